This design comes from an exercise in tuning for small area, a short achievable clock period and few clock cycles per item on the open sky130 flow, not from production work.
RTL that was checked went through simulation tests only; none was proved equivalent to the original.
Runs are listed by start time; runs that overlapped did not see each other's results, and the first one shown may already differ from the original design.
The series may have gaps, and a smaller design here may also do less where the tests do not look.
For runs 10, 12, 13, 19, 23, 26 and 28, only the layout was checked, not whether the RTL still works.

==> flow/design.v <==
`timescale 1ns/10ps
module mm_load_buffer
(
  input  logic         clk_i,
  input  logic         rst_i,
  input  logic         in_valid_i,
  input  logic [35:0]  in_beat_i,
  output logic         in_ready_o,
  input  logic         busy_i,
  output logic [191:0] job_o,
  output logic         job_start_o
);
  localparam logic [1:0] BeatXRow = 2'd0;
  localparam logic [1:0] BeatWVec = 2'd1;
  localparam logic [1:0] BeatYVec = 2'd2;
  logic [1:0]   beat_kind;
  logic [1:0]   beat_row;
  logic [31:0]  beat_data;
  logic [127:0] x_q;
  logic [31:0]  w_q;
  logic [31:0]  y_q;
  logic [3:0]   x_written_q;
  logic         w_written_q;
  logic         y_written_q;
  logic         all_written;
  logic         accept;
  logic         job_start_q;
  assign beat_kind = in_beat_i[35:34];
  assign beat_row  = in_beat_i[33:32];
  assign beat_data = in_beat_i[31:0];
  assign all_written = (&x_written_q) & w_written_q & y_written_q;
  assign in_ready_o = !busy_i && !all_written;
  assign accept     = in_valid_i && in_ready_o;
  always_ff @(posedge clk_i) begin
    if (rst_i) begin
      x_written_q <= '0;
      w_written_q <= 1'b0;
      y_written_q <= 1'b0;
      job_start_q <= 1'b0;
    end else begin
      job_start_q <= all_written;
      if (all_written) begin
        x_written_q <= '0;
        w_written_q <= 1'b0;
        y_written_q <= 1'b0;
      end else if (accept) begin
        case (beat_kind)
          BeatXRow: x_written_q[beat_row] <= 1'b1;
          BeatWVec: w_written_q <= 1'b1;
          BeatYVec: y_written_q <= 1'b1;
          default: ;
        endcase
      end
    end
  end
  always_ff @(posedge clk_i) begin
    if (accept) begin
      case (beat_kind)
        BeatXRow: x_q[beat_row*32 +: 32] <= beat_data;
        BeatWVec: w_q <= beat_data;
        BeatYVec: y_q <= beat_data;
        default: ;
      endcase
    end
  end
  assign job_o       = {x_q, w_q, y_q};
  assign job_start_o = job_start_q;
endmodule
`timescale 1ns/10ps
module mm_pe_row
#(
  parameter int NumPipeRegs = 1
) (
  input  logic        clk_i,
  input  logic        rst_i,
  input  logic [7:0]  x_i,
  input  logic [7:0]  w_i,
  input  logic [7:0]  y_i,
  input  logic        issue_i,
  input  logic        first_i,
  output logic [19:0] acc_o
);
  localparam int ProdW = 16;
  logic signed [ProdW-1:0] prod_q [NumPipeRegs];
  logic [NumPipeRegs-1:0]  vld_q;
  logic [NumPipeRegs-1:0]  first_q;
  logic signed [19:0]      acc_q;
  logic signed [19:0]      prod_ext;
  logic signed [19:0]      y_ext;
  assign prod_ext = 20'(prod_q[NumPipeRegs-1]);
  assign y_ext    = {{12{y_i[7]}}, y_i};
  always_ff @(posedge clk_i) begin
    if (rst_i) begin
      vld_q   <= '0;
      first_q <= '0;
    end else begin
      vld_q[0]   <= issue_i;
      first_q[0] <= first_i;
      for (int i = 1; i < NumPipeRegs; i++) begin
        vld_q[i]   <= vld_q[i-1];
        first_q[i] <= first_q[i-1];
      end
    end
  end
  always_ff @(posedge clk_i) begin
    prod_q[0] <= $signed(x_i) * $signed(w_i);
    for (int i = 1; i < NumPipeRegs; i++) begin
      prod_q[i] <= prod_q[i-1];
    end
    if (vld_q[NumPipeRegs-1]) begin
      if (first_q[NumPipeRegs-1]) begin
        acc_q <= y_ext + prod_ext;
      end else begin
        acc_q <= acc_q + prod_ext;
      end
    end
  end
  assign acc_o = acc_q;
endmodule
`timescale 1ns/10ps
module mm_engine
#(
  parameter int NumPipeRegs = 1
) (
  input  logic         clk_i,
  input  logic         rst_i,
  input  logic         job_start_i,
  input  logic [191:0] job_i,
  output logic [79:0]  z_o,
  output logic         z_done_o
);
  localparam int ArrayDim = 4;
  localparam int IdxW     = 2;
  logic [IdxW-1:0]      k_q;
  logic                 issue_q;
  logic                 first_issue;
  logic                 last_issue;
  logic [NumPipeRegs:0] done_sr_q;
  logic [127:0]         job_x;
  logic [31:0]          job_w;
  logic [31:0]          job_y;
  assign job_x = job_i[191:64];
  assign job_w = job_i[63:32];
  assign job_y = job_i[31:0];
  assign first_issue = issue_q && (k_q == '0);
  assign last_issue  = issue_q && (k_q == IdxW'(ArrayDim - 1));
  always_ff @(posedge clk_i) begin
    if (rst_i) begin
      issue_q <= 1'b0;
      k_q     <= '0;
    end else if (job_start_i) begin
      issue_q <= 1'b1;
      k_q     <= '0;
    end else if (issue_q) begin
      if (last_issue) begin
        issue_q <= 1'b0;
        k_q     <= '0;
      end else begin
        k_q <= k_q + 1'b1;
      end
    end
  end
  always_ff @(posedge clk_i) begin
    if (rst_i) begin
      done_sr_q <= '0;
    end else begin
      done_sr_q <= {done_sr_q[NumPipeRegs-1:0], last_issue};
    end
  end
  assign z_done_o = done_sr_q[NumPipeRegs];
  for (genvar r = 0; r < ArrayDim; r++) begin : gen_rows
    mm_pe_row #(
      .NumPipeRegs ( NumPipeRegs                   )
    ) i_pe_row (
      .clk_i       ( clk_i                         ),
      .rst_i       ( rst_i                         ),
      .x_i         ( job_x[r*32 + k_q*8 +: 8]      ),
      .w_i         ( job_w[k_q*8 +: 8]             ),
      .y_i         ( job_y[r*8 +: 8]               ),
      .issue_i     ( issue_q                       ),
      .first_i     ( first_issue                   ),
      .acc_o       ( z_o[r*20 +: 20]               )
    );
  end
endmodule
`timescale 1ns/10ps
module mm_z_buffer
(
  input  logic   clk_i,
  input  logic   rst_i,
  input  logic   job_start_i,
  input  logic   z_done_i,
  input  logic [79:0] z_i,
  output logic   z_valid_o,
  output logic [79:0] z_o,
  input  logic   z_ready_i,
  output logic   busy_o
);
  logic [79:0] z_q;
  logic   z_valid_q;
  logic   busy_q;
  logic   handoff;
  assign handoff = z_valid_q && z_ready_i;
  always_ff @(posedge clk_i) begin
    if (rst_i) begin
      z_valid_q <= 1'b0;
      busy_q    <= 1'b0;
    end else begin
      if (z_done_i) begin
        z_valid_q <= 1'b1;
      end else if (handoff) begin
        z_valid_q <= 1'b0;
      end
      if (job_start_i) begin
        busy_q <= 1'b1;
      end else if (handoff) begin
        busy_q <= 1'b0;
      end
    end
  end
  always_ff @(posedge clk_i) begin
    if (z_done_i) begin
      z_q <= z_i;
    end
  end
  assign z_valid_o = z_valid_q;
  assign z_o       = z_q;
  assign busy_o    = busy_q | job_start_i;
endmodule
`timescale 1ns/10ps
module mm_top
#(
  parameter int NumPipeRegs = 1
) (
  input  logic     clk_i,
  input  logic     rst_i,
  input  logic     in_valid_i,
  input  logic [35:0] in_beat_i,
  output logic     in_ready_o,
  output logic     z_valid_o,
  output logic [79:0] z_o,
  input  logic     z_ready_i,
  output logic     busy_o
);
  logic [191:0] job;
  logic   job_start;
  logic [79:0] z_engine;
  logic   z_done;
  mm_load_buffer i_load_buffer (
    .clk_i       ( clk_i      ),
    .rst_i       ( rst_i      ),
    .in_valid_i  ( in_valid_i ),
    .in_beat_i   ( in_beat_i  ),
    .in_ready_o  ( in_ready_o ),
    .busy_i      ( busy_o     ),
    .job_o       ( job        ),
    .job_start_o ( job_start  )
  );
  mm_engine #(
    .NumPipeRegs ( NumPipeRegs )
  ) i_engine (
    .clk_i       ( clk_i       ),
    .rst_i       ( rst_i       ),
    .job_start_i ( job_start   ),
    .job_i       ( job         ),
    .z_o         ( z_engine    ),
    .z_done_o    ( z_done      )
  );
  mm_z_buffer i_z_buffer (
    .clk_i       ( clk_i       ),
    .rst_i       ( rst_i       ),
    .job_start_i ( job_start   ),
    .z_done_i    ( z_done      ),
    .z_i         ( z_engine    ),
    .z_valid_o   ( z_valid_o   ),
    .z_o         ( z_o         ),
    .z_ready_i   ( z_ready_i   ),
    .busy_o      ( busy_o      )
  );
endmodule
==> flow/run.sh <==
#!/bin/bash
# synth_recipe.tcl (not shown) runs the flow's synth.tcl, then flattens the netlist and writes it again
# the make line also repeats each setting of config.mk as NAME=value (left out here)
make -C /OpenROAD-flow-scripts/flow DESIGN_CONFIG=/design/flow/config.mk WORK_HOME=/design/flow/orfs CLKGATE_MAP_FILE= SYNTH_SCRIPT=/design/flow/synth_recipe.tcl finish
==> flow/config.mk <==
export PLATFORM = sky130hd
export DESIGN_NAME = mm_top
export DESIGN_NICKNAME = mm_top
export VERILOG_FILES = /design/flow/design.v
export SDC_FILE = /design/flow/constraint.sdc
export NUM_CORES = 4
export LEC_CHECK = 0
export CAP_MARGIN = 20
export CORE_MARGIN = 2
export CORE_UTILIZATION = 40
export SLEW_MARGIN = 20
==> flow/constraint.sdc <==
create_clock -name core_clock -period 7.0 [get_ports {clk_i}]
set_input_delay 1.4000 -clock core_clock [delete_from_list [all_inputs] [get_ports {clk_i}]]
set_output_delay 1.4000 -clock core_clock [all_outputs]
set_load 0.01 [all_outputs]
==> results of run 1 <==
==> how the worst min path moves through the flow <==
stage / from / endpoint / slack (ns) / cells after the start
after global placement: i_engine.gen_rows[1].i_pe_row.acc_q[8] / i_z_buffer.z_q[28] / 0.45 / 0
final: i_engine.done_sr_q[0] / i_engine.done_sr_q[1] / 0.45 / 1
after floorplan: i_engine.done_sr_q[0] / i_engine.done_sr_q[1] / 0.41 / 1
after CTS: i_engine.gen_rows[3].i_pe_row.acc_q[11] / i_z_buffer.z_q[71] / 0.45 / 0
after detailed placement: i_engine.gen_rows[3].i_pe_row.acc_q[11] / i_z_buffer.z_q[71] / 0.45 / 0
after global routing: i_engine.gen_rows[3].i_pe_row.acc_q[9] / i_z_buffer.z_q[69] / 0.47 / 0
==> per-layer routing <==
| metal | global-route usage [%] | part of all wire (%) | vias up | wire length [microns] |
|---|---|---|---|---|
| li1 | - | - | 10700 | - |
| met1 | 28.3 | 47 | 10600 | 36600 |
| met2 | 29.0 | 43 | 662 | 33600 |
| met3 | 2.83 | 7.2 | 111 | 5560 |
| met4 | 5.54 | 2.5 | 2 | 1950 |
| met5 | 0 | 0.030 | - | 23 |
==> stage by stage <==
step	instance area, sq um	setup slack [ns]
4_1_cts	36200	0.934
6_report	36200	0.936
3_5_place_dp	34400	0.950
5_1_grt	36200	0.475
2_1_floorplan	31900	1.06
3_3_place_gp	34400	1.04
==> flip-flops by register name, summed over array words and instances, names as in the netlist, 2 cells and up <==
signal / count
i_engine.done_sr_q: 2
i_load_buffer.x_written_q: 4
i_load_buffer.y_q: 32
i_load_buffer.w_q: 32
i_engine.gen_rows.i_pe_row.prod_q: 64
i_load_buffer.x_q: 128
i_engine.gen_rows.i_pe_row.acc_q: 80
i_z_buffer.z_q: 80
i_engine.k_q: 2
==> Yosys cell counts, types with 5 or more instances <==
library cell    n
inv_1         500
o21bai_1       21
nor2_1        162
a211o_1         7
a31oi_1        15
mux2_2         12
xnor2_1       120
edfxtp_1      352
o21ai_1        10
nor2b_1        19
nor3b_1         7
mux2i_1        19
dfxtp_1        80
fa_1          228
nor3_1         20
a21boi_0        5
or3_1           7
ha_1          262
o21ai_0       257
nand2_1       313
buf_1           6
nand4_1         6
o211ai_1       11
and4_1          5
a221oi_1        6
o21a_1         30
nand3_1        25
xor2_1         58
nand2b_1       30
a21oi_1       128
mux4_2         29
clkbuf_1       72
a2111oi_0       8
and2_1         96
a21o_1         70
or2_2           7
and3_1         10
a211oi_1       17
==> cell usage in the layout (no fill, tap or decap), types with 21 or more instances in the layout <==
cell / count
clkbuf_16: 54
buf_4: 31
ha_1: 259
xnor2_1: 120
dfxtp_1: 75
a21o_1: 70
mux4_2: 29
xor2_1: 58
nand2b_1: 30
a21oi_1: 128
nor2_1: 162
clkdlybuf4s50_1: 122
and2_1: 96
nand2_1: 313
o21ai_0: 256
edfxtp_1: 352
nand3_1: 25
o21bai_1: 21
fa_1: 228
o21a_1: 30
inv_1: 500
==> cells by family after synthesis <==
family | count (synthesis)
compound gates | 628
mux | 60
buf+inv | 582
simple gates | 718
flops | 432
xor+xnor | 178
fa+ha+maj | 490
==> layout make-up <==
type                            count  area, sq um  area share [%]
Multi-Input combinational cell   2074        17500            48.4
Sequential cell                   432        12200            33.7
Inverter                          500         1880            5.19
Clock buffer                       71         1510            4.16
Timing Repair Buffer              154         1470            4.07
Tap cell                         1050         1310            3.63
Clock inverter                     26          299           0.826
Antenna cell                        1         2.50         0.00691
==> critical path, cell delays in order (launching register included) <==
cell and delay [ns]:
dfxtp_4 0.53, buf_4 0.42, o21ai_0 0.20, o21ai_0 0.54, nor2_1 0.14, fa_1 0.48
fa_1 0.50, fa_1 0.54, inv_1 0.05, fa_1 0.48, inv_1 0.04, ha_1 0.32
or2_2 0.31, a21oi_1 0.15, a21oi_1 0.08, and4_1 0.21, a2111oi_0 0.61, a21oi_1 0.17
xnor2_1 0.16
==> impl_metrics.py, run 1 <==
metrics = {
    "clock_network": {
        "clock_path_buffers": 3,
        "cts_tree": "done",
        "cts_setup_buffers": 0,
        "cts.sinks": 432,
        "cts_resized": 0,
        "cts-buffers-inserted": 52,
        "clk_latency_ns": 0.62,
        "h-tree-depth": 2,
        "cts-root-buf": "clkbuf_16",
        "clk_pin_slew_ns": 0.06,
        "cts_hold_buf": 0,
    },
    "global_route": {
        "grt_pass1_wl_microns": 123000,
        "grt_use_total_pct": 19.1,
        "overflow": 0,
        "grt_max_degree": 133,
        "antenna_found_initial": 5,
        "grt_pass1_vias": 21700,
    },
    "setup_path": {
        "cp.required_ns": 7.49,
        "critPathKind": "reg -> reg",
        "worstSetupEndpoint": "i_engine.gen_rows[2].i_pe_row.prod_q[0][15]",
        "start_kind": "register",
        "cp_max_fo": 25,
        "rr_endpoint": "i_engine.gen_rows[2].i_pe_row.prod_q[0][15]",
        "startpoint": "i_engine.k_q[0]",
        "cp-end-kind": "register",
        "worstReg2RegStart": "i_engine.k_q[0]",
        "worstPathArrival_ns": 6.55,
        "r2r_cells": 18,
        "reg2reg_slack_ns": 0.94,
    },
    "route": {
        "drc_errors": 0,
        "wl_microns": 77700,
        "final_antenna_net_count": 0,
        "vias": 22100,
        "drt_iter0_markers": 1863,
        "firstDrtPassIters": 6,
        "routed_via_density": 5.12,
        "wl_per_cell_microns": 18.0,
    },
    "finish": {
        "nFillCells": 7378,
        "fin_util_pct": 45.9,
        "fin_cells": 4308,
        "final_layout_size_suffix_gt1_share_pct": 5.89,
        "final_nets": 3744,
        "syn_to_final_growth_pct": 13.7,
    },
    "sta": {
        "setup-tns-final_ns": 0,
        "finalSetupViolations": 0,
        "rsz0062_at_grt": "false",
        "drv_slew": 0,
        "tightest_slew_ns": 0.996,
        "post-route-period-util_pct": 86.6,
        "min_period_ns": 6.06,
        "slew_headroom_pct": 33.6,
        "fmax_mhz": 165,
        "final_hold_viol_count": 0,
        "fin_skew_ns": 0.0199,
        "holdWs_ns": 0.454,
    },
    "synth": {
        "async_flop_share_pct": 0,
        "ys.warnings.count": 5,
        "synth-edff-count": 352,
        "synth_simple_gate_area_share_pct": 10.3,
        "synth_area_sq_um": 31800,
        "syn_inst": 3088,
        "synth_comb_area_leader": "adder cells",
        "synth.lib_cells_used.distinct": 68,
        "synth_compound_area_share_pct": 12.0,
        "seq_area_frac_synth_pct": 38.2,
        "yosys_most_used_dff": "edfxtp_1",
        "muxShareOfSynthArea_pct": 3.07,
        "synth.net_count": 3618,
        "ys_ff_latch": 432,
        "yosysTopAreaCell": "edfxtp_1",
        "postSynthAreaPerCell_sq_um": 10.3,
        "synth_xor_xnor_area_share_pct": 4.90,
        "synth_top_area_share_pct": 33.2,
        "synthAdderAreaFrac_pct": 24.6,
        "synth_area_leaders": "edfxtp_1 33%, fa_1 14%, ha_1 10%",
    },
    "placed_design": {
        "hpwl_microns": 57700,
        "gp_congestion": 0.863,
        "portBuffers": 122,
        "dp.cells": 4210,
    },
    "floorplan": {
        "die_x_microns": 286,
        "start_util_pct": 40.4,
        "die_area_sq_um": 81900,
        "core_sq_um": 78900,
        "rows": 103,
        "die_y_microns": 286,
        "pin_count": 123,
    },
    "min_path": {
        "hp-class": "reg -> reg",
    },
    "run_status": {
        "status": "finished clean",
    },
    "run": {
        "cap_violations": 0,
    },
}
Testbench counts, summed over its fixed seeds: cycles 7,680, jobs 512.
Power of run 1 is not shown: the default activity estimate is doubtful for this run.
==> run 2: changes to the inputs <==
==> flow/design.v (replaced) <==
`timescale 1ns/10ps
module mm_load_buffer
(
  input  logic         clk_i,
  input  logic         rst_i,
  input  logic         in_valid_i,
  input  logic [35:0]  in_beat_i,
  input  logic         in_ready_i,
  input  logic         hold_i,
  output logic         bx_o,
  output logic [1:0]   brow_o,
  output logic [127:0] x_o,
  output logic [63:0]  w_o,
  output logic [63:0]  y_o,
  output logic         jp_o,
  output logic         comp_o
);
  logic         bv_q;
  logic [1:0]   bk_q;
  logic [1:0]   br_q;
  logic [31:0]  bd_q;
  logic [3:0]   fx_q;
  logic         fw_q;
  logic         fy_q;
  logic         jp_q;
  logic [127:0] x_q;
  logic [63:0]  w_q;
  logic [63:0]  y_q;
  logic         isx, isw, isy, xwr;
  logic [3:0]   rowbit;
  logic [3:0]   fx_n;
  logic         comp;
  always_ff @(posedge clk_i) begin
    if (rst_i) begin
      bv_q <= 1'b0;
    end else begin
      bv_q <= in_ready_i ? in_valid_i : hold_i;
    end
  end
  always_ff @(posedge clk_i) begin
    if (in_ready_i) begin
      bk_q <= in_beat_i[35:34];
      br_q <= in_beat_i[33:32];
      bd_q <= in_beat_i[31:0];
    end
  end
  assign isx    = bv_q && (bk_q == 2'd0);
  assign isw    = bv_q && (bk_q == 2'd1);
  assign isy    = bv_q && (bk_q == 2'd2);
  assign xwr    = isx && !hold_i;
  assign rowbit = 4'b0001 << br_q;
  assign fx_n   = fx_q | (xwr ? rowbit : 4'b0000);
  assign comp   = (&fx_n) && (fw_q || isw) && (fy_q || isy);
  always_ff @(posedge clk_i) begin
    if (rst_i) begin
      fx_q <= '0;
      fw_q <= 1'b0;
      fy_q <= 1'b0;
      jp_q <= 1'b0;
    end else if (comp) begin
      fx_q <= '0;
      fw_q <= 1'b0;
      fy_q <= 1'b0;
      jp_q <= !jp_q;
    end else begin
      fx_q <= fx_n;
      fw_q <= fw_q || isw;
      fy_q <= fy_q || isy;
    end
  end
  always_ff @(posedge clk_i) begin
    for (int j = 0; j < 4; j++) begin
      if (xwr && (br_q == 2'(j))) x_q[j*32 +: 32] <= bd_q;
    end
    for (int b = 0; b < 2; b++) begin
      if (isw && (jp_q == 1'(b))) w_q[b*32 +: 32] <= bd_q;
      if (isy && (jp_q == 1'(b))) y_q[b*32 +: 32] <= bd_q;
    end
  end
  assign bx_o   = isx;
  assign brow_o = br_q;
  assign x_o    = x_q;
  assign w_o    = w_q;
  assign y_o    = y_q;
  assign jp_o   = jp_q;
  assign comp_o = comp;
endmodule
`timescale 1ns/10ps
module mm_pe_row_s1 (
  input  logic [31:0] x_i,
  input  logic [31:0] w_i,
  input  logic [7:0]  y_i,
  output logic [93:0] cs_o
);
  logic p1;
  assign p1 = (x_i[0] & w_i[0]);
  logic p2;
  assign p2 = (x_i[0] & w_i[1]);
  logic p3;
  assign p3 = (x_i[0] & w_i[2]);
  logic p4;
  assign p4 = (x_i[0] & w_i[3]);
  logic p5;
  assign p5 = (x_i[0] & w_i[4]);
  logic p6;
  assign p6 = (x_i[0] & w_i[5]);
  logic p7;
  assign p7 = (x_i[0] & w_i[6]);
  logic p8;
  assign p8 = ~(x_i[0] & w_i[7]);
  logic p9;
  assign p9 = (x_i[1] & w_i[0]);
  logic p10;
  assign p10 = (x_i[1] & w_i[1]);
  logic p11;
  assign p11 = (x_i[1] & w_i[2]);
  logic p12;
  assign p12 = (x_i[1] & w_i[3]);
  logic p13;
  assign p13 = (x_i[1] & w_i[4]);
  logic p14;
  assign p14 = (x_i[1] & w_i[5]);
  logic p15;
  assign p15 = (x_i[1] & w_i[6]);
  logic p16;
  assign p16 = ~(x_i[1] & w_i[7]);
  logic p17;
  assign p17 = (x_i[2] & w_i[0]);
  logic p18;
  assign p18 = (x_i[2] & w_i[1]);
  logic p19;
  assign p19 = (x_i[2] & w_i[2]);
  logic p20;
  assign p20 = (x_i[2] & w_i[3]);
  logic p21;
  assign p21 = (x_i[2] & w_i[4]);
  logic p22;
  assign p22 = (x_i[2] & w_i[5]);
  logic p23;
  assign p23 = (x_i[2] & w_i[6]);
  logic p24;
  assign p24 = ~(x_i[2] & w_i[7]);
  logic p25;
  assign p25 = (x_i[3] & w_i[0]);
  logic p26;
  assign p26 = (x_i[3] & w_i[1]);
  logic p27;
  assign p27 = (x_i[3] & w_i[2]);
  logic p28;
  assign p28 = (x_i[3] & w_i[3]);
  logic p29;
  assign p29 = (x_i[3] & w_i[4]);
  logic p30;
  assign p30 = (x_i[3] & w_i[5]);
  logic p31;
  assign p31 = (x_i[3] & w_i[6]);
  logic p32;
  assign p32 = ~(x_i[3] & w_i[7]);
  logic p33;
  assign p33 = (x_i[4] & w_i[0]);
  logic p34;
  assign p34 = (x_i[4] & w_i[1]);
  logic p35;
  assign p35 = (x_i[4] & w_i[2]);
  logic p36;
  assign p36 = (x_i[4] & w_i[3]);
  logic p37;
  assign p37 = (x_i[4] & w_i[4]);
  logic p38;
  assign p38 = (x_i[4] & w_i[5]);
  logic p39;
  assign p39 = (x_i[4] & w_i[6]);
  logic p40;
  assign p40 = ~(x_i[4] & w_i[7]);
  logic p41;
  assign p41 = (x_i[5] & w_i[0]);
  logic p42;
  assign p42 = (x_i[5] & w_i[1]);
  logic p43;
  assign p43 = (x_i[5] & w_i[2]);
  logic p44;
  assign p44 = (x_i[5] & w_i[3]);
  logic p45;
  assign p45 = (x_i[5] & w_i[4]);
  logic p46;
  assign p46 = (x_i[5] & w_i[5]);
  logic p47;
  assign p47 = (x_i[5] & w_i[6]);
  logic p48;
  assign p48 = ~(x_i[5] & w_i[7]);
  logic p49;
  assign p49 = (x_i[6] & w_i[0]);
  logic p50;
  assign p50 = (x_i[6] & w_i[1]);
  logic p51;
  assign p51 = (x_i[6] & w_i[2]);
  logic p52;
  assign p52 = (x_i[6] & w_i[3]);
  logic p53;
  assign p53 = (x_i[6] & w_i[4]);
  logic p54;
  assign p54 = (x_i[6] & w_i[5]);
  logic p55;
  assign p55 = (x_i[6] & w_i[6]);
  logic p56;
  assign p56 = ~(x_i[6] & w_i[7]);
  logic p57;
  assign p57 = ~(x_i[7] & w_i[0]);
  logic p58;
  assign p58 = ~(x_i[7] & w_i[1]);
  logic p59;
  assign p59 = ~(x_i[7] & w_i[2]);
  logic p60;
  assign p60 = ~(x_i[7] & w_i[3]);
  logic p61;
  assign p61 = ~(x_i[7] & w_i[4]);
  logic p62;
  assign p62 = ~(x_i[7] & w_i[5]);
  logic p63;
  assign p63 = ~(x_i[7] & w_i[6]);
  logic p64;
  assign p64 = (x_i[7] & w_i[7]);
  logic p65;
  assign p65 = (x_i[8] & w_i[8]);
  logic p66;
  assign p66 = (x_i[8] & w_i[9]);
  logic p67;
  assign p67 = (x_i[8] & w_i[10]);
  logic p68;
  assign p68 = (x_i[8] & w_i[11]);
  logic p69;
  assign p69 = (x_i[8] & w_i[12]);
  logic p70;
  assign p70 = (x_i[8] & w_i[13]);
  logic p71;
  assign p71 = (x_i[8] & w_i[14]);
  logic p72;
  assign p72 = ~(x_i[8] & w_i[15]);
  logic p73;
  assign p73 = (x_i[9] & w_i[8]);
  logic p74;
  assign p74 = (x_i[9] & w_i[9]);
  logic p75;
  assign p75 = (x_i[9] & w_i[10]);
  logic p76;
  assign p76 = (x_i[9] & w_i[11]);
  logic p77;
  assign p77 = (x_i[9] & w_i[12]);
  logic p78;
  assign p78 = (x_i[9] & w_i[13]);
  logic p79;
  assign p79 = (x_i[9] & w_i[14]);
  logic p80;
  assign p80 = ~(x_i[9] & w_i[15]);
  logic p81;
  assign p81 = (x_i[10] & w_i[8]);
  logic p82;
  assign p82 = (x_i[10] & w_i[9]);
  logic p83;
  assign p83 = (x_i[10] & w_i[10]);
  logic p84;
  assign p84 = (x_i[10] & w_i[11]);
  logic p85;
  assign p85 = (x_i[10] & w_i[12]);
  logic p86;
  assign p86 = (x_i[10] & w_i[13]);
  logic p87;
  assign p87 = (x_i[10] & w_i[14]);
  logic p88;
  assign p88 = ~(x_i[10] & w_i[15]);
  logic p89;
  assign p89 = (x_i[11] & w_i[8]);
  logic p90;
  assign p90 = (x_i[11] & w_i[9]);
  logic p91;
  assign p91 = (x_i[11] & w_i[10]);
  logic p92;
  assign p92 = (x_i[11] & w_i[11]);
  logic p93;
  assign p93 = (x_i[11] & w_i[12]);
  logic p94;
  assign p94 = (x_i[11] & w_i[13]);
  logic p95;
  assign p95 = (x_i[11] & w_i[14]);
  logic p96;
  assign p96 = ~(x_i[11] & w_i[15]);
  logic p97;
  assign p97 = (x_i[12] & w_i[8]);
  logic p98;
  assign p98 = (x_i[12] & w_i[9]);
  logic p99;
  assign p99 = (x_i[12] & w_i[10]);
  logic p100;
  assign p100 = (x_i[12] & w_i[11]);
  logic p101;
  assign p101 = (x_i[12] & w_i[12]);
  logic p102;
  assign p102 = (x_i[12] & w_i[13]);
  logic p103;
  assign p103 = (x_i[12] & w_i[14]);
  logic p104;
  assign p104 = ~(x_i[12] & w_i[15]);
  logic p105;
  assign p105 = (x_i[13] & w_i[8]);
  logic p106;
  assign p106 = (x_i[13] & w_i[9]);
  logic p107;
  assign p107 = (x_i[13] & w_i[10]);
  logic p108;
  assign p108 = (x_i[13] & w_i[11]);
  logic p109;
  assign p109 = (x_i[13] & w_i[12]);
  logic p110;
  assign p110 = (x_i[13] & w_i[13]);
  logic p111;
  assign p111 = (x_i[13] & w_i[14]);
  logic p112;
  assign p112 = ~(x_i[13] & w_i[15]);
  logic p113;
  assign p113 = (x_i[14] & w_i[8]);
  logic p114;
  assign p114 = (x_i[14] & w_i[9]);
  logic p115;
  assign p115 = (x_i[14] & w_i[10]);
  logic p116;
  assign p116 = (x_i[14] & w_i[11]);
  logic p117;
  assign p117 = (x_i[14] & w_i[12]);
  logic p118;
  assign p118 = (x_i[14] & w_i[13]);
  logic p119;
  assign p119 = (x_i[14] & w_i[14]);
  logic p120;
  assign p120 = ~(x_i[14] & w_i[15]);
  logic p121;
  assign p121 = ~(x_i[15] & w_i[8]);
  logic p122;
  assign p122 = ~(x_i[15] & w_i[9]);
  logic p123;
  assign p123 = ~(x_i[15] & w_i[10]);
  logic p124;
  assign p124 = ~(x_i[15] & w_i[11]);
  logic p125;
  assign p125 = ~(x_i[15] & w_i[12]);
  logic p126;
  assign p126 = ~(x_i[15] & w_i[13]);
  logic p127;
  assign p127 = ~(x_i[15] & w_i[14]);
  logic p128;
  assign p128 = (x_i[15] & w_i[15]);
  logic p129;
  assign p129 = (x_i[16] & w_i[16]);
  logic p130;
  assign p130 = (x_i[16] & w_i[17]);
  logic p131;
  assign p131 = (x_i[16] & w_i[18]);
  logic p132;
  assign p132 = (x_i[16] & w_i[19]);
  logic p133;
  assign p133 = (x_i[16] & w_i[20]);
  logic p134;
  assign p134 = (x_i[16] & w_i[21]);
  logic p135;
  assign p135 = (x_i[16] & w_i[22]);
  logic p136;
  assign p136 = ~(x_i[16] & w_i[23]);
  logic p137;
  assign p137 = (x_i[17] & w_i[16]);
  logic p138;
  assign p138 = (x_i[17] & w_i[17]);
  logic p139;
  assign p139 = (x_i[17] & w_i[18]);
  logic p140;
  assign p140 = (x_i[17] & w_i[19]);
  logic p141;
  assign p141 = (x_i[17] & w_i[20]);
  logic p142;
  assign p142 = (x_i[17] & w_i[21]);
  logic p143;
  assign p143 = (x_i[17] & w_i[22]);
  logic p144;
  assign p144 = ~(x_i[17] & w_i[23]);
  logic p145;
  assign p145 = (x_i[18] & w_i[16]);
  logic p146;
  assign p146 = (x_i[18] & w_i[17]);
  logic p147;
  assign p147 = (x_i[18] & w_i[18]);
  logic p148;
  assign p148 = (x_i[18] & w_i[19]);
  logic p149;
  assign p149 = (x_i[18] & w_i[20]);
  logic p150;
  assign p150 = (x_i[18] & w_i[21]);
  logic p151;
  assign p151 = (x_i[18] & w_i[22]);
  logic p152;
  assign p152 = ~(x_i[18] & w_i[23]);
  logic p153;
  assign p153 = (x_i[19] & w_i[16]);
  logic p154;
  assign p154 = (x_i[19] & w_i[17]);
  logic p155;
  assign p155 = (x_i[19] & w_i[18]);
  logic p156;
  assign p156 = (x_i[19] & w_i[19]);
  logic p157;
  assign p157 = (x_i[19] & w_i[20]);
  logic p158;
  assign p158 = (x_i[19] & w_i[21]);
  logic p159;
  assign p159 = (x_i[19] & w_i[22]);
  logic p160;
  assign p160 = ~(x_i[19] & w_i[23]);
  logic p161;
  assign p161 = (x_i[20] & w_i[16]);
  logic p162;
  assign p162 = (x_i[20] & w_i[17]);
  logic p163;
  assign p163 = (x_i[20] & w_i[18]);
  logic p164;
  assign p164 = (x_i[20] & w_i[19]);
  logic p165;
  assign p165 = (x_i[20] & w_i[20]);
  logic p166;
  assign p166 = (x_i[20] & w_i[21]);
  logic p167;
  assign p167 = (x_i[20] & w_i[22]);
  logic p168;
  assign p168 = ~(x_i[20] & w_i[23]);
  logic p169;
  assign p169 = (x_i[21] & w_i[16]);
  logic p170;
  assign p170 = (x_i[21] & w_i[17]);
  logic p171;
  assign p171 = (x_i[21] & w_i[18]);
  logic p172;
  assign p172 = (x_i[21] & w_i[19]);
  logic p173;
  assign p173 = (x_i[21] & w_i[20]);
  logic p174;
  assign p174 = (x_i[21] & w_i[21]);
  logic p175;
  assign p175 = (x_i[21] & w_i[22]);
  logic p176;
  assign p176 = ~(x_i[21] & w_i[23]);
  logic p177;
  assign p177 = (x_i[22] & w_i[16]);
  logic p178;
  assign p178 = (x_i[22] & w_i[17]);
  logic p179;
  assign p179 = (x_i[22] & w_i[18]);
  logic p180;
  assign p180 = (x_i[22] & w_i[19]);
  logic p181;
  assign p181 = (x_i[22] & w_i[20]);
  logic p182;
  assign p182 = (x_i[22] & w_i[21]);
  logic p183;
  assign p183 = (x_i[22] & w_i[22]);
  logic p184;
  assign p184 = ~(x_i[22] & w_i[23]);
  logic p185;
  assign p185 = ~(x_i[23] & w_i[16]);
  logic p186;
  assign p186 = ~(x_i[23] & w_i[17]);
  logic p187;
  assign p187 = ~(x_i[23] & w_i[18]);
  logic p188;
  assign p188 = ~(x_i[23] & w_i[19]);
  logic p189;
  assign p189 = ~(x_i[23] & w_i[20]);
  logic p190;
  assign p190 = ~(x_i[23] & w_i[21]);
  logic p191;
  assign p191 = ~(x_i[23] & w_i[22]);
  logic p192;
  assign p192 = (x_i[23] & w_i[23]);
  logic p193;
  assign p193 = (x_i[24] & w_i[24]);
  logic p194;
  assign p194 = (x_i[24] & w_i[25]);
  logic p195;
  assign p195 = (x_i[24] & w_i[26]);
  logic p196;
  assign p196 = (x_i[24] & w_i[27]);
  logic p197;
  assign p197 = (x_i[24] & w_i[28]);
  logic p198;
  assign p198 = (x_i[24] & w_i[29]);
  logic p199;
  assign p199 = (x_i[24] & w_i[30]);
  logic p200;
  assign p200 = ~(x_i[24] & w_i[31]);
  logic p201;
  assign p201 = (x_i[25] & w_i[24]);
  logic p202;
  assign p202 = (x_i[25] & w_i[25]);
  logic p203;
  assign p203 = (x_i[25] & w_i[26]);
  logic p204;
  assign p204 = (x_i[25] & w_i[27]);
  logic p205;
  assign p205 = (x_i[25] & w_i[28]);
  logic p206;
  assign p206 = (x_i[25] & w_i[29]);
  logic p207;
  assign p207 = (x_i[25] & w_i[30]);
  logic p208;
  assign p208 = ~(x_i[25] & w_i[31]);
  logic p209;
  assign p209 = (x_i[26] & w_i[24]);
  logic p210;
  assign p210 = (x_i[26] & w_i[25]);
  logic p211;
  assign p211 = (x_i[26] & w_i[26]);
  logic p212;
  assign p212 = (x_i[26] & w_i[27]);
  logic p213;
  assign p213 = (x_i[26] & w_i[28]);
  logic p214;
  assign p214 = (x_i[26] & w_i[29]);
  logic p215;
  assign p215 = (x_i[26] & w_i[30]);
  logic p216;
  assign p216 = ~(x_i[26] & w_i[31]);
  logic p217;
  assign p217 = (x_i[27] & w_i[24]);
  logic p218;
  assign p218 = (x_i[27] & w_i[25]);
  logic p219;
  assign p219 = (x_i[27] & w_i[26]);
  logic p220;
  assign p220 = (x_i[27] & w_i[27]);
  logic p221;
  assign p221 = (x_i[27] & w_i[28]);
  logic p222;
  assign p222 = (x_i[27] & w_i[29]);
  logic p223;
  assign p223 = (x_i[27] & w_i[30]);
  logic p224;
  assign p224 = ~(x_i[27] & w_i[31]);
  logic p225;
  assign p225 = (x_i[28] & w_i[24]);
  logic p226;
  assign p226 = (x_i[28] & w_i[25]);
  logic p227;
  assign p227 = (x_i[28] & w_i[26]);
  logic p228;
  assign p228 = (x_i[28] & w_i[27]);
  logic p229;
  assign p229 = (x_i[28] & w_i[28]);
  logic p230;
  assign p230 = (x_i[28] & w_i[29]);
  logic p231;
  assign p231 = (x_i[28] & w_i[30]);
  logic p232;
  assign p232 = ~(x_i[28] & w_i[31]);
  logic p233;
  assign p233 = (x_i[29] & w_i[24]);
  logic p234;
  assign p234 = (x_i[29] & w_i[25]);
  logic p235;
  assign p235 = (x_i[29] & w_i[26]);
  logic p236;
  assign p236 = (x_i[29] & w_i[27]);
  logic p237;
  assign p237 = (x_i[29] & w_i[28]);
  logic p238;
  assign p238 = (x_i[29] & w_i[29]);
  logic p239;
  assign p239 = (x_i[29] & w_i[30]);
  logic p240;
  assign p240 = ~(x_i[29] & w_i[31]);
  logic p241;
  assign p241 = (x_i[30] & w_i[24]);
  logic p242;
  assign p242 = (x_i[30] & w_i[25]);
  logic p243;
  assign p243 = (x_i[30] & w_i[26]);
  logic p244;
  assign p244 = (x_i[30] & w_i[27]);
  logic p245;
  assign p245 = (x_i[30] & w_i[28]);
  logic p246;
  assign p246 = (x_i[30] & w_i[29]);
  logic p247;
  assign p247 = (x_i[30] & w_i[30]);
  logic p248;
  assign p248 = ~(x_i[30] & w_i[31]);
  logic p249;
  assign p249 = ~(x_i[31] & w_i[24]);
  logic p250;
  assign p250 = ~(x_i[31] & w_i[25]);
  logic p251;
  assign p251 = ~(x_i[31] & w_i[26]);
  logic p252;
  assign p252 = ~(x_i[31] & w_i[27]);
  logic p253;
  assign p253 = ~(x_i[31] & w_i[28]);
  logic p254;
  assign p254 = ~(x_i[31] & w_i[29]);
  logic p255;
  assign p255 = ~(x_i[31] & w_i[30]);
  logic p256;
  assign p256 = (x_i[31] & w_i[31]);
  logic s257;
  logic c258;
  assign s257 = p7 ^ p14;
  assign c258 = p7 & p14;
  logic s259;
  logic c260;
  assign s259 = p8 ^ p15 ^ p22;
  assign c260 = (p8 & p15) | (p8 & p22) | (p15 & p22);
  logic s261;
  logic c262;
  assign s261 = p29 ^ p36 ^ p43;
  assign c262 = (p29 & p36) | (p29 & p43) | (p36 & p43);
  logic s263;
  logic c264;
  assign s263 = p50 ^ p57 ^ p72;
  assign c264 = (p50 & p57) | (p50 & p72) | (p57 & p72);
  logic s265;
  logic c266;
  assign s265 = p79 ^ p86;
  assign c266 = p79 & p86;
  logic s267;
  logic c268;
  assign s267 = p16 ^ p23 ^ p30;
  assign c268 = (p16 & p23) | (p16 & p30) | (p23 & p30);
  logic s269;
  logic c270;
  assign s269 = p37 ^ p44 ^ p51;
  assign c270 = (p37 & p44) | (p37 & p51) | (p44 & p51);
  logic s271;
  logic c272;
  assign s271 = p58 ^ p80;
  assign c272 = p58 & p80;
  logic s273;
  logic c274;
  assign s273 = p5 ^ p12 ^ p19;
  assign c274 = (p5 & p12) | (p5 & p19) | (p12 & p19);
  logic s275;
  logic c276;
  assign s275 = p6 ^ p13 ^ p20;
  assign c276 = (p6 & p13) | (p6 & p20) | (p13 & p20);
  logic s277;
  logic c278;
  assign s277 = p27 ^ p34 ^ p41;
  assign c278 = (p27 & p34) | (p27 & p41) | (p34 & p41);
  logic s279;
  logic c280;
  assign s279 = p70 ^ p77 ^ p84;
  assign c280 = (p70 & p77) | (p70 & p84) | (p77 & p84);
  logic s281;
  logic c282;
  assign s281 = p91 ^ p98;
  assign c282 = p91 & p98;
  logic s283;
  logic c284;
  assign s283 = s257 ^ p21 ^ p28;
  assign c284 = (s257 & p21) | (s257 & p28) | (p21 & p28);
  logic s285;
  logic c286;
  assign s285 = p35 ^ p42 ^ p49;
  assign c286 = (p35 & p42) | (p35 & p49) | (p42 & p49);
  logic s287;
  logic c288;
  assign s287 = p71 ^ p78 ^ p85;
  assign c288 = (p71 & p78) | (p71 & p85) | (p78 & p85);
  logic s289;
  logic c290;
  assign s289 = p92 ^ p99 ^ p106;
  assign c290 = (p92 & p99) | (p92 & p106) | (p99 & p106);
  logic s291;
  logic c292;
  assign s291 = p113 ^ p135 ^ p142;
  assign c292 = (p113 & p135) | (p113 & p142) | (p135 & p142);
  logic s293;
  logic c294;
  assign s293 = p149 ^ p156 ^ p163;
  assign c294 = (p149 & p156) | (p149 & p163) | (p156 & p163);
  logic s295;
  logic c296;
  assign s295 = p170 ^ p177;
  assign c296 = p170 & p177;
  logic s297;
  logic c298;
  assign s297 = c258 ^ s259 ^ s261;
  assign c298 = (c258 & s259) | (c258 & s261) | (s259 & s261);
  logic s299;
  logic c300;
  assign s299 = s263 ^ s265 ^ p93;
  assign c300 = (s263 & s265) | (s263 & p93) | (s265 & p93);
  logic s301;
  logic c302;
  assign s301 = p100 ^ p107 ^ p114;
  assign c302 = (p100 & p107) | (p100 & p114) | (p107 & p114);
  logic s303;
  logic c304;
  assign s303 = p121 ^ p136 ^ p143;
  assign c304 = (p121 & p136) | (p121 & p143) | (p136 & p143);
  logic s305;
  logic c306;
  assign s305 = p150 ^ p157 ^ p164;
  assign c306 = (p150 & p157) | (p150 & p164) | (p157 & p164);
  logic s307;
  logic c308;
  assign s307 = p171 ^ p178 ^ p185;
  assign c308 = (p171 & p178) | (p171 & p185) | (p178 & p185);
  logic s309;
  logic c310;
  assign s309 = p200 ^ p207 ^ p214;
  assign c310 = (p200 & p207) | (p200 & p214) | (p207 & p214);
  logic s311;
  logic c312;
  assign s311 = p221 ^ p228 ^ p235;
  assign c312 = (p221 & p228) | (p221 & p235) | (p228 & p235);
  logic s313;
  logic c314;
  assign s313 = c260 ^ c262 ^ c264;
  assign c314 = (c260 & c262) | (c260 & c264) | (c262 & c264);
  logic s315;
  logic c316;
  assign s315 = c266 ^ s267 ^ s269;
  assign c316 = (c266 & s267) | (c266 & s269) | (s267 & s269);
  logic s317;
  logic c318;
  assign s317 = s271 ^ p87 ^ p94;
  assign c318 = (s271 & p87) | (s271 & p94) | (p87 & p94);
  logic s319;
  logic c320;
  assign s319 = p101 ^ p108 ^ p115;
  assign c320 = (p101 & p108) | (p101 & p115) | (p108 & p115);
  logic s321;
  logic c322;
  assign s321 = p122 ^ p144 ^ p151;
  assign c322 = (p122 & p144) | (p122 & p151) | (p144 & p151);
  logic s323;
  logic c324;
  assign s323 = p158 ^ p165 ^ p172;
  assign c324 = (p158 & p165) | (p158 & p172) | (p165 & p172);
  logic s325;
  logic c326;
  assign s325 = p179 ^ p186 ^ p208;
  assign c326 = (p179 & p186) | (p179 & p208) | (p186 & p208);
  logic s327;
  logic c328;
  assign s327 = p215 ^ p222 ^ p229;
  assign c328 = (p215 & p222) | (p215 & p229) | (p222 & p229);
  logic s329;
  logic c330;
  assign s329 = p236 ^ p243;
  assign c330 = p236 & p243;
  logic s331;
  logic c332;
  assign s331 = c268 ^ c270 ^ c272;
  assign c332 = (c268 & c270) | (c268 & c272) | (c270 & c272);
  logic s333;
  logic c334;
  assign s333 = p24 ^ p31 ^ p38;
  assign c334 = (p24 & p31) | (p24 & p38) | (p31 & p38);
  logic s335;
  logic c336;
  assign s335 = p45 ^ p52 ^ p59;
  assign c336 = (p45 & p52) | (p45 & p59) | (p52 & p59);
  logic s337;
  logic c338;
  assign s337 = p88 ^ p95 ^ p102;
  assign c338 = (p88 & p95) | (p88 & p102) | (p95 & p102);
  logic s339;
  logic c340;
  assign s339 = p109 ^ p116 ^ p123;
  assign c340 = (p109 & p116) | (p109 & p123) | (p116 & p123);
  logic s341;
  logic c342;
  assign s341 = p152 ^ p159 ^ p166;
  assign c342 = (p152 & p159) | (p152 & p166) | (p159 & p166);
  logic s343;
  logic c344;
  assign s343 = p173 ^ p180 ^ p187;
  assign c344 = (p173 & p180) | (p173 & p187) | (p180 & p187);
  logic s345;
  logic c346;
  assign s345 = p216 ^ p223 ^ p230;
  assign c346 = (p216 & p223) | (p216 & p230) | (p223 & p230);
  logic s347;
  logic c348;
  assign s347 = p237 ^ p244 ^ p251;
  assign c348 = (p237 & p244) | (p237 & p251) | (p244 & p251);
  logic s349;
  logic c350;
  assign s349 = p32 ^ p39 ^ p46;
  assign c350 = (p32 & p39) | (p32 & p46) | (p39 & p46);
  logic s351;
  logic c352;
  assign s351 = p53 ^ p60 ^ p96;
  assign c352 = (p53 & p60) | (p53 & p96) | (p60 & p96);
  logic s353;
  logic c354;
  assign s353 = p103 ^ p110 ^ p117;
  assign c354 = (p103 & p110) | (p103 & p117) | (p110 & p117);
  logic s355;
  logic c356;
  assign s355 = p124 ^ p160 ^ p167;
  assign c356 = (p124 & p160) | (p124 & p167) | (p160 & p167);
  logic s357;
  logic c358;
  assign s357 = p174 ^ p181 ^ p188;
  assign c358 = (p174 & p181) | (p174 & p188) | (p181 & p188);
  logic s359;
  logic c360;
  assign s359 = p40 ^ p47 ^ p54;
  assign c360 = (p40 & p47) | (p40 & p54) | (p47 & p54);
  logic s361;
  logic c362;
  assign s361 = p4 ^ p11 ^ p18;
  assign c362 = (p4 & p11) | (p4 & p18) | (p11 & p18);
  logic s363;
  logic c364;
  assign s363 = p25 ^ p68 ^ p75;
  assign c364 = (p25 & p68) | (p25 & p75) | (p68 & p75);
  logic s365;
  logic c366;
  assign s365 = s273 ^ p26 ^ p33;
  assign c366 = (s273 & p26) | (s273 & p33) | (p26 & p33);
  logic s367;
  logic c368;
  assign s367 = p69 ^ p76 ^ p83;
  assign c368 = (p69 & p76) | (p69 & p83) | (p76 & p83);
  logic s369;
  logic c370;
  assign s369 = p90 ^ p97 ^ p133;
  assign c370 = (p90 & p97) | (p90 & p133) | (p97 & p133);
  logic s371;
  logic c372;
  assign s371 = p140 ^ p147 ^ p154;
  assign c372 = (p140 & p147) | (p140 & p154) | (p147 & p154);
  logic s373;
  logic c374;
  assign s373 = c274 ^ s275 ^ s277;
  assign c374 = (c274 & s275) | (c274 & s277) | (s275 & s277);
  logic s375;
  logic c376;
  assign s375 = s279 ^ s281 ^ p105;
  assign c376 = (s279 & s281) | (s279 & p105) | (s281 & p105);
  logic s377;
  logic c378;
  assign s377 = p134 ^ p141 ^ p148;
  assign c378 = (p134 & p141) | (p134 & p148) | (p141 & p148);
  logic s379;
  logic c380;
  assign s379 = p155 ^ p162 ^ p169;
  assign c380 = (p155 & p162) | (p155 & p169) | (p162 & p169);
  logic s381;
  logic c382;
  assign s381 = p198 ^ p205 ^ p212;
  assign c382 = (p198 & p205) | (p198 & p212) | (p205 & p212);
  logic s383;
  logic c384;
  assign s383 = c276 ^ c278 ^ c280;
  assign c384 = (c276 & c278) | (c276 & c280) | (c278 & c280);
  logic s385;
  logic c386;
  assign s385 = c282 ^ s283 ^ s285;
  assign c386 = (c282 & s283) | (c282 & s285) | (s283 & s285);
  logic s387;
  logic c388;
  assign s387 = s287 ^ s289 ^ s291;
  assign c388 = (s287 & s289) | (s287 & s291) | (s289 & s291);
  logic s389;
  logic c390;
  assign s389 = s293 ^ s295 ^ p199;
  assign c390 = (s293 & s295) | (s293 & p199) | (s295 & p199);
  logic s391;
  logic c392;
  assign s391 = p206 ^ p213 ^ p220;
  assign c392 = (p206 & p213) | (p206 & p220) | (p213 & p220);
  logic s393;
  logic c394;
  assign s393 = p227 ^ p234;
  assign c394 = p227 & p234;
  logic s395;
  logic c396;
  assign s395 = c284 ^ c286 ^ c288;
  assign c396 = (c284 & c286) | (c284 & c288) | (c286 & c288);
  logic s397;
  logic c398;
  assign s397 = c290 ^ c292 ^ c294;
  assign c398 = (c290 & c292) | (c290 & c294) | (c292 & c294);
  logic s399;
  logic c400;
  assign s399 = c296 ^ s297 ^ s299;
  assign c400 = (c296 & s297) | (c296 & s299) | (s297 & s299);
  logic s401;
  logic c402;
  assign s401 = s301 ^ s303 ^ s305;
  assign c402 = (s301 & s303) | (s301 & s305) | (s303 & s305);
  logic s403;
  logic c404;
  assign s403 = s307 ^ s309 ^ s311;
  assign c404 = (s307 & s309) | (s307 & s311) | (s309 & s311);
  logic s405;
  logic c406;
  assign s405 = p242 ^ p249 ^ ~y_i[7];
  assign c406 = (p242 & p249) | (p242 & ~y_i[7]) | (p249 & ~y_i[7]);
  logic s407;
  logic c408;
  assign s407 = c298 ^ c300 ^ c302;
  assign c408 = (c298 & c300) | (c298 & c302) | (c300 & c302);
  logic s409;
  logic c410;
  assign s409 = c304 ^ c306 ^ c308;
  assign c410 = (c304 & c306) | (c304 & c308) | (c306 & c308);
  logic s411;
  logic c412;
  assign s411 = c310 ^ c312 ^ s313;
  assign c412 = (c310 & c312) | (c310 & s313) | (c312 & s313);
  logic s413;
  logic c414;
  assign s413 = s315 ^ s317 ^ s319;
  assign c414 = (s315 & s317) | (s315 & s319) | (s317 & s319);
  logic s415;
  logic c416;
  assign s415 = s321 ^ s323 ^ s325;
  assign c416 = (s321 & s323) | (s321 & s325) | (s323 & s325);
  logic s417;
  logic c418;
  assign s417 = s327 ^ s329 ^ p250;
  assign c418 = (s327 & s329) | (s327 & p250) | (s329 & p250);
  logic s419;
  logic c420;
  assign s419 = c314 ^ c316 ^ c318;
  assign c420 = (c314 & c316) | (c314 & c318) | (c316 & c318);
  logic s421;
  logic c422;
  assign s421 = c320 ^ c322 ^ c324;
  assign c422 = (c320 & c322) | (c320 & c324) | (c322 & c324);
  logic s423;
  logic c424;
  assign s423 = c326 ^ c328 ^ c330;
  assign c424 = (c326 & c328) | (c326 & c330) | (c328 & c330);
  logic s425;
  logic c426;
  assign s425 = s331 ^ s333 ^ s335;
  assign c426 = (s331 & s333) | (s331 & s335) | (s333 & s335);
  logic s427;
  logic c428;
  assign s427 = s337 ^ s339 ^ s341;
  assign c428 = (s337 & s339) | (s337 & s341) | (s339 & s341);
  logic s429;
  logic c430;
  assign s429 = s343 ^ s345 ^ s347;
  assign c430 = (s343 & s345) | (s343 & s347) | (s345 & s347);
  logic s431;
  logic c432;
  assign s431 = c332 ^ c334 ^ c336;
  assign c432 = (c332 & c334) | (c332 & c336) | (c334 & c336);
  logic s433;
  logic c434;
  assign s433 = c338 ^ c340 ^ c342;
  assign c434 = (c338 & c340) | (c338 & c342) | (c340 & c342);
  logic s435;
  logic c436;
  assign s435 = c344 ^ c346 ^ c348;
  assign c436 = (c344 & c346) | (c344 & c348) | (c346 & c348);
  logic s437;
  logic c438;
  assign s437 = s349 ^ s351 ^ s353;
  assign c438 = (s349 & s351) | (s349 & s353) | (s351 & s353);
  logic s439;
  logic c440;
  assign s439 = s355 ^ s357 ^ p224;
  assign c440 = (s355 & s357) | (s355 & p224) | (s357 & p224);
  logic s441;
  logic c442;
  assign s441 = p231 ^ p238 ^ p245;
  assign c442 = (p231 & p238) | (p231 & p245) | (p238 & p245);
  logic s443;
  logic c444;
  assign s443 = c350 ^ c352 ^ c354;
  assign c444 = (c350 & c352) | (c350 & c354) | (c352 & c354);
  logic s445;
  logic c446;
  assign s445 = c356 ^ c358 ^ s359;
  assign c446 = (c356 & c358) | (c356 & s359) | (c358 & s359);
  logic s447;
  logic c448;
  assign s447 = p61 ^ p104 ^ p111;
  assign c448 = (p61 & p104) | (p61 & p111) | (p104 & p111);
  logic s449;
  logic c450;
  assign s449 = p118 ^ p125 ^ p168;
  assign c450 = (p118 & p125) | (p118 & p168) | (p125 & p168);
  logic s451;
  logic c452;
  assign s451 = p175 ^ p182 ^ p189;
  assign c452 = (p175 & p182) | (p175 & p189) | (p182 & p189);
  logic s453;
  logic c454;
  assign s453 = p232 ^ p239 ^ p246;
  assign c454 = (p232 & p239) | (p232 & p246) | (p239 & p246);
  logic s455;
  logic c456;
  assign s455 = c360 ^ p48 ^ p55;
  assign c456 = (c360 & p48) | (c360 & p55) | (p48 & p55);
  logic s457;
  logic c458;
  assign s457 = p62 ^ p112 ^ p119;
  assign c458 = (p62 & p112) | (p62 & p119) | (p112 & p119);
  logic s459;
  logic c460;
  assign s459 = p126 ^ p176 ^ p183;
  assign c460 = (p126 & p176) | (p126 & p183) | (p176 & p183);
  logic s461;
  logic c462;
  assign s461 = p3 ^ p10 ^ p17;
  assign c462 = (p3 & p10) | (p3 & p17) | (p10 & p17);
  logic s463;
  logic c464;
  assign s463 = p67 ^ p74 ^ p81;
  assign c464 = (p67 & p74) | (p67 & p81) | (p74 & p81);
  logic s465;
  logic c466;
  assign s465 = s361 ^ s363 ^ p82;
  assign c466 = (s361 & s363) | (s361 & p82) | (s363 & p82);
  logic s467;
  logic c468;
  assign s467 = p89 ^ p132 ^ p139;
  assign c468 = (p89 & p132) | (p89 & p139) | (p132 & p139);
  logic s469;
  logic c470;
  assign s469 = p146 ^ p153 ^ p196;
  assign c470 = (p146 & p153) | (p146 & p196) | (p153 & p196);
  logic s471;
  logic c472;
  assign s471 = c362 ^ c364 ^ s365;
  assign c472 = (c362 & c364) | (c362 & s365) | (c364 & s365);
  logic s473;
  logic c474;
  assign s473 = s367 ^ s369 ^ s371;
  assign c474 = (s367 & s369) | (s367 & s371) | (s369 & s371);
  logic s475;
  logic c476;
  assign s475 = p161 ^ p197 ^ p204;
  assign c476 = (p161 & p197) | (p161 & p204) | (p197 & p204);
  logic s477;
  logic c478;
  assign s477 = p211 ^ p218;
  assign c478 = p211 & p218;
  logic s479;
  logic c480;
  assign s479 = c366 ^ c368 ^ c370;
  assign c480 = (c366 & c368) | (c366 & c370) | (c368 & c370);
  logic s481;
  logic c482;
  assign s481 = c372 ^ s373 ^ s375;
  assign c482 = (c372 & s373) | (c372 & s375) | (s373 & s375);
  logic s483;
  logic c484;
  assign s483 = s377 ^ s379 ^ s381;
  assign c484 = (s377 & s379) | (s377 & s381) | (s379 & s381);
  logic s485;
  logic c486;
  assign s485 = p219 ^ p226 ^ p233;
  assign c486 = (p219 & p226) | (p219 & p233) | (p226 & p233);
  logic s487;
  logic c488;
  assign s487 = c374 ^ c376 ^ c378;
  assign c488 = (c374 & c376) | (c374 & c378) | (c376 & c378);
  logic s489;
  logic c490;
  assign s489 = c380 ^ c382 ^ s383;
  assign c490 = (c380 & c382) | (c380 & s383) | (c382 & s383);
  logic s491;
  logic c492;
  assign s491 = s385 ^ s387 ^ s389;
  assign c492 = (s385 & s387) | (s385 & s389) | (s387 & s389);
  logic s493;
  logic c494;
  assign s493 = s391 ^ s393 ^ p241;
  assign c494 = (s391 & s393) | (s391 & p241) | (s393 & p241);
  logic s495;
  logic c496;
  assign s495 = c384 ^ c386 ^ c388;
  assign c496 = (c384 & c386) | (c384 & c388) | (c386 & c388);
  logic s497;
  logic c498;
  assign s497 = c390 ^ c392 ^ c394;
  assign c498 = (c390 & c392) | (c390 & c394) | (c392 & c394);
  logic s499;
  logic c500;
  assign s499 = s395 ^ s397 ^ s399;
  assign c500 = (s395 & s397) | (s395 & s399) | (s397 & s399);
  logic s501;
  logic c502;
  assign s501 = s401 ^ s403 ^ s405;
  assign c502 = (s401 & s403) | (s401 & s405) | (s403 & s405);
  logic s503;
  logic c504;
  assign s503 = c396 ^ c398 ^ c400;
  assign c504 = (c396 & c398) | (c396 & c400) | (c398 & c400);
  logic s505;
  logic c506;
  assign s505 = c402 ^ c404 ^ c406;
  assign c506 = (c402 & c404) | (c402 & c406) | (c404 & c406);
  logic s507;
  logic c508;
  assign s507 = s407 ^ s409 ^ s411;
  assign c508 = (s407 & s409) | (s407 & s411) | (s409 & s411);
  logic s509;
  logic c510;
  assign s509 = s413 ^ s415 ^ s417;
  assign c510 = (s413 & s415) | (s413 & s417) | (s415 & s417);
  logic s511;
  logic c512;
  assign s511 = c408 ^ c410 ^ c412;
  assign c512 = (c408 & c410) | (c408 & c412) | (c410 & c412);
  logic s513;
  logic c514;
  assign s513 = c414 ^ c416 ^ c418;
  assign c514 = (c414 & c416) | (c414 & c418) | (c416 & c418);
  logic s515;
  logic c516;
  assign s515 = s419 ^ s421 ^ s423;
  assign c516 = (s419 & s421) | (s419 & s423) | (s421 & s423);
  logic s517;
  logic c518;
  assign s517 = s425 ^ s427 ^ s429;
  assign c518 = (s425 & s427) | (s425 & s429) | (s427 & s429);
  logic s519;
  logic c520;
  assign s519 = c420 ^ c422 ^ c424;
  assign c520 = (c420 & c422) | (c420 & c424) | (c422 & c424);
  logic s521;
  logic c522;
  assign s521 = c426 ^ c428 ^ c430;
  assign c522 = (c426 & c428) | (c426 & c430) | (c428 & c430);
  logic s523;
  logic c524;
  assign s523 = s431 ^ s433 ^ s435;
  assign c524 = (s431 & s433) | (s431 & s435) | (s433 & s435);
  logic s525;
  logic c526;
  assign s525 = s437 ^ s439 ^ s441;
  assign c526 = (s437 & s439) | (s437 & s441) | (s439 & s441);
  logic s527;
  logic c528;
  assign s527 = c432 ^ c434 ^ c436;
  assign c528 = (c432 & c434) | (c432 & c436) | (c434 & c436);
  logic s529;
  logic c530;
  assign s529 = c438 ^ c440 ^ c442;
  assign c530 = (c438 & c440) | (c438 & c442) | (c440 & c442);
  logic s531;
  logic c532;
  assign s531 = s443 ^ s445 ^ s447;
  assign c532 = (s443 & s445) | (s443 & s447) | (s445 & s447);
  logic s533;
  logic c534;
  assign s533 = s449 ^ s451 ^ s453;
  assign c534 = (s449 & s451) | (s449 & s453) | (s451 & s453);
  logic s535;
  logic c536;
  assign s535 = c444 ^ c446 ^ c448;
  assign c536 = (c444 & c446) | (c444 & c448) | (c446 & c448);
  logic s537;
  logic c538;
  assign s537 = c450 ^ c452 ^ c454;
  assign c538 = (c450 & c452) | (c450 & c454) | (c452 & c454);
  logic s539;
  logic c540;
  assign s539 = s455 ^ s457 ^ s459;
  assign c540 = (s455 & s457) | (s455 & s459) | (s457 & s459);
  logic s541;
  logic c542;
  assign s541 = p190 ^ p240 ^ p247;
  assign c542 = (p190 & p240) | (p190 & p247) | (p240 & p247);
  logic s543;
  logic c544;
  assign s543 = c456 ^ c458 ^ c460;
  assign c544 = (c456 & c458) | (c456 & c460) | (c458 & c460);
  logic s545;
  logic c546;
  assign s545 = p56 ^ p63 ^ p120;
  assign c546 = (p56 & p63) | (p56 & p120) | (p63 & p120);
  logic s547;
  logic c548;
  assign s547 = p127 ^ p184 ^ p191;
  assign c548 = (p127 & p184) | (p127 & p191) | (p184 & p191);
  logic s549;
  logic c550;
  assign s549 = p2 ^ p9 ^ p66;
  assign c550 = (p2 & p9) | (p2 & p66) | (p9 & p66);
  logic s551;
  logic c552;
  assign s551 = p73 ^ p130;
  assign c552 = p73 & p130;
  logic s553;
  logic c554;
  assign s553 = s461 ^ s463 ^ p131;
  assign c554 = (s461 & s463) | (s461 & p131) | (s463 & p131);
  logic s555;
  logic c556;
  assign s555 = p138 ^ p145 ^ p195;
  assign c556 = (p138 & p145) | (p138 & p195) | (p145 & p195);
  logic s557;
  logic c558;
  assign s557 = p202 ^ p209;
  assign c558 = p202 & p209;
  logic s559;
  logic c560;
  assign s559 = c462 ^ c464 ^ s465;
  assign c560 = (c462 & c464) | (c462 & s465) | (c464 & s465);
  logic s561;
  logic c562;
  assign s561 = s467 ^ s469 ^ p203;
  assign c562 = (s467 & s469) | (s467 & p203) | (s469 & p203);
  logic s563;
  logic c564;
  assign s563 = p210 ^ p217 ^ y_i[3];
  assign c564 = (p210 & p217) | (p210 & y_i[3]) | (p217 & y_i[3]);
  logic s565;
  logic c566;
  assign s565 = c466 ^ c468 ^ c470;
  assign c566 = (c466 & c468) | (c466 & c470) | (c468 & c470);
  logic s567;
  logic c568;
  assign s567 = s471 ^ s473 ^ s475;
  assign c568 = (s471 & s473) | (s471 & s475) | (s473 & s475);
  logic s569;
  logic c570;
  assign s569 = s477 ^ p225 ^ y_i[4];
  assign c570 = (s477 & p225) | (s477 & y_i[4]) | (p225 & y_i[4]);
  logic s571;
  logic c572;
  assign s571 = c472 ^ c474 ^ c476;
  assign c572 = (c472 & c474) | (c472 & c476) | (c474 & c476);
  logic s573;
  logic c574;
  assign s573 = c478 ^ s479 ^ s481;
  assign c574 = (c478 & s479) | (c478 & s481) | (s479 & s481);
  logic s575;
  logic c576;
  assign s575 = s483 ^ s485 ^ y_i[5];
  assign c576 = (s483 & s485) | (s483 & y_i[5]) | (s485 & y_i[5]);
  logic s577;
  logic c578;
  assign s577 = c480 ^ c482 ^ c484;
  assign c578 = (c480 & c482) | (c480 & c484) | (c482 & c484);
  logic s579;
  logic c580;
  assign s579 = c486 ^ s487 ^ s489;
  assign c580 = (c486 & s487) | (c486 & s489) | (s487 & s489);
  logic s581;
  logic c582;
  assign s581 = s491 ^ s493 ^ y_i[6];
  assign c582 = (s491 & s493) | (s491 & y_i[6]) | (s493 & y_i[6]);
  logic s583;
  logic c584;
  assign s583 = c488 ^ c490 ^ c492;
  assign c584 = (c488 & c490) | (c488 & c492) | (c490 & c492);
  logic s585;
  logic c586;
  assign s585 = c494 ^ s495 ^ s497;
  assign c586 = (c494 & s495) | (c494 & s497) | (s495 & s497);
  logic s587;
  logic c588;
  assign s587 = s499 ^ s501 ^ 1'b1;
  assign c588 = (s499 & s501) | (s499 & 1'b1) | (s501 & 1'b1);
  logic s589;
  logic c590;
  assign s589 = c496 ^ c498 ^ c500;
  assign c590 = (c496 & c498) | (c496 & c500) | (c498 & c500);
  logic s591;
  logic c592;
  assign s591 = c502 ^ s503 ^ s505;
  assign c592 = (c502 & s503) | (c502 & s505) | (s503 & s505);
  logic s593;
  logic c594;
  assign s593 = s507 ^ s509 ^ 1'b1;
  assign c594 = (s507 & s509) | (s507 & 1'b1) | (s509 & 1'b1);
  logic s595;
  logic c596;
  assign s595 = c504 ^ c506 ^ c508;
  assign c596 = (c504 & c506) | (c504 & c508) | (c506 & c508);
  logic s597;
  logic c598;
  assign s597 = c510 ^ s511 ^ s513;
  assign c598 = (c510 & s511) | (c510 & s513) | (s511 & s513);
  logic s599;
  logic c600;
  assign s599 = s515 ^ s517 ^ 1'b1;
  assign c600 = (s515 & s517) | (s515 & 1'b1) | (s517 & 1'b1);
  logic s601;
  logic c602;
  assign s601 = c512 ^ c514 ^ c516;
  assign c602 = (c512 & c514) | (c512 & c516) | (c514 & c516);
  logic s603;
  logic c604;
  assign s603 = c518 ^ s519 ^ s521;
  assign c604 = (c518 & s519) | (c518 & s521) | (s519 & s521);
  logic s605;
  logic c606;
  assign s605 = s523 ^ s525 ^ p252;
  assign c606 = (s523 & s525) | (s523 & p252) | (s525 & p252);
  logic s607;
  logic c608;
  assign s607 = c520 ^ c522 ^ c524;
  assign c608 = (c520 & c522) | (c520 & c524) | (c522 & c524);
  logic s609;
  logic c610;
  assign s609 = c526 ^ s527 ^ s529;
  assign c610 = (c526 & s527) | (c526 & s529) | (s527 & s529);
  logic s611;
  logic c612;
  assign s611 = s531 ^ s533 ^ p253;
  assign c612 = (s531 & s533) | (s531 & p253) | (s533 & p253);
  logic s613;
  logic c614;
  assign s613 = c528 ^ c530 ^ c532;
  assign c614 = (c528 & c530) | (c528 & c532) | (c530 & c532);
  logic s615;
  logic c616;
  assign s615 = c534 ^ s535 ^ s537;
  assign c616 = (c534 & s535) | (c534 & s537) | (s535 & s537);
  logic s617;
  logic c618;
  assign s617 = s539 ^ s541 ^ p254;
  assign c618 = (s539 & s541) | (s539 & p254) | (s541 & p254);
  logic s619;
  logic c620;
  assign s619 = c536 ^ c538 ^ c540;
  assign c620 = (c536 & c538) | (c536 & c540) | (c538 & c540);
  logic s621;
  logic c622;
  assign s621 = c542 ^ s543 ^ s545;
  assign c622 = (c542 & s543) | (c542 & s545) | (s543 & s545);
  logic s623;
  logic c624;
  assign s623 = s547 ^ p248 ^ p255;
  assign c624 = (s547 & p248) | (s547 & p255) | (p248 & p255);
  logic s625;
  logic c626;
  assign s625 = c544 ^ c546 ^ c548;
  assign c626 = (c544 & c546) | (c544 & c548) | (c546 & c548);
  logic s627;
  logic c628;
  assign s627 = p64 ^ p128 ^ p192;
  assign c628 = (p64 & p128) | (p64 & p192) | (p128 & p192);
  assign cs_o[0] = p1;
  assign cs_o[1] = p65;
  assign cs_o[2] = p129;
  assign cs_o[3] = p193;
  assign cs_o[4] = y_i[0];
  assign cs_o[5] = s549;
  assign cs_o[6] = s551;
  assign cs_o[7] = p137;
  assign cs_o[8] = p194;
  assign cs_o[9] = p201;
  assign cs_o[10] = y_i[1];
  assign cs_o[11] = c550;
  assign cs_o[12] = c552;
  assign cs_o[13] = s553;
  assign cs_o[14] = s555;
  assign cs_o[15] = s557;
  assign cs_o[16] = y_i[2];
  assign cs_o[17] = c554;
  assign cs_o[18] = c556;
  assign cs_o[19] = c558;
  assign cs_o[20] = s559;
  assign cs_o[21] = s561;
  assign cs_o[22] = s563;
  assign cs_o[23] = c560;
  assign cs_o[24] = c562;
  assign cs_o[25] = c564;
  assign cs_o[26] = s565;
  assign cs_o[27] = s567;
  assign cs_o[28] = s569;
  assign cs_o[29] = c566;
  assign cs_o[30] = c568;
  assign cs_o[31] = c570;
  assign cs_o[32] = s571;
  assign cs_o[33] = s573;
  assign cs_o[34] = s575;
  assign cs_o[35] = c572;
  assign cs_o[36] = c574;
  assign cs_o[37] = c576;
  assign cs_o[38] = s577;
  assign cs_o[39] = s579;
  assign cs_o[40] = s581;
  assign cs_o[41] = c578;
  assign cs_o[42] = c580;
  assign cs_o[43] = c582;
  assign cs_o[44] = s583;
  assign cs_o[45] = s585;
  assign cs_o[46] = s587;
  assign cs_o[47] = c584;
  assign cs_o[48] = c586;
  assign cs_o[49] = c588;
  assign cs_o[50] = s589;
  assign cs_o[51] = s591;
  assign cs_o[52] = s593;
  assign cs_o[53] = c590;
  assign cs_o[54] = c592;
  assign cs_o[55] = c594;
  assign cs_o[56] = s595;
  assign cs_o[57] = s597;
  assign cs_o[58] = s599;
  assign cs_o[59] = c596;
  assign cs_o[60] = c598;
  assign cs_o[61] = c600;
  assign cs_o[62] = s601;
  assign cs_o[63] = s603;
  assign cs_o[64] = s605;
  assign cs_o[65] = c602;
  assign cs_o[66] = c604;
  assign cs_o[67] = c606;
  assign cs_o[68] = s607;
  assign cs_o[69] = s609;
  assign cs_o[70] = s611;
  assign cs_o[71] = c608;
  assign cs_o[72] = c610;
  assign cs_o[73] = c612;
  assign cs_o[74] = s613;
  assign cs_o[75] = s615;
  assign cs_o[76] = s617;
  assign cs_o[77] = c614;
  assign cs_o[78] = c616;
  assign cs_o[79] = c618;
  assign cs_o[80] = s619;
  assign cs_o[81] = s621;
  assign cs_o[82] = s623;
  assign cs_o[83] = c620;
  assign cs_o[84] = c622;
  assign cs_o[85] = c624;
  assign cs_o[86] = s625;
  assign cs_o[87] = s627;
  assign cs_o[88] = p256;
  assign cs_o[89] = c626;
  assign cs_o[90] = c628;
  assign cs_o[91] = 1'b1;
  assign cs_o[92] = 1'b1;
  assign cs_o[93] = 1'b1;
endmodule
module mm_pe_row_s2 (
  input  logic [93:0] cs_i,
  output logic [19:0] z_o
);
  logic s629;
  logic c630;
  assign s629 = cs_i[0] ^ cs_i[1];
  assign c630 = cs_i[0] & cs_i[1];
  logic s631;
  logic c632;
  assign s631 = cs_i[5] ^ cs_i[6] ^ cs_i[7];
  assign c632 = (cs_i[5] & cs_i[6]) | (cs_i[5] & cs_i[7]) | (cs_i[6] & cs_i[7]);
  logic s633;
  logic c634;
  assign s633 = cs_i[8] ^ cs_i[9];
  assign c634 = cs_i[8] & cs_i[9];
  logic s635;
  logic c636;
  assign s635 = cs_i[11] ^ cs_i[12] ^ cs_i[13];
  assign c636 = (cs_i[11] & cs_i[12]) | (cs_i[11] & cs_i[13]) | (cs_i[12] & cs_i[13]);
  logic s637;
  logic c638;
  assign s637 = cs_i[14] ^ cs_i[15] ^ cs_i[16];
  assign c638 = (cs_i[14] & cs_i[15]) | (cs_i[14] & cs_i[16]) | (cs_i[15] & cs_i[16]);
  logic s639;
  logic c640;
  assign s639 = cs_i[17] ^ cs_i[18] ^ cs_i[19];
  assign c640 = (cs_i[17] & cs_i[18]) | (cs_i[17] & cs_i[19]) | (cs_i[18] & cs_i[19]);
  logic s641;
  logic c642;
  assign s641 = cs_i[20] ^ cs_i[21] ^ cs_i[22];
  assign c642 = (cs_i[20] & cs_i[21]) | (cs_i[20] & cs_i[22]) | (cs_i[21] & cs_i[22]);
  logic s643;
  logic c644;
  assign s643 = cs_i[23] ^ cs_i[24] ^ cs_i[25];
  assign c644 = (cs_i[23] & cs_i[24]) | (cs_i[23] & cs_i[25]) | (cs_i[24] & cs_i[25]);
  logic s645;
  logic c646;
  assign s645 = cs_i[26] ^ cs_i[27] ^ cs_i[28];
  assign c646 = (cs_i[26] & cs_i[27]) | (cs_i[26] & cs_i[28]) | (cs_i[27] & cs_i[28]);
  logic s647;
  logic c648;
  assign s647 = cs_i[29] ^ cs_i[30] ^ cs_i[31];
  assign c648 = (cs_i[29] & cs_i[30]) | (cs_i[29] & cs_i[31]) | (cs_i[30] & cs_i[31]);
  logic s649;
  logic c650;
  assign s649 = cs_i[32] ^ cs_i[33] ^ cs_i[34];
  assign c650 = (cs_i[32] & cs_i[33]) | (cs_i[32] & cs_i[34]) | (cs_i[33] & cs_i[34]);
  logic s651;
  logic c652;
  assign s651 = cs_i[35] ^ cs_i[36] ^ cs_i[37];
  assign c652 = (cs_i[35] & cs_i[36]) | (cs_i[35] & cs_i[37]) | (cs_i[36] & cs_i[37]);
  logic s653;
  logic c654;
  assign s653 = cs_i[38] ^ cs_i[39] ^ cs_i[40];
  assign c654 = (cs_i[38] & cs_i[39]) | (cs_i[38] & cs_i[40]) | (cs_i[39] & cs_i[40]);
  logic s655;
  logic c656;
  assign s655 = cs_i[41] ^ cs_i[42] ^ cs_i[43];
  assign c656 = (cs_i[41] & cs_i[42]) | (cs_i[41] & cs_i[43]) | (cs_i[42] & cs_i[43]);
  logic s657;
  logic c658;
  assign s657 = cs_i[44] ^ cs_i[45] ^ cs_i[46];
  assign c658 = (cs_i[44] & cs_i[45]) | (cs_i[44] & cs_i[46]) | (cs_i[45] & cs_i[46]);
  logic s659;
  logic c660;
  assign s659 = cs_i[47] ^ cs_i[48] ^ cs_i[49];
  assign c660 = (cs_i[47] & cs_i[48]) | (cs_i[47] & cs_i[49]) | (cs_i[48] & cs_i[49]);
  logic s661;
  logic c662;
  assign s661 = cs_i[50] ^ cs_i[51] ^ cs_i[52];
  assign c662 = (cs_i[50] & cs_i[51]) | (cs_i[50] & cs_i[52]) | (cs_i[51] & cs_i[52]);
  logic s663;
  logic c664;
  assign s663 = cs_i[53] ^ cs_i[54] ^ cs_i[55];
  assign c664 = (cs_i[53] & cs_i[54]) | (cs_i[53] & cs_i[55]) | (cs_i[54] & cs_i[55]);
  logic s665;
  logic c666;
  assign s665 = cs_i[56] ^ cs_i[57] ^ cs_i[58];
  assign c666 = (cs_i[56] & cs_i[57]) | (cs_i[56] & cs_i[58]) | (cs_i[57] & cs_i[58]);
  logic s667;
  logic c668;
  assign s667 = cs_i[59] ^ cs_i[60] ^ cs_i[61];
  assign c668 = (cs_i[59] & cs_i[60]) | (cs_i[59] & cs_i[61]) | (cs_i[60] & cs_i[61]);
  logic s669;
  logic c670;
  assign s669 = cs_i[62] ^ cs_i[63] ^ cs_i[64];
  assign c670 = (cs_i[62] & cs_i[63]) | (cs_i[62] & cs_i[64]) | (cs_i[63] & cs_i[64]);
  logic s671;
  logic c672;
  assign s671 = cs_i[65] ^ cs_i[66] ^ cs_i[67];
  assign c672 = (cs_i[65] & cs_i[66]) | (cs_i[65] & cs_i[67]) | (cs_i[66] & cs_i[67]);
  logic s673;
  logic c674;
  assign s673 = cs_i[68] ^ cs_i[69] ^ cs_i[70];
  assign c674 = (cs_i[68] & cs_i[69]) | (cs_i[68] & cs_i[70]) | (cs_i[69] & cs_i[70]);
  logic s675;
  logic c676;
  assign s675 = cs_i[71] ^ cs_i[72] ^ cs_i[73];
  assign c676 = (cs_i[71] & cs_i[72]) | (cs_i[71] & cs_i[73]) | (cs_i[72] & cs_i[73]);
  logic s677;
  logic c678;
  assign s677 = cs_i[74] ^ cs_i[75] ^ cs_i[76];
  assign c678 = (cs_i[74] & cs_i[75]) | (cs_i[74] & cs_i[76]) | (cs_i[75] & cs_i[76]);
  logic s679;
  logic c680;
  assign s679 = cs_i[77] ^ cs_i[78] ^ cs_i[79];
  assign c680 = (cs_i[77] & cs_i[78]) | (cs_i[77] & cs_i[79]) | (cs_i[78] & cs_i[79]);
  logic s681;
  logic c682;
  assign s681 = cs_i[80] ^ cs_i[81] ^ cs_i[82];
  assign c682 = (cs_i[80] & cs_i[81]) | (cs_i[80] & cs_i[82]) | (cs_i[81] & cs_i[82]);
  logic s683;
  logic c684;
  assign s683 = cs_i[83] ^ cs_i[84] ^ cs_i[85];
  assign c684 = (cs_i[83] & cs_i[84]) | (cs_i[83] & cs_i[85]) | (cs_i[84] & cs_i[85]);
  logic s685;
  logic c686;
  assign s685 = cs_i[86] ^ cs_i[87] ^ cs_i[88];
  assign c686 = (cs_i[86] & cs_i[87]) | (cs_i[86] & cs_i[88]) | (cs_i[87] & cs_i[88]);
  logic s687;
  logic c688;
  assign s687 = s629 ^ cs_i[2];
  assign c688 = s629 & cs_i[2];
  logic s689;
  logic c690;
  assign s689 = c630 ^ s631 ^ s633;
  assign c690 = (c630 & s631) | (c630 & s633) | (s631 & s633);
  logic s691;
  logic c692;
  assign s691 = c632 ^ c634 ^ s635;
  assign c692 = (c632 & c634) | (c632 & s635) | (c634 & s635);
  logic s693;
  logic c694;
  assign s693 = c636 ^ c638 ^ s639;
  assign c694 = (c636 & c638) | (c636 & s639) | (c638 & s639);
  logic s695;
  logic c696;
  assign s695 = c640 ^ c642 ^ s643;
  assign c696 = (c640 & c642) | (c640 & s643) | (c642 & s643);
  logic s697;
  logic c698;
  assign s697 = c644 ^ c646 ^ s647;
  assign c698 = (c644 & c646) | (c644 & s647) | (c646 & s647);
  logic s699;
  logic c700;
  assign s699 = c648 ^ c650 ^ s651;
  assign c700 = (c648 & c650) | (c648 & s651) | (c650 & s651);
  logic s701;
  logic c702;
  assign s701 = c652 ^ c654 ^ s655;
  assign c702 = (c652 & c654) | (c652 & s655) | (c654 & s655);
  logic s703;
  logic c704;
  assign s703 = c656 ^ c658 ^ s659;
  assign c704 = (c656 & c658) | (c656 & s659) | (c658 & s659);
  logic s705;
  logic c706;
  assign s705 = c660 ^ c662 ^ s663;
  assign c706 = (c660 & c662) | (c660 & s663) | (c662 & s663);
  logic s707;
  logic c708;
  assign s707 = c664 ^ c666 ^ s667;
  assign c708 = (c664 & c666) | (c664 & s667) | (c666 & s667);
  logic s709;
  logic c710;
  assign s709 = c668 ^ c670 ^ s671;
  assign c710 = (c668 & c670) | (c668 & s671) | (c670 & s671);
  logic s711;
  logic c712;
  assign s711 = c672 ^ c674 ^ s675;
  assign c712 = (c672 & c674) | (c672 & s675) | (c674 & s675);
  logic s713;
  logic c714;
  assign s713 = c676 ^ c678 ^ s679;
  assign c714 = (c676 & c678) | (c676 & s679) | (c678 & s679);
  logic s715;
  logic c716;
  assign s715 = c680 ^ c682 ^ s683;
  assign c716 = (c680 & c682) | (c680 & s683) | (c682 & s683);
  logic s717;
  logic c718;
  assign s717 = c684 ^ c686 ^ cs_i[89];
  assign c718 = (c684 & c686) | (c684 & cs_i[89]) | (c686 & cs_i[89]);
  logic s719;
  logic c720;
  assign s719 = s687 ^ cs_i[3];
  assign c720 = s687 & cs_i[3];
  logic s721;
  logic c722;
  assign s721 = c688 ^ s689 ^ cs_i[10];
  assign c722 = (c688 & s689) | (c688 & cs_i[10]) | (s689 & cs_i[10]);
  logic s723;
  logic c724;
  assign s723 = c690 ^ s691 ^ s637;
  assign c724 = (c690 & s691) | (c690 & s637) | (s691 & s637);
  logic s725;
  logic c726;
  assign s725 = c692 ^ s693 ^ s641;
  assign c726 = (c692 & s693) | (c692 & s641) | (s693 & s641);
  logic s727;
  logic c728;
  assign s727 = c694 ^ s695 ^ s645;
  assign c728 = (c694 & s695) | (c694 & s645) | (s695 & s645);
  logic s729;
  logic c730;
  assign s729 = c696 ^ s697 ^ s649;
  assign c730 = (c696 & s697) | (c696 & s649) | (s697 & s649);
  logic s731;
  logic c732;
  assign s731 = c698 ^ s699 ^ s653;
  assign c732 = (c698 & s699) | (c698 & s653) | (s699 & s653);
  logic s733;
  logic c734;
  assign s733 = c700 ^ s701 ^ s657;
  assign c734 = (c700 & s701) | (c700 & s657) | (s701 & s657);
  logic s735;
  logic c736;
  assign s735 = c702 ^ s703 ^ s661;
  assign c736 = (c702 & s703) | (c702 & s661) | (s703 & s661);
  logic s737;
  logic c738;
  assign s737 = c704 ^ s705 ^ s665;
  assign c738 = (c704 & s705) | (c704 & s665) | (s705 & s665);
  logic s739;
  logic c740;
  assign s739 = c706 ^ s707 ^ s669;
  assign c740 = (c706 & s707) | (c706 & s669) | (s707 & s669);
  logic s741;
  logic c742;
  assign s741 = c708 ^ s709 ^ s673;
  assign c742 = (c708 & s709) | (c708 & s673) | (s709 & s673);
  logic s743;
  logic c744;
  assign s743 = c710 ^ s711 ^ s677;
  assign c744 = (c710 & s711) | (c710 & s677) | (s711 & s677);
  logic s745;
  logic c746;
  assign s745 = c712 ^ s713 ^ s681;
  assign c746 = (c712 & s713) | (c712 & s681) | (s713 & s681);
  logic s747;
  logic c748;
  assign s747 = c714 ^ s715 ^ s685;
  assign c748 = (c714 & s715) | (c714 & s685) | (s715 & s685);
  logic s749;
  logic c750;
  assign s749 = c716 ^ s717 ^ cs_i[90];
  assign c750 = (c716 & s717) | (c716 & cs_i[90]) | (s717 & cs_i[90]);
  logic [19:0] ra, rb;
  assign ra = {cs_i[93], cs_i[92], cs_i[91], c750, c748, c746, c744, c742, c740, c738, c736, c734, c732, c730, c728, c726, c724, c722, c720, s719};
  assign rb = {1'b0, 1'b0, 1'b0, c718, s749, s747, s745, s743, s741, s739, s737, s735, s733, s731, s729, s727, s725, s723, s721, cs_i[4]};
  assign z_o = ra + rb;
endmodule
module mm_pe_row (
  input  logic        clk_i,
  input  logic [31:0] x_i,
  input  logic [31:0] w_i,
  input  logic [7:0]  y_i,
  output logic [19:0] z_o
);
  logic [93:0] cs, cs_q;
  mm_pe_row_s1 i_s1 (.x_i(x_i), .w_i(w_i), .y_i(y_i), .cs_o(cs));
  always_ff @(posedge clk_i) cs_q <= cs;
  mm_pe_row_s2 i_s2 (.cs_i(cs_q), .z_o(z_o));
endmodule
`timescale 1ns/10ps
module mm_engine
(
  input  logic         clk_i,
  input  logic         rst_i,
  input  logic         comp_i,
  input  logic         jp_i,
  input  logic         bx_i,
  input  logic [1:0]   brow_i,
  input  logic [127:0] x_i,
  input  logic [63:0]  w_i,
  input  logic [63:0]  y_i,
  input  logic         zv_i,
  input  logic         zv_next_i,
  output logic         hold_o,
  output logic         in_ready_o,
  output logic         wr_o,
  output logic         last_o,
  output logic [1:0]   row_o,
  output logic [19:0]  z_o
);
  logic [3:0]    pend_q;
  logic          ep_q;
  logic          v1_q;
  logic          last1_q;
  logic [1:0]    row1_q;
  logic          rdy_q;
  logic          unstarted, go, prio;
  logic [3:0]    rowbit, lowest, sel, pend_n;
  logic [1:0]    sel_idx;
  logic [31:0]   xr, wr;
  logic [31:0]   yv;
  logic [7:0]    yr;
  assign unstarted = (pend_q == 4'hF);
  assign go        = (|pend_q) && (!unstarted || (!v1_q && !zv_i));
  assign rowbit    = 4'b0001 << brow_i;
  assign prio      = bx_i && ((pend_q & rowbit) != 4'b0000);
  assign lowest    = pend_q & (~pend_q + 4'd1);
  assign sel       = prio ? rowbit : lowest;
  assign sel_idx   = {sel[3] | sel[2], sel[3] | sel[1]};
  assign hold_o    = prio && !go;
  assign pend_n    = comp_i ? 4'hF : (go ? (pend_q & ~sel) : pend_q);
  always_ff @(posedge clk_i) begin
    if (rst_i) begin
      pend_q  <= '0;
      v1_q    <= 1'b0;
      rdy_q   <= 1'b1;
    end else begin
      pend_q  <= pend_n;
      v1_q    <= go;
      rdy_q   <= !((pend_n == 4'hF) && (go || zv_next_i));
    end
  end
  always_ff @(posedge clk_i) begin
    if (comp_i) ep_q <= jp_i;
  end
  always_comb begin
    xr = '0;
    yr = '0;
    for (int j = 0; j < 4; j++) begin
      xr = xr | (x_i[j*32 +: 32] & {32{sel[j]}});
      yr = yr | (yv[j*8 +: 8] & {8{sel[j]}});
    end
  end
  assign wr = ep_q ? w_i[63:32] : w_i[31:0];
  assign yv = ep_q ? y_i[63:32] : y_i[31:0];
  mm_pe_row i_pe_row (
    .clk_i ( clk_i ),
    .x_i   ( xr    ),
    .w_i   ( wr    ),
    .y_i   ( yr    ),
    .z_o   ( z_o   )
  );
  always_ff @(posedge clk_i) begin
    row1_q  <= sel_idx;
    last1_q <= (pend_q & ~sel) == 4'b0000;
  end
  assign wr_o       = v1_q;
  assign last_o     = v1_q && last1_q;
  assign row_o      = row1_q;
  assign in_ready_o = rdy_q;
endmodule
`timescale 1ns/10ps
module mm_z_buffer
(
  input  logic         clk_i,
  input  logic         rst_i,
  input  logic         wr_i,
  input  logic         last_i,
  input  logic [1:0]   row_i,
  input  logic [19:0]  z_i,
  input  logic         z_ready_i,
  output logic         z_valid_o,
  output logic         z_valid_next_o,
  output logic [79:0]  z_o,
  output logic         busy_o
);
  logic [79:0] z_q;
  logic        zv_q;
  logic        zv_n;
  assign zv_n = last_i || (zv_q && !z_ready_i);
  always_ff @(posedge clk_i) begin
    if (rst_i) begin
      zv_q <= 1'b0;
    end else begin
      zv_q <= zv_n;
    end
  end
  always_ff @(posedge clk_i) begin
    for (int r = 0; r < 4; r++) begin
      if (wr_i && (row_i == 2'(r))) z_q[r*20 +: 20] <= z_i;
    end
  end
  assign z_valid_o      = zv_q;
  assign z_valid_next_o = zv_n;
  assign z_o            = z_q;
  assign busy_o         = zv_q;
endmodule
`timescale 1ns/10ps
module mm_top
(
  input  logic        clk_i,
  input  logic        rst_i,
  input  logic        in_valid_i,
  input  logic [35:0] in_beat_i,
  output logic        in_ready_o,
  output logic        z_valid_o,
  output logic [79:0] z_o,
  input  logic        z_ready_i,
  output logic        busy_o
);
  logic         hold;
  logic         bx;
  logic [1:0]   brow;
  logic [127:0] x;
  logic [63:0]  w;
  logic [63:0]  y;
  logic         jp;
  logic         comp;
  logic         zv_next;
  logic         wr;
  logic         last;
  logic [1:0]   row;
  logic [19:0]  zrow;
  mm_load_buffer i_load_buffer (
    .clk_i      ( clk_i      ),
    .rst_i      ( rst_i      ),
    .in_valid_i ( in_valid_i ),
    .in_beat_i  ( in_beat_i  ),
    .in_ready_i ( in_ready_o ),
    .hold_i     ( hold       ),
    .bx_o       ( bx         ),
    .brow_o     ( brow       ),
    .x_o        ( x          ),
    .w_o        ( w          ),
    .y_o        ( y          ),
    .jp_o       ( jp         ),
    .comp_o     ( comp       )
  );
  mm_engine i_engine (
    .clk_i      ( clk_i      ),
    .rst_i      ( rst_i      ),
    .comp_i     ( comp       ),
    .jp_i       ( jp         ),
    .bx_i       ( bx         ),
    .brow_i     ( brow       ),
    .x_i        ( x          ),
    .w_i        ( w          ),
    .y_i        ( y          ),
    .zv_i       ( z_valid_o  ),
    .zv_next_i  ( zv_next    ),
    .hold_o     ( hold       ),
    .in_ready_o ( in_ready_o ),
    .wr_o       ( wr         ),
    .last_o     ( last       ),
    .row_o      ( row        ),
    .z_o        ( zrow       )
  );
  mm_z_buffer i_z_buffer (
    .clk_i          ( clk_i     ),
    .rst_i          ( rst_i     ),
    .wr_i           ( wr        ),
    .last_i         ( last      ),
    .row_i          ( row       ),
    .z_i            ( zrow      ),
    .z_ready_i      ( z_ready_i ),
    .z_valid_o      ( z_valid_o ),
    .z_valid_next_o ( zv_next   ),
    .z_o            ( z_o       ),
    .busy_o         ( busy_o    )
  );
endmodule
==> run 2 against run 1 <==
Largest cell class is now sequential cells. Area after synthesis fell by 26%. Non-clock buffer count rose by 3. Critical path depth fell by 3. Still clean. Sequential share of layout area rose by 14 points. Fmax rose by 8.9%. Routed wire length fell by 24%. Clock skew rose by 0.013 ns. Synthesized cell count fell by 46%. Register-to-register slack improved by 0.50 ns. Global-route usage rose by 0.76 points. Core utilization rose by 1.1 points.
==> impl_metrics.py, run 2 <==
metrics = {
    "setup_path": {
        "critPathKind": "reg -> reg",
        "worstReg2RegStart": "i_load_buffer.br_q[0]",
        "startpoint": "i_load_buffer.br_q[0]",
        "worstPathArrival_ns": 6.05,
        "start_kind": "register",
        "r2r_cells": 15,
        "reg2reg_slack_ns": 1.43,
        "crit_slowest_cell": "nor2b_4",
        "critPathMaxStageDelay_ns": 0.73,
        "crit_chain": "nand4bb_1 > a21oi_1 > o21ba_2 > nor2b_4 > buf_12 > a221oi_2 > or2_1 > fa_1 > inv_1 > fa_1 > inv_1 > fa_1 > fa_1 > inv_1 > fa_1",
        "rr_endpoint": "i_engine.i_pe_row.cs_q[57]",
        "cp_common_cell": "fa_1",
        "cp-end-kind": "register",
        "cp.required_ns": 7.48,
        "cp_max_fo": 29,
    },
    "floorplan": {
        "start_util_pct": 40.2,
        "die_area_sq_um": 61000,
        "die_y_microns": 247,
        "die_x_microns": 247,
        "core_sq_um": 58700,
        "pin_count": 123,
        "rows": 89,
    },
    "sta": {
        "rsz0062_at_grt": "false",
        "slew_headroom_pct": 19.5,
        "fin_skew_ns": 0.0327,
        "tightest_slew_ns": 1.21,
        "min_period_ns": 5.57,
        "fmax_mhz": 180,
        "setup-tns-final_ns": 0,
        "finalSetupViolations": 0,
        "final_hold_viol_count": 0,
        "drv_slew": 0,
        "post-route-period-util_pct": 79.5,
    },
    "route": {
        "drt_iter0_markers": 896,
        "drc_errors": 0,
        "final_antenna_net_count": 0,
        "routed_via_density": 5.04,
        "vias": 13300,
        "wl_per_cell_microns": 22.3,
        "firstDrtPassIters": 5,
        "wl_microns": 58900,
    },
    "synth": {
        "ys_ff_latch": 478,
        "yosys_most_used_dff": "edfxtp_1",
        "ys.warnings.count": 4,
        "synth-edff-count": 369,
        "async_flop_share_pct": 0,
        "synth.net_count": 1969,
        "synth_area_sq_um": 23600,
        "seq_area_frac_synth_pct": 56.2,
        "postSynthAreaPerCell_sq_um": 14.2,
        "yosysTopAreaCell": "edfxtp_1",
        "yosysMostFrequentCell": "edfxtp_1",
        "synth.lib_cells_used.distinct": 57,
        "syn_inst": 1664,
        "synth_top_area_share_pct": 47.0,
        "synthTopCellsByCount": "369 x edfxtp_1, 252 x inv_1, 231 x fa_1",
        "synth_area_leaders": "edfxtp_1 47%, fa_1 20%, dfxtp_1 9.2%",
    },
    "min_path": {
        "min_from": "i_load_buffer.fx_q[2]",
        "hold_path_end": "i_load_buffer.fx_q[2]",
        "hp-class": "reg -> reg",
        "holdPathStages": 1,
    },
    "clock_network": {
        "clk_latency_ns": 0.62,
        "cts_setup_buffers": 0,
        "cts_hold_buf": 0,
        "cts.sinks": 478,
        "clock_path_buffers": 3,
        "cts_resized": 0,
        "clk_pin_slew_ns": 0.06,
        "h-tree-depth": 2,
        "cts_tree": "done",
        "cts-root-buf": "clkbuf_16",
        "cts-buffers-inserted": 51,
    },
    "placed_design": {
        "portBuffers": 122,
        "gp_congestion": 0.910,
        "post_dp_cell_area_sq_um": 25900,
        "dp.cells": 2550,
        "hpwl_microns": 44600,
    },
    "finish": {
        "fin_cells": 2645,
        "syn_to_final_growth_pct": 16.9,
        "top_register": "i_load_buffer.x_q",
        "nFillCells": 5132,
        "final_common_cell": "edfxtp_1",
        "seqCellArea_sq_um": 13300,
        "final_cell_mix": "369 x edfxtp_1, 252 x inv_1, 231 x fa_1",
        "final_layout_size_suffix_gt1_share_pct": 11.3,
        "largest_register_ff_count": 128,
        "insertedDiodeCount": 0,
        "multi_input_area_sq_um": 9220,
        "reg.largest.list": "i_load_buffer.x_q x128, i_engine.i_pe_row.cs_q x91, i_z_buffer.z_q x76",
        "final_area_sq_um": 27600,
        "final_nets": 2135,
    },
    "global_route": {
        "grt_max_degree": 39,
        "grt_pass1_vias": 14000,
        "overflow": 0,
        "grt_use_total_pct": 19.9,
        "grt_pass1_wl_microns": 88300,
        "antenna_found_initial": 0,
    },
    "run_status": {
        "status": "finished clean",
    },
    "run": {
        "cap_violations": 0,
    },
}
==> run 2: area by class of cell <==
type                            instances  area share (%)
Sequential cell                       478            48.1
Multi-Input combinational cell        890            33.4
Timing Repair Buffer                  157            5.43
Clock buffer                           70            5.14
Tap cell                              773            3.51
Inverter                              252            3.43
Clock inverter                         25            1.00
==> run 2: metal layers <==
metal  up-vias  wire (microns)  GRT usage (%)  part of all wire [%]
met5         -               0              0                     0
met3        79            2540           2.69                   4.3
met2       325           28100           32.6                    48
met1      6911           27000           27.7                    46
met4         0            1280           5.65                   2.2
li1       6011               -              -                     -
==> run 2: worst max-delay path by stage <==
stage	to	slack [ns]	cells after the start
floorplan	i_engine.i_pe_row.cs_q[64]	2.29	16
global placement	i_engine.i_pe_row.cs_q[57]	1.51	15
detailed placement	i_engine.i_pe_row.cs_q[57]	1.47	15
CTS	i_engine.i_pe_row.cs_q[57]	1.44	15
global route	i_engine.i_pe_row.cs_q[57]	1.20	15
finish	i_engine.i_pe_row.cs_q[57]	1.43	15
==> run 2: cells by family (layout without fill, tap and decap cells) <==
logic type / Yosys count / after routing / synth area share, %
xor+xnor: 16 / 16 / 0.594
flops: 478 / 478 / 56.2
simple gates: 333 / 333 / 6.29
buf+inv: 296 / 504 / 4.97
mux: 81 / 81 / 3.68
fa+ha+maj: 265 / 265 / 21.4
compound gates: 195 / 195 / 6.86
==> run 2: worst max-delay path, delay by kind of cell, from the launching register on <==
kind | cells | cell delay (ns)
flip-flops | 1 | 0.60
adder cells (fa/ha/maj) | 5 | 2.42
buffers and inverters | 4 | 0.47
AND/OR/NAND/NOR | 3 | 1.35
AO/OA/AOI/OAI | 3 | 0.54
==> run 2: stage by stage <==
stage | setup slack [ns] | util (%) | hold slack [ns]
floorplan | 2.29 | - | 0.462
global placement | 1.51 | 44.1 | 0.479
detailed placement | 1.47 | 44.1 | 0.486
CTS | 1.44 | 47.0 | 0.500
global route | 1.20 | 47.0 | 0.535
finish | 1.43 | 47.0 | 0.499
Testbench counts for the RTL of run 2, summed over its fixed seeds: cycles 3,128, jobs 512.
Power of run 2 is not shown: the default activity estimate is doubtful for this run.
==> run 3: too many edits to list; what changed since run 2 <==
flow/design.v: 1902 -> 1941 lines; modules unchanged: 0
  mm_load_buffer: edited, 86 -> 107 lines, not shown
  mm_pe_row_s1: edited, 1357 -> 1320 lines, shown in part
  mm_pe_row_s2: edited, 253 -> 244 lines, not shown
  mm_pe_row_s3: new, 61 lines
  mm_pe_row: edited, 12 -> 15 lines
  mm_engine: edited, 81 -> 82 lines
  mm_z_buffer: edited, 35 -> 31 lines
  mm_top: edited, 73 -> 76 lines
==> module mm_pe_row_s1 as of run 3, first 77 of 1320 lines <==
module mm_pe_row_s1 (
  input  logic [31:0] x_i,
  input  logic [31:0] w_i,
  input  logic [7:0]  y_i,
  output logic [88:0] cs_o
);
  logic p1;
  assign p1 = (x_i[0] & w_i[0]);
  logic p2;
  assign p2 = (x_i[0] & w_i[1]);
  logic p3;
  assign p3 = (x_i[0] & w_i[2]);
  logic p4;
  assign p4 = (x_i[0] & w_i[3]);
  logic p5;
  assign p5 = (x_i[0] & w_i[4]);
  logic p6;
  assign p6 = (x_i[0] & w_i[5]);
  logic p7;
  assign p7 = (x_i[0] & w_i[6]);
  logic p8;
  assign p8 = ~(x_i[0] & w_i[7]);
  logic p9;
  assign p9 = (x_i[1] & w_i[0]);
  logic p10;
  assign p10 = (x_i[1] & w_i[1]);
  logic p11;
  assign p11 = (x_i[1] & w_i[2]);
  logic p12;
  assign p12 = (x_i[1] & w_i[3]);
  logic p13;
  assign p13 = (x_i[1] & w_i[4]);
  logic p14;
  assign p14 = (x_i[1] & w_i[5]);
  logic p15;
  assign p15 = (x_i[1] & w_i[6]);
  logic p16;
  assign p16 = ~(x_i[1] & w_i[7]);
  logic p17;
  assign p17 = (x_i[2] & w_i[0]);
  logic p18;
  assign p18 = (x_i[2] & w_i[1]);
  logic p19;
  assign p19 = (x_i[2] & w_i[2]);
  logic p20;
  assign p20 = (x_i[2] & w_i[3]);
  logic p21;
  assign p21 = (x_i[2] & w_i[4]);
  logic p22;
  assign p22 = (x_i[2] & w_i[5]);
  logic p23;
  assign p23 = (x_i[2] & w_i[6]);
  logic p24;
  assign p24 = ~(x_i[2] & w_i[7]);
  logic p25;
  assign p25 = (x_i[3] & w_i[0]);
  logic p26;
  assign p26 = (x_i[3] & w_i[1]);
  logic p27;
  assign p27 = (x_i[3] & w_i[2]);
  logic p28;
  assign p28 = (x_i[3] & w_i[3]);
  logic p29;
  assign p29 = (x_i[3] & w_i[4]);
  logic p30;
  assign p30 = (x_i[3] & w_i[5]);
  logic p31;
  assign p31 = (x_i[3] & w_i[6]);
  logic p32;
  assign p32 = ~(x_i[3] & w_i[7]);
  logic p33;
  assign p33 = (x_i[4] & w_i[0]);
  logic p34;
  assign p34 = (x_i[4] & w_i[1]);
  logic p35;
  assign p35 = (x_i[4] & w_i[2]);
  logic p36;
==> module mm_pe_row_s3 as of run 3 <==
module mm_pe_row_s3 (
  input  logic [38:0] cs_i,
  output logic [19:0] z_o
);
  logic s1195;
  logic c1196;
  assign s1195 = cs_i[6] ^ cs_i[7] ^ cs_i[8];
  assign c1196 = (cs_i[6] & cs_i[7]) | (cs_i[6] & cs_i[8]) | (cs_i[7] & cs_i[8]);
  logic s1197;
  logic c1198;
  assign s1197 = cs_i[11] ^ cs_i[12] ^ cs_i[13];
  assign c1198 = (cs_i[11] & cs_i[12]) | (cs_i[11] & cs_i[13]) | (cs_i[12] & cs_i[13]);
  logic s1199;
  logic c1200;
  assign s1199 = cs_i[16] ^ cs_i[17] ^ cs_i[18];
  assign c1200 = (cs_i[16] & cs_i[17]) | (cs_i[16] & cs_i[18]) | (cs_i[17] & cs_i[18]);
  logic s1201;
  logic c1202;
  assign s1201 = cs_i[20] ^ cs_i[21] ^ cs_i[22];
  assign c1202 = (cs_i[20] & cs_i[21]) | (cs_i[20] & cs_i[22]) | (cs_i[21] & cs_i[22]);
  logic s1203;
  logic c1204;
  assign s1203 = cs_i[24] ^ cs_i[25] ^ cs_i[26];
  assign c1204 = (cs_i[24] & cs_i[25]) | (cs_i[24] & cs_i[26]) | (cs_i[25] & cs_i[26]);
  logic s1205;
  logic c1206;
  assign s1205 = cs_i[30] ^ cs_i[31] ^ cs_i[32];
  assign c1206 = (cs_i[30] & cs_i[31]) | (cs_i[30] & cs_i[32]) | (cs_i[31] & cs_i[32]);
  logic s1207;
  logic c1208;
  assign s1207 = cs_i[33] ^ cs_i[34] ^ cs_i[35];
  assign c1208 = (cs_i[33] & cs_i[34]) | (cs_i[33] & cs_i[35]) | (cs_i[34] & cs_i[35]);
  logic s1209;
  logic c1210;
  assign s1209 = c1196 ^ cs_i[9] ^ cs_i[10];
  assign c1210 = (c1196 & cs_i[9]) | (c1196 & cs_i[10]) | (cs_i[9] & cs_i[10]);
  logic s1211;
  logic c1212;
  assign s1211 = c1198 ^ cs_i[14] ^ cs_i[15];
  assign c1212 = (c1198 & cs_i[14]) | (c1198 & cs_i[15]) | (cs_i[14] & cs_i[15]);
  logic s1213;
  logic c1214;
  assign s1213 = c1200 ^ s1201 ^ cs_i[23];
  assign c1214 = (c1200 & s1201) | (c1200 & cs_i[23]) | (s1201 & cs_i[23]);
  logic s1215;
  logic c1216;
  assign s1215 = c1202 ^ s1203 ^ cs_i[27];
  assign c1216 = (c1202 & s1203) | (c1202 & cs_i[27]) | (s1203 & cs_i[27]);
  logic s1217;
  logic c1218;
  assign s1217 = c1204 ^ cs_i[28] ^ cs_i[29];
  assign c1218 = (c1204 & cs_i[28]) | (c1204 & cs_i[29]) | (cs_i[28] & cs_i[29]);
  logic s1219;
  logic c1220;
  assign s1219 = c1212 ^ s1199 ^ cs_i[19];
  assign c1220 = (c1212 & s1199) | (c1212 & cs_i[19]) | (s1199 & cs_i[19]);
  logic [19:0] ra, rb;
  assign ra = {1'b1, 1'b1, 1'b1, cs_i[37], c1208, c1206, c1218, c1216, c1214, c1220, s1219, s1211, c1210, s1209, s1195, cs_i[5], cs_i[4], cs_i[2], cs_i[1], cs_i[0]};
  assign rb = {1'b0, 1'b0, 1'b0, cs_i[38], cs_i[36], s1207, s1205, s1217, s1215, s1213, 1'b0, 1'b0, s1197, 1'b0, 1'b0, 1'b0, 1'b0, cs_i[3], 1'b0, 1'b0};
  assign z_o = ra + rb;
endmodule
==> module mm_pe_row as of run 3 <==
module mm_pe_row (
  input  logic        clk_i,
  input  logic [31:0] x_i,
  input  logic [31:0] w_i,
  input  logic [7:0]  y_i,
  output logic [19:0] z_o
);
  logic [88:0] cs1, cs1_q;
  logic [38:0] cs2, cs2_q;
  mm_pe_row_s1 i_s1 (.x_i(x_i), .w_i(w_i), .y_i(y_i), .cs_o(cs1));
  always_ff @(posedge clk_i) cs1_q <= cs1;
  mm_pe_row_s2 i_s2 (.cs_i(cs1_q), .cs_o(cs2));
  always_ff @(posedge clk_i) cs2_q <= cs2;
  mm_pe_row_s3 i_s3 (.cs_i(cs2_q), .z_o(z_o));
endmodule
==> module mm_engine as of run 3 <==
module mm_engine
(
  input  logic         clk_i,
  input  logic         rst_i,
  input  logic         comp_i,
  input  logic         jp_i,
  input  logic         bx_i,
  input  logic [1:0]   brow_i,
  input  logic         bx_next_i,
  input  logic [1:0]   brow_next_i,
  input  logic [127:0] x_i,
  input  logic [63:0]  w_i,
  input  logic [63:0]  y_i,
  input  logic         zv_i,
  input  logic         z_ready_i,
  output logic         hold_o,
  output logic         wr_o,
  output logic         last_o,
  output logic [1:0]   row_o,
  output logic [19:0]  z_o
);
  logic [3:0]    pend_q;
  logic [3:0]    sel_q;
  logic          ep_q;
  logic          v1_q, v2_q;
  logic          last1_q, last2_q;
  logic [1:0]    row1_q, row2_q;
  logic          unstarted, go;
  logic [3:0]    pend_n, rowbit_n, lowest_n, sel_n;
  logic [1:0]    sel_idx;
  logic [31:0]   xr, wr;
  logic [31:0]   yv;
  logic [7:0]    yr;
  assign unstarted = (pend_q == 4'hF);
  assign go        = (|pend_q) &&
                     (!unstarted || (!v1_q && !v2_q && (!zv_i || z_ready_i)));
  assign hold_o    = bx_i && ((pend_q & (4'b0001 << brow_i)) != 4'b0000) && !go;
  assign pend_n    = comp_i ? 4'hF : (go ? (pend_q & ~sel_q) : pend_q);
  assign rowbit_n  = 4'b0001 << brow_next_i;
  assign lowest_n  = pend_n & (~pend_n + 4'd1);
  assign sel_n     = (bx_next_i && ((pend_n & rowbit_n) != 4'b0000)) ? rowbit_n : lowest_n;
  assign sel_idx   = {sel_q[3] | sel_q[2], sel_q[3] | sel_q[1]};
  always_ff @(posedge clk_i) begin
    if (rst_i) begin
      pend_q <= '0;
      v1_q   <= 1'b0;
      v2_q   <= 1'b0;
    end else begin
      pend_q <= pend_n;
      v1_q   <= go;
      v2_q   <= v1_q;
    end
  end
  always_ff @(posedge clk_i) begin
    sel_q   <= sel_n;
    if (comp_i) ep_q <= jp_i;
    row1_q  <= sel_idx;
    last1_q <= (pend_q & ~sel_q) == 4'b0000;
    row2_q  <= row1_q;
    last2_q <= last1_q;
  end
  always_comb begin
    xr = '0;
    yr = '0;
    for (int j = 0; j < 4; j++) begin
      xr = xr | (x_i[j*32 +: 32] & {32{sel_q[j]}});
      yr = yr | (yv[j*8 +: 8] & {8{sel_q[j]}});
    end
  end
  assign wr = ep_q ? w_i[63:32] : w_i[31:0];
  assign yv = ep_q ? y_i[63:32] : y_i[31:0];
  mm_pe_row i_pe_row (
    .clk_i ( clk_i ),
    .x_i   ( xr    ),
    .w_i   ( wr    ),
    .y_i   ( yr    ),
    .z_o   ( z_o   )
  );
  assign wr_o   = v2_q;
  assign last_o = v2_q && last2_q;
  assign row_o  = row2_q;
endmodule
==> module mm_z_buffer as of run 3 <==
module mm_z_buffer
(
  input  logic         clk_i,
  input  logic         rst_i,
  input  logic         wr_i,
  input  logic         last_i,
  input  logic [1:0]   row_i,
  input  logic [19:0]  z_i,
  input  logic         z_ready_i,
  output logic         z_valid_o,
  output logic [79:0]  z_o,
  output logic         busy_o
);
  logic [79:0] z_q;
  logic        zv_q;
  always_ff @(posedge clk_i) begin
    if (rst_i) begin
      zv_q <= 1'b0;
    end else begin
      zv_q <= last_i || (zv_q && !z_ready_i);
    end
  end
  always_ff @(posedge clk_i) begin
    for (int r = 0; r < 4; r++) begin
      if (wr_i && (row_i == 2'(r))) z_q[r*20 +: 20] <= z_i;
    end
  end
  assign z_valid_o = zv_q;
  assign z_o       = z_q;
  assign busy_o    = zv_q;
endmodule
==> module mm_top as of run 3 <==
module mm_top
(
  input  logic        clk_i,
  input  logic        rst_i,
  input  logic        in_valid_i,
  input  logic [35:0] in_beat_i,
  output logic        in_ready_o,
  output logic        z_valid_o,
  output logic [79:0] z_o,
  input  logic        z_ready_i,
  output logic        busy_o
);
  logic         hold;
  logic         bx;
  logic [1:0]   brow;
  logic         bx_next;
  logic [1:0]   brow_next;
  logic [127:0] x;
  logic [63:0]  w;
  logic [63:0]  y;
  logic         jp;
  logic         comp;
  logic         wr;
  logic         last;
  logic [1:0]   row;
  logic [19:0]  zrow;
  mm_load_buffer i_load_buffer (
    .clk_i       ( clk_i      ),
    .rst_i       ( rst_i      ),
    .in_valid_i  ( in_valid_i ),
    .in_beat_i   ( in_beat_i  ),
    .in_ready_o  ( in_ready_o ),
    .hold_i      ( hold       ),
    .bx_o        ( bx         ),
    .brow_o      ( brow       ),
    .bx_next_o   ( bx_next    ),
    .brow_next_o ( brow_next  ),
    .x_o         ( x          ),
    .w_o         ( w          ),
    .y_o         ( y          ),
    .jp_o        ( jp         ),
    .comp_o      ( comp       )
  );
  mm_engine i_engine (
    .clk_i       ( clk_i      ),
    .rst_i       ( rst_i      ),
    .comp_i      ( comp       ),
    .jp_i        ( jp         ),
    .bx_i        ( bx         ),
    .brow_i      ( brow       ),
    .bx_next_i   ( bx_next    ),
    .brow_next_i ( brow_next  ),
    .x_i         ( x          ),
    .w_i         ( w          ),
    .y_i         ( y          ),
    .zv_i        ( z_valid_o  ),
    .z_ready_i   ( z_ready_i  ),
    .hold_o      ( hold       ),
    .wr_o        ( wr         ),
    .last_o      ( last       ),
    .row_o       ( row        ),
    .z_o         ( zrow       )
  );
  mm_z_buffer i_z_buffer (
    .clk_i     ( clk_i     ),
    .rst_i     ( rst_i     ),
    .wr_i      ( wr        ),
    .last_i    ( last      ),
    .row_i     ( row       ),
    .z_i       ( zrow      ),
    .z_ready_i ( z_ready_i ),
    .z_valid_o ( z_valid_o ),
    .z_o       ( z_o       ),
    .busy_o    ( busy_o    )
  );
endmodule
==> run 3 against run 2 <==
Area after synthesis is 7.4% higher. Routed wire length is 4.4% lower. Clock skew is 0.045 ns higher. Core utilization is 0.40 points higher. Cell count is 5.4% higher. Critical endpoint is now i_engine.i_pe_row.cs1_q[35]. Setup slack better by 1.4 ns. Global-route usage is 2.3 points lower. Highest routed layer unchanged.
==> impl_metrics.py, run 3 <==
metrics = {
    "global_route": {
        "grt_max_degree": 63,
        "overflow": 0,
        "grt_pass1_wl_microns": 87200,
        "grt_use_total_pct": 17.5,
        "grt_pass1_vias": 14300,
        "antenna_found_initial": 1,
    },
    "setup_path": {
        "cp-end-kind": "register",
        "cp.required_ns": 7.50,
        "reg2reg_slack_ns": 2.81,
        "worstPathArrival_ns": 4.69,
        "start_kind": "register",
        "cp_max_fo": 17,
        "worstReg2RegStart": "i_engine.sel_q[0]",
        "r2r_cells": 10,
        "critPathKind": "reg -> reg",
        "rr_endpoint": "i_engine.i_pe_row.cs1_q[35]",
    },
    "floorplan": {
        "rows": 92,
        "start_util_pct": 40.3,
        "die_x_microns": 256,
        "pin_count": 123,
        "core_sq_um": 62900,
        "die_y_microns": 256,
        "die_area_sq_um": 65400,
    },
    "placed_design": {
        "gp_congestion": 0.872,
        "hpwl_microns": 41000,
        "portBuffers": 122,
    },
    "synth": {
        "seq_area_frac_synth_pct": 60.1,
        "synthTopCellsByCount": "401 x edfxtp_1, 249 x inv_1, 238 x fa_1",
        "postSynthAreaPerCell_sq_um": 14.9,
        "ys_ff_latch": 560,
        "syn_inst": 1706,
        "yosysTopAreaCell": "edfxtp_1",
        "synth.net_count": 1997,
        "synth_top_area_share_pct": 47.5,
        "synth_area_sq_um": 25300,
        "synth-edff-count": 401,
        "yosysMostFrequentCell": "edfxtp_1",
        "synth.lib_cells_used.distinct": 63,
        "yosys_most_used_dff": "edfxtp_1",
        "async_flop_share_pct": 0,
        "synth_area_leaders": "edfxtp_1 48%, fa_1 19%, dfxtp_1 13%",
        "ys.warnings.count": 4,
    },
    "clock_network": {
        "cts_hold_buf": 0,
        "cts_tree": "done",
        "cts.sinks": 560,
        "clk_latency_ns": 0.67,
        "clock_path_buffers": 3,
        "cts_resized": 0,
        "cts-buffers-inserted": 59,
        "cts_setup_buffers": 0,
        "cts-root-buf": "clkbuf_16",
        "h-tree-depth": 2,
        "clk_pin_slew_ns": 0.06,
    },
    "route": {
        "drc_errors": 0,
        "vias": 13600,
        "drt_iter0_markers": 855,
        "routed_via_density": 4.88,
        "wl_microns": 56400,
        "firstDrtPassIters": 5,
        "final_antenna_net_count": 0,
        "wl_per_cell_microns": 20.2,
    },
    "sta": {
        "final_hold_viol_count": 0,
        "fmax_mhz": 238,
        "rsz0062_at_grt": "false",
        "slew_headroom_pct": 22.5,
        "setup-tns-final_ns": 0,
        "post-route-period-util_pct": 59.9,
        "min_period_ns": 4.19,
        "drv_slew": 0,
        "finalSetupViolations": 0,
        "fin_skew_ns": 0.0774,
        "tightest_slew_ns": 1.16,
    },
    "run_status": {
        "status": "finished clean",
    },
    "min_path": {
        "min_from": "i_engine.row1_q[0]",
        "hold_path_end": "i_engine.row2_q[0]",
        "hp-class": "reg -> reg",
        "holdPathStages": 0,
    },
    "finish": {
        "largest_register_ff_count": 128,
        "final_common_cell": "edfxtp_1",
        "final_nets": 2184,
        "final_layout_size_suffix_gt1_share_pct": 15.2,
        "syn_to_final_growth_pct": 17.6,
        "top_register": "i_load_buffer.x_q",
        "final_cell_mix": "401 x edfxtp_1, 249 x inv_1, 238 x fa_1",
        "reg.largest.list": "i_load_buffer.x_q x128, i_engine.i_pe_row.cs1_q x89, i_z_buffer.z_q x76",
        "insertedDiodeCount": 0,
    },
    "run": {
        "cap_violations": 0,
    },
}
[run 3: changes by cell type after synthesis, sizes merged, moves of 25 or more]
cell,previous run,this run
a221o,26,1
a21oi,41,16
or2,24,51
nand2,91,54
a22oi,4,29
mux2,46,76
dfxtp,109,159
edfxtp,369,401
[run 3: worst max-delay path by stage]
stage | to | from | slack (ns)
final | i_engine.i_pe_row.cs1_q[35] | i_engine.sel_q[0] | 2.81
after global routing | i_engine.i_pe_row.cs1_q[19] | i_engine.sel_q[0] | 2.68
after CTS | i_engine.i_pe_row.cs1_q[35] | i_engine.ep_q | 2.84
after detailed placement | i_load_buffer.s_q[6] | z_ready_i | 2.83
after global placement | i_engine.i_pe_row.cs1_q[27] | i_engine.ep_q | 2.85
after floorplan | i_load_buffer.x_q[32] | z_ready_i | 2.35
[run 3: area by class of cell]
cell class	instances	area (sq um)
inverter	250	938
tap	846	1060
clock inverter	31	352
sequential	560	15200
fill	5494	33100
multi-input combinational	859	9090
clock buffer	78	1590
timing repair buffer	163	1540
[run 3: metal layers]
metal	GRT usage [%]	wire (microns)	up-vias	part of all wire (%)
met4	5.07	1440	0	2.6
met3	2.76	2870	97	5.1
met1	24.4	25300	6980	45
met5	0	0	-	0
li1	-	-	6133	-
met2	28.6	26700	382	47
[run 3: critical path: stages (launching register included)]
cell	delay (ns)
dfxtp_1	0.57
buf_4	0.33
buf_4	0.23
a22o_1	0.24
a221oi_2	0.85
nor2_1	0.17
fa_1	0.54
inv_1	0.06
fa_1	0.53
inv_1	0.05
fa_1	0.44
[run 3: logic make-up after synthesis]
family	share of synthesized area, %
buf+inv	4.33
xor+xnor	0.484
flops	60.1
compound gates	4.35
simple gates	6.51
fa+ha+maj	19.4
mux	4.80
[run 3: through the flow]
step	util, %	cell area, sq um	std cells	worst slack (ns)	hold slack, ns
2_1_floorplan	-	25300	1706	2.35	0.310
3_5_place_dp	44.3	27900	2678	2.83	0.312
3_3_place_gp	44.3	27800	2676	2.85	0.314
6_report	47.4	29800	2787	2.81	0.326
4_1_cts	47.4	29800	2787	2.84	0.326
5_1_grt	47.4	29800	2787	2.68	0.330
Testbench counts for the RTL of run 3, summed over its fixed seeds: cycles 3,136, jobs 512.
Power of run 3 is not shown: the default activity estimate is doubtful for this run.
==> run 4: changes to the inputs <==
--- a/flow/config.mk
+++ b/flow/config.mk
@@ -7,2 +7,3 @@
 export LEC_CHECK = 0
+export ABC_CLOCK_PERIOD_IN_PS = 2600
 export CAP_MARGIN = 20
@@ -10,2 +11,3 @@
 export CORE_UTILIZATION = 40
+export SETUP_SLACK_MARGIN = 4.4
 export SLEW_MARGIN = 20
==> run 4 against run 3 <==
Cell count is 6.0% higher. Critical path depth is 1 higher. First-iteration DRC count is 0.82% higher. Synthesized cell count stayed put. Setup slack better by 0.99 ns. Via count is 7.2% higher. Largest cell class unchanged.
==> impl_metrics.py, run 4 <==
metrics = {
    "setup_path": {
        "start_kind": "register",
        "worstPathArrival_ns": 3.76,
        "cp-end-kind": "register",
        "reg2reg_slack_ns": 3.80,
        "cp.required_ns": 7.56,
        "rr_endpoint": "i_engine.i_pe_row.cs1_q[62]",
        "r2r_cells": 11,
        "startpoint": "i_engine.ep_q",
        "cp_max_fo": 6,
        "worstReg2RegStart": "i_engine.ep_q",
        "critPathKind": "reg -> reg",
    },
    "floorplan": {
        "rows": 92,
        "die_area_sq_um": 65400,
        "core_sq_um": 62900,
        "die_x_microns": 256,
        "die_y_microns": 256,
        "pin_count": 123,
        "start_util_pct": 40.3,
    },
    "route": {
        "firstDrtPassIters": 5,
        "wl_per_cell_microns": 21.3,
        "wl_microns": 62800,
        "drt_iter0_markers": 862,
        "final_antenna_net_count": 0,
        "route.met2.wl_microns": 30800,
        "drc_errors": 0,
        "met1_length_microns": 26500,
        "vias": 14600,
        "highest_layer": "met5",
        "routed_via_density": 4.93,
        "dr_wl_met3_microns": 3540,
    },
    "finish": {
        "nFillCells": 5146,
        "fin_util_pct": 54.1,
        "largest_register_ff_count": 128,
        "multi_input_area_sq_um": 11200,
        "final_area_sq_um": 34000,
        "final_layout_size_suffix_gt1_share_pct": 46.7,
        "top_register": "i_load_buffer.x_q",
        "syn_to_final_growth_pct": 34.2,
        "final_nets": 2347,
        "seqCellArea_sq_um": 15200,
        "final_common_cell": "edfxtp_1",
        "final_cell_mix": "401 x edfxtp_1, 162 x inv_1, 149 x dfxtp_1",
        "reg.largest.list": "i_load_buffer.x_q x128, i_engine.i_pe_row.cs1_q x89, i_z_buffer.z_q x76",
    },
    "clock_network": {
        "cts_tree": "done",
        "cts_hold_buf": 0,
        "cts-root-buf": "clkbuf_16",
        "cts.sinks": 560,
        "h-tree-depth": 2,
        "cts-buffers-inserted": 59,
        "clk_pin_slew_ns": 0.06,
        "clk_latency_ns": 0.65,
        "clock_path_buffers": 3,
    },
    "sta": {
        "finalSetupViolations": 0,
        "final_hold_viol_count": 0,
        "holdWs_ns": 0.327,
        "fin_skew_ns": 0.0476,
        "min_period_ns": 3.20,
        "fmax_mhz": 312,
        "post-route-period-util_pct": 45.8,
        "setup-tns-final_ns": 0,
        "slew_headroom_pct": 28.8,
        "drv_slew": 0,
        "tightest_slew_ns": 1.07,
        "rsz0062_at_grt": "true",
    },
    "run": {
        "cap_violations": 0,
    },
    "synth": {
        "synth_top_area_share_pct": 47.5,
        "synth.net_count": 1997,
        "synth_area_sq_um": 25300,
        "yosys_most_used_dff": "edfxtp_1",
        "ys.warnings.count": 4,
        "yosysMostFrequentCell": "edfxtp_1",
        "synth_area_leaders": "edfxtp_1 48%, fa_1 19%, dfxtp_1 13%",
        "syn_inst": 1706,
        "synthTopCellsByCount": "401 x edfxtp_1, 249 x inv_1, 238 x fa_1",
        "ys_ff_latch": 560,
        "synth-edff-count": 401,
        "synth.lib_cells_used.distinct": 63,
        "seq_area_frac_synth_pct": 60.1,
        "yosysTopAreaCell": "edfxtp_1",
        "async_flop_share_pct": 0,
        "postSynthAreaPerCell_sq_um": 14.9,
    },
    "global_route": {
        "grt_use_total_pct": 19.5,
        "grt_max_degree": 40,
        "overflow": 0,
        "grt_pass1_vias": 15800,
        "grt_pass1_wl_microns": 95900,
        "antenna_found_initial": 2,
    },
    "placed_design": {
        "post_dp_cell_area_sq_um": 28900,
        "portBuffers": 122,
        "hpwl_microns": 41100,
        "gp_congestion": 0.889,
    },
    "min_path": {
        "hp-class": "reg -> reg",
        "hold_path_end": "i_engine.last2_q",
        "holdPathStages": 0,
        "min_from": "i_engine.last1_q",
    },
    "run_status": {
        "status": "finished clean",
    },
}
run 4: worst max-delay path, stage by stage (launching register included):
cell and delay [ns]:
edfxtp_1 0.48, buf_6 0.18, buf_16 0.15, buf_16 0.15, buf_6 0.12, mux2i_4 0.20
buf_6 0.14, nor2_2 0.09, fa_2 0.48, fa_2 0.55, inv_2 0.04, fa_2 0.52
run 4: through the flow:
step                      cells  setup WS [ns]
after global placement     2655           2.74
after floorplan            1706           3.48
after CTS                  2924           3.81
final                      2954           3.80
after global routing       2953           3.72
after detailed placement   2655           2.63
run 4: repair_timing:
item,CTS,global route
pin swaps,119,84
endpoints found under the hold margin,0,0
gates cloned,14,1
gates resized for setup,606,108
endpoints found under the setup margin,374,126
setup buffers,143,28
run 4: logic make-up (layout without fill, tap and decap cells):
kind of cell               count (synthesis)  count (layout)  share of synthesized area, %
xor gates and xnor gates                  14              14                         0.484
adders and majority gates                251             251                          19.4
buffers and inverters                    287             687                          4.33
DFF                                      560             560                          60.1
and+or+nand+nor                          349             350                          6.51
other                                      0               1                             0
AOI/OAI and AO/OA                        133             133                          4.35
muxes                                    112             112                          4.80
run 4: area by class of cell:
type,count,share of cell area [%]
inverters,250,2.79
clock buffers,76,4.71
clock inverters,36,1.08
repair buffers,325,10.5
well taps,846,3.11
flip-flops and latches,560,44.8
multi-input cells,860,32.9
diodes,1,0.00736
run 4: how the worst max path moves through the flow:
stage / endpoint / cells past startpoint
finish: i_engine.i_pe_row.cs1_q[62] / 11
detailed placement: i_engine.i_pe_row.cs1_q[44] / 9
CTS: i_engine.i_pe_row.cs1_q[35] / 9
global route: i_engine.i_pe_row.cs1_q[8] / 11
global placement: i_engine.i_pe_row.cs1_q[44] / 9
floorplan: i_load_buffer.s_q[0] / 4
run 4: layer usage:
| metal | vias up | track usage, % |
|---|---|---|
| met5 | - | 0 |
| met4 | 2 | 6.99 |
| met3 | 128 | 3.88 |
| met2 | 458 | 32.7 |
| met1 | 7491 | 25.4 |
| li1 | 6491 | - |
Power of run 4 is not shown: the default activity estimate is doubtful for this run.
==> run 5: changes to the inputs <==
--- a/flow/config.mk
+++ b/flow/config.mk
@@ -7,3 +7,2 @@
 export LEC_CHECK = 0
-export ABC_CLOCK_PERIOD_IN_PS = 2600
 export CAP_MARGIN = 20
==> run 5 against run 4 <==
Still clean on timing, DRC and antenna. Area after synthesis stayed put. First-iteration DRC count stayed put. Cell count stayed put. Sequential share of layout area stayed put. Global-route usage stayed put. Flip-flop and latch count stayed put. Hold slack stayed put. Clock-buffer cell count stayed put. Register-to-register slack hardly changed. Non-clock buffer count stayed put.
==> impl_metrics.py, run 5 <==
metrics = {
    "run_status": {
        "status": "finished clean",
    },
    "sta": {
        "post-route-period-util_pct": 45.8,
        "holdWs_ns": 0.327,
        "fin_skew_ns": 0.0476,
        "tightest_slew_ns": 1.07,
        "drv_slew": 0,
        "min_period_ns": 3.20,
        "final_hold_viol_count": 0,
        "setup-tns-final_ns": 0,
        "fmax_mhz": 312,
        "slew_headroom_pct": 28.8,
        "rsz0062_at_grt": "true",
        "finalSetupViolations": 0,
    },
    "finish": {
        "final_layout_size_suffix_gt1_share_pct": 46.7,
        "final_nets": 2347,
        "nFillCells": 5146,
        "final_cell_mix": "401 x edfxtp_1, 162 x inv_1, 149 x dfxtp_1",
        "reg.largest.list": "i_load_buffer.x_q x128, i_engine.i_pe_row.cs1_q x89, i_z_buffer.z_q x76",
        "largest_register_ff_count": 128,
        "syn_to_final_growth_pct": 34.2,
        "final_common_cell": "edfxtp_1",
        "top_register": "i_load_buffer.x_q",
        "final_area_sq_um": 34000,
    },
    "synth": {
        "yosysMostFrequentCell": "edfxtp_1",
        "synth_area_sq_um": 25300,
        "yosys_most_used_dff": "edfxtp_1",
        "synth.lib_cells_used.distinct": 63,
        "yosysTopAreaCell": "edfxtp_1",
        "synth.net_count": 1997,
        "async_flop_share_pct": 0,
        "synth_area_leaders": "edfxtp_1 48%, fa_1 19%, dfxtp_1 13%",
        "syn_inst": 1706,
        "synth-edff-count": 401,
        "seq_area_frac_synth_pct": 60.1,
        "ys_ff_latch": 560,
        "postSynthAreaPerCell_sq_um": 14.9,
        "ys.warnings.count": 4,
        "synthTopCellsByCount": "401 x edfxtp_1, 249 x inv_1, 238 x fa_1",
        "synth_top_area_share_pct": 47.5,
    },
    "floorplan": {
        "die_x_microns": 256,
        "start_util_pct": 40.3,
        "die_y_microns": 256,
        "rows": 92,
        "pin_count": 123,
        "die_area_sq_um": 65400,
        "core_sq_um": 62900,
    },
    "setup_path": {
        "worstReg2RegStart": "i_engine.ep_q",
        "rr_endpoint": "i_engine.i_pe_row.cs1_q[62]",
        "crit_slowest_cell": "fa_2",
        "critPathMaxStageDelay_ns": 0.55,
        "r2r_cells": 11,
        "critPathKind": "reg -> reg",
        "cp.required_ns": 7.56,
        "start_kind": "register",
        "cp_max_fo": 6,
        "crit_family": "adder cells",
        "crit_chain": "buf_6 > buf_16 > buf_16 > buf_6 > mux2i_4 > buf_6 > nor2_2 > fa_2 > fa_2 > inv_2 > fa_2",
        "worstPathArrival_ns": 3.76,
        "path_buf_inv": 6,
        "reg2reg_slack_ns": 3.80,
        "cp-end-kind": "register",
    },
    "global_route": {
        "antenna_found_initial": 2,
        "overflow": 0,
        "grt_pass1_vias": 15800,
        "grt_use_total_pct": 19.5,
        "grt_pass1_wl_microns": 95900,
        "grt_max_degree": 40,
    },
    "route": {
        "drc_errors": 0,
        "drt_iter0_markers": 862,
        "routed_via_density": 4.93,
        "wl_microns": 62800,
        "vias": 14600,
        "final_antenna_net_count": 0,
        "wl_per_cell_microns": 21.3,
        "firstDrtPassIters": 5,
    },
    "clock_network": {
        "h-tree-depth": 2,
        "cts-buffers-inserted": 59,
        "clk_pin_slew_ns": 0.06,
        "cts-root-buf": "clkbuf_16",
        "cts_tree": "done",
        "cts_hold_buf": 0,
        "cts.sinks": 560,
        "clock_path_buffers": 3,
        "clk_latency_ns": 0.65,
    },
    "placed_design": {
        "post_dp_cell_area_sq_um": 28900,
        "portBuffers": 122,
        "hpwl_microns": 41100,
        "gp_congestion": 0.889,
    },
    "min_path": {
        "min_from": "i_engine.last1_q",
        "hold_path_end": "i_engine.last2_q",
        "holdPathStages": 0,
        "hp-class": "reg -> reg",
    },
    "run": {
        "cap_violations": 0,
    },
}
==> run 5: final cells by class <==
type / count / area [sq um] / area share [%]
Multi-Input combinational cell: 860 / 11200 / 32.9
Tap cell: 846 / 1060 / 3.11
Inverter: 250 / 948 / 2.79
Clock buffer: 76 / 1600 / 4.71
Clock inverter: 36 / 367 / 1.08
Antenna cell: 1 / 2.50 / 0.00736
Timing Repair Buffer: 325 / 3590 / 10.5
Sequential cell: 560 / 15200 / 44.8
==> run 5: layer usage <==
metal | vias to the layer above | track usage, % | part of all wire, % | wire, microns
li1 | 6491 | - | - | -
met1 | 7491 | 25.4 | 42 | 26500
met2 | 458 | 32.7 | 49 | 30800
met3 | 128 | 3.88 | 5.6 | 3540
met4 | 2 | 6.99 | 3.2 | 2020
met5 | - | 0 | 0.019 | 12
==> run 5: timing repair <==
action                     CTS  global route
setup buffers              143            28
resized for setup          606           108
gates cloned                14             1
setup endpoints to repair  374           126
pin swaps                  119            84
==> run 5: stage by stage <==
stage / instances / util [%] / worst slack [ns]
2_1_floorplan: 1706 / - / 3.48
3_3_place_gp: 2655 / 46.0 / 2.74
3_5_place_dp: 2655 / 46.0 / 2.63
4_1_cts: 2924 / 53.1 / 3.81
5_1_grt: 2953 / 54.1 / 3.72
6_report: 2954 / 54.1 / 3.80
==> run 5: kinds of logic (layout without fill, tap and decap cells) <==
family | Yosys count | after routing | share of synthesized area [%]
multiplexers | 112 | 112 | 4.80
other | 0 | 1 | 0
adder cells (fa/ha/maj) | 251 | 251 | 19.4
flip-flops | 560 | 560 | 60.1
XOR/XNOR | 14 | 14 | 0.484
AO/OA/AOI/OAI | 133 | 133 | 4.35
AND/OR/NAND/NOR | 349 | 350 | 6.51
buffers and inverters | 287 | 687 | 4.33
==> run 5: worst max-delay path by stage <==
stage / startpoint / to / slack, ns / cells past startpoint
after floorplan: z_ready_i / i_load_buffer.s_q[0] / 3.48 / 4
after global placement: i_engine.ep_q / i_engine.i_pe_row.cs1_q[44] / 2.74 / 9
after detailed placement: i_engine.ep_q / i_engine.i_pe_row.cs1_q[44] / 2.63 / 9
after CTS: i_engine.ep_q / i_engine.i_pe_row.cs1_q[35] / 3.81 / 9
after global routing: i_engine.ep_q / i_engine.i_pe_row.cs1_q[8] / 3.72 / 11
final: i_engine.ep_q / i_engine.i_pe_row.cs1_q[62] / 3.80 / 11
Power of run 5 is not shown: the default activity estimate is doubtful for this run.
--- run 6: outline of the changes from run 5 ---
flow/design.v: 1941 -> 1439 lines; modules unchanged: 1
  mm_load_buffer: edited, 107 -> 108 lines
  mm_pe_row: edited, 15 -> 1146 lines, shown in part
  mm_engine: edited, 82 -> 76 lines
  mm_top: edited, 76 -> 73 lines
  removed: mm_pe_row_s1, mm_pe_row_s2, mm_pe_row_s3
==> module mm_load_buffer, changes in run 6 <==
@@ -13,5 +13,4 @@
   output logic [127:0] x_o,
-  output logic [63:0]  w_o,
-  output logic [63:0]  y_o,
-  output logic         jp_o,
+  output logic [31:0]  w_o,
+  output logic [31:0]  y_o,
   output logic         comp_o
@@ -26,6 +25,7 @@
   logic         fy_q;
-  logic         jp_q;
   logic [127:0] x_q;
-  logic [63:0]  w_q;
-  logic [63:0]  y_q;
+  logic [31:0]  w_q;
+  logic [31:0]  y_q;
+  logic [31:0]  we_q;
+  logic [31:0]  ye_q;
   logic         acc;
@@ -75,3 +75,2 @@
       fy_q <= 1'b0;
-      jp_q <= 1'b0;
     end else if (comp) begin
@@ -80,3 +79,2 @@
       fy_q <= 1'b0;
-      jp_q <= !jp_q;
     end else begin
@@ -91,5 +89,9 @@
     end
-    for (int b = 0; b < 2; b++) begin
-      if (isw && (jp_q == 1'(b))) w_q[b*32 +: 32] <= bd;
-      if (isy && (jp_q == 1'(b))) y_q[b*32 +: 32] <= bd;
+    if (isw) w_q <= bd;
+    if (isy) y_q <= bd;
+  end
+  always_ff @(posedge clk_i) begin
+    if (comp) begin
+      we_q <= isw ? bd : w_q;
+      ye_q <= isy ? bd : y_q;
     end
@@ -102,5 +104,4 @@
   assign x_o         = x_q;
-  assign w_o         = w_q;
-  assign y_o         = y_q;
-  assign jp_o        = jp_q;
+  assign w_o         = we_q;
+  assign y_o         = ye_q;
   assign comp_o      = comp;
==> module mm_pe_row, changes in run 6, first 51 of 1148 lines <==
@@ -7,9 +7,1140 @@
 );
-  logic [88:0] cs1, cs1_q;
-  logic [38:0] cs2, cs2_q;
-  mm_pe_row_s1 i_s1 (.x_i(x_i), .w_i(w_i), .y_i(y_i), .cs_o(cs1));
-  always_ff @(posedge clk_i) cs1_q <= cs1;
-  mm_pe_row_s2 i_s2 (.cs_i(cs1_q), .cs_o(cs2));
-  always_ff @(posedge clk_i) cs2_q <= cs2;
-  mm_pe_row_s3 i_s3 (.cs_i(cs2_q), .z_o(z_o));
+  logic [119:0] cs1_q;
+  logic [47:0] cs2_q;
+  logic bo1;
+  logic bt2;
+  assign bo1 = w_i[0] ^ 1'b0;
+  assign bt2 = (w_i[1] & ~w_i[0] & ~1'b0) | (~w_i[1] & w_i[0] & 1'b0);
+  logic p3;
+  assign p3 = (bo1 & x_i[0]) ^ w_i[1];
+  logic p4;
+  assign p4 = ((bo1 & x_i[1]) | (bt2 & x_i[0])) ^ w_i[1];
+  logic p5;
+  assign p5 = ((bo1 & x_i[2]) | (bt2 & x_i[1])) ^ w_i[1];
+  logic p6;
+  assign p6 = ((bo1 & x_i[3]) | (bt2 & x_i[2])) ^ w_i[1];
+  logic p7;
+  assign p7 = ((bo1 & x_i[4]) | (bt2 & x_i[3])) ^ w_i[1];
+  logic p8;
+  assign p8 = ((bo1 & x_i[5]) | (bt2 & x_i[4])) ^ w_i[1];
+  logic p9;
+  assign p9 = ((bo1 & x_i[6]) | (bt2 & x_i[5])) ^ w_i[1];
+  logic p10;
+  assign p10 = ((bo1 & x_i[7]) | (bt2 & x_i[6])) ^ w_i[1];
+  logic p11;
+  assign p11 = ~(((bo1 & x_i[7]) | (bt2 & x_i[7])) ^ w_i[1]);
+  logic bo12;
+  logic bt13;
+  assign bo12 = w_i[2] ^ w_i[1];
+  assign bt13 = (w_i[3] & ~w_i[2] & ~w_i[1]) | (~w_i[3] & w_i[2] & w_i[1]);
+  logic p14;
+  assign p14 = (bo12 & x_i[0]) ^ w_i[3];
+  logic p15;
+  assign p15 = ((bo12 & x_i[1]) | (bt13 & x_i[0])) ^ w_i[3];
+  logic p16;
+  assign p16 = ((bo12 & x_i[2]) | (bt13 & x_i[1])) ^ w_i[3];
+  logic p17;
+  assign p17 = ((bo12 & x_i[3]) | (bt13 & x_i[2])) ^ w_i[3];
+  logic p18;
+  assign p18 = ((bo12 & x_i[4]) | (bt13 & x_i[3])) ^ w_i[3];
+  logic p19;
+  assign p19 = ((bo12 & x_i[5]) | (bt13 & x_i[4])) ^ w_i[3];
+  logic p20;
+  assign p20 = ((bo12 & x_i[6]) | (bt13 & x_i[5])) ^ w_i[3];
==> module mm_engine, changes in run 6 <==
@@ -5,3 +5,2 @@
   input  logic         comp_i,
-  input  logic         jp_i,
   input  logic         bx_i,
@@ -11,4 +10,4 @@
   input  logic [127:0] x_i,
-  input  logic [63:0]  w_i,
-  input  logic [63:0]  y_i,
+  input  logic [31:0]  w_i,
+  input  logic [31:0]  y_i,
   input  logic         zv_i,
@@ -23,3 +22,2 @@
   logic [3:0]    sel_q;
-  logic          ep_q;
   logic          v1_q, v2_q;
@@ -30,4 +28,3 @@
   logic [1:0]    sel_idx;
-  logic [31:0]   xr, wr;
-  logic [31:0]   yv;
+  logic [31:0]   xr;
   logic [7:0]    yr;
@@ -55,3 +52,2 @@
     sel_q   <= sel_n;
-    if (comp_i) ep_q <= jp_i;
     row1_q  <= sel_idx;
@@ -66,7 +62,5 @@
       xr = xr | (x_i[j*32 +: 32] & {32{sel_q[j]}});
-      yr = yr | (yv[j*8 +: 8] & {8{sel_q[j]}});
+      yr = yr | (y_i[j*8 +: 8] & {8{sel_q[j]}});
     end
   end
-  assign wr = ep_q ? w_i[63:32] : w_i[31:0];
-  assign yv = ep_q ? y_i[63:32] : y_i[31:0];
   mm_pe_row i_pe_row (
@@ -74,3 +68,3 @@
     .x_i   ( xr    ),
-    .w_i   ( wr    ),
+    .w_i   ( w_i   ),
     .y_i   ( yr    ),
==> module mm_top, changes in run 6 <==
@@ -18,5 +18,4 @@
   logic [127:0] x;
-  logic [63:0]  w;
-  logic [63:0]  y;
-  logic         jp;
+  logic [31:0]  w;
+  logic [31:0]  y;
   logic         comp;
@@ -40,3 +39,2 @@
     .y_o         ( y          ),
-    .jp_o        ( jp         ),
     .comp_o      ( comp       )
@@ -47,3 +45,2 @@
     .comp_i      ( comp       ),
-    .jp_i        ( jp         ),
     .bx_i        ( bx         ),
--- a/flow/config.mk
+++ b/flow/config.mk
@@ -9,4 +9,6 @@
 export CORE_MARGIN = 2
-export CORE_UTILIZATION = 40
-export SETUP_SLACK_MARGIN = 4.4
+export CORE_UTILIZATION = 55
+export CTS_BUF_LIST = sky130_fd_sc_hd__clkbuf_4 sky130_fd_sc_hd__clkbuf_8
+export CTS_CLUSTER_SIZE = 20
+export SETUP_SLACK_MARGIN = 4.5
 export SLEW_MARGIN = 20
==> run 6 against run 5 <==
Global-route usage increased by 6.3 points. Final area decreased by 3.7%. Clock skew decreased by 0.0032 ns. Clock-buffer cell count increased by 66. Routed wire length increased by 12%. Non-clock buffer count decreased by 99. Via count increased by 27%. Setup slack improved by 0.36 ns. Register-to-register slack improved by 0.36 ns. Core utilization increased by 12 points. First-iteration DRC count increased by 130%.
==> impl_metrics.py, run 6 <==
metrics = {
    "synth": {
        "synthAdderAreaFrac_pct": 14.2,
        "synth.net_count": 2530,
        "synth_top_area_share_pct": 36.5,
        "synth_area_sq_um": 27600,
        "synth_compound_area_share_pct": 12.9,
        "syn_inst": 2320,
        "ys.warnings.count": 4,
        "yosysMostFrequentCell": "edfxtp_1",
        "synth-edff-count": 336,
        "postSynthAreaPerCell_sq_um": 11.9,
        "synth_comb_area_leader": "adder cells",
        "yosys_most_used_dff": "edfxtp_1",
        "async_flop_share_pct": 0,
        "synth_area_leaders": "edfxtp_1 37%, dfxtp_1 19%, fa_1 9.8%",
        "yosysTopAreaCell": "edfxtp_1",
        "synth_simple_gate_area_share_pct": 7.18,
        "seq_area_frac_synth_pct": 55.5,
        "synth.lib_cells_used.distinct": 65,
        "muxShareOfSynthArea_pct": 4.53,
        "ys_ff_latch": 598,
        "synth_xor_xnor_area_share_pct": 1.58,
        "synthTopCellsByCount": "336 x edfxtp_1, 262 x dfxtp_1, 223 x nand2_1",
    },
    "sta": {
        "min_period_ns": 2.85,
        "slew_headroom_pct": 31.0,
        "holdWs_ns": 0.326,
        "fin_skew_ns": 0.0443,
        "rsz0062_at_grt": "true",
        "fmax_mhz": 351,
        "finalSetupViolations": 0,
        "tightest_slew_ns": 1.03,
        "post-route-period-util_pct": 40.7,
        "drv_slew": 0,
        "final_hold_viol_count": 0,
        "setup-tns-final_ns": 0,
    },
    "floorplan": {
        "die_x_microns": 228,
        "start_util_pct": 55.4,
        "die_area_sq_um": 52100,
        "pin_count": 123,
        "die_y_microns": 228,
        "rows": 82,
        "core_sq_um": 49900,
    },
    "clock_network": {
        "clk_pin_slew_ns": 0.06,
        "cts-buffers-inserted": 96,
        "cts-root-buf": "clkbuf_8",
        "clock_path_buffers": 3,
        "cts_tree": "done",
        "clk_latency_ns": 0.73,
        "cts.sinks": 598,
        "h-tree-depth": 3,
    },
    "route": {
        "drc_errors": 0,
        "drt_iter0_markers": 1993,
        "routed_via_density": 5.73,
        "firstDrtPassIters": 6,
        "final_antenna_net_count": 0,
        "vias": 18500,
        "wl_microns": 70500,
        "wl_per_cell_microns": 21.9,
    },
    "setup_path": {
        "worstPathArrival_ns": 3.29,
        "cp.required_ns": 7.44,
        "cp_max_fo": 4,
        "cp-end-kind": "register",
        "critPathKind": "reg -> reg",
        "start_kind": "register",
    },
    "finish": {
        "final_cell_mix": "336 x edfxtp_1, 250 x dfxtp_1, 195 x nand2_1",
        "largest_register_ff_count": 128,
        "seqCellArea_sq_um": 15400,
        "top_register": "i_load_buffer.x_q",
        "final_nets": 2680,
        "multi_input_area_sq_um": 12200,
        "reg.largest.list": "i_load_buffer.x_q x128, i_engine.i_pe_row.cs1_q x120, i_z_buffer.z_q x76",
        "nFillCells": 3871,
        "syn_to_final_growth_pct": 18.6,
        "final_area_sq_um": 32800,
        "final_layout_size_suffix_gt1_share_pct": 26.5,
        "final_common_cell": "edfxtp_1",
    },
    "global_route": {
        "grt_pass1_wl_microns": 103000,
        "antenna_found_initial": 0,
        "grt_use_total_pct": 25.8,
        "grt_max_degree": 54,
        "grt_pass1_vias": 17600,
        "overflow": 0,
    },
    "placed_design": {
        "gp_congestion": 0.858,
        "post_dp_cell_area_sq_um": 29300,
        "hpwl_microns": 45500,
        "portBuffers": 122,
    },
    "run": {
        "cap_violations": 0,
    },
    "run_status": {
        "status": "finished clean",
    },
    "min_path": {
        "hp-class": "reg -> reg",
    },
}
==> run 6: cell type report <==
class                   count  share of cell area [%]
well taps                 672                    2.57
inverters                 121                    1.44
diodes                      1                 0.00764
multi-input cells        1425                    37.1
flip-flops and latches    598                    46.9
repair buffers            226                    5.83
clock buffers             142                    5.41
clock inverters            34                   0.745
repair inverters            2                  0.0535
==> run 6: through the flow <==
| stage | utilization [%] | std cells | setup slack (ns) |
|---|---|---|---|
| 5_1_grt | 65.7 | 3220 | 4.06 |
| 3_5_place_dp | 58.8 | 2964 | 2.75 |
| 3_3_place_gp | 58.8 | 2964 | 2.86 |
| 6_report | 65.7 | 3221 | 4.15 |
| 2_1_floorplan | - | 2320 | 2.13 |
| 4_1_cts | 63.7 | 3170 | 4.19 |
==> run 6: cells by family after synthesis <==
kind of cell    after synthesis
buf+inv                     299
mux                         112
fa+ha+maj                   248
flops                       598
simple gates                456
xor+xnor                     50
compound gates              557
==> run 6: routing by layer <==
layer / up-vias / GRT usage (%) / share of wire, % / wire (microns)
li1: 8628 / - / - / -
met2: 613 / 42.6 / 49 / 34300
met5: - / 0 / 0 / 0
met1: 9080 / 34.3 / 42 / 29800
met3: 130 / 4.99 / 5.6 / 3950
met4: 0 / 8.78 / 3.4 / 2400
==> run 6: worst max-delay path, stage by stage, from the launching register on <==
cell	delay, ns
dfxtp_2	0.32
fa_2	0.50
fa_2	0.38
a211oi_2	0.23
o21ai_1	0.10
a21oi_2	0.21
o21ai_2	0.09
a41o_1	0.23
o41ai_4	0.24
buf_6	0.19
xnor2_4	0.08
==> run 6: worst paths after layout <==
check,start,endpoint,slack [ns],depth (start not counted)
worst max-delay path,i_engine.i_pe_row.cs2_q[5],i_z_buffer.z_q[76],4.15,10
worst max register to register,i_engine.i_pe_row.cs2_q[5],i_z_buffer.z_q[76],4.15,10
worst min register to register,i_engine.i_pe_row.cs1_q[0],i_engine.i_pe_row.cs2_q[0],0.33,0
worst min-delay path,i_engine.i_pe_row.cs1_q[0],i_engine.i_pe_row.cs2_q[0],0.33,0
==> run 6: repair_timing <==
action | in CTS | in global routing
hold buffers | 0 | 0
resized for setup | 463 | 130
gates cloned | 4 | 8
endpoints found under the setup margin | 484 | 297
pin swaps | 31 | 42
setup buffers | 26 | 39
Testbench counts for the RTL of run 6, summed over its fixed seeds: cycles 3,136, jobs 512.
Power of run 6 is not shown: the default activity estimate is doubtful for this run.
==> run 7: changes to the inputs <==
--- a/flow/config.mk
+++ b/flow/config.mk
@@ -9,5 +9,3 @@
 export CORE_MARGIN = 2
-export CORE_UTILIZATION = 55
-export CTS_BUF_LIST = sky130_fd_sc_hd__clkbuf_4 sky130_fd_sc_hd__clkbuf_8
-export CTS_CLUSTER_SIZE = 20
+export CORE_UTILIZATION = 40
 export SETUP_SLACK_MARGIN = 4.5
==> run 7 against run 6 <==
Still clean on timing, DRC and antenna. Final area is 0.23% lower. Hold slack better by 0.0033 ns. Flip-flop and latch count stayed put. Cell count is 4.1% higher. Die area is 37% higher. Fmax is 2.5% higher. Core utilization is 18 points lower. Area after synthesis stayed put. Sequential share of layout area is 0.075 points higher. Via count is 2.3% lower. Critical path type unchanged.
==> impl_metrics.py, run 7 <==
metrics = {
    "run_status": {
        "status": "finished clean",
    },
    "sta": {
        "rsz0062_at_grt": "true",
        "fin_skew_ns": 0.0294,
        "drv_slew": 0,
        "fmax_mhz": 360,
        "slew_headroom_pct": 28.2,
        "tightest_slew_ns": 1.08,
        "final_hold_viol_count": 0,
        "holdWs_ns": 0.329,
        "finalSetupViolations": 0,
        "post-route-period-util_pct": 39.7,
        "setup-tns-final_ns": 0,
        "min_period_ns": 2.78,
    },
    "clock_network": {
        "h-tree-depth": 2,
        "clk_pin_slew_ns": 0.06,
        "clk_latency_ns": 0.63,
        "cts-root-buf": "clkbuf_16",
        "clock_path_buffers": 3,
        "cts-buffers-inserted": 60,
        "cts_tree": "done",
        "cts.sinks": 598,
    },
    "route": {
        "drc_errors": 0,
        "final_antenna_net_count": 0,
        "wl_per_cell_microns": 20.1,
        "drt_iter0_markers": 1842,
        "routed_via_density": 5.38,
        "wl_microns": 67400,
        "vias": 18000,
        "firstDrtPassIters": 5,
    },
    "setup_path": {
        "crit_chain": "fa_2 > fa_2 > a211oi_4 > o21ai_2 > a21oi_2 > o21ai_2 > a41o_1 > buf_4 > buf_6 > nor2_4 > xnor2_4",
        "crit_slowest_cell": "fa_2",
        "path_buf_inv": 2,
        "start_kind": "register",
        "worstReg2RegStart": "i_engine.i_pe_row.cs2_q[5]",
        "critPathKind": "reg -> reg",
        "r2r_cells": 11,
        "cp-end-kind": "register",
        "critPathMaxStageDelay_ns": 0.49,
        "worstPathArrival_ns": 3.14,
        "crit_family": "adder cells",
        "reg2reg_slack_ns": 4.22,
        "cp_max_fo": 4,
        "cp.required_ns": 7.36,
        "rr_endpoint": "i_z_buffer.z_q[74]",
    },
    "finish": {
        "final_cell_mix": "336 x edfxtp_1, 250 x dfxtp_1, 200 x nand2_1",
        "final_nets": 2629,
        "syn_to_final_growth_pct": 18.3,
        "reg.largest.list": "i_load_buffer.x_q x128, i_engine.i_pe_row.cs1_q x120, i_z_buffer.z_q x76",
        "insertedDiodeCount": 0,
        "final_common_cell": "edfxtp_1",
        "nFillCells": 6042,
        "largest_register_ff_count": 128,
        "final_layout_size_suffix_gt1_share_pct": 23.2,
        "top_register": "i_load_buffer.x_q",
    },
    "synth": {
        "synth_top_area_share_pct": 36.5,
        "yosysTopAreaCell": "edfxtp_1",
        "synth_area_leaders": "edfxtp_1 37%, dfxtp_1 19%, fa_1 9.8%",
        "ys.warnings.count": 4,
        "ys_ff_latch": 598,
        "yosys_most_used_dff": "edfxtp_1",
        "synth-edff-count": 336,
        "synthTopCellsByCount": "336 x edfxtp_1, 262 x dfxtp_1, 223 x nand2_1",
        "postSynthAreaPerCell_sq_um": 11.9,
        "seq_area_frac_synth_pct": 55.5,
        "yosysMostFrequentCell": "edfxtp_1",
        "synth.net_count": 2530,
        "synth.lib_cells_used.distinct": 65,
        "syn_inst": 2320,
        "async_flop_share_pct": 0,
        "synth_area_sq_um": 27600,
    },
    "global_route": {
        "grt_pass1_vias": 17100,
        "grt_pass1_wl_microns": 101000,
        "grt_use_total_pct": 18.5,
        "antenna_found_initial": 0,
        "overflow": 0,
        "grt_max_degree": 54,
    },
    "floorplan": {
        "die_y_microns": 267,
        "pin_count": 123,
        "die_x_microns": 267,
        "rows": 96,
        "die_area_sq_um": 71200,
        "core_sq_um": 68500,
        "start_util_pct": 40.4,
    },
    "placed_design": {
        "gp_congestion": 0.835,
        "portBuffers": 122,
        "hpwl_microns": 45000,
    },
    "run": {
        "cap_violations": 0,
    },
    "min_path": {
        "hp-class": "reg -> reg",
        "holdPathStages": 0,
        "hold_path_end": "i_engine.i_pe_row.cs2_q[2]",
        "min_from": "i_engine.i_pe_row.cs1_q[2]",
    },
}
==> run 7: cell types whose count changed in the layout (fill, tap and decap cells not counted), sizes merged <==
cell and delta:
dlygate4sd2 +1, dlymetal6s2s -1, bufinv +3, clkbuf -60
and3 +1, diode -1, buf -10, clkinv -8
inv -4
==> run 7: cell type report <==
cell class,instances,area (sq um),share of cell area [%]
tap,882,1100,3.38
sequential,598,15400,47.0
clock buffer,88,1760,5.38
inverter,121,470,1.44
clock inverter,25,267,0.815
multi-input combinational,1426,12000,36.8
timing repair inverter,2,17.5,0.0536
timing repair buffer,210,1710,5.22
==> run 7: logic make-up after synthesis <==
group                      after synthesis  synth area share, %
and+or+nand+nor                        456                 7.18
adders and majority gates              248                 14.2
muxes                                  112                 4.53
xor gates and xnor gates                50                 1.58
buffers and inverters                  299                 4.16
DFF                                    598                 55.5
AOI/OAI and AO/OA                      557                 12.9
==> run 7: repair_timing <==
item | 4_1_cts | 5_1_grt
gates resized for setup | 433 | 131
hold buffers | 0 | 0
gates cloned | 6 | 2
endpoints found under the setup margin | 468 | 301
pin swaps | 26 | 38
setup buffers | 28 | 30
==> run 7: worst max path at each step <==
stage                               endpoint                        from  slack (ns)  depth (start not counted)
after floorplan            i_engine.sel_q[1]                   z_ready_i        2.13                          7
after global placement     i_engine.sel_q[2]                   z_ready_i        2.79                         10
after detailed placement   i_engine.sel_q[3]                   z_ready_i        2.77                         10
after CTS                 i_z_buffer.z_q[56]  i_engine.i_pe_row.cs2_q[5]        4.17                          9
after global routing      i_z_buffer.z_q[56]  i_engine.i_pe_row.cs2_q[5]        4.10                          9
final                     i_z_buffer.z_q[74]  i_engine.i_pe_row.cs2_q[5]        4.22                         11
==> run 7: metal layers <==
layer	GRT usage (%)	part of all wire, %
met1	26.3	46
met2	29.5	46
met3	2.57	5.4
met4	5.00	2.6
met5	0.139	0
==> run 7: stage by stage <==
stage	setup WS (ns)	utilization, %	area (sq um)	std cells
after floorplan	2.13	-	27700	2320
after global placement	2.79	43.2	29600	3171
after detailed placement	2.77	43.2	29600	3171
after CTS	4.17	46.6	31900	3318
after global routing	4.10	47.8	32700	3352
final	4.22	47.8	32700	3352
==> run 7: worst reg2reg max path, stage by stage (launching register included) <==
cell and delay, ns:
dfxtp_2 0.33, fa_2 0.49, fa_2 0.39, a211oi_4 0.25
o21ai_2 0.09, a21oi_2 0.21, o21ai_2 0.09, a41o_1 0.23
buf_4 0.15, buf_6 0.11, nor2_4 0.12, xnor2_4 0.09
Power of run 7 is not shown: the default activity estimate is doubtful for this run.
==> run 8: changes to the inputs <==
--- a/flow/config.mk
+++ b/flow/config.mk
@@ -9,3 +9,5 @@
 export CORE_MARGIN = 2
-export CORE_UTILIZATION = 40
+export CORE_UTILIZATION = 55
+export CTS_CLUSTER_DIAMETER = 90
+export CTS_CLUSTER_SIZE = 24
 export SETUP_SLACK_MARGIN = 4.5
==> run 8 against run 7 <==
Critical path depth fell by 1. Synthesized cell count unchanged. Global-route usage is 6.5 points higher. Critical path type unchanged.
==> impl_metrics.py, run 8 <==
metrics = {
    "floorplan": {
        "core_sq_um": 49900,
        "die_y_microns": 228,
        "pin_count": 123,
        "die_x_microns": 228,
        "die_area_sq_um": 52100,
        "rows": 82,
        "start_util_pct": 55.4,
    },
    "route": {
        "firstDrtPassIters": 6,
        "drt_iter0_markers": 1895,
        "vias": 18000,
        "drc_errors": 0,
        "wl_per_cell_microns": 22.4,
        "final_antenna_net_count": 0,
        "wl_microns": 69500,
        "routed_via_density": 5.79,
    },
    "clock_network": {
        "cts-buffers-inserted": 31,
        "h-tree-depth": 1,
        "clock_path_buffers": 3,
        "cts_tree": "done",
        "clk_pin_slew_ns": 0.09,
        "cts.sinks": 598,
        "cts-root-buf": "clkbuf_16",
        "clk_latency_ns": 0.64,
    },
    "finish": {
        "fin_util_pct": 63.9,
        "insertedDiodeCount": 0,
        "syn_to_final_growth_pct": 15.3,
        "final_layout_size_suffix_gt1_share_pct": 23.5,
        "top_register": "i_load_buffer.x_q",
        "largest_register_ff_count": 128,
        "reg.largest.list": "i_load_buffer.x_q x128, i_engine.i_pe_row.cs1_q x120, i_z_buffer.z_q x76",
        "multi_input_area_sq_um": 12200,
        "final_cell_mix": "336 x edfxtp_1, 250 x dfxtp_1, 195 x nand2_1",
        "nFillCells": 3954,
        "final_nets": 2623,
        "seqCellArea_sq_um": 15400,
        "final_common_cell": "edfxtp_1",
    },
    "sta": {
        "setup_ws_ns": 4.07,
        "holdWs_ns": 0.327,
        "slew_headroom_pct": 30.4,
        "drv_slew": 0,
        "finalSetupViolations": 0,
        "post-route-period-util_pct": 41.8,
        "min_period_ns": 2.93,
        "final_hold_viol_count": 0,
        "fin_skew_ns": 0.0354,
        "tightest_slew_ns": 1.04,
        "fmax_mhz": 341,
        "setup-tns-final_ns": 0,
        "rsz0062_at_grt": "true",
    },
    "setup_path": {
        "critPathMaxStageDelay_ns": 0.51,
        "critPathKind": "reg -> reg",
        "crit_slowest_cell": "fa_2",
        "path_buf_inv": 1,
        "crit_family": "compound AO/OA/AOI/OAI gates",
        "r2r_cells": 10,
        "crit_chain": "fa_2 > fa_2 > a211oi_2 > o21ai_1 > a21oi_2 > o21ai_2 > a41o_1 > o41ai_4 > buf_6 > xnor2_4",
        "start_kind": "register",
        "reg2reg_slack_ns": 4.07,
        "worstPathArrival_ns": 3.29,
        "cp-end-kind": "register",
        "rr_endpoint": "i_z_buffer.z_q[56]",
        "cp_max_fo": 4,
        "cp.required_ns": 7.36,
        "cp_common_cell": "fa_2",
        "worstReg2RegStart": "i_engine.i_pe_row.cs2_q[3]",
    },
    "global_route": {
        "grt_pass1_wl_microns": 101000,
        "grt_pass1_vias": 17000,
        "grt_max_degree": 54,
        "antenna_found_initial": 1,
        "grt_use_total_pct": 25.0,
        "overflow": 0,
    },
    "synth": {
        "synthTopCellsByCount": "336 x edfxtp_1, 262 x dfxtp_1, 223 x nand2_1",
        "synth_top_area_share_pct": 36.5,
        "async_flop_share_pct": 0,
        "synth-edff-count": 336,
        "postSynthAreaPerCell_sq_um": 11.9,
        "synth_area_sq_um": 27600,
        "seq_area_frac_synth_pct": 55.5,
        "syn_inst": 2320,
        "yosysTopAreaCell": "edfxtp_1",
        "synth_area_leaders": "edfxtp_1 37%, dfxtp_1 19%, fa_1 9.8%",
        "ys.warnings.count": 4,
        "synth.net_count": 2530,
        "yosysMostFrequentCell": "edfxtp_1",
        "yosys_most_used_dff": "edfxtp_1",
        "synth.lib_cells_used.distinct": 65,
        "ys_ff_latch": 598,
    },
    "placed_design": {
        "pre_cts_ws_ns": 2.75,
        "portBuffers": 122,
        "gp_congestion": 0.858,
        "hpwl_microns": 45500,
    },
    "min_path": {
        "hp-class": "reg -> reg",
        "min_from": "i_engine.row1_q[0]",
        "hold_path_end": "i_engine.row2_q[0]",
        "holdPathStages": 0,
    },
    "run_status": {
        "status": "finished clean",
    },
    "run": {
        "cap_violations": 0,
    },
}
## run 8: cell counts after synthesis
No cell type changed its count.
## run 8: how the worst max path moves through the flow
stage	startpoint	to	slack (ns)	cells past startpoint
6_report	i_engine.i_pe_row.cs2_q[3]	i_z_buffer.z_q[56]	4.07	10
2_1_floorplan	z_ready_i	i_engine.sel_q[1]	2.13	7
3_3_place_gp	z_ready_i	i_engine.sel_q[2]	2.86	10
5_1_grt	i_engine.i_pe_row.cs2_q[3]	i_z_buffer.z_q[56]	3.98	10
3_5_place_dp	z_ready_i	i_engine.sel_q[2]	2.75	10
4_1_cts	i_engine.i_pe_row.cs2_q[3]	i_z_buffer.z_q[56]	4.10	10
## run 8: timing repair
| item | in CTS | in global routing |
|---|---|---|
| hold buffers | 0 | 0 |
| pin swaps | 30 | 63 |
| endpoints found under the hold margin | 0 | 0 |
| resized for setup | 472 | 148 |
| setup endpoints to repair | 489 | 299 |
| gates cloned | 4 | 13 |
| setup buffers | 21 | 47 |
## run 8: cells by family after synthesis
group	after synthesis	share of synthesized area [%]
DFF	598	55.5
AOI/OAI and AO/OA	557	12.9
and+or+nand+nor	456	7.18
buffers and inverters	299	4.16
adders and majority gates	248	14.2
muxes	112	4.53
xor gates and xnor gates	50	1.58
## run 8: through the flow
step | cell area [sq um] | cells
4_1_cts | 30600 | 3046
3_5_place_dp | 29300 | 2964
5_1_grt | 31900 | 3109
3_3_place_gp | 29300 | 2964
2_1_floorplan | 27700 | 2320
6_report | 31900 | 3109
## run 8: area by class of cell
type | instances | area share (%)
clock inverters | 9 | 0.353
repair inverters | 2 | 0.0550
flip-flops and latches | 598 | 48.2
well taps | 672 | 2.64
clock buffers | 48 | 2.67
repair buffers | 232 | 6.24
inverters | 121 | 1.48
multi-input cells | 1427 | 38.4
## run 8: worst reg2reg max path, stage by stage (launching register included)
cell,delay (ns)
dfxtp_2,0.33
fa_2,0.51
fa_2,0.38
a211oi_2,0.26
o21ai_1,0.11
a21oi_2,0.23
o21ai_2,0.11
a41o_1,0.23
o41ai_4,0.24
buf_6,0.18
xnor2_4,0.09
## run 8: routing by layer
layer | GRT usage, % | vias to the layer above | wire (microns)
li1 | - | 8494 | -
met1 | 34.6 | 8909 | 29800
met2 | 41.8 | 518 | 34400
met3 | 2.74 | 86 | 3210
met4 | 7.66 | 2 | 2110
met5 | 0 | - | 15
Power of run 8 is not shown: the default activity estimate is doubtful for this run.
==> run 9: changes to the inputs <==
--- a/flow/config.mk
+++ b/flow/config.mk
@@ -7,7 +7,6 @@
 export LEC_CHECK = 0
+export ABC_CLOCK_PERIOD_IN_PS = 1000
 export CAP_MARGIN = 20
 export CORE_MARGIN = 2
-export CORE_UTILIZATION = 55
-export CTS_CLUSTER_DIAMETER = 90
-export CTS_CLUSTER_SIZE = 24
+export CORE_UTILIZATION = 40
 export SETUP_SLACK_MARGIN = 4.5
==> run 9 against run 8 <==
Still clean. Critical path depth is 1 higher. Routed wire length is 3.1% lower. Cell count is 7.8% higher. Clock-buffer cell count is 40 higher. Die area is 37% higher. Via count hardly changed. Sequential share of layout area is 1.2 points lower. Area after synthesis stayed put. Register-to-register slack better by 0.15 ns. Clock skew is 0.0059 ns lower. First-iteration DRC count is 2.8% lower. Non-clock buffer count is 22 lower. Critical endpoint is now i_z_buffer.z_q[74]. Highest routed layer is now met4.
==> impl_metrics.py, run 9 <==
metrics = {
    "route": {
        "wl_microns": 67400,
        "firstDrtPassIters": 5,
        "vias": 18000,
        "final_antenna_net_count": 0,
        "wl_per_cell_microns": 20.1,
        "drt_iter0_markers": 1842,
        "drc_errors": 0,
        "routed_via_density": 5.38,
    },
    "clock_network": {
        "cts.sinks": 598,
        "cts-root-buf": "clkbuf_16",
        "h-tree-depth": 2,
        "clk_latency_ns": 0.63,
        "cts_tree": "done",
        "clock_path_buffers": 3,
        "cts-buffers-inserted": 60,
        "clk_pin_slew_ns": 0.06,
    },
    "synth": {
        "synth_top_area_share_pct": 36.5,
        "syn_inst": 2320,
        "synth.lib_cells_used.distinct": 65,
        "synthTopCellsByCount": "336 x edfxtp_1, 262 x dfxtp_1, 223 x nand2_1",
        "synth_area_sq_um": 27600,
        "synth_area_leaders": "edfxtp_1 37%, dfxtp_1 19%, fa_1 9.8%",
        "yosysMostFrequentCell": "edfxtp_1",
        "ys_ff_latch": 598,
        "async_flop_share_pct": 0,
        "postSynthAreaPerCell_sq_um": 11.9,
        "yosysTopAreaCell": "edfxtp_1",
        "synth-edff-count": 336,
        "ys.warnings.count": 4,
        "seq_area_frac_synth_pct": 55.5,
        "synth.net_count": 2530,
        "yosys_most_used_dff": "edfxtp_1",
    },
    "global_route": {
        "grt_pass1_wl_microns": 101000,
        "grt_use_total_pct": 18.5,
        "grt_pass1_vias": 17100,
        "overflow": 0,
        "grt_max_degree": 54,
        "antenna_found_initial": 0,
    },
    "min_path": {
        "hp-class": "reg -> reg",
    },
    "run": {
        "cap_violations": 0,
    },
    "setup_path": {
        "cp_max_fo": 4,
        "worstPathArrival_ns": 3.14,
        "cp.required_ns": 7.36,
        "start_kind": "register",
        "cp-end-kind": "register",
        "critPathKind": "reg -> reg",
    },
    "floorplan": {
        "pin_count": 123,
        "start_util_pct": 40.4,
        "rows": 96,
        "die_x_microns": 267,
        "core_sq_um": 68500,
        "die_area_sq_um": 71200,
        "die_y_microns": 267,
    },
    "placed_design": {
        "portBuffers": 122,
        "gp_congestion": 0.835,
        "hpwl_microns": 45000,
    },
    "sta": {
        "fmax_mhz": 360,
        "min_period_ns": 2.78,
        "fin_skew_ns": 0.0294,
        "final_hold_viol_count": 0,
        "post-route-period-util_pct": 39.7,
        "slew_headroom_pct": 28.2,
        "tightest_slew_ns": 1.08,
        "finalSetupViolations": 0,
        "rsz0062_at_grt": "true",
        "drv_slew": 0,
        "setup-tns-final_ns": 0,
    },
    "finish": {
        "seqCellArea_sq_um": 15400,
        "syn_to_final_growth_pct": 18.3,
        "final_cell_mix": "336 x edfxtp_1, 250 x dfxtp_1, 200 x nand2_1",
        "top_register": "i_load_buffer.x_q",
        "insertedDiodeCount": 0,
        "nFillCells": 6042,
        "final_common_cell": "edfxtp_1",
        "final_layout_size_suffix_gt1_share_pct": 23.2,
        "largest_register_ff_count": 128,
        "final_nets": 2629,
        "fin_util_pct": 47.8,
        "multi_input_area_sq_um": 12000,
        "reg.largest.list": "i_load_buffer.x_q x128, i_engine.i_pe_row.cs1_q x120, i_z_buffer.z_q x76",
    },
    "run_status": {
        "status": "finished clean",
    },
}
==> run 9: critical path, stage by stage (launching register included) <==
cell and delay, ns:
dfxtp_2 0.33, fa_2 0.49, fa_2 0.39, a211oi_4 0.25, o21ai_2 0.09, a21oi_2 0.21
o21ai_2 0.09, a41o_1 0.23, buf_4 0.15, buf_6 0.11, nor2_4 0.12, xnor2_4 0.09
==> run 9: worst paths after layout <==
check,startpoint,endpoint,slack [ns],cells past startpoint
max,i_engine.i_pe_row.cs2_q[5],i_z_buffer.z_q[74],4.22,11
min,i_engine.i_pe_row.cs1_q[2],i_engine.i_pe_row.cs2_q[2],0.33,0
min reg2reg,i_engine.i_pe_row.cs1_q[2],i_engine.i_pe_row.cs2_q[2],0.33,0
max reg2reg,i_engine.i_pe_row.cs2_q[5],i_z_buffer.z_q[74],4.22,11
==> run 9: routing by layer <==
layer	wire [microns]	track usage (%)
met5	0	0.139
met4	1740	5.00
met3	3660	2.57
met2	31300	29.5
met1	30700	26.3
==> run 9: stage by stage <==
stage | cell area, sq um | setup WS [ns] | hold slack [ns] | instances
after floorplan | 27700 | 2.13 | 0.310 | 2320
after global placement | 29600 | 2.79 | 0.310 | 3171
after global routing | 32700 | 4.10 | 0.336 | 3352
after CTS | 31900 | 4.17 | 0.330 | 3318
after detailed placement | 29600 | 2.77 | 0.316 | 3171
final | 32700 | 4.22 | 0.329 | 3352
==> run 9: final cells by class <==
class	instances	share of cell area, %
multi-input combinational	1426	36.8
clock buffer	88	5.38
timing repair buffer	210	5.22
sequential	598	47.0
clock inverter	25	0.815
inverter	121	1.44
tap	882	3.38
timing repair inverter	2	0.0536
==> run 9: cell families (layout without fill, tap and decap cells) <==
group / Yosys count / after routing / share of synthesized area [%]
buffers and inverters: 299 / 446 / 4.16
flip-flops: 598 / 598 / 55.5
adder cells (fa/ha/maj): 248 / 248 / 14.2
XOR/XNOR: 50 / 50 / 1.58
AND/OR/NAND/NOR: 456 / 458 / 7.18
multiplexers: 112 / 112 / 4.53
AO/OA/AOI/OAI: 557 / 558 / 12.9
==> run 9: repair_timing <==
item	CTS	global route
hold buffers	0	0
setup buffers	28	30
resized for setup	433	131
cloned	6	2
setup endpoints to repair	468	301
pin swaps	26	38
Power of run 9 is not shown: the default activity estimate is doubtful for this run.
## Run 10: large edit since run 9, in outline
flow/design.v: 1439 -> 1401 lines; modules unchanged: 1
  mm_load_buffer: edited, 108 -> 107 lines
  mm_pe_row: edited, 1146 -> 1096 lines, shown in part
  mm_engine: edited, 76 -> 95 lines
  mm_top: edited, 73 -> 67 lines
==> module mm_load_buffer as of run 10 <==
module mm_load_buffer
(
  input  logic         clk_i,
  input  logic         rst_i,
  input  logic         in_valid_i,
  input  logic [35:0]  in_beat_i,
  output logic         in_ready_o,
  input  logic         hold_i,
  output logic         bx_o,
  output logic [1:0]   brow_o,
  output logic [127:0] x_o,
  output logic [31:0]  w_o,
  output logic [31:0]  y_o,
  output logic         comp_o
);
  logic         bv_q;
  logic [35:0]  b_q;
  logic         sv_q;
  logic [35:0]  s_q;
  logic         rdy_q;
  logic [3:0]   fx_q;
  logic         fw_q;
  logic         fy_q;
  logic [127:0] x_q;
  logic [31:0]  w_q;
  logic [31:0]  y_q;
  logic [31:0]  we_q;
  logic [31:0]  ye_q;
  logic         acc;
  logic         bv_n;
  logic [35:0]  b_n;
  logic         sv_n;
  logic [1:0]   bk;
  logic [1:0]   br;
  logic [31:0]  bd;
  logic         isx, isw, isy;
  logic         take;
  logic [3:0]   rowbit;
  logic [3:0]   fx_n;
  logic         comp;
  assign acc  = in_valid_i && rdy_q;
  assign bv_n = hold_i || sv_q || acc;
  assign b_n  = hold_i ? b_q : (sv_q ? s_q : in_beat_i);
  assign sv_n = hold_i && (sv_q || acc);
  always_ff @(posedge clk_i) begin
    if (rst_i) begin
      bv_q  <= 1'b0;
      sv_q  <= 1'b0;
      rdy_q <= 1'b1;
    end else begin
      bv_q  <= bv_n;
      sv_q  <= sv_n;
      rdy_q <= !sv_n;
    end
  end
  always_ff @(posedge clk_i) begin
    b_q <= b_n;
    if (acc && hold_i) s_q <= in_beat_i;
  end
  assign bk     = b_q[35:34];
  assign br     = b_q[33:32];
  assign bd     = b_q[31:0];
  assign isx    = bv_q && (bk == 2'd0);
  assign isw    = bv_q && (bk == 2'd1);
  assign isy    = bv_q && (bk == 2'd2);
  assign take   = !hold_i;
  assign rowbit = 4'b0001 << br;
  assign fx_n   = fx_q | (isx ? rowbit : 4'b0000);
  assign comp   = (&fx_n) && (fw_q || isw) && (fy_q || isy);
  always_ff @(posedge clk_i) begin
    if (rst_i) begin
      fx_q <= '0;
      fw_q <= 1'b0;
      fy_q <= 1'b0;
    end else if (take) begin
      if (comp) begin
        fx_q <= '0;
        fw_q <= 1'b0;
        fy_q <= 1'b0;
      end else begin
        fx_q <= fx_n;
        fw_q <= fw_q || isw;
        fy_q <= fy_q || isy;
      end
    end
  end
  always_ff @(posedge clk_i) begin
    for (int j = 0; j < 4; j++) begin
      if (take && isx && (br == 2'(j))) x_q[j*32 +: 32] <= bd;
    end
    if (take && isw) w_q <= bd;
    if (take && isy) y_q <= bd;
  end
  always_ff @(posedge clk_i) begin
    if (take && comp) begin
      we_q <= isw ? bd : w_q;
      ye_q <= isy ? bd : y_q;
    end
  end
  assign in_ready_o = rdy_q;
  assign bx_o       = isx;
  assign brow_o     = br;
  assign x_o        = x_q;
  assign w_o        = we_q;
  assign y_o        = ye_q;
  assign comp_o     = comp;
endmodule
==> module mm_pe_row, changes in run 10, first 46 of 896 lines <==
@@ -7,4 +7,4 @@
 );
-  logic [119:0] cs1_q;
-  logic [47:0] cs2_q;
+  logic [84:0] cs1_q;
+  logic [32:0] cs2_q;
   logic bo1;
@@ -575,517 +575,482 @@
   logic c284;
-  assign s283 = cs1_q[22] ^ cs1_q[23];
-  assign c284 = cs1_q[22] & cs1_q[23];
+  assign s283 = s177 ^ s179 ^ s181;
+  assign c284 = (s177 & s179) | (s177 & s181) | (s179 & s181);
   logic s285;
   logic c286;
-  assign s285 = cs1_q[32] ^ cs1_q[33] ^ cs1_q[34];
-  assign c286 = (cs1_q[32] & cs1_q[33]) | (cs1_q[32] & cs1_q[34]) | (cs1_q[33] & cs1_q[34]);
+  assign s285 = c178 ^ c180 ^ c182;
+  assign c286 = (c178 & c180) | (c178 & c182) | (c180 & c182);
   logic s287;
   logic c288;
-  assign s287 = cs1_q[42] ^ cs1_q[43] ^ cs1_q[44];
-  assign c288 = (cs1_q[42] & cs1_q[43]) | (cs1_q[42] & cs1_q[44]) | (cs1_q[43] & cs1_q[44]);
+  assign s287 = s183 ^ p92 ^ p136;
+  assign c288 = (s183 & p92) | (s183 & p136) | (p92 & p136);
   logic s289;
   logic c290;
-  assign s289 = cs1_q[45] ^ cs1_q[46];
-  assign c290 = cs1_q[45] & cs1_q[46];
+  assign s289 = c184 ^ s185 ^ s187;
+  assign c290 = (c184 & s185) | (c184 & s187) | (s185 & s187);
   logic s291;
   logic c292;
-  assign s291 = cs1_q[53] ^ cs1_q[54] ^ cs1_q[55];
-  assign c292 = (cs1_q[53] & cs1_q[54]) | (cs1_q[53] & cs1_q[55]) | (cs1_q[54] & cs1_q[55]);
+  assign s291 = s189 ^ s191 ^ p146;
+  assign c292 = (s189 & s191) | (s189 & p146) | (s191 & p146);
   logic s293;
   logic c294;
-  assign s293 = cs1_q[56] ^ cs1_q[57] ^ cs1_q[58];
-  assign c294 = (cs1_q[56] & cs1_q[57]) | (cs1_q[56] & cs1_q[58]) | (cs1_q[57] & cs1_q[58]);
+  assign s293 = c186 ^ c188 ^ c190;
+  assign c294 = (c186 & c188) | (c186 & c190) | (c188 & c190);
   logic s295;
   logic c296;
-  assign s295 = cs1_q[59] ^ cs1_q[60] ^ cs1_q[61];
==> module mm_engine as of run 10 <==
module mm_engine
(
  input  logic         clk_i,
  input  logic         rst_i,
  input  logic         comp_i,
  input  logic         bx_i,
  input  logic [1:0]   brow_i,
  input  logic [127:0] x_i,
  input  logic [31:0]  w_i,
  input  logic [31:0]  y_i,
  input  logic         zv_i,
  input  logic         z_ready_i,
  output logic         hold_o,
  output logic         wr_o,
  output logic         last_o,
  output logic [1:0]   row_o,
  output logic [19:0]  z_o
);
  logic [3:0]    pend_q;
  logic          xv_q;
  logic          xfirst_q;
  logic          xlast_q;
  logic [1:0]    xrow_q;
  logic [31:0]   xr_q;
  logic          v1_q, v2_q;
  logic          last1_q, last2_q;
  logic [1:0]    row1_q, row2_q;
  logic          consume, rd, prio, hold_x, hold_c, hold;
  logic [3:0]    rowbit, lowest, sel, pend_left;
  logic [1:0]    sel_idx;
  logic [31:0]   xsel;
  logic [7:0]    yr;
  assign consume   = xv_q && (!xfirst_q || (!v1_q && !v2_q && (!zv_i || z_ready_i)));
  assign rd        = (|pend_q) && (!xv_q || consume);
  assign rowbit    = 4'b0001 << brow_i;
  assign prio      = bx_i && ((pend_q & rowbit) != 4'b0000);
  assign lowest    = pend_q & (~pend_q + 4'd1);
  assign sel       = prio ? rowbit : lowest;
  assign sel_idx   = {sel[3] | sel[2], sel[3] | sel[1]};
  assign pend_left = pend_q & ~sel;
  assign hold_x    = prio && !rd;
  assign hold_c    = comp_i && !((pend_q == 4'b0000) && (!xv_q || consume));
  assign hold      = hold_x || hold_c;
  assign hold_o    = hold;
  always_ff @(posedge clk_i) begin
    if (rst_i) begin
      pend_q <= '0;
      xv_q   <= 1'b0;
      v1_q   <= 1'b0;
      v2_q   <= 1'b0;
    end else begin
      if (comp_i && !hold) pend_q <= 4'hF;
      else if (rd)         pend_q <= pend_left;
      xv_q <= rd || (xv_q && !consume);
      v1_q <= consume;
      v2_q <= v1_q;
    end
  end
  always_comb begin
    xsel = '0;
    for (int j = 0; j < 4; j++) begin
      xsel = xsel | (x_i[j*32 +: 32] & {32{sel[j]}});
    end
  end
  always_ff @(posedge clk_i) begin
    if (rd) begin
      xr_q     <= xsel;
      xrow_q   <= sel_idx;
      xfirst_q <= (pend_q == 4'hF);
      xlast_q  <= (pend_left == 4'b0000);
    end
  end
  always_comb begin
    yr = '0;
    for (int j = 0; j < 4; j++) begin
      yr = yr | (y_i[j*8 +: 8] & {8{xrow_q == 2'(j)}});
    end
  end
  mm_pe_row i_pe_row (
    .clk_i ( clk_i ),
    .x_i   ( xr_q  ),
    .w_i   ( w_i   ),
    .y_i   ( yr    ),
    .z_o   ( z_o   )
  );
  always_ff @(posedge clk_i) begin
    row1_q  <= xrow_q;
    last1_q <= xlast_q;
    row2_q  <= row1_q;
    last2_q <= last1_q;
  end
  assign wr_o   = v2_q;
  assign last_o = v2_q && last2_q;
  assign row_o  = row2_q;
endmodule
==> module mm_top, changes in run 10 <==
@@ -15,4 +15,2 @@
   logic [1:0]   brow;
-  logic         bx_next;
-  logic [1:0]   brow_next;
   logic [127:0] x;
@@ -34,4 +32,2 @@
     .brow_o      ( brow       ),
-    .bx_next_o   ( bx_next    ),
-    .brow_next_o ( brow_next  ),
     .x_o         ( x          ),
@@ -47,4 +43,2 @@
     .brow_i      ( brow       ),
-    .bx_next_i   ( bx_next    ),
-    .brow_next_i ( brow_next  ),
     .x_i         ( x          ),
--- a/flow/config.mk
+++ b/flow/config.mk
@@ -7,3 +7,2 @@
 export LEC_CHECK = 0
-export ABC_CLOCK_PERIOD_IN_PS = 1000
 export CAP_MARGIN = 20
==> run 10 against run 9 <==
Sequential share of layout area decreased by 1.2 points. Via count grew 5.2%. Largest cell class unchanged. Setup slack worse by 0.0030 ns. Global-route usage grew 1.6 points. Critical path depth decreased by 1. Flip-flop and latch count shrank 17. Final area is 7.3% higher. Area after synthesis rose by 0.23%.
==> impl_metrics.py, run 10 <==
metrics = {
    "run_status": {
        "status": "finished clean",
    },
    "min_path": {
        "holdPathStages": 0,
        "hp-class": "reg -> reg",
    },
    "route": {
        "vias": 19000,
        "routed_via_density": 5.32,
        "firstDrtPassIters": 5,
        "final_antenna_net_count": 0,
        "wl_per_cell_microns": 20.7,
        "wl_microns": 73600,
        "drc_errors": 0,
        "drt_iter0_markers": 1440,
    },
    "placed_design": {
        "gp_congestion": 0.858,
        "hpwl_microns": 45300,
        "portBuffers": 122,
        "post_dp_cell_area_sq_um": 29700,
    },
    "finish": {
        "final_common_cell": "edfxtp_1",
        "final_area_sq_um": 35100,
        "fin_util_pct": 51.2,
        "reg.largest.list": "i_load_buffer.x_q x128, i_engine.i_pe_row.cs1_q x85, i_z_buffer.z_q x76",
        "top_register": "i_load_buffer.x_q",
        "insertedDiodeCount": 0,
        "final_nets": 2792,
        "syn_to_final_growth_pct": 26.7,
        "final_layout_size_suffix_gt1_share_pct": 26.9,
        "nFillCells": 5809,
        "final_cell_mix": "440 x edfxtp_1, 224 x nand2_1, 199 x buf_4",
        "largest_register_ff_count": 128,
    },
    "sta": {
        "post-route-period-util_pct": 39.7,
        "drv_slew": 0,
        "fin_skew_ns": 0.0583,
        "setup-tns-final_ns": 0,
        "final_hold_viol_count": 0,
        "finalSetupViolations": 0,
        "holdWs_ns": 0.330,
        "fmax_mhz": 360,
        "slew_headroom_pct": 29.8,
        "tightest_slew_ns": 1.05,
        "rsz0062_at_grt": "true",
        "min_period_ns": 2.78,
    },
    "synth": {
        "ys.warnings.count": 4,
        "yosysMostFrequentCell": "edfxtp_1",
        "synthTopCellsByCount": "440 x edfxtp_1, 237 x nand2_1, 162 x inv_1",
        "syn_inst": 2268,
        "yosysTopAreaCell": "edfxtp_1",
        "ys_ff_latch": 581,
        "async_flop_share_pct": 0,
        "synth_top_area_share_pct": 47.7,
        "yosys_most_used_dff": "edfxtp_1",
        "synth-edff-count": 440,
        "synth.net_count": 2477,
        "postSynthAreaPerCell_sq_um": 12.2,
        "synth_area_sq_um": 27700,
        "synth.lib_cells_used.distinct": 67,
        "seq_area_frac_synth_pct": 57.9,
        "synth_area_leaders": "edfxtp_1 48%, dfxtp_1 10%, fa_1 9.8%",
    },
    "global_route": {
        "antenna_found_initial": 0,
        "grt_max_degree": 46,
        "grt_pass1_wl_microns": 109000,
        "overflow": 0,
        "grt_pass1_vias": 18400,
        "grt_use_total_pct": 20.0,
    },
    "setup_path": {
        "reg2reg_slack_ns": 4.22,
        "worstReg2RegStart": "i_load_buffer.b_q[32]",
        "worstPathArrival_ns": 3.15,
        "startpoint": "i_load_buffer.b_q[32]",
        "cp_max_fo": 4,
        "cp.required_ns": 7.37,
        "cp-end-kind": "register",
        "rr_endpoint": "i_load_buffer.s_q[26]",
        "r2r_cells": 10,
        "worstSetupEndpoint": "i_load_buffer.s_q[26]",
        "start_kind": "register",
        "critPathKind": "reg -> reg",
    },
    "clock_network": {
        "h-tree-depth": 2,
        "cts_hold_buf": 0,
        "cts-root-buf": "clkbuf_16",
        "cts_tree": "done",
        "clk_latency_ns": 0.65,
        "clock_path_buffers": 3,
        "cts.sinks": 581,
        "cts-buffers-inserted": 61,
        "clk_pin_slew_ns": 0.06,
    },
    "floorplan": {
        "die_area_sq_um": 71400,
        "die_y_microns": 267,
        "die_x_microns": 267,
        "rows": 96,
        "pin_count": 123,
        "core_sq_um": 68600,
        "start_util_pct": 40.4,
    },
    "run": {
        "cap_violations": 0,
    },
}
==> run 10: worst min-delay path by stage <==
stage | from | end | slack, ns
floorplan | i_engine.i_pe_row.cs1_q[0] | i_engine.i_pe_row.cs2_q[0] | 0.31
global placement | i_engine.last1_q | i_engine.last2_q | 0.32
detailed placement | i_engine.last1_q | i_engine.last2_q | 0.31
CTS | i_engine.last1_q | i_engine.last2_q | 0.34
global route | i_engine.i_pe_row.cs1_q[0] | i_engine.i_pe_row.cs2_q[0] | 0.35
finish | i_engine.last1_q | i_engine.last2_q | 0.33
==> run 10: layout make-up <==
| class | instances | area (sq um) | share of cell area (%) |
|---|---|---|---|
| clock buffers | 86 | 1660 | 4.73 |
| clock inverters | 25 | 275 | 0.784 |
| inverters | 163 | 623 | 1.78 |
| multi-input cells | 1363 | 11400 | 32.5 |
| flip-flops and latches | 581 | 16000 | 45.7 |
| well taps | 931 | 1160 | 3.32 |
| repair buffers | 411 | 3900 | 11.1 |
| repair inverters | 2 | 12.5 | 0.0357 |
==> run 10: critical path, cell delays in order (launching register included) <==
cell and delay [ns]:
edfxtp_1 0.41, nand2b_4 0.16, or4b_1 0.50, a221o_2 0.39
buf_6 0.13, nor3_4 0.18, buf_12 0.15, o2111a_2 0.23
buf_4 0.14, buf_12 0.10, buf_16 0.10
==> run 10: cells by family (layout without fill, tap and decap cells) <==
logic type                 after synthesis  in the layout  synth area share (%)
AOI/OAI and AO/OA                      454            460                  10.4
adders and majority gates              192            192                  12.2
muxes                                  103            105                  4.46
DFF                                    581            581                  57.9
and+or+nand+nor                        570            571                  9.38
xor gates and xnor gates                35             35                  1.11
buffers and inverters                  333            687                  4.63
==> run 10: routing by layer <==
| metal | GRT usage (%) | wire [microns] | vias to the layer above |
|---|---|---|---|
| li1 | - | - | 8735 |
| met1 | 25.7 | 30000 | 9390 |
| met2 | 35.1 | 37000 | 704 |
| met3 | 2.28 | 3940 | 130 |
| met4 | 7.06 | 2720 | 0 |
| met5 | 0 | 0 | - |
==> run 10: timing repair <==
action	CTS	global route
endpoints found under the setup margin	592	522
gates resized for setup	481	143
setup buffers	204	52
pin swaps	38	53
cloned	19	8
==> run 10: stage by stage <==
step | setup WS (ns) | std cells
2_1_floorplan | 3.41 | 2268
3_3_place_gp | 2.48 | 3166
3_5_place_dp | 2.42 | 3168
4_1_cts | 4.19 | 3502
5_1_grt | 4.16 | 3562
6_report | 4.22 | 3562
Power of run 10 is not shown: the default activity estimate is doubtful for this run.
==> run 11: changes to the inputs <==
==> flow/design.v: back to that of run 6 <==
--- a/flow/config.mk
+++ b/flow/config.mk
@@ -10,3 +10,3 @@
 export CORE_UTILIZATION = 40
-export SETUP_SLACK_MARGIN = 4.5
+export SETUP_SLACK_MARGIN = 3.9
 export SLEW_MARGIN = 20
==> run 11 against run 10 <==
Via count is 8.0% lower. Core utilization down 4.8 points. Register-to-register slack worse by 0.21 ns. Clock-buffer cell count rose by 6. Global-route usage shrank 2.3 points. Flip-flop and latch count grew 17. Critical endpoint is now i_load_buffer.ye_q[4].
==> impl_metrics.py, run 11 <==
metrics = {
    "sta": {
        "slew_headroom_pct": 29.0,
        "fmax_mhz": 334,
        "setup-tns-final_ns": 0,
        "rsz0062_at_grt": "true",
        "drv_slew": 0,
        "finalSetupViolations": 0,
        "final_hold_viol_count": 0,
        "fin_skew_ns": 0.0308,
        "min_period_ns": 2.99,
        "post-route-period-util_pct": 42.7,
        "tightest_slew_ns": 1.07,
    },
    "global_route": {
        "overflow": 0,
        "grt_pass1_vias": 16700,
        "grt_max_degree": 58,
        "grt_pass1_wl_microns": 97800,
        "grt_use_total_pct": 17.7,
        "antenna_found_initial": 3,
    },
    "min_path": {
        "hold_path_end": "i_engine.row2_q[1]",
        "holdPathStages": 0,
        "min_from": "i_engine.row1_q[1]",
        "hp-class": "reg -> reg",
    },
    "synth": {
        "synth.lib_cells_used.distinct": 65,
        "synth.net_count": 2530,
        "synthTopCellsByCount": "336 x edfxtp_1, 262 x dfxtp_1, 223 x nand2_1",
        "yosysMostFrequentCell": "edfxtp_1",
        "async_flop_share_pct": 0,
        "synth_area_leaders": "edfxtp_1 37%, dfxtp_1 19%, fa_1 9.8%",
        "postSynthAreaPerCell_sq_um": 11.9,
        "yosys_most_used_dff": "edfxtp_1",
        "synth-edff-count": 336,
        "syn_inst": 2320,
        "ys.warnings.count": 4,
        "ys_ff_latch": 598,
        "yosysTopAreaCell": "edfxtp_1",
        "synth_area_sq_um": 27600,
        "seq_area_frac_synth_pct": 55.5,
        "synth_top_area_share_pct": 36.5,
    },
    "route": {
        "firstDrtPassIters": 5,
        "drt_iter0_markers": 1733,
        "wl_per_cell_microns": 19.3,
        "final_antenna_net_count": 0,
        "wl_microns": 63600,
        "drc_errors": 0,
        "routed_via_density": 5.29,
        "vias": 17400,
    },
    "setup_path": {
        "cp.required_ns": 7.29,
        "worstReg2RegStart": "i_engine.i_pe_row.cs2_q[5]",
        "critPathKind": "in -> reg",
        "r2r_cells": 9,
        "start_kind": "input pin",
        "cp_max_fo": 28,
        "reg2reg_slack_ns": 4.01,
        "rr_endpoint": "i_z_buffer.z_q[16]",
        "worstPathArrival_ns": 3.28,
        "cp-end-kind": "register",
    },
    "clock_network": {
        "clock_path_buffers": 3,
        "cts_hold_buf": 0,
        "cts-root-buf": "clkbuf_16",
        "h-tree-depth": 2,
        "clk_latency_ns": 0.63,
        "cts_tree": "done",
        "cts-buffers-inserted": 60,
        "clk_pin_slew_ns": 0.06,
        "cts.sinks": 598,
    },
    "placed_design": {
        "gp_congestion": 0.829,
        "portBuffers": 122,
        "hpwl_microns": 44400,
        "post_dp_cell_area_sq_um": 29600,
    },
    "finish": {
        "final_cell_mix": "336 x edfxtp_1, 260 x dfxtp_1, 222 x nand2_1",
        "nFillCells": 6130,
        "seqCellArea_sq_um": 15300,
        "final_nets": 2577,
        "insertedDiodeCount": 0,
        "final_common_cell": "edfxtp_1",
        "largest_register_ff_count": 128,
        "multi_input_area_sq_um": 11300,
        "final_area_sq_um": 31800,
        "reg.largest.list": "i_load_buffer.x_q x128, i_engine.i_pe_row.cs1_q x120, i_z_buffer.z_q x76",
        "top_register": "i_load_buffer.x_q",
        "final_layout_size_suffix_gt1_share_pct": 11.8,
        "syn_to_final_growth_pct": 14.9,
    },
    "floorplan": {
        "die_y_microns": 267,
        "core_sq_um": 68500,
        "pin_count": 123,
        "die_area_sq_um": 71200,
        "die_x_microns": 267,
        "rows": 96,
        "start_util_pct": 40.4,
    },
    "run": {
        "cap_violations": 0,
    },
    "run_status": {
        "status": "finished clean",
    },
}
## run 11: cell count changes after synthesis, sizes merged, moves of 43 or more
cell | previous run | this run
inv | 162 | 119
maj3 | 23 | 78
nand2b | 58 | 12
nand3 | 70 | 17
o21ai | 77 | 128
a31oi | 8 | 64
dfxtp | 141 | 262
edfxtp | 440 | 336
## run 11: area by class of cell
class | instances | share of cell area, %
clock buffers | 92 | 5.60
clock inverters | 20 | 0.575
inverters | 121 | 1.47
multi-input cells | 1423 | 35.6
flip-flops and latches | 598 | 48.3
well taps | 882 | 3.47
repair buffers | 161 | 4.91
repair inverters | 2 | 0.0552
## run 11: how the worst max path moves through the flow
stage	slack, ns	from	endpoint	depth (start not counted)
floorplan	2.13	z_ready_i	i_engine.sel_q[1]	7
detailed placement	2.69	z_ready_i	i_load_buffer.fw_q	8
finish	4.01	z_ready_i	i_load_buffer.ye_q[4]	7
global placement	2.74	z_ready_i	i_load_buffer.fw_q	8
global route	3.86	z_ready_i	i_engine.sel_q[2]	9
CTS	3.91	z_ready_i	i_engine.sel_q[2]	10
## run 11: stage by stage
step                      utilization, %  setup slack (ns)  cells  hold slack (ns)
after floorplan                        -              2.13   2320            0.310
after global routing                46.4              3.86   3299            0.332
after CTS                           46.1              3.91   3288            0.326
after global placement              43.2              2.74   3175            0.312
after detailed placement            43.2              2.69   3175            0.312
final                               46.4              4.01   3299            0.326
## run 11: timing repair
item,CTS,global route
cloned,0,3
pin swaps,1,13
resized for setup,7,18
endpoints found under the setup margin,85,56
setup buffers,1,7
## run 11: routing by layer
metal	track usage [%]	routed length [microns]	share of wire, %	up-vias
li1	-	-	-	8392
met1	25.8	29800	47	8478
met2	27.3	28800	45	487
met3	2.93	3460	5.4	88
met4	5.04	1500	2.4	4
met5	0	32	0.050	-
## run 11: logic make-up after synthesis
| logic type | Yosys count | share of synthesized area (%) |
|---|---|---|
| flops | 598 | 55.5 |
| compound gates | 557 | 12.9 |
| simple gates | 456 | 7.18 |
| buf+inv | 299 | 4.16 |
| fa+ha+maj | 248 | 14.2 |
| mux | 112 | 4.53 |
| xor+xnor | 50 | 1.58 |
## run 11: worst max-delay path: stages
cell             delay, ns
clkdlybuf4s50_1       0.45
nand2b_4              0.13
a21o_4                0.19
nand4_1               0.15
a2111oi_4             0.44
buf_4                 0.21
buf_6                 0.28
Testbench counts for the RTL of run 11, summed over its fixed seeds: cycles 3,136, jobs 512.
Power of run 11 is not shown: the default activity estimate is doubtful for this run.
==> run 12: changes to the inputs <==
--- a/flow/design.v
+++ b/flow/design.v
@@ -1251,6 +1251,8 @@
   end
-  logic [19:0] ra, rb;
-  assign ra = {1'b1, 1'b1, 1'b1, c480, c478, c476, c474, c472, c470, c468, c466, c464, c462, c460, c458, c456, c454, c452, c450, s449};
-  assign rb = {1'b0, 1'b0, 1'b0, cs2_q[47], s479, s477, s475, s473, s471, s469, s467, s465, s463, s461, s459, s457, s455, s453, s451, cs2_q[2]};
-  assign z_o = ra + rb;
+  logic [17:0] ra, rb;
+  assign ra = {1'b1, c480, c478, c476, c474, c472, c470, c468, c466, c464, c462, c460, c458, c456, c454, c452, c450, s449};
+  assign rb = {1'b0, cs2_q[47], s479, s477, s475, s473, s471, s469, s467, s465, s463, s461, s459, s457, s455, s453, s451, cs2_q[2]};
+  logic [17:0] zs;
+  assign zs = ra + rb;
+  assign z_o = {{2{zs[17]}}, zs};
 endmodule
--- a/flow/config.mk
+++ b/flow/config.mk
@@ -10,3 +10,3 @@
 export CORE_UTILIZATION = 40
-export SETUP_SLACK_MARGIN = 3.9
+export SETUP_SLACK_MARGIN = 4.35
 export SLEW_MARGIN = 20
==> run 12 against run 11 <==
Register-to-register slack better by 0.21 ns. Highest routed layer unchanged. Fmax grew 7.4%. Clock-buffer cell count unchanged. Cell count is 3.4% higher.
==> impl_metrics.py, run 12 <==
metrics = {
    "run_status": {
        "status": "finished clean",
    },
    "clock_network": {
        "cts-buffers-inserted": 60,
        "clk_pin_slew_ns": 0.06,
        "h-tree-depth": 2,
        "clock_path_buffers": 3,
        "cts_tree": "done",
        "cts-root-buf": "clkbuf_16",
        "cts.sinks": 594,
        "cts_hold_buf": 0,
        "clk_latency_ns": 0.66,
    },
    "floorplan": {
        "die_x_microns": 267,
        "rows": 96,
        "pin_count": 123,
        "die_area_sq_um": 71500,
        "die_y_microns": 267,
        "start_util_pct": 40.5,
        "core_sq_um": 68600,
    },
    "placed_design": {
        "hpwl_microns": 45200,
        "portBuffers": 122,
        "dp.cells": 3241,
        "gp_congestion": 0.864,
    },
    "setup_path": {
        "crit_chain": "fa_1 > fa_2 > a211o_1 > a21oi_2 > buf_4 > o21ai_4 > a21o_1 > a2111o_1 > o311ai_4",
        "critPathKind": "reg -> reg",
        "path_buf_inv": 1,
        "crit_family": "compound AO/OA/AOI/OAI gates",
        "rr_endpoint": "i_z_buffer.z_q[10]",
        "worstReg2RegStart": "i_engine.i_pe_row.cs2_q[5]",
        "reg2reg_slack_ns": 4.22,
        "worstPathArrival_ns": 3.21,
        "crit_cells": 9,
        "cp_max_fo": 4,
        "cp.required_ns": 7.42,
        "crit_slowest_cell": "fa_1",
        "critPathMaxStageDelay_ns": 0.51,
        "start_kind": "register",
        "r2r_cells": 9,
        "cp-end-kind": "register",
    },
    "finish": {
        "multi_input_area_sq_um": 11800,
        "top_register": "i_load_buffer.x_q",
        "final_common_cell": "edfxtp_1",
        "largest_register_ff_count": 128,
        "nFillCells": 5996,
        "fin_cells": 3411,
        "fin_util_pct": 47.2,
        "final_nets": 2638,
        "final_layout_size_suffix_gt1_share_pct": 17.7,
        "insertedDiodeCount": 0,
        "seqCellArea_sq_um": 15200,
        "final_cell_mix": "332 x edfxtp_1, 256 x dfxtp_1, 212 x nand2_1",
        "reg.largest.list": "i_load_buffer.x_q x128, i_engine.i_pe_row.cs1_q x120, i_z_buffer.z_q x72",
        "syn_to_final_growth_pct": 16.6,
    },
    "route": {
        "drc_errors": 0,
        "final_antenna_net_count": 0,
        "wl_per_cell_microns": 19.8,
        "firstDrtPassIters": 5,
        "routed_via_density": 5.31,
        "wl_microns": 67400,
        "vias": 18100,
        "drt_iter0_markers": 1591,
    },
    "synth": {
        "postSynthAreaPerCell_sq_um": 11.8,
        "synth_area_leaders": "edfxtp_1 36%, dfxtp_1 19%, fa_1 9.7%",
        "yosys_most_used_dff": "edfxtp_1",
        "synth_area_sq_um": 27800,
        "synth.net_count": 2563,
        "yosysTopAreaCell": "edfxtp_1",
        "yosysMostFrequentCell": "edfxtp_1",
        "synth.lib_cells_used.distinct": 73,
        "ys_ff_latch": 594,
        "syn_inst": 2353,
        "ys.warnings.count": 4,
        "synth_top_area_share_pct": 35.9,
        "synthTopCellsByCount": "332 x edfxtp_1, 262 x dfxtp_1, 220 x nand2_1",
        "async_flop_share_pct": 0,
        "seq_area_frac_synth_pct": 54.8,
        "synth-edff-count": 332,
    },
    "global_route": {
        "overflow": 0,
        "grt_pass1_vias": 17300,
        "grt_max_degree": 53,
        "grt_pass1_wl_microns": 102000,
        "grt_use_total_pct": 18.5,
        "antenna_found_initial": 2,
    },
    "sta": {
        "slew_headroom_pct": 27.2,
        "drv_slew": 0,
        "fmax_mhz": 359,
        "rsz0062_at_grt": "true",
        "tightest_slew_ns": 1.09,
        "finalSetupViolations": 0,
        "final_hold_viol_count": 0,
        "min_period_ns": 2.78,
        "fin_skew_ns": 0.0554,
        "post-route-period-util_pct": 39.8,
        "setup-tns-final_ns": 0,
    },
    "min_path": {
        "holdPathStages": 0,
        "hold_path_end": "i_engine.last2_q",
        "hp-class": "reg -> reg",
        "min_from": "i_engine.last1_q",
    },
    "run": {
        "cap_violations": 0,
    },
}
-- run 12: cell count changes in the layout (fill, tap and decap cells not counted), sizes merged, moves of 9 or more --
cell	previous run	this run
a211oi	3	12
buf	38	141
clkbuf	93	111
clkdlybuf4s50	122	37
mux2	104	69
nand3	17	47
nor2	118	127
o21a	2	14
o21ai	128	89
o22ai	71	62
o31ai	6	36
-- run 12: area by class of cell --
type	count	area share, %
Clock buffer	92	5.30
Clock inverter	22	0.870
Inverter	122	1.48
Multi-Input combinational cell	1446	36.3
Sequential cell	594	47.0
Tap cell	931	3.60
Timing Repair Buffer	203	5.41
Timing Repair inverter	1	0.0155
-- run 12: worst register-to-register path, cell delays in order (launching register included) --
cell      delay (ns)
dfxtp_2         0.32
fa_1            0.51
fa_2            0.36
a211o_1         0.30
a21oi_2         0.17
buf_4           0.14
o21ai_4         0.05
a21o_1          0.21
a2111o_1        0.41
o311ai_4        0.11
-- run 12: cell families (layout without fill, tap and decap cells) --
kind of cell    Yosys count  in the layout  share of synthesized area, %
mux                      83             83                          3.30
xor+xnor                 45             45                          1.42
simple gates            505            509                          8.15
compound gates          561            561                          13.5
fa+ha+maj               248            248                          14.1
flops                   594            594                          54.8
buf+inv                 317            440                          4.67
-- run 12: timing repair --
item | 4_1_cts | 5_1_grt
pin swaps | 20 | 19
gates resized for setup | 336 | 107
cloned | 8 | 2
setup buffers | 28 | 14
setup endpoints to repair | 431 | 219
endpoints found under the hold margin | 0 | 0
-- run 12: worst max path at each step --
stage | from | endpoint
2_1_floorplan | z_ready_i | i_load_buffer.fy_q
3_3_place_gp | z_ready_i | i_load_buffer.s_q[28]
3_5_place_dp | z_ready_i | i_load_buffer.s_q[28]
4_1_cts | i_engine.i_pe_row.cs2_q[5] | i_z_buffer.z_q[16]
5_1_grt | i_engine.i_pe_row.cs2_q[5] | i_z_buffer.z_q[10]
6_report | i_engine.i_pe_row.cs2_q[5] | i_z_buffer.z_q[10]
-- run 12: metrics by stage --
stage,instance area (sq um),hold slack [ns],worst slack [ns]
6_report,32400,0.330,4.22
3_5_place_dp,29600,0.316,2.54
3_3_place_gp,29600,0.312,2.65
5_1_grt,32400,0.343,4.15
4_1_cts,32100,0.332,4.26
2_1_floorplan,27800,0.310,2.47
-- run 12: routing by layer --
layer | vias to the layer above | global-route usage [%] | routed length, microns
met1 | 8790 | 25.0 | 29700
met3 | 98 | 3.42 | 4310
met4 | 4 | 5.71 | 1800
li1 | 8618 | - | -
met2 | 595 | 30.1 | 31600
met5 | - | 0 | 23
Power of run 12 is not shown: the default activity estimate is doubtful for this run.
==> run 13: changes to the inputs <==
--- a/flow/config.mk
+++ b/flow/config.mk
@@ -10,3 +10,3 @@
 export CORE_UTILIZATION = 40
-export SETUP_SLACK_MARGIN = 4.35
+export SETUP_SLACK_MARGIN = 4.2
 export SLEW_MARGIN = 20
==> run 13 against run 12 <==
Still clean on timing, DRC and antenna. Die area unchanged. Cell count shrank 0.82%. Flip-flop and latch count unchanged. Non-clock buffer count is 28 lower. Via count is 0.56% lower. Global-route usage is 0.11 points lower. Core utilization shrank 0.41 points. Critical path depth up 1.
==> impl_metrics.py, run 13 <==
metrics = {
    "synth": {
        "synth-edff-count": 332,
        "ys.warnings.count": 4,
        "yosysTopAreaCell": "edfxtp_1",
        "synth_compound_area_share_pct": 13.5,
        "seq_area_frac_synth_pct": 54.8,
        "synth.lib_cells_used.distinct": 73,
        "synthAdderAreaFrac_pct": 14.1,
        "async_flop_share_pct": 0,
        "muxShareOfSynthArea_pct": 3.30,
        "synth_area_sq_um": 27800,
        "synth_area_leaders": "edfxtp_1 36%, dfxtp_1 19%, fa_1 9.7%",
        "synth_comb_area_leader": "adder cells",
        "synth.net_count": 2563,
        "syn_inst": 2353,
        "ys_ff_latch": 594,
        "synth_top_area_share_pct": 35.9,
        "postSynthAreaPerCell_sq_um": 11.8,
        "synth_simple_gate_area_share_pct": 8.15,
        "synth_xor_xnor_area_share_pct": 1.42,
        "yosys_most_used_dff": "edfxtp_1",
        "synthTopCellsByCount": "332 x edfxtp_1, 262 x dfxtp_1, 220 x nand2_1",
        "yosysMostFrequentCell": "edfxtp_1",
    },
    "floorplan": {
        "rows": 96,
        "start_util_pct": 40.5,
        "die_x_microns": 267,
        "core_sq_um": 68600,
        "die_y_microns": 267,
        "pin_count": 123,
        "die_area_sq_um": 71500,
    },
    "sta": {
        "finalSetupViolations": 0,
        "tightest_slew_ns": 1.12,
        "slew_headroom_pct": 25.6,
        "setup-tns-final_ns": 0,
        "fmax_mhz": 362,
        "holdWs_ns": 0.326,
        "min_period_ns": 2.76,
        "fin_skew_ns": 0.0195,
        "rsz0062_at_grt": "true",
        "post-route-period-util_pct": 39.5,
        "final_hold_viol_count": 0,
        "drv_slew": 0,
        "setup_ws_ns": 4.24,
    },
    "finish": {
        "final_cell_mix": "332 x edfxtp_1, 258 x dfxtp_1, 216 x nand2_1",
        "nFillCells": 6123,
        "insertedDiodeCount": 0,
        "largest_register_ff_count": 128,
        "final_layout_size_suffix_gt1_share_pct": 11.2,
        "top_register": "i_load_buffer.x_q",
        "final_common_cell": "edfxtp_1",
        "final_nets": 2610,
        "final_area_sq_um": 32100,
        "reg.largest.list": "i_load_buffer.x_q x128, i_engine.i_pe_row.cs1_q x120, i_z_buffer.z_q x72",
        "syn_to_final_growth_pct": 15.6,
    },
    "route": {
        "final_antenna_net_count": 0,
        "drt_iter0_markers": 1935,
        "wl_per_cell_microns": 19.6,
        "routed_via_density": 5.32,
        "drc_errors": 0,
        "wl_microns": 66300,
        "vias": 18000,
        "firstDrtPassIters": 6,
    },
    "setup_path": {
        "cp-end-kind": "register",
        "cp_common_cell": "buf_4",
        "critPathKind": "reg -> reg",
        "cp_max_fo": 4,
        "crit_family": "compound AO/OA/AOI/OAI gates",
        "worstPathArrival_ns": 3.14,
        "crit_slowest_cell": "fa_1",
        "critPathMaxStageDelay_ns": 0.52,
        "crit_chain": "fa_1 > fa_2 > a211o_1 > a21oi_2 > buf_4 > o21a_4 > o21ai_4 > o2111ai_2 > o211ai_1 > buf_4",
        "reg2reg_slack_ns": 4.24,
        "path_buf_inv": 2,
        "start_kind": "register",
        "cp.required_ns": 7.38,
    },
    "min_path": {
        "hp-class": "reg -> reg",
    },
    "clock_network": {
        "clk_pin_slew_ns": 0.06,
        "h-tree-depth": 2,
        "clock_path_buffers": 3,
        "cts_hold_buf": 0,
        "cts-buffers-inserted": 61,
        "clk_latency_ns": 0.64,
        "cts_tree": "done",
        "cts.sinks": 594,
        "cts-root-buf": "clkbuf_16",
    },
    "placed_design": {
        "pre_cts_ws_ns": 2.55,
        "hpwl_microns": 45000,
        "portBuffers": 122,
        "gp_congestion": 0.854,
        "post_dp_cell_area_sq_um": 29600,
    },
    "global_route": {
        "grt_pass1_wl_microns": 101000,
        "overflow": 0,
        "grt_pass1_vias": 17100,
        "grt_use_total_pct": 18.4,
        "grt_max_degree": 53,
        "antenna_found_initial": 1,
    },
    "run": {
        "cap_violations": 0,
    },
    "run_status": {
        "status": "finished clean",
    },
}
[run 13: logic make-up (layout without fill, tap and decap cells)]
family	Yosys count	in the layout
buffers and inverters	317	412
muxes	83	83
AOI/OAI and AO/OA	561	561
adders and majority gates	248	248
xor gates and xnor gates	45	45
and+or+nand+nor	505	509
DFF	594	594
[run 13: final cells by class]
cell class	instances	area [sq um]	share of cell area [%]
timing repair buffer	175	1730	5.38
clock buffer	85	1660	5.17
multi-input combinational	1446	11500	35.8
tap	931	1160	3.63
clock inverter	30	354	1.10
sequential	594	15200	47.4
inverter	122	474	1.48
[run 13: metal layers]
layer / vias up / track usage [%] / part of all wire [%]
li1: 8573 / - / -
met1: 8778 / 26.0 / 46
met2: 557 / 29.8 / 47
met3: 96 / 2.07 / 5.3
met4: 0 / 5.39 / 2.6
met5: - / 0 / 0
[run 13: timing repair]
item,in CTS,in global routing
setup endpoints to repair,355,87
cloned,7,0
setup buffers,10,7
resized for setup,110,27
pin swaps,10,10
hold endpoints to repair,0,0
[run 13: metrics by stage]
stage	instances	utilization (%)
after floorplan	2353	-
after global placement	3238	43.1
after detailed placement	3238	43.1
after CTS	3370	46.4
after global routing	3383	46.8
final	3383	46.8
[run 13: worst paths after layout]
kind / from / cells past startpoint / endpoint
worst min-delay path: i_engine.i_pe_row.cs1_q[2] / 0 / i_engine.i_pe_row.cs2_q[2]
worst max-delay path: i_engine.i_pe_row.cs2_q[5] / 10 / i_z_buffer.z_q[76]
worst max register to register: i_engine.i_pe_row.cs2_q[5] / 10 / i_z_buffer.z_q[76]
worst min register to register: i_engine.i_pe_row.cs1_q[2] / 0 / i_engine.i_pe_row.cs2_q[2]
[run 13: worst register-to-register path, stage by stage, from the launching register on]
cell       delay [ns]
dfxtp_2          0.32
fa_1             0.52
fa_2             0.38
a211o_1          0.29
a21oi_2          0.19
buf_4            0.14
o21a_4           0.14
o21ai_4          0.08
o2111ai_2        0.19
o211ai_1         0.11
buf_4            0.16
Power of run 13 is not shown: the default activity estimate is doubtful for this run.
==> run 14: changes to the inputs <==
--- a/flow/design.v
+++ b/flow/design.v
@@ -1251,8 +1251,6 @@
   end
-  logic [17:0] ra, rb;
-  assign ra = {1'b1, c480, c478, c476, c474, c472, c470, c468, c466, c464, c462, c460, c458, c456, c454, c452, c450, s449};
-  assign rb = {1'b0, cs2_q[47], s479, s477, s475, s473, s471, s469, s467, s465, s463, s461, s459, s457, s455, s453, s451, cs2_q[2]};
-  logic [17:0] zs;
-  assign zs = ra + rb;
-  assign z_o = {{2{zs[17]}}, zs};
+  logic [19:0] ra, rb;
+  assign ra = {1'b1, 1'b1, 1'b1, c480, c478, c476, c474, c472, c470, c468, c466, c464, c462, c460, c458, c456, c454, c452, c450, s449};
+  assign rb = {1'b0, 1'b0, 1'b0, cs2_q[47], s479, s477, s475, s473, s471, s469, s467, s465, s463, s461, s459, s457, s455, s453, s451, cs2_q[2]};
+  assign z_o = ra + rb;
 endmodule
==> run 14 against run 13 <==
Critical path depth shrank 9. Clock skew up 0.019 ns. Synthesized cell count fell by 1.4%. Still clean. Setup slack better by 0.022 ns. Core utilization increased by 0.20 points. Non-clock buffer count grew 2. Fmax up 0.80%. Hold slack got worse by 0.00098 ns.
==> impl_metrics.py, run 14 <==
metrics = {
    "finish": {
        "syn_to_final_growth_pct": 16.4,
        "final_layout_size_suffix_gt1_share_pct": 13.7,
        "reg.largest.list": "i_load_buffer.x_q x128, i_engine.i_pe_row.cs1_q x120, i_z_buffer.z_q x76",
        "final_cell_mix": "336 x edfxtp_1, 259 x dfxtp_1, 220 x nand2_1",
        "final_common_cell": "edfxtp_1",
        "top_register": "i_load_buffer.x_q",
        "final_nets": 2594,
        "fin_cells": 3320,
        "largest_register_ff_count": 128,
    },
    "floorplan": {
        "rows": 96,
        "start_util_pct": 40.4,
        "die_y_microns": 267,
        "die_x_microns": 267,
        "die_area_sq_um": 71200,
        "core_sq_um": 68500,
        "pin_count": 123,
    },
    "setup_path": {
        "cp-end-kind": "output pin",
        "worstSetupEndpoint": "z_o[18]",
        "crit_slowest_cell": "edfxtp_1",
        "cp.required_ns": 5.60,
        "path_buf_inv": 1,
        "critPathKind": "reg -> out",
        "start_kind": "register",
        "worstPathArrival_ns": 1.34,
        "startpoint": "i_z_buffer.z_q[18]",
        "worstReg2RegStart": "i_engine.i_pe_row.cs2_q[5]",
        "critPathMaxStageDelay_ns": 0.41,
        "crit_cells": 1,
        "rr_endpoint": "i_z_buffer.z_q[35]",
        "r2r_cells": 11,
        "crit_family": "flip-flops",
        "crit_chain": "dlygate4sd2_1",
        "cp_max_fo": 2,
        "reg2reg_slack_ns": 4.31,
    },
    "route": {
        "vias": 17700,
        "wl_per_cell_microns": 19.5,
        "routed_via_density": 5.33,
        "drt_iter0_markers": 1746,
        "wl_microns": 64700,
        "firstDrtPassIters": 5,
        "drc_errors": 0,
        "final_antenna_net_count": 0,
    },
    "clock_network": {
        "cts-buffers-inserted": 61,
        "h-tree-depth": 2,
        "clk_pin_slew_ns": 0.06,
        "cts_hold_buf": 0,
        "cts.sinks": 598,
        "clock_path_buffers": 3,
        "clk_latency_ns": 0.63,
        "cts_tree": "done",
        "cts-root-buf": "clkbuf_16",
    },
    "synth": {
        "postSynthAreaPerCell_sq_um": 11.9,
        "synth.net_count": 2530,
        "synth_top_area_share_pct": 36.5,
        "yosysMostFrequentCell": "edfxtp_1",
        "async_flop_share_pct": 0,
        "ys_ff_latch": 598,
        "synth_area_sq_um": 27600,
        "seq_area_frac_synth_pct": 55.5,
        "synth.lib_cells_used.distinct": 65,
        "synth_area_leaders": "edfxtp_1 37%, dfxtp_1 19%, fa_1 9.8%",
        "synth-edff-count": 336,
        "syn_inst": 2320,
        "yosys_most_used_dff": "edfxtp_1",
        "yosysTopAreaCell": "edfxtp_1",
        "synthTopCellsByCount": "336 x edfxtp_1, 262 x dfxtp_1, 223 x nand2_1",
        "ys.warnings.count": 4,
    },
    "global_route": {
        "grt_use_total_pct": 18.0,
        "grt_max_degree": 60,
        "grt_pass1_wl_microns": 98800,
        "antenna_found_initial": 0,
        "grt_pass1_vias": 16700,
        "overflow": 0,
    },
    "sta": {
        "fmax_mhz": 365,
        "post-route-period-util_pct": 39.2,
        "holdWs_ns": 0.325,
        "finalSetupViolations": 0,
        "final_hold_viol_count": 0,
        "tightest_slew_ns": 1.08,
        "min_period_ns": 2.74,
        "slew_headroom_pct": 28.0,
        "setup-tns-final_ns": 0,
        "drv_slew": 0,
        "fin_skew_ns": 0.0381,
        "rsz0062_at_grt": "true",
    },
    "placed_design": {
        "gp_congestion": 0.844,
        "portBuffers": 122,
        "hpwl_microns": 44800,
        "dp.cells": 3171,
    },
    "min_path": {
        "hp-class": "reg -> reg",
    },
    "run": {
        "cap_violations": 0,
    },
    "run_status": {
        "status": "finished clean",
    },
}
==> run 14: changes by cell type after synthesis, moves of 10 or more <==
cell and delta:
buf_2 -39, mux2_2 +35, nand3_1 -30, o31ai_1 -30, o21ai_1 +29, clkbuf_1 +26
o21a_1 -11, o21ai_0 +10
==> run 14: what timing repair did <==
action                     CTS  global route
gates resized for setup    116            27
setup endpoints to repair  226           100
pin swaps                   24            15
setup buffers               18             9
gates cloned                 2             0
==> run 14: cells by family (layout without fill, tap and decap cells) <==
| group | after synthesis | count (layout) | synth area share [%] |
|---|---|---|---|
| flip-flops | 598 | 598 | 55.5 |
| AO/OA/AOI/OAI | 557 | 557 | 12.9 |
| AND/OR/NAND/NOR | 456 | 456 | 7.18 |
| buffers and inverters | 299 | 416 | 4.16 |
| adder cells (fa/ha/maj) | 248 | 248 | 14.2 |
| multiplexers | 112 | 112 | 4.53 |
| XOR/XNOR | 50 | 50 | 1.58 |
| other | 0 | 1 | 0 |
==> run 14: cell type report <==
class | count | area (sq um)
multi-input combinational | 1423 | 11500
sequential | 598 | 15300
clock buffer | 87 | 1790
inverter | 121 | 467
clock inverter | 29 | 364
timing repair inverter | 2 | 17.5
fill | 6071 | 36300
tap | 882 | 1100
timing repair buffer | 177 | 1600
antenna | 1 | 2.50
==> run 14: how the worst min path moves through the flow <==
stage	cells past startpoint	endpoint	start
after detailed placement	0	i_engine.i_pe_row.cs2_q[0]	i_engine.i_pe_row.cs1_q[0]
after global placement	0	i_engine.last2_q	i_engine.last1_q
after global routing	0	i_engine.last2_q	i_engine.last1_q
after floorplan	0	i_engine.i_pe_row.cs2_q[0]	i_engine.i_pe_row.cs1_q[0]
after CTS	0	i_engine.i_pe_row.cs2_q[1]	i_engine.i_pe_row.cs1_q[1]
final	0	i_engine.i_pe_row.cs2_q[1]	i_engine.i_pe_row.cs1_q[1]
==> run 14: metal layers <==
metal	vias to the layer above	wire length, microns	GRT usage, %	share of wire (%)
li1	8434	-	-	-
met1	8615	29500	25.8	46
met2	569	29800	28.6	46
met3	86	3720	2.47	5.7
met4	0	1610	5.09	2.5
met5	-	0	0	0
==> run 14: metrics by stage <==
step                utilization, %  area [sq um]  setup slack (ns)
finish                        47.0         32200              4.26
global route                  47.0         32200              4.16
CTS                           46.6         31900              4.07
detailed placement            43.2         29600              2.77
global placement              43.2         29500              2.83
floorplan                        -         27700              2.13
Testbench counts for the RTL of run 14, summed over its fixed seeds: cycles 3,136, jobs 512.
Power of run 14 is not shown: the default activity estimate is doubtful for this run.
==> run 15: changes to the inputs <==
==> flow/flow/run.sh (new file) <==
#!/bin/bash
# Layout with the standard flow; the only change is the port buffers:
# every input and output port still gets one, but as buf_2 rather than the
# delay cell the flow's default choice picks.
set -euo pipefail
export BUFFER_PORTS_ARGS="-buffer_cell sky130_fd_sc_hd__buf_2"
bash standard.sh synth > synth.log 2>&1
bash standard.sh > layout.log 2>&1
==> flow/standard.sh (new file) <==
#!/bin/bash
# synth_recipe.tcl (not shown) runs the flow's synth.tcl, then flattens the netlist and writes it again
# the make line also repeats each setting of config.mk as NAME=value (left out here)
make -C /OpenROAD-flow-scripts/flow DESIGN_CONFIG=/design/flow/config.mk WORK_HOME=/design/flow/orfs CLKGATE_MAP_FILE= SYNTH_SCRIPT=/design/flow/synth_recipe.tcl "${@:-finish}"
removed: flow/run.sh
==> run 15 against run 14 <==
Cell count fell by 0.54%. Non-clock buffer count fell by 15. Fmax fell by 0.94%. Critical path depth grew 6. Synthesized cell count unchanged. Via count is 1.3% lower. Critical endpoint is now i_engine.i_pe_row.cs1_q[107]. Critical path type is now reg -> reg. Routed wire length fell by 2.1%. Sequential share of layout area grew 1.1 points. Register-to-register slack got worse by 0.08 ns. Clock skew grew 0.014 ns.
==> impl_metrics.py, run 15 <==
metrics = {
    "setup_path": {
        "worstPathArrival_ns": 3.26,
        "critPathKind": "reg -> reg",
        "cp-end-kind": "register",
        "cp.required_ns": 7.49,
        "start_kind": "register",
        "crit_slowest_cell": "fa_1",
        "crit_chain": "buf_6 > a22oi_1 > nand2_2 > maj3_1 > o22ai_1 > a21oi_1 > fa_1",
        "critPathMaxStageDelay_ns": 0.56,
        "cp_max_fo": 41,
    },
    "sta": {
        "fmax_mhz": 361,
        "setup-tns-final_ns": 0,
        "slew_headroom_pct": 29.2,
        "rsz0062_at_grt": "true",
        "min_period_ns": 2.77,
        "final_hold_viol_count": 0,
        "setup_ws_ns": 4.23,
        "post-route-period-util_pct": 39.5,
        "fin_skew_ns": 0.0519,
        "tightest_slew_ns": 1.06,
        "finalSetupViolations": 0,
        "drv_slew": 0,
    },
    "finish": {
        "final_cell_mix": "336 x edfxtp_1, 259 x dfxtp_1, 217 x nand2_1",
        "syn_to_final_growth_pct": 13.8,
        "final_common_cell": "edfxtp_1",
        "largest_register_ff_count": 128,
        "top_register": "i_load_buffer.x_q",
        "insertedDiodeCount": 0,
        "reg.largest.list": "i_load_buffer.x_q x128, i_engine.i_pe_row.cs1_q x120, i_z_buffer.z_q x76",
        "final_nets": 2577,
        "final_layout_size_suffix_gt1_share_pct": 18.0,
    },
    "clock_network": {
        "clk_pin_slew_ns": 0.06,
        "clk_latency_ns": 0.64,
        "cts-buffers-inserted": 61,
        "cts.sinks": 598,
        "cts_tree": "done",
        "clock_path_buffers": 3,
        "cts-root-buf": "clkbuf_16",
        "h-tree-depth": 2,
        "cts_hold_buf": 0,
    },
    "global_route": {
        "overflow": 0,
        "grt_pass1_vias": 16600,
        "grt_use_total_pct": 17.5,
        "antenna_found_initial": 0,
        "grt_max_degree": 70,
        "grt_pass1_wl_microns": 96400,
    },
    "route": {
        "drt_iter0_markers": 1795,
        "drc_errors": 0,
        "wl_microns": 63300,
        "final_antenna_net_count": 0,
        "wl_per_cell_microns": 19.2,
        "vias": 17500,
        "firstDrtPassIters": 6,
        "routed_via_density": 5.29,
    },
    "synth": {
        "synth.net_count": 2530,
        "synth_top_area_share_pct": 36.5,
        "yosysMostFrequentCell": "edfxtp_1",
        "async_flop_share_pct": 0,
        "synth_compound_area_share_pct": 12.9,
        "synth_xor_xnor_area_share_pct": 1.58,
        "muxShareOfSynthArea_pct": 4.53,
        "synth_area_leaders": "edfxtp_1 37%, dfxtp_1 19%, fa_1 9.8%",
        "synth.lib_cells_used.distinct": 65,
        "ys.warnings.count": 4,
        "yosysTopAreaCell": "edfxtp_1",
        "synth_simple_gate_area_share_pct": 7.18,
        "yosys_most_used_dff": "edfxtp_1",
        "postSynthAreaPerCell_sq_um": 11.9,
        "synth_area_sq_um": 27600,
        "ys_ff_latch": 598,
        "seq_area_frac_synth_pct": 55.5,
        "synth_comb_area_leader": "adder cells",
        "synthAdderAreaFrac_pct": 14.2,
        "synth-edff-count": 336,
        "synthTopCellsByCount": "336 x edfxtp_1, 262 x dfxtp_1, 223 x nand2_1",
        "syn_inst": 2320,
    },
    "placed_design": {
        "portBuffers": 122,
        "hpwl_microns": 44300,
        "gp_congestion": 0.842,
        "pre_cts_ws_ns": 3.18,
    },
    "floorplan": {
        "start_util_pct": 40.4,
        "core_sq_um": 68500,
        "die_y_microns": 267,
        "pin_count": 123,
        "rows": 96,
        "die_x_microns": 267,
        "die_area_sq_um": 71200,
    },
    "run_status": {
        "status": "finished clean",
    },
    "run": {
        "cap_violations": 0,
    },
    "min_path": {
        "hp-class": "reg -> reg",
    },
}
-- run 15: worst paths after layout --
check	slack [ns]	endpoint	startpoint	cells past startpoint
setup reg to reg	4.23	i_engine.i_pe_row.cs1_q[107]	i_engine.sel_q[0]	7
hold / removal	0.32	i_engine.last2_q	i_engine.last1_q	0
hold reg to reg	0.32	i_engine.last2_q	i_engine.last1_q	0
setup / recovery	4.23	i_engine.i_pe_row.cs1_q[107]	i_engine.sel_q[0]	7
-- run 15: kinds of logic (layout without fill, tap and decap cells) --
kind of cell | count (synthesis) | after routing
DFF | 598 | 598
xor gates and xnor gates | 50 | 50
muxes | 112 | 112
adders and majority gates | 248 | 248
AOI/OAI and AO/OA | 557 | 557
buffers and inverters | 299 | 399
and+or+nand+nor | 456 | 456
-- run 15: per-stage QoR --
step           cell area (sq um)  std cells  util, %  hold slack [ns]
2_1_floorplan              27700       2320        -            0.310
3_3_place_gp               28900       3171     42.2            0.313
3_5_place_dp               28900       3171     42.3            0.312
4_1_cts                    31200       3295     45.6            0.326
5_1_grt                    31400       3302     45.9            0.338
6_report                   31400       3302     45.9            0.324
-- run 15: routing by layer --
layer	track usage [%]	wire length, microns
met5	0	0
met4	5.91	1830
met2	27.1	28300
met3	2.73	3520
met1	25.2	29600
-- run 15: layout make-up --
class                   instances  area [sq um]
inverters                     121           463
clock inverters                29           342
flip-flops and latches        598         15300
repair buffers                162           987
well taps                     882          1100
fillers                      6192         37000
clock buffers                  87          1770
multi-input cells            1423         11400
-- run 15: timing repair --
item,in CTS,in global routing
gates cloned,0,1
endpoints found under the setup margin,123,66
setup buffers,8,3
pin swaps,12,13
resized for setup,24,32
-- run 15: worst max-delay path, delay by kind of cell (launching register included) --
kind	cells	cell delay (ns)
AO/OA/AOI/OAI	3	0.78
flip-flops	1	0.31
buffers and inverters	1	0.22
adder cells (fa/ha/maj)	2	0.98
AND/OR/NAND/NOR	1	0.30
Power of run 15 is not shown: the default activity estimate is doubtful for this run.
==> run 16: changes to the inputs <==
==> flow/run.sh (new file) <==
#!/bin/bash
# synth_recipe.tcl (not shown) runs the flow's synth.tcl, then flattens the netlist and writes it again
# the make line also repeats each setting of config.mk as NAME=value (left out here)
make -C /OpenROAD-flow-scripts/flow DESIGN_CONFIG=/design/flow/config.mk WORK_HOME=/design/flow/orfs CLKGATE_MAP_FILE= SYNTH_SCRIPT=/design/flow/synth_recipe.tcl finish
--- a/flow/config.mk
+++ b/flow/config.mk
@@ -10,2 +10,4 @@
 export CORE_UTILIZATION = 40
+export CTS_CLUSTER_DIAMETER = 120
+export CTS_CLUSTER_SIZE = 32
 export SETUP_SLACK_MARGIN = 4.2
removed: flow/flow/run.sh
removed: flow/standard.sh
==> run 16 against run 15 <==
Sequential share of layout area rose by 1.1 points. First-iteration DRC count increased by 7.6%. Via count increased by 0.18%. Fmax is 1.1% higher. Cell count decreased by 1.8%. Global-route usage about the same. Flip-flop and latch count did not move. Register-to-register slack improved by 0.03 ns. Final area is 2.2% lower. Critical endpoint is now i_z_buffer.z_q[15]. Highest routed layer unchanged.
==> impl_metrics.py, run 16 <==
metrics = {
    "synth": {
        "synth.net_count": 2530,
        "yosysTopAreaCell": "edfxtp_1",
        "async_flop_share_pct": 0,
        "postSynthAreaPerCell_sq_um": 11.9,
        "ys_ff_latch": 598,
        "synth_area_leaders": "edfxtp_1 37%, dfxtp_1 19%, fa_1 9.8%",
        "synth.lib_cells_used.distinct": 65,
        "yosys_most_used_dff": "edfxtp_1",
        "seq_area_frac_synth_pct": 55.5,
        "synth-edff-count": 336,
        "synth_top_area_share_pct": 36.5,
        "syn_inst": 2320,
        "synth_area_sq_um": 27600,
        "yosysMostFrequentCell": "edfxtp_1",
        "ys.warnings.count": 4,
        "synthTopCellsByCount": "336 x edfxtp_1, 262 x dfxtp_1, 223 x nand2_1",
    },
    "global_route": {
        "grt_pass1_wl_microns": 97200,
        "overflow": 0,
        "antenna_found_initial": 0,
        "grt_max_degree": 60,
        "grt_use_total_pct": 17.6,
        "grt_pass1_vias": 16300,
    },
    "setup_path": {
        "r2r_cells": 11,
        "cp-end-kind": "register",
        "path_buf_inv": 2,
        "worstReg2RegStart": "i_engine.i_pe_row.cs2_q[3]",
        "critPathKind": "reg -> reg",
        "crit_cells": 11,
        "worstPathArrival_ns": 3.09,
        "crit_family": "compound AO/OA/AOI/OAI gates",
        "startpoint": "i_engine.i_pe_row.cs2_q[3]",
        "crit_slowest_cell": "fa_2",
        "cp_max_fo": 4,
        "cp.required_ns": 7.36,
        "critPathMaxStageDelay_ns": 0.59,
        "start_kind": "register",
        "crit_chain": "fa_2 > buf_6 > ha_4 > a211oi_4 > o21bai_2 > nor4_4 > o21ai_2 > a41oi_2 > a21oi_2 > xor2_1 > buf_4",
    },
    "route": {
        "final_antenna_net_count": 0,
        "wl_per_cell_microns": 19.6,
        "firstDrtPassIters": 6,
        "drc_errors": 0,
        "drt_iter0_markers": 1931,
        "routed_via_density": 5.40,
        "wl_microns": 63600,
        "vias": 17500,
    },
    "finish": {
        "syn_to_final_growth_pct": 11.2,
        "top_register": "i_load_buffer.x_q",
        "final_cell_mix": "336 x edfxtp_1, 257 x dfxtp_1, 218 x nand2_1",
        "final_layout_size_suffix_gt1_share_pct": 11.3,
        "nFillCells": 6200,
        "final_nets": 2556,
        "largest_register_ff_count": 128,
        "final_common_cell": "edfxtp_1",
        "reg.largest.list": "i_load_buffer.x_q x128, i_engine.i_pe_row.cs1_q x120, i_z_buffer.z_q x76",
        "insertedDiodeCount": 0,
    },
    "clock_network": {
        "cts.sinks": 598,
        "clk_pin_slew_ns": 0.11,
        "clk_latency_ns": 0.61,
        "cts_tree": "done",
        "cts-buffers-inserted": 23,
        "clock_path_buffers": 3,
        "h-tree-depth": 1,
        "cts-root-buf": "clkbuf_16",
        "cts_hold_buf": 0,
    },
    "placed_design": {
        "gp_congestion": 0.844,
        "portBuffers": 122,
        "hpwl_microns": 44800,
    },
    "sta": {
        "drv_slew": 0,
        "finalSetupViolations": 0,
        "setup-tns-final_ns": 0,
        "slew_headroom_pct": 27.8,
        "fmax_mhz": 365,
        "final_hold_viol_count": 0,
        "min_period_ns": 2.74,
        "fin_skew_ns": 0.0403,
        "post-route-period-util_pct": 39.1,
        "rsz0062_at_grt": "true",
        "tightest_slew_ns": 1.08,
    },
    "floorplan": {
        "pin_count": 123,
        "start_util_pct": 40.4,
        "rows": 96,
        "core_sq_um": 68500,
        "die_y_microns": 267,
        "die_x_microns": 267,
        "die_area_sq_um": 71200,
    },
    "min_path": {
        "min_from": "i_engine.i_pe_row.cs1_q[1]",
        "hp-class": "reg -> reg",
        "holdPathStages": 0,
    },
    "run": {
        "cap_violations": 0,
    },
    "run_status": {
        "status": "finished clean",
    },
}
## run 16: cell counts after synthesis
Identical to the previous run, type by type.
## run 16: through the flow
stage	hold WS (ns)	instances	cell area, sq um	utilization, %	setup WS [ns]
finish	0.337	3244	30700	44.9	4.26
global route	0.342	3244	30700	44.9	4.13
CTS	0.335	3232	30500	44.5	4.05
detailed placement	0.313	3171	29600	43.2	2.77
global placement	0.314	3171	29500	43.2	2.83
floorplan	0.310	2320	27700	-	2.13
## run 16: layer usage
layer	track usage [%]	wire length, microns	vias up
li1	-	-	8303
met5	0	0	-
met3	1.94	3450	58
met2	28.3	29300	547
met1	25.8	29500	8597
met4	3.55	1350	0
## run 16: repair_timing
item,in CTS,in global routing
gates cloned,2,0
endpoints found under the setup margin,228,102
pin swaps,23,20
setup buffers,18,9
gates resized for setup,117,33
## run 16: worst paths after layout
check                                to  slack [ns]
max                  i_z_buffer.z_q[15]        4.26
min          i_engine.i_pe_row.cs2_q[1]        0.34
max reg2reg          i_z_buffer.z_q[15]        4.26
min reg2reg  i_engine.i_pe_row.cs2_q[1]        0.34
## run 16: kinds of logic after synthesis
| group | count (synthesis) | synth area share (%) |
|---|---|---|
| AO/OA/AOI/OAI | 557 | 12.9 |
| XOR/XNOR | 50 | 1.58 |
| adder cells (fa/ha/maj) | 248 | 14.2 |
| buffers and inverters | 299 | 4.16 |
| flip-flops | 598 | 55.5 |
| multiplexers | 112 | 4.53 |
| AND/OR/NAND/NOR | 456 | 7.18 |
## run 16: cell type report
cell class | count | area (sq um) | area share, %
clock inverters | 4 | 68.8 | 0.224
repair buffers | 177 | 1590 | 5.18
well taps | 882 | 1100 | 3.59
repair inverters | 2 | 17.5 | 0.0570
inverters | 121 | 467 | 1.52
flip-flops and latches | 598 | 15300 | 49.9
clock buffers | 37 | 649 | 2.11
multi-input cells | 1423 | 11500 | 37.4
Power of run 16 is not shown: the default activity estimate is doubtful for this run.
==> run 17: changes to the inputs <==
==> flow/flow/run.sh (new file) <==
#!/bin/bash
# Layout with the standard flow; the only change is the port buffers:
# every input and output port still gets one, but as buf_2 rather than the
# delay cell the flow's default choice picks.
set -euo pipefail
export BUFFER_PORTS_ARGS="-buffer_cell sky130_fd_sc_hd__buf_2"
bash standard.sh synth > synth.log 2>&1
bash standard.sh > layout.log 2>&1
==> flow/standard.sh (new file) <==
#!/bin/bash
# synth_recipe.tcl (not shown) runs the flow's synth.tcl, then flattens the netlist and writes it again
# the make line also repeats each setting of config.mk as NAME=value (left out here)
make -C /OpenROAD-flow-scripts/flow DESIGN_CONFIG=/design/flow/config.mk WORK_HOME=/design/flow/orfs CLKGATE_MAP_FILE= SYNTH_SCRIPT=/design/flow/synth_recipe.tcl "${@:-finish}"
--- a/flow/config.mk
+++ b/flow/config.mk
@@ -10,4 +10,4 @@
 export CORE_UTILIZATION = 40
-export CTS_CLUSTER_DIAMETER = 120
-export CTS_CLUSTER_SIZE = 32
+export CTS_CLUSTER_DIAMETER = 110
+export CTS_CLUSTER_SIZE = 26
 export SETUP_SLACK_MARGIN = 4.2
removed: flow/run.sh
==> run 17 against run 16 <==
Still clean on timing, DRC and antenna. Routed wire length fell by 1.2%. Final area down 1.6%. Setup slack got worse by 0.11 ns. Critical path depth is 2 lower. First-iteration DRC count down 12%. Synthesized cell count unchanged. Clock skew is 0.0063 ns higher. Register-to-register slack got worse by 0.11 ns. Sequential share of layout area rose by 0.78 points. Non-clock buffer count is 12 lower. Via count fell by 1.4%. Fmax decreased by 3.9%. Largest cell class unchanged. Highest routed layer unchanged.
==> impl_metrics.py, run 17 <==
metrics = {
    "run_status": {
        "status": "finished clean",
    },
    "setup_path": {
        "r2r_cells": 9,
        "worstSetupEndpoint": "i_z_buffer.z_q[36]",
        "worstPathArrival_ns": 3.20,
        "critPathKind": "reg -> reg",
        "start_kind": "register",
        "worstReg2RegStart": "i_engine.i_pe_row.cs2_q[5]",
        "cp-end-kind": "register",
        "startpoint": "i_engine.i_pe_row.cs2_q[5]",
        "cp.required_ns": 7.35,
        "cp_max_fo": 4,
        "reg2reg_slack_ns": 4.15,
        "rr_endpoint": "i_z_buffer.z_q[36]",
    },
    "clock_network": {
        "clk_pin_slew_ns": 0.10,
        "h-tree-depth": 1,
        "cts-buffers-inserted": 28,
        "clk_latency_ns": 0.64,
        "cts_tree": "done",
        "cts.sinks": 598,
        "clock_path_buffers": 3,
        "cts-root-buf": "clkbuf_16",
        "cts_hold_buf": 0,
    },
    "finish": {
        "final_layout_size_suffix_gt1_share_pct": 15.7,
        "final_cell_mix": "336 x edfxtp_1, 260 x dfxtp_1, 219 x nand2_1",
        "nFillCells": 6312,
        "insertedDiodeCount": 0,
        "top_register": "i_load_buffer.x_q",
        "seqCellArea_sq_um": 15300,
        "largest_register_ff_count": 128,
        "final_nets": 2547,
        "syn_to_final_growth_pct": 9.48,
        "multi_input_area_sq_um": 11400,
        "fin_util_pct": 44.2,
        "reg.largest.list": "i_load_buffer.x_q x128, i_engine.i_pe_row.cs1_q x120, i_z_buffer.z_q x76",
        "final_area_sq_um": 30300,
        "final_common_cell": "edfxtp_1",
    },
    "synth": {
        "syn_inst": 2320,
        "synth-edff-count": 336,
        "synth_top_area_share_pct": 36.5,
        "synthTopCellsByCount": "336 x edfxtp_1, 262 x dfxtp_1, 223 x nand2_1",
        "ys.warnings.count": 4,
        "yosys_most_used_dff": "edfxtp_1",
        "yosysMostFrequentCell": "edfxtp_1",
        "synth_area_leaders": "edfxtp_1 37%, dfxtp_1 19%, fa_1 9.8%",
        "synth_area_sq_um": 27600,
        "postSynthAreaPerCell_sq_um": 11.9,
        "async_flop_share_pct": 0,
        "synth.lib_cells_used.distinct": 65,
        "synth.net_count": 2530,
        "ys_ff_latch": 598,
        "yosysTopAreaCell": "edfxtp_1",
        "seq_area_frac_synth_pct": 55.5,
    },
    "sta": {
        "drv_slew": 0,
        "rsz0062_at_grt": "true",
        "post-route-period-util_pct": 40.7,
        "fin_skew_ns": 0.0466,
        "min_period_ns": 2.85,
        "final_hold_viol_count": 0,
        "tightest_slew_ns": 1.08,
        "setup_ws_ns": 4.15,
        "slew_headroom_pct": 27.9,
        "finalSetupViolations": 0,
        "fmax_mhz": 351,
        "setup-tns-final_ns": 0,
    },
    "global_route": {
        "overflow": 0,
        "grt_use_total_pct": 17.2,
        "use_met2_pct": 26.9,
        "grt_pass1_vias": 16200,
        "busiest_layer": "met2",
        "met3_usage_pct": 1.88,
        "antenna_found_initial": 0,
        "use_met1_pct": 25.5,
        "grt_max_degree": 70,
        "grt_pass1_wl_microns": 95000,
    },
    "placed_design": {
        "hpwl_microns": 44300,
        "pre_cts_ws_ns": 3.18,
        "gp_congestion": 0.842,
        "portBuffers": 122,
        "post_dp_cell_area_sq_um": 28900,
    },
    "route": {
        "drt_iter0_markers": 1703,
        "wl_per_cell_microns": 19.4,
        "drc_errors": 0,
        "vias": 17300,
        "final_antenna_net_count": 0,
        "wl_microns": 62800,
        "routed_via_density": 5.33,
        "firstDrtPassIters": 5,
    },
    "floorplan": {
        "core_sq_um": 68500,
        "die_x_microns": 267,
        "rows": 96,
        "start_util_pct": 40.4,
        "pin_count": 123,
        "die_y_microns": 267,
        "die_area_sq_um": 71200,
    },
    "run": {
        "cap_violations": 0,
    },
    "min_path": {
        "hp-class": "reg -> reg",
    },
}
run 17: kinds of logic (layout without fill, tap and decap cells):
logic type | Yosys count | after routing | share of synthesized area [%]
DFF | 598 | 598 | 55.5
AOI/OAI and AO/OA | 557 | 557 | 12.9
and+or+nand+nor | 456 | 456 | 7.18
buffers and inverters | 299 | 336 | 4.16
adders and majority gates | 248 | 248 | 14.2
muxes | 112 | 112 | 4.53
xor gates and xnor gates | 50 | 50 | 1.58
run 17: stage by stage:
step / hold WS (ns) / instances
2_1_floorplan: 0.310 / 2320
3_3_place_gp: 0.313 / 3171
3_5_place_dp: 0.312 / 3171
4_1_cts: 0.325 / 3231
5_1_grt: 0.346 / 3239
6_report: 0.326 / 3239
run 17: timing repair:
action,CTS,global route
pin swaps,10,15
endpoints found under the setup margin,123,72
resized for setup,25,34
cloned,0,1
setup buffers,10,4
run 17: how the worst min path moves through the flow:
stage                                startpoint                         end  slack, ns  cells past startpoint
floorplan            i_engine.i_pe_row.cs1_q[0]  i_engine.i_pe_row.cs2_q[0]       0.31                      0
global placement               i_engine.last1_q            i_engine.last2_q       0.31                      0
detailed placement   i_engine.i_pe_row.cs1_q[2]  i_engine.i_pe_row.cs2_q[2]       0.31                      0
CTS                  i_engine.i_pe_row.cs1_q[2]  i_engine.i_pe_row.cs2_q[2]       0.33                      0
global route        i_engine.i_pe_row.cs1_q[14]  i_engine.i_pe_row.cs2_q[8]       0.35                      0
finish               i_engine.i_pe_row.cs1_q[2]  i_engine.i_pe_row.cs2_q[2]       0.33                      0
run 17: routing by layer:
| layer | wire [microns] | part of all wire (%) | up-vias |
|---|---|---|---|
| met5 | 0 | 0 | - |
| met4 | 1670 | 2.7 | 0 |
| met3 | 2780 | 4.4 | 60 |
| met2 | 28300 | 45 | 443 |
| met1 | 30000 | 48 | 8465 |
| li1 | - | - | 8298 |
run 17: area by class of cell:
class	instances	area share, %
clock buffer	45	2.60
clock inverter	5	0.289
inverter	121	1.53
multi-input combinational	1423	37.8
sequential	598	50.7
tap	882	3.65
timing repair buffer	165	3.41
run 17: worst max-delay path, stage by stage (launching register included):
cell	delay (ns)
dfxtp_2	0.34
fa_2	0.51
fa_2	0.41
a211oi_4	0.27
o21ai_2	0.11
a21oi_2	0.19
o21ai_2	0.08
a41o_1	0.23
o41ai_4	0.32
xnor2_2	0.13
Power of run 17 is not shown: the default activity estimate is doubtful for this run.
==> run 18: changes to the inputs <==
==> flow/run.sh (new file) <==
#!/bin/bash
# synth_recipe.tcl (not shown) runs the flow's synth.tcl, then flattens the netlist and writes it again
# the make line also repeats each setting of config.mk as NAME=value (left out here)
make -C /OpenROAD-flow-scripts/flow DESIGN_CONFIG=/design/flow/config.mk WORK_HOME=/design/flow/orfs CLKGATE_MAP_FILE= SYNTH_SCRIPT=/design/flow/synth_recipe.tcl finish
--- a/flow/config.mk
+++ b/flow/config.mk
@@ -12,3 +12,3 @@
 export CTS_CLUSTER_SIZE = 26
-export SETUP_SLACK_MARGIN = 4.2
+export SETUP_SLACK_MARGIN = 4.35
 export SLEW_MARGIN = 20
removed: flow/flow/run.sh
removed: flow/standard.sh
==> run 18 against run 17 <==
Still clean on timing, DRC and antenna. Fmax grew 1.7%. Clock-buffer cell count unchanged. Hold slack gained 0.0091 ns. Setup slack improved by 0.047 ns. Final area is 2.4% higher. Die area unchanged. Register-to-register slack improved by 0.05 ns. Critical path type unchanged.
==> impl_metrics.py, run 18 <==
metrics = {
    "setup_path": {
        "cp-end-kind": "register",
        "r2r_cells": 10,
        "crit_slowest_cell": "fa_2",
        "cp.required_ns": 7.48,
        "crit_chain": "fa_2 > fa_2 > a211oi_2 > o21ai_1 > a21oi_2 > o21ai_2 > a41o_1 > o41ai_4 > buf_4 > o21ba_4",
        "worstPathArrival_ns": 3.28,
        "start_kind": "register",
        "critPathKind": "reg -> reg",
        "critPathMaxStageDelay_ns": 0.50,
        "cp_common_cell": "fa_2",
        "cp_max_fo": 4,
    },
    "synth": {
        "yosysMostFrequentCell": "edfxtp_1",
        "synth_area_leaders": "edfxtp_1 37%, dfxtp_1 19%, fa_1 9.8%",
        "yosys_most_used_dff": "edfxtp_1",
        "synth_top_area_share_pct": 36.5,
        "async_flop_share_pct": 0,
        "yosysTopAreaCell": "edfxtp_1",
        "synth-edff-count": 336,
        "synth_xor_xnor_area_share_pct": 1.58,
        "synth.lib_cells_used.distinct": 65,
        "synthTopCellsByCount": "336 x edfxtp_1, 262 x dfxtp_1, 223 x nand2_1",
        "synth.net_count": 2530,
        "ys.warnings.count": 4,
        "ys_ff_latch": 598,
        "synth_compound_area_share_pct": 12.9,
        "muxShareOfSynthArea_pct": 4.53,
        "seq_area_frac_synth_pct": 55.5,
        "synthAdderAreaFrac_pct": 14.2,
        "synth_comb_area_leader": "adder cells",
        "synth_area_sq_um": 27600,
        "synth_simple_gate_area_share_pct": 7.18,
        "postSynthAreaPerCell_sq_um": 11.9,
        "syn_inst": 2320,
    },
    "sta": {
        "post-route-period-util_pct": 40.0,
        "tightest_slew_ns": 1.04,
        "fmax_mhz": 357,
        "rsz0062_at_grt": "true",
        "slew_headroom_pct": 30.5,
        "min_period_ns": 2.80,
        "finalSetupViolations": 0,
        "drv_slew": 0,
        "final_hold_viol_count": 0,
        "setup-tns-final_ns": 0,
        "setup_ws_ns": 4.20,
        "fin_skew_ns": 0.0227,
    },
    "placed_design": {
        "hpwl_microns": 44800,
        "dp.cells": 3172,
        "pre_cts_ws_ns": 2.78,
        "gp_congestion": 0.843,
        "portBuffers": 122,
    },
    "clock_network": {
        "cts_hold_buf": 0,
        "clock_path_buffers": 3,
        "cts.sinks": 598,
        "h-tree-depth": 1,
        "clk_latency_ns": 0.61,
        "cts-root-buf": "clkbuf_16",
        "cts_tree": "done",
        "clk_pin_slew_ns": 0.10,
        "cts-buffers-inserted": 28,
    },
    "route": {
        "drt_iter0_markers": 1713,
        "final_antenna_net_count": 0,
        "firstDrtPassIters": 5,
        "vias": 17500,
        "wl_per_cell_microns": 19.7,
        "wl_microns": 64500,
        "routed_via_density": 5.33,
        "drc_errors": 0,
    },
    "global_route": {
        "grt_max_degree": 54,
        "grt_use_total_pct": 17.8,
        "grt_pass1_wl_microns": 98100,
        "grt_pass1_vias": 16400,
        "overflow": 0,
        "antenna_found_initial": 1,
    },
    "finish": {
        "largest_register_ff_count": 128,
        "reg.largest.list": "i_load_buffer.x_q x128, i_engine.i_pe_row.cs1_q x120, i_z_buffer.z_q x76",
        "top_register": "i_load_buffer.x_q",
        "seqCellArea_sq_um": 15300,
        "syn_to_final_growth_pct": 12.1,
        "fin_cells": 3276,
        "final_nets": 2582,
        "multi_input_area_sq_um": 11700,
        "final_common_cell": "edfxtp_1",
        "final_layout_size_suffix_gt1_share_pct": 17.3,
        "final_cell_mix": "336 x edfxtp_1, 256 x dfxtp_1, 206 x nand2_1",
        "nFillCells": 6151,
    },
    "min_path": {
        "hp-class": "reg -> reg",
        "holdPathStages": 0,
    },
    "floorplan": {
        "core_sq_um": 68500,
        "die_y_microns": 267,
        "pin_count": 123,
        "die_area_sq_um": 71200,
        "start_util_pct": 40.4,
        "rows": 96,
        "die_x_microns": 267,
    },
    "run": {
        "cap_violations": 0,
    },
    "run_status": {
        "status": "finished clean",
    },
}
run 18: cell counts after synthesis:
Identical to the previous run, type by type.
run 18: stage by stage:
stage / hold slack (ns) / util [%] / instance area (sq um)
6_report: 0.335 / 45.2 / 31000
5_1_grt: 0.340 / 45.2 / 31000
4_1_cts: 0.334 / 45.0 / 30800
3_5_place_dp: 0.312 / 43.2 / 29600
3_3_place_gp: 0.312 / 43.2 / 29600
2_1_floorplan: 0.310 / - / 27700
run 18: worst paths after layout:
| kind | start | to | slack (ns) |
|---|---|---|---|
| setup reg to reg | i_engine.i_pe_row.cs2_q[5] | i_z_buffer.z_q[38] | 4.20 |
| hold reg to reg | i_engine.i_pe_row.cs1_q[118] | i_engine.i_pe_row.cs2_q[44] | 0.33 |
| hold / removal | i_engine.i_pe_row.cs1_q[118] | i_engine.i_pe_row.cs2_q[44] | 0.33 |
| setup / recovery | i_engine.i_pe_row.cs2_q[5] | i_z_buffer.z_q[38] | 4.20 |
run 18: logic make-up after synthesis:
kind of cell	Yosys count
AND/OR/NAND/NOR	456
multiplexers	112
AO/OA/AOI/OAI	557
flip-flops	598
adder cells (fa/ha/maj)	248
buffers and inverters	299
XOR/XNOR	50
run 18: final cells by class:
class / count / share of cell area (%)
Sequential cell: 598 / 49.5
Tap cell: 882 / 3.56
Inverter: 121 / 1.51
Clock inverter: 6 / 0.259
Timing Repair inverter: 2 / 0.0566
Clock buffer: 45 / 2.57
Timing Repair Buffer: 196 / 4.79
Antenna cell: 1 / 0.00808
Multi-Input combinational cell: 1425 / 37.7
run 18: routing by layer:
metal	vias to the layer above	wire (microns)	global-route usage, %	share of wire [%]
met3	68	3220	2.18	5.0
li1	8381	-	-	-
met1	8540	30300	26.0	47
met4	0	1570	4.19	2.4
met5	-	0	0	0
met2	476	29400	28.2	46
run 18: repair_timing:
action | in CTS | in global routing
pin swaps | 23 | 14
cloned | 5 | 0
gates resized for setup | 312 | 96
setup endpoints to repair | 334 | 243
setup buffers | 31 | 12
run 18: worst max-delay path: cells and delay by family (launching register included):
family                     cells  cell delay [ns]
AOI/OAI and AO/OA              7             1.27
adders and majority gates      2             0.87
buffers and inverters          1             0.18
DFF                            1             0.34
Power of run 18 is not shown: the default activity estimate is doubtful for this run.
==> run 19: changes to the inputs <==
--- a/flow/design.v
+++ b/flow/design.v
@@ -1279,2 +1279,3 @@
   logic [3:0]    sel_q;
+  logic [3:0]    seln_q;
   logic          v1_q, v2_q;
@@ -1309,2 +1310,3 @@
     sel_q   <= sel_n;
+    seln_q  <= ~sel_n;
     row1_q  <= sel_idx;
@@ -1318,4 +1320,5 @@
     for (int j = 0; j < 4; j++) begin
-      xr = xr | (x_i[j*32 +: 32] & {32{sel_q[j]}});
-      yr = yr | (y_i[j*8 +: 8] & {8{sel_q[j]}});
+      xr[15:0]  = xr[15:0]  | (x_i[j*32 +: 16] & {16{sel_q[j]}});
+      xr[31:16] = xr[31:16] | (x_i[j*32+16 +: 16] & {16{~seln_q[j]}});
+      yr = yr | (y_i[j*8 +: 8] & {8{~seln_q[j]}});
     end
==> flow/flow/run.sh (new file) <==
#!/bin/bash
# Layout with the standard flow; the only change is the port buffers:
# every input and output port still gets one, but as buf_2 rather than the
# delay cell the flow's default choice picks.
set -euo pipefail
export BUFFER_PORTS_ARGS="-buffer_cell sky130_fd_sc_hd__buf_2"
bash standard.sh synth > synth.log 2>&1
bash standard.sh > layout.log 2>&1
==> flow/standard.sh (new file) <==
#!/bin/bash
# synth_recipe.tcl (not shown) runs the flow's synth.tcl, then flattens the netlist and writes it again
# the make line also repeats each setting of config.mk as NAME=value (left out here)
make -C /OpenROAD-flow-scripts/flow DESIGN_CONFIG=/design/flow/config.mk WORK_HOME=/design/flow/orfs CLKGATE_MAP_FILE= SYNTH_SCRIPT=/design/flow/synth_recipe.tcl "${@:-finish}"
removed: flow/run.sh
==> run 19 against run 18 <==
Global-route usage rose by 0.17 points. Routed wire length rose by 3.8%. Clock-buffer cell count fell by 1. Final area rose by 2.0%. Clock skew rose by 0.013 ns. First-iteration DRC count rose by 13%. Core utilization barely moved. Sequential share of layout area fell by 0.67 points.
==> impl_metrics.py, run 19 <==
metrics = {
    "synth": {
        "syn_inst": 2367,
        "async_flop_share_pct": 0,
        "synth_area_sq_um": 28100,
        "ys.warnings.count": 4,
        "seq_area_frac_synth_pct": 54.9,
        "synth-edff-count": 336,
        "synth.net_count": 2577,
        "synth_area_leaders": "edfxtp_1 36%, dfxtp_1 19%, fa_1 9.6%",
        "yosysMostFrequentCell": "edfxtp_1",
        "yosysTopAreaCell": "edfxtp_1",
        "synth_top_area_share_pct": 35.9,
        "synthTopCellsByCount": "336 x edfxtp_1, 266 x dfxtp_1, 166 x clkbuf_1",
        "postSynthAreaPerCell_sq_um": 11.9,
        "synth.lib_cells_used.distinct": 69,
        "yosys_most_used_dff": "edfxtp_1",
        "ys_ff_latch": 602,
    },
    "sta": {
        "setup-tns-final_ns": 0,
        "post-route-period-util_pct": 40.5,
        "fmax_mhz": 353,
        "slew_headroom_pct": 28.6,
        "fin_skew_ns": 0.0362,
        "setup_ws_ns": 4.16,
        "min_period_ns": 2.84,
        "rsz0062_at_grt": "true",
        "drv_slew": 0,
        "final_hold_viol_count": 0,
        "finalSetupViolations": 0,
        "tightest_slew_ns": 1.07,
    },
    "global_route": {
        "grt_pass1_wl_microns": 99600,
        "grt_max_degree": 54,
        "grt_pass1_vias": 16600,
        "overflow": 0,
        "grt_use_total_pct": 18.0,
        "antenna_found_initial": 0,
    },
    "setup_path": {
        "startpoint": "i_engine.i_pe_row.cs2_q[12]",
        "critPathKind": "reg -> reg",
        "start_kind": "register",
        "critPathMaxStageDelay_ns": 0.48,
        "cp-end-kind": "register",
        "reg2reg_slack_ns": 4.16,
        "crit_chain": "fa_1 > ha_2 > or3_4 > or3_1 > o211ai_1 > o21ai_2 > o311a_1 > a21oi_2",
        "worstPathArrival_ns": 3.28,
        "cp_max_fo": 4,
        "cp.required_ns": 7.45,
        "worstReg2RegStart": "i_engine.i_pe_row.cs2_q[12]",
        "rr_endpoint": "i_z_buffer.z_q[75]",
        "crit_slowest_cell": "fa_1",
        "r2r_cells": 8,
    },
    "floorplan": {
        "pin_count": 123,
        "rows": 97,
        "core_sq_um": 69800,
        "die_x_microns": 269,
        "die_y_microns": 269,
        "start_util_pct": 40.3,
        "die_area_sq_um": 72400,
    },
    "finish": {
        "final_area_sq_um": 31600,
        "final_common_cell": "edfxtp_1",
        "final_nets": 2639,
        "reg.largest.list": "i_load_buffer.x_q x128, i_engine.i_pe_row.cs1_q x120, i_z_buffer.z_q x76",
        "syn_to_final_growth_pct": 12.4,
        "largest_register_ff_count": 128,
        "final_cell_mix": "336 x edfxtp_1, 258 x dfxtp_1, 154 x nand2_1",
        "final_layout_size_suffix_gt1_share_pct": 19.3,
        "top_register": "i_load_buffer.x_q",
    },
    "route": {
        "vias": 18200,
        "firstDrtPassIters": 5,
        "final_antenna_net_count": 0,
        "drc_errors": 0,
        "wl_per_cell_microns": 19.7,
        "routed_via_density": 5.37,
        "drt_iter0_markers": 1944,
        "wl_microns": 66900,
    },
    "min_path": {
        "min_from": "i_engine.i_pe_row.cs1_q[1]",
        "hp-class": "reg -> reg",
        "hold_path_end": "i_engine.i_pe_row.cs2_q[1]",
        "holdPathStages": 0,
    },
    "clock_network": {
        "clk_latency_ns": 0.65,
        "clock_path_buffers": 3,
        "clk_pin_slew_ns": 0.09,
        "cts.sinks": 602,
        "h-tree-depth": 1,
        "cts_tree": "done",
        "cts-buffers-inserted": 29,
        "cts-root-buf": "clkbuf_16",
    },
    "run": {
        "cap_violations": 0,
    },
    "placed_design": {
        "pre_cts_ws_ns": 3.04,
        "portBuffers": 122,
        "hpwl_microns": 45900,
        "gp_congestion": 0.851,
        "post_dp_cell_area_sq_um": 29600,
    },
    "run_status": {
        "status": "finished clean",
    },
}
[run 19: area by class of cell]
class                   instances  area, sq um
diodes                          1         2.50
multi-input cells            1453        12100
fillers                      6309        38200
well taps                     940         1180
clock buffers                  44          803
repair inverters                2         32.5
clock inverters                 7          104
inverters                     127          513
repair buffers                214         1460
flip-flops and latches        602        15400
[run 19: worst max path at each step]
stage,end,slack [ns],cells past startpoint
after floorplan,i_load_buffer.s_q[0],3.76,6
after global placement,i_load_buffer.s_q[26],3.10,7
after CTS,i_z_buffer.z_q[56],4.10,8
after detailed placement,i_load_buffer.s_q[27],3.04,7
after global routing,i_z_buffer.z_q[38],4.00,8
final,i_z_buffer.z_q[75],4.16,8
[run 19: timing repair]
item,in CTS,in global routing
gates cloned,3,1
setup buffers,23,35
pin swaps,20,20
resized for setup,46,49
hold endpoints to repair,0,0
hold buffers,0,0
setup endpoints to repair,218,103
[run 19: logic make-up (layout without fill, tap and decap cells)]
kind of cell,count (synthesis),after routing,share of synthesized area [%]
flip-flops,602,602,54.9
AO/OA/AOI/OAI,601,602,14.0
AND/OR/NAND/NOR,467,468,7.81
buffers and inverters,314,394,4.27
adder cells (fa/ha/maj),229,229,13.3
multiplexers,110,110,4.37
XOR/XNOR,44,44,1.37
other,0,1,0
[run 19: worst max-delay path, delay by kind of cell (launching register included)]
family / cells / cell delay [ns]
compound gates: 4 / 0.94
simple gates: 2 / 0.72
fa+ha+maj: 2 / 0.68
flops: 1 / 0.33
[run 19: per-stage QoR]
step,utilization [%],hold WS (ns),instances
6_report,45.3,0.334,3390
4_1_cts,44.4,0.335,3349
2_1_floorplan,-,0.310,2367
3_3_place_gp,42.4,0.313,3272
3_5_place_dp,42.4,0.312,3272
5_1_grt,45.3,0.338,3389
[run 19: routing by layer]
layer	routed length, microns	share of wire, %	global-route usage [%]
met5	0	0	0
met4	1870	2.8	4.82
met3	4040	6.0	2.49
met2	31100	46	29.2
met1	30000	45	25.3
Power of run 19 is not shown: the default activity estimate is doubtful for this run.
==> run 20: changes to the inputs <==
--- a/flow/design.v
+++ b/flow/design.v
@@ -1279,3 +1279,2 @@
   logic [3:0]    sel_q;
-  logic [3:0]    seln_q;
   logic          v1_q, v2_q;
@@ -1310,3 +1309,2 @@
     sel_q   <= sel_n;
-    seln_q  <= ~sel_n;
     row1_q  <= sel_idx;
@@ -1320,5 +1318,4 @@
     for (int j = 0; j < 4; j++) begin
-      xr[15:0]  = xr[15:0]  | (x_i[j*32 +: 16] & {16{sel_q[j]}});
-      xr[31:16] = xr[31:16] | (x_i[j*32+16 +: 16] & {16{~seln_q[j]}});
-      yr = yr | (y_i[j*8 +: 8] & {8{~seln_q[j]}});
+      xr = xr | (x_i[j*32 +: 32] & {32{sel_q[j]}});
+      yr = yr | (y_i[j*8 +: 8] & {8{sel_q[j]}});
     end
==> flow/run.sh (new file) <==
#!/bin/bash
# synth_recipe.tcl (not shown) runs the flow's synth.tcl, then flattens the netlist and writes it again
# the make line also repeats each setting of config.mk as NAME=value (left out here)
make -C /OpenROAD-flow-scripts/flow DESIGN_CONFIG=/design/flow/config.mk WORK_HOME=/design/flow/orfs CLKGATE_MAP_FILE= SYNTH_SCRIPT=/design/flow/synth_recipe.tcl finish
--- a/flow/config.mk
+++ b/flow/config.mk
@@ -12,3 +12,3 @@
 export CTS_CLUSTER_SIZE = 26
-export SETUP_SLACK_MARGIN = 4.35
+export SETUP_SLACK_MARGIN = 4.2
 export SLEW_MARGIN = 20
removed: flow/flow/run.sh
removed: flow/standard.sh
==> run 20 against run 19 <==
Critical path depth grew 3. First-iteration DRC count hardly changed. Fmax increased by 3.5%. Hold slack worse by 0.00089 ns. Setup slack improved by 0.097 ns. Cell count fell by 4.1%. Routed wire length is 4.9% lower. Sequential share of layout area grew 0.92 points.
==> impl_metrics.py, run 20 <==
metrics = {
    "synth": {
        "synth_area_leaders": "edfxtp_1 37%, dfxtp_1 19%, fa_1 9.8%",
        "ys_ff_latch": 598,
        "async_flop_share_pct": 0,
        "synth.net_count": 2530,
        "synth_top_area_share_pct": 36.5,
        "seq_area_frac_synth_pct": 55.5,
        "ys.warnings.count": 4,
        "synthTopCellsByCount": "336 x edfxtp_1, 262 x dfxtp_1, 223 x nand2_1",
        "yosysTopAreaCell": "edfxtp_1",
        "yosysMostFrequentCell": "edfxtp_1",
        "yosys_most_used_dff": "edfxtp_1",
        "syn_inst": 2320,
        "synth.lib_cells_used.distinct": 65,
        "postSynthAreaPerCell_sq_um": 11.9,
        "synth-edff-count": 336,
        "synth_area_sq_um": 27600,
    },
    "setup_path": {
        "worstPathArrival_ns": 3.10,
        "start_kind": "register",
        "cp_max_fo": 4,
        "reg2reg_slack_ns": 4.26,
        "critPathKind": "reg -> reg",
        "cp-end-kind": "register",
        "cp.required_ns": 7.36,
    },
    "clock_network": {
        "h-tree-depth": 1,
        "cts-buffers-inserted": 27,
        "clock_path_buffers": 3,
        "cts.sinks": 598,
        "cts_hold_buf": 0,
        "cts-root-buf": "clkbuf_16",
        "cts_tree": "done",
        "clk_latency_ns": 0.62,
        "clk_pin_slew_ns": 0.09,
    },
    "finish": {
        "final_common_cell": "edfxtp_1",
        "top_register": "i_load_buffer.x_q",
        "syn_to_final_growth_pct": 11.5,
        "largest_register_ff_count": 128,
        "nFillCells": 6188,
        "final_layout_size_suffix_gt1_share_pct": 11.3,
        "reg.largest.list": "i_load_buffer.x_q x128, i_engine.i_pe_row.cs1_q x120, i_z_buffer.z_q x76",
        "final_cell_mix": "336 x edfxtp_1, 257 x dfxtp_1, 220 x nand2_1",
        "fin_cells": 3252,
        "final_nets": 2560,
        "fin_util_pct": 45.0,
        "final_area_sq_um": 30800,
    },
    "sta": {
        "drv_slew": 0,
        "finalSetupViolations": 0,
        "rsz0062_at_grt": "true",
        "tightest_slew_ns": 1.07,
        "slew_headroom_pct": 28.9,
        "fmax_mhz": 365,
        "min_period_ns": 2.74,
        "fin_skew_ns": 0.0250,
        "setup-tns-final_ns": 0,
        "final_hold_viol_count": 0,
        "post-route-period-util_pct": 39.1,
    },
    "route": {
        "wl_microns": 63600,
        "final_antenna_net_count": 0,
        "vias": 17400,
        "firstDrtPassIters": 7,
        "wl_per_cell_microns": 19.6,
        "drt_iter0_markers": 1943,
        "drc_errors": 0,
        "routed_via_density": 5.36,
    },
    "floorplan": {
        "die_y_microns": 267,
        "start_util_pct": 40.4,
        "pin_count": 123,
        "die_x_microns": 267,
        "die_area_sq_um": 71200,
        "rows": 96,
        "core_sq_um": 68500,
    },
    "run": {
        "cap_violations": 0,
    },
    "global_route": {
        "grt_pass1_wl_microns": 97400,
        "overflow": 0,
        "grt_pass1_vias": 16300,
        "grt_max_degree": 60,
        "grt_use_total_pct": 17.6,
        "antenna_found_initial": 0,
    },
    "placed_design": {
        "dp.cells": 3171,
        "post_dp_cell_area_sq_um": 29600,
        "portBuffers": 122,
        "hpwl_microns": 44800,
        "gp_congestion": 0.844,
    },
    "run_status": {
        "status": "finished clean",
    },
    "min_path": {
        "hp-class": "reg -> reg",
    },
}
-- run 20: changes by cell type in the layout (fill, tap and decap cells not counted), sizes merged, moves of 12 or more --
| cell | before | now |
|---|---|---|
| a2111o | 13 | 0 |
| a21oi | 152 | 118 |
| a22o | 19 | 31 |
| a22oi | 60 | 74 |
| buf | 212 | 54 |
| clkdlybuf4s50 | 0 | 37 |
| dlygate4sd2 | 0 | 82 |
| maj3 | 59 | 78 |
| nand2 | 160 | 223 |
| nand3 | 38 | 17 |
| nor2b | 43 | 12 |
| o21ai | 98 | 128 |
| o31ai | 38 | 6 |
-- run 20: final timing paths --
check,from,end,depth (start not counted)
max,i_engine.i_pe_row.cs2_q[3],i_z_buffer.z_q[55],11
min,i_engine.i_pe_row.cs1_q[0],i_engine.i_pe_row.cs2_q[0],0
max reg2reg,i_engine.i_pe_row.cs2_q[3],i_z_buffer.z_q[55],11
min reg2reg,i_engine.i_pe_row.cs1_q[0],i_engine.i_pe_row.cs2_q[0],0
-- run 20: final cells by class --
class	count	area (sq um)	share of cell area, %
multi-input combinational	1423	11500	37.3
clock inverter	5	53.8	0.175
clock buffer	43	736	2.39
sequential	598	15300	49.8
tap	882	1100	3.58
antenna	1	2.50	0.00812
inverter	121	467	1.52
timing repair inverter	2	17.5	0.0569
timing repair buffer	177	1590	5.17
-- run 20: cells by family (layout without fill, tap and decap cells) --
logic type	Yosys count	count (layout)	share of synthesized area (%)
AOI/OAI and AO/OA	557	557	12.9
xor gates and xnor gates	50	50	1.58
adders and majority gates	248	248	14.2
buffers and inverters	299	348	4.16
DFF	598	598	55.5
muxes	112	112	4.53
other	0	1	0
and+or+nand+nor	456	456	7.18
-- run 20: worst max-delay path, stage by stage (launching register included) --
cell,delay [ns]
dfxtp_2,0.33
fa_2,0.59
buf_6,0.10
ha_4,0.19
a211oi_4,0.21
o21bai_2,0.14
nor4_4,0.18
o21ai_2,0.12
a41oi_2,0.23
a21oi_2,0.11
xor2_1,0.15
buf_4,0.15
-- run 20: metal layers --
layer | global-route usage [%] | part of all wire, % | vias to the layer above
met3 | 1.85 | 5.1 | 50
met2 | 28.5 | 47 | 528
met4 | 3.43 | 1.9 | 0
li1 | - | - | 8316
met5 | 0 | 0 | -
met1 | 25.8 | 46 | 8552
-- run 20: through the flow --
stage / hold slack (ns) / setup slack, ns
after floorplan: 0.310 / 2.13
after global placement: 0.314 / 2.83
after detailed placement: 0.313 / 2.77
after CTS: 0.327 / 4.05
after global routing: 0.333 / 4.13
final: 0.333 / 4.26
-- run 20: what timing repair did --
| item | in CTS | in global routing |
|---|---|---|
| setup endpoints to repair | 227 | 106 |
| pin swaps | 23 | 20 |
| resized for setup | 117 | 31 |
| cloned | 2 | 0 |
| setup buffers | 18 | 9 |
Testbench counts for the RTL of run 20, summed over its fixed seeds: cycles 3,136, jobs 512.
Power of run 20 is not shown: the default activity estimate is doubtful for this run.
==> run 21: changes to the inputs <==
--- a/flow/config.mk
+++ b/flow/config.mk
@@ -9,5 +9,6 @@
 export CORE_MARGIN = 2
-export CORE_UTILIZATION = 40
+export CORE_UTILIZATION = 50
 export CTS_CLUSTER_DIAMETER = 110
 export CTS_CLUSTER_SIZE = 26
+export PLACE_DENSITY = 0.7
 export SETUP_SLACK_MARGIN = 4.2
==> run 21 against run 20 <==
Area after synthesis is the same. Global-route usage grew 4.0 points. Register-to-register slack lost 0.06 ns. Critical endpoint is now i_z_buffer.z_q[56]. Via count increased by 0.44%. Final area shrank 0.52%. Still clean on timing, DRC and antenna. Setup slack got worse by 0.059 ns. Core utilization increased by 11 points. Cell count down 5.8%.
==> impl_metrics.py, run 21 <==
metrics = {
    "run_status": {
        "status": "finished clean",
    },
    "sta": {
        "fin_skew_ns": 0.0433,
        "post-route-period-util_pct": 40.0,
        "drv_slew": 0,
        "rsz0062_at_grt": "true",
        "final_hold_viol_count": 0,
        "finalSetupViolations": 0,
        "min_period_ns": 2.80,
        "fmax_mhz": 357,
        "holdWs_ns": 0.336,
        "setup-tns-final_ns": 0,
        "slew_headroom_pct": 28.1,
        "tightest_slew_ns": 1.08,
    },
    "route": {
        "wl_microns": 61900,
        "vias": 17500,
        "wl_per_cell_microns": 20.2,
        "drt_iter0_markers": 1455,
        "firstDrtPassIters": 6,
        "drc_errors": 0,
        "routed_via_density": 5.72,
        "final_antenna_net_count": 0,
    },
    "finish": {
        "insertedDiodeCount": 0,
        "final_area_sq_um": 30600,
        "top_register": "i_load_buffer.x_q",
        "largest_register_ff_count": 128,
        "final_nets": 2555,
        "nFillCells": 4539,
        "multi_input_area_sq_um": 11600,
        "syn_to_final_growth_pct": 10.9,
        "final_cell_mix": "336 x edfxtp_1, 256 x dfxtp_1, 214 x nand2_1",
        "reg.largest.list": "i_load_buffer.x_q x128, i_engine.i_pe_row.cs1_q x120, i_z_buffer.z_q x76",
        "seqCellArea_sq_um": 15300,
        "final_layout_size_suffix_gt1_share_pct": 11.6,
        "final_common_cell": "edfxtp_1",
    },
    "synth": {
        "synth_area_leaders": "edfxtp_1 37%, dfxtp_1 19%, fa_1 9.8%",
        "synth_simple_gate_area_share_pct": 7.18,
        "synth_xor_xnor_area_share_pct": 1.58,
        "synth.net_count": 2530,
        "synthAdderAreaFrac_pct": 14.2,
        "synthTopCellsByCount": "336 x edfxtp_1, 262 x dfxtp_1, 223 x nand2_1",
        "muxShareOfSynthArea_pct": 4.53,
        "yosysMostFrequentCell": "edfxtp_1",
        "yosysTopAreaCell": "edfxtp_1",
        "synth_top_area_share_pct": 36.5,
        "synth_comb_area_leader": "adder cells",
        "async_flop_share_pct": 0,
        "synth.lib_cells_used.distinct": 65,
        "ys.warnings.count": 4,
        "ys_ff_latch": 598,
        "synth_area_sq_um": 27600,
        "yosys_most_used_dff": "edfxtp_1",
        "synth-edff-count": 336,
        "synth_compound_area_share_pct": 12.9,
        "seq_area_frac_synth_pct": 55.5,
        "syn_inst": 2320,
        "postSynthAreaPerCell_sq_um": 11.9,
    },
    "global_route": {
        "grt_pass1_wl_microns": 95400,
        "antenna_found_initial": 1,
        "grt_use_total_pct": 21.6,
        "grt_max_degree": 54,
        "overflow": 0,
        "grt_pass1_vias": 16500,
    },
    "setup_path": {
        "reg2reg_slack_ns": 4.20,
        "r2r_cells": 9,
        "critPathKind": "reg -> reg",
        "cp-end-kind": "register",
        "cp_max_fo": 4,
        "crit_chain": "fa_2 > fa_2 > a211oi_4 > o21ai_2 > a21oi_2 > o21ai_2 > a41o_1 > o41ai_4 > xnor2_2",
        "rr_endpoint": "i_z_buffer.z_q[56]",
        "crit_slowest_cell": "fa_2",
        "critPathMaxStageDelay_ns": 0.51,
        "worstSetupEndpoint": "i_z_buffer.z_q[56]",
        "crit_family": "compound AO/OA/AOI/OAI gates",
        "startpoint": "i_engine.i_pe_row.cs2_q[4]",
        "crit_cells": 9,
        "worstPathArrival_ns": 3.12,
        "worstReg2RegStart": "i_engine.i_pe_row.cs2_q[4]",
        "path_buf_inv": 0,
        "start_kind": "register",
        "cp.required_ns": 7.33,
    },
    "clock_network": {
        "clk_latency_ns": 0.63,
        "h-tree-depth": 1,
        "cts_hold_buf": 0,
        "clk_pin_slew_ns": 0.09,
        "cts_tree": "done",
        "cts-buffers-inserted": 26,
        "cts-root-buf": "clkbuf_16",
        "clock_path_buffers": 3,
        "cts.sinks": 598,
    },
    "floorplan": {
        "die_y_microns": 239,
        "core_sq_um": 54900,
        "die_x_microns": 239,
        "start_util_pct": 50.4,
        "die_area_sq_um": 57200,
        "pin_count": 123,
        "rows": 86,
    },
    "placed_design": {
        "portBuffers": 122,
        "hpwl_microns": 43600,
        "post_dp_cell_area_sq_um": 29300,
        "gp_congestion": 0.838,
    },
    "min_path": {
        "hp-class": "reg -> reg",
    },
    "run": {
        "cap_violations": 0,
    },
}
## run 21: cell types whose count changed in the layout (fill, tap and decap cells not counted), sizes merged
cell,before,now
diode,1,0
dlygate4sd2,82,83
clkbuf,46,44
buf,54,51
clkinv,4,3
clkinvlp,1,0
inv,123,121
## run 21: what timing repair did
| item | in CTS | in global routing |
|---|---|---|
| cloned | 4 | 0 |
| setup buffers | 15 | 6 |
| resized for setup | 138 | 33 |
| pin swaps | 26 | 13 |
| endpoints found under the setup margin | 240 | 104 |
## run 21: cell families (layout without fill, tap and decap cells)
kind of cell / Yosys count / in the layout
compound gates: 557 / 557
fa+ha+maj: 248 / 248
simple gates: 456 / 456
xor+xnor: 50 / 50
mux: 112 / 112
buf+inv: 299 / 340
flops: 598 / 598
## run 21: worst register-to-register path: cells and delay by family, from the launching register on
kind	cells	cell delay (ns)
AOI/OAI and AO/OA	6	1.16
xor gates and xnor gates	1	0.13
adders and majority gates	2	0.91
DFF	1	0.33
## run 21: worst min path at each step
| stage | start | to | slack (ns) | cells past startpoint |
|---|---|---|---|---|
| after detailed placement | i_engine.row1_q[1] | i_engine.row2_q[1] | 0.31 | 0 |
| after CTS | i_engine.last1_q | i_engine.last2_q | 0.34 | 0 |
| final | i_engine.last1_q | i_engine.last2_q | 0.34 | 0 |
| after global placement | i_engine.last1_q | i_engine.last2_q | 0.31 | 0 |
| after floorplan | i_engine.i_pe_row.cs1_q[0] | i_engine.i_pe_row.cs2_q[0] | 0.31 | 0 |
| after global routing | i_engine.i_pe_row.cs1_q[14] | i_engine.i_pe_row.cs2_q[8] | 0.34 | 0 |
## run 21: per-stage QoR
stage          setup WS, ns  cells  util, %
3_3_place_gp           2.44   2993     53.4
5_1_grt                4.09   3065     55.8
6_report               4.20   3065     55.8
2_1_floorplan          2.13   2320        -
3_5_place_dp           2.39   2993     53.4
4_1_cts                4.04   3056     55.5
## run 21: area by class of cell
type / instances / share of cell area, %
well taps: 704 / 2.87
clock buffers: 43 / 2.33
repair buffers: 173 / 5.36
clock inverters: 1 / 0.0980
multi-input cells: 1423 / 37.7
inverters: 121 / 1.52
repair inverters: 2 / 0.0572
flip-flops and latches: 598 / 50.1
## run 21: routing by layer
metal  track usage [%]  wire length [microns]
met5              1.21                     90
met4              6.02                   1930
met3              2.42                   3090
met2              35.4                  29000
met1              30.6                  27900
Power of run 21 is not shown: the default activity estimate is doubtful for this run.
==> run 22: changes to the inputs <==
==> flow/flow/run.sh (new file) <==
#!/bin/bash
# Layout with the standard flow; the only change is the port buffers:
# every input and output port still gets one, but as buf_1 rather than the
# delay cell the flow's default choice picks.
set -euo pipefail
export BUFFER_PORTS_ARGS="-buffer_cell sky130_fd_sc_hd__buf_1"
bash standard.sh synth > synth.log 2>&1
bash standard.sh > layout.log 2>&1
==> flow/standard.sh (new file) <==
#!/bin/bash
# synth_recipe.tcl (not shown) runs the flow's synth.tcl, then flattens the netlist and writes it again
# the make line also repeats each setting of config.mk as NAME=value (left out here)
make -C /OpenROAD-flow-scripts/flow DESIGN_CONFIG=/design/flow/config.mk WORK_HOME=/design/flow/orfs CLKGATE_MAP_FILE= SYNTH_SCRIPT=/design/flow/synth_recipe.tcl "${@:-finish}"
--- a/flow/config.mk
+++ b/flow/config.mk
@@ -9,6 +9,5 @@
 export CORE_MARGIN = 2
-export CORE_UTILIZATION = 50
+export CORE_UTILIZATION = 40
 export CTS_CLUSTER_DIAMETER = 110
 export CTS_CLUSTER_SIZE = 26
-export PLACE_DENSITY = 0.7
 export SETUP_SLACK_MARGIN = 4.2
removed: flow/run.sh
==> run 22 against run 21 <==
Highest routed layer is now met4. Final area shrank 1.9%. Still clean on timing, DRC and antenna. Clock-buffer cell count grew 1. Cell count grew 5.7%.
==> impl_metrics.py, run 22 <==
metrics = {
    "run_status": {
        "status": "finished clean",
    },
    "synth": {
        "async_flop_share_pct": 0,
        "yosys_most_used_dff": "edfxtp_1",
        "syn_inst": 2320,
        "synth_top_area_share_pct": 36.5,
        "seq_area_frac_synth_pct": 55.5,
        "synth_area_leaders": "edfxtp_1 37%, dfxtp_1 19%, fa_1 9.8%",
        "yosysMostFrequentCell": "edfxtp_1",
        "synth-edff-count": 336,
        "synth.lib_cells_used.distinct": 65,
        "ys.warnings.count": 4,
        "postSynthAreaPerCell_sq_um": 11.9,
        "synth_area_sq_um": 27600,
        "synthTopCellsByCount": "336 x edfxtp_1, 262 x dfxtp_1, 223 x nand2_1",
        "yosysTopAreaCell": "edfxtp_1",
        "ys_ff_latch": 598,
        "synth.net_count": 2530,
    },
    "clock_network": {
        "clk_pin_slew_ns": 0.10,
        "clock_path_buffers": 3,
        "cts_tree": "done",
        "cts.sinks": 598,
        "cts-root-buf": "clkbuf_16",
        "clk_latency_ns": 0.63,
        "cts_hold_buf": 0,
        "h-tree-depth": 1,
        "cts-buffers-inserted": 29,
    },
    "setup_path": {
        "crit_family": "buffers and inverters",
        "path_buf_inv": 8,
        "crit_chain": "fa_1 > ha_4 > a211oi_2 > buf_4 > buf_4 > buf_4 > buf_4 > buf_4 > buf_4 > buf_4 > buf_4 > o21bai_1 > a21oi_2 > xnor2_2",
        "start_kind": "register",
        "cp_common_cell": "buf_4",
        "cp.required_ns": 7.36,
        "critPathMaxStageDelay_ns": 0.52,
        "cp_max_fo": 5,
        "worstPathArrival_ns": 3.28,
        "critPathKind": "reg -> reg",
        "cp-end-kind": "register",
        "crit_slowest_cell": "fa_1",
    },
    "route": {
        "final_antenna_net_count": 0,
        "firstDrtPassIters": 6,
        "drc_errors": 0,
        "vias": 17400,
        "routed_via_density": 5.37,
        "drt_iter0_markers": 1873,
        "wl_microns": 62500,
        "wl_per_cell_microns": 19.3,
    },
    "finish": {
        "multi_input_area_sq_um": 11400,
        "syn_to_final_growth_pct": 8.81,
        "final_common_cell": "edfxtp_1",
        "top_register": "i_load_buffer.x_q",
        "largest_register_ff_count": 128,
        "reg.largest.list": "i_load_buffer.x_q x128, i_engine.i_pe_row.cs1_q x120, i_z_buffer.z_q x76",
        "insertedDiodeCount": 0,
        "seqCellArea_sq_um": 15300,
        "final_cell_mix": "336 x edfxtp_1, 259 x dfxtp_1, 220 x nand2_1",
        "fin_cells": 3240,
        "final_layout_size_suffix_gt1_share_pct": 10.6,
        "nFillCells": 6288,
        "final_nets": 2547,
        "fin_util_pct": 43.9,
    },
    "floorplan": {
        "die_y_microns": 267,
        "die_area_sq_um": 71200,
        "pin_count": 123,
        "start_util_pct": 40.4,
        "die_x_microns": 267,
        "core_sq_um": 68500,
        "rows": 96,
    },
    "global_route": {
        "grt_use_total_pct": 17.3,
        "grt_pass1_vias": 16200,
        "antenna_found_initial": 1,
        "overflow": 0,
        "grt_pass1_wl_microns": 95900,
        "grt_max_degree": 58,
    },
    "sta": {
        "setup-tns-final_ns": 0,
        "fmax_mhz": 342,
        "drv_slew": 0,
        "tightest_slew_ns": 1.10,
        "finalSetupViolations": 0,
        "rsz0062_at_grt": "true",
        "final_hold_viol_count": 0,
        "fin_skew_ns": 0.0255,
        "slew_headroom_pct": 26.9,
        "holdWs_ns": 0.329,
        "post-route-period-util_pct": 41.8,
        "min_period_ns": 2.92,
    },
    "run": {
        "cap_violations": 0,
    },
    "placed_design": {
        "gp_congestion": 0.849,
        "dp.cells": 3171,
        "hpwl_microns": 44200,
        "portBuffers": 122,
    },
    "min_path": {
        "hp-class": "reg -> reg",
    },
}
run 22: cell type report:
cell class / instances / share of cell area, %
Sequential cell: 598 / 51.0
Multi-Input combinational cell: 1423 / 38.1
Tap cell: 882 / 3.67
Timing Repair Buffer: 164 / 2.78
Clock buffer: 44 / 2.60
Inverter: 121 / 1.54
Clock inverter: 8 / 0.354
run 22: final timing paths:
kind                                                    from                          end  slack, ns  cells after the start
worst max-delay path              i_engine.i_pe_row.cs2_q[6]           i_z_buffer.z_q[66]       4.08                     14
worst min-delay path            i_engine.i_pe_row.cs1_q[118]  i_engine.i_pe_row.cs2_q[44]       0.33                      0
worst max register to register    i_engine.i_pe_row.cs2_q[6]           i_z_buffer.z_q[66]       4.08                     14
worst min register to register  i_engine.i_pe_row.cs1_q[118]  i_engine.i_pe_row.cs2_q[44]       0.33                      0
run 22: metrics by stage:
stage	instance area (sq um)	worst slack [ns]
6_report	30100	4.08
5_1_grt	30100	3.99
3_3_place_gp	28800	2.76
3_5_place_dp	28800	2.71
4_1_cts	29900	4.01
2_1_floorplan	27700	2.13
run 22: layer usage:
layer | part of all wire [%] | GRT usage (%)
met2 | 46 | 27.7
met1 | 47 | 25.5
met3 | 5.6 | 2.09
met4 | 1.7 | 3.13
met5 | 0 | 0
run 22: kinds of logic (layout without fill, tap and decap cells):
kind of cell	count (synthesis)	after routing	share of synthesized area, %
simple gates	456	456	7.18
flops	598	598	55.5
xor+xnor	50	50	1.58
compound gates	557	557	12.9
buf+inv	299	337	4.16
fa+ha+maj	248	248	14.2
mux	112	112	4.53
run 22: worst register-to-register path, cell delays in order (launching register included):
cell and delay, ns:
dfxtp_1 0.33, fa_1 0.52, ha_4 0.32, a211oi_2 0.08
buf_4 0.14, buf_4 0.12, buf_4 0.12, buf_4 0.12
buf_4 0.12, buf_4 0.12, buf_4 0.12, buf_4 0.12
o21bai_1 0.18, a21oi_2 0.10, xnor2_2 0.17
run 22: what timing repair did:
action                     CTS  global route
resized for setup           22            29
setup buffers               13             1
hold endpoints to repair     0             0
setup endpoints to repair  108            72
gates cloned                 0             0
pin swaps                   11             7
Power of run 22 is not shown: the default activity estimate is doubtful for this run.
==> run 23: changes to the inputs <==
--- a/flow/design.v
+++ b/flow/design.v
@@ -1251,6 +1251,8 @@
   end
-  logic [19:0] ra, rb;
-  assign ra = {1'b1, 1'b1, 1'b1, c480, c478, c476, c474, c472, c470, c468, c466, c464, c462, c460, c458, c456, c454, c452, c450, s449};
-  assign rb = {1'b0, 1'b0, 1'b0, cs2_q[47], s479, s477, s475, s473, s471, s469, s467, s465, s463, s461, s459, s457, s455, s453, s451, cs2_q[2]};
-  assign z_o = ra + rb;
+  logic [17:0] ra, rb;
+  assign ra = {1'b1, c480, c478, c476, c474, c472, c470, c468, c466, c464, c462, c460, c458, c456, c454, c452, c450, s449};
+  assign rb = {1'b0, cs2_q[47], s479, s477, s475, s473, s471, s469, s467, s465, s463, s461, s459, s457, s455, s453, s451, cs2_q[2]};
+  logic [17:0] zs;
+  assign zs = ra + rb;
+  assign z_o = {{2{zs[17]}}, zs};
 endmodule
==> flow/run.sh (new file) <==
#!/bin/bash
# synth_recipe.tcl (not shown) runs the flow's synth.tcl, then flattens the netlist and writes it again
# the make line also repeats each setting of config.mk as NAME=value (left out here)
make -C /OpenROAD-flow-scripts/flow DESIGN_CONFIG=/design/flow/config.mk WORK_HOME=/design/flow/orfs CLKGATE_MAP_FILE= SYNTH_SCRIPT=/design/flow/synth_recipe.tcl finish
removed: flow/flow/run.sh
removed: flow/standard.sh
==> run 23 against run 22 <==
Flip-flop and latch count down 4. Global-route usage increased by 0.59 points. Synthesized cell count is 1.4% higher. Highest routed layer unchanged. Register-to-register slack improved by 0.10 ns. Hold slack improved by 0.0058 ns. Critical endpoint is now i_z_buffer.z_q[10]. Clock skew rose by 0.021 ns. Critical path type unchanged.
==> impl_metrics.py, run 23 <==
metrics = {
    "global_route": {
        "antenna_found_initial": 2,
        "grt_pass1_wl_microns": 99300,
        "overflow": 0,
        "use_met2_pct": 29.2,
        "grt_pass1_vias": 16800,
        "busiest_layer": "met2",
        "grt_use_total_pct": 17.9,
        "grt_max_degree": 53,
        "use_met1_pct": 25.7,
        "met3_usage_pct": 1.87,
    },
    "clock_network": {
        "cts.sinks": 594,
        "clk_pin_slew_ns": 0.10,
        "clk_latency_ns": 0.63,
        "clock_path_buffers": 3,
        "cts-root-buf": "clkbuf_16",
        "cts_tree": "done",
        "h-tree-depth": 1,
        "cts-buffers-inserted": 28,
        "cts_hold_buf": 0,
    },
    "setup_path": {
        "worstPathArrival_ns": 3.22,
        "cp_max_fo": 4,
        "cp-end-kind": "register",
        "start_kind": "register",
        "cp.required_ns": 7.40,
        "critPathKind": "reg -> reg",
    },
    "sta": {
        "tightest_slew_ns": 1.11,
        "setup-tns-final_ns": 0,
        "drv_slew": 0,
        "slew_headroom_pct": 26.0,
        "min_period_ns": 2.82,
        "final_hold_viol_count": 0,
        "setup_ws_ns": 4.18,
        "holdWs_ns": 0.334,
        "fin_skew_ns": 0.0461,
        "finalSetupViolations": 0,
        "post-route-period-util_pct": 40.3,
        "fmax_mhz": 354,
        "rsz0062_at_grt": "true",
    },
    "floorplan": {
        "start_util_pct": 40.5,
        "rows": 96,
        "core_sq_um": 68600,
        "die_y_microns": 267,
        "die_x_microns": 267,
        "die_area_sq_um": 71500,
        "pin_count": 123,
    },
    "synth": {
        "synth_compound_area_share_pct": 13.5,
        "yosysTopAreaCell": "edfxtp_1",
        "synth_area_leaders": "edfxtp_1 36%, dfxtp_1 19%, fa_1 9.7%",
        "synth_area_sq_um": 27800,
        "synth-edff-count": 332,
        "syn_inst": 2353,
        "synthAdderAreaFrac_pct": 14.1,
        "seq_area_frac_synth_pct": 54.8,
        "synth_comb_area_leader": "adder cells",
        "yosysMostFrequentCell": "edfxtp_1",
        "async_flop_share_pct": 0,
        "postSynthAreaPerCell_sq_um": 11.8,
        "ys.warnings.count": 4,
        "synth.lib_cells_used.distinct": 73,
        "ys_ff_latch": 594,
        "synth_xor_xnor_area_share_pct": 1.42,
        "synth_simple_gate_area_share_pct": 8.15,
        "synthTopCellsByCount": "332 x edfxtp_1, 262 x dfxtp_1, 220 x nand2_1",
        "yosys_most_used_dff": "edfxtp_1",
        "synth_top_area_share_pct": 35.9,
        "synth.net_count": 2563,
        "muxShareOfSynthArea_pct": 3.30,
    },
    "run": {
        "cap_violations": 0,
    },
    "finish": {
        "seqCellArea_sq_um": 15200,
        "final_nets": 2583,
        "final_layout_size_suffix_gt1_share_pct": 9.62,
        "multi_input_area_sq_um": 11500,
        "top_register": "i_load_buffer.x_q",
        "final_cell_mix": "332 x edfxtp_1, 256 x dfxtp_1, 216 x nand2_1",
        "largest_register_ff_count": 128,
        "reg.largest.list": "i_load_buffer.x_q x128, i_engine.i_pe_row.cs1_q x120, i_z_buffer.z_q x72",
        "syn_to_final_growth_pct": 11.7,
        "nFillCells": 6220,
        "fin_util_pct": 45.2,
        "insertedDiodeCount": 0,
        "final_common_cell": "edfxtp_1",
    },
    "route": {
        "routed_via_density": 5.37,
        "drc_errors": 0,
        "wl_microns": 65200,
        "vias": 17800,
        "final_antenna_net_count": 0,
        "drt_iter0_markers": 1891,
        "firstDrtPassIters": 6,
        "wl_per_cell_microns": 19.6,
    },
    "placed_design": {
        "gp_congestion": 0.854,
        "portBuffers": 122,
        "pre_cts_ws_ns": 2.55,
        "hpwl_microns": 45000,
    },
    "run_status": {
        "status": "finished clean",
    },
    "min_path": {
        "hp-class": "reg -> reg",
    },
}
[run 23: changes by cell type after synthesis, sizes merged, moves of 9 or more]
cell,delta
o31ai,+30
a211oi,+9
mux2,-35
buf,+43
o21ai,-39
nand3,+30
o22ai,-9
o21a,+12
clkbuf,-26
[run 23: area by class of cell]
| class | count | share of cell area, % |
|---|---|---|
| Sequential cell | 594 | 49.1 |
| Multi-Input combinational cell | 1446 | 37.2 |
| Timing Repair Buffer | 180 | 5.67 |
| Tap cell | 931 | 3.76 |
| Clock buffer | 43 | 2.44 |
| Inverter | 122 | 1.54 |
| Clock inverter | 6 | 0.319 |
| Timing Repair inverter | 1 | 0.0161 |
[run 23: path summary, 6_finish.rpt]
check                                                 from                 end  slack [ns]  cells after the start
worst max-delay path            i_engine.i_pe_row.cs2_q[5]  i_z_buffer.z_q[10]        4.18                      9
worst min-delay path                    i_engine.row1_q[1]  i_engine.row2_q[1]        0.33                      0
worst max register to register  i_engine.i_pe_row.cs2_q[5]  i_z_buffer.z_q[10]        4.18                      9
worst min register to register          i_engine.row1_q[1]  i_engine.row2_q[1]        0.33                      0
[run 23: routing by layer]
metal / vias up / wire length (microns)
met1: 8751 / 29900
li1: 8471 / -
met4: 0 / 1540
met5: - / 0
met2: 559 / 30500
met3: 65 / 3270
[run 23: worst max-delay path: stages (launching register included)]
cell and delay (ns):
dfxtp_2 0.33, fa_1 0.52, fa_2 0.38, a211o_1 0.29, a21oi_2 0.17, buf_4 0.13
o21ai_2 0.06, a21o_1 0.22, a2111o_1 0.41, o311ai_4 0.11
[run 23: logic make-up after synthesis]
logic type | after synthesis
XOR/XNOR | 45
AND/OR/NAND/NOR | 505
multiplexers | 83
adder cells (fa/ha/maj) | 248
AO/OA/AOI/OAI | 561
flip-flops | 594
buffers and inverters | 317
[run 23: repair_timing]
| action | in CTS | in global routing |
|---|---|---|
| cloned | 6 | 1 |
| resized for setup | 115 | 27 |
| endpoints found under the setup margin | 360 | 99 |
| pin swaps | 13 | 11 |
| setup buffers | 17 | 6 |
[run 23: through the flow]
step                      cells  area (sq um)
after floorplan            2353         27800
after CTS                  3310         30700
after global routing       3323         31000
final                      3323         31000
after detailed placement   3238         29600
after global placement     3238         29600
Power of run 23 is not shown: the default activity estimate is doubtful for this run.
==> run 24: changes to the inputs <==
--- a/flow/design.v
+++ b/flow/design.v
@@ -118,3 +118,3 @@
   logic [119:0] cs1_q;
-  logic [47:0] cs2_q;
+  logic [41:0] cs2_q;
   logic bo1;
@@ -685,396 +685,404 @@
   logic c284;
-  assign s283 = cs1_q[22] ^ cs1_q[23];
-  assign c284 = cs1_q[22] & cs1_q[23];
+  assign s283 = cs1_q[0] ^ cs1_q[1];
+  assign c284 = cs1_q[0] & cs1_q[1];
   logic s285;
   logic c286;
-  assign s285 = cs1_q[32] ^ cs1_q[33] ^ cs1_q[34];
-  assign c286 = (cs1_q[32] & cs1_q[33]) | (cs1_q[32] & cs1_q[34]) | (cs1_q[33] & cs1_q[34]);
+  assign s285 = cs1_q[3] ^ cs1_q[4] ^ cs1_q[5];
+  assign c286 = (cs1_q[3] & cs1_q[4]) | (cs1_q[3] & cs1_q[5]) | (cs1_q[4] & cs1_q[5]);
   logic s287;
   logic c288;
-  assign s287 = cs1_q[42] ^ cs1_q[43] ^ cs1_q[44];
-  assign c288 = (cs1_q[42] & cs1_q[43]) | (cs1_q[42] & cs1_q[44]) | (cs1_q[43] & cs1_q[44]);
+  assign s287 = cs1_q[6] ^ cs1_q[7] ^ cs1_q[8];
+  assign c288 = (cs1_q[6] & cs1_q[7]) | (cs1_q[6] & cs1_q[8]) | (cs1_q[7] & cs1_q[8]);
   logic s289;
   logic c290;
-  assign s289 = cs1_q[45] ^ cs1_q[46];
-  assign c290 = cs1_q[45] & cs1_q[46];
+  assign s289 = cs1_q[9] ^ cs1_q[10] ^ cs1_q[11];
+  assign c290 = (cs1_q[9] & cs1_q[10]) | (cs1_q[9] & cs1_q[11]) | (cs1_q[10] & cs1_q[11]);
   logic s291;
   logic c292;
-  assign s291 = cs1_q[53] ^ cs1_q[54] ^ cs1_q[55];
-  assign c292 = (cs1_q[53] & cs1_q[54]) | (cs1_q[53] & cs1_q[55]) | (cs1_q[54] & cs1_q[55]);
+  assign s291 = cs1_q[12] ^ cs1_q[13] ^ cs1_q[14];
+  assign c292 = (cs1_q[12] & cs1_q[13]) | (cs1_q[12] & cs1_q[14]) | (cs1_q[13] & cs1_q[14]);
   logic s293;
   logic c294;
-  assign s293 = cs1_q[56] ^ cs1_q[57] ^ cs1_q[58];
-  assign c294 = (cs1_q[56] & cs1_q[57]) | (cs1_q[56] & cs1_q[58]) | (cs1_q[57] & cs1_q[58]);
+  assign s293 = cs1_q[15] ^ cs1_q[16] ^ cs1_q[17];
+  assign c294 = (cs1_q[15] & cs1_q[16]) | (cs1_q[15] & cs1_q[17]) | (cs1_q[16] & cs1_q[17]);
   logic s295;
   logic c296;
-  assign s295 = cs1_q[59] ^ cs1_q[60] ^ cs1_q[61];
-  assign c296 = (cs1_q[59] & cs1_q[60]) | (cs1_q[59] & cs1_q[61]) | (cs1_q[60] & cs1_q[61]);
+  assign s295 = cs1_q[18] ^ cs1_q[19] ^ cs1_q[20];
+  assign c296 = (cs1_q[18] & cs1_q[19]) | (cs1_q[18] & cs1_q[20]) | (cs1_q[19] & cs1_q[20]);
   logic s297;
   logic c298;
-  assign s297 = cs1_q[66] ^ cs1_q[67] ^ cs1_q[68];
-  assign c298 = (cs1_q[66] & cs1_q[67]) | (cs1_q[66] & cs1_q[68]) | (cs1_q[67] & cs1_q[68]);
+  assign s297 = cs1_q[22] ^ cs1_q[23] ^ cs1_q[24];
+  assign c298 = (cs1_q[22] & cs1_q[23]) | (cs1_q[22] & cs1_q[24]) | (cs1_q[23] & cs1_q[24]);
   logic s299;
   logic c300;
-  assign s299 = cs1_q[69] ^ cs1_q[70] ^ cs1_q[71];
-  assign c300 = (cs1_q[69] & cs1_q[70]) | (cs1_q[69] & cs1_q[71]) | (cs1_q[70] & cs1_q[71]);
+  assign s299 = cs1_q[25] ^ cs1_q[26] ^ cs1_q[27];
+  assign c300 = (cs1_q[25] & cs1_q[26]) | (cs1_q[25] & cs1_q[27]) | (cs1_q[26] & cs1_q[27]);
   logic s301;
   logic c302;
-  assign s301 = cs1_q[72] ^ cs1_q[73] ^ cs1_q[74];
-  assign c302 = (cs1_q[72] & cs1_q[73]) | (cs1_q[72] & cs1_q[74]) | (cs1_q[73] & cs1_q[74]);
+  assign s301 = cs1_q[28] ^ cs1_q[29] ^ cs1_q[30];
+  assign c302 = (cs1_q[28] & cs1_q[29]) | (cs1_q[28] & cs1_q[30]) | (cs1_q[29] & cs1_q[30]);
   logic s303;
   logic c304;
-  assign s303 = cs1_q[75] ^ cs1_q[76];
-  assign c304 = cs1_q[75] & cs1_q[76];
+  assign s303 = cs1_q[32] ^ cs1_q[33] ^ cs1_q[34];
+  assign c304 = (cs1_q[32] & cs1_q[33]) | (cs1_q[32] & cs1_q[34]) | (cs1_q[33] & cs1_q[34]);
   logic s305;
   logic c306;
-  assign s305 = cs1_q[79] ^ cs1_q[80] ^ cs1_q[81];
-  assign c306 = (cs1_q[79] & cs1_q[80]) | (cs1_q[79] & cs1_q[81]) | (cs1_q[80] & cs1_q[81]);
+  assign s305 = cs1_q[35] ^ cs1_q[36] ^ cs1_q[37];
+  assign c306 = (cs1_q[35] & cs1_q[36]) | (cs1_q[35] & cs1_q[37]) | (cs1_q[36] & cs1_q[37]);
   logic s307;
   logic c308;
-  assign s307 = cs1_q[82] ^ cs1_q[83] ^ cs1_q[84];
-  assign c308 = (cs1_q[82] & cs1_q[83]) | (cs1_q[82] & cs1_q[84]) | (cs1_q[83] & cs1_q[84]);
+  assign s307 = cs1_q[38] ^ cs1_q[39] ^ cs1_q[40];
+  assign c308 = (cs1_q[38] & cs1_q[39]) | (cs1_q[38] & cs1_q[40]) | (cs1_q[39] & cs1_q[40]);
   logic s309;
   logic c310;
-  assign s309 = cs1_q[85] ^ cs1_q[86];
-  assign c310 = cs1_q[85] & cs1_q[86];
+  assign s309 = cs1_q[42] ^ cs1_q[43] ^ cs1_q[44];
+  assign c310 = (cs1_q[42] & cs1_q[43]) | (cs1_q[42] & cs1_q[44]) | (cs1_q[43] & cs1_q[44]);
   logic s311;
   logic c312;
-  assign s311 = cs1_q[89] ^ cs1_q[90] ^ cs1_q[91];
-  assign c312 = (cs1_q[89] & cs1_q[90]) | (cs1_q[89] & cs1_q[91]) | (cs1_q[90] & cs1_q[91]);
+  assign s311 = cs1_q[45] ^ cs1_q[46] ^ cs1_q[47];
+  assign c312 = (cs1_q[45] & cs1_q[46]) | (cs1_q[45] & cs1_q[47]) | (cs1_q[46] & cs1_q[47]);
   logic s313;
   logic c314;
-  assign s313 = cs1_q[15] ^ cs1_q[16];
-  assign c314 = cs1_q[15] & cs1_q[16];
+  assign s313 = cs1_q[48] ^ cs1_q[49];
+  assign c314 = cs1_q[48] & cs1_q[49];
   logic s315;
   logic c316;
-  assign s315 = s283 ^ cs1_q[24] ^ cs1_q[25];
-  assign c316 = (s283 & cs1_q[24]) | (s283 & cs1_q[25]) | (cs1_q[24] & cs1_q[25]);
+  assign s315 = cs1_q[53] ^ cs1_q[54] ^ cs1_q[55];
+  assign c316 = (cs1_q[53] & cs1_q[54]) | (cs1_q[53] & cs1_q[55]) | (cs1_q[54] & cs1_q[55]);
   logic s317;
   logic c318;
-  assign s317 = cs1_q[26] ^ cs1_q[27] ^ cs1_q[28];
-  assign c318 = (cs1_q[26] & cs1_q[27]) | (cs1_q[26] & cs1_q[28]) | (cs1_q[27] & cs1_q[28]);
+  assign s317 = cs1_q[56] ^ cs1_q[57] ^ cs1_q[58];
+  assign c318 = (cs1_q[56] & cs1_q[57]) | (cs1_q[56] & cs1_q[58]) | (cs1_q[57] & cs1_q[58]);
   logic s319;
   logic c320;
-  assign s319 = c284 ^ s285 ^ cs1_q[35];
-  assign c320 = (c284 & s285) | (c284 & cs1_q[35]) | (s285 & cs1_q[35]);
+  assign s319 = cs1_q[59] ^ cs1_q[60] ^ cs1_q[61];
+  assign c320 = (cs1_q[59] & cs1_q[60]) | (cs1_q[59] & cs1_q[61]) | (cs1_q[60] & cs1_q[61]);
   logic s321;
   logic c322;
-  assign s321 = cs1_q[36] ^ cs1_q[37] ^ cs1_q[38];
-  assign c322 = (cs1_q[36] & cs1_q[37]) | (cs1_q[36] & cs1_q[38]) | (cs1_q[37] & cs1_q[38]);
+  assign s321 = cs1_q[62] ^ cs1_q[63];
+  assign c322 = cs1_q[62] & cs1_q[63];
   logic s323;
   logic c324;
-  assign s323 = cs1_q[39] ^ cs1_q[40];
-  assign c324 = cs1_q[39] & cs1_q[40];
+  assign s323 = cs1_q[66] ^ cs1_q[67] ^ cs1_q[68];
+  assign c324 = (cs1_q[66] & cs1_q[67]) | (cs1_q[66] & cs1_q[68]) | (cs1_q[67] & cs1_q[68]);
   logic s325;
   logic c326;
-  assign s325 = c286 ^ s287 ^ s289;
-  assign c326 = (c286 & s287) | (c286 & s289) | (s287 & s289);
+  assign s325 = cs1_q[69] ^ cs1_q[70] ^ cs1_q[71];
+  assign c326 = (cs1_q[69] & cs1_q[70]) | (cs1_q[69] & cs1_q[71]) | (cs1_q[70] & cs1_q[71]);
   logic s327;
   logic c328;
-  assign s327 = cs1_q[47] ^ cs1_q[48] ^ cs1_q[49];
-  assign c328 = (cs1_q[47] & cs1_q[48]) | (cs1_q[47] & cs1_q[49]) | (cs1_q[48] & cs1_q[49]);
+  assign s327 = cs1_q[72] ^ cs1_q[73] ^ cs1_q[74];
+  assign c328 = (cs1_q[72] & cs1_q[73]) | (cs1_q[72] & cs1_q[74]) | (cs1_q[73] & cs1_q[74]);
   logic s329;
   logic c330;
-  assign s329 = cs1_q[50] ^ cs1_q[51] ^ cs1_q[52];
-  assign c330 = (cs1_q[50] & cs1_q[51]) | (cs1_q[50] & cs1_q[52]) | (cs1_q[51] & cs1_q[52]);
+  assign s329 = cs1_q[75] ^ cs1_q[76] ^ cs1_q[77];
+  assign c330 = (cs1_q[75] & cs1_q[76]) | (cs1_q[75] & cs1_q[77]) | (cs1_q[76] & cs1_q[77]);
   logic s331;
   logic c332;
-  assign s331 = c288 ^ c290 ^ s291;
-  assign c332 = (c288 & c290) | (c288 & s291) | (c290 & s291);
+  assign s331 = cs1_q[79] ^ cs1_q[80] ^ cs1_q[81];
+  assign c332 = (cs1_q[79] & cs1_q[80]) | (cs1_q[79] & cs1_q[81]) | (cs1_q[80] & cs1_q[81]);
   logic s333;
   logic c334;
-  assign s333 = s293 ^ s295 ^ cs1_q[62];
-  assign c334 = (s293 & s295) | (s293 & cs1_q[62]) | (s295 & cs1_q[62]);
+  assign s333 = cs1_q[82] ^ cs1_q[83] ^ cs1_q[84];
+  assign c334 = (cs1_q[82] & cs1_q[83]) | (cs1_q[82] & cs1_q[84]) | (cs1_q[83] & cs1_q[84]);
   logic s335;
   logic c336;
-  assign s335 = cs1_q[63] ^ cs1_q[64] ^ cs1_q[65];
-  assign c336 = (cs1_q[63] & cs1_q[64]) | (cs1_q[63] & cs1_q[65]) | (cs1_q[64] & cs1_q[65]);
+  assign s335 = cs1_q[85] ^ cs1_q[86];
+  assign c336 = cs1_q[85] & cs1_q[86];
   logic s337;
   logic c338;
-  assign s337 = c292 ^ c294 ^ c296;
-  assign c338 = (c292 & c294) | (c292 & c296) | (c294 & c296);
+  assign s337 = cs1_q[89] ^ cs1_q[90] ^ cs1_q[91];
+  assign c338 = (cs1_q[89] & cs1_q[90]) | (cs1_q[89] & cs1_q[91]) | (cs1_q[90] & cs1_q[91]);
   logic s339;
   logic c340;
-  assign s339 = s297 ^ s299 ^ s301;
-  assign c340 = (s297 & s299) | (s297 & s301) | (s299 & s301);
+  assign s339 = c284 ^ s285;
+  assign c340 = c284 & s285;
   logic s341;
   logic c342;
-  assign s341 = s303 ^ cs1_q[77] ^ cs1_q[78];
-  assign c342 = (s303 & cs1_q[77]) | (s303 & cs1_q[78]) | (cs1_q[77] & cs1_q[78]);
+  assign s341 = c286 ^ c288 ^ s289;
+  assign c342 = (c286 & c288) | (c286 & s289) | (c288 & s289);
   logic s343;
   logic c344;
-  assign s343 = c298 ^ c300 ^ c302;
-  assign c344 = (c298 & c300) | (c298 & c302) | (c300 & c302);
+  assign s343 = c290 ^ c292 ^ s293;
+  assign c344 = (c290 & c292) | (c290 & s293) | (c292 & s293);
   logic s345;
   logic c346;
-  assign s345 = c304 ^ s305 ^ s307;
-  assign c346 = (c304 & s305) | (c304 & s307) | (s305 & s307);
+  assign s345 = s295 ^ cs1_q[21];
+  assign c346 = s295 & cs1_q[21];
   logic s347;
   logic c348;
-  assign s347 = s309 ^ cs1_q[87] ^ cs1_q[88];
-  assign c348 = (s309 & cs1_q[87]) | (s309 & cs1_q[88]) | (cs1_q[87] & cs1_q[88]);
+  assign s347 = c294 ^ c296 ^ s297;
+  assign c348 = (c294 & c296) | (c294 & s297) | (c296 & s297);
   logic s349;
   logic c350;
-  assign s349 = c306 ^ c308 ^ c310;
-  assign c350 = (c306 & c308) | (c306 & c310) | (c308 & c310);
+  assign s349 = s299 ^ s301 ^ cs1_q[31];
+  assign c350 = (s299 & s301) | (s299 & cs1_q[31]) | (s301 & cs1_q[31]);
   logic s351;
   logic c352;
-  assign s351 = s311 ^ cs1_q[92] ^ cs1_q[93];
-  assign c352 = (s311 & cs1_q[92]) | (s311 & cs1_q[93]) | (cs1_q[92] & cs1_q[93]);
+  assign s351 = c298 ^ c300 ^ c302;
+  assign c352 = (c298 & c300) | (c298 & c302) | (c300 & c302);
   logic s353;
   logic c354;
-  assign s353 = cs1_q[94] ^ cs1_q[95] ^ cs1_q[96];
-  assign c354 = (cs1_q[94] & cs1_q[95]) | (cs1_q[94] & cs1_q[96]) | (cs1_q[95] & cs1_q[96]);
+  assign s353 = s303 ^ s305 ^ s307;
+  assign c354 = (s303 & s305) | (s303 & s307) | (s305 & s307);
   logic s355;
   logic c356;
-  assign s355 = c312 ^ cs1_q[97] ^ cs1_q[98];
-  assign c356 = (c312 & cs1_q[97]) | (c312 & cs1_q[98]) | (cs1_q[97] & cs1_q[98]);
+  assign s355 = c304 ^ c306 ^ c308;
+  assign c356 = (c304 & c306) | (c304 & c308) | (c306 & c308);
   logic s357;
   logic c358;
-  assign s357 = cs1_q[99] ^ cs1_q[100] ^ cs1_q[101];
-  assign c358 = (cs1_q[99] & cs1_q[100]) | (cs1_q[99] & cs1_q[101]) | (cs1_q[100] & cs1_q[101]);
+  assign s357 = s309 ^ s311 ^ s313;
+  assign c358 = (s309 & s311) | (s309 & s313) | (s311 & s313);
   logic s359;
   logic c360;
-  assign s359 = cs1_q[102] ^ cs1_q[103];
-  assign c360 = cs1_q[102] & cs1_q[103];
+  assign s359 = cs1_q[50] ^ cs1_q[51];
+  assign c360 = cs1_q[50] & cs1_q[51];
   logic s361;
   logic c362;
-  assign s361 = cs1_q[104] ^ cs1_q[105] ^ cs1_q[106];
-  assign c362 = (cs1_q[104] & cs1_q[105]) | (cs1_q[104] & cs1_q[106]) | (cs1_q[105] & cs1_q[106]);
+  assign s361 = c310 ^ c312 ^ c314;
+  assign c362 = (c310 & c312) | (c310 & c314) | (c312 & c314);
   logic s363;
   logic c364;
-  assign s363 = cs1_q[107] ^ cs1_q[108] ^ cs1_q[109];
-  assign c364 = (cs1_q[107] & cs1_q[108]) | (cs1_q[107] & cs1_q[109]) | (cs1_q[108] & cs1_q[109]);
+  assign s363 = s315 ^ s317 ^ s319;
+  assign c364 = (s315 & s317) | (s315 & s319) | (s317 & s319);
   logic s365;
   logic c366;
-  assign s365 = cs1_q[111] ^ cs1_q[112];
-  assign c366 = cs1_q[111] & cs1_q[112];
+  assign s365 = s321 ^ cs1_q[64] ^ cs1_q[65];
+  assign c366 = (s321 & cs1_q[64]) | (s321 & cs1_q[65]) | (cs1_q[64] & cs1_q[65]);
   logic s367;
   logic c368;
-  assign s367 = cs1_q[3] ^ cs1_q[4] ^ cs1_q[5];
-  assign c368 = (cs1_q[3] & cs1_q[4]) | (cs1_q[3] & cs1_q[5]) | (cs1_q[4] & cs1_q[5]);
+  assign s367 = c316 ^ c318 ^ c320;
+  assign c368 = (c316 & c318) | (c316 & c320) | (c318 & c320);
   logic s369;
   logic c370;
-  assign s369 = cs1_q[9] ^ cs1_q[10] ^ cs1_q[11];
-  assign c370 = (cs1_q[9] & cs1_q[10]) | (cs1_q[9] & cs1_q[11]) | (cs1_q[10] & cs1_q[11]);
+  assign s369 = c322 ^ s323 ^ s325;
+  assign c370 = (c322 & s323) | (c322 & s325) | (s323 & s325);
   logic s371;
   logic c372;
-  assign s371 = cs1_q[12] ^ cs1_q[13];
-  assign c372 = cs1_q[12] & cs1_q[13];
+  assign s371 = s327 ^ s329 ^ cs1_q[78];
+  assign c372 = (s327 & s329) | (s327 & cs1_q[78]) | (s329 & cs1_q[78]);
   logic s373;
   logic c374;
-  assign s373 = s313 ^ cs1_q[17] ^ cs1_q[18];
-  assign c374 = (s313 & cs1_q[17]) | (s313 & cs1_q[18]) | (cs1_q[17] & cs1_q[18]);
+  assign s373 = c324 ^ c326 ^ c328;
+  assign c374 = (c324 & c326) | (c324 & c328) | (c326 & c328);
   logic s375;
   logic c376;
-  assign s375 = cs1_q[19] ^ cs1_q[20] ^ cs1_q[21];
-  assign c376 = (cs1_q[19] & cs1_q[20]) | (cs1_q[19] & cs1_q[21]) | (cs1_q[20] & cs1_q[21]);
+  assign s375 = c330 ^ s331 ^ s333;
+  assign c376 = (c330 & s331) | (c330 & s333) | (s331 & s333);
   logic s377;
   logic c378;
-  assign s377 = c314 ^ s315 ^ s317;
-  assign c378 = (c314 & s315) | (c314 & s317) | (s315 & s317);
+  assign s377 = s335 ^ cs1_q[87] ^ cs1_q[88];
+  assign c378 = (s335 & cs1_q[87]) | (s335 & cs1_q[88]) | (cs1_q[87] & cs1_q[88]);
   logic s379;
   logic c380;
-  assign s379 = cs1_q[29] ^ cs1_q[30] ^ cs1_q[31];
-  assign c380 = (cs1_q[29] & cs1_q[30]) | (cs1_q[29] & cs1_q[31]) | (cs1_q[30] & cs1_q[31]);
+  assign s379 = c332 ^ c334 ^ c336;
+  assign c380 = (c332 & c334) | (c332 & c336) | (c334 & c336);
   logic s381;
   logic c382;
-  assign s381 = c316 ^ c318 ^ s319;
-  assign c382 = (c316 & c318) | (c316 & s319) | (c318 & s319);
+  assign s381 = s337 ^ cs1_q[92] ^ cs1_q[93];
+  assign c382 = (s337 & cs1_q[92]) | (s337 & cs1_q[93]) | (cs1_q[92] & cs1_q[93]);
   logic s383;
   logic c384;
-  assign s383 = s321 ^ s323 ^ cs1_q[41];
-  assign c384 = (s321 & s323) | (s321 & cs1_q[41]) | (s323 & cs1_q[41]);
+  assign s383 = cs1_q[94] ^ cs1_q[95] ^ cs1_q[96];
+  assign c384 = (cs1_q[94] & cs1_q[95]) | (cs1_q[94] & cs1_q[96]) | (cs1_q[95] & cs1_q[96]);
   logic s385;
   logic c386;
-  assign s385 = c320 ^ c322 ^ c324;
-  assign c386 = (c320 & c322) | (c320 & c324) | (c322 & c324);
+  assign s385 = c338 ^ cs1_q[97] ^ cs1_q[98];
+  assign c386 = (c338 & cs1_q[97]) | (c338 & cs1_q[98]) | (cs1_q[97] & cs1_q[98]);
   logic s387;
   logic c388;
-  assign s387 = s325 ^ s327 ^ s329;
-  assign c388 = (s325 & s327) | (s325 & s329) | (s327 & s329);
+  assign s387 = cs1_q[99] ^ cs1_q[100] ^ cs1_q[101];
+  assign c388 = (cs1_q[99] & cs1_q[100]) | (cs1_q[99] & cs1_q[101]) | (cs1_q[100] & cs1_q[101]);
   logic s389;
   logic c390;
-  assign s389 = c326 ^ c328 ^ c330;
-  assign c390 = (c326 & c328) | (c326 & c330) | (c328 & c330);
+  assign s389 = cs1_q[102] ^ cs1_q[103];
+  assign c390 = cs1_q[102] & cs1_q[103];
   logic s391;
   logic c392;
-  assign s391 = s331 ^ s333 ^ s335;
-  assign c392 = (s331 & s333) | (s331 & s335) | (s333 & s335);
+  assign s391 = cs1_q[104] ^ cs1_q[105] ^ cs1_q[106];
+  assign c392 = (cs1_q[104] & cs1_q[105]) | (cs1_q[104] & cs1_q[106]) | (cs1_q[105] & cs1_q[106]);
   logic s393;
   logic c394;
-  assign s393 = c332 ^ c334 ^ c336;
-  assign c394 = (c332 & c334) | (c332 & c336) | (c334 & c336);
+  assign s393 = cs1_q[107] ^ cs1_q[108] ^ cs1_q[109];
+  assign c394 = (cs1_q[107] & cs1_q[108]) | (cs1_q[107] & cs1_q[109]) | (cs1_q[108] & cs1_q[109]);
   logic s395;
   logic c396;
-  assign s395 = s337 ^ s339 ^ s341;
-  assign c396 = (s337 & s339) | (s337 & s341) | (s339 & s341);
+  assign s395 = cs1_q[111] ^ cs1_q[112];
+  assign c396 = cs1_q[111] & cs1_q[112];
   logic s397;
   logic c398;
-  assign s397 = c338 ^ c340 ^ c342;
-  assign c398 = (c338 & c340) | (c338 & c342) | (c340 & c342);
+  assign s397 = c340 ^ s341;
+  assign c398 = c340 & s341;
   logic s399;
   logic c400;
-  assign s399 = s343 ^ s345 ^ s347;
-  assign c400 = (s343 & s345) | (s343 & s347) | (s345 & s347);
+  assign s399 = c342 ^ s343 ^ s345;
+  assign c400 = (c342 & s343) | (c342 & s345) | (s343 & s345);
   logic s401;
   logic c402;
-  assign s401 = c344 ^ c346 ^ c348;
-  assign c402 = (c344 & c346) | (c344 & c348) | (c346 & c348);
+  assign s401 = c344 ^ c346 ^ s347;
+  assign c402 = (c344 & c346) | (c344 & s347) | (c346 & s347);
   logic s403;
   logic c404;
-  assign s403 = s349 ^ s351 ^ s353;
-  assign c404 = (s349 & s351) | (s349 & s353) | (s351 & s353);
+  assign s403 = c348 ^ c350 ^ s351;
+  assign c404 = (c348 & c350) | (c348 & s351) | (c350 & s351);
   logic s405;
   logic c406;
-  assign s405 = c350 ^ c352 ^ c354;
-  assign c406 = (c350 & c352) | (c350 & c354) | (c352 & c354);
+  assign s405 = s353 ^ cs1_q[41];
+  assign c406 = s353 & cs1_q[41];
   logic s407;
   logic c408;
-  assign s407 = s355 ^ s357 ^ s359;
-  assign c408 = (s355 & s357) | (s355 & s359) | (s357 & s359);
+  assign s407 = c352 ^ c354 ^ s355;
+  assign c408 = (c352 & c354) | (c352 & s355) | (c354 & s355);
   logic s409;
   logic c410;
-  assign s409 = c356 ^ c358 ^ c360;
-  assign c410 = (c356 & c358) | (c356 & c360) | (c358 & c360);
+  assign s409 = s357 ^ s359 ^ cs1_q[52];
+  assign c410 = (s357 & s359) | (s357 & cs1_q[52]) | (s359 & cs1_q[52]);
   logic s411;
   logic c412;
-  assign s411 = s361 ^ s363 ^ cs1_q[110];
-  assign c412 = (s361 & s363) | (s361 & cs1_q[110]) | (s363 & cs1_q[110]);
+  assign s411 = c356 ^ c358 ^ c360;
+  assign c412 = (c356 & c358) | (c356 & c360) | (c358 & c360);
   logic s413;
   logic c414;
-  assign s413 = c362 ^ c364 ^ s365;
-  assign c414 = (c362 & c364) | (c362 & s365) | (c364 & s365);
+  assign s413 = s361 ^ s363 ^ s365;
+  assign c414 = (s361 & s363) | (s361 & s365) | (s363 & s365);
   logic s415;
   logic c416;
-  assign s415 = cs1_q[113] ^ cs1_q[114] ^ cs1_q[115];
-  assign c416 = (cs1_q[113] & cs1_q[114]) | (cs1_q[113] & cs1_q[115]) | (cs1_q[114] & cs1_q[115]);
+  assign s415 = c362 ^ c364 ^ c366;
+  assign c416 = (c362 & c364) | (c362 & c366) | (c364 & c366);
   logic s417;
   logic c418;
-  assign s417 = c366 ^ cs1_q[116] ^ cs1_q[117];
-  assign c418 = (c366 & cs1_q[116]) | (c366 & cs1_q[117]) | (cs1_q[116] & cs1_q[117]);
+  assign s417 = s367 ^ s369 ^ s371;
+  assign c418 = (s367 & s369) | (s367 & s371) | (s369 & s371);
   logic s419;
   logic c420;
-  assign s419 = s367 ^ cs1_q[6];
-  assign c420 = s367 & cs1_q[6];
+  assign s419 = c368 ^ c370 ^ c372;
+  assign c420 = (c368 & c370) | (c368 & c372) | (c370 & c372);
   logic s421;
   logic c422;
-  assign s421 = c368 ^ s369 ^ s371;
-  assign c422 = (c368 & s369) | (c368 & s371) | (s369 & s371);
+  assign s421 = s373 ^ s375 ^ s377;
+  assign c422 = (s373 & s375) | (s373 & s377) | (s375 & s377);
   logic s423;
   logic c424;
-  assign s423 = c370 ^ c372 ^ s373;
-  assign c424 = (c370 & c372) | (c370 & s373) | (c372 & s373);
+  assign s423 = c374 ^ c376 ^ c378;
+  assign c424 = (c374 & c376) | (c374 & c378) | (c376 & c378);
   logic s425;
   logic c426;
-  assign s425 = c374 ^ c376 ^ s377;
-  assign c426 = (c374 & c376) | (c374 & s377) | (c376 & s377);
+  assign s425 = s379 ^ s381 ^ s383;
+  assign c426 = (s379 & s381) | (s379 & s383) | (s381 & s383);
   logic s427;
   logic c428;
-  assign s427 = c378 ^ c380 ^ s381;
-  assign c428 = (c378 & c380) | (c378 & s381) | (c380 & s381);
+  assign s427 = c380 ^ c382 ^ c384;
+  assign c428 = (c380 & c382) | (c380 & c384) | (c382 & c384);
   logic s429;
   logic c430;
-  assign s429 = c382 ^ c384 ^ s385;
-  assign c430 = (c382 & c384) | (c382 & s385) | (c384 & s385);
+  assign s429 = s385 ^ s387 ^ s389;
+  assign c430 = (s385 & s387) | (s385 & s389) | (s387 & s389);
   logic s431;
   logic c432;
-  assign s431 = c386 ^ c388 ^ s389;
-  assign c432 = (c386 & c388) | (c386 & s389) | (c388 & s389);
+  assign s431 = c386 ^ c388 ^ c390;
+  assign c432 = (c386 & c388) | (c386 & c390) | (c388 & c390);
   logic s433;
   logic c434;
-  assign s433 = c390 ^ c392 ^ s393;
-  assign c434 = (c390 & c392) | (c390 & s393) | (c392 & s393);
+  assign s433 = s391 ^ s393 ^ cs1_q[110];
+  assign c434 = (s391 & s393) | (s391 & cs1_q[110]) | (s393 & cs1_q[110]);
   logic s435;
   logic c436;
-  assign s435 = c394 ^ c396 ^ s397;
-  assign c436 = (c394 & c396) | (c394 & s397) | (c396 & s397);
+  assign s435 = c392 ^ c394 ^ s395;
+  assign c436 = (c392 & c394) | (c392 & s395) | (c394 & s395);
   logic s437;
   logic c438;
-  assign s437 = c398 ^ c400 ^ s401;
-  assign c438 = (c398 & c400) | (c398 & s401) | (c400 & s401);
+  assign s437 = cs1_q[113] ^ cs1_q[114] ^ cs1_q[115];
+  assign c438 = (cs1_q[113] & cs1_q[114]) | (cs1_q[113] & cs1_q[115]) | (cs1_q[114] & cs1_q[115]);
   logic s439;
   logic c440;
-  assign s439 = c402 ^ c404 ^ s405;
-  assign c440 = (c402 & c404) | (c402 & s405) | (c404 & s405);
+  assign s439 = c396 ^ cs1_q[116] ^ cs1_q[117];
+  assign c440 = (c396 & cs1_q[116]) | (c396 & cs1_q[117]) | (cs1_q[116] & cs1_q[117]);
   logic s441;
   logic c442;
-  assign s441 = c406 ^ c408 ^ s409;
-  assign c442 = (c406 & c408) | (c406 & s409) | (c408 & s409);
+  assign s441 = c400 ^ s401;
+  assign c442 = c400 & s401;
   logic s443;
   logic c444;
-  assign s443 = c410 ^ c412 ^ s413;
-  assign c444 = (c410 & c412) | (c410 & s413) | (c412 & s413);
+  assign s443 = c402 ^ s403 ^ s405;
+  assign c444 = (c402 & s403) | (c402 & s405) | (s403 & s405);
   logic s445;
   logic c446;
-  assign s445 = c414 ^ c416 ^ s417;
-  assign c446 = (c414 & c416) | (c414 & s417) | (c416 & s417);
+  assign s445 = c404 ^ c406 ^ s407;
+  assign c446 = (c404 & c406) | (c404 & s407) | (c406 & s407);
   logic s447;
   logic c448;
-  assign s447 = c418 ^ cs1_q[119];
-  assign c448 = c418 & cs1_q[119];
+  assign s447 = c408 ^ c410 ^ s411;
+  assign c448 = (c408 & c410) | (c408 & s411) | (c410 & s411);
   logic s449;
   logic c450;
-  assign s449 = cs2_q[0] ^ cs2_q[1];
-  assign c450 = cs2_q[0] & cs2_q[1];
+  assign s449 = c412 ^ c414 ^ s415;
+  assign c450 = (c412 & c414) | (c412 & s415) | (c414 & s415);
   logic s451;
   logic c452;
-  assign s451 = cs2_q[3] ^ cs2_q[4] ^ cs2_q[5];
-  assign c452 = (cs2_q[3] & cs2_q[4]) | (cs2_q[3] & cs2_q[5]) | (cs2_q[4] & cs2_q[5]);
+  assign s451 = c416 ^ c418 ^ s419;
+  assign c452 = (c416 & c418) | (c416 & s419) | (c418 & s419);
   logic s453;
   logic c454;
-  assign s453 = cs2_q[6] ^ cs2_q[7] ^ cs2_q[8];
-  assign c454 = (cs2_q[6] & cs2_q[7]) | (cs2_q[6] & cs2_q[8]) | (cs2_q[7] & cs2_q[8]);
+  assign s453 = c420 ^ c422 ^ s423;
+  assign c454 = (c420 & c422) | (c420 & s423) | (c422 & s423);
   logic s455;
   logic c456;
-  assign s455 = cs2_q[9] ^ cs2_q[10] ^ cs2_q[11];
-  assign c456 = (cs2_q[9] & cs2_q[10]) | (cs2_q[9] & cs2_q[11]) | (cs2_q[10] & cs2_q[11]);
+  assign s455 = c424 ^ c426 ^ s427;
+  assign c456 = (c424 & c426) | (c424 & s427) | (c426 & s427);
   logic s457;
   logic c458;
-  assign s457 = cs2_q[12] ^ cs2_q[13] ^ cs2_q[14];
-  assign c458 = (cs2_q[12] & cs2_q[13]) | (cs2_q[12] & cs2_q[14]) | (cs2_q[13] & cs2_q[14]);
+  assign s457 = c428 ^ c430 ^ s431;
+  assign c458 = (c428 & c430) | (c428 & s431) | (c430 & s431);
   logic s459;
   logic c460;
-  assign s459 = cs2_q[15] ^ cs2_q[16] ^ cs2_q[17];
-  assign c460 = (cs2_q[15] & cs2_q[16]) | (cs2_q[15] & cs2_q[17]) | (cs2_q[16] & cs2_q[17]);
+  assign s459 = c432 ^ c434 ^ s435;
+  assign c460 = (c432 & c434) | (c432 & s435) | (c434 & s435);
   logic s461;
   logic c462;
-  assign s461 = cs2_q[18] ^ cs2_q[19] ^ cs2_q[20];
-  assign c462 = (cs2_q[18] & cs2_q[19]) | (cs2_q[18] & cs2_q[20]) | (cs2_q[19] & cs2_q[20]);
+  assign s461 = c436 ^ c438 ^ s439;
+  assign c462 = (c436 & c438) | (c436 & s439) | (c438 & s439);
   logic s463;
   logic c464;
-  assign s463 = cs2_q[21] ^ cs2_q[22] ^ cs2_q[23];
-  assign c464 = (cs2_q[21] & cs2_q[22]) | (cs2_q[21] & cs2_q[23]) | (cs2_q[22] & cs2_q[23]);
+  assign s463 = c440 ^ cs1_q[119];
+  assign c464 = c440 & cs1_q[119];
   logic s465;
   logic c466;
-  assign s465 = cs2_q[24] ^ cs2_q[25] ^ cs2_q[26];
-  assign c466 = (cs2_q[24] & cs2_q[25]) | (cs2_q[24] & cs2_q[26]) | (cs2_q[25] & cs2_q[26]);
+  assign s465 = cs2_q[12] ^ cs2_q[13];
+  assign c466 = cs2_q[12] & cs2_q[13];
   logic s467;
   logic c468;
-  assign s467 = cs2_q[27] ^ cs2_q[28] ^ cs2_q[29];
-  assign c468 = (cs2_q[27] & cs2_q[28]) | (cs2_q[27] & cs2_q[29]) | (cs2_q[28] & cs2_q[29]);
+  assign s467 = cs2_q[15] ^ cs2_q[16] ^ cs2_q[17];
+  assign c468 = (cs2_q[15] & cs2_q[16]) | (cs2_q[15] & cs2_q[17]) | (cs2_q[16] & cs2_q[17]);
   logic s469;
   logic c470;
-  assign s469 = cs2_q[30] ^ cs2_q[31] ^ cs2_q[32];
-  assign c470 = (cs2_q[30] & cs2_q[31]) | (cs2_q[30] & cs2_q[32]) | (cs2_q[31] & cs2_q[32]);
+  assign s469 = cs2_q[18] ^ cs2_q[19] ^ cs2_q[20];
+  assign c470 = (cs2_q[18] & cs2_q[19]) | (cs2_q[18] & cs2_q[20]) | (cs2_q[19] & cs2_q[20]);
   logic s471;
   logic c472;
-  assign s471 = cs2_q[33] ^ cs2_q[34] ^ cs2_q[35];
-  assign c472 = (cs2_q[33] & cs2_q[34]) | (cs2_q[33] & cs2_q[35]) | (cs2_q[34] & cs2_q[35]);
+  assign s471 = cs2_q[21] ^ cs2_q[22] ^ cs2_q[23];
+  assign c472 = (cs2_q[21] & cs2_q[22]) | (cs2_q[21] & cs2_q[23]) | (cs2_q[22] & cs2_q[23]);
   logic s473;
   logic c474;
-  assign s473 = cs2_q[36] ^ cs2_q[37] ^ cs2_q[38];
-  assign c474 = (cs2_q[36] & cs2_q[37]) | (cs2_q[36] & cs2_q[38]) | (cs2_q[37] & cs2_q[38]);
+  assign s473 = cs2_q[24] ^ cs2_q[25] ^ cs2_q[26];
+  assign c474 = (cs2_q[24] & cs2_q[25]) | (cs2_q[24] & cs2_q[26]) | (cs2_q[25] & cs2_q[26]);
   logic s475;
   logic c476;
-  assign s475 = cs2_q[39] ^ cs2_q[40] ^ cs2_q[41];
-  assign c476 = (cs2_q[39] & cs2_q[40]) | (cs2_q[39] & cs2_q[41]) | (cs2_q[40] & cs2_q[41]);
+  assign s475 = cs2_q[27] ^ cs2_q[28] ^ cs2_q[29];
+  assign c476 = (cs2_q[27] & cs2_q[28]) | (cs2_q[27] & cs2_q[29]) | (cs2_q[28] & cs2_q[29]);
   logic s477;
   logic c478;
-  assign s477 = cs2_q[42] ^ cs2_q[43] ^ cs2_q[44];
-  assign c478 = (cs2_q[42] & cs2_q[43]) | (cs2_q[42] & cs2_q[44]) | (cs2_q[43] & cs2_q[44]);
+  assign s477 = cs2_q[30] ^ cs2_q[31] ^ cs2_q[32];
+  assign c478 = (cs2_q[30] & cs2_q[31]) | (cs2_q[30] & cs2_q[32]) | (cs2_q[31] & cs2_q[32]);
   logic s479;
   logic c480;
-  assign s479 = cs2_q[45] ^ cs2_q[46] ^ 1'b1;
-  assign c480 = (cs2_q[45] & cs2_q[46]) | (cs2_q[45] & 1'b1) | (cs2_q[46] & 1'b1);
+  assign s479 = cs2_q[33] ^ cs2_q[34] ^ cs2_q[35];
+  assign c480 = (cs2_q[33] & cs2_q[34]) | (cs2_q[33] & cs2_q[35]) | (cs2_q[34] & cs2_q[35]);
+  logic s481;
+  logic c482;
+  assign s481 = cs2_q[36] ^ cs2_q[37] ^ cs2_q[38];
+  assign c482 = (cs2_q[36] & cs2_q[37]) | (cs2_q[36] & cs2_q[38]) | (cs2_q[37] & cs2_q[38]);
+  logic s483;
+  logic c484;
+  assign s483 = cs2_q[39] ^ cs2_q[40] ^ 1'b1;
+  assign c484 = (cs2_q[39] & cs2_q[40]) | (cs2_q[39] & 1'b1) | (cs2_q[40] & 1'b1);
   always_ff @(posedge clk_i) begin
@@ -1202,57 +1210,49 @@
   always_ff @(posedge clk_i) begin
-    cs2_q[0] <= cs1_q[0];
-    cs2_q[1] <= cs1_q[1];
-    cs2_q[2] <= cs1_q[2];
-    cs2_q[3] <= s419;
-    cs2_q[4] <= cs1_q[7];
-    cs2_q[5] <= cs1_q[8];
-    cs2_q[6] <= c420;
-    cs2_q[7] <= s421;
-    cs2_q[8] <= cs1_q[14];
-    cs2_q[9] <= c422;
-    cs2_q[10] <= s423;
-    cs2_q[11] <= s375;
-    cs2_q[12] <= c424;
-    cs2_q[13] <= s425;
-    cs2_q[14] <= s379;
-    cs2_q[15] <= c426;
-    cs2_q[16] <= s427;
-    cs2_q[17] <= s383;
-    cs2_q[18] <= c428;
-    cs2_q[19] <= s429;
-    cs2_q[20] <= s387;
-    cs2_q[21] <= c430;
-    cs2_q[22] <= s431;
-    cs2_q[23] <= s391;
-    cs2_q[24] <= c432;
-    cs2_q[25] <= s433;
-    cs2_q[26] <= s395;
-    cs2_q[27] <= c434;
-    cs2_q[28] <= s435;
-    cs2_q[29] <= s399;
-    cs2_q[30] <= c436;
-    cs2_q[31] <= s437;
-    cs2_q[32] <= s403;
-    cs2_q[33] <= c438;
-    cs2_q[34] <= s439;
-    cs2_q[35] <= s407;
-    cs2_q[36] <= c440;
-    cs2_q[37] <= s441;
-    cs2_q[38] <= s411;
-    cs2_q[39] <= c442;
-    cs2_q[40] <= s443;
-    cs2_q[41] <= s415;
-    cs2_q[42] <= c444;
-    cs2_q[43] <= s445;
-    cs2_q[44] <= cs1_q[118];
-    cs2_q[45] <= c446;
-    cs2_q[46] <= s447;
-    cs2_q[47] <= c448;
+    cs2_q[0] <= s283;
+    cs2_q[1] <= cs1_q[2];
+    cs2_q[2] <= s339;
+    cs2_q[3] <= s287;
+    cs2_q[4] <= s397;
+    cs2_q[5] <= s291;
+    cs2_q[6] <= c398;
+    cs2_q[7] <= s399;
+    cs2_q[8] <= s441;
+    cs2_q[9] <= s349;
+    cs2_q[10] <= c442;
+    cs2_q[11] <= s443;
+    cs2_q[12] <= c444;
+    cs2_q[13] <= s445;
+    cs2_q[14] <= s409;
+    cs2_q[15] <= c446;
+    cs2_q[16] <= s447;
+    cs2_q[17] <= s413;
+    cs2_q[18] <= c448;
+    cs2_q[19] <= s449;
+    cs2_q[20] <= s417;
+    cs2_q[21] <= c450;
+    cs2_q[22] <= s451;
+    cs2_q[23] <= s421;
+    cs2_q[24] <= c452;
+    cs2_q[25] <= s453;
+    cs2_q[26] <= s425;
+    cs2_q[27] <= c454;
+    cs2_q[28] <= s455;
+    cs2_q[29] <= s429;
+    cs2_q[30] <= c456;
+    cs2_q[31] <= s457;
+    cs2_q[32] <= s433;
+    cs2_q[33] <= c458;
+    cs2_q[34] <= s459;
+    cs2_q[35] <= s437;
+    cs2_q[36] <= c460;
+    cs2_q[37] <= s461;
+    cs2_q[38] <= cs1_q[118];
+    cs2_q[39] <= c462;
+    cs2_q[40] <= s463;
+    cs2_q[41] <= c464;
   end
-  logic [17:0] ra, rb;
-  assign ra = {1'b1, c480, c478, c476, c474, c472, c470, c468, c466, c464, c462, c460, c458, c456, c454, c452, c450, s449};
-  assign rb = {1'b0, cs2_q[47], s479, s477, s475, s473, s471, s469, s467, s465, s463, s461, s459, s457, s455, s453, s451, cs2_q[2]};
-  logic [17:0] zs;
-  assign zs = ra + rb;
-  assign z_o = {{2{zs[17]}}, zs};
+  logic [19:0] ra, rb;
+  assign ra = {1'b1, 1'b1, 1'b1, c484, c482, c480, c478, c476, c474, c472, c470, c468, c466, s465, cs2_q[10], cs2_q[8], cs2_q[6], cs2_q[4], cs2_q[2], cs2_q[0]};
+  assign rb = {1'b0, 1'b0, 1'b0, cs2_q[41], s483, s481, s479, s477, s475, s473, s471, s469, s467, cs2_q[14], cs2_q[11], cs2_q[9], cs2_q[7], cs2_q[5], cs2_q[3], cs2_q[1]};
+  assign z_o = ra + rb;
 endmodule
==> run 24 against run 23 <==
Setup slack improved by 0.039 ns. Clock skew increased by 0.0089 ns. Core utilization down 0.30 points. Critical path depth down 2. Flip-flop and latch count decreased by 2. Final area fell by 0.84%.
==> impl_metrics.py, run 24 <==
metrics = {
    "run_status": {
        "status": "finished clean",
    },
    "global_route": {
        "grt_max_degree": 53,
        "grt_pass1_wl_microns": 96900,
        "overflow": 0,
        "antenna_found_initial": 0,
        "grt_use_total_pct": 17.6,
        "grt_pass1_vias": 16300,
    },
    "clock_network": {
        "cts-root-buf": "clkbuf_16",
        "cts-buffers-inserted": 28,
        "clk_latency_ns": 0.64,
        "clk_pin_slew_ns": 0.10,
        "cts_hold_buf": 0,
        "cts.sinks": 592,
        "clock_path_buffers": 3,
        "cts_tree": "done",
        "h-tree-depth": 1,
    },
    "placed_design": {
        "hpwl_microns": 44600,
        "gp_congestion": 0.858,
        "portBuffers": 122,
    },
    "synth": {
        "ys_ff_latch": 592,
        "yosys_most_used_dff": "edfxtp_1",
        "synth.lib_cells_used.distinct": 66,
        "synthAdderAreaFrac_pct": 14.1,
        "async_flop_share_pct": 0,
        "synth_area_leaders": "edfxtp_1 37%, dfxtp_1 19%, fa_1 9.8%",
        "syn_inst": 2323,
        "postSynthAreaPerCell_sq_um": 11.9,
        "yosysTopAreaCell": "edfxtp_1",
        "synth.net_count": 2535,
        "synth_comb_area_leader": "adder cells",
        "synth_compound_area_share_pct": 12.9,
        "synthTopCellsByCount": "336 x edfxtp_1, 256 x dfxtp_1, 229 x nand2_1",
        "synth_xor_xnor_area_share_pct": 1.49,
        "seq_area_frac_synth_pct": 55.2,
        "yosysMostFrequentCell": "edfxtp_1",
        "synth_top_area_share_pct": 36.6,
        "synth_simple_gate_area_share_pct": 7.28,
        "synth_area_sq_um": 27600,
        "muxShareOfSynthArea_pct": 4.45,
        "ys.warnings.count": 4,
        "synth-edff-count": 336,
    },
    "run": {
        "cap_violations": 0,
    },
    "route": {
        "drc_errors": 0,
        "final_antenna_net_count": 0,
        "wl_per_cell_microns": 19.6,
        "drt_iter0_markers": 1463,
        "routed_via_density": 5.36,
        "vias": 17400,
        "firstDrtPassIters": 5,
        "wl_microns": 63700,
    },
    "sta": {
        "post-route-period-util_pct": 39.7,
        "final_hold_viol_count": 0,
        "slew_headroom_pct": 29.7,
        "drv_slew": 0,
        "finalSetupViolations": 0,
        "fin_skew_ns": 0.0550,
        "setup-tns-final_ns": 0,
        "fmax_mhz": 359,
        "min_period_ns": 2.78,
        "rsz0062_at_grt": "true",
        "tightest_slew_ns": 1.05,
    },
    "min_path": {
        "min_from": "i_engine.row1_q[0]",
        "hp-class": "reg -> reg",
    },
    "floorplan": {
        "start_util_pct": 40.3,
        "die_y_microns": 267,
        "rows": 96,
        "die_area_sq_um": 71000,
        "pin_count": 123,
        "die_x_microns": 267,
        "core_sq_um": 68500,
    },
    "finish": {
        "final_layout_size_suffix_gt1_share_pct": 10.3,
        "final_cell_mix": "336 x edfxtp_1, 254 x dfxtp_1, 226 x nand2_1",
        "seqCellArea_sq_um": 15200,
        "syn_to_final_growth_pct": 11.5,
        "final_common_cell": "edfxtp_1",
        "final_nets": 2560,
        "multi_input_area_sq_um": 11400,
        "largest_register_ff_count": 128,
        "insertedDiodeCount": 0,
        "top_register": "i_load_buffer.x_q",
        "nFillCells": 6213,
        "fin_util_pct": 44.9,
        "reg.largest.list": "i_load_buffer.x_q x128, i_engine.i_pe_row.cs1_q x120, i_z_buffer.z_q x76",
    },
    "setup_path": {
        "start_kind": "input pin",
        "crit_chain": "clkdlybuf4s50_1 > nand2b_4 > a21oi_4 > o41ai_2 > o211ai_2 > buf_4 > inv_8",
        "crit_family": "buffers and inverters",
        "worstPathArrival_ns": 3.11,
        "cp_max_fo": 17,
        "cp.required_ns": 7.33,
        "path_buf_inv": 3,
        "crit_slowest_cell": "clkdlybuf4s50_1",
        "critPathKind": "in -> reg",
        "worstReg2RegStart": "i_engine.i_pe_row.cs2_q[21]",
        "startpoint": "z_ready_i",
        "critPathMaxStageDelay_ns": 0.46,
        "cp-end-kind": "register",
    },
}
## run 24: what timing repair did
action	4_1_cts	5_1_grt
setup endpoints to repair	260	75
pin swaps	8	7
setup buffers	14	5
hold endpoints to repair	0	0
resized for setup	91	28
gates cloned	5	2
## run 24: area by class of cell
type	count	share of cell area [%]
multi-input cells	1416	36.9
repair buffers	168	5.18
inverters	138	1.81
well taps	882	3.59
clock inverters	5	0.297
repair inverters	4	0.122
flip-flops and latches	592	49.5
clock buffers	46	2.60
## run 24: worst paths after layout
| path | to | slack (ns) | depth (start not counted) |
|---|---|---|---|
| setup / recovery | i_load_buffer.ye_q[2] | 4.22 | 7 |
| hold / removal | i_engine.row2_q[0] | 0.34 | 0 |
| setup reg to reg | i_z_buffer.z_q[16] | 4.28 | 8 |
| hold reg to reg | i_engine.row2_q[0] | 0.34 | 0 |
## run 24: per-layer routing
layer / vias to the layer above / global-route usage, % / part of all wire [%]
met4: 0 / 5.97 / 4.0
met5: - / 0 / 0
met2: 516 / 28.2 / 46
li1: 8305 / - / -
met1: 8508 / 24.8 / 45
met3: 95 / 2.09 / 4.9
## run 24: logic make-up (layout without fill, tap and decap cells)
group	count (synthesis)	count (layout)
AOI/OAI and AO/OA	552	552
xor gates and xnor gates	47	47
adders and majority gates	243	243
buffers and inverters	318	361
DFF	592	592
muxes	110	110
and+or+nand+nor	461	464
## run 24: metrics by stage
stage | hold WS [ns] | cell area, sq um | worst slack, ns | std cells
6_report | 0.337 | 30800 | 4.22 | 3251
5_1_grt | 0.345 | 30800 | 4.19 | 3251
3_3_place_gp | 0.310 | 29400 | 3.08 | 3172
4_1_cts | 0.337 | 30500 | 4.21 | 3242
3_5_place_dp | 0.312 | 29400 | 3.02 | 3172
2_1_floorplan | 0.310 | 27700 | 3.90 | 2323
Testbench counts for the RTL of run 24, summed over its fixed seeds: cycles 3,136, jobs 512.
Power of run 24 is not shown: the default activity estimate is doubtful for this run.
==> run 25: changes to the inputs <==
--- a/flow/config.mk
+++ b/flow/config.mk
@@ -12,3 +12,3 @@
 export CTS_CLUSTER_SIZE = 26
-export SETUP_SLACK_MARGIN = 4.2
+export SETUP_SLACK_MARGIN = 4.45
 export SLEW_MARGIN = 20
==> run 25 against run 24 <==
Critical path depth grew 1. First-iteration DRC count grew 12%. Cell count grew 0.92%. Core utilization grew 0.64 points. Area after synthesis is the same. Largest cell class unchanged. Highest routed layer is now met5.
==> impl_metrics.py, run 25 <==
metrics = {
    "floorplan": {
        "die_area_sq_um": 71000,
        "pin_count": 123,
        "start_util_pct": 40.3,
        "die_y_microns": 267,
        "rows": 96,
        "die_x_microns": 267,
        "core_sq_um": 68500,
    },
    "synth": {
        "synth_top_area_share_pct": 36.6,
        "synthTopCellsByCount": "336 x edfxtp_1, 256 x dfxtp_1, 229 x nand2_1",
        "syn_inst": 2323,
        "synth_xor_xnor_area_share_pct": 1.49,
        "async_flop_share_pct": 0,
        "synth.net_count": 2535,
        "synth.lib_cells_used.distinct": 66,
        "synth_area_leaders": "edfxtp_1 37%, dfxtp_1 19%, fa_1 9.8%",
        "yosys_most_used_dff": "edfxtp_1",
        "synth_compound_area_share_pct": 12.9,
        "postSynthAreaPerCell_sq_um": 11.9,
        "seq_area_frac_synth_pct": 55.2,
        "muxShareOfSynthArea_pct": 4.45,
        "synth_comb_area_leader": "adder cells",
        "ys_ff_latch": 592,
        "synth_area_sq_um": 27600,
        "yosysTopAreaCell": "edfxtp_1",
        "synth-edff-count": 336,
        "synthAdderAreaFrac_pct": 14.1,
        "yosysMostFrequentCell": "edfxtp_1",
        "synth_simple_gate_area_share_pct": 7.28,
        "ys.warnings.count": 4,
    },
    "sta": {
        "fin_skew_ns": 0.0548,
        "setup-tns-final_ns": 0,
        "min_period_ns": 2.65,
        "tightest_slew_ns": 1.07,
        "slew_headroom_pct": 28.6,
        "rsz0062_at_grt": "true",
        "fmax_mhz": 378,
        "holdWs_ns": 0.334,
        "finalSetupViolations": 0,
        "drv_slew": 0,
        "final_hold_viol_count": 0,
        "post-route-period-util_pct": 37.8,
    },
    "placed_design": {
        "post_dp_cell_area_sq_um": 29400,
        "portBuffers": 122,
        "hpwl_microns": 44300,
        "gp_congestion": 0.852,
    },
    "clock_network": {
        "clock_path_buffers": 3,
        "cts-root-buf": "clkbuf_16",
        "h-tree-depth": 1,
        "cts-buffers-inserted": 28,
        "cts_tree": "done",
        "clk_latency_ns": 0.64,
        "cts.sinks": 592,
        "clk_pin_slew_ns": 0.09,
    },
    "min_path": {
        "hp-class": "reg -> reg",
        "min_from": "i_engine.i_pe_row.cs1_q[2]",
        "hold_path_end": "i_engine.i_pe_row.cs2_q[1]",
        "holdPathStages": 0,
    },
    "global_route": {
        "overflow": 0,
        "antenna_found_initial": 1,
        "grt_max_degree": 53,
        "grt_use_total_pct": 17.8,
        "grt_pass1_wl_microns": 97500,
        "grt_pass1_vias": 16300,
    },
    "setup_path": {
        "rr_endpoint": "i_z_buffer.z_q[75]",
        "worstPathArrival_ns": 2.98,
        "cp_max_fo": 4,
        "cp-end-kind": "register",
        "reg2reg_slack_ns": 4.35,
        "r2r_cells": 8,
        "critPathKind": "reg -> reg",
        "start_kind": "register",
        "worstReg2RegStart": "i_engine.i_pe_row.cs2_q[21]",
        "cp.required_ns": 7.33,
    },
    "finish": {
        "seqCellArea_sq_um": 15200,
        "multi_input_area_sq_um": 11700,
        "top_register": "i_load_buffer.x_q",
        "final_cell_mix": "336 x edfxtp_1, 247 x dfxtp_1, 211 x nand2_1",
        "insertedDiodeCount": 0,
        "largest_register_ff_count": 128,
        "final_area_sq_um": 31200,
        "final_nets": 2591,
        "final_common_cell": "edfxtp_1",
        "final_layout_size_suffix_gt1_share_pct": 19.0,
        "reg.largest.list": "i_load_buffer.x_q x128, i_engine.i_pe_row.cs1_q x120, i_z_buffer.z_q x76",
        "syn_to_final_growth_pct": 13.1,
        "nFillCells": 6244,
    },
    "run_status": {
        "status": "finished clean",
    },
    "route": {
        "wl_per_cell_microns": 19.7,
        "firstDrtPassIters": 7,
        "routed_via_density": 5.33,
        "wl_microns": 64800,
        "drc_errors": 0,
        "drt_iter0_markers": 1639,
        "final_antenna_net_count": 0,
        "vias": 17500,
    },
    "run": {
        "cap_violations": 0,
    },
}
[run 25: cell counts after synthesis]
No cell type changed its count.
[run 25: repair_timing]
| item | CTS | global route |
|---|---|---|
| setup buffers | 30 | 17 |
| resized for setup | 397 | 107 |
| setup endpoints to repair | 334 | 177 |
| gates cloned | 10 | 1 |
| hold buffers | 0 | 0 |
| pin swaps | 21 | 31 |
[run 25: final cells by class]
| class | count | share of cell area, % |
|---|---|---|
| clock inverter | 5 | 0.293 |
| timing repair buffer | 198 | 5.19 |
| timing repair inverter | 5 | 0.233 |
| clock buffer | 45 | 2.48 |
| tap | 882 | 3.54 |
| multi-input combinational | 1416 | 37.6 |
| sequential | 592 | 48.8 |
| inverter | 138 | 1.79 |
[run 25: metal layers]
layer | part of all wire, % | global-route usage (%) | vias to the layer above
met3 | 5.2 | 2.31 | 106
met1 | 44 | 24.5 | 8505
met2 | 46 | 28.7 | 531
met5 | 0.022 | 0 | -
li1 | - | - | 8357
met4 | 4.1 | 6.70 | 2
[run 25: stage by stage]
stage               utilization (%)  std cells  setup WS (ns)
finish                         45.6       3281           4.35
global route                   45.6       3281           4.27
CTS                            44.8       3262           4.33
detailed placement             43.0       3172           3.05
global placement               43.0       3172           3.09
floorplan                         -       2323           3.90
[run 25: worst max path at each step]
stage | start | endpoint | cells past startpoint | slack (ns)
after floorplan | z_ready_i | i_load_buffer.x_q[0] | 3 | 3.90
after global placement | z_ready_i | i_load_buffer.s_q[29] | 6 | 3.09
after global routing | i_engine.i_pe_row.cs2_q[15] | i_z_buffer.z_q[77] | 9 | 4.27
after CTS | i_engine.i_pe_row.cs2_q[17] | i_z_buffer.z_q[16] | 8 | 4.33
final | i_engine.i_pe_row.cs2_q[21] | i_z_buffer.z_q[75] | 8 | 4.35
after detailed placement | z_ready_i | i_load_buffer.s_q[30] | 6 | 3.05
[run 25: cells by family (layout without fill, tap and decap cells)]
kind of cell / Yosys count / count (layout)
simple gates: 461 / 464
flops: 592 / 592
mux: 110 / 110
compound gates: 552 / 552
fa+ha+maj: 243 / 243
buf+inv: 318 / 391
xor+xnor: 47 / 47
[run 25: worst max-delay path: stages, from the launching register on]
cell and delay [ns]:
dfxtp_2 0.33, fa_1 0.57, ha_4 0.21, or2_4 0.25
o31ai_4 0.06, a21oi_2 0.06, a41o_1 0.21, o41a_1 0.50
xnor2_2 0.20
Power of run 25 is not shown: the default activity estimate is doubtful for this run.
==> run 26: changes to the inputs <==
--- a/flow/design.v
+++ b/flow/design.v
@@ -1253,6 +1253,8 @@
   end
-  logic [19:0] ra, rb;
-  assign ra = {1'b1, 1'b1, 1'b1, c484, c482, c480, c478, c476, c474, c472, c470, c468, c466, s465, cs2_q[10], cs2_q[8], cs2_q[6], cs2_q[4], cs2_q[2], cs2_q[0]};
-  assign rb = {1'b0, 1'b0, 1'b0, cs2_q[41], s483, s481, s479, s477, s475, s473, s471, s469, s467, cs2_q[14], cs2_q[11], cs2_q[9], cs2_q[7], cs2_q[5], cs2_q[3], cs2_q[1]};
-  assign z_o = ra + rb;
+  logic [17:0] ra, rb;
+  assign ra = {1'b1, c484, c482, c480, c478, c476, c474, c472, c470, c468, c466, s465, cs2_q[10], cs2_q[8], cs2_q[6], cs2_q[4], cs2_q[2], cs2_q[0]};
+  assign rb = {1'b0, cs2_q[41], s483, s481, s479, s477, s475, s473, s471, s469, s467, cs2_q[14], cs2_q[11], cs2_q[9], cs2_q[7], cs2_q[5], cs2_q[3], cs2_q[1]};
+  logic [17:0] zs;
+  assign zs = ra + rb;
+  assign z_o = {{2{zs[17]}}, zs};
 endmodule
--- a/flow/config.mk
+++ b/flow/config.mk
@@ -12,3 +12,3 @@
 export CTS_CLUSTER_SIZE = 26
-export SETUP_SLACK_MARGIN = 4.45
+export SETUP_SLACK_MARGIN = 4.35
 export SLEW_MARGIN = 20
==> run 26 against run 25 <==
Clock skew shrank 0.015 ns. Synthesized cell count shrank 0.34%. Core utilization decreased by 0.38 points. Hold slack got worse by 0.0016 ns. Sequential share of layout area fell by 0.077 points. Flip-flop and latch count fell by 4. Highest routed layer is now met4. Critical path type is now reg -> out. Global-route usage about the same. Setup slack worse by 0.039 ns. Cell count grew 0.94%. Fmax down 1.4%. First-iteration DRC count up 6.4%.
==> impl_metrics.py, run 26 <==
metrics = {
    "run_status": {
        "status": "finished clean",
    },
    "finish": {
        "multi_input_area_sq_um": 11700,
        "final_area_sq_um": 31000,
        "final_common_cell": "edfxtp_1",
        "final_cell_mix": "332 x edfxtp_1, 249 x dfxtp_1, 136 x inv_1",
        "final_layout_size_suffix_gt1_share_pct": 17.0,
        "final_nets": 2570,
        "largest_register_ff_count": 128,
        "reg.largest.list": "i_load_buffer.x_q x128, i_engine.i_pe_row.cs1_q x120, i_z_buffer.z_q x72",
        "seqCellArea_sq_um": 15100,
        "syn_to_final_growth_pct": 11.8,
        "top_register": "i_load_buffer.x_q",
        "nFillCells": 6208,
    },
    "synth": {
        "synth_top_area_share_pct": 36.0,
        "synth_area_leaders": "edfxtp_1 36%, dfxtp_1 18%, fa_1 9.7%",
        "syn_inst": 2315,
        "async_flop_share_pct": 0,
        "synthTopCellsByCount": "332 x edfxtp_1, 256 x dfxtp_1, 140 x nand2_1",
        "seq_area_frac_synth_pct": 54.5,
        "yosysTopAreaCell": "edfxtp_1",
        "synth-edff-count": 332,
        "ys.warnings.count": 4,
        "yosys_most_used_dff": "edfxtp_1",
        "synth.lib_cells_used.distinct": 73,
        "synth_area_sq_um": 27700,
        "postSynthAreaPerCell_sq_um": 12.0,
        "yosysMostFrequentCell": "edfxtp_1",
        "ys_ff_latch": 588,
        "synth.net_count": 2527,
    },
    "route": {
        "routed_via_density": 5.35,
        "final_antenna_net_count": 0,
        "drt_iter0_markers": 1744,
        "firstDrtPassIters": 7,
        "wl_microns": 65400,
        "vias": 17700,
        "drc_errors": 0,
        "wl_per_cell_microns": 19.7,
    },
    "floorplan": {
        "die_area_sq_um": 71400,
        "die_x_microns": 267,
        "die_y_microns": 267,
        "start_util_pct": 40.4,
        "core_sq_um": 68600,
        "rows": 96,
        "pin_count": 123,
    },
    "min_path": {
        "hold_path_end": "i_engine.row2_q[1]",
        "hp-class": "reg -> reg",
        "holdPathStages": 0,
        "min_from": "i_engine.row1_q[1]",
    },
    "setup_path": {
        "crit_chain": "buf_6 > buf_6",
        "crit_family": "flip-flops",
        "cp_common_cell": "buf_6",
        "reg2reg_slack_ns": 4.34,
        "critPathMaxStageDelay_ns": 0.43,
        "critPathKind": "reg -> out",
        "crit_slowest_cell": "edfxtp_1",
        "worstPathArrival_ns": 1.29,
        "cp_max_fo": 2,
        "r2r_cells": 9,
        "cp.required_ns": 5.60,
        "cp-end-kind": "output pin",
        "path_buf_inv": 2,
        "start_kind": "register",
        "rr_endpoint": "i_z_buffer.z_q[75]",
        "worstReg2RegStart": "i_engine.i_pe_row.cs2_q[17]",
    },
    "global_route": {
        "grt_pass1_vias": 16600,
        "grt_use_total_pct": 17.8,
        "overflow": 0,
        "antenna_found_initial": 0,
        "grt_max_degree": 53,
        "grt_pass1_wl_microns": 98100,
    },
    "clock_network": {
        "clock_path_buffers": 3,
        "cts.sinks": 588,
        "h-tree-depth": 1,
        "clk_pin_slew_ns": 0.09,
        "cts_tree": "done",
        "cts_hold_buf": 0,
        "clk_latency_ns": 0.64,
        "cts-buffers-inserted": 29,
        "cts-root-buf": "clkbuf_16",
    },
    "sta": {
        "fin_skew_ns": 0.0396,
        "post-route-period-util_pct": 38.4,
        "tightest_slew_ns": 1.08,
        "rsz0062_at_grt": "true",
        "min_period_ns": 2.69,
        "finalSetupViolations": 0,
        "fmax_mhz": 372,
        "drv_slew": 0,
        "final_hold_viol_count": 0,
        "setup-tns-final_ns": 0,
        "slew_headroom_pct": 28.3,
    },
    "placed_design": {
        "hpwl_microns": 45000,
        "portBuffers": 122,
        "post_dp_cell_area_sq_um": 29600,
        "gp_congestion": 0.830,
    },
    "run": {
        "cap_violations": 0,
    },
}
run 26: cell count changes after synthesis, sizes merged, moves of 14 or more:
cell / before / now
a31oi: 65 / 51
nand3: 11 / 38
o21ai: 124 / 89
nand2: 229 / 140
o31ai: 7 / 28
nor2: 117 / 138
run 26: kinds of logic (layout without fill, tap and decap cells):
logic type	Yosys count	count (layout)	synth area share, %
AOI/OAI and AO/OA	549	549	13.2
xor gates and xnor gates	46	46	1.45
other	0	1	0
muxes	113	113	4.54
and+or+nand+nor	445	447	7.46
buffers and inverters	327	390	4.80
DFF	588	588	54.5
adders and majority gates	247	247	14.1
run 26: final cells by class:
| class | count | share of cell area, % |
|---|---|---|
| sequential | 588 | 48.8 |
| multi-input combinational | 1402 | 37.7 |
| timing repair buffer | 193 | 4.93 |
| tap | 931 | 3.76 |
| clock buffer | 44 | 2.56 |
| inverter | 141 | 1.78 |
| clock inverter | 9 | 0.420 |
| timing repair inverter | 3 | 0.0727 |
| antenna | 1 | 0.00808 |
run 26: what timing repair did:
action	in CTS	in global routing
pin swaps	12	15
resized for setup	318	96
endpoints found under the setup margin	400	105
setup buffers	16	21
cloned	5	0
run 26: worst register-to-register path: cells and delay by family (launching register included):
kind	cells	cell delay [ns]
DFF	1	0.34
and+or+nand+nor	3	0.47
adders and majority gates	2	0.85
AOI/OAI and AO/OA	2	0.49
buffers and inverters	1	0.16
xor gates and xnor gates	1	0.08
run 26: metal layers:
layer | part of all wire, % | track usage, %
met2 | 47 | 29.3
met5 | 0 | 0
met4 | 2.2 | 3.87
met1 | 46 | 25.2
met3 | 4.8 | 2.18
run 26: stage by stage:
stage	utilization [%]	std cells	setup slack, ns	hold slack (ns)
after floorplan	-	2315	3.39	0.310
after global placement	43.2	3210	2.31	0.311
after detailed placement	43.2	3211	2.25	0.312
after CTS	44.7	3285	4.27	0.333
after global routing	45.2	3311	4.26	0.342
final	45.2	3312	4.31	0.332
run 26: how the worst max path moves through the flow:
| stage | startpoint | to | slack (ns) | depth (start not counted) |
|---|---|---|---|---|
| finish | i_z_buffer.z_q[57] | z_o[59] | 4.31 | 2 |
| global route | i_z_buffer.z_q[57] | z_o[59] | 4.26 | 2 |
| CTS | i_z_buffer.z_q[57] | z_o[59] | 4.27 | 2 |
| detailed placement | z_ready_i | i_load_buffer.we_q[26] | 2.25 | 7 |
| global placement | z_ready_i | i_load_buffer.we_q[25] | 2.31 | 7 |
| floorplan | z_ready_i | i_load_buffer.we_q[0] | 3.39 | 6 |
Power of run 26 is not shown: the default activity estimate is doubtful for this run.
==> run 27: changes to the inputs <==
--- a/flow/design.v
+++ b/flow/design.v
@@ -1253,8 +1253,6 @@
   end
-  logic [17:0] ra, rb;
-  assign ra = {1'b1, c484, c482, c480, c478, c476, c474, c472, c470, c468, c466, s465, cs2_q[10], cs2_q[8], cs2_q[6], cs2_q[4], cs2_q[2], cs2_q[0]};
-  assign rb = {1'b0, cs2_q[41], s483, s481, s479, s477, s475, s473, s471, s469, s467, cs2_q[14], cs2_q[11], cs2_q[9], cs2_q[7], cs2_q[5], cs2_q[3], cs2_q[1]};
-  logic [17:0] zs;
-  assign zs = ra + rb;
-  assign z_o = {{2{zs[17]}}, zs};
+  logic [19:0] ra, rb;
+  assign ra = {1'b1, 1'b1, 1'b1, c484, c482, c480, c478, c476, c474, c472, c470, c468, c466, s465, cs2_q[10], cs2_q[8], cs2_q[6], cs2_q[4], cs2_q[2], cs2_q[0]};
+  assign rb = {1'b0, 1'b0, 1'b0, cs2_q[41], s483, s481, s479, s477, s475, s473, s471, s469, s467, cs2_q[14], cs2_q[11], cs2_q[9], cs2_q[7], cs2_q[5], cs2_q[3], cs2_q[1]};
+  assign z_o = ra + rb;
 endmodule
==> run 27 against run 26 <==
Still clean. First-iteration DRC count down 9.7%. Global-route usage shrank 0.22 points. Final area decreased by 0.63%. Cell count fell by 1.3%. Via count down 1.3%. Die area decreased by 0.52%. Critical path depth is 6 higher. Clock skew rose by 0.013 ns. Core utilization decreased by 0.21 points. Clock-buffer cell count up 1. Register-to-register slack about the same. Sequential share of layout area increased by 0.70 points. Critical path type is now reg -> reg. Critical endpoint is now i_z_buffer.z_q[75].
==> impl_metrics.py, run 27 <==
metrics = {
    "setup_path": {
        "cp_max_fo": 4,
        "crit_family": "compound AO/OA/AOI/OAI gates",
        "crit_slowest_cell": "fa_1",
        "critPathMaxStageDelay_ns": 0.58,
        "path_buf_inv": 0,
        "critPathKind": "reg -> reg",
        "startpoint": "i_engine.i_pe_row.cs2_q[21]",
        "cp.required_ns": 7.33,
        "worstReg2RegStart": "i_engine.i_pe_row.cs2_q[21]",
        "cp-end-kind": "register",
        "crit_chain": "fa_1 > ha_4 > or2_4 > o31ai_4 > a21oi_2 > a41o_1 > o41a_1 > xnor2_2",
        "start_kind": "register",
        "worstPathArrival_ns": 2.98,
    },
    "route": {
        "wl_microns": 63600,
        "drt_iter0_markers": 1575,
        "vias": 17500,
        "drc_errors": 0,
        "final_antenna_net_count": 0,
        "routed_via_density": 5.35,
        "wl_per_cell_microns": 19.4,
        "firstDrtPassIters": 7,
    },
    "floorplan": {
        "die_area_sq_um": 71000,
        "start_util_pct": 40.3,
        "die_x_microns": 267,
        "core_sq_um": 68500,
        "die_y_microns": 267,
        "rows": 96,
        "pin_count": 123,
    },
    "finish": {
        "syn_to_final_growth_pct": 11.7,
        "final_common_cell": "edfxtp_1",
        "nFillCells": 6252,
        "multi_input_area_sq_um": 11500,
        "insertedDiodeCount": 0,
        "top_register": "i_load_buffer.x_q",
        "seqCellArea_sq_um": 15200,
        "final_nets": 2580,
        "reg.largest.list": "i_load_buffer.x_q x128, i_engine.i_pe_row.cs1_q x120, i_z_buffer.z_q x76",
        "final_cell_mix": "336 x edfxtp_1, 249 x dfxtp_1, 218 x nand2_1",
        "largest_register_ff_count": 128,
        "final_layout_size_suffix_gt1_share_pct": 16.2,
    },
    "synth": {
        "postSynthAreaPerCell_sq_um": 11.9,
        "synthTopCellsByCount": "336 x edfxtp_1, 256 x dfxtp_1, 229 x nand2_1",
        "async_flop_share_pct": 0,
        "synth_area_leaders": "edfxtp_1 37%, dfxtp_1 19%, fa_1 9.8%",
        "yosysMostFrequentCell": "edfxtp_1",
        "yosys_most_used_dff": "edfxtp_1",
        "ys_ff_latch": 592,
        "synth_area_sq_um": 27600,
        "synth-edff-count": 336,
        "ys.warnings.count": 4,
        "syn_inst": 2323,
        "synth.net_count": 2535,
        "synth_top_area_share_pct": 36.6,
        "synth.lib_cells_used.distinct": 66,
        "yosysTopAreaCell": "edfxtp_1",
        "seq_area_frac_synth_pct": 55.2,
    },
    "run": {
        "cap_violations": 0,
    },
    "sta": {
        "setup-tns-final_ns": 0,
        "min_period_ns": 2.65,
        "finalSetupViolations": 0,
        "slew_headroom_pct": 28.4,
        "fin_skew_ns": 0.0529,
        "drv_slew": 0,
        "post-route-period-util_pct": 37.9,
        "fmax_mhz": 377,
        "final_hold_viol_count": 0,
        "rsz0062_at_grt": "true",
        "tightest_slew_ns": 1.07,
    },
    "clock_network": {
        "cts_hold_buf": 0,
        "clk_pin_slew_ns": 0.09,
        "clk_latency_ns": 0.63,
        "h-tree-depth": 1,
        "cts.sinks": 592,
        "clock_path_buffers": 3,
        "cts_tree": "done",
        "cts-buffers-inserted": 28,
        "cts-root-buf": "clkbuf_16",
    },
    "min_path": {
        "min_from": "i_engine.i_pe_row.cs1_q[2]",
        "hp-class": "reg -> reg",
    },
    "global_route": {
        "overflow": 0,
        "grt_max_degree": 53,
        "grt_use_total_pct": 17.6,
        "grt_pass1_vias": 16200,
        "grt_pass1_wl_microns": 96500,
        "antenna_found_initial": 1,
    },
    "placed_design": {
        "gp_congestion": 0.852,
        "portBuffers": 122,
        "hpwl_microns": 44300,
    },
    "run_status": {
        "status": "finished clean",
    },
}
## run 27: area by class of cell
type | count | area share, %
clock buffers | 45 | 2.52
multi-input cells | 1416 | 37.4
inverters | 138 | 1.82
repair buffers | 187 | 4.71
well taps | 882 | 3.58
flip-flops and latches | 592 | 49.5
clock inverters | 5 | 0.297
repair inverters | 5 | 0.211
## run 27: what timing repair did
action / CTS / global route
cloned: 8 / 0
setup buffers: 24 / 15
endpoints found under the setup margin: 298 / 169
pin swaps: 24 / 20
resized for setup: 273 / 100
## run 27: metrics by stage
stage / area [sq um] / hold WS (ns) / setup slack [ns] / std cells / util (%)
floorplan: 27700 / 0.310 / 3.90 / 2323 / -
finish: 30800 / 0.334 / 4.35 / 3270 / 45.0
global placement: 29400 / 0.310 / 3.09 / 3172 / 43.0
detailed placement: 29400 / 0.312 / 3.05 / 3172 / 43.0
CTS: 30700 / 0.335 / 4.33 / 3254 / 44.9
global route: 30800 / 0.343 / 4.28 / 3270 / 45.0
## run 27: final timing paths
kind	end	slack, ns	cells after the start
worst max-delay path	i_z_buffer.z_q[75]	4.35	8
worst min-delay path	i_engine.i_pe_row.cs2_q[1]	0.33	0
worst max register to register	i_z_buffer.z_q[75]	4.35	8
worst min register to register	i_engine.i_pe_row.cs2_q[1]	0.33	0
## run 27: kinds of logic (layout without fill, tap and decap cells)
family	Yosys count	in the layout	share of synthesized area [%]
multiplexers	110	110	4.45
adder cells (fa/ha/maj)	243	243	14.1
AND/OR/NAND/NOR	461	464	7.28
flip-flops	592	592	55.2
AO/OA/AOI/OAI	552	552	12.9
XOR/XNOR	47	47	1.49
buffers and inverters	318	380	4.62
## run 27: metal layers
layer	up-vias	routed length (microns)	GRT usage, %
met5	-	14	0
met4	2	2670	6.77
met3	102	3360	2.20
met2	522	29300	28.1
met1	8522	28200	24.4
li1	8344	-	-
Testbench counts for the RTL of run 27, summed over its fixed seeds: cycles 3,136, jobs 512.
Power of run 27 is not shown: the default activity estimate is doubtful for this run.
==> run 28: changes to the inputs <==
--- a/flow/design.v
+++ b/flow/design.v
@@ -1281,2 +1281,3 @@
   logic [3:0]    sel_q;
+  logic [3:0]    seln_q;
   logic          v1_q, v2_q;
@@ -1311,2 +1312,3 @@
     sel_q   <= sel_n;
+    seln_q  <= ~sel_n;
     row1_q  <= sel_idx;
@@ -1320,4 +1322,5 @@
     for (int j = 0; j < 4; j++) begin
-      xr = xr | (x_i[j*32 +: 32] & {32{sel_q[j]}});
-      yr = yr | (y_i[j*8 +: 8] & {8{sel_q[j]}});
+      xr[15:0]  = xr[15:0]  | (x_i[j*32 +: 16] & {16{sel_q[j]}});
+      xr[31:16] = xr[31:16] | (x_i[j*32+16 +: 16] & {16{~seln_q[j]}});
+      yr = yr | (y_i[j*8 +: 8] & {8{~seln_q[j]}});
     end
==> flow/flow/run.sh (new file) <==
#!/bin/bash
# Layout with the standard flow; the only change is the port buffers:
# every input and output port still gets one, but as buf_1 rather than the
# delay cell the flow's default choice picks.
set -euo pipefail
export BUFFER_PORTS_ARGS="-buffer_cell sky130_fd_sc_hd__buf_1"
bash standard.sh synth > synth.log 2>&1
bash standard.sh > layout.log 2>&1
==> flow/standard.sh (new file) <==
#!/bin/bash
# synth_recipe.tcl (not shown) runs the flow's synth.tcl, then flattens the netlist and writes it again
# the make line also repeats each setting of config.mk as NAME=value (left out here)
make -C /OpenROAD-flow-scripts/flow DESIGN_CONFIG=/design/flow/config.mk WORK_HOME=/design/flow/orfs CLKGATE_MAP_FILE= SYNTH_SCRIPT=/design/flow/synth_recipe.tcl "${@:-finish}"
removed: flow/run.sh
==> run 28 against run 27 <==
Clock-buffer cell count is 1 lower. Global-route usage is 0.13 points higher. Largest cell class unchanged. Critical path depth is 2 higher. Fmax is 4.9% lower. Critical endpoint is now i_z_buffer.z_q[56]. First-iteration DRC count increased by 9.3%.
==> impl_metrics.py, run 28 <==
metrics = {
    "setup_path": {
        "worstPathArrival_ns": 3.22,
        "reg2reg_slack_ns": 4.21,
        "start_kind": "register",
        "cp-end-kind": "register",
        "cp_max_fo": 4,
        "critPathKind": "reg -> reg",
        "cp.required_ns": 7.43,
    },
    "route": {
        "dr_wl_met3_microns": 2990,
        "route.met2.wl_microns": 30500,
        "final_antenna_net_count": 0,
        "wl_microns": 64800,
        "firstDrtPassIters": 6,
        "highest_layer": "met4",
        "met1_length_microns": 29700,
        "drt_iter0_markers": 1722,
        "routed_via_density": 5.30,
        "wl_per_cell_microns": 19.3,
        "vias": 17800,
        "drc_errors": 0,
    },
    "floorplan": {
        "rows": 96,
        "die_x_microns": 267,
        "die_area_sq_um": 71500,
        "core_sq_um": 68600,
        "start_util_pct": 40.5,
        "pin_count": 123,
        "die_y_microns": 267,
    },
    "global_route": {
        "overflow": 0,
        "grt_pass1_vias": 16700,
        "antenna_found_initial": 0,
        "grt_use_total_pct": 17.7,
        "grt_max_degree": 53,
        "grt_pass1_wl_microns": 97700,
    },
    "sta": {
        "slew_headroom_pct": 29.2,
        "setup-tns-final_ns": 0,
        "post-route-period-util_pct": 39.9,
        "final_hold_viol_count": 0,
        "rsz0062_at_grt": "true",
        "tightest_slew_ns": 1.06,
        "drv_slew": 0,
        "finalSetupViolations": 0,
        "min_period_ns": 2.79,
        "fmax_mhz": 358,
        "holdWs_ns": 0.335,
        "fin_skew_ns": 0.0469,
    },
    "finish": {
        "final_common_cell": "edfxtp_1",
        "reg.largest.list": "i_load_buffer.x_q x128, i_engine.i_pe_row.cs1_q x120, i_z_buffer.z_q x76",
        "final_nets": 2621,
        "insertedDiodeCount": 0,
        "largest_register_ff_count": 128,
        "multi_input_area_sq_um": 11600,
        "seqCellArea_sq_um": 15300,
        "final_cell_mix": "336 x edfxtp_1, 250 x dfxtp_1, 200 x nand2_1",
        "nFillCells": 6240,
        "final_layout_size_suffix_gt1_share_pct": 12.6,
        "syn_to_final_growth_pct": 10.4,
        "top_register": "i_load_buffer.x_q",
        "fin_cells": 3361,
    },
    "synth": {
        "synth_top_area_share_pct": 36.4,
        "yosysTopAreaCell": "edfxtp_1",
        "synth_area_leaders": "edfxtp_1 36%, dfxtp_1 19%, fa_1 9.7%",
        "syn_inst": 2358,
        "synthTopCellsByCount": "336 x edfxtp_1, 260 x dfxtp_1, 204 x nand2_1",
        "yosysMostFrequentCell": "edfxtp_1",
        "synth.net_count": 2570,
        "async_flop_share_pct": 0,
        "postSynthAreaPerCell_sq_um": 11.8,
        "ys.warnings.count": 4,
        "seq_area_frac_synth_pct": 55.1,
        "synth_area_sq_um": 27700,
        "ys_ff_latch": 596,
        "synth-edff-count": 336,
        "yosys_most_used_dff": "edfxtp_1",
        "synth.lib_cells_used.distinct": 63,
    },
    "run_status": {
        "status": "finished clean",
    },
    "clock_network": {
        "h-tree-depth": 1,
        "clk_pin_slew_ns": 0.10,
        "cts-root-buf": "clkbuf_16",
        "clock_path_buffers": 3,
        "cts.sinks": 596,
        "clk_latency_ns": 0.64,
        "cts_tree": "done",
        "cts_hold_buf": 0,
        "cts-buffers-inserted": 28,
    },
    "placed_design": {
        "portBuffers": 122,
        "dp.cells": 3263,
        "hpwl_microns": 45700,
        "gp_congestion": 0.843,
    },
    "min_path": {
        "hp-class": "reg -> reg",
    },
    "run": {
        "cap_violations": 0,
    },
}
## run 28: cell type report
type / instances / share of cell area (%)
Clock buffer: 44 / 2.52
Clock inverter: 7 / 0.311
Inverter: 166 / 2.06
Multi-Input combinational cell: 1426 / 37.9
Sequential cell: 596 / 50.0
Tap cell: 931 / 3.80
Timing Repair Buffer: 191 / 3.36
## run 28: metrics by stage
stage,setup slack [ns],util [%],cell area (sq um)
6_report,4.21,44.6,30600
2_1_floorplan,3.21,-,27800
4_1_cts,4.16,43.9,30100
5_1_grt,4.12,44.6,30600
3_5_place_dp,2.95,42.3,29000
3_3_place_gp,3.03,42.3,29000
## run 28: repair_timing
action | in CTS | in global routing
pin swaps | 10 | 15
resized for setup | 40 | 47
setup endpoints to repair | 254 | 161
setup buffers | 14 | 28
gates cloned | 4 | 0
## run 28: path summary, 6_finish.rpt
| path | to | start | depth (start not counted) |
|---|---|---|---|
| hold / removal | i_engine.i_pe_row.cs2_q[38] | i_engine.i_pe_row.cs1_q[118] | 0 |
| hold reg to reg | i_engine.i_pe_row.cs2_q[38] | i_engine.i_pe_row.cs1_q[118] | 0 |
| setup reg to reg | i_z_buffer.z_q[56] | i_engine.i_pe_row.cs2_q[17] | 10 |
| setup / recovery | i_z_buffer.z_q[56] | i_engine.i_pe_row.cs2_q[17] | 10 |
## run 28: cell families (layout without fill, tap and decap cells)
group	count (synthesis)	in the layout	synth area share, %
AOI/OAI and AO/OA	580	580	13.4
DFF	596	596	55.1
buffers and inverters	340	408	4.69
adders and majority gates	233	233	13.6
xor gates and xnor gates	44	44	1.39
muxes	114	114	4.59
and+or+nand+nor	451	455	7.17
## run 28: metal layers
| layer | vias to the layer above | track usage [%] |
|---|---|---|
| met5 | - | 0 |
| met4 | 0 | 4.34 |
| met3 | 68 | 1.75 |
| met2 | 504 | 29.2 |
| met1 | 8731 | 25.1 |
| li1 | 8514 | - |
## run 28: worst max-delay path, stage by stage (launching register included)
cell	delay, ns
dfxtp_2	0.33
fa_1	0.52
ha_4	0.31
o21a_1	0.12
o21a_1	0.14
o21a_1	0.13
o31a_1	0.22
o21ai_4	0.08
buf_4	0.14
or4b_4	0.47
nand4_1	0.17
Power of run 28 is not shown: the default activity estimate is doubtful for this run.
==> run 29: changes to the inputs <==
--- a/flow/design.v
+++ b/flow/design.v
@@ -1281,3 +1281,2 @@
   logic [3:0]    sel_q;
-  logic [3:0]    seln_q;
   logic          v1_q, v2_q;
@@ -1312,3 +1311,2 @@
     sel_q   <= sel_n;
-    seln_q  <= ~sel_n;
     row1_q  <= sel_idx;
@@ -1322,5 +1320,4 @@
     for (int j = 0; j < 4; j++) begin
-      xr[15:0]  = xr[15:0]  | (x_i[j*32 +: 16] & {16{sel_q[j]}});
-      xr[31:16] = xr[31:16] | (x_i[j*32+16 +: 16] & {16{~seln_q[j]}});
-      yr = yr | (y_i[j*8 +: 8] & {8{~seln_q[j]}});
+      xr = xr | (x_i[j*32 +: 32] & {32{sel_q[j]}});
+      yr = yr | (y_i[j*8 +: 8] & {8{sel_q[j]}});
     end
==> run 29 against run 28 <==
Still clean. Via count fell by 2.4%. Flip-flop and latch count fell by 4. Setup slack improved by 0.16 ns. Clock skew rose by 0.0076 ns. Core utilization fell by 0.77 points. First-iteration DRC count fell by 8.1%. Register-to-register slack improved by 0.16 ns. Sequential share of layout area rose by 0.66 points. Final area fell by 1.9%. Critical path type unchanged. Critical endpoint is now i_engine.i_pe_row.cs1_q[63]. Largest cell class unchanged.
==> impl_metrics.py, run 29 <==
metrics = {
    "synth": {
        "synth_area_sq_um": 27600,
        "async_flop_share_pct": 0,
        "muxShareOfSynthArea_pct": 4.45,
        "synth_comb_area_leader": "adder cells",
        "synthAdderAreaFrac_pct": 14.1,
        "ys.warnings.count": 4,
        "synth_area_leaders": "edfxtp_1 37%, dfxtp_1 19%, fa_1 9.8%",
        "synth-edff-count": 336,
        "synth.net_count": 2535,
        "synthTopCellsByCount": "336 x edfxtp_1, 256 x dfxtp_1, 229 x nand2_1",
        "synth_compound_area_share_pct": 12.9,
        "synth_top_area_share_pct": 36.6,
        "yosysMostFrequentCell": "edfxtp_1",
        "yosys_most_used_dff": "edfxtp_1",
        "ys_ff_latch": 592,
        "yosysTopAreaCell": "edfxtp_1",
        "synth.lib_cells_used.distinct": 66,
        "syn_inst": 2323,
        "postSynthAreaPerCell_sq_um": 11.9,
        "synth_xor_xnor_area_share_pct": 1.49,
        "synth_simple_gate_area_share_pct": 7.28,
        "seq_area_frac_synth_pct": 55.2,
    },
    "setup_path": {
        "worstPathArrival_ns": 3.08,
        "cp-end-kind": "register",
        "start_kind": "register",
        "cp.required_ns": 7.45,
        "critPathKind": "reg -> reg",
        "cp_max_fo": 41,
    },
    "global_route": {
        "grt_pass1_wl_microns": 95400,
        "overflow": 0,
        "grt_pass1_vias": 16100,
        "grt_max_degree": 68,
        "antenna_found_initial": 1,
        "grt_use_total_pct": 17.3,
    },
    "clock_network": {
        "clk_latency_ns": 0.63,
        "clk_pin_slew_ns": 0.10,
        "cts-buffers-inserted": 26,
        "clock_path_buffers": 3,
        "h-tree-depth": 1,
        "cts_hold_buf": 0,
        "cts.sinks": 592,
        "cts_tree": "done",
        "cts-root-buf": "clkbuf_16",
    },
    "floorplan": {
        "start_util_pct": 40.3,
        "die_area_sq_um": 71000,
        "core_sq_um": 68500,
        "die_y_microns": 267,
        "rows": 96,
        "die_x_microns": 267,
        "pin_count": 123,
    },
    "route": {
        "wl_microns": 63900,
        "final_antenna_net_count": 0,
        "routed_via_density": 5.36,
        "drc_errors": 0,
        "wl_per_cell_microns": 19.7,
        "vias": 17400,
        "drt_iter0_markers": 1583,
        "firstDrtPassIters": 7,
    },
    "sta": {
        "tightest_slew_ns": 1.06,
        "min_period_ns": 2.64,
        "fin_skew_ns": 0.0545,
        "slew_headroom_pct": 29.1,
        "post-route-period-util_pct": 37.7,
        "setup-tns-final_ns": 0,
        "final_hold_viol_count": 0,
        "finalSetupViolations": 0,
        "drv_slew": 0,
        "holdWs_ns": 0.336,
        "rsz0062_at_grt": "true",
        "setup_ws_ns": 4.36,
        "fmax_mhz": 379,
    },
    "finish": {
        "largest_register_ff_count": 128,
        "final_common_cell": "edfxtp_1",
        "insertedDiodeCount": 0,
        "final_cell_mix": "336 x edfxtp_1, 250 x dfxtp_1, 213 x nand2_1",
        "fin_util_pct": 43.9,
        "reg.largest.list": "i_load_buffer.x_q x128, i_engine.i_pe_row.cs1_q x120, i_z_buffer.z_q x76",
        "final_nets": 2559,
        "final_layout_size_suffix_gt1_share_pct": 11.9,
        "top_register": "i_load_buffer.x_q",
        "syn_to_final_growth_pct": 8.96,
    },
    "min_path": {
        "hp-class": "reg -> reg",
    },
    "placed_design": {
        "portBuffers": 122,
        "pre_cts_ws_ns": 3.37,
        "gp_congestion": 0.853,
        "hpwl_microns": 44300,
    },
    "run_status": {
        "status": "finished clean",
    },
    "run": {
        "cap_violations": 0,
    },
}
run 29: changes by cell type in the layout (fill, tap and decap cells not counted), moves of 9 or more:
| cell | before | now |
|---|---|---|
| inv_1 | 162 | 135 |
| maj3_1 | 61 | 71 |
| nand2_2 | 4 | 16 |
| nand2_1 | 200 | 213 |
| a21oi_1 | 123 | 96 |
| and2_2 | 2 | 13 |
| o31ai_1 | 20 | 6 |
| a22o_1 | 15 | 32 |
| buf_4 | 63 | 37 |
| a31oi_1 | 54 | 63 |
run 29: stage by stage:
step           std cells  cell area, sq um
2_1_floorplan       2323             27700
3_3_place_gp        3172             28700
3_5_place_dp        3172             28700
4_1_cts             3224             29700
5_1_grt             3247             30000
6_report            3247             30000
run 29: layer usage:
metal | track usage (%) | vias to the layer above | part of all wire, %
met5 | 0 | - | 0.013
met4 | 4.71 | 2 | 2.8
met3 | 1.97 | 76 | 4.9
met2 | 27.5 | 502 | 46
met1 | 25.0 | 8527 | 46
li1 | - | 8285 | -
run 29: final cells by class:
cell class                 instances  area (sq um)
fill                            6317         38400
sequential                       592         15200
timing repair inverter             4          35.0
clock buffer                      43           714
multi-input combinational       1415         11400
tap                              882          1100
inverter                         138           561
timing repair buffer             170           921
clock inverter                     3          40.0
run 29: logic make-up (layout without fill, tap and decap cells):
group	Yosys count	in the layout
AOI/OAI and AO/OA	552	552
adders and majority gates	243	243
DFF	592	592
xor gates and xnor gates	47	47
muxes	110	110
buffers and inverters	318	358
and+or+nand+nor	461	463
run 29: what timing repair did:
action                                  CTS  global route
pin swaps                                21            20
gates cloned                              1             5
endpoints found under the setup margin  144           188
setup buffers                             5            15
resized for setup                        32            45
run 29: path summary, 6_finish.rpt:
| check | slack (ns) | start | cells after the start | end |
|---|---|---|---|---|
| worst min-delay path | 0.34 | i_engine.i_pe_row.cs1_q[118] | 0 | i_engine.i_pe_row.cs2_q[38] |
| worst max-delay path | 4.36 | i_engine.sel_q[1] | 9 | i_engine.i_pe_row.cs1_q[63] |
| worst min register to register | 0.34 | i_engine.i_pe_row.cs1_q[118] | 0 | i_engine.i_pe_row.cs2_q[38] |
| worst max register to register | 4.36 | i_engine.sel_q[1] | 9 | i_engine.i_pe_row.cs1_q[63] |
run 29: worst max-delay path, cell delays in order (launching register included):
cell	delay [ns]
dfxtp_1	0.34
clkbuf_8	0.27
a22o_1	0.26
a221oi_1	0.22
buf_4	0.27
nor2_1	0.06
a31oi_1	0.17
o22ai_1	0.10
a21oi_1	0.25
fa_1	0.49
Testbench counts for the RTL of run 29, summed over its fixed seeds: cycles 3,136, jobs 512.
Power of run 29 is not shown: the default activity estimate is doubtful for this run.
==> run 30: changes to the inputs <==
--- a/flow/config.mk
+++ b/flow/config.mk
@@ -9,6 +9,6 @@
 export CORE_MARGIN = 2
-export CORE_UTILIZATION = 40
+export CORE_UTILIZATION = 48
 export CTS_CLUSTER_DIAMETER = 110
 export CTS_CLUSTER_SIZE = 26
-export SETUP_SLACK_MARGIN = 4.35
+export SETUP_SLACK_MARGIN = 4.4
 export SLEW_MARGIN = 20
==> run 30 against run 29 <==
Non-clock buffer count increased by 8. Global-route usage increased by 3.1 points. Highest routed layer is now met4. Hold slack got worse by 0.0028 ns. Routed wire length decreased by 1.7%. Setup slack improved by 0.0021 ns. Area after synthesis unchanged. Register-to-register slack about the same. Still clean on timing, DRC and antenna. Flip-flop and latch count unchanged. Synthesized cell count unchanged. Critical path depth decreased by 1.
==> impl_metrics.py, run 30 <==
metrics = {
    "placed_design": {
        "portBuffers": 122,
        "gp_congestion": 0.868,
        "hpwl_microns": 43900,
    },
    "clock_network": {
        "cts_tree": "done",
        "clock_path_buffers": 3,
        "clk_latency_ns": 0.64,
        "cts-root-buf": "clkbuf_16",
        "h-tree-depth": 1,
        "cts_hold_buf": 0,
        "cts-buffers-inserted": 27,
        "cts.sinks": 592,
        "clk_pin_slew_ns": 0.10,
    },
    "synth": {
        "synth_area_sq_um": 27600,
        "synth_area_leaders": "edfxtp_1 37%, dfxtp_1 19%, fa_1 9.8%",
        "yosys_most_used_dff": "edfxtp_1",
        "synth.net_count": 2535,
        "synth-edff-count": 336,
        "ys_ff_latch": 592,
        "syn_inst": 2323,
        "ys.warnings.count": 4,
        "postSynthAreaPerCell_sq_um": 11.9,
        "synth_top_area_share_pct": 36.6,
        "async_flop_share_pct": 0,
        "synthTopCellsByCount": "336 x edfxtp_1, 256 x dfxtp_1, 229 x nand2_1",
        "yosysTopAreaCell": "edfxtp_1",
        "synth.lib_cells_used.distinct": 66,
        "seq_area_frac_synth_pct": 55.2,
        "yosysMostFrequentCell": "edfxtp_1",
    },
    "sta": {
        "setup-tns-final_ns": 0,
        "tightest_slew_ns": 1.03,
        "fmax_mhz": 380,
        "fin_skew_ns": 0.0411,
        "final_hold_viol_count": 0,
        "slew_headroom_pct": 31.2,
        "post-route-period-util_pct": 37.6,
        "finalSetupViolations": 0,
        "drv_slew": 0,
        "holdWs_ns": 0.333,
        "min_period_ns": 2.63,
        "rsz0062_at_grt": "true",
    },
    "global_route": {
        "grt_max_degree": 68,
        "grt_pass1_wl_microns": 94200,
        "grt_pass1_vias": 16000,
        "antenna_found_initial": 1,
        "grt_use_total_pct": 20.4,
        "overflow": 0,
    },
    "floorplan": {
        "pin_count": 123,
        "die_y_microns": 244,
        "rows": 87,
        "start_util_pct": 48.7,
        "die_area_sq_um": 59400,
        "core_sq_um": 56600,
        "die_x_microns": 244,
    },
    "route": {
        "final_antenna_net_count": 0,
        "drc_errors": 0,
        "wl_microns": 62800,
        "firstDrtPassIters": 8,
        "drt_iter0_markers": 1401,
        "wl_per_cell_microns": 20.1,
        "routed_via_density": 5.52,
        "vias": 17300,
    },
    "finish": {
        "nFillCells": 4925,
        "largest_register_ff_count": 128,
        "syn_to_final_growth_pct": 9.42,
        "reg.largest.list": "i_load_buffer.x_q x128, i_engine.i_pe_row.cs1_q x120, i_z_buffer.z_q x76",
        "final_layout_size_suffix_gt1_share_pct": 14.2,
        "final_nets": 2567,
        "top_register": "i_load_buffer.x_q",
        "final_cell_mix": "336 x edfxtp_1, 250 x dfxtp_1, 205 x nand2_1",
        "final_common_cell": "edfxtp_1",
    },
    "setup_path": {
        "cp-end-kind": "register",
        "cp.required_ns": 7.34,
        "critPathKind": "reg -> reg",
        "cp_max_fo": 4,
        "start_kind": "register",
        "worstPathArrival_ns": 2.98,
    },
    "min_path": {
        "hp-class": "reg -> reg",
    },
    "run_status": {
        "status": "finished clean",
    },
    "run": {
        "cap_violations": 0,
    },
}
## run 30: cell types whose count changed in the layout (fill, tap and decap cells not counted), sizes merged
cell,previous run,this run
clkbuf,44,51
clkinv,4,2
diode,0,1
buf,169,172
inv,139,140
clkdlybuf4s15,0,1
## run 30: through the flow
step                cell area, sq um  instances  setup slack (ns)  util, %
CTS                            29600       3102              4.19     52.2
finish                         30200       3132              4.37     53.3
floorplan                      27700       2323              3.90        -
global route                   30200       3131              4.27     53.3
global placement               28500       3046              3.45     50.4
detailed placement             28500       3046              3.42     50.4
## run 30: worst max-delay path, stage by stage (launching register included)
cell and delay, ns:
dfxtp_2 0.33, fa_1 0.58, ha_4 0.21, or2_4 0.24
o31ai_2 0.07, a21oi_2 0.06, a41o_1 0.27, o41a_1 0.41
xnor2_2 0.19
## run 30: logic make-up (layout without fill, tap and decap cells)
kind of cell               Yosys count  count (layout)  share of synthesized area, %
DFF                                592             592                          55.2
AOI/OAI and AO/OA                  552             552                          12.9
and+or+nand+nor                    461             463                          7.28
buffers and inverters              318             368                          4.62
adders and majority gates          243             243                          14.1
muxes                              110             110                          4.45
xor gates and xnor gates            47              47                          1.49
other                                0               1                             0
## run 30: cell type report
type | instances | area, sq um | share of cell area [%]
Sequential cell | 592 | 15200 | 50.5
Clock buffer | 46 | 778 | 2.58
Timing Repair inverter | 3 | 26.3 | 0.0871
Tap cell | 756 | 946 | 3.14
Clock inverter | 3 | 52.6 | 0.174
Multi-Input combinational cell | 1415 | 11600 | 38.6
Antenna cell | 1 | 2.50 | 0.00829
Inverter | 138 | 561 | 1.86
Timing Repair Buffer | 178 | 938 | 3.11
## run 30: worst paths after layout
check                           cells after the start                    startpoint                          end  slack [ns]
worst max-delay path                                8   i_engine.i_pe_row.cs2_q[21]           i_z_buffer.z_q[15]        4.37
worst min-delay path                                0  i_engine.i_pe_row.cs1_q[118]  i_engine.i_pe_row.cs2_q[38]        0.33
worst max register to register                      8   i_engine.i_pe_row.cs2_q[21]           i_z_buffer.z_q[15]        4.37
worst min register to register                      0  i_engine.i_pe_row.cs1_q[118]  i_engine.i_pe_row.cs2_q[38]        0.33
## run 30: per-layer routing
layer / track usage (%) / routed length [microns] / vias up
met3: 2.23 / 2610 / 64
met1: 29.5 / 28700 / 8477
met4: 4.99 / 1590 / 0
li1: - / - / 8329
met5: 0 / 0 / -
met2: 33.1 / 29900 / 430
## run 30: what timing repair did
item / in CTS / in global routing
pin swaps: 8 / 10
endpoints found under the hold margin: 0 / 0
setup buffers: 6 / 21
setup endpoints to repair: 195 / 226
gates cloned: 1 / 5
resized for setup: 38 / 96
Power of run 30 is not shown: the default activity estimate is doubtful for this run.
==> run 31: changes to the inputs <==
--- a/flow/config.mk
+++ b/flow/config.mk
@@ -9,6 +9,6 @@
 export CORE_MARGIN = 2
-export CORE_UTILIZATION = 48
+export CORE_UTILIZATION = 56
 export CTS_CLUSTER_DIAMETER = 110
 export CTS_CLUSTER_SIZE = 26
-export SETUP_SLACK_MARGIN = 4.4
+export SETUP_SLACK_MARGIN = 4.35
 export SLEW_MARGIN = 20
==> run 31 against run 30 <==
Still clean on timing, DRC and antenna. Setup slack got worse by 0.083 ns. Final area fell by 1.0%. Critical path type unchanged. Via count decreased by 0.14%. Critical endpoint is now i_z_buffer.z_q[16]. Routed wire length is 0.96% higher.
==> impl_metrics.py, run 31 <==
metrics = {
    "synth": {
        "ys.warnings.count": 4,
        "synthTopCellsByCount": "336 x edfxtp_1, 256 x dfxtp_1, 229 x nand2_1",
        "synth.net_count": 2535,
        "seq_area_frac_synth_pct": 55.2,
        "syn_inst": 2323,
        "postSynthAreaPerCell_sq_um": 11.9,
        "synth_top_area_share_pct": 36.6,
        "async_flop_share_pct": 0,
        "synth_area_leaders": "edfxtp_1 37%, dfxtp_1 19%, fa_1 9.8%",
        "yosys_most_used_dff": "edfxtp_1",
        "synth_area_sq_um": 27600,
        "synth.lib_cells_used.distinct": 66,
        "yosysTopAreaCell": "edfxtp_1",
        "yosysMostFrequentCell": "edfxtp_1",
        "ys_ff_latch": 592,
        "synth-edff-count": 336,
    },
    "global_route": {
        "grt_use_total_pct": 24.5,
        "overflow": 0,
        "antenna_found_initial": 0,
        "grt_pass1_vias": 16000,
        "grt_max_degree": 68,
        "grt_pass1_wl_microns": 95400,
    },
    "setup_path": {
        "cp-end-kind": "register",
        "crit_family": "compound AO/OA/AOI/OAI gates",
        "crit_cells": 9,
        "critPathKind": "reg -> reg",
        "worstPathArrival_ns": 3.06,
        "crit_slowest_cell": "fa_1",
        "worstReg2RegStart": "i_engine.i_pe_row.cs2_q[15]",
        "crit_chain": "fa_1 > ha_4 > and4_1 > a21oi_2 > a31oi_2 > a41o_1 > o41ai_4 > buf_6 > xnor2_4",
        "reg2reg_slack_ns": 4.28,
        "rr_endpoint": "i_z_buffer.z_q[16]",
        "path_buf_inv": 1,
        "critPathMaxStageDelay_ns": 0.58,
        "cp_max_fo": 6,
        "cp.required_ns": 7.34,
        "start_kind": "register",
        "worstSetupEndpoint": "i_z_buffer.z_q[16]",
        "r2r_cells": 9,
        "startpoint": "i_engine.i_pe_row.cs2_q[15]",
    },
    "floorplan": {
        "start_util_pct": 56.6,
        "core_sq_um": 48700,
        "die_y_microns": 226,
        "pin_count": 123,
        "die_area_sq_um": 51000,
        "rows": 81,
        "die_x_microns": 226,
    },
    "placed_design": {
        "portBuffers": 122,
        "post_dp_cell_area_sq_um": 28400,
        "gp_congestion": 0.873,
        "hpwl_microns": 45000,
    },
    "finish": {
        "largest_register_ff_count": 128,
        "top_register": "i_load_buffer.x_q",
        "reg.largest.list": "i_load_buffer.x_q x128, i_engine.i_pe_row.cs1_q x120, i_z_buffer.z_q x76",
        "nFillCells": 3886,
        "final_cell_mix": "336 x edfxtp_1, 248 x dfxtp_1, 210 x nand2_1",
        "final_common_cell": "edfxtp_1",
        "final_area_sq_um": 29900,
        "final_nets": 2560,
        "fin_util_pct": 61.3,
        "final_layout_size_suffix_gt1_share_pct": 12.6,
        "syn_to_final_growth_pct": 8.32,
    },
    "sta": {
        "slew_headroom_pct": 29.8,
        "min_period_ns": 2.72,
        "final_hold_viol_count": 0,
        "fmax_mhz": 368,
        "tightest_slew_ns": 1.05,
        "rsz0062_at_grt": "true",
        "post-route-period-util_pct": 38.8,
        "setup-tns-final_ns": 0,
        "drv_slew": 0,
        "finalSetupViolations": 0,
        "fin_skew_ns": 0.0233,
    },
    "clock_network": {
        "clk_pin_slew_ns": 0.10,
        "cts_tree": "done",
        "clock_path_buffers": 3,
        "cts-root-buf": "clkbuf_16",
        "h-tree-depth": 1,
        "cts.sinks": 592,
        "cts-buffers-inserted": 26,
        "clk_latency_ns": 0.61,
    },
    "run": {
        "cap_violations": 0,
    },
    "route": {
        "wl_per_cell_microns": 20.9,
        "drc_errors": 0,
        "drt_iter0_markers": 1759,
        "routed_via_density": 5.70,
        "wl_microns": 63400,
        "vias": 17300,
        "firstDrtPassIters": 5,
        "final_antenna_net_count": 0,
    },
    "min_path": {
        "hp-class": "reg -> reg",
    },
    "run_status": {
        "status": "finished clean",
    },
}
run 31: cell counts after synthesis:
No cell type changed its count.
run 31: cell type report:
class	instances	area (sq um)	share of cell area (%)
repair inverters	3	26.3	0.0880
inverters	138	557	1.86
well taps	664	831	2.78
clock buffers	47	782	2.62
repair buffers	171	901	3.02
multi-input cells	1416	11500	38.6
diodes	1	2.50	0.00838
flip-flops and latches	592	15200	51.0
run 31: kinds of logic (layout without fill, tap and decap cells):
group / count (synthesis) / count (layout) / share of synthesized area [%]
xor+xnor: 47 / 47 / 1.49
other cells: 0 / 1 / 0
buf+inv: 318 / 359 / 4.62
fa+ha+maj: 243 / 243 / 14.1
flops: 592 / 592 / 55.2
simple gates: 461 / 464 / 7.28
mux: 110 / 110 / 4.45
compound gates: 552 / 552 / 12.9
run 31: metal layers:
layer | GRT usage, % | vias to the layer above | wire, microns
li1 | - | 8305 | -
met1 | 35.0 | 8530 | 28100
met2 | 41.8 | 382 | 31700
met3 | 1.93 | 58 | 2510
met4 | 4.59 | 0 | 1150
met5 | 0 | - | 0
run 31: worst min-delay path by stage:
stage / start / endpoint / slack (ns) / depth (start not counted)
2_1_floorplan: i_engine.i_pe_row.cs1_q[2] / i_engine.i_pe_row.cs2_q[1] / 0.31 / 0
3_3_place_gp: i_engine.last1_q / i_engine.last2_q / 0.31 / 0
3_5_place_dp: i_engine.last1_q / i_engine.last2_q / 0.31 / 0
4_1_cts: i_engine.last1_q / i_engine.last2_q / 0.33 / 0
5_1_grt: i_engine.last1_q / i_engine.last2_q / 0.35 / 0
6_report: i_engine.last1_q / i_engine.last2_q / 0.33 / 0
run 31: through the flow:
| stage | setup slack (ns) | hold slack, ns | std cells |
|---|---|---|---|
| final | 4.28 | 0.332 | 3032 |
| after global routing | 4.19 | 0.353 | 3031 |
| after CTS | 4.19 | 0.334 | 3010 |
| after detailed placement | 3.42 | 0.312 | 2954 |
| after global placement | 3.48 | 0.311 | 2954 |
| after floorplan | 3.90 | 0.310 | 2323 |
run 31: worst register-to-register path, delay by kind of cell, from the launching register on:
family	cells	cell delay, ns
AO/OA/AOI/OAI	4	0.84
XOR/XNOR	1	0.08
adder cells (fa/ha/maj)	2	0.81
buffers and inverters	1	0.18
flip-flops	1	0.33
AND/OR/NAND/NOR	1	0.20
run 31: what timing repair did:
| action | CTS | global route |
|---|---|---|
| pin swaps | 18 | 16 |
| setup endpoints to repair | 185 | 184 |
| gates cloned | 2 | 5 |
| hold buffers | 0 | 0 |
| setup buffers | 7 | 15 |
| resized for setup | 44 | 62 |
Power of run 31 is not shown: the default activity estimate is doubtful for this run.
==> run 32: changes to the inputs <==
--- a/flow/config.mk
+++ b/flow/config.mk
@@ -9,5 +9,6 @@
 export CORE_MARGIN = 2
-export CORE_UTILIZATION = 56
+export CORE_UTILIZATION = 40
 export CTS_CLUSTER_DIAMETER = 110
 export CTS_CLUSTER_SIZE = 26
+export GPL_ROUTABILITY_DRIVEN = 0
 export SETUP_SLACK_MARGIN = 4.35
==> run 32 against run 31 <==
Cell count is 7.2% higher. Sequential share of layout area fell by 0.59 points. Hold slack hardly changed. Setup slack gained 0.027 ns. Synthesized cell count is the same. Via count increased by 0.84%. Register-to-register slack better by 0.07 ns. Flip-flop and latch count did not move. Critical endpoint is now i_load_buffer.fx_q[3].
==> impl_metrics.py, run 32 <==
metrics = {
    "synth": {
        "synth.net_count": 2535,
        "synth_area_sq_um": 27600,
        "ys_ff_latch": 592,
        "synthTopCellsByCount": "336 x edfxtp_1, 256 x dfxtp_1, 229 x nand2_1",
        "postSynthAreaPerCell_sq_um": 11.9,
        "synth_top_area_share_pct": 36.6,
        "seq_area_frac_synth_pct": 55.2,
        "yosys_most_used_dff": "edfxtp_1",
        "ys.warnings.count": 4,
        "synth_area_leaders": "edfxtp_1 37%, dfxtp_1 19%, fa_1 9.8%",
        "synth-edff-count": 336,
        "yosysMostFrequentCell": "edfxtp_1",
        "yosysTopAreaCell": "edfxtp_1",
        "syn_inst": 2323,
        "synth.lib_cells_used.distinct": 66,
        "async_flop_share_pct": 0,
    },
    "finish": {
        "reg.largest.list": "i_load_buffer.x_q x128, i_engine.i_pe_row.cs1_q x120, i_z_buffer.z_q x76",
        "final_nets": 2560,
        "top_register": "i_load_buffer.x_q",
        "final_layout_size_suffix_gt1_share_pct": 12.2,
        "insertedDiodeCount": 0,
        "nFillCells": 6295,
        "largest_register_ff_count": 128,
        "syn_to_final_growth_pct": 9.58,
        "final_common_cell": "edfxtp_1",
        "final_cell_mix": "336 x edfxtp_1, 250 x dfxtp_1, 215 x nand2_1",
    },
    "sta": {
        "setup_ws_ns": 4.31,
        "post-route-period-util_pct": 38.4,
        "drv_slew": 0,
        "slew_headroom_pct": 27.2,
        "final_hold_viol_count": 0,
        "fin_skew_ns": 0.0428,
        "tightest_slew_ns": 1.09,
        "fmax_mhz": 372,
        "rsz0062_at_grt": "true",
        "min_period_ns": 2.69,
        "setup-tns-final_ns": 0,
        "finalSetupViolations": 0,
    },
    "route": {
        "drt_iter0_markers": 1567,
        "wl_per_cell_microns": 19.6,
        "firstDrtPassIters": 5,
        "routed_via_density": 5.36,
        "wl_microns": 63800,
        "vias": 17400,
        "drc_errors": 0,
        "final_antenna_net_count": 0,
    },
    "floorplan": {
        "die_y_microns": 267,
        "core_sq_um": 68500,
        "rows": 96,
        "start_util_pct": 40.3,
        "die_x_microns": 267,
        "die_area_sq_um": 71000,
        "pin_count": 123,
    },
    "placed_design": {
        "portBuffers": 122,
        "hpwl_microns": 44700,
        "pre_cts_ws_ns": 3.38,
    },
    "min_path": {
        "hp-class": "reg -> reg",
    },
    "clock_network": {
        "cts.sinks": 592,
        "cts-root-buf": "clkbuf_16",
        "cts-buffers-inserted": 28,
        "clock_path_buffers": 3,
        "h-tree-depth": 1,
        "clk_pin_slew_ns": 0.10,
        "clk_latency_ns": 0.63,
        "cts_tree": "done",
    },
    "global_route": {
        "overflow": 0,
        "grt_pass1_wl_microns": 96600,
        "antenna_found_initial": 0,
        "grt_max_degree": 68,
        "grt_use_total_pct": 17.4,
        "grt_pass1_vias": 16500,
    },
    "setup_path": {
        "crit_family": "compound AO/OA/AOI/OAI gates",
        "reg2reg_slack_ns": 4.35,
        "worstPathArrival_ns": 3.27,
        "critPathMaxStageDelay_ns": 0.59,
        "start_kind": "input pin",
        "cp-end-kind": "register",
        "crit_chain": "buf_1 > nand2b_4 > a21oi_4 > nor4_1 > o211ai_2 > inv_6 > nor2_4 > o21a_1",
        "cp.required_ns": 7.58,
        "path_buf_inv": 2,
        "critPathKind": "in -> reg",
        "crit_slowest_cell": "o211ai_2",
        "cp_max_fo": 33,
    },
    "run_status": {
        "status": "finished clean",
    },
    "run": {
        "cap_violations": 0,
    },
}
## run 32: cell types whose count changed in the layout (fill, tap and decap cells not counted), sizes merged
cell           before  now
inv               138  142
clkbuf             47   44
nor2              120  118
buf               170  171
bufinv              1    2
clkdlybuf4s15       1    0
clkinv              2    3
diode               1    0
## run 32: final timing paths
| path | start | end | depth (start not counted) |
|---|---|---|---|
| max | z_ready_i | i_load_buffer.fx_q[3] | 8 |
| max reg2reg | i_engine.i_pe_row.cs2_q[17] | i_z_buffer.z_q[36] | 8 |
| min | i_engine.i_pe_row.cs1_q[2] | i_engine.i_pe_row.cs2_q[1] | 0 |
| min reg2reg | i_engine.i_pe_row.cs1_q[2] | i_engine.i_pe_row.cs2_q[1] | 0 |
## run 32: layout make-up
class	count	area [sq um]	area share [%]
tap	882	1100	3.65
inverter	138	557	1.84
timing repair buffer	171	941	3.11
clock buffer	44	761	2.52
multi-input combinational	1414	11500	38.0
sequential	592	15200	50.4
timing repair inverter	3	26.3	0.0870
clock inverter	6	125	0.414
## run 32: logic make-up after synthesis
family / after synthesis / share of synthesized area, %
AND/OR/NAND/NOR: 461 / 7.28
XOR/XNOR: 47 / 1.49
AO/OA/AOI/OAI: 552 / 12.9
buffers and inverters: 318 / 4.62
multiplexers: 110 / 4.45
flip-flops: 592 / 55.2
adder cells (fa/ha/maj): 243 / 14.1
## run 32: stage by stage
| stage | cells | cell area (sq um) | util (%) | hold slack, ns |
|---|---|---|---|---|
| finish | 3250 | 30200 | 44.1 | 0.332 |
| global route | 3250 | 30200 | 44.1 | 0.346 |
| CTS | 3227 | 29700 | 43.4 | 0.333 |
| detailed placement | 3172 | 28700 | 41.9 | 0.312 |
| global placement | 3172 | 28700 | 41.9 | 0.314 |
| floorplan | 2323 | 27700 | - | 0.310 |
## run 32: per-layer routing
metal	vias to the layer above	global-route usage (%)	wire, microns
li1	8310	-	-
met1	8571	25.2	29700
met5	-	0	0
met3	80	2.09	2880
met4	0	4.49	1850
met2	459	27.9	29400
## run 32: what timing repair did
action	in CTS	in global routing
resized for setup	26	60
hold buffers	0	0
setup endpoints to repair	196	105
setup buffers	4	15
gates cloned	1	3
pin swaps	13	11
Power of run 32 is not shown: the default activity estimate is doubtful for this run.
==> run 33: changes to the inputs <==
--- a/flow/config.mk
+++ b/flow/config.mk
@@ -12,4 +12,3 @@
 export CTS_CLUSTER_SIZE = 26
-export GPL_ROUTABILITY_DRIVEN = 0
-export SETUP_SLACK_MARGIN = 4.35
+export SETUP_SLACK_MARGIN = 4.3
 export SLEW_MARGIN = 20
==> run 33 against run 32 <==
Sequential share of layout area is 0.56 points higher. Register-to-register slack hardly changed. First-iteration DRC count is 3.1% higher. Clock-buffer cell count is 1 lower. Via count is 0.20% lower. Setup slack worse by 0.017 ns. Routed wire length is 0.28% lower. Clock skew is 0.012 ns higher. Cell count is 0.34% lower. Area after synthesis stayed put. Core utilization is 0.50 points lower.
==> impl_metrics.py, run 33 <==
metrics = {
    "sta": {
        "fmax_mhz": 369,
        "tightest_slew_ns": 1.07,
        "drv_slew": 0,
        "min_period_ns": 2.71,
        "finalSetupViolations": 0,
        "rsz0062_at_grt": "true",
        "setup-tns-final_ns": 0,
        "fin_skew_ns": 0.0547,
        "post-route-period-util_pct": 38.7,
        "final_hold_viol_count": 0,
        "slew_headroom_pct": 28.5,
    },
    "route": {
        "routed_via_density": 5.37,
        "wl_microns": 63600,
        "vias": 17400,
        "wl_per_cell_microns": 19.6,
        "drt_iter0_markers": 1615,
        "drc_errors": 0,
        "firstDrtPassIters": 6,
        "final_antenna_net_count": 0,
    },
    "setup_path": {
        "critPathKind": "in -> reg",
        "worstPathArrival_ns": 3.04,
        "path_buf_inv": 2,
        "start_kind": "input pin",
        "crit_chain": "buf_1 > nand2b_4 > a21oi_4 > or3_1 > nor2_4 > buf_16",
        "cp_max_fo": 18,
        "crit_slowest_cell": "nor2_4",
        "cp-end-kind": "register",
        "crit_family": "simple AND/OR/NAND/NOR gates",
        "cp.required_ns": 7.33,
        "critPathMaxStageDelay_ns": 0.53,
    },
    "finish": {
        "final_layout_size_suffix_gt1_share_pct": 10.4,
        "top_register": "i_load_buffer.x_q",
        "insertedDiodeCount": 0,
        "final_cell_mix": "336 x edfxtp_1, 252 x dfxtp_1, 223 x nand2_1",
        "reg.largest.list": "i_load_buffer.x_q x128, i_engine.i_pe_row.cs1_q x120, i_z_buffer.z_q x76",
        "syn_to_final_growth_pct": 8.33,
        "nFillCells": 6322,
        "final_nets": 2551,
        "largest_register_ff_count": 128,
        "final_common_cell": "edfxtp_1",
    },
    "synth": {
        "async_flop_share_pct": 0,
        "ys_ff_latch": 592,
        "yosysMostFrequentCell": "edfxtp_1",
        "postSynthAreaPerCell_sq_um": 11.9,
        "synth_area_sq_um": 27600,
        "synth.lib_cells_used.distinct": 66,
        "seq_area_frac_synth_pct": 55.2,
        "yosys_most_used_dff": "edfxtp_1",
        "synth.net_count": 2535,
        "ys.warnings.count": 4,
        "synth-edff-count": 336,
        "synth_top_area_share_pct": 36.6,
        "syn_inst": 2323,
        "synth_area_leaders": "edfxtp_1 37%, dfxtp_1 19%, fa_1 9.8%",
        "synthTopCellsByCount": "336 x edfxtp_1, 256 x dfxtp_1, 229 x nand2_1",
        "yosysTopAreaCell": "edfxtp_1",
    },
    "run": {
        "cap_violations": 0,
    },
    "global_route": {
        "grt_use_total_pct": 17.2,
        "grt_pass1_vias": 16000,
        "grt_pass1_wl_microns": 95000,
        "grt_max_degree": 68,
        "overflow": 0,
        "antenna_found_initial": 1,
    },
    "clock_network": {
        "clock_path_buffers": 3,
        "cts.sinks": 592,
        "cts-buffers-inserted": 26,
        "clk_latency_ns": 0.62,
        "cts_tree": "done",
        "h-tree-depth": 1,
        "cts-root-buf": "clkbuf_16",
        "clk_pin_slew_ns": 0.10,
    },
    "min_path": {
        "hp-class": "reg -> reg",
    },
    "floorplan": {
        "rows": 96,
        "die_x_microns": 267,
        "pin_count": 123,
        "start_util_pct": 40.3,
        "core_sq_um": 68500,
        "die_y_microns": 267,
        "die_area_sq_um": 71000,
    },
    "placed_design": {
        "gp_congestion": 0.853,
        "hpwl_microns": 44300,
        "portBuffers": 122,
    },
    "run_status": {
        "status": "finished clean",
    },
}
run 33: worst paths after layout:
check / start / end / slack, ns / cells after the start
worst min-delay path: i_engine.i_pe_row.cs1_q[118] / i_engine.i_pe_row.cs2_q[38] / 0.34 / 0
worst max-delay path: z_ready_i / i_load_buffer.x_q[98] / 4.29 / 6
worst min register to register: i_engine.i_pe_row.cs1_q[118] / i_engine.i_pe_row.cs2_q[38] / 0.34 / 0
worst max register to register: i_engine.i_pe_row.cs2_q[15] / i_z_buffer.z_q[55] / 4.34 / 9
run 33: layer usage:
layer / GRT usage [%] / share of wire [%]
met4: 4.81 / 3.0
met2: 27.3 / 46
met1: 25.0 / 46
met5: 0 / 0.013
met3: 1.97 / 5.0
run 33: kinds of logic (layout without fill, tap and decap cells):
| group | Yosys count | count (layout) | synth area share (%) |
|---|---|---|---|
| AOI/OAI and AO/OA | 552 | 552 | 12.9 |
| xor gates and xnor gates | 47 | 47 | 1.49 |
| adders and majority gates | 243 | 243 | 14.1 |
| buffers and inverters | 318 | 349 | 4.62 |
| DFF | 592 | 592 | 55.2 |
| muxes | 110 | 110 | 4.45 |
| and+or+nand+nor | 461 | 464 | 7.28 |
run 33: metrics by stage:
step                      std cells  instance area [sq um]  hold WS, ns  utilization (%)  setup slack, ns
after floorplan                2323                  27700        0.310                -             3.90
after global placement         3172                  28700        0.313             41.9             3.44
after detailed placement       3172                  28700        0.312             41.9             3.37
after CTS                      3220                  29600        0.336             43.2             4.15
after global routing           3239                  29900        0.340             43.6             4.25
final                          3239                  29900        0.336             43.6             4.29
run 33: worst register-to-register path, stage by stage (launching register included):
cell and delay, ns:
dfxtp_2 0.34, fa_1 0.58, ha_4 0.24, o21ai_2 0.08
nor3_2 0.07, nand2_1 0.12, a21oi_2 0.08, a41o_1 0.21
o41a_1 0.50, xnor2_2 0.19
run 33: final cells by class:
cell class / count / area (sq um) / share of cell area (%)
Sequential cell: 592 / 15200 / 51.0
Tap cell: 882 / 1100 / 3.69
Inverter: 138 / 561 / 1.88
Timing Repair Buffer: 162 / 808 / 2.71
Clock inverter: 3 / 40.0 / 0.134
Timing Repair inverter: 3 / 26.3 / 0.0880
Multi-Input combinational cell: 1416 / 11400 / 38.1
Clock buffer: 43 / 714 / 2.39
run 33: what timing repair did:
item / CTS / global route
pin swaps: 10 / 17
hold buffers: 0 / 0
setup buffers: 1 / 11
gates resized for setup: 17 / 31
setup endpoints to repair: 123 / 162
gates cloned: 1 / 5
Power of run 33 is not shown: the default activity estimate is doubtful for this run.
==> run 34: changes to the inputs <==
--- a/flow/config.mk
+++ b/flow/config.mk
@@ -10,5 +10,6 @@
 export CORE_UTILIZATION = 40
-export CTS_CLUSTER_DIAMETER = 110
-export CTS_CLUSTER_SIZE = 26
-export SETUP_SLACK_MARGIN = 4.3
+export CTS_BUF_LIST = sky130_fd_sc_hd__clkbuf_8
+export CTS_CLUSTER_DIAMETER = 90
+export CTS_CLUSTER_SIZE = 20
+export SETUP_SLACK_MARGIN = 4.35
 export SLEW_MARGIN = 20
==> run 34 against run 33 <==
Routed wire length about the same. Flip-flop and latch count unchanged. Non-clock buffer count up 1. Critical path depth unchanged. First-iteration DRC count down 8.0%. Via count about the same. Final area down 0.18%. Area after synthesis unchanged. Clock-buffer cell count down 7.
==> impl_metrics.py, run 34 <==
metrics = {
    "finish": {
        "final_common_cell": "edfxtp_1",
        "reg.largest.list": "i_load_buffer.x_q x128, i_engine.i_pe_row.cs1_q x120, i_z_buffer.z_q x76",
        "syn_to_final_growth_pct": 8.14,
        "final_nets": 2561,
        "largest_register_ff_count": 128,
        "final_layout_size_suffix_gt1_share_pct": 11.9,
        "top_register": "i_load_buffer.x_q",
        "final_cell_mix": "336 x edfxtp_1, 249 x dfxtp_1, 217 x nand2_1",
        "insertedDiodeCount": 0,
    },
    "route": {
        "route.met2.wl_microns": 29100,
        "routed_via_density": 5.34,
        "dr_wl_met3_microns": 3480,
        "drc_errors": 0,
        "highest_layer": "met5",
        "wl_per_cell_microns": 19.5,
        "final_antenna_net_count": 0,
        "met1_length_microns": 29200,
        "wl_microns": 63600,
        "vias": 17400,
        "drt_iter0_markers": 1485,
        "firstDrtPassIters": 5,
    },
    "sta": {
        "post-route-period-util_pct": 38.7,
        "fin_skew_ns": 0.0417,
        "rsz0062_at_grt": "true",
        "fmax_mhz": 370,
        "slew_headroom_pct": 27.7,
        "min_period_ns": 2.71,
        "drv_slew": 0,
        "holdWs_ns": 0.341,
        "tightest_slew_ns": 1.08,
        "finalSetupViolations": 0,
        "setup-tns-final_ns": 0,
        "final_hold_viol_count": 0,
    },
    "min_path": {
        "holdPathStages": 0,
        "hold_path_end": "i_engine.i_pe_row.cs2_q[38]",
        "min_from": "i_engine.i_pe_row.cs1_q[118]",
        "hp-class": "reg -> reg",
    },
    "synth": {
        "ys_ff_latch": 592,
        "synth.net_count": 2535,
        "yosysTopAreaCell": "edfxtp_1",
        "seq_area_frac_synth_pct": 55.2,
        "synth_area_leaders": "edfxtp_1 37%, dfxtp_1 19%, fa_1 9.8%",
        "async_flop_share_pct": 0,
        "yosysMostFrequentCell": "edfxtp_1",
        "yosys_most_used_dff": "edfxtp_1",
        "ys.warnings.count": 4,
        "synthTopCellsByCount": "336 x edfxtp_1, 256 x dfxtp_1, 229 x nand2_1",
        "postSynthAreaPerCell_sq_um": 11.9,
        "syn_inst": 2323,
        "synth_top_area_share_pct": 36.6,
        "synth.lib_cells_used.distinct": 66,
        "synth_area_sq_um": 27600,
        "synth-edff-count": 336,
    },
    "clock_network": {
        "cts_hold_buf": 0,
        "cts_tree": "done",
        "clk_latency_ns": 0.65,
        "clock_path_buffers": 3,
        "h-tree-depth": 2,
        "cts-root-buf": "clkbuf_8",
        "cts.sinks": 592,
        "clk_pin_slew_ns": 0.12,
        "cts-buffers-inserted": 36,
    },
    "setup_path": {
        "crit_family": "simple AND/OR/NAND/NOR gates",
        "reg2reg_slack_ns": 4.37,
        "cp_max_fo": 18,
        "worstReg2RegStart": "i_engine.i_pe_row.cs2_q[15]",
        "start_kind": "input pin",
        "cp.required_ns": 7.36,
        "path_buf_inv": 2,
        "rr_endpoint": "i_z_buffer.z_q[56]",
        "critPathKind": "in -> reg",
        "r2r_cells": 8,
        "critPathMaxStageDelay_ns": 0.55,
        "worstPathArrival_ns": 3.07,
        "cp-end-kind": "register",
        "crit_chain": "buf_1 > nand2b_4 > a21oi_4 > or3_1 > nor2_4 > buf_16",
        "crit_slowest_cell": "nor2_4",
    },
    "global_route": {
        "grt_max_degree": 68,
        "grt_use_total_pct": 17.4,
        "grt_pass1_wl_microns": 95200,
        "grt_pass1_vias": 16200,
        "antenna_found_initial": 1,
        "overflow": 0,
    },
    "placed_design": {
        "gp_congestion": 0.853,
        "portBuffers": 122,
        "hpwl_microns": 44300,
    },
    "floorplan": {
        "rows": 96,
        "pin_count": 123,
        "die_y_microns": 267,
        "core_sq_um": 68500,
        "start_util_pct": 40.3,
        "die_x_microns": 267,
        "die_area_sq_um": 71000,
    },
    "run_status": {
        "status": "finished clean",
    },
    "run": {
        "cap_violations": 0,
    },
}
==> run 34: cell counts after synthesis <==
No cell type changed its count.
==> run 34: per-layer routing <==
metal,global-route usage [%],up-vias
li1,-,8299
met1,24.8,8452
met2,27.4,542
met3,2.34,94
met4,5.45,2
met5,0,-
==> run 34: metrics by stage <==
stage	std cells	setup WS (ns)	util [%]	instance area, sq um
final	3255	4.29	43.6	29800
after global routing	3255	4.25	43.6	29800
after CTS	3238	4.17	43.1	29500
after detailed placement	3172	3.37	41.9	28700
after global placement	3172	3.44	41.9	28700
after floorplan	2323	3.90	-	27700
==> run 34: area by class of cell <==
| type | count | area (sq um) |
|---|---|---|
| clock buffers | 36 | 495 |
| multi-input cells | 1415 | 11400 |
| flip-flops and latches | 592 | 15200 |
| well taps | 882 | 1100 |
| clock inverters | 26 | 128 |
| repair buffers | 163 | 828 |
| fillers | 6339 | 38600 |
| inverters | 138 | 561 |
| repair inverters | 3 | 26.3 |
==> run 34: worst max-delay path by stage <==
stage,startpoint,endpoint,slack [ns],cells after the start
6_report,z_ready_i,i_load_buffer.x_q[96],4.29,6
5_1_grt,i_engine.i_pe_row.cs2_q[18],i_z_buffer.z_q[36],4.25,8
4_1_cts,z_ready_i,i_load_buffer.x_q[118],4.17,5
3_5_place_dp,z_ready_i,i_load_buffer.s_q[24],3.37,6
3_3_place_gp,z_ready_i,i_load_buffer.s_q[29],3.44,6
2_1_floorplan,z_ready_i,i_load_buffer.x_q[0],3.90,3
==> run 34: timing repair <==
action,in CTS,in global routing
hold endpoints to repair,0,0
gates cloned,1,4
setup buffers,3,10
endpoints found under the setup margin,134,167
resized for setup,33,46
pin swaps,19,17
==> run 34: kinds of logic after synthesis <==
logic type / synth area share [%]
AOI/OAI and AO/OA: 12.9
and+or+nand+nor: 7.28
adders and majority gates: 14.1
xor gates and xnor gates: 1.49
DFF: 55.2
buffers and inverters: 4.62
muxes: 4.45
==> run 34: worst reg2reg max path, stage by stage (launching register included) <==
cell	delay, ns
dfxtp_2	0.34
fa_1	0.57
ha_4	0.23
and4_1	0.21
a21oi_2	0.18
a31oi_2	0.12
a41o_1	0.24
o41ai_4	0.33
xnor2_2	0.15
Power of run 34 is not shown: the default activity estimate is doubtful for this run.
==> run 35: changes to the inputs <==
==> flow/config.mk (replaced) <==
export PLATFORM = sky130hd
export DESIGN_NAME = mm_top
export DESIGN_NICKNAME = mm_top
export VERILOG_FILES = /design/flow/design.v
export SDC_FILE = /design/flow/constraint.sdc
export NUM_CORES = 4
export LEC_CHECK = 0
export CAP_MARGIN = 10
export CORE_MARGIN = 2
export CORE_UTILIZATION = 40
export CTS_CLUSTER_DIAMETER = 110
export CTS_CLUSTER_SIZE = 26
export SETUP_SLACK_MARGIN = 4.35
export SLEW_MARGIN = 10
==> run 35 against run 34 <==
Flip-flop and latch count did not move. Clock skew increased by 0.012 ns. Register-to-register slack got worse by 0.10 ns. Largest cell class unchanged. Cell count down 0.46%. First-iteration DRC count is 13% higher. Hold slack worse by 0.0052 ns. Synthesized cell count stayed put.
==> impl_metrics.py, run 35 <==
metrics = {
    "sta": {
        "min_period_ns": 2.86,
        "fin_skew_ns": 0.0535,
        "fmax_mhz": 350,
        "drv_slew": 0,
        "post-route-period-util_pct": 40.8,
        "final_hold_viol_count": 0,
        "setup-tns-final_ns": 0,
        "tightest_slew_ns": 1.17,
        "slew_headroom_pct": 21.8,
        "finalSetupViolations": 0,
        "rsz0062_at_grt": "true",
        "holdWs_ns": 0.336,
    },
    "setup_path": {
        "critPathKind": "in -> reg",
        "worstPathArrival_ns": 3.10,
        "r2r_cells": 3,
        "rr_endpoint": "i_load_buffer.x_q[98]",
        "cp.required_ns": 7.24,
        "crit_slowest_cell": "nor2_4",
        "crit_family": "simple AND/OR/NAND/NOR gates",
        "cp-end-kind": "register",
        "worstReg2RegStart": "i_load_buffer.bv_q",
        "critPathMaxStageDelay_ns": 0.90,
        "start_kind": "input pin",
        "cp_max_fo": 33,
        "path_buf_inv": 1,
        "reg2reg_slack_ns": 4.27,
        "crit_chain": "buf_1 > nand2b_4 > a21oi_4 > or3_1 > nor2_4",
    },
    "route": {
        "met1_length_microns": 29500,
        "wl_microns": 63400,
        "highest_layer": "met5",
        "drt_iter0_markers": 1680,
        "drc_errors": 0,
        "routed_via_density": 5.35,
        "dr_wl_met3_microns": 2980,
        "route.met2.wl_microns": 29100,
        "vias": 17300,
        "firstDrtPassIters": 6,
        "wl_per_cell_microns": 19.6,
        "final_antenna_net_count": 0,
    },
    "synth": {
        "seq_area_frac_synth_pct": 55.2,
        "synth.net_count": 2535,
        "synth_top_area_share_pct": 36.6,
        "async_flop_share_pct": 0,
        "syn_inst": 2323,
        "yosysTopAreaCell": "edfxtp_1",
        "ys.warnings.count": 4,
        "synth_area_leaders": "edfxtp_1 37%, dfxtp_1 19%, fa_1 9.8%",
        "ys_ff_latch": 592,
        "synth-edff-count": 336,
        "synthTopCellsByCount": "336 x edfxtp_1, 256 x dfxtp_1, 229 x nand2_1",
        "postSynthAreaPerCell_sq_um": 11.9,
        "synth_area_sq_um": 27600,
        "synth.lib_cells_used.distinct": 66,
        "yosysMostFrequentCell": "edfxtp_1",
        "yosys_most_used_dff": "edfxtp_1",
    },
    "global_route": {
        "antenna_found_initial": 1,
        "grt_pass1_vias": 16100,
        "grt_max_degree": 68,
        "overflow": 0,
        "grt_use_total_pct": 17.3,
        "grt_pass1_wl_microns": 95400,
    },
    "finish": {
        "final_cell_mix": "336 x edfxtp_1, 250 x dfxtp_1, 211 x nand2_1",
        "nFillCells": 6334,
        "multi_input_area_sq_um": 11400,
        "reg.largest.list": "i_load_buffer.x_q x128, i_engine.i_pe_row.cs1_q x120, i_z_buffer.z_q x76",
        "top_register": "i_load_buffer.x_q",
        "final_nets": 2552,
        "final_layout_size_suffix_gt1_share_pct": 11.7,
        "final_common_cell": "edfxtp_1",
        "final_area_sq_um": 29900,
        "syn_to_final_growth_pct": 8.54,
        "fin_util_pct": 43.7,
        "largest_register_ff_count": 128,
        "seqCellArea_sq_um": 15200,
        "insertedDiodeCount": 0,
    },
    "run": {
        "cap_violations": 0,
    },
    "min_path": {
        "min_from": "i_engine.i_pe_row.cs1_q[118]",
        "hold_path_end": "i_engine.i_pe_row.cs2_q[38]",
        "hp-class": "reg -> reg",
        "holdPathStages": 0,
    },
    "floorplan": {
        "pin_count": 123,
        "die_y_microns": 267,
        "die_x_microns": 267,
        "core_sq_um": 68500,
        "rows": 96,
        "start_util_pct": 40.3,
        "die_area_sq_um": 71000,
    },
    "clock_network": {
        "cts-root-buf": "clkbuf_16",
        "cts-buffers-inserted": 26,
        "clock_path_buffers": 3,
        "cts_tree": "done",
        "clk_latency_ns": 0.62,
        "clk_pin_slew_ns": 0.10,
        "cts_hold_buf": 0,
        "h-tree-depth": 1,
        "cts.sinks": 592,
    },
    "run_status": {
        "status": "finished clean",
    },
    "placed_design": {
        "portBuffers": 122,
        "hpwl_microns": 44300,
        "gp_congestion": 0.853,
        "post_dp_cell_area_sq_um": 28700,
    },
}
==> run 35: cell count changes in the layout (fill, tap and decap cells not counted), sizes merged <==
cell,delta
clkinv,+1
nor2,-1
clkinvlp,-1
inv,-23
buf,+10
clkbuf,-1
==> run 35: cell type report <==
cell class | instances | area share (%)
Tap cell | 882 | 3.69
Timing Repair inverter | 3 | 0.0878
Sequential cell | 592 | 50.9
Multi-Input combinational cell | 1414 | 38.2
Inverter | 138 | 1.87
Timing Repair Buffer | 165 | 2.71
Clock inverter | 3 | 0.134
Clock buffer | 43 | 2.39
==> run 35: layer usage <==
| metal | up-vias | GRT usage [%] |
|---|---|---|
| met5 | - | 0 |
| met4 | 2 | 4.71 |
| met3 | 84 | 1.97 |
| met2 | 480 | 27.5 |
| met1 | 8489 | 25.0 |
| li1 | 8278 | - |
==> run 35: worst max path at each step <==
stage,endpoint,slack [ns],cells after the start,from
floorplan,i_load_buffer.x_q[0],3.90,3,z_ready_i
global placement,i_load_buffer.s_q[29],3.44,6,z_ready_i
detailed placement,i_load_buffer.s_q[24],3.37,6,z_ready_i
CTS,i_load_buffer.x_q[119],4.15,5,z_ready_i
global route,i_load_buffer.x_q[105],4.06,5,z_ready_i
finish,i_load_buffer.x_q[98],4.14,5,z_ready_i
==> run 35: timing repair <==
item | 4_1_cts | 5_1_grt
setup buffers | 5 | 13
endpoints found under the hold margin | 0 | 0
gates cloned | 1 | 3
resized for setup | 32 | 49
setup endpoints to repair | 144 | 208
pin swaps | 21 | 17
==> run 35: kinds of logic after synthesis <==
| family | synth area share [%] |
|---|---|
| flops | 55.2 |
| compound gates | 12.9 |
| simple gates | 7.28 |
| buf+inv | 4.62 |
| fa+ha+maj | 14.1 |
| mux | 4.45 |
| xor+xnor | 1.49 |
==> run 35: stage by stage <==
stage	instances	setup WS [ns]
after detailed placement	3172	3.37
final	3240	4.14
after global routing	3240	4.06
after global placement	3172	3.44
after floorplan	2323	3.90
after CTS	3224	4.15
Power of run 35 is not shown: the default activity estimate is doubtful for this run.
==> run 36: changes to the inputs <==
--- a/flow/config.mk
+++ b/flow/config.mk
@@ -7,5 +7,5 @@
 export LEC_CHECK = 0
-export CAP_MARGIN = 10
+export CAP_MARGIN = 20
 export CORE_MARGIN = 2
-export CORE_UTILIZATION = 40
+export CORE_UTILIZATION = 44
 export CTS_CLUSTER_DIAMETER = 110
@@ -13,2 +13,2 @@
 export SETUP_SLACK_MARGIN = 4.35
-export SLEW_MARGIN = 10
+export SLEW_MARGIN = 20
==> run 36 against run 35 <==
Routed wire length decreased by 0.47%. Setup slack improved by 0.26 ns. Core utilization increased by 4.8 points. Non-clock buffer count increased by 8. Global-route usage increased by 1.9 points. Critical endpoint is now i_engine.i_pe_row.cs2_q[19].
==> impl_metrics.py, run 36 <==
metrics = {
    "sta": {
        "finalSetupViolations": 0,
        "post-route-period-util_pct": 37.1,
        "rsz0062_at_grt": "true",
        "fmax_mhz": 385,
        "drv_slew": 0,
        "holdWs_ns": 0.336,
        "setup-tns-final_ns": 0,
        "setup_ws_ns": 4.40,
        "slew_headroom_pct": 28.6,
        "tightest_slew_ns": 1.07,
        "final_hold_viol_count": 0,
        "min_period_ns": 2.60,
        "fin_skew_ns": 0.0500,
    },
    "global_route": {
        "antenna_found_initial": 1,
        "overflow": 0,
        "grt_pass1_wl_microns": 95600,
        "grt_max_degree": 68,
        "grt_use_total_pct": 19.2,
        "grt_pass1_vias": 16300,
    },
    "clock_network": {
        "h-tree-depth": 1,
        "clk_latency_ns": 0.62,
        "cts-buffers-inserted": 26,
        "cts_tree": "done",
        "cts-root-buf": "clkbuf_16",
        "clock_path_buffers": 3,
        "cts.sinks": 592,
        "clk_pin_slew_ns": 0.11,
    },
    "route": {
        "vias": 17400,
        "routed_via_density": 5.43,
        "firstDrtPassIters": 6,
        "wl_per_cell_microns": 19.7,
        "drc_errors": 0,
        "drt_iter0_markers": 1476,
        "wl_microns": 63100,
        "final_antenna_net_count": 0,
    },
    "floorplan": {
        "die_area_sq_um": 64700,
        "start_util_pct": 44.6,
        "die_y_microns": 254,
        "rows": 91,
        "pin_count": 123,
        "die_x_microns": 254,
        "core_sq_um": 61800,
    },
    "synth": {
        "synth.net_count": 2535,
        "synth_area_leaders": "edfxtp_1 37%, dfxtp_1 19%, fa_1 9.8%",
        "ys_ff_latch": 592,
        "seq_area_frac_synth_pct": 55.2,
        "yosysMostFrequentCell": "edfxtp_1",
        "synth_top_area_share_pct": 36.6,
        "ys.warnings.count": 4,
        "synth-edff-count": 336,
        "yosys_most_used_dff": "edfxtp_1",
        "synth_area_sq_um": 27600,
        "yosysTopAreaCell": "edfxtp_1",
        "synth.lib_cells_used.distinct": 66,
        "synthTopCellsByCount": "336 x edfxtp_1, 256 x dfxtp_1, 229 x nand2_1",
        "async_flop_share_pct": 0,
        "syn_inst": 2323,
        "postSynthAreaPerCell_sq_um": 11.9,
    },
    "min_path": {
        "hp-class": "reg -> reg",
    },
    "setup_path": {
        "worstPathArrival_ns": 3.07,
        "critPathKind": "reg -> reg",
        "critPathMaxStageDelay_ns": 0.55,
        "cp_max_fo": 1,
        "cp-end-kind": "register",
        "crit_slowest_cell": "fa_1",
        "cp.required_ns": 7.47,
        "crit_chain": "inv_1 > fa_1 > fa_1 > inv_1 > fa_1 > fa_1",
        "crit_family": "adder cells",
        "start_kind": "register",
        "reg2reg_slack_ns": 4.40,
        "path_buf_inv": 2,
        "cp_common_cell": "fa_1",
    },
    "finish": {
        "syn_to_final_growth_pct": 8.83,
        "insertedDiodeCount": 0,
        "nFillCells": 5457,
        "final_cell_mix": "336 x edfxtp_1, 248 x dfxtp_1, 215 x nand2_1",
        "final_common_cell": "edfxtp_1",
        "largest_register_ff_count": 128,
        "final_nets": 2559,
        "multi_input_area_sq_um": 11400,
        "reg.largest.list": "i_load_buffer.x_q x128, i_engine.i_pe_row.cs1_q x120, i_z_buffer.z_q x76",
        "final_layout_size_suffix_gt1_share_pct": 11.8,
        "top_register": "i_load_buffer.x_q",
        "seqCellArea_sq_um": 15200,
    },
    "placed_design": {
        "hpwl_microns": 44600,
        "pre_cts_ws_ns": 3.45,
        "gp_congestion": 0.868,
        "portBuffers": 122,
    },
    "run_status": {
        "status": "finished clean",
    },
    "run": {
        "cap_violations": 0,
    },
}
-- run 36: cell counts after synthesis --
Identical to the previous run, type by type.
-- run 36: metal layers --
metal / vias to the layer above / GRT usage (%) / wire length, microns
met2: 502 / 30.6 / 29300
met5: - / 0 / 16
met1: 8534 / 27.0 / 28500
met3: 82 / 2.68 / 3250
li1: 8280 / - / -
met4: 2 / 6.37 / 2170
-- run 36: worst register-to-register path: cells and delay by family, from the launching register on --
family	cells	cell delay, ns
adders and majority gates	4	1.94
buffers and inverters	2	0.22
DFF	1	0.32
-- run 36: timing repair --
item	in CTS	in global routing
hold buffers	0	0
gates cloned	1	2
setup endpoints to repair	222	180
pin swaps	18	16
gates resized for setup	43	38
setup buffers	5	18
-- run 36: stage by stage --
stage                     std cells  cell area [sq um]  util [%]
final                          3202              30000      48.5
after floorplan                2323              27700         -
after detailed placement       3127              28600      46.3
after CTS                      3179              29600      47.9
after global placement         3127              28600      46.3
after global routing           3202              30000      48.5
-- run 36: layout make-up --
type                            instances  area share [%]
Sequential cell                       592            50.8
Multi-Input combinational cell       1414            38.1
Tap cell                              837            3.49
Timing Repair Buffer                  173            3.19
Clock buffer                           44            2.39
Inverter                              138            1.86
Clock inverter                          2           0.121
Timing Repair inverter                  2          0.0584
-- run 36: worst paths after layout --
check	from	depth (start not counted)	end
worst max-delay path	i_engine.i_pe_row.cs1_q[55]	6	i_engine.i_pe_row.cs2_q[19]
worst min register to register	i_engine.last1_q	0	i_engine.last2_q
worst min-delay path	i_engine.last1_q	0	i_engine.last2_q
worst max register to register	i_engine.i_pe_row.cs1_q[55]	6	i_engine.i_pe_row.cs2_q[19]
-- run 36: cells by family (layout without fill, tap and decap cells) --
| family | count (synthesis) | after routing | share of synthesized area (%) |
|---|---|---|---|
| flops | 592 | 592 | 55.2 |
| compound gates | 552 | 552 | 12.9 |
| simple gates | 461 | 462 | 7.28 |
| buf+inv | 318 | 359 | 4.62 |
| fa+ha+maj | 243 | 243 | 14.1 |
| mux | 110 | 110 | 4.45 |
| xor+xnor | 47 | 47 | 1.49 |
Power of run 36 is not shown: the default activity estimate is doubtful for this run.
==> run 37: changes to the inputs <==
--- a/flow/config.mk
+++ b/flow/config.mk
@@ -9,3 +9,3 @@
 export CORE_MARGIN = 2
-export CORE_UTILIZATION = 44
+export CORE_UTILIZATION = 42
 export CTS_CLUSTER_DIAMETER = 110
==> run 37 against run 36 <==
Cell count rose by 0.62%. Flip-flop and latch count is the same. Final area grew 0.12%. Clock-buffer cell count unchanged. Die area grew 4.7%. Via count is 1.2% lower. Global-route usage decreased by 1.1 points. First-iteration DRC count up 18%. Area after synthesis unchanged. Non-clock buffer count increased by 1. Routed wire length down 0.67%. Critical path type is now in -> reg. Highest routed layer is now met4.
==> impl_metrics.py, run 37 <==
metrics = {
    "floorplan": {
        "die_area_sq_um": 67700,
        "start_util_pct": 42.6,
        "die_x_microns": 260,
        "die_y_microns": 260,
        "core_sq_um": 64700,
        "rows": 93,
        "pin_count": 123,
    },
    "synth": {
        "seq_area_frac_synth_pct": 55.2,
        "synth.lib_cells_used.distinct": 66,
        "ys_ff_latch": 592,
        "postSynthAreaPerCell_sq_um": 11.9,
        "synth_area_sq_um": 27600,
        "synth_top_area_share_pct": 36.6,
        "async_flop_share_pct": 0,
        "synthTopCellsByCount": "336 x edfxtp_1, 256 x dfxtp_1, 229 x nand2_1",
        "yosysMostFrequentCell": "edfxtp_1",
        "synth.net_count": 2535,
        "syn_inst": 2323,
        "yosysTopAreaCell": "edfxtp_1",
        "yosys_most_used_dff": "edfxtp_1",
        "synth-edff-count": 336,
        "ys.warnings.count": 4,
        "synth_area_leaders": "edfxtp_1 37%, dfxtp_1 19%, fa_1 9.8%",
    },
    "placed_design": {
        "gp_congestion": 0.864,
        "hpwl_microns": 43700,
        "dp.cells": 3145,
        "portBuffers": 122,
        "pre_cts_ws_ns": 3.36,
    },
    "sta": {
        "post-route-period-util_pct": 37.5,
        "setup-tns-final_ns": 0,
        "fin_skew_ns": 0.0452,
        "slew_headroom_pct": 27.6,
        "setup_ws_ns": 4.38,
        "fmax_mhz": 381,
        "min_period_ns": 2.62,
        "finalSetupViolations": 0,
        "final_hold_viol_count": 0,
        "drv_slew": 0,
        "tightest_slew_ns": 1.09,
        "rsz0062_at_grt": "true",
    },
    "route": {
        "routed_via_density": 5.34,
        "wl_per_cell_microns": 19.5,
        "firstDrtPassIters": 7,
        "drc_errors": 0,
        "drt_iter0_markers": 1740,
        "met1_length_microns": 29100,
        "dr_wl_met3_microns": 2960,
        "vias": 17200,
        "final_antenna_net_count": 0,
        "highest_layer": "met4",
        "wl_microns": 62700,
        "route.met2.wl_microns": 29500,
    },
    "finish": {
        "syn_to_final_growth_pct": 8.96,
        "final_common_cell": "edfxtp_1",
        "largest_register_ff_count": 128,
        "final_cell_mix": "336 x edfxtp_1, 252 x dfxtp_1, 212 x nand2_1",
        "nFillCells": 5890,
        "fin_util_pct": 46.4,
        "top_register": "i_load_buffer.x_q",
        "final_layout_size_suffix_gt1_share_pct": 11.8,
        "reg.largest.list": "i_load_buffer.x_q x128, i_engine.i_pe_row.cs1_q x120, i_z_buffer.z_q x76",
        "final_nets": 2561,
        "insertedDiodeCount": 0,
        "fin_cells": 3222,
    },
    "clock_network": {
        "cts_tree": "done",
        "cts.sinks": 592,
        "clock_path_buffers": 3,
        "clk_pin_slew_ns": 0.10,
        "h-tree-depth": 1,
        "clk_latency_ns": 0.62,
        "cts-buffers-inserted": 26,
        "cts_hold_buf": 0,
        "cts-root-buf": "clkbuf_16",
    },
    "setup_path": {
        "worstPathArrival_ns": 2.91,
        "cp.required_ns": 7.28,
        "cp_max_fo": 67,
        "critPathKind": "in -> reg",
        "start_kind": "input pin",
        "cp-end-kind": "register",
    },
    "min_path": {
        "hp-class": "reg -> reg",
    },
    "global_route": {
        "overflow": 0,
        "antenna_found_initial": 0,
        "grt_use_total_pct": 18.1,
        "grt_pass1_vias": 16100,
        "grt_pass1_wl_microns": 95100,
        "grt_max_degree": 68,
    },
    "run": {
        "cap_violations": 0,
    },
    "run_status": {
        "status": "finished clean",
    },
}
## run 37: changes by cell type in the layout (fill, tap and decap cells not counted), sizes merged
cell,before,now
clkbuf,45,46
nor2,118,119
## run 37: metrics by stage
step           cell area [sq um]  hold WS (ns)
2_1_floorplan              27700         0.310
3_3_place_gp               28700         0.313
3_5_place_dp               28700         0.318
4_1_cts                    29600         0.340
5_1_grt                    30000         0.350
6_report                   30000         0.336
## run 37: cell type report
cell class	instances	area, sq um	share of cell area, %
Timing Repair inverter	2	17.5	0.0583
Clock buffer	44	739	2.46
Tap cell	855	1070	3.56
Multi-Input combinational cell	1415	11400	38.1
Timing Repair Buffer	174	961	3.20
Inverter	138	557	1.85
Clock inverter	2	33.8	0.112
Sequential cell	592	15200	50.7
## run 37: path summary, 6_finish.rpt
kind	cells after the start	end	startpoint	slack, ns
max	6	i_load_buffer.we_q[3]	z_ready_i	4.38
min reg2reg	0	i_engine.last2_q	i_engine.last1_q	0.34
min	0	i_engine.last2_q	i_engine.last1_q	0.34
max reg2reg	8	i_engine.i_pe_row.cs1_q[113]	i_engine.sel_q[1]	4.38
## run 37: kinds of logic (layout without fill, tap and decap cells)
family                   count (synthesis)  count (layout)  synth area share (%)
flip-flops                             592             592                  55.2
AO/OA/AOI/OAI                          552             552                  12.9
AND/OR/NAND/NOR                        461             463                  7.28
buffers and inverters                  318             360                  4.62
adder cells (fa/ha/maj)                243             243                  14.1
multiplexers                           110             110                  4.45
XOR/XNOR                                47              47                  1.49
## run 37: layer usage
| layer | vias up | global-route usage (%) |
|---|---|---|
| met5 | - | 0 |
| met4 | 0 | 3.54 |
| met3 | 54 | 1.60 |
| met2 | 471 | 29.5 |
| met1 | 8367 | 26.4 |
| li1 | 8303 | - |
## run 37: critical path: stages
cell and delay [ns]:
buf_1 0.08, nand2b_4 0.15, a21oi_4 0.10, o41ai_2 0.36, o211ai_2 0.27, bufinv_16 0.47
## run 37: timing repair
action                                  in CTS  in global routing
endpoints found under the hold margin        0                  0
setup buffers                                3                 20
pin swaps                                   11                 16
gates cloned                                 1                  3
endpoints found under the setup margin     145                150
resized for setup                           25                 52
Power of run 37 is not shown: the default activity estimate is doubtful for this run.
==> run 38: changes to the inputs <==
--- a/flow/config.mk
+++ b/flow/config.mk
@@ -9,6 +9,6 @@
 export CORE_MARGIN = 2
-export CORE_UTILIZATION = 42
+export CORE_UTILIZATION = 44
 export CTS_CLUSTER_DIAMETER = 110
 export CTS_CLUSTER_SIZE = 26
-export SETUP_SLACK_MARGIN = 4.35
+export SETUP_SLACK_MARGIN = 4.4
 export SLEW_MARGIN = 20
==> run 38 against run 37 <==
Still clean. Critical path depth increased by 3. Sequential share of layout area decreased by 0.23 points. First-iteration DRC count decreased by 13%. Die area decreased by 4.5%. Synthesized cell count unchanged.
==> impl_metrics.py, run 38 <==
metrics = {
    "sta": {
        "drv_slew": 0,
        "rsz0062_at_grt": "true",
        "tightest_slew_ns": 1.07,
        "post-route-period-util_pct": 37.1,
        "slew_headroom_pct": 28.6,
        "fmax_mhz": 385,
        "fin_skew_ns": 0.0526,
        "setup-tns-final_ns": 0,
        "finalSetupViolations": 0,
        "holdWs_ns": 0.336,
        "min_period_ns": 2.60,
        "final_hold_viol_count": 0,
    },
    "setup_path": {
        "cp-end-kind": "register",
        "reg2reg_slack_ns": 4.40,
        "worstReg2RegStart": "i_engine.i_pe_row.cs2_q[15]",
        "path_buf_inv": 1,
        "r2r_cells": 9,
        "critPathMaxStageDelay_ns": 0.58,
        "cp_max_fo": 5,
        "worstPathArrival_ns": 2.92,
        "rr_endpoint": "i_z_buffer.z_q[76]",
        "critPathKind": "reg -> reg",
        "crit_chain": "fa_1 > ha_4 > buf_6 > o2111a_1 > a21oi_2 > a31oi_2 > a41o_1 > o41ai_4 > xnor2_2",
        "start_kind": "register",
        "cp.required_ns": 7.32,
        "crit_family": "compound AO/OA/AOI/OAI gates",
        "crit_slowest_cell": "fa_1",
    },
    "finish": {
        "final_common_cell": "edfxtp_1",
        "reg.largest.list": "i_load_buffer.x_q x128, i_engine.i_pe_row.cs1_q x120, i_z_buffer.z_q x76",
        "final_area_sq_um": 30200,
        "final_nets": 2570,
        "largest_register_ff_count": 128,
        "final_cell_mix": "336 x edfxtp_1, 246 x dfxtp_1, 208 x nand2_1",
        "insertedDiodeCount": 0,
        "top_register": "i_load_buffer.x_q",
        "syn_to_final_growth_pct": 9.55,
        "nFillCells": 5425,
        "final_layout_size_suffix_gt1_share_pct": 13.6,
    },
    "placed_design": {
        "portBuffers": 122,
        "gp_congestion": 0.868,
        "hpwl_microns": 44600,
        "post_dp_cell_area_sq_um": 28600,
    },
    "clock_network": {
        "cts-buffers-inserted": 26,
        "cts-root-buf": "clkbuf_16",
        "cts_hold_buf": 0,
        "clk_pin_slew_ns": 0.10,
        "h-tree-depth": 1,
        "clock_path_buffers": 3,
        "cts_tree": "done",
        "clk_latency_ns": 0.62,
        "cts.sinks": 592,
    },
    "route": {
        "drt_iter0_markers": 1512,
        "final_antenna_net_count": 0,
        "drc_errors": 0,
        "vias": 17500,
        "wl_microns": 63400,
        "firstDrtPassIters": 5,
        "routed_via_density": 5.43,
        "wl_per_cell_microns": 19.7,
    },
    "min_path": {
        "hp-class": "reg -> reg",
        "min_from": "i_engine.last1_q",
        "hold_path_end": "i_engine.last2_q",
        "holdPathStages": 0,
    },
    "global_route": {
        "antenna_found_initial": 1,
        "grt_use_total_pct": 19.2,
        "overflow": 0,
        "grt_pass1_vias": 16300,
        "grt_pass1_wl_microns": 95600,
        "grt_max_degree": 68,
    },
    "synth": {
        "synthTopCellsByCount": "336 x edfxtp_1, 256 x dfxtp_1, 229 x nand2_1",
        "ys.warnings.count": 4,
        "synth.lib_cells_used.distinct": 66,
        "syn_inst": 2323,
        "synth-edff-count": 336,
        "ys_ff_latch": 592,
        "seq_area_frac_synth_pct": 55.2,
        "synth_top_area_share_pct": 36.6,
        "postSynthAreaPerCell_sq_um": 11.9,
        "yosysTopAreaCell": "edfxtp_1",
        "yosys_most_used_dff": "edfxtp_1",
        "synth_area_sq_um": 27600,
        "synth.net_count": 2535,
        "synth_area_leaders": "edfxtp_1 37%, dfxtp_1 19%, fa_1 9.8%",
        "async_flop_share_pct": 0,
        "yosysMostFrequentCell": "edfxtp_1",
    },
    "floorplan": {
        "core_sq_um": 61800,
        "die_y_microns": 254,
        "rows": 91,
        "die_area_sq_um": 64700,
        "pin_count": 123,
        "die_x_microns": 254,
        "start_util_pct": 44.6,
    },
    "run": {
        "cap_violations": 0,
    },
    "run_status": {
        "status": "finished clean",
    },
}
## run 38: cell count changes in the layout (fill, tap and decap cells not counted), moves of 4 or more
| cell | previous run | this run |
|---|---|---|
| dfxtp_1 | 252 | 246 |
| buf_4 | 40 | 44 |
| buf_1 | 122 | 110 |
| buf_6 | 2 | 7 |
| clkbuf_2 | 0 | 10 |
| nand2_1 | 212 | 208 |
## run 38: metal layers
layer / track usage [%] / routed length [microns]
met2: 30.5 / 29300
met5: 0 / 16
met1: 27.1 / 28400
met4: 6.37 / 2190
met3: 2.68 / 3470
## run 38: worst max path at each step
| stage | start | endpoint | slack [ns] | cells after the start |
|---|---|---|---|---|
| 6_report | i_engine.i_pe_row.cs2_q[15] | i_z_buffer.z_q[76] | 4.40 | 9 |
| 5_1_grt | i_engine.i_pe_row.cs2_q[15] | i_z_buffer.z_q[76] | 4.30 | 9 |
| 4_1_cts | z_ready_i | i_load_buffer.x_q[63] | 4.17 | 5 |
| 3_5_place_dp | z_ready_i | i_load_buffer.s_q[27] | 3.45 | 6 |
| 3_3_place_gp | z_ready_i | i_load_buffer.s_q[25] | 3.50 | 6 |
| 2_1_floorplan | z_ready_i | i_load_buffer.x_q[0] | 3.90 | 3 |
## run 38: logic make-up (layout without fill, tap and decap cells)
| group | Yosys count | after routing | synth area share (%) |
|---|---|---|---|
| xor+xnor | 47 | 47 | 1.49 |
| fa+ha+maj | 243 | 243 | 14.1 |
| compound gates | 552 | 552 | 12.9 |
| buf+inv | 318 | 370 | 4.62 |
| flops | 592 | 592 | 55.2 |
| mux | 110 | 110 | 4.45 |
| simple gates | 461 | 462 | 7.28 |
## run 38: cell type report
cell class                      instances  area [sq um]  area share (%)
Multi-Input combinational cell       1414         11500            38.1
Timing Repair Buffer                  183          1070            3.53
Tap cell                              837          1050            3.47
Inverter                              138           557            1.84
Sequential cell                       592         15200            50.4
Clock inverter                          2          36.3           0.120
Timing Repair inverter                  3          26.3          0.0870
Clock buffer                           44           718            2.38
## run 38: what timing repair did
item                                    in CTS  in global routing
setup buffers                                7                 25
endpoints found under the setup margin     230                194
gates cloned                                 1                  4
pin swaps                                   20                 17
gates resized for setup                     57                 62
## run 38: stage by stage
stage	util, %	worst slack (ns)	std cells
CTS	48.0	4.17	3181
global route	48.9	4.30	3213
detailed placement	46.3	3.45	3127
floorplan	-	3.90	2323
finish	48.9	4.40	3213
global placement	46.3	3.50	3127
Power of run 38 is not shown: the default activity estimate is doubtful for this run.

## port drivers added, routing unchanged
Ports are ideal in the flow. The routed layouts listed here were re-timed in OpenROAD. Step 1, drivers: a clkbuf_16 drives clk_i and a buf_2 each remaining input, both assumed. Step 2, shift: input delay + t, output delay - t, t = (earliest + latest rising clock arrival at the registers) / 2. This alone moves slack from input paths to output paths. Slacks: ideal ports / drivers / drivers and shift; pairs: ideal ports / drivers.
| run | t, ns | slack for setup (ns) | slew at the worst register clock pin (ns) | worst data-port slew with drivers (ns) |
|---|---|---|---|---|
| run 1 | 0.669 | 0.936 / 0.936 / 0.936 | 0.07 / 0.07 | 0.04 |
| run 2 | 0.667 | 1.433 / 1.433 / 1.433 | 0.08 / 0.08 | 0.04 |
| run 3 | 0.689 | 2.806 / 2.806 / 2.806 | 0.06 / 0.06 | 0.09 |
| run 4 | 0.684 | 3.797 / 3.797 / 3.797 | 0.07 / 0.07 | 0.06 |
| run 5 | 0.684 | 3.797 / 3.797 / 3.797 | 0.07 / 0.07 | 0.06 |
| run 6 | 0.760 | 4.154 / 4.154 / 3.654 | 0.07 / 0.07 | 0.04 |
| run 7 | 0.677 | 4.224 / 4.224 / 3.749 | 0.07 / 0.07 | 0.04 |
| run 8 | 0.683 | 4.071 / 4.071 / 3.753 | 0.10 / 0.10 | 0.04 |
| run 9 | 0.677 | 4.224 / 4.224 / 3.749 | 0.07 / 0.07 | 0.04 |
| run 10 | 0.688 | 4.221 / 4.221 / 3.722 | 0.07 / 0.07 | 0.03 |
| run 11 | 0.679 | 4.010 / 3.956 / 3.368 | 0.07 / 0.07 | 0.04 |
| run 12 | 0.693 | 4.216 / 4.216 / 3.734 | 0.07 / 0.07 | 0.04 |
| run 13 | 0.689 | 4.236 / 4.200 / 3.620 | 0.07 / 0.07 | 0.05 |
| run 14 | 0.673 | 4.258 / 4.197 / 3.672 | 0.07 / 0.07 | 0.04 |
| run 15 | 0.681 | 4.232 / 4.232 / 3.657 | 0.07 / 0.07 | 0.04 |
| run 16 | 0.653 | 4.262 / 4.224 / 3.670 | 0.12 / 0.12 | 0.04 |
| run 17 | 0.682 | 4.150 / 4.150 / 3.653 | 0.11 / 0.11 | 0.04 |
| run 18 | 0.661 | 4.197 / 4.197 / 3.754 | 0.11 / 0.11 | 0.04 |
| run 19 | 0.686 | 4.165 / 4.165 / 3.683 | 0.11 / 0.11 | 0.04 |
| run 20 | 0.665 | 4.262 / 4.216 / 3.661 | 0.11 / 0.11 | 0.04 |
| run 21 | 0.664 | 4.203 / 4.203 / 3.668 | 0.11 / 0.11 | 0.04 |
| run 22 | 0.675 | 4.075 / 4.075 / 3.712 | 0.11 / 0.11 | 0.04 |
| run 23 | 0.665 | 4.179 / 4.179 / 3.603 | 0.11 / 0.11 | 0.05 |
| run 24 | 0.671 | 4.218 / 4.244 / 3.585 | 0.11 / 0.11 | 0.03 |
| run 25 | 0.668 | 4.351 / 4.351 / 3.865 | 0.11 / 0.11 | 0.03 |
| run 26 | 0.675 | 4.312 / 4.253 / 3.716 | 0.11 / 0.11 | 0.04 |
| run 27 | 0.665 | 4.345 / 4.345 / 3.805 | 0.10 / 0.10 | 0.03 |
| run 28 | 0.677 | 4.209 / 4.209 / 3.689 | 0.10 / 0.10 | 0.04 |
| run 29 | 0.660 | 4.364 / 4.345 / 3.814 | 0.11 / 0.11 | 0.05 |
| run 30 | 0.671 | 4.366 / 4.366 / 3.794 | 0.11 / 0.11 | 0.04 |
| run 31 | 0.658 | 4.283 / 4.283 / 3.724 | 0.12 / 0.12 | 0.03 |
| run 32 | 0.670 | 4.310 / 4.345 / 3.675 | 0.11 / 0.11 | 0.04 |
| run 33 | 0.658 | 4.293 / 4.331 / 3.673 | 0.11 / 0.11 | 0.05 |
| run 34 | 0.684 | 4.294 / 4.328 / 3.644 | 0.13 / 0.13 | 0.05 |
| run 35 | 0.659 | 4.144 / 4.183 / 3.524 | 0.11 / 0.11 | 0.05 |
| run 36 | 0.656 | 4.400 / 4.380 / 3.791 | 0.11 / 0.11 | 0.05 |
| run 37 | 0.663 | 4.378 / 4.383 / 3.755 | 0.11 / 0.11 | 0.04 |
| run 38 | 0.659 | 4.403 / 4.378 / 3.871 | 0.11 / 0.11 | 0.05 |
After both steps every run listed still meets setup and hold. For run 34, which loses most, drivers alone change the setup slack by +0.034 ns; drivers and shift together by -0.650 ns.
